Context: an optimization exercise on an open-source flow, tuned for small area, a short achievable clock period and few clock cycles per item. The choices shown serve that exercise and are no tape-out recipe. At most, simulation tests tie the RTL to the original design; equivalence was not proved. Runs are listed by start time; runs that overlapped did not see each other's results, and the first one shown may already differ from the original design. The series may have gaps, and a smaller design here may also do less where the tests do not look. Function not checked in runs 5 to 9 and 12 to 15: the RTL went through the layout flow alone.

===== design/flow/config.mk =====
export PLATFORM = sky130hd
export DESIGN_NAME = hlsm_dp_param
export DESIGN_NICKNAME = hlsm_dp_param
export VERILOG_FILES = /design/flow/design.v
export SDC_FILE = /design/flow/constraint.sdc
export NUM_CORES = 4
export LEC_CHECK = 0
export CAP_MARGIN = 20
export CORE_MARGIN = 2
export CORE_UTILIZATION = 40
export SLEW_MARGIN = 20

===== design/flow/constraint.sdc =====
create_clock -name core_clock -period 12.5 [get_ports {Clk}]
set_input_delay 2.5000 -clock core_clock [delete_from_list [all_inputs] [get_ports {Clk}]]
set_output_delay 2.5000 -clock core_clock [all_outputs]
set_load 0.01 [all_outputs]

===== design/flow/run.sh =====
#!/bin/bash
# synth_recipe.tcl (not shown) runs the flow's synth.tcl, then flattens the netlist and writes it again
# the make line also repeats each setting of config.mk as NAME=value (left out here)
make -C /OpenROAD-flow-scripts/flow DESIGN_CONFIG=/design/flow/config.mk WORK_HOME=/design/flow/orfs CLKGATE_MAP_FILE= SYNTH_SCRIPT=/design/flow/synth_recipe.tcl finish

===== design/flow/design.v =====
module hlsm_dp_param #(
  parameter int unsigned DATA_WIDTH = 32,
  parameter bit          SIGNED     = 1'b0,
  parameter int unsigned MUL_LAT    = 1
) (
  input  logic                  Clk,
  input  logic                  Rst,
  input  logic                  Start,
  input  logic [DATA_WIDTH-1:0] a,
  input  logic [DATA_WIDTH-1:0] b,
  input  logic [DATA_WIDTH-1:0] c,
  output logic                  Busy,
  output logic                  Done,
  output logic [DATA_WIDTH-1:0] z,
  output logic [DATA_WIDTH-1:0] x,
  output logic                  Ovf
);
  localparam int unsigned W  = DATA_WIDTH;
  localparam int unsigned PW = 2 * DATA_WIDTH;
  localparam int unsigned CW = (MUL_LAT > 1) ? $clog2(MUL_LAT) : 1;
  typedef enum logic [2:0] {
    START_WAIT = 3'd0,
    S_ADD      = 3'd1,
    S_MUL      = 3'd2,
    S_CMP      = 3'd3,
    S_SEL      = 3'd4,
    S_OUT      = 3'd5,
    FINAL      = 3'd6
  } state_t;
  state_t state, state_n;
  logic [W-1:0]  ar, br, cr;
  logic [W-1:0]  d, e, f;
  logic [W-1:0]  zrin, xrin;
  logic          g;
  logic [CW-1:0] cnt;
  logic ld_ops, ld_add, ld_mul, dec_mul, ld_cmp, ld_sel, ld_out, ld_fin;
  function automatic logic [W:0] ext1(input logic [W-1:0] v);
    ext1 = SIGNED ? {v[W-1], v} : {1'b0, v};
  endfunction
  function automatic logic [PW-1:0] ext2(input logic [W-1:0] v);
    ext2 = SIGNED ? {{W{v[W-1]}}, v} : {{W{1'b0}}, v};
  endfunction
  logic [W:0]    sum_d, sum_e, diff_x;
  logic [PW-1:0] prod;
  logic          ovf_d, ovf_e, ovf_p, ovf_x, gt;
  assign sum_d  = ext1(ar) + ext1(br);
  assign sum_e  = ext1(ar) + ext1(cr);
  assign prod   = ext2(ar) * ext2(cr);
  assign diff_x = ext1(f) - ext1(d);
  assign ovf_d  = (sum_d  != ext1(sum_d[W-1:0]));
  assign ovf_e  = (sum_e  != ext1(sum_e[W-1:0]));
  assign ovf_p  = (prod   != ext2(prod[W-1:0]));
  assign ovf_x  = (diff_x != ext1(diff_x[W-1:0]));
  assign gt     = ($signed(ext1(d)) > $signed(ext1(e)));
  always_ff @(posedge Clk or posedge Rst) begin
    if (Rst) state <= START_WAIT;
    else     state <= state_n;
  end
  always_comb begin
    state_n = state;
    case (state)
      START_WAIT: if (Start) state_n = S_ADD;
      S_ADD:      state_n = S_MUL;
      S_MUL:      if (cnt == '0) state_n = S_CMP;
      S_CMP:      state_n = S_SEL;
      S_SEL:      state_n = S_OUT;
      S_OUT:      state_n = FINAL;
      FINAL:      state_n = START_WAIT;
      default:    state_n = START_WAIT;
    endcase
  end
  always_comb begin
    ld_ops  = 1'b0;
    ld_add  = 1'b0;
    ld_mul  = 1'b0;
    dec_mul = 1'b0;
    ld_cmp  = 1'b0;
    ld_sel  = 1'b0;
    ld_out  = 1'b0;
    ld_fin  = 1'b0;
    case (state)
      START_WAIT: ld_ops = Start;
      S_ADD:      ld_add = 1'b1;
      S_MUL: begin
        ld_mul  = (cnt == '0);
        dec_mul = (cnt != '0);
      end
      S_CMP:      ld_cmp = 1'b1;
      S_SEL:      ld_sel = 1'b1;
      S_OUT:      ld_out = 1'b1;
      FINAL:      ld_fin = 1'b1;
      default:    ld_ops = 1'b0;
    endcase
  end
  always_ff @(posedge Clk or posedge Rst) begin
    if (Rst) begin
      ar   <= '0;
      br   <= '0;
      cr   <= '0;
      d    <= '0;
      e    <= '0;
      f    <= '0;
      g    <= 1'b0;
      zrin <= '0;
      xrin <= '0;
      cnt  <= '0;
      z    <= '0;
      x    <= '0;
      Done <= 1'b0;
      Busy <= 1'b0;
      Ovf  <= 1'b0;
    end else begin
      if (ld_ops) begin
        ar   <= a;
        br   <= b;
        cr   <= c;
        Done <= 1'b0;
        Busy <= 1'b1;
        Ovf  <= 1'b0;
      end
      if (ld_add) begin
        d   <= sum_d[W-1:0];
        e   <= sum_e[W-1:0];
        cnt <= CW'(MUL_LAT - 1);
        Ovf <= Ovf | ovf_d | ovf_e;
      end
      if (dec_mul) cnt <= cnt - CW'(1);
      if (ld_mul) begin
        f   <= prod[W-1:0];
        Ovf <= Ovf | ovf_p;
      end
      if (ld_cmp) g <= gt;
      if (ld_sel) begin
        zrin <= g ? d : e;
        xrin <= diff_x[W-1:0];
        Ovf  <= Ovf | ovf_x;
      end
      if (ld_out) begin
        z <= zrin;
        x <= xrin;
      end
      if (ld_fin) begin
        Done <= 1'b1;
        Busy <= 1'b0;
      end
    end
  end
endmodule

==> results of run 1 <==
## worst max-delay path: stages, from the launching register on
cell and delay [ps]:
dfrtp_1 650, buf_4 380, and2_1 220, fa_1 500
inv_1 60, fa_1 520, inv_1 50, fa_1 500
inv_1 60, fa_1 530, inv_1 60, fa_1 490
fa_1 460, fa_1 510, inv_1 50, fa_1 500
inv_1 50, ha_1 410, and3_1 260, nand2_1 150
a311oi_2 760, o2111ai_1 330, a2111oi_0 660, nor3_1 130
xor2_1 260, nand4_1 120, or4_1 410, a221o_1 320
## cell usage in the layout (no fill, tap or decap), drive strengths merged, types with 10 or more instances in the layout
master         netlist  routed
fa                 898     898
inv                853     857
nand2              706     706
and2               574     574
ha                 393     393
dfrtp              328     328
o21ai              260     260
a21oi              170     170
mux2               167     167
clkdlybuf4s50        0     165
nor2               103     103
buf                 13      74
xnor2               61      61
xor2                59      59
a21o                47      47
clkbuf             273      47
nand4               41      41
mux2i               40      40
nor3                36      36
nand3               35      35
o21a                30      30
nand2b              28      28
o21bai              26      26
nor2b               21      21
a31oi               17      17
a211oi              17      17
o31ai               14      14
nor4                13      13
o211ai              13      13
clkinv               0      12
or3                 11      11
a21boi              11      11
and3                10      10
or2                 10      10
## synth_stat cells, types with 11 or more instances
library cell and count:
fa_1 898, inv_1 853, nand2_1 706, and2_1 574, ha_1 393, dfrtp_1 328
clkbuf_1 273, o21ai_0 250, a21oi_1 170, mux2_2 167, nor2_1 103, xnor2_1 61
xor2_1 59, a21o_1 47, nand4_1 41, mux2i_1 40, nor3_1 36, nand3_1 35
o21a_1 30, nand2b_1 28, o21bai_1 26, nor2b_1 21, a31oi_1 16, a211oi_1 15
o31ai_1 14, nor4_1 13, o211ai_1 12, or3_1 11
## final cells by class
| type | count | area [µm²] |
|---|---|---|
| sequential | 328 | 8210 |
| clock buffer | 47 | 1030 |
| tap | 1650 | 2060 |
| inverter | 853 | 3210 |
| clock inverter | 19 | 176 |
| timing repair buffer | 239 | 2220 |
| fill | 12400 | 70600 |
| multi-input combinational | 3900 | 38300 |
| antenna | 2 | 5.00 |
## registers in the layout, summed over array words and instances (netlist names), 3 cells and up
name,count
ar,32
d,32
f,32
e,32
cr,32
x,32
z,32
br,32
state,3
zrin,32
xrin,32
## metrics by stage
stage / setup WS [ps] / hold slack (ps)
floorplan: 917 / 435
global placement: 2990 / 454
detailed placement: 3080 / 466
CTS: 3000 / 480
global route: 2670 / 481
finish: 2920 / 474
## metal layers
metal	up-vias	wire length [µm]	global-route usage
met5	-	0	0
met1	19300	60700	0.296
met4	0	4800	0.0684
met3	223	7350	0.0291
met2	913	71000	0.391
li1	16800	-	-
## kinds of logic after synthesis
| kind of cell | count (synthesis) | share of synthesized area |
|---|---|---|
| compound gates | 675 | 0.0811 |
| fa+ha+maj | 1291 | 0.451 |
| buf+inv | 1139 | 0.0843 |
| simple gates | 1607 | 0.157 |
| xor+xnor | 120 | 0.0207 |
| flops | 328 | 0.162 |
| mux | 207 | 0.0449 |
## how the worst max path moves through the flow
stage,end,cells after the start,startpoint,slack [ps]
global route,Ovf,28,ar[9],2670
detailed placement,Ovf,27,cr[18],3080
finish,Ovf,27,cr[18],2920
floorplan,Busy,1,Rst,920
global placement,Ovf,24,ar[22],2990
CTS,Ovf,27,cr[18],3000
==> reports/results.txt, run 1 <==
Largest area contributor in the netlist: fa_1
Die Ht: 360 µm
Initial antenna violation count: 7
Worst r2r path cells: 27
Root buf cell: clkbuf_16
Mean Syn Cell Area: 9.47 µm²
Fin Setup TNS: 0 ps
Worst Hold Depth: 2
Worst Hold Class: reg -> reg
Overall Global Routing Usage: 0.226
I/O pin total: 166
Yosys cell types: 78
IO buf count: 165
Post-CTS setup buffers: 0
Post-synth EDFFs: 0
Ratio of cells with drive above 1 in the final layout: 0.0629
Largest net degree at the start of global routing: 152
Global placement routability congestion: 0.954
Run status: complete, no violations
Min cycle time layout: 9580 ps
Post-route DRC: 0
Design Area, Final: 55300 µm²
Worst-path maximum fanout: 23
WHS Endpoint: xrin[1]
CTS Sinks: 328
Crit. End Element: flop
Total gr overflow: 0
Via/cell ratio: 5.28
Area grow syn2layout: 8.75%
CTS hold repair buffers: 0
WL/cell: 20.4 µm
Die Width: 360 µm
Relative slew slack: 0.237
Sequential area share after synthesis: 0.162
RSZ-0062 raised after global routing: false
CTS tree: done
Number of core rows: 130
DP Wirelength: 115000 µm
Starting Density: 0.404
Final wirelength: 144000 µm
Crit path launch type: flop
Post-Syn Instances: 5367
Die footprint: 130000 µm²
HP Start: xrin[1]
Final cell count without fillers: 7038
Fin Clk Skew: 36.3 ps
WP data required: 12950 ps
Register bit total from synthesis: 328
Tightest Pin Transition: 1140 ps
Core area: 126000 µm²
R2R Setup Slk: 2920 ps
Async SR Flop Fraction: 1.00
TritonRoute pass-1 iters: 6
Netlist Area Pre-Place: 50800 µm²
DRT iter0 DRCs: 2496
TritonCTS Buffers: 36
H-Tree Depth: 2
Clock tree buffer depth: 3
Tcrit/Tclk final: 0.766
Data arrival, critical path: 10030 ps
Crit path kind: reg -> reg
FF-to-FF End: Ovf
Ranking of synthesized cells by area: fa_1, dfrtp_1, ha_1
Fmax: 104 MHz
Util after Layout: 0.439
Via Count: 37200
Placed instance area: 54000 µm²
Worst-skew pair later-pin latency: 580 ps
Setup violators final: 0
Max Slew Vio Count: 0
Max-Cap Viols: 0
Clock transition at the registers of the reported paths: 70 ps
Top cell type's share of synthesized area: 0.354
Fin. Hold Viols: 0
Final nets: 6748
Synth warnings: 1
R2r startpoint: cr[18]
Vias in the first global route: 40000
Top FF cell, synth: dfrtp_1
Routed Antenna Nets: 0
Post-CTS sizing: 0
Dpl cells: 6970
First-pass GRT wire length: 230000 µm
Testbench counts, summed over its fixed seeds: cycles 16,800, items 2,400.
Power of run 1 is not shown: default switching activity piles up to over one toggle a cycle in this logic, so the estimate is an artifact.
==> run 2, diff against run 1 <==
==> design/flow/design.v (replaced) <==
module hlsm_dp_param (
  input  logic        Clk,
  input  logic        Rst,
  input  logic        Start,
  input  logic [31:0] a,
  input  logic [31:0] b,
  input  logic [31:0] c,
  output logic        Busy,
  output logic        Done,
  output logic [31:0] z,
  output logic [31:0] x,
  output logic        Ovf
);
  logic        acc;
  assign acc = Start & ~Busy;
  logic [32:0] sd, se;
  logic        bgtc, gt, pair;
  logic [31:0] csuf;
  logic [16:0] eo, et, en;
  logic [31:0] ar, dr;
  logic [16:0] bo, bt, bn;
  logic        ov1;
  assign gt = (sd[32] == se[32]) ? bgtc : se[32];
  always_comb begin
    csuf[31] = c[31];
    for (int k = 30; k >= 0; k--) csuf[k] = csuf[k+1] | c[k];
    pair = 1'b0;
    for (int i = 1; i < 32; i++) pair = pair | (a[i] & csuf[32-i]);
  end
  always_comb begin
    for (int r = 0; r < 17; r++) begin
      logic m1, m0, mm;
      m1 = (2*r+1 < 32) ? c[2*r+1] : 1'b0;
      m0 = (2*r < 32) ? c[2*r] : 1'b0;
      mm = (r == 0) ? 1'b0 : c[2*r-1];
      eo[r] = m0 ^ mm;
      et[r] = (m1 & ~m0 & ~mm) | (~m1 & m0 & mm);
      en[r] = m1;
    end
  end
  always_ff @(posedge Clk) begin
    ar <= a;
    dr <= sd[31:0];
    bo <= eo;
    bt <= et;
    bn <= en;
  end
  always_ff @(posedge Clk) begin
    if (acc) begin
      z   <= gt ? sd[31:0] : se[31:0];
      ov1 <= sd[32] | se[32] | pair;
    end
  end
  logic [32:0] pp [17];
  logic [32:0] ts, tc;
  logic [31:0] s3, c3, s3r, c3r;
  logic        cf, cfr, p32r;
  for (genvar r = 0; r < 17; r++) begin : g_row
    for (genvar k = 0; k < 33 - 2*r; k++) begin : g_bit
      hdp_bs u_bs (bo[r], bt[r], bn[r], (k < 32) ? ar[k] : 1'b0, (k >= 1 && k <= 32) ? ar[k-1] : 1'b0, pp[r][k]);
    end
  end
  always_ff @(posedge Clk) begin
    if (Busy) begin
      s3r  <= s3;
      c3r  <= c3;
      cfr  <= cf;
      p32r <= ts[32] ^ tc[32] ^ cf;
    end
  end
  logic [32:0] xs;
  logic        fged;
  assign x = xs[31:0];
  assign fged = cfr ? (c3r[31] & xs[32]) : (c3r[31] | xs[32]);
  assign Ovf  = ov1 | p32r | ~fged;
  always_ff @(posedge Clk or posedge Rst) begin
    if (Rst) begin
      Busy <= 1'b0;
      Done <= 1'b0;
    end else begin
      Busy <= acc;
      Done <= Busy | (Done & ~acc);
    end
  end
  logic hp1, hg2, hp3, hg4, hp5, hg6, hp7, hg8, hp9, hg10, hp11, hg12,
        hp13, hg14, hp15, hg16, hp17, hg18, hp19, hg20, hp21, hg22, hp23, hg24,
        hp25, hg26, hp27, hg28, hp29, hg30, hp31, hg32, hp33, hg34, hp35, hg36,
        hp37, hg38, hp39, hg40, hp41, hg42, hp43, hg44, hp45, hg46, hp47, hg48,
        hp49, hg50, hp51, hg52, hp53, hg54, hp55, hg56, hp57, hg58, hp59, hg60,
        hp61, hg62, hp63, hg64, g65, g66, p67, g68, p69, g70, p71, g72,
        p73, g74, p75, g76, p77, g78, p79, g80, p81, g82, p83, g84,
        p85, g86, p87, g88, p89, g90, p91, g92, p93, g94, p95, g96,
        g97, g98, p99, g100, p101, g102, p103, g104, p105, g106, p107, g108,
        p109, g110, p111, g112, p113, g114, p115, g116, p117, g118, p119, g120,
        p121, g122, p123, g124, p125, g126, g127, g128, g129, g130, p131, g132,
        p133, g134, p135, g136, p137, g138, p139, g140, p141, g142, p143, g144,
        p145, g146, p147, g148, p149, g150, p151, g152, p153, g154, g155, g156,
        g157, g158, g159, g160, g161, g162, p163, g164, p165, g166, p167, g168,
        p169, g170, p171, g172, p173, g174, p175, g176, p177, g178, g179, g180,
        g181, g182, g183, g184, g185, g186, g187, g188, g189, g190, g191, g192,
        g193, hp194, hg195, hp196, hg197, hp198, hg199, hp200, hg201, hp202, hg203, hp204,
        hg205, hp206, hg207, hp208, hg209, hp210, hg211, hp212, hg213, hp214, hg215, hp216,
        hg217, hp218, hg219, hp220, hg221, hp222, hg223, hp224, hg225, hp226, hg227, hp228,
        hg229, hp230, hg231, hp232, hg233, hp234, hg235, hp236, hg237, hp238, hg239, hp240,
        hg241, hp242, hg243, hp244, hg245, hp246, hg247, hp248, hg249, hp250, hg251, hp252,
        hg253, hp254, hg255, hp256, hg257, g258, g259, p260, g261, p262, g263, p264,
        g265, p266, g267, p268, g269, p270, g271, p272, g273, p274, g275, p276,
        g277, p278, g279, p280, g281, p282, g283, p284, g285, p286, g287, p288,
        g289, g290, g291, p292, g293, p294, g295, p296, g297, p298, g299, p300,
        g301, p302, g303, p304, g305, p306, g307, p308, g309, p310, g311, p312,
        g313, p314, g315, p316, g317, p318, g319, g320, g321, g322, g323, p324,
        g325, p326, g327, p328, g329, p330, g331, p332, g333, p334, g335, p336,
        g337, p338, g339, p340, g341, p342, g343, p344, g345, p346, g347, g348,
        g349, g350, g351, g352, g353, g354, g355, p356, g357, p358, g359, p360,
        g361, p362, g363, p364, g365, p366, g367, p368, g369, p370, g371, g372,
        g373, g374, g375, g376, g377, g378, g379, g380, g381, g382, g383, g384,
        g385, g386, hp387, hg388, hp389, hg390, hp391, hg392, hp393, hg394, hp395, hg396,
        hp397, hg398, hp399, hg400, hp401, hg402, hp403, hg404, hp405, hg406, hp407, hg408,
        hp409, hg410, hp411, hg412, hp413, hg414, hp415, hg416, hp417, hg418, hp419, hg420,
        hp421, hg422, hp423, hg424, hp425, hg426, hp427, hg428, hp429, hg430, hp431, hg432,
        hp433, hg434, hp435, hg436, hp437, hg438, hp439, hg440, hp441, hg442, hp443, hg444,
        hp445, hg446, hp447, hg448, hp449, hg450, g451, g452, p453, g454, p455, g456,
        p457, g458, p459, g460, p461, g462, p463, g464, p465, g466, p467, g468,
        p469, g470, p471, g472, p473, g474, p475, g476, p477, g478, p479, g480,
        p481, g482, g483, p484, g485, p486, g487, p488, g489, p490, g491, p492,
        g493, p494, g495, p496, g497, g498, p499, g500, p501, g502, p503, g504,
        g505, p506, g507, t508, k509, t510, k511, t512, k513, t514, k515, t516,
        k517, t518, k519, t520, k521, t522, k523, t524, k525, t526, k527, t528,
        k529, t530, k531, t532, k533, t534, k535, t536, k537, t538, k539, t540,
        k541, t542, k543, t544, k545, t546, k547, t548, k549, t550, k551, t552,
        k553, t554, k555, t556, k557, t558, k559, t560, k561, t562, k563, t564,
        k565, t566, k567, t568, k569, t570, k571, t572, k573, t574, k575, t576,
        k577, t578, k579, t580, k581, t582, k583, t584, k585, t586, k587, t588,
        k589, t590, k591, t592, k593, t594, k595, t596, k597, t598, k599, t600,
        k601, t602, k603, t604, k605, t606, k607, t608, k609, t610, k611, t612,
        k613, t614, k615, t616, k617, t618, k619, t620, k621, t622, k623, t624,
        k625, t626, k627, t628, k629, t630, k631, t632, k633, t634, k635, t636,
        k637, t638, k639, t640, k641, t642, k643, t644, k645, t646, k647, t648,
        k649, t650, k651, t652, k653, t654, k655, t656, k657, t658, k659, t660,
        k661, t662, k663, t664, k665, t666, k667, t668, k669, t670, k671, t672,
        k673, t674, k675, t676, k677, t678, k679, t680, k681, t682, k683, t684,
        k685, t686, k687, t688, k689, t690, k691, t692, k693, t694, k695, t696,
        k697, t698, k699, t700, k701, t702, k703, t704, k705, t706, k707, t708,
        k709, t710, k711, t712, k713, t714, k715, t716, k717, t718, k719, t720,
        k721, t722, k723, t724, k725, t726, k727, t728, k729, t730, k731, t732,
        k733, t734, k735, t736, k737, t738, k739, t740, k741, t742, k743, t744,
        k745, t746, k747, t748, k749, t750, k751, t752, k753, t754, k755, t756,
        k757, t758, k759, t760, k761, t762, k763, t764, k765, t766, k767, t768,
        k769, t770, k771, t772, k773, t774, k775, t776, k777, t778, k779, t780,
        k781, t782, k783, t784, k785, t786, k787, t788, k789, t790, k791, t792,
        k793, t794, k795, t796, k797, t798, k799, t800, k801, t802, k803, t804,
        k805, t806, k807, t808, k809, t810, k811, t812, k813, t814, k815, t816,
        k817, t818, k819, t820, k821, t822, k823, t824, k825, t826, k827, t828,
        k829, t830, k831, t832, k833, t834, k835, t836, k837, t838, k839, t840,
        k841, t842, k843, t844, k845, t846, k847, t848, k849, t850, k851, t852,
        k853, t854, k855, t856, k857, t858, k859, t860, k861, t862, k863, t864,
        k865, t866, k867, t868, k869, t870, k871, t872, k873, t874, k875, t876,
        k877, t878, k879, t880, k881, t882, k883, t884, k885, t886, k887, t888,
        k889, t890, k891, t892, k893, t894, k895, t896, k897, t898, k899, t900,
        k901, t902, k903, t904, k905, t906, k907, t908, k909, t910, k911, t912,
        k913, t914, k915, t916, k917, t918, k919, t920, k921, t922, k923, t924,
        k925, t926, k927, t928, k929, t930, k931, t932, k933, t934, k935, t936,
        k937, t938, k939, t940, k941, t942, k943, t944, k945, t946, k947, t948,
        k949, t950, k951, t952, k953, t954, k955, t956, k957, t958, k959, t960,
        k961, t962, k963, t964, k965, t966, k967, t968, k969, t970, k971, t972,
        k973, t974, k975, t976, k977, t978, k979, t980, k981, t982, k983, t984,
        k985, t986, k987, t988, k989, t990, k991, t992, k993, t994, k995, t996,
        k997, t998, k999, t1000, k1001, t1002, k1003, t1004, k1005, t1006, k1007, t1008,
        k1009, t1010, k1011, t1012, k1013, t1014, k1015, t1016, k1017, t1018, k1019, hp1020,
        hg1021, hp1022, hg1023, hp1024, hg1025, hp1026, hg1027, hp1028, hg1029, hp1030, hg1031, hp1032,
        hg1033, hp1034, hg1035, hp1036, hg1037, hp1038, hg1039, hp1040, hg1041, hp1042, hg1043, hp1044,
        hg1045, hp1046, hg1047, hp1048, hg1049, hp1050, hg1051, hp1052, hg1053, hp1054, hg1055, hp1056,
        hg1057, hp1058, hg1059, hp1060, hg1061, hp1062, hg1063, hp1064, hg1065, hp1066, hg1067, hp1068,
        hg1069, hp1070, hg1071, hp1072, hg1073, hp1074, hg1075, hp1076, hg1077, hp1078, hg1079, hp1080,
        hg1081, hp1082, hg1083, g1084, g1085, p1086, g1087, p1088, g1089, p1090, g1091, p1092,
        g1093, p1094, g1095, p1096, g1097, p1098, g1099, p1100, g1101, p1102, g1103, p1104,
        g1105, p1106, g1107, p1108, g1109, p1110, g1111, p1112, g1113, p1114, g1115, g1116,
        p1117, g1118, p1119, g1120, p1121, g1122, p1123, g1124, p1125, g1126, p1127, g1128,
        p1129, g1130, g1131, p1132, g1133, p1134, g1135, p1136, g1137, g1138, p1139, g1140,
        hp1141, hg1142, hp1143, hg1144, hp1145, hg1146, hp1147, hg1148, hp1149, hg1150, hp1151, hg1152,
        hp1153, hg1154, hp1155, hg1156, hp1157, hg1158, hp1159, hg1160, hp1161, hg1162, hp1163, hg1164,
        hp1165, hg1166, hp1167, hg1168, hp1169, hg1170, hp1171, hg1172, hp1173, hg1174, hp1175, hg1176,
        hp1177, hg1178, hp1179, hg1180, hp1181, hg1182, hp1183, hg1184, hp1185, hg1186, hp1187, hg1188,
        hp1189, hg1190, hp1191, hg1192, hp1193, hg1194, hp1195, hg1196, hp1197, hg1198, hp1199, hg1200,
        hp1201, hg1202, g1203, g1204, p1205, g1206, p1207, g1208, p1209, g1210, p1211, g1212,
        p1213, g1214, p1215, g1216, p1217, g1218, p1219, g1220, p1221, g1222, p1223, g1224,
        p1225, g1226, p1227, g1228, p1229, g1230, p1231, g1232, p1233, g1234, g1235, g1236,
        p1237, g1238, p1239, g1240, p1241, g1242, p1243, g1244, p1245, g1246, p1247, g1248,
        p1249, g1250, p1251, g1252, p1253, g1254, p1255, g1256, p1257, g1258, p1259, g1260,
        p1261, g1262, p1263, g1264, g1265, g1266, g1267, g1268, p1269, g1270, p1271, g1272,
        p1273, g1274, p1275, g1276, p1277, g1278, p1279, g1280, p1281, g1282, p1283, g1284,
        p1285, g1286, p1287, g1288, p1289, g1290, p1291, g1292, g1293, g1294, g1295, g1296,
        g1297, g1298, g1299, g1300, p1301, g1302, p1303, g1304, p1305, g1306, p1307, g1308,
        p1309, g1310, p1311, g1312, p1313, g1314, p1315, g1316, g1317, g1318, g1319, g1320,
        g1321, g1322, g1323, g1324, g1325, g1326, g1327, g1328, g1329, g1330, g1331;
  hdp_ha uhp1 (a[0], b[0], hp1, hg2);
  hdp_ha uhp3 (a[1], b[1], hp3, hg4);
  hdp_ha uhp5 (a[2], b[2], hp5, hg6);
  hdp_ha uhp7 (a[3], b[3], hp7, hg8);
  hdp_ha uhp9 (a[4], b[4], hp9, hg10);
  hdp_ha uhp11 (a[5], b[5], hp11, hg12);
  hdp_ha uhp13 (a[6], b[6], hp13, hg14);
  hdp_ha uhp15 (a[7], b[7], hp15, hg16);
  hdp_ha uhp17 (a[8], b[8], hp17, hg18);
  hdp_ha uhp19 (a[9], b[9], hp19, hg20);
  hdp_ha uhp21 (a[10], b[10], hp21, hg22);
  hdp_ha uhp23 (a[11], b[11], hp23, hg24);
  hdp_ha uhp25 (a[12], b[12], hp25, hg26);
  hdp_ha uhp27 (a[13], b[13], hp27, hg28);
  hdp_ha uhp29 (a[14], b[14], hp29, hg30);
  hdp_ha uhp31 (a[15], b[15], hp31, hg32);
  hdp_ha uhp33 (a[16], b[16], hp33, hg34);
  hdp_ha uhp35 (a[17], b[17], hp35, hg36);
  hdp_ha uhp37 (a[18], b[18], hp37, hg38);
  hdp_ha uhp39 (a[19], b[19], hp39, hg40);
  hdp_ha uhp41 (a[20], b[20], hp41, hg42);
  hdp_ha uhp43 (a[21], b[21], hp43, hg44);
  hdp_ha uhp45 (a[22], b[22], hp45, hg46);
  hdp_ha uhp47 (a[23], b[23], hp47, hg48);
  hdp_ha uhp49 (a[24], b[24], hp49, hg50);
  hdp_ha uhp51 (a[25], b[25], hp51, hg52);
  hdp_ha uhp53 (a[26], b[26], hp53, hg54);
  hdp_ha uhp55 (a[27], b[27], hp55, hg56);
  hdp_ha uhp57 (a[28], b[28], hp57, hg58);
  hdp_ha uhp59 (a[29], b[29], hp59, hg60);
  hdp_ha uhp61 (a[30], b[30], hp61, hg62);
  hdp_ha uhp63 (a[31], b[31], hp63, hg64);
  hdp_g ug65 (hg4, hp3, hg2, g65);
  hdp_gp ug66 (hg8, hp7, hg6, hp5, g66, p67);
  hdp_gp ug68 (hg12, hp11, hg10, hp9, g68, p69);
  hdp_gp ug70 (hg16, hp15, hg14, hp13, g70, p71);
  hdp_gp ug72 (hg20, hp19, hg18, hp17, g72, p73);
  hdp_gp ug74 (hg24, hp23, hg22, hp21, g74, p75);
  hdp_gp ug76 (hg28, hp27, hg26, hp25, g76, p77);
  hdp_gp ug78 (hg32, hp31, hg30, hp29, g78, p79);
  hdp_gp ug80 (hg36, hp35, hg34, hp33, g80, p81);
  hdp_gp ug82 (hg40, hp39, hg38, hp37, g82, p83);
  hdp_gp ug84 (hg44, hp43, hg42, hp41, g84, p85);
  hdp_gp ug86 (hg48, hp47, hg46, hp45, g86, p87);
  hdp_gp ug88 (hg52, hp51, hg50, hp49, g88, p89);
  hdp_gp ug90 (hg56, hp55, hg54, hp53, g90, p91);
  hdp_gp ug92 (hg60, hp59, hg58, hp57, g92, p93);
  hdp_gp ug94 (hg64, hp63, hg62, hp61, g94, p95);
  hdp_g ug96 (hg6, hp5, g65, g96);
  hdp_g ug97 (g66, p67, g65, g97);
  hdp_gp ug98 (hg14, hp13, g68, p69, g98, p99);
  hdp_gp ug100 (g70, p71, g68, p69, g100, p101);
  hdp_gp ug102 (hg22, hp21, g72, p73, g102, p103);
  hdp_gp ug104 (g74, p75, g72, p73, g104, p105);
  hdp_gp ug106 (hg30, hp29, g76, p77, g106, p107);
  hdp_gp ug108 (g78, p79, g76, p77, g108, p109);
  hdp_gp ug110 (hg38, hp37, g80, p81, g110, p111);
  hdp_gp ug112 (g82, p83, g80, p81, g112, p113);
  hdp_gp ug114 (hg46, hp45, g84, p85, g114, p115);
  hdp_gp ug116 (g86, p87, g84, p85, g116, p117);
  hdp_gp ug118 (hg54, hp53, g88, p89, g118, p119);
  hdp_gp ug120 (g90, p91, g88, p89, g120, p121);
  hdp_gp ug122 (hg62, hp61, g92, p93, g122, p123);
  hdp_gp ug124 (g94, p95, g92, p93, g124, p125);
  hdp_g ug126 (hg10, hp9, g97, g126);
  hdp_g ug127 (g68, p69, g97, g127);
  hdp_g ug128 (g98, p99, g97, g128);
  hdp_g ug129 (g100, p101, g97, g129);
  hdp_gp ug130 (hg26, hp25, g104, p105, g130, p131);
  hdp_gp ug132 (g76, p77, g104, p105, g132, p133);
  hdp_gp ug134 (g106, p107, g104, p105, g134, p135);
  hdp_gp ug136 (g108, p109, g104, p105, g136, p137);
  hdp_gp ug138 (hg42, hp41, g112, p113, g138, p139);
  hdp_gp ug140 (g84, p85, g112, p113, g140, p141);
  hdp_gp ug142 (g114, p115, g112, p113, g142, p143);
  hdp_gp ug144 (g116, p117, g112, p113, g144, p145);
  hdp_gp ug146 (hg58, hp57, g120, p121, g146, p147);
  hdp_gp ug148 (g92, p93, g120, p121, g148, p149);
  hdp_gp ug150 (g122, p123, g120, p121, g150, p151);
  hdp_gp ug152 (g124, p125, g120, p121, g152, p153);
  hdp_g ug154 (hg18, hp17, g129, g154);
  hdp_g ug155 (g72, p73, g129, g155);
  hdp_g ug156 (g102, p103, g129, g156);
  hdp_g ug157 (g104, p105, g129, g157);
  hdp_g ug158 (g130, p131, g129, g158);
  hdp_g ug159 (g132, p133, g129, g159);
  hdp_g ug160 (g134, p135, g129, g160);
  hdp_g ug161 (g136, p137, g129, g161);
  hdp_gp ug162 (hg50, hp49, g144, p145, g162, p163);
  hdp_gp ug164 (g88, p89, g144, p145, g164, p165);
  hdp_gp ug166 (g118, p119, g144, p145, g166, p167);
  hdp_gp ug168 (g120, p121, g144, p145, g168, p169);
  hdp_gp ug170 (g146, p147, g144, p145, g170, p171);
  hdp_gp ug172 (g148, p149, g144, p145, g172, p173);
  hdp_gp ug174 (g150, p151, g144, p145, g174, p175);
  hdp_gp ug176 (g152, p153, g144, p145, g176, p177);
  hdp_g ug178 (hg34, hp33, g161, g178);
  hdp_g ug179 (g80, p81, g161, g179);
  hdp_g ug180 (g110, p111, g161, g180);
  hdp_g ug181 (g112, p113, g161, g181);
  hdp_g ug182 (g138, p139, g161, g182);
  hdp_g ug183 (g140, p141, g161, g183);
  hdp_g ug184 (g142, p143, g161, g184);
  hdp_g ug185 (g144, p145, g161, g185);
  hdp_g ug186 (g162, p163, g161, g186);
  hdp_g ug187 (g164, p165, g161, g187);
  hdp_g ug188 (g166, p167, g161, g188);
  hdp_g ug189 (g168, p169, g161, g189);
  hdp_g ug190 (g170, p171, g161, g190);
  hdp_g ug191 (g172, p173, g161, g191);
  hdp_g ug192 (g174, p175, g161, g192);
  hdp_g ug193 (g176, p177, g161, g193);
  assign sd[0] = hp1;
  assign sd[1] = hp3 ^ hg2;
  assign sd[2] = hp5 ^ g65;
  assign sd[3] = hp7 ^ g96;
  assign sd[4] = hp9 ^ g97;
  assign sd[5] = hp11 ^ g126;
  assign sd[6] = hp13 ^ g127;
  assign sd[7] = hp15 ^ g128;
  assign sd[8] = hp17 ^ g129;
  assign sd[9] = hp19 ^ g154;
  assign sd[10] = hp21 ^ g155;
  assign sd[11] = hp23 ^ g156;
  assign sd[12] = hp25 ^ g157;
  assign sd[13] = hp27 ^ g158;
  assign sd[14] = hp29 ^ g159;
  assign sd[15] = hp31 ^ g160;
  assign sd[16] = hp33 ^ g161;
  assign sd[17] = hp35 ^ g178;
  assign sd[18] = hp37 ^ g179;
  assign sd[19] = hp39 ^ g180;
  assign sd[20] = hp41 ^ g181;
  assign sd[21] = hp43 ^ g182;
  assign sd[22] = hp45 ^ g183;
  assign sd[23] = hp47 ^ g184;
  assign sd[24] = hp49 ^ g185;
  assign sd[25] = hp51 ^ g186;
  assign sd[26] = hp53 ^ g187;
  assign sd[27] = hp55 ^ g188;
  assign sd[28] = hp57 ^ g189;
  assign sd[29] = hp59 ^ g190;
  assign sd[30] = hp61 ^ g191;
  assign sd[31] = hp63 ^ g192;
  assign sd[32] = g193;
  hdp_ha uhp194 (a[0], c[0], hp194, hg195);
  hdp_ha uhp196 (a[1], c[1], hp196, hg197);
  hdp_ha uhp198 (a[2], c[2], hp198, hg199);
  hdp_ha uhp200 (a[3], c[3], hp200, hg201);
  hdp_ha uhp202 (a[4], c[4], hp202, hg203);
  hdp_ha uhp204 (a[5], c[5], hp204, hg205);
  hdp_ha uhp206 (a[6], c[6], hp206, hg207);
  hdp_ha uhp208 (a[7], c[7], hp208, hg209);
  hdp_ha uhp210 (a[8], c[8], hp210, hg211);
  hdp_ha uhp212 (a[9], c[9], hp212, hg213);
  hdp_ha uhp214 (a[10], c[10], hp214, hg215);
  hdp_ha uhp216 (a[11], c[11], hp216, hg217);
  hdp_ha uhp218 (a[12], c[12], hp218, hg219);
  hdp_ha uhp220 (a[13], c[13], hp220, hg221);
  hdp_ha uhp222 (a[14], c[14], hp222, hg223);
  hdp_ha uhp224 (a[15], c[15], hp224, hg225);
  hdp_ha uhp226 (a[16], c[16], hp226, hg227);
  hdp_ha uhp228 (a[17], c[17], hp228, hg229);
  hdp_ha uhp230 (a[18], c[18], hp230, hg231);
  hdp_ha uhp232 (a[19], c[19], hp232, hg233);
  hdp_ha uhp234 (a[20], c[20], hp234, hg235);
  hdp_ha uhp236 (a[21], c[21], hp236, hg237);
  hdp_ha uhp238 (a[22], c[22], hp238, hg239);
  hdp_ha uhp240 (a[23], c[23], hp240, hg241);
  hdp_ha uhp242 (a[24], c[24], hp242, hg243);
  hdp_ha uhp244 (a[25], c[25], hp244, hg245);
  hdp_ha uhp246 (a[26], c[26], hp246, hg247);
  hdp_ha uhp248 (a[27], c[27], hp248, hg249);
  hdp_ha uhp250 (a[28], c[28], hp250, hg251);
  hdp_ha uhp252 (a[29], c[29], hp252, hg253);
  hdp_ha uhp254 (a[30], c[30], hp254, hg255);
  hdp_ha uhp256 (a[31], c[31], hp256, hg257);
  hdp_g ug258 (hg197, hp196, hg195, g258);
  hdp_gp ug259 (hg201, hp200, hg199, hp198, g259, p260);
  hdp_gp ug261 (hg205, hp204, hg203, hp202, g261, p262);
  hdp_gp ug263 (hg209, hp208, hg207, hp206, g263, p264);
  hdp_gp ug265 (hg213, hp212, hg211, hp210, g265, p266);
  hdp_gp ug267 (hg217, hp216, hg215, hp214, g267, p268);
  hdp_gp ug269 (hg221, hp220, hg219, hp218, g269, p270);
  hdp_gp ug271 (hg225, hp224, hg223, hp222, g271, p272);
  hdp_gp ug273 (hg229, hp228, hg227, hp226, g273, p274);
  hdp_gp ug275 (hg233, hp232, hg231, hp230, g275, p276);
  hdp_gp ug277 (hg237, hp236, hg235, hp234, g277, p278);
  hdp_gp ug279 (hg241, hp240, hg239, hp238, g279, p280);
  hdp_gp ug281 (hg245, hp244, hg243, hp242, g281, p282);
  hdp_gp ug283 (hg249, hp248, hg247, hp246, g283, p284);
  hdp_gp ug285 (hg253, hp252, hg251, hp250, g285, p286);
  hdp_gp ug287 (hg257, hp256, hg255, hp254, g287, p288);
  hdp_g ug289 (hg199, hp198, g258, g289);
  hdp_g ug290 (g259, p260, g258, g290);
  hdp_gp ug291 (hg207, hp206, g261, p262, g291, p292);
  hdp_gp ug293 (g263, p264, g261, p262, g293, p294);
  hdp_gp ug295 (hg215, hp214, g265, p266, g295, p296);
  hdp_gp ug297 (g267, p268, g265, p266, g297, p298);
  hdp_gp ug299 (hg223, hp222, g269, p270, g299, p300);
  hdp_gp ug301 (g271, p272, g269, p270, g301, p302);
  hdp_gp ug303 (hg231, hp230, g273, p274, g303, p304);
  hdp_gp ug305 (g275, p276, g273, p274, g305, p306);
  hdp_gp ug307 (hg239, hp238, g277, p278, g307, p308);
  hdp_gp ug309 (g279, p280, g277, p278, g309, p310);
  hdp_gp ug311 (hg247, hp246, g281, p282, g311, p312);
  hdp_gp ug313 (g283, p284, g281, p282, g313, p314);
  hdp_gp ug315 (hg255, hp254, g285, p286, g315, p316);
  hdp_gp ug317 (g287, p288, g285, p286, g317, p318);
  hdp_g ug319 (hg203, hp202, g290, g319);
  hdp_g ug320 (g261, p262, g290, g320);
  hdp_g ug321 (g291, p292, g290, g321);
  hdp_g ug322 (g293, p294, g290, g322);
  hdp_gp ug323 (hg219, hp218, g297, p298, g323, p324);
  hdp_gp ug325 (g269, p270, g297, p298, g325, p326);
  hdp_gp ug327 (g299, p300, g297, p298, g327, p328);
  hdp_gp ug329 (g301, p302, g297, p298, g329, p330);
  hdp_gp ug331 (hg235, hp234, g305, p306, g331, p332);
  hdp_gp ug333 (g277, p278, g305, p306, g333, p334);
  hdp_gp ug335 (g307, p308, g305, p306, g335, p336);
  hdp_gp ug337 (g309, p310, g305, p306, g337, p338);
  hdp_gp ug339 (hg251, hp250, g313, p314, g339, p340);
  hdp_gp ug341 (g285, p286, g313, p314, g341, p342);
  hdp_gp ug343 (g315, p316, g313, p314, g343, p344);
  hdp_gp ug345 (g317, p318, g313, p314, g345, p346);
  hdp_g ug347 (hg211, hp210, g322, g347);
  hdp_g ug348 (g265, p266, g322, g348);
  hdp_g ug349 (g295, p296, g322, g349);
  hdp_g ug350 (g297, p298, g322, g350);
  hdp_g ug351 (g323, p324, g322, g351);
  hdp_g ug352 (g325, p326, g322, g352);
  hdp_g ug353 (g327, p328, g322, g353);
  hdp_g ug354 (g329, p330, g322, g354);
  hdp_gp ug355 (hg243, hp242, g337, p338, g355, p356);
  hdp_gp ug357 (g281, p282, g337, p338, g357, p358);
  hdp_gp ug359 (g311, p312, g337, p338, g359, p360);
  hdp_gp ug361 (g313, p314, g337, p338, g361, p362);
  hdp_gp ug363 (g339, p340, g337, p338, g363, p364);
  hdp_gp ug365 (g341, p342, g337, p338, g365, p366);
  hdp_gp ug367 (g343, p344, g337, p338, g367, p368);
  hdp_gp ug369 (g345, p346, g337, p338, g369, p370);
  hdp_g ug371 (hg227, hp226, g354, g371);
  hdp_g ug372 (g273, p274, g354, g372);
  hdp_g ug373 (g303, p304, g354, g373);
  hdp_g ug374 (g305, p306, g354, g374);
  hdp_g ug375 (g331, p332, g354, g375);
  hdp_g ug376 (g333, p334, g354, g376);
  hdp_g ug377 (g335, p336, g354, g377);
  hdp_g ug378 (g337, p338, g354, g378);
  hdp_g ug379 (g355, p356, g354, g379);
  hdp_g ug380 (g357, p358, g354, g380);
  hdp_g ug381 (g359, p360, g354, g381);
  hdp_g ug382 (g361, p362, g354, g382);
  hdp_g ug383 (g363, p364, g354, g383);
  hdp_g ug384 (g365, p366, g354, g384);
  hdp_g ug385 (g367, p368, g354, g385);
  hdp_g ug386 (g369, p370, g354, g386);
  assign se[0] = hp194;
  assign se[1] = hp196 ^ hg195;
  assign se[2] = hp198 ^ g258;
  assign se[3] = hp200 ^ g289;
  assign se[4] = hp202 ^ g290;
  assign se[5] = hp204 ^ g319;
  assign se[6] = hp206 ^ g320;
  assign se[7] = hp208 ^ g321;
  assign se[8] = hp210 ^ g322;
  assign se[9] = hp212 ^ g347;
  assign se[10] = hp214 ^ g348;
  assign se[11] = hp216 ^ g349;
  assign se[12] = hp218 ^ g350;
  assign se[13] = hp220 ^ g351;
  assign se[14] = hp222 ^ g352;
  assign se[15] = hp224 ^ g353;
  assign se[16] = hp226 ^ g354;
  assign se[17] = hp228 ^ g371;
  assign se[18] = hp230 ^ g372;
  assign se[19] = hp232 ^ g373;
  assign se[20] = hp234 ^ g374;
  assign se[21] = hp236 ^ g375;
  assign se[22] = hp238 ^ g376;
  assign se[23] = hp240 ^ g377;
  assign se[24] = hp242 ^ g378;
  assign se[25] = hp244 ^ g379;
  assign se[26] = hp246 ^ g380;
  assign se[27] = hp248 ^ g381;
  assign se[28] = hp250 ^ g382;
  assign se[29] = hp252 ^ g383;
  assign se[30] = hp254 ^ g384;
  assign se[31] = hp256 ^ g385;
  assign se[32] = g386;
  hdp_ha uhp387 (b[0], ~c[0], hp387, hg388);
  hdp_ha uhp389 (b[1], ~c[1], hp389, hg390);
  hdp_ha uhp391 (b[2], ~c[2], hp391, hg392);
  hdp_ha uhp393 (b[3], ~c[3], hp393, hg394);
  hdp_ha uhp395 (b[4], ~c[4], hp395, hg396);
  hdp_ha uhp397 (b[5], ~c[5], hp397, hg398);
  hdp_ha uhp399 (b[6], ~c[6], hp399, hg400);
  hdp_ha uhp401 (b[7], ~c[7], hp401, hg402);
  hdp_ha uhp403 (b[8], ~c[8], hp403, hg404);
  hdp_ha uhp405 (b[9], ~c[9], hp405, hg406);
  hdp_ha uhp407 (b[10], ~c[10], hp407, hg408);
  hdp_ha uhp409 (b[11], ~c[11], hp409, hg410);
  hdp_ha uhp411 (b[12], ~c[12], hp411, hg412);
  hdp_ha uhp413 (b[13], ~c[13], hp413, hg414);
  hdp_ha uhp415 (b[14], ~c[14], hp415, hg416);
  hdp_ha uhp417 (b[15], ~c[15], hp417, hg418);
  hdp_ha uhp419 (b[16], ~c[16], hp419, hg420);
  hdp_ha uhp421 (b[17], ~c[17], hp421, hg422);
  hdp_ha uhp423 (b[18], ~c[18], hp423, hg424);
  hdp_ha uhp425 (b[19], ~c[19], hp425, hg426);
  hdp_ha uhp427 (b[20], ~c[20], hp427, hg428);
  hdp_ha uhp429 (b[21], ~c[21], hp429, hg430);
  hdp_ha uhp431 (b[22], ~c[22], hp431, hg432);
  hdp_ha uhp433 (b[23], ~c[23], hp433, hg434);
  hdp_ha uhp435 (b[24], ~c[24], hp435, hg436);
  hdp_ha uhp437 (b[25], ~c[25], hp437, hg438);
  hdp_ha uhp439 (b[26], ~c[26], hp439, hg440);
  hdp_ha uhp441 (b[27], ~c[27], hp441, hg442);
  hdp_ha uhp443 (b[28], ~c[28], hp443, hg444);
  hdp_ha uhp445 (b[29], ~c[29], hp445, hg446);
  hdp_ha uhp447 (b[30], ~c[30], hp447, hg448);
  hdp_ha uhp449 (b[31], ~c[31], hp449, hg450);
  hdp_g ug451 (hg390, hp389, hg388, g451);
  hdp_gp ug452 (hg394, hp393, hg392, hp391, g452, p453);
  hdp_gp ug454 (hg398, hp397, hg396, hp395, g454, p455);
  hdp_gp ug456 (hg402, hp401, hg400, hp399, g456, p457);
  hdp_gp ug458 (hg406, hp405, hg404, hp403, g458, p459);
  hdp_gp ug460 (hg410, hp409, hg408, hp407, g460, p461);
  hdp_gp ug462 (hg414, hp413, hg412, hp411, g462, p463);
  hdp_gp ug464 (hg418, hp417, hg416, hp415, g464, p465);
  hdp_gp ug466 (hg422, hp421, hg420, hp419, g466, p467);
  hdp_gp ug468 (hg426, hp425, hg424, hp423, g468, p469);
  hdp_gp ug470 (hg430, hp429, hg428, hp427, g470, p471);
  hdp_gp ug472 (hg434, hp433, hg432, hp431, g472, p473);
  hdp_gp ug474 (hg438, hp437, hg436, hp435, g474, p475);
  hdp_gp ug476 (hg442, hp441, hg440, hp439, g476, p477);
  hdp_gp ug478 (hg446, hp445, hg444, hp443, g478, p479);
  hdp_gp ug480 (hg450, hp449, hg448, hp447, g480, p481);
  hdp_g ug482 (g452, p453, g451, g482);
  hdp_gp ug483 (g456, p457, g454, p455, g483, p484);
  hdp_gp ug485 (g460, p461, g458, p459, g485, p486);
  hdp_gp ug487 (g464, p465, g462, p463, g487, p488);
  hdp_gp ug489 (g468, p469, g466, p467, g489, p490);
  hdp_gp ug491 (g472, p473, g470, p471, g491, p492);
  hdp_gp ug493 (g476, p477, g474, p475, g493, p494);
  hdp_gp ug495 (g480, p481, g478, p479, g495, p496);
  hdp_g ug497 (g483, p484, g482, g497);
  hdp_gp ug498 (g487, p488, g485, p486, g498, p499);
  hdp_gp ug500 (g491, p492, g489, p490, g500, p501);
  hdp_gp ug502 (g495, p496, g493, p494, g502, p503);
  hdp_g ug504 (g498, p499, g497, g504);
  hdp_gp ug505 (g502, p503, g500, p501, g505, p506);
  hdp_g ug507 (g505, p506, g504, g507);
  assign bgtc = g507;
  hdp_ha ut508 (pp[0][24], pp[1][22], t508, k509);
  hdp_ha ut510 (pp[0][25], pp[1][23], t510, k511);
  hdp_fa ut512 (pp[0][26], pp[1][24], pp[2][22], t512, k513);
  hdp_ha ut514 (pp[3][20], pp[4][18], t514, k515);
  hdp_fa ut516 (pp[0][27], pp[1][25], pp[2][23], t516, k517);
  hdp_ha ut518 (pp[3][21], pp[4][19], t518, k519);
  hdp_fa ut520 (pp[0][28], pp[1][26], pp[2][24], t520, k521);
  hdp_fa ut522 (pp[3][22], pp[4][20], pp[5][18], t522, k523);
  hdp_ha ut524 (pp[6][16], pp[7][14], t524, k525);
  hdp_fa ut526 (pp[0][29], pp[1][27], pp[2][25], t526, k527);
  hdp_fa ut528 (pp[3][23], pp[4][21], pp[5][19], t528, k529);
  hdp_ha ut530 (pp[6][17], pp[7][15], t530, k531);
  hdp_fa ut532 (pp[0][30], pp[1][28], pp[2][26], t532, k533);
  hdp_fa ut534 (pp[3][24], pp[4][22], pp[5][20], t534, k535);
  hdp_fa ut536 (pp[6][18], pp[7][16], pp[8][14], t536, k537);
  hdp_ha ut538 (pp[9][12], pp[10][10], t538, k539);
  hdp_fa ut540 (pp[0][31], pp[1][29], pp[2][27], t540, k541);
  hdp_fa ut542 (pp[3][25], pp[4][23], pp[5][21], t542, k543);
  hdp_fa ut544 (pp[6][19], pp[7][17], pp[8][15], t544, k545);
  hdp_ha ut546 (pp[9][13], pp[10][11], t546, k547);
  hdp_fa ut548 (pp[0][32], pp[1][30], pp[2][28], t548, k549);
  hdp_fa ut550 (pp[3][26], pp[4][24], pp[5][22], t550, k551);
  hdp_fa ut552 (pp[6][20], pp[7][18], pp[8][16], t552, k553);
  hdp_fa ut554 (pp[9][14], pp[10][12], pp[11][10], t554, k555);
  hdp_ha ut556 (pp[12][8], pp[13][6], t556, k557);
  hdp_ha ut558 (pp[0][16], pp[1][14], t558, k559);
  hdp_ha ut560 (pp[0][17], pp[1][15], t560, k561);
  hdp_fa ut562 (pp[0][18], pp[1][16], pp[2][14], t562, k563);
  hdp_ha ut564 (pp[3][12], pp[4][10], t564, k565);
  hdp_fa ut566 (pp[0][19], pp[1][17], pp[2][15], t566, k567);
  hdp_ha ut568 (pp[3][13], pp[4][11], t568, k569);
  hdp_fa ut570 (pp[0][20], pp[1][18], pp[2][16], t570, k571);
  hdp_fa ut572 (pp[3][14], pp[4][12], pp[5][10], t572, k573);
  hdp_ha ut574 (pp[6][8], pp[7][6], t574, k575);
  hdp_fa ut576 (pp[0][21], pp[1][19], pp[2][17], t576, k577);
  hdp_fa ut578 (pp[3][15], pp[4][13], pp[5][11], t578, k579);
  hdp_ha ut580 (pp[6][9], pp[7][7], t580, k581);
  hdp_fa ut582 (pp[0][22], pp[1][20], pp[2][18], t582, k583);
  hdp_fa ut584 (pp[3][16], pp[4][14], pp[5][12], t584, k585);
  hdp_fa ut586 (pp[6][10], pp[7][8], pp[8][6], t586, k587);
  hdp_ha ut588 (pp[9][4], pp[10][2], t588, k589);
  hdp_fa ut590 (pp[0][23], pp[1][21], pp[2][19], t590, k591);
  hdp_fa ut592 (pp[3][17], pp[4][15], pp[5][13], t592, k593);
  hdp_fa ut594 (pp[6][11], pp[7][9], pp[8][7], t594, k595);
  hdp_ha ut596 (pp[9][5], pp[10][3], t596, k597);
  hdp_fa ut598 (pp[2][20], pp[3][18], pp[4][16], t598, k599);
  hdp_fa ut600 (pp[5][14], pp[6][12], pp[7][10], t600, k601);
  hdp_fa ut602 (pp[8][8], pp[9][6], pp[10][4], t602, k603);
  hdp_fa ut604 (pp[11][2], pp[12][0], bn[12], t604, k605);
  hdp_fa ut606 (pp[2][21], pp[3][19], pp[4][17], t606, k607);
  hdp_fa ut608 (pp[5][15], pp[6][13], pp[7][11], t608, k609);
  hdp_fa ut610 (pp[8][9], pp[9][7], pp[10][5], t610, k611);
  hdp_fa ut612 (pp[11][3], pp[12][1], t510, t612, k613);
  hdp_fa ut614 (pp[5][16], pp[6][14], pp[7][12], t614, k615);
  hdp_fa ut616 (pp[8][10], pp[9][8], pp[10][6], t616, k617);
  hdp_fa ut618 (pp[11][4], pp[12][2], pp[13][0], t618, k619);
  hdp_fa ut620 (bn[13], t512, t514, t620, k621);
  hdp_fa ut622 (pp[5][17], pp[6][15], pp[7][13], t622, k623);
  hdp_fa ut624 (pp[8][11], pp[9][9], pp[10][7], t624, k625);
  hdp_fa ut626 (pp[11][5], pp[12][3], pp[13][1], t626, k627);
  hdp_fa ut628 (t516, t518, k513, t628, k629);
  hdp_fa ut630 (pp[8][12], pp[9][10], pp[10][8], t630, k631);
  hdp_fa ut632 (pp[11][6], pp[12][4], pp[13][2], t632, k633);
  hdp_fa ut634 (pp[14][0], bn[14], t520, t634, k635);
  hdp_fa ut636 (t522, t524, k517, t636, k637);
  hdp_fa ut638 (pp[8][13], pp[9][11], pp[10][9], t638, k639);
  hdp_fa ut640 (pp[11][7], pp[12][5], pp[13][3], t640, k641);
  hdp_fa ut642 (pp[14][1], t526, t528, t642, k643);
  hdp_fa ut644 (t530, k521, k523, t644, k645);
  hdp_fa ut646 (pp[11][8], pp[12][6], pp[13][4], t646, k647);
  hdp_fa ut648 (pp[14][2], pp[15][0], bn[15], t648, k649);
  hdp_fa ut650 (t532, t534, t536, t650, k651);
  hdp_fa ut652 (t538, k527, k529, t652, k653);
  hdp_fa ut654 (pp[11][9], pp[12][7], pp[13][5], t654, k655);
  hdp_fa ut656 (pp[14][3], pp[15][1], t540, t656, k657);
  hdp_fa ut658 (t542, t544, t546, t658, k659);
  hdp_fa ut660 (k533, k535, k537, t660, k661);
  hdp_fa ut662 (pp[14][4], pp[15][2], pp[16][0], t662, k663);
  hdp_fa ut664 (bn[16], t548, t550, t664, k665);
  hdp_fa ut666 (t552, t554, t556, t666, k667);
  hdp_fa ut668 (k541, k543, k545, t668, k669);
  hdp_ha ut670 (pp[0][10], pp[1][8], t670, k671);
  hdp_ha ut672 (pp[0][11], pp[1][9], t672, k673);
  hdp_fa ut674 (pp[0][12], pp[1][10], pp[2][8], t674, k675);
  hdp_ha ut676 (pp[3][6], pp[4][4], t676, k677);
  hdp_fa ut678 (pp[0][13], pp[1][11], pp[2][9], t678, k679);
  hdp_ha ut680 (pp[3][7], pp[4][5], t680, k681);
  hdp_fa ut682 (pp[0][14], pp[1][12], pp[2][10], t682, k683);
  hdp_fa ut684 (pp[3][8], pp[4][6], pp[5][4], t684, k685);
  hdp_ha ut686 (pp[6][2], pp[7][0], t686, k687);
  hdp_fa ut688 (pp[0][15], pp[1][13], pp[2][11], t688, k689);
  hdp_fa ut690 (pp[3][9], pp[4][7], pp[5][5], t690, k691);
  hdp_ha ut692 (pp[6][3], pp[7][1], t692, k693);
  hdp_fa ut694 (pp[2][12], pp[3][10], pp[4][8], t694, k695);
  hdp_fa ut696 (pp[5][6], pp[6][4], pp[7][2], t696, k697);
  hdp_fa ut698 (pp[8][0], bn[8], t558, t698, k699);
  hdp_fa ut700 (pp[2][13], pp[3][11], pp[4][9], t700, k701);
  hdp_fa ut702 (pp[5][7], pp[6][5], pp[7][3], t702, k703);
  hdp_fa ut704 (pp[8][1], t560, k559, t704, k705);
  hdp_fa ut706 (pp[5][8], pp[6][6], pp[7][4], t706, k707);
  hdp_fa ut708 (pp[8][2], pp[9][0], bn[9], t708, k709);
  hdp_fa ut710 (t562, t564, k561, t710, k711);
  hdp_fa ut712 (pp[5][9], pp[6][7], pp[7][5], t712, k713);
  hdp_fa ut714 (pp[8][3], pp[9][1], t566, t714, k715);
  hdp_fa ut716 (t568, k563, k565, t716, k717);
  hdp_fa ut718 (pp[8][4], pp[9][2], pp[10][0], t718, k719);
  hdp_fa ut720 (bn[10], t570, t572, t720, k721);
  hdp_fa ut722 (t574, k567, k569, t722, k723);
  hdp_fa ut724 (pp[8][5], pp[9][3], pp[10][1], t724, k725);
  hdp_fa ut726 (t576, t578, t580, t726, k727);
  hdp_fa ut728 (k571, k573, k575, t728, k729);
  hdp_fa ut730 (pp[11][0], bn[11], t582, t730, k731);
  hdp_fa ut732 (t584, t586, t588, t732, k733);
  hdp_fa ut734 (k577, k579, k581, t734, k735);
  hdp_fa ut736 (pp[11][1], t590, t592, t736, k737);
  hdp_fa ut738 (t594, t596, k583, t738, k739);
  hdp_fa ut740 (k585, k587, k589, t740, k741);
  hdp_fa ut742 (t508, t598, t600, t742, k743);
  hdp_fa ut744 (t602, t604, k591, t744, k745);
  hdp_fa ut746 (k593, k595, k597, t746, k747);
  hdp_fa ut748 (k509, t606, t608, t748, k749);
  hdp_fa ut750 (t610, t612, k599, t750, k751);
  hdp_fa ut752 (k601, k603, k605, t752, k753);
  hdp_fa ut754 (k511, t614, t616, t754, k755);
  hdp_fa ut756 (t618, t620, k607, t756, k757);
  hdp_fa ut758 (k609, k611, k613, t758, k759);
  hdp_fa ut760 (k515, t622, t624, t760, k761);
  hdp_fa ut762 (t626, t628, k615, t762, k763);
  hdp_fa ut764 (k617, k619, k621, t764, k765);
  hdp_fa ut766 (k519, t630, t632, t766, k767);
  hdp_fa ut768 (t634, t636, k623, t768, k769);
  hdp_fa ut770 (k625, k627, k629, t770, k771);
  hdp_fa ut772 (k525, t638, t640, t772, k773);
  hdp_fa ut774 (t642, t644, k631, t774, k775);
  hdp_fa ut776 (k633, k635, k637, t776, k777);
  hdp_fa ut778 (k531, t646, t648, t778, k779);
  hdp_fa ut780 (t650, t652, k639, t780, k781);
  hdp_fa ut782 (k641, k643, k645, t782, k783);
  hdp_fa ut784 (k539, t654, t656, t784, k785);
  hdp_fa ut786 (t658, t660, k647, t786, k787);
  hdp_fa ut788 (k649, k651, k653, t788, k789);
  hdp_fa ut790 (k547, t662, t664, t790, k791);
  hdp_fa ut792 (t666, t668, k655, t792, k793);
  hdp_fa ut794 (k657, k659, k661, t794, k795);
  hdp_ha ut796 (pp[0][6], pp[1][4], t796, k797);
  hdp_ha ut798 (pp[0][7], pp[1][5], t798, k799);
  hdp_fa ut800 (pp[0][8], pp[1][6], pp[2][4], t800, k801);
  hdp_ha ut802 (pp[3][2], pp[4][0], t802, k803);
  hdp_fa ut804 (pp[0][9], pp[1][7], pp[2][5], t804, k805);
  hdp_ha ut806 (pp[3][3], pp[4][1], t806, k807);
  hdp_fa ut808 (pp[2][6], pp[3][4], pp[4][2], t808, k809);
  hdp_fa ut810 (pp[5][0], bn[5], t670, t810, k811);
  hdp_fa ut812 (pp[2][7], pp[3][5], pp[4][3], t812, k813);
  hdp_fa ut814 (pp[5][1], t672, k671, t814, k815);
  hdp_fa ut816 (pp[5][2], pp[6][0], bn[6], t816, k817);
  hdp_fa ut818 (t674, t676, k673, t818, k819);
  hdp_fa ut820 (pp[5][3], pp[6][1], t678, t820, k821);
  hdp_fa ut822 (t680, k675, k677, t822, k823);
  hdp_fa ut824 (bn[7], t682, t684, t824, k825);
  hdp_fa ut826 (t686, k679, k681, t826, k827);
  hdp_fa ut828 (t688, t690, t692, t828, k829);
  hdp_fa ut830 (k683, k685, k687, t830, k831);
  hdp_fa ut832 (t694, t696, t698, t832, k833);
  hdp_fa ut834 (k689, k691, k693, t834, k835);
  hdp_fa ut836 (t700, t702, t704, t836, k837);
  hdp_fa ut838 (k695, k697, k699, t838, k839);
  hdp_fa ut840 (t706, t708, t710, t840, k841);
  hdp_fa ut842 (k701, k703, k705, t842, k843);
  hdp_fa ut844 (t712, t714, t716, t844, k845);
  hdp_fa ut846 (k707, k709, k711, t846, k847);
  hdp_fa ut848 (t718, t720, t722, t848, k849);
  hdp_fa ut850 (k713, k715, k717, t850, k851);
  hdp_fa ut852 (t724, t726, t728, t852, k853);
  hdp_fa ut854 (k719, k721, k723, t854, k855);
  hdp_fa ut856 (t730, t732, t734, t856, k857);
  hdp_fa ut858 (k725, k727, k729, t858, k859);
  hdp_fa ut860 (t736, t738, t740, t860, k861);
  hdp_fa ut862 (k731, k733, k735, t862, k863);
  hdp_fa ut864 (t742, t744, t746, t864, k865);
  hdp_fa ut866 (k737, k739, k741, t866, k867);
  hdp_fa ut868 (t748, t750, t752, t868, k869);
  hdp_fa ut870 (k743, k745, k747, t870, k871);
  hdp_fa ut872 (t754, t756, t758, t872, k873);
  hdp_fa ut874 (k749, k751, k753, t874, k875);
  hdp_fa ut876 (t760, t762, t764, t876, k877);
  hdp_fa ut878 (k755, k757, k759, t878, k879);
  hdp_fa ut880 (t766, t768, t770, t880, k881);
  hdp_fa ut882 (k761, k763, k765, t882, k883);
  hdp_fa ut884 (t772, t774, t776, t884, k885);
  hdp_fa ut886 (k767, k769, k771, t886, k887);
  hdp_fa ut888 (t778, t780, t782, t888, k889);
  hdp_fa ut890 (k773, k775, k777, t890, k891);
  hdp_fa ut892 (t784, t786, t788, t892, k893);
  hdp_fa ut894 (k779, k781, k783, t894, k895);
  hdp_fa ut896 (t790, t792, t794, t896, k897);
  hdp_fa ut898 (k785, k787, k789, t898, k899);
  hdp_ha ut900 (pp[0][4], pp[1][2], t900, k901);
  hdp_ha ut902 (pp[0][5], pp[1][3], t902, k903);
  hdp_fa ut904 (pp[2][2], pp[3][0], bn[3], t904, k905);
  hdp_fa ut906 (pp[2][3], pp[3][1], t798, t906, k907);
  hdp_fa ut908 (bn[4], t800, t802, t908, k909);
  hdp_fa ut910 (t804, t806, k801, t910, k911);
  hdp_fa ut912 (t808, t810, k805, t912, k913);
  hdp_fa ut914 (t812, t814, k809, t914, k915);
  hdp_fa ut916 (t816, t818, k813, t916, k917);
  hdp_fa ut918 (t820, t822, k817, t918, k919);
  hdp_fa ut920 (t824, t826, k821, t920, k921);
  hdp_fa ut922 (t828, t830, k825, t922, k923);
  hdp_fa ut924 (t832, t834, k829, t924, k925);
  hdp_fa ut926 (t836, t838, k833, t926, k927);
  hdp_fa ut928 (t840, t842, k837, t928, k929);
  hdp_fa ut930 (t844, t846, k841, t930, k931);
  hdp_fa ut932 (t848, t850, k845, t932, k933);
  hdp_fa ut934 (t852, t854, k849, t934, k935);
  hdp_fa ut936 (t856, t858, k853, t936, k937);
  hdp_fa ut938 (t860, t862, k857, t938, k939);
  hdp_fa ut940 (t864, t866, k861, t940, k941);
  hdp_fa ut942 (t868, t870, k865, t942, k943);
  hdp_fa ut944 (t872, t874, k869, t944, k945);
  hdp_fa ut946 (t876, t878, k873, t946, k947);
  hdp_fa ut948 (t880, t882, k877, t948, k949);
  hdp_fa ut950 (t884, t886, k881, t950, k951);
  hdp_fa ut952 (t888, t890, k885, t952, k953);
  hdp_fa ut954 (t892, t894, k889, t954, k955);
  hdp_fa ut956 (t896, t898, k893, t956, k957);
  hdp_ha ut958 (pp[0][2], pp[1][0], t958, k959);
  hdp_ha ut960 (pp[0][3], pp[1][1], t960, k961);
  hdp_fa ut962 (pp[2][0], bn[2], t900, t962, k963);
  hdp_fa ut964 (pp[2][1], t902, k901, t964, k965);
  hdp_fa ut966 (t796, t904, k903, t966, k967);
  hdp_fa ut968 (k797, t906, k905, t968, k969);
  hdp_fa ut970 (k799, t908, k907, t970, k971);
  hdp_fa ut972 (k803, t910, k909, t972, k973);
  hdp_fa ut974 (k807, t912, k911, t974, k975);
  hdp_fa ut976 (k811, t914, k913, t976, k977);
  hdp_fa ut978 (k815, t916, k915, t978, k979);
  hdp_fa ut980 (k819, t918, k917, t980, k981);
  hdp_fa ut982 (k823, t920, k919, t982, k983);
  hdp_fa ut984 (k827, t922, k921, t984, k985);
  hdp_fa ut986 (k831, t924, k923, t986, k987);
  hdp_fa ut988 (k835, t926, k925, t988, k989);
  hdp_fa ut990 (k839, t928, k927, t990, k991);
  hdp_fa ut992 (k843, t930, k929, t992, k993);
  hdp_fa ut994 (k847, t932, k931, t994, k995);
  hdp_fa ut996 (k851, t934, k933, t996, k997);
  hdp_fa ut998 (k855, t936, k935, t998, k999);
  hdp_fa ut1000 (k859, t938, k937, t1000, k1001);
  hdp_fa ut1002 (k863, t940, k939, t1002, k1003);
  hdp_fa ut1004 (k867, t942, k941, t1004, k1005);
  hdp_fa ut1006 (k871, t944, k943, t1006, k1007);
  hdp_fa ut1008 (k875, t946, k945, t1008, k1009);
  hdp_fa ut1010 (k879, t948, k947, t1010, k1011);
  hdp_fa ut1012 (k883, t950, k949, t1012, k1013);
  hdp_fa ut1014 (k887, t952, k951, t1014, k1015);
  hdp_fa ut1016 (k891, t954, k953, t1016, k1017);
  hdp_fa ut1018 (k895, t956, k955, t1018, k1019);
  assign ts = {t1018, t1016, t1014, t1012, t1010, t1008, t1006, t1004, t1002, t1000, t998, t996, t994, t992, t990, t988, t986, t984, t982, t980, t978, t976, t974, t972, t970, t968, t966, t964, t962, t960, bn[1], pp[0][1], pp[0][0]};
  assign tc = {k1017, k1015, k1013, k1011, k1009, k1007, k1005, k1003, k1001, k999, k997, k995, k993, k991, k989, k987, k985, k983, k981, k979, k977, k975, k973, k971, k969, k967, k965, k963, k961, k959, t958, 1'b0, bn[0]};
  hdp_ha uhp1020 (ts[0], tc[0], hp1020, hg1021);
  hdp_ha uhp1022 (ts[1], tc[1], hp1022, hg1023);
  hdp_ha uhp1024 (ts[2], tc[2], hp1024, hg1025);
  hdp_ha uhp1026 (ts[3], tc[3], hp1026, hg1027);
  hdp_ha uhp1028 (ts[4], tc[4], hp1028, hg1029);
  hdp_ha uhp1030 (ts[5], tc[5], hp1030, hg1031);
  hdp_ha uhp1032 (ts[6], tc[6], hp1032, hg1033);
  hdp_ha uhp1034 (ts[7], tc[7], hp1034, hg1035);
  hdp_ha uhp1036 (ts[8], tc[8], hp1036, hg1037);
  hdp_ha uhp1038 (ts[9], tc[9], hp1038, hg1039);
  hdp_ha uhp1040 (ts[10], tc[10], hp1040, hg1041);
  hdp_ha uhp1042 (ts[11], tc[11], hp1042, hg1043);
  hdp_ha uhp1044 (ts[12], tc[12], hp1044, hg1045);
  hdp_ha uhp1046 (ts[13], tc[13], hp1046, hg1047);
  hdp_ha uhp1048 (ts[14], tc[14], hp1048, hg1049);
  hdp_ha uhp1050 (ts[15], tc[15], hp1050, hg1051);
  hdp_ha uhp1052 (ts[16], tc[16], hp1052, hg1053);
  hdp_ha uhp1054 (ts[17], tc[17], hp1054, hg1055);
  hdp_ha uhp1056 (ts[18], tc[18], hp1056, hg1057);
  hdp_ha uhp1058 (ts[19], tc[19], hp1058, hg1059);
  hdp_ha uhp1060 (ts[20], tc[20], hp1060, hg1061);
  hdp_ha uhp1062 (ts[21], tc[21], hp1062, hg1063);
  hdp_ha uhp1064 (ts[22], tc[22], hp1064, hg1065);
  hdp_ha uhp1066 (ts[23], tc[23], hp1066, hg1067);
  hdp_ha uhp1068 (ts[24], tc[24], hp1068, hg1069);
  hdp_ha uhp1070 (ts[25], tc[25], hp1070, hg1071);
  hdp_ha uhp1072 (ts[26], tc[26], hp1072, hg1073);
  hdp_ha uhp1074 (ts[27], tc[27], hp1074, hg1075);
  hdp_ha uhp1076 (ts[28], tc[28], hp1076, hg1077);
  hdp_ha uhp1078 (ts[29], tc[29], hp1078, hg1079);
  hdp_ha uhp1080 (ts[30], tc[30], hp1080, hg1081);
  hdp_ha uhp1082 (ts[31], tc[31], hp1082, hg1083);
  hdp_g ug1084 (hg1023, hp1022, hg1021, g1084);
  hdp_gp ug1085 (hg1027, hp1026, hg1025, hp1024, g1085, p1086);
  hdp_gp ug1087 (hg1031, hp1030, hg1029, hp1028, g1087, p1088);
  hdp_gp ug1089 (hg1035, hp1034, hg1033, hp1032, g1089, p1090);
  hdp_gp ug1091 (hg1039, hp1038, hg1037, hp1036, g1091, p1092);
  hdp_gp ug1093 (hg1043, hp1042, hg1041, hp1040, g1093, p1094);
  hdp_gp ug1095 (hg1047, hp1046, hg1045, hp1044, g1095, p1096);
  hdp_gp ug1097 (hg1051, hp1050, hg1049, hp1048, g1097, p1098);
  hdp_gp ug1099 (hg1055, hp1054, hg1053, hp1052, g1099, p1100);
  hdp_gp ug1101 (hg1059, hp1058, hg1057, hp1056, g1101, p1102);
  hdp_gp ug1103 (hg1063, hp1062, hg1061, hp1060, g1103, p1104);
  hdp_gp ug1105 (hg1067, hp1066, hg1065, hp1064, g1105, p1106);
  hdp_gp ug1107 (hg1071, hp1070, hg1069, hp1068, g1107, p1108);
  hdp_gp ug1109 (hg1075, hp1074, hg1073, hp1072, g1109, p1110);
  hdp_gp ug1111 (hg1079, hp1078, hg1077, hp1076, g1111, p1112);
  hdp_gp ug1113 (hg1083, hp1082, hg1081, hp1080, g1113, p1114);
  hdp_g ug1115 (g1085, p1086, g1084, g1115);
  hdp_gp ug1116 (g1089, p1090, g1087, p1088, g1116, p1117);
  hdp_gp ug1118 (g1093, p1094, g1091, p1092, g1118, p1119);
  hdp_gp ug1120 (g1097, p1098, g1095, p1096, g1120, p1121);
  hdp_gp ug1122 (g1101, p1102, g1099, p1100, g1122, p1123);
  hdp_gp ug1124 (g1105, p1106, g1103, p1104, g1124, p1125);
  hdp_gp ug1126 (g1109, p1110, g1107, p1108, g1126, p1127);
  hdp_gp ug1128 (g1113, p1114, g1111, p1112, g1128, p1129);
  hdp_g ug1130 (g1116, p1117, g1115, g1130);
  hdp_gp ug1131 (g1120, p1121, g1118, p1119, g1131, p1132);
  hdp_gp ug1133 (g1124, p1125, g1122, p1123, g1133, p1134);
  hdp_gp ug1135 (g1128, p1129, g1126, p1127, g1135, p1136);
  hdp_g ug1137 (g1131, p1132, g1130, g1137);
  hdp_gp ug1138 (g1135, p1136, g1133, p1134, g1138, p1139);
  hdp_g ug1140 (g1138, p1139, g1137, g1140);
  assign cf = g1140;
  hdp_fa us3_0 (ts[0], tc[0], ~dr[0], s3[0], c3[0]);
  hdp_fa us3_1 (ts[1], tc[1], ~dr[1], s3[1], c3[1]);
  hdp_fa us3_2 (ts[2], tc[2], ~dr[2], s3[2], c3[2]);
  hdp_fa us3_3 (ts[3], tc[3], ~dr[3], s3[3], c3[3]);
  hdp_fa us3_4 (ts[4], tc[4], ~dr[4], s3[4], c3[4]);
  hdp_fa us3_5 (ts[5], tc[5], ~dr[5], s3[5], c3[5]);
  hdp_fa us3_6 (ts[6], tc[6], ~dr[6], s3[6], c3[6]);
  hdp_fa us3_7 (ts[7], tc[7], ~dr[7], s3[7], c3[7]);
  hdp_fa us3_8 (ts[8], tc[8], ~dr[8], s3[8], c3[8]);
  hdp_fa us3_9 (ts[9], tc[9], ~dr[9], s3[9], c3[9]);
  hdp_fa us3_10 (ts[10], tc[10], ~dr[10], s3[10], c3[10]);
  hdp_fa us3_11 (ts[11], tc[11], ~dr[11], s3[11], c3[11]);
  hdp_fa us3_12 (ts[12], tc[12], ~dr[12], s3[12], c3[12]);
  hdp_fa us3_13 (ts[13], tc[13], ~dr[13], s3[13], c3[13]);
  hdp_fa us3_14 (ts[14], tc[14], ~dr[14], s3[14], c3[14]);
  hdp_fa us3_15 (ts[15], tc[15], ~dr[15], s3[15], c3[15]);
  hdp_fa us3_16 (ts[16], tc[16], ~dr[16], s3[16], c3[16]);
  hdp_fa us3_17 (ts[17], tc[17], ~dr[17], s3[17], c3[17]);
  hdp_fa us3_18 (ts[18], tc[18], ~dr[18], s3[18], c3[18]);
  hdp_fa us3_19 (ts[19], tc[19], ~dr[19], s3[19], c3[19]);
  hdp_fa us3_20 (ts[20], tc[20], ~dr[20], s3[20], c3[20]);
  hdp_fa us3_21 (ts[21], tc[21], ~dr[21], s3[21], c3[21]);
  hdp_fa us3_22 (ts[22], tc[22], ~dr[22], s3[22], c3[22]);
  hdp_fa us3_23 (ts[23], tc[23], ~dr[23], s3[23], c3[23]);
  hdp_fa us3_24 (ts[24], tc[24], ~dr[24], s3[24], c3[24]);
  hdp_fa us3_25 (ts[25], tc[25], ~dr[25], s3[25], c3[25]);
  hdp_fa us3_26 (ts[26], tc[26], ~dr[26], s3[26], c3[26]);
  hdp_fa us3_27 (ts[27], tc[27], ~dr[27], s3[27], c3[27]);
  hdp_fa us3_28 (ts[28], tc[28], ~dr[28], s3[28], c3[28]);
  hdp_fa us3_29 (ts[29], tc[29], ~dr[29], s3[29], c3[29]);
  hdp_fa us3_30 (ts[30], tc[30], ~dr[30], s3[30], c3[30]);
  hdp_fa us3_31 (ts[31], tc[31], ~dr[31], s3[31], c3[31]);
  hdp_ha uhp1141 (s3r[1], c3r[0], hp1141, hg1142);
  hdp_ha uhp1143 (s3r[2], c3r[1], hp1143, hg1144);
  hdp_ha uhp1145 (s3r[3], c3r[2], hp1145, hg1146);
  hdp_ha uhp1147 (s3r[4], c3r[3], hp1147, hg1148);
  hdp_ha uhp1149 (s3r[5], c3r[4], hp1149, hg1150);
  hdp_ha uhp1151 (s3r[6], c3r[5], hp1151, hg1152);
  hdp_ha uhp1153 (s3r[7], c3r[6], hp1153, hg1154);
  hdp_ha uhp1155 (s3r[8], c3r[7], hp1155, hg1156);
  hdp_ha uhp1157 (s3r[9], c3r[8], hp1157, hg1158);
  hdp_ha uhp1159 (s3r[10], c3r[9], hp1159, hg1160);
  hdp_ha uhp1161 (s3r[11], c3r[10], hp1161, hg1162);
  hdp_ha uhp1163 (s3r[12], c3r[11], hp1163, hg1164);
  hdp_ha uhp1165 (s3r[13], c3r[12], hp1165, hg1166);
  hdp_ha uhp1167 (s3r[14], c3r[13], hp1167, hg1168);
  hdp_ha uhp1169 (s3r[15], c3r[14], hp1169, hg1170);
  hdp_ha uhp1171 (s3r[16], c3r[15], hp1171, hg1172);
  hdp_ha uhp1173 (s3r[17], c3r[16], hp1173, hg1174);
  hdp_ha uhp1175 (s3r[18], c3r[17], hp1175, hg1176);
  hdp_ha uhp1177 (s3r[19], c3r[18], hp1177, hg1178);
  hdp_ha uhp1179 (s3r[20], c3r[19], hp1179, hg1180);
  hdp_ha uhp1181 (s3r[21], c3r[20], hp1181, hg1182);
  hdp_ha uhp1183 (s3r[22], c3r[21], hp1183, hg1184);
  hdp_ha uhp1185 (s3r[23], c3r[22], hp1185, hg1186);
  hdp_ha uhp1187 (s3r[24], c3r[23], hp1187, hg1188);
  hdp_ha uhp1189 (s3r[25], c3r[24], hp1189, hg1190);
  hdp_ha uhp1191 (s3r[26], c3r[25], hp1191, hg1192);
  hdp_ha uhp1193 (s3r[27], c3r[26], hp1193, hg1194);
  hdp_ha uhp1195 (s3r[28], c3r[27], hp1195, hg1196);
  hdp_ha uhp1197 (s3r[29], c3r[28], hp1197, hg1198);
  hdp_ha uhp1199 (s3r[30], c3r[29], hp1199, hg1200);
  hdp_ha uhp1201 (s3r[31], c3r[30], hp1201, hg1202);
  hdp_g ug1203 (hg1142, hp1141, s3r[0], g1203);
  hdp_gp ug1204 (hg1146, hp1145, hg1144, hp1143, g1204, p1205);
  hdp_gp ug1206 (hg1150, hp1149, hg1148, hp1147, g1206, p1207);
  hdp_gp ug1208 (hg1154, hp1153, hg1152, hp1151, g1208, p1209);
  hdp_gp ug1210 (hg1158, hp1157, hg1156, hp1155, g1210, p1211);
  hdp_gp ug1212 (hg1162, hp1161, hg1160, hp1159, g1212, p1213);
  hdp_gp ug1214 (hg1166, hp1165, hg1164, hp1163, g1214, p1215);
  hdp_gp ug1216 (hg1170, hp1169, hg1168, hp1167, g1216, p1217);
  hdp_gp ug1218 (hg1174, hp1173, hg1172, hp1171, g1218, p1219);
  hdp_gp ug1220 (hg1178, hp1177, hg1176, hp1175, g1220, p1221);
  hdp_gp ug1222 (hg1182, hp1181, hg1180, hp1179, g1222, p1223);
  hdp_gp ug1224 (hg1186, hp1185, hg1184, hp1183, g1224, p1225);
  hdp_gp ug1226 (hg1190, hp1189, hg1188, hp1187, g1226, p1227);
  hdp_gp ug1228 (hg1194, hp1193, hg1192, hp1191, g1228, p1229);
  hdp_gp ug1230 (hg1198, hp1197, hg1196, hp1195, g1230, p1231);
  hdp_gp ug1232 (hg1202, hp1201, hg1200, hp1199, g1232, p1233);
  hdp_g ug1234 (hg1144, hp1143, g1203, g1234);
  hdp_g ug1235 (g1204, p1205, g1203, g1235);
  hdp_gp ug1236 (hg1152, hp1151, g1206, p1207, g1236, p1237);
  hdp_gp ug1238 (g1208, p1209, g1206, p1207, g1238, p1239);
  hdp_gp ug1240 (hg1160, hp1159, g1210, p1211, g1240, p1241);
  hdp_gp ug1242 (g1212, p1213, g1210, p1211, g1242, p1243);
  hdp_gp ug1244 (hg1168, hp1167, g1214, p1215, g1244, p1245);
  hdp_gp ug1246 (g1216, p1217, g1214, p1215, g1246, p1247);
  hdp_gp ug1248 (hg1176, hp1175, g1218, p1219, g1248, p1249);
  hdp_gp ug1250 (g1220, p1221, g1218, p1219, g1250, p1251);
  hdp_gp ug1252 (hg1184, hp1183, g1222, p1223, g1252, p1253);
  hdp_gp ug1254 (g1224, p1225, g1222, p1223, g1254, p1255);
  hdp_gp ug1256 (hg1192, hp1191, g1226, p1227, g1256, p1257);
  hdp_gp ug1258 (g1228, p1229, g1226, p1227, g1258, p1259);
  hdp_gp ug1260 (hg1200, hp1199, g1230, p1231, g1260, p1261);
  hdp_gp ug1262 (g1232, p1233, g1230, p1231, g1262, p1263);
  hdp_g ug1264 (hg1148, hp1147, g1235, g1264);
  hdp_g ug1265 (g1206, p1207, g1235, g1265);
  hdp_g ug1266 (g1236, p1237, g1235, g1266);
  hdp_g ug1267 (g1238, p1239, g1235, g1267);
  hdp_gp ug1268 (hg1164, hp1163, g1242, p1243, g1268, p1269);
  hdp_gp ug1270 (g1214, p1215, g1242, p1243, g1270, p1271);
  hdp_gp ug1272 (g1244, p1245, g1242, p1243, g1272, p1273);
  hdp_gp ug1274 (g1246, p1247, g1242, p1243, g1274, p1275);
  hdp_gp ug1276 (hg1180, hp1179, g1250, p1251, g1276, p1277);
  hdp_gp ug1278 (g1222, p1223, g1250, p1251, g1278, p1279);
  hdp_gp ug1280 (g1252, p1253, g1250, p1251, g1280, p1281);
  hdp_gp ug1282 (g1254, p1255, g1250, p1251, g1282, p1283);
  hdp_gp ug1284 (hg1196, hp1195, g1258, p1259, g1284, p1285);
  hdp_gp ug1286 (g1230, p1231, g1258, p1259, g1286, p1287);
  hdp_gp ug1288 (g1260, p1261, g1258, p1259, g1288, p1289);
  hdp_gp ug1290 (g1262, p1263, g1258, p1259, g1290, p1291);
  hdp_g ug1292 (hg1156, hp1155, g1267, g1292);
  hdp_g ug1293 (g1210, p1211, g1267, g1293);
  hdp_g ug1294 (g1240, p1241, g1267, g1294);
  hdp_g ug1295 (g1242, p1243, g1267, g1295);
  hdp_g ug1296 (g1268, p1269, g1267, g1296);
  hdp_g ug1297 (g1270, p1271, g1267, g1297);
  hdp_g ug1298 (g1272, p1273, g1267, g1298);
  hdp_g ug1299 (g1274, p1275, g1267, g1299);
  hdp_gp ug1300 (hg1188, hp1187, g1282, p1283, g1300, p1301);
  hdp_gp ug1302 (g1226, p1227, g1282, p1283, g1302, p1303);
  hdp_gp ug1304 (g1256, p1257, g1282, p1283, g1304, p1305);
  hdp_gp ug1306 (g1258, p1259, g1282, p1283, g1306, p1307);
  hdp_gp ug1308 (g1284, p1285, g1282, p1283, g1308, p1309);
  hdp_gp ug1310 (g1286, p1287, g1282, p1283, g1310, p1311);
  hdp_gp ug1312 (g1288, p1289, g1282, p1283, g1312, p1313);
  hdp_gp ug1314 (g1290, p1291, g1282, p1283, g1314, p1315);
  hdp_g ug1316 (hg1172, hp1171, g1299, g1316);
  hdp_g ug1317 (g1218, p1219, g1299, g1317);
  hdp_g ug1318 (g1248, p1249, g1299, g1318);
  hdp_g ug1319 (g1250, p1251, g1299, g1319);
  hdp_g ug1320 (g1276, p1277, g1299, g1320);
  hdp_g ug1321 (g1278, p1279, g1299, g1321);
  hdp_g ug1322 (g1280, p1281, g1299, g1322);
  hdp_g ug1323 (g1282, p1283, g1299, g1323);
  hdp_g ug1324 (g1300, p1301, g1299, g1324);
  hdp_g ug1325 (g1302, p1303, g1299, g1325);
  hdp_g ug1326 (g1304, p1305, g1299, g1326);
  hdp_g ug1327 (g1306, p1307, g1299, g1327);
  hdp_g ug1328 (g1308, p1309, g1299, g1328);
  hdp_g ug1329 (g1310, p1311, g1299, g1329);
  hdp_g ug1330 (g1312, p1313, g1299, g1330);
  hdp_g ug1331 (g1314, p1315, g1299, g1331);
  assign xs[0] = ~s3r[0];
  assign xs[1] = hp1141 ^ s3r[0];
  assign xs[2] = hp1143 ^ g1203;
  assign xs[3] = hp1145 ^ g1234;
  assign xs[4] = hp1147 ^ g1235;
  assign xs[5] = hp1149 ^ g1264;
  assign xs[6] = hp1151 ^ g1265;
  assign xs[7] = hp1153 ^ g1266;
  assign xs[8] = hp1155 ^ g1267;
  assign xs[9] = hp1157 ^ g1292;
  assign xs[10] = hp1159 ^ g1293;
  assign xs[11] = hp1161 ^ g1294;
  assign xs[12] = hp1163 ^ g1295;
  assign xs[13] = hp1165 ^ g1296;
  assign xs[14] = hp1167 ^ g1297;
  assign xs[15] = hp1169 ^ g1298;
  assign xs[16] = hp1171 ^ g1299;
  assign xs[17] = hp1173 ^ g1316;
  assign xs[18] = hp1175 ^ g1317;
  assign xs[19] = hp1177 ^ g1318;
  assign xs[20] = hp1179 ^ g1319;
  assign xs[21] = hp1181 ^ g1320;
  assign xs[22] = hp1183 ^ g1321;
  assign xs[23] = hp1185 ^ g1322;
  assign xs[24] = hp1187 ^ g1323;
  assign xs[25] = hp1189 ^ g1324;
  assign xs[26] = hp1191 ^ g1325;
  assign xs[27] = hp1193 ^ g1326;
  assign xs[28] = hp1195 ^ g1327;
  assign xs[29] = hp1197 ^ g1328;
  assign xs[30] = hp1199 ^ g1329;
  assign xs[31] = hp1201 ^ g1330;
  assign xs[32] = g1331;
endmodule
module hdp_fa (input logic a, input logic b, input logic ci, output logic s, output logic co);
  assign s  = a ^ b ^ ci;
  assign co = (a & b) | (a & ci) | (b & ci);
endmodule
module hdp_ha (input logic a, input logic b, output logic s, output logic co);
  assign s  = a ^ b;
  assign co = a & b;
endmodule
module hdp_gp (input logic gh, input logic ph, input logic gl, input logic pl, output logic g, output logic p);
  assign g = gh | (ph & gl);
  assign p = ph & pl;
endmodule
module hdp_g (input logic gh, input logic ph, input logic gl, output logic g);
  assign g = gh | (ph & gl);
endmodule
module hdp_bs (input logic one, input logic two, input logic neg, input logic a1, input logic a0, output logic p);
  assign p = ((one & a1) | (two & a0)) ^ neg;
endmodule
--- a/design/flow/config.mk
+++ b/design/flow/config.mk
@@ -8,4 +8,7 @@
 export CAP_MARGIN = 20
 export CORE_MARGIN = 2
 export CORE_UTILIZATION = 40
+export SETUP_SLACK_MARGIN = 5
 export SLEW_MARGIN = 20
+export SYNTH_HIERARCHICAL = 1
+export SYNTH_MINIMUM_KEEP_SIZE = 0
==> run 2 against run 1 <==
Final area decreased by 48%. Setup slack improved by 3100 ps. Register-to-register slack improved by 3100 ps. Final cell count decreased by 55%. Via count decreased by 51%. Clock-buffer cell count decreased by 14. Worst hold slack improved by 8.5 ps. Wire length decreased by 45%. Area after synthesis decreased by 51%. Largest cell class unchanged. Highest routed layer is now met5.
==> reports/results.txt, run 2 <==
Run status: complete, no violations
Total gr overflow: 0
Worst r2r path cells: 16
R2r startpoint: bo[5]
Worst-path maximum fanout: 23
Worst Hold Class: reg -> reg
Fin Clk Skew: 24.6 ps
Synth warnings: 8
Netlist Area Pre-Place: 24700 µm²
HP Start: Done
Routed Antenna Nets: 0
Post-CTS setup buffers: 0
Register bit total from synthesis: 213
Ratio of cells with drive above 1 in the final layout: 0.166
IO buf count: 165
Area occupied by multi-input gates: 19200 µm²
Top cell type's share of synthesized area: 0.209
Worst Hold Depth: 1
Final wirelength: 79300 µm
Fin. Hold Viols: 0
Post-Syn Instances: 2114
Fill cells: 5636
Min cycle time layout: 6490 ps
Overall Global Routing Usage: 0.251
RSZ-0062 raised after global routing: false
Data arrival, critical path: 6820 ps
Root buf cell: clkbuf_16
Via Count: 18200
Die Ht: 252 µm
Mean Syn Cell Area: 11.7 µm²
Top-count cell post-synth: xnor2_1
Crit path launch type: flop
WL/cell: 25.0 µm
ANT cells: 0
Clock tree buffer depth: 3
Slowest-stage cell, CP: dfxtp_2
Async SR Flop Fraction: 0.00939
Design Area, Final: 28600 µm²
Die footprint: 63700 µm²
Max incr delay on CP: 990 ps
H-Tree Depth: 1
Most common cell after layout, fill and taps aside: xnor2_1
TritonCTS Buffers: 26
Area grow syn2layout: 16.1%
Number of core rows: 91
Worst-skew pair later-pin latency: 600 ps
Fmax: 154 MHz
CTS Sinks: 213
FF-to-FF End: p32r
Largest area contributor in the netlist: fa_1
Die Width: 252 µm
Core area: 61400 µm²
Ranking of synthesized cells by area: fa_1, a22oi_2, edfxtp_1
First-pass GRT wire length: 120000 µm
Most common cell on crit path: fa_1
Placed instance area: 27700 µm²
Worst path cell trace: a22oi_2 > xnor2_1 > fa_1 > fa_1 > fa_1 > fa_1 > fa_1 > fa_1 > ha_1 > and2_1 > and2_1 > and2_1 > and2_1 > a21o_1 > xnor2_1 > xnor2_1
Clock transition at the registers of the reported paths: 60 ps
Vias in the first global route: 19200
Post-route DRC: 0
CTS hold repair buffers: 0
TritonRoute pass-1 iters: 5
Final nets: 2906
DRT iter0 DRCs: 1279
Post-CTS sizing: 0
CTS tree: done
Tightest Pin Transition: 1110 ps
Max-Cap Viols: 0
Relative slew slack: 0.259
Crit. End Element: flop
WP data required: 12830 ps
Starting Density: 0.402
Max Slew Vio Count: 0
Most frequent cells in the layout: xnor2_1, a21o_1, a22oi_2
Tcrit/Tclk final: 0.519
Yosys cell types: 43
DP Wirelength: 58500 µm
Crit path kind: reg -> reg
R2R Setup Slk: 6010 ps
Synth top cells by count: xnor2_1, a21o_1, a22oi_2
I/O pin total: 166
Largest net degree at the start of global routing: 59
Post-synth EDFFs: 99
Fin Setup TNS: 0 ps
Sequential area share after synthesis: 0.213
Initial antenna violation count: 2
Top FF cell, synth: dfxtp_1
Global placement routability congestion: 0.920
Via/cell ratio: 5.75
WHS Endpoint: Done
Sequential Area: 5280 µm²
Setup violators final: 0
[run 2: changes by cell type after synthesis, moves of 134 or more]
cell,change
a21oi_1,-134
nand2_1,-682
o21ai_0,-234
inv_1,-782
ha_1,-202
and2_1,-375
mux2_2,-166
a21o_1,+256
xnor2_1,+261
dfrtp_1,-326
fa_1,-641
clkbuf_1,-258
a22oi_2,+289
[run 2: cell type report]
cell class | instances | share of cell area
multi-input cells | 1835 | 0.669
repair buffers | 212 | 0.0700
inverters | 71 | 0.00931
flip-flops and latches | 213 | 0.184
well taps | 790 | 0.0345
clock buffers | 33 | 0.0258
clock inverters | 15 | 0.00669
[run 2: cell families after synthesis]
logic type / after synthesis / share of synthesized area
AO/OA/AOI/OAI: 663 / 0.255
XOR/XNOR: 399 / 0.142
adder cells (fa/ha/maj): 449 / 0.306
buffers and inverters: 88 / 0.0137
flip-flops: 213 / 0.213
multiplexers: 2 / 0.000862
other: 1 / 0.000152
AND/OR/NAND/NOR: 299 / 0.0691
[run 2: per-stage QoR]
stage / hold WS [ps] / setup WS, ps / cells / utilization
finish: 483 / 6010 / 3169 / 0.467
floorplan: 521 / 6180 / 2136 / -
global placement: 463 / 5570 / 3121 / 0.451
detailed placement: 470 / 5550 / 3121 / 0.451
CTS: 484 / 6000 / 3169 / 0.467
global route: 493 / 5760 / 3169 / 0.467
[run 2: worst max-delay path by stage]
stage | slack [ps] | startpoint | endpoint | depth (start not counted)
final | 6010 | bo[5] | p32r | 16
after global routing | 5760 | bo[5] | p32r | 16
after CTS | 6000 | s3r[1] | Ovf | 9
after detailed placement | 5550 | c[7] | z[0] | 13
after global placement | 5570 | c[7] | z[0] | 13
after floorplan | 6180 | bo[0] | p32r | 16
[run 2: critical path, delay by kind of cell (launching register included)]
kind | cells | cell delay, ps
xor gates and xnor gates | 3 | 510
adders and majority gates | 7 | 3550
DFF | 1 | 990
and+or+nand+nor | 4 | 700
AOI/OAI and AO/OA | 2 | 440
[run 2: modules after synthesis (local to each module, per instance)]
module / flops+latches / cells inside
hdp_bs: 0 / 2
hdp_fa: 0 / 1
hdp_g: 0 / 1
hdp_gp: 0 / 2
hdp_ha: 0 / 1
hlsm_dp_param: 213 / 588
[run 2: per-layer routing]
metal	vias up	track usage	routed length [µm]
met5	-	0	23
met3	148	0.0414	4550
met4	4	0.0793	2440
met2	585	0.418	37600
met1	9388	0.332	34700
li1	8081	-	-
Testbench counts for the RTL of run 2, summed over its fixed seeds: cycles 4,800, items 2,400.
Power of run 2 is not shown: the default activity estimate is doubtful for this run.
==> run 3, diff against run 2 <==
==> design/flow/flow/run.sh (new file) <==
#!/bin/bash
set -euo pipefail
bash standard.sh SETUP_SLACK_MARGIN=${MARGIN:-7.5} \
  "BUFFER_PORTS_ARGS=-buffer_cell sky130_fd_sc_hd__buf_2" finish > flow_make.log 2>&1
==> design/flow/standard.sh (new file) <==
#!/bin/bash
# synth_recipe.tcl (not shown) runs the flow's synth.tcl, then flattens the netlist and writes it again
# the make line also repeats each setting of config.mk as NAME=value (left out here)
make -C /OpenROAD-flow-scripts/flow DESIGN_CONFIG=/design/flow/config.mk WORK_HOME=/design/flow/orfs CLKGATE_MAP_FILE= SYNTH_SCRIPT=/design/flow/synth_recipe.tcl "${@:-finish}"
--- a/design/flow/config.mk
+++ b/design/flow/config.mk
@@ -8,7 +8,6 @@
 export CAP_MARGIN = 20
 export CORE_MARGIN = 2
 export CORE_UTILIZATION = 40
-export SETUP_SLACK_MARGIN = 5
 export SLEW_MARGIN = 20
 export SYNTH_HIERARCHICAL = 1
 export SYNTH_MINIMUM_KEEP_SIZE = 0
removed: design/flow/run.sh
==> run 3 against run 2 <==
Still clean. Register-to-register slack improved by 920 ps. Critical path depth did not move. Wire length rose by 5.2%.
==> reports/results.txt, run 3 <==
Sequential area share after synthesis: 0.213
Global routing's busiest layer: met2
Final wirelength: 83400 µm
TritonCTS Buffers: 26
Global placement routability congestion: 0.889
Crit path kind: reg -> reg
Crit. Startpoint: ar[23]
Die Ht: 252 µm
Run status: complete, no violations
Crit. End Element: flop
Register bit total from synthesis: 213
Most common cell on crit path: fa_1
I/O pin total: 166
M2 GR Usage: 0.437
Max incr delay on CP: 570 ps
Largest net degree at the start of global routing: 52
R2R Setup Slk: 6930 ps
Area occupied by multi-input gates: 20100 µm²
Most common cell after layout, fill and taps aside: xnor2_1
Crit path launch type: flop
Die Width: 252 µm
Initial antenna violation count: 1
Worst Hold Class: reg -> reg
Ratio of cells with drive above 1 in the final layout: 0.329
Worst-skew pair later-pin latency: 590 ps
Slowest-stage cell, CP: fa_1
Setup violators final: 0
Fmax: 179 MHz
Final nets: 3007
HP Start: Done
WL/cell: 25.5 µm
Fill cells: 5374
Synth warnings: 8
Ranking of synthesized cells by area: fa_1, a22oi_2, edfxtp_1
Min cycle time layout: 5570 ps
WP data required: 12840 ps
M3 GR Usage: 0.0376
Post-Syn Instances: 2114
Post-route DRC: 0
Routed Antenna Nets: 0
First-pass GRT wire length: 125000 µm
Via Count: 18900
Top-count cell post-synth: xnor2_1
Worst-path maximum fanout: 10
DP Wirelength: 57800 µm
Post-synth EDFFs: 99
Max-Cap Viols: 0
FF-to-FF End: p32r
Worst path cell trace: a22oi_2 > xnor2_2 > fa_1 > fa_1 > fa_1 > fa_1 > fa_1 > fa_1 > ha_1 > a21o_1 > a21o_1 > a21o_1 > a21o_1 > a21o_4 > xnor2_2 > xnor2_1
CTS tree: done
Relative slew slack: 0.420
TritonRoute pass-1 iters: 8
Clock tree buffer depth: 3
Max Slew Vio Count: 0
R2r startpoint: ar[23]
Root buf cell: clkbuf_16
Fin Setup TNS: 0 ps
Total gr overflow: 0
Starting Density: 0.402
WHS Endpoint: Done
Most frequent cells in the layout: xnor2_1, a21o_1, a22oi_2
Worst r2r path cells: 16
Worst Hold Depth: 1
Netlist Area Pre-Place: 24700 µm²
Overall Global Routing Usage: 0.261
RSZ-0062 raised after global routing: true
Core area: 61400 µm²
Largest area contributor in the netlist: fa_1
Sequential Area: 5470 µm²
CTS Sinks: 213
Area grow syn2layout: 22.5%
Fin. Hold Viols: 0
Mean Syn Cell Area: 11.7 µm²
Vias in the first global route: 20100
Met1 Use GR: 0.337
IO buf count: 165
Top cell type's share of synthesized area: 0.209
Data arrival, critical path: 5910 ps
Number of core rows: 91
Fin Clk Skew: 12.6 ps
Clock transition at the registers of the reported paths: 60 ps
Top FF cell, synth: dfxtp_1
Tightest Pin Transition: 868 ps
H-Tree Depth: 1
Via/cell ratio: 5.77
Async SR Flop Fraction: 0.00939
Die footprint: 63700 µm²
DRT iter0 DRCs: 1508
Yosys cell types: 43
Synth top cells by count: xnor2_1, a21o_1, a22oi_2
Tcrit/Tclk final: 0.446
## run 3: cell counts after synthesis
Identical to the previous run, type by type.
## run 3: worst max path at each step
stage | endpoint | depth (start not counted)
3_5_place_dp | z[0] | 12
6_report | p32r | 16
4_1_cts | Ovf | 9
5_1_grt | p32r | 16
2_1_floorplan | p32r | 16
3_3_place_gp | z[0] | 12
## run 3: critical path, delay by kind of cell (launching register included)
kind	cells	cell delay, ps
adder cells (fa/ha/maj)	7	3310
AO/OA/AOI/OAI	6	1190
XOR/XNOR	3	420
flip-flops	1	400
## run 3: logic make-up after synthesis
family          Yosys count  share of synthesized area
flops                   213                      0.213
simple gates            299                     0.0691
mux                       2                   0.000862
xor+xnor                399                      0.142
other cells               1                   0.000152
buf+inv                  88                     0.0137
compound gates          663                      0.255
fa+ha+maj               449                      0.306
## run 3: timing repair
action,CTS,global route
hold endpoints to repair,0,0
endpoints found under the setup margin,52,30
hold buffers,0,0
gates cloned,2,0
pin swaps,36,35
resized for setup,138,44
setup buffers,127,6
## run 3: area by class of cell
cell class,count,share of cell area
clock inverter,8,0.00277
antenna,1,0.0000828
multi-input combinational,1835,0.665
timing repair buffer,313,0.0822
tap,790,0.0327
clock buffer,39,0.0273
sequential,213,0.181
inverter,71,0.00882
## run 3: metal layers
layer,share of wire,up-vias
li1,-,8291
met1,0.42,9627
met2,0.47,727
met3,0.057,212
met4,0.047,0
met5,0,-
## run 3: through the flow
| step | setup WS [ps] | std cells | util | hold WS [ps] | area [µm²] |
|---|---|---|---|---|---|
| 2_1_floorplan | 7150 | 2136 | - | 521 | 25000 |
| 3_3_place_gp | 6350 | 3086 | 0.437 | 457 | 26800 |
| 3_5_place_dp | 6320 | 3087 | 0.438 | 465 | 26900 |
| 4_1_cts | 6980 | 3263 | 0.488 | 478 | 29900 |
| 5_1_grt | 6800 | 3270 | 0.492 | 511 | 30200 |
| 6_report | 6930 | 3270 | 0.492 | 474 | 30200 |
## run 3: per-module statistics from Yosys, one instance, submodules excluded
module         cell area [µm²]  cells
hlsm_dp_param             7480    588
hdp_bs                    21.3      2
hdp_fa                    20.0      1
hdp_gp                    13.8      2
hdp_ha                    12.5      1
hdp_g                     7.51      1
Power of run 3 is not shown: the default activity estimate is doubtful for this run.
==> run 4, diff against run 3 <==
==> design/flow/flow/run.sh (replaced) <==
#!/bin/bash
# Own layout flow: the standard flow (standard.sh) in three parts.
#  1. standard synthesis, unchanged;
#  2. flow/downsize.tcl: every combinational cell that synthesis mapped to a
#     drive strength above 1 is set to strength 1 (same function and pins); the
#     resizer later upsizes what timing needs;
#  3. the rest of the standard flow, with a tighter internal repair target for
#     setup (SETUP_SLACK_MARGIN; the SDC is unchanged) and buf_2 port buffers.
# Each tool's output goes to a log file of its own here (and ORFS's per-step
# logs under orfs/logs).
set -euo pipefail
MARGIN=${MARGIN:-7.5}
bash standard.sh synth > make_synth.log 2>&1
openroad -no_init -exit flow/downsize.tcl > downsize.log 2>&1
bash standard.sh SETUP_SLACK_MARGIN=$MARGIN \
  "BUFFER_PORTS_ARGS=-buffer_cell sky130_fd_sc_hd__buf_2" finish > make_finish.log 2>&1
==> design/flow/flow/downsize.tcl (new file) <==
# Set combinational cells of drive strength > 1 to strength 1 in 1_synth.odb.
set odb_file orfs/results/sky130hd/hlsm_dp_param/base/1_synth.odb
read_db $odb_file
set db [ord::get_db]
set n 0
foreach inst [[ord::get_db_block] getInsts] {
  set m [$inst getMaster]
  set name [$m getName]
  if {[regexp {^(sky130_fd_sc_hd__)(\w+)_([0-9]+)$} $name -> pre base size]} {
    if {$size <= 1} continue
    if {[regexp {^(df|edf|sdf|dl|clk|buf|inv|conb|tap|fill|decap)} $base]} continue
    set small [$db findMaster ${pre}${base}_1]
    if {$small eq "NULL" || $small eq ""} continue
    # same pin names required
    set p1 [lsort [lmap t [$m getMTerms] {$t getName}]]
    set p2 [lsort [lmap t [$small getMTerms] {$t getName}]]
    if {$p1 ne $p2} continue
    $inst swapMaster $small
    incr n
  }
}
puts "downsized $n cells"
write_db $odb_file
==> run 4 against run 3 <==
Non-clock buffer count grew 2. Worst hold slack better by 0.77 ps. Critical path depth rose by 1. Final cell count decreased by 0.61%. Sequential share of layout area rose by 1.0 points. Core utilization is 0.39 points higher. Clock-buffer cell count down 5. Wire length is 3.2% lower. Largest cell class unchanged.
==> reports/results.txt, run 4 <==
Run status: complete, no violations
Vias in the first global route: 19800
Die Width: 245 µm
Post-Syn Instances: 2114
Final cell count without fillers: 3250
WL/cell: 24.8 µm
Tcrit/Tclk final: 0.450
Util after Layout: 0.496
CTS hold repair buffers: 0
Data arrival, critical path: 5950 ps
TritonCTS Buffers: 26
Global placement routability congestion: 0.898
HP Start: Done
Netlist Area Pre-Place: 23200 µm²
Fmax: 178 MHz
Worst Hold Class: reg -> reg
Relative slew slack: 0.453
Fin Clk Skew: 10.4 ps
Root buf cell: clkbuf_16
Crit. End Element: flop
Number of core rows: 88
Crit path launch type: flop
H-Tree Depth: 1
CTS Sinks: 213
Area grow syn2layout: 23.0%
Via/cell ratio: 5.82
Min cycle time layout: 5620 ps
Post-route DRC: 0
Max Slew Vio Count: 0
Fill cells: 5155
Final wirelength: 80700 µm
Crit path kind: reg -> reg
Setup violators final: 0
Synth warnings: 8
Total gr overflow: 0
Overall Global Routing Usage: 0.266
DRT iter0 DRCs: 1685
Initial antenna violation count: 3
Fin. Hold Viols: 0
Largest net degree at the start of global routing: 56
Dpl cells: 3065
Routed Antenna Nets: 0
Die footprint: 59900 µm²
Final nets: 3009
Core area: 57500 µm²
Ratio of cells with drive above 1 in the final layout: 0.213
TritonRoute pass-1 iters: 6
Worst hold slack: 475 ps
R2r startpoint: bt[6]
Clock tree buffer depth: 3
Worst-skew pair later-pin latency: 590 ps
Most frequent cells in the layout: xnor2_1, a21o_1, a22oi_1
Starting Density: 0.404
WP data required: 12830 ps
Mean Syn Cell Area: 11.0 µm²
Crit. Startpoint: bt[6]
DP Wirelength: 55300 µm
RSZ-0062 raised after global routing: true
First-pass GRT wire length: 121000 µm
Max-Cap Viols: 0
I/O pin total: 166
Tightest Pin Transition: 819 ps
Fin Setup TNS: 0 ps
Most common cell after layout, fill and taps aside: xnor2_1
Die Ht: 245 µm
Clock transition at the registers of the reported paths: 60 ps
CTS tree: done
Via Count: 18900
Worst-path maximum fanout: 4
IO buf count: 165
-- run 4: cell type report --
type                       count  area [µm²]  area share
clock buffer                  34         753      0.0264
tap                          765         957      0.0335
multi-input combinational   1835       18600       0.653
clock inverter                13         101     0.00355
timing repair buffer         315        2360      0.0828
antenna                        4        10.0    0.000351
inverter                      71         267     0.00934
sequential                   213        5450       0.191
-- run 4: metal layers --
metal | part of all wire | track usage | up-vias
li1 | - | - | 8298
met1 | 0.40 | 0.340 | 9513
met2 | 0.47 | 0.436 | 860
met3 | 0.080 | 0.0476 | 232
met4 | 0.050 | 0.127 | 2
met5 | 0.00014 | 0 | -
-- run 4: worst paths after layout --
| check | endpoint | cells after the start | slack, ps |
|---|---|---|---|
| min in group asynchronous | Done | 2 | 1760 |
| worst max-delay path | p32r | 17 | 6880 |
| worst max register to register | p32r | 17 | 6880 |
| max in group asynchronous | Busy | 2 | 10620 |
| worst min-delay path | Done | 1 | 470 |
| worst min register to register | Done | 1 | 470 |
-- run 4: metrics by stage --
step                      cell area, µm²  worst slack (ps)
after CTS                          27800              6890
after global routing               28500              6740
after detailed placement           25400              6310
after global placement             25400              6340
after floorplan                    23600              7200
final                              28500              6880
-- run 4: timing repair --
| item | CTS | global route |
|---|---|---|
| setup buffers | 118 | 14 |
| endpoints found under the hold margin | 0 | 0 |
| pin swaps | 40 | 58 |
| gates cloned | 2 | 0 |
| resized for setup | 80 | 84 |
| endpoints found under the setup margin | 54 | 59 |
-- run 4: worst max-delay path, cell delays in order (launching register included) --
cell and delay, ps:
dfxtp_4 360, buf_4 140, a22oi_2 190, xnor2_2 110, fa_2 420, fa_1 630, fa_1 460, fa_1 600
fa_1 480, fa_1 590, ha_4 230, and2_4 160, a21o_1 200, a21o_1 160, a21o_1 150, a21o_4 210
xnor2_2 140, xnor2_1 130
Power of run 4 is not shown: the default activity estimate is doubtful for this run.
--- run 5: outline of the changes from run 4 ---
design/flow/design.v: 1066 -> 1084 lines; modules unchanged: 5
  hlsm_dp_param: edited, 1048 -> 1060 lines, shown in part
  hdp_x2: new, 3 lines
  hdp_mj: new, 3 lines
==> module hlsm_dp_param, changes in run 5, first 37 of 1057 lines <==
@@ -54,7 +54,8 @@
   logic [32:0] pp [17];
   logic [32:0] ts, tc;
   logic [31:0] s3, c3, s3r, c3r;
-  logic        cf, cfr, p32r;
+  logic [7:0] bg, bp, bgr, bpr;
+  logic        t32r, cfr, p32r;
   for (genvar r = 0; r < 17; r++) begin : g_row
     for (genvar k = 0; k < 33 - 2*r; k++) begin : g_bit
       hdp_bs u_bs (bo[r], bt[r], bn[r], (k < 32) ? ar[k] : 1'b0, (k >= 1 && k <= 32) ? ar[k-1] : 1'b0, pp[r][k]);
@@ -64,13 +65,16 @@
     if (Busy) begin
       s3r  <= s3;
       c3r  <= c3;
-      cfr  <= cf;
-      p32r <= ts[32] ^ tc[32] ^ cf;
+      bgr  <= bg;
+      bpr  <= bp;
+      t32r <= ts[32] ^ tc[32];
     end
   end
   logic [32:0] xs;
   logic        fged;
   assign x = xs[31:0];
+  assign cfr  = bgr[7] | (bpr[7] & (bgr[6] | (bpr[6] & (bgr[5] | (bpr[5] & (bgr[4] | (bpr[4] & (bgr[3] | (bpr[3] & (bgr[2] | (bpr[2] & (bgr[1] | (bpr[1] & (bgr[0]))))))))))))));
+  assign p32r = t32r ^ cfr;
   assign fged = cfr ? (c3r[31] & xs[32]) : (c3r[31] | xs[32]);
   assign Ovf  = ov1 | p32r | ~fged;
   always_ff @(posedge Clk or posedge Rst) begin
@@ -167,32 +171,32 @@
         k985, t986, k987, t988, k989, t990, k991, t992, k993, t994, k995, t996,
         k997, t998, k999, t1000, k1001, t1002, k1003, t1004, k1005, t1006, k1007, t1008,
         k1009, t1010, k1011, t1012, k1013, t1014, k1015, t1016, k1017, t1018, k1019, hp1020,
-        hg1021, hp1022, hg1023, hp1024, hg1025, hp1026, hg1027, hp1028, hg1029, hp1030, hg1031, hp1032,
-        hg1033, hp1034, hg1035, hp1036, hg1037, hp1038, hg1039, hp1040, hg1041, hp1042, hg1043, hp1044,
-        hg1045, hp1046, hg1047, hp1048, hg1049, hp1050, hg1051, hp1052, hg1053, hp1054, hg1055, hp1056,
-        hg1057, hp1058, hg1059, hp1060, hg1061, hp1062, hg1063, hp1064, hg1065, hp1066, hg1067, hp1068,
==> module hdp_x2 as of run 5 <==
module hdp_x2 (input logic a, input logic b, output logic y);
  assign y = a ^ b;
endmodule
==> module hdp_mj as of run 5 <==
module hdp_mj (input logic a, input logic b, input logic c, output logic y);
  assign y = (a & b) | (a & c) | (b & c);
endmodule
==> run 5 against run 4 <==
Register-to-register slack improved by 710 ps. Clock-buffer cell count shrank 3. Worst hold slack better by 2.7 ps. Clock skew rose by 29 ps. Critical path depth down 5. Sequential cell count is 14 higher. Setup slack gained 130 ps. Highest routed layer unchanged.
==> reports/results.txt, run 5 <==
Run status: complete, no violations
Max Slew Vio Count: 0
H-Tree Depth: 1
Total gr overflow: 0
TritonRoute pass-1 iters: 8
Setup violators final: 0
CTS Sinks: 227
Fin Clk Skew: 39.0 ps
Fin. Hold Viols: 0
Worst path cell trace: ha_1 > a21o_1 > a21o_1 > a21o_4 > a21o_1 > buf_12 > a21o_1 > nor2_1 > nor2_1 > o21a_1 > o21bai_1 > buf_2
Number of core rows: 88
Clock tree buffer depth: 3
Core area: 58000 µm²
Ratio of cells with drive above 1 in the final layout: 0.165
Die Ht: 247 µm
Data arrival, critical path: 2990 ps
Worst Hold Class: reg -> reg
Area occupied by multi-input gates: 18000 µm²
Via/cell ratio: 5.86
Clock transition at the registers of the reported paths: 60 ps
Dpl cells: 3093
WP data required: 10000 ps
Met3 routed WL: 6640 µm
Global placement routability congestion: 0.904
RSZ-0062 raised after global routing: true
Die footprint: 60900 µm²
Sequential Area: 5800 µm²
DP Wirelength: 56100 µm
WL/cell: 24.4 µm
Post-route DRC: 0
Synth warnings: 8
Fill cells: 5300
Crit path launch type: flop
Worst hold slack: 477 ps
Netlist Area Pre-Place: 23600 µm²
Max incr delay on CP: 410 ps
Largest net degree at the start of global routing: 64
Routed Antenna Nets: 0
Highest Signal Layer: met5
Fin Setup TNS: 0 ps
Min cycle time layout: 5490 ps
Crit. End Element: output port
Relative slew slack: 0.443
IO buf count: 165
TritonCTS Buffers: 27
DRT iter0 DRCs: 1657
Final wirelength: 78200 µm
Starting Density: 0.406
First-pass GRT wire length: 115000 µm
Tightest Pin Transition: 834 ps
Root buf cell: clkbuf_16
Most common cell after layout, fill and taps aside: xnor2_1
Post-Syn Instances: 2121
Worst-skew pair later-pin latency: 600 ps
Slowest-stage cell, CP: edfxtp_1
Fmax: 182 MHz
Wire length on met1: 32100 µm
Crit path kind: reg -> out
Max-Cap Viols: 0
Final nets: 2956
Most common cell on crit path: a21o_1
Most frequent cells in the layout: xnor2_1, a21o_1, a22oi_1
Final cell count without fillers: 3199
Vias in the first global route: 19200
Tcrit/Tclk final: 0.439
Overall Global Routing Usage: 0.249
I/O pin total: 166
Routed wl met2: 36600 µm
Worst-path maximum fanout: 3
Mean Syn Cell Area: 11.1 µm²
Via Count: 18700
CTS hold repair buffers: 0
Die Width: 247 µm
Initial antenna violation count: 6
CTS tree: done
Area grow syn2layout: 18.2%
run 5: layout make-up:
class / count / share of cell area
timing repair buffer: 252 / 0.0712
tap: 765 / 0.0344
clock inverter: 19 / 0.00512
sequential: 227 / 0.208
inverter: 69 / 0.00930
multi-input combinational: 1832 / 0.646
antenna: 4 / 0.000359
clock buffer: 31 / 0.0259
run 5: final timing paths:
check	start	to	slack [ps]	cells past startpoint
max in group asynchronous	Rst	Busy	10600	2
worst min-delay path	Done	Done	480	1
worst min register to register	Done	Done	480	1
worst max register to register	bt[5]	bgr[7]	7590	12
worst max-delay path	s3r[5]	Ovf	7010	12
min in group asynchronous	Rst	Busy	1760	2
run 5: worst max-delay path, delay by kind of cell (launching register included):
kind                       cells  cell delay, ps
and+or+nand+nor                2             140
buffers and inverters          2             300
AOI/OAI and AO/OA              7            1180
adders and majority gates      1             350
DFF                            1             410
run 5: per-stage QoR:
stage          setup WS [ps]   util  area, µm²
3_5_place_dp            6630  0.444      25800
6_report                7010  0.480      27900
5_1_grt                 6840  0.480      27900
3_3_place_gp            6700  0.444      25800
4_1_cts                 6930  0.469      27200
2_1_floorplan           7460      -      23800
run 5: timing repair:
action	in CTS	in global routing
endpoints found under the setup margin	76	49
setup buffers	20	21
pin swaps	13	45
gates cloned	3	8
endpoints found under the hold margin	0	0
gates resized for setup	97	63
run 5: metal layers:
metal / track usage / vias to the layer above
met5: 0 / -
met4: 0.0773 / 4
met3: 0.0415 / 177
met2: 0.413 / 897
met1: 0.332 / 9436
li1: - / 8223
Power of run 5 is not shown: the default activity estimate is doubtful for this run.
==> run 6, diff against run 5 <==
--- a/design/flow/design.v
+++ b/design/flow/design.v
@@ -53,7 +53,8 @@
   end
   logic [32:0] pp [17];
   logic [32:0] ts, tc;
-  logic [31:0] s3, c3, s3r, c3r;
+  logic [31:0] s3, c3, xp, xg, xpr, xgr;
+  logic        c3r31;
   logic [7:0] bg, bp, bgr, bpr;
   logic        t32r, cfr, p32r;
   for (genvar r = 0; r < 17; r++) begin : g_row
@@ -63,8 +64,9 @@
   end
   always_ff @(posedge Clk) begin
     if (Busy) begin
-      s3r  <= s3;
-      c3r  <= c3;
+      xpr   <= xp;
+      xgr   <= xg;
+      c3r31 <= c3[31];
       bgr  <= bg;
       bpr  <= bp;
       t32r <= ts[32] ^ tc[32];
@@ -75,7 +77,7 @@
   assign x = xs[31:0];
   assign cfr  = bgr[7] | (bpr[7] & (bgr[6] | (bpr[6] & (bgr[5] | (bpr[5] & (bgr[4] | (bpr[4] & (bgr[3] | (bpr[3] & (bgr[2] | (bpr[2] & (bgr[1] | (bpr[1] & (bgr[0]))))))))))))));
   assign p32r = t32r ^ cfr;
-  assign fged = cfr ? (c3r[31] & xs[32]) : (c3r[31] | xs[32]);
+  assign fged = cfr ? (c3r31 & xs[32]) : (c3r31 | xs[32]);
   assign Ovf  = ov1 | p32r | ~fged;
   always_ff @(posedge Clk or posedge Rst) begin
     if (Rst) begin
@@ -180,23 +182,17 @@
         hg1093, hp1094, hg1095, hp1096, hg1097, g1098, p1099, g1100, p1101, g1102, p1103, hp1104,
         hg1105, hp1106, hg1107, hp1108, hg1109, hp1110, hg1111, g1112, p1113, g1114, p1115, g1116,
         p1117, hp1118, hg1119, hp1120, hg1121, hp1122, hg1123, hp1124, hg1125, g1126, p1127, g1128,
-        p1129, g1130, p1131, hp1132, hg1133, hp1134, hg1135, hp1136, hg1137, hp1138, hg1139, hp1140,
-        hg1141, hp1142, hg1143, hp1144, hg1145, hp1146, hg1147, hp1148, hg1149, hp1150, hg1151, hp1152,
-        hg1153, hp1154, hg1155, hp1156, hg1157, hp1158, hg1159, hp1160, hg1161, hp1162, hg1163, hp1164,
-        hg1165, hp1166, hg1167, hp1168, hg1169, hp1170, hg1171, hp1172, hg1173, hp1174, hg1175, hp1176,
-        hg1177, hp1178, hg1179, hp1180, hg1181, hp1182, hg1183, hp1184, hg1185, hp1186, hg1187, hp1188,
-        hg1189, hp1190, hg1191, hp1192, hg1193, g1194, g1195, p1196, g1197, p1198, g1199, p1200,
+        p1129, g1130, p1131, g1132, g1133, p1134, g1135, p1136, g1137, p1138, g1139, p1140,
+        g1141, p1142, g1143, p1144, g1145, p1146, g1147, p1148, g1149, p1150, g1151, p1152,
+        g1153, p1154, g1155, p1156, g1157, p1158, g1159, p1160, g1161, p1162, g1163, g1164,
+        g1165, p1166, g1167, p1168, g1169, p1170, g1171, p1172, g1173, p1174, g1175, p1176,
+        g1177, p1178, g1179, p1180, g1181, p1182, g1183, p1184, g1185, p1186, g1187, p1188,
+        g1189, p1190, g1191, p1192, g1193, g1194, g1195, g1196, g1197, p1198, g1199, p1200,
         g1201, p1202, g1203, p1204, g1205, p1206, g1207, p1208, g1209, p1210, g1211, p1212,
-        g1213, p1214, g1215, p1216, g1217, p1218, g1219, p1220, g1221, p1222, g1223, p1224,
-        g1225, g1226, g1227, p1228, g1229, p1230, g1231, p1232, g1233, p1234, g1235, p1236,
-        g1237, p1238, g1239, p1240, g1241, p1242, g1243, p1244, g1245, p1246, g1247, p1248,
-        g1249, p1250, g1251, p1252, g1253, p1254, g1255, g1256, g1257, g1258, g1259, p1260,
-        g1261, p1262, g1263, p1264, g1265, p1266, g1267, p1268, g1269, p1270, g1271, p1272,
-        g1273, p1274, g1275, p1276, g1277, p1278, g1279, p1280, g1281, p1282, g1283, g1284,
-        g1285, g1286, g1287, g1288, g1289, g1290, g1291, p1292, g1293, p1294, g1295, p1296,
-        g1297, p1298, g1299, p1300, g1301, p1302, g1303, p1304, g1305, p1306, g1307, g1308,
-        g1309, g1310, g1311, g1312, g1313, g1314, g1315, g1316, g1317, g1318, g1319, g1320,
-        g1321, g1322;
+        g1213, p1214, g1215, p1216, g1217, p1218, g1219, p1220, g1221, g1222, g1223, g1224,
+        g1225, g1226, g1227, g1228, g1229, p1230, g1231, p1232, g1233, p1234, g1235, p1236,
+        g1237, p1238, g1239, p1240, g1241, p1242, g1243, p1244, g1245, g1246, g1247, g1248,
+        g1249, g1250, g1251, g1252, g1253, g1254, g1255, g1256, g1257, g1258, g1259, g1260;
   hdp_ha uhp1 (a[0], b[0], hp1, hg2);
   hdp_ha uhp3 (a[1], b[1], hp3, hg4);
   hdp_ha uhp5 (a[2], b[2], hp5, hg6);
@@ -913,150 +909,152 @@
   hdp_fa uc255 (ts[29], tc[29], ~dr[29], s3[29], c3[29]);
   hdp_fa uc256 (ts[30], tc[30], ~dr[30], s3[30], c3[30]);
   hdp_fa uc257 (ts[31], tc[31], ~dr[31], s3[31], c3[31]);
-  hdp_ha uhp1132 (s3r[1], c3r[0], hp1132, hg1133);
-  hdp_ha uhp1134 (s3r[2], c3r[1], hp1134, hg1135);
-  hdp_ha uhp1136 (s3r[3], c3r[2], hp1136, hg1137);
-  hdp_ha uhp1138 (s3r[4], c3r[3], hp1138, hg1139);
-  hdp_ha uhp1140 (s3r[5], c3r[4], hp1140, hg1141);
-  hdp_ha uhp1142 (s3r[6], c3r[5], hp1142, hg1143);
-  hdp_ha uhp1144 (s3r[7], c3r[6], hp1144, hg1145);
-  hdp_ha uhp1146 (s3r[8], c3r[7], hp1146, hg1147);
-  hdp_ha uhp1148 (s3r[9], c3r[8], hp1148, hg1149);
-  hdp_ha uhp1150 (s3r[10], c3r[9], hp1150, hg1151);
-  hdp_ha uhp1152 (s3r[11], c3r[10], hp1152, hg1153);
-  hdp_ha uhp1154 (s3r[12], c3r[11], hp1154, hg1155);
-  hdp_ha uhp1156 (s3r[13], c3r[12], hp1156, hg1157);
-  hdp_ha uhp1158 (s3r[14], c3r[13], hp1158, hg1159);
-  hdp_ha uhp1160 (s3r[15], c3r[14], hp1160, hg1161);
-  hdp_ha uhp1162 (s3r[16], c3r[15], hp1162, hg1163);
-  hdp_ha uhp1164 (s3r[17], c3r[16], hp1164, hg1165);
-  hdp_ha uhp1166 (s3r[18], c3r[17], hp1166, hg1167);
-  hdp_ha uhp1168 (s3r[19], c3r[18], hp1168, hg1169);
-  hdp_ha uhp1170 (s3r[20], c3r[19], hp1170, hg1171);
-  hdp_ha uhp1172 (s3r[21], c3r[20], hp1172, hg1173);
-  hdp_ha uhp1174 (s3r[22], c3r[21], hp1174, hg1175);
-  hdp_ha uhp1176 (s3r[23], c3r[22], hp1176, hg1177);
-  hdp_ha uhp1178 (s3r[24], c3r[23], hp1178, hg1179);
-  hdp_ha uhp1180 (s3r[25], c3r[24], hp1180, hg1181);
-  hdp_ha uhp1182 (s3r[26], c3r[25], hp1182, hg1183);
-  hdp_ha uhp1184 (s3r[27], c3r[26], hp1184, hg1185);
-  hdp_ha uhp1186 (s3r[28], c3r[27], hp1186, hg1187);
-  hdp_ha uhp1188 (s3r[29], c3r[28], hp1188, hg1189);
-  hdp_ha uhp1190 (s3r[30], c3r[29], hp1190, hg1191);
-  hdp_ha uhp1192 (s3r[31], c3r[30], hp1192, hg1193);
-  hdp_g ug1194 (hg1133, hp1132, s3r[0], g1194);
-  hdp_gp ug1195 (hg1137, hp1136, hg1135, hp1134, g1195, p1196);
-  hdp_gp ug1197 (hg1141, hp1140, hg1139, hp1138, g1197, p1198);
-  hdp_gp ug1199 (hg1145, hp1144, hg1143, hp1142, g1199, p1200);
-  hdp_gp ug1201 (hg1149, hp1148, hg1147, hp1146, g1201, p1202);
-  hdp_gp ug1203 (hg1153, hp1152, hg1151, hp1150, g1203, p1204);
-  hdp_gp ug1205 (hg1157, hp1156, hg1155, hp1154, g1205, p1206);
-  hdp_gp ug1207 (hg1161, hp1160, hg1159, hp1158, g1207, p1208);
-  hdp_gp ug1209 (hg1165, hp1164, hg1163, hp1162, g1209, p1210);
-  hdp_gp ug1211 (hg1169, hp1168, hg1167, hp1166, g1211, p1212);
-  hdp_gp ug1213 (hg1173, hp1172, hg1171, hp1170, g1213, p1214);
-  hdp_gp ug1215 (hg1177, hp1176, hg1175, hp1174, g1215, p1216);
-  hdp_gp ug1217 (hg1181, hp1180, hg1179, hp1178, g1217, p1218);
-  hdp_gp ug1219 (hg1185, hp1184, hg1183, hp1182, g1219, p1220);
-  hdp_gp ug1221 (hg1189, hp1188, hg1187, hp1186, g1221, p1222);
-  hdp_gp ug1223 (hg1193, hp1192, hg1191, hp1190, g1223, p1224);
-  hdp_g ug1225 (hg1135, hp1134, g1194, g1225);
-  hdp_g ug1226 (g1195, p1196, g1194, g1226);
-  hdp_gp ug1227 (hg1143, hp1142, g1197, p1198, g1227, p1228);
-  hdp_gp ug1229 (g1199, p1200, g1197, p1198, g1229, p1230);
-  hdp_gp ug1231 (hg1151, hp1150, g1201, p1202, g1231, p1232);
-  hdp_gp ug1233 (g1203, p1204, g1201, p1202, g1233, p1234);
-  hdp_gp ug1235 (hg1159, hp1158, g1205, p1206, g1235, p1236);
-  hdp_gp ug1237 (g1207, p1208, g1205, p1206, g1237, p1238);
-  hdp_gp ug1239 (hg1167, hp1166, g1209, p1210, g1239, p1240);
-  hdp_gp ug1241 (g1211, p1212, g1209, p1210, g1241, p1242);
-  hdp_gp ug1243 (hg1175, hp1174, g1213, p1214, g1243, p1244);
-  hdp_gp ug1245 (g1215, p1216, g1213, p1214, g1245, p1246);
-  hdp_gp ug1247 (hg1183, hp1182, g1217, p1218, g1247, p1248);
-  hdp_gp ug1249 (g1219, p1220, g1217, p1218, g1249, p1250);
-  hdp_gp ug1251 (hg1191, hp1190, g1221, p1222, g1251, p1252);
-  hdp_gp ug1253 (g1223, p1224, g1221, p1222, g1253, p1254);
-  hdp_g ug1255 (hg1139, hp1138, g1226, g1255);
-  hdp_g ug1256 (g1197, p1198, g1226, g1256);
-  hdp_g ug1257 (g1227, p1228, g1226, g1257);
-  hdp_g ug1258 (g1229, p1230, g1226, g1258);
-  hdp_gp ug1259 (hg1155, hp1154, g1233, p1234, g1259, p1260);
-  hdp_gp ug1261 (g1205, p1206, g1233, p1234, g1261, p1262);
-  hdp_gp ug1263 (g1235, p1236, g1233, p1234, g1263, p1264);
-  hdp_gp ug1265 (g1237, p1238, g1233, p1234, g1265, p1266);
-  hdp_gp ug1267 (hg1171, hp1170, g1241, p1242, g1267, p1268);
-  hdp_gp ug1269 (g1213, p1214, g1241, p1242, g1269, p1270);
-  hdp_gp ug1271 (g1243, p1244, g1241, p1242, g1271, p1272);
-  hdp_gp ug1273 (g1245, p1246, g1241, p1242, g1273, p1274);
-  hdp_gp ug1275 (hg1187, hp1186, g1249, p1250, g1275, p1276);
-  hdp_gp ug1277 (g1221, p1222, g1249, p1250, g1277, p1278);
-  hdp_gp ug1279 (g1251, p1252, g1249, p1250, g1279, p1280);
-  hdp_gp ug1281 (g1253, p1254, g1249, p1250, g1281, p1282);
-  hdp_g ug1283 (hg1147, hp1146, g1258, g1283);
-  hdp_g ug1284 (g1201, p1202, g1258, g1284);
-  hdp_g ug1285 (g1231, p1232, g1258, g1285);
-  hdp_g ug1286 (g1233, p1234, g1258, g1286);
-  hdp_g ug1287 (g1259, p1260, g1258, g1287);
-  hdp_g ug1288 (g1261, p1262, g1258, g1288);
-  hdp_g ug1289 (g1263, p1264, g1258, g1289);
-  hdp_g ug1290 (g1265, p1266, g1258, g1290);
-  hdp_gp ug1291 (hg1179, hp1178, g1273, p1274, g1291, p1292);
-  hdp_gp ug1293 (g1217, p1218, g1273, p1274, g1293, p1294);
-  hdp_gp ug1295 (g1247, p1248, g1273, p1274, g1295, p1296);
-  hdp_gp ug1297 (g1249, p1250, g1273, p1274, g1297, p1298);
-  hdp_gp ug1299 (g1275, p1276, g1273, p1274, g1299, p1300);
-  hdp_gp ug1301 (g1277, p1278, g1273, p1274, g1301, p1302);
-  hdp_gp ug1303 (g1279, p1280, g1273, p1274, g1303, p1304);
-  hdp_gp ug1305 (g1281, p1282, g1273, p1274, g1305, p1306);
-  hdp_g ug1307 (hg1163, hp1162, g1290, g1307);
-  hdp_g ug1308 (g1209, p1210, g1290, g1308);
-  hdp_g ug1309 (g1239, p1240, g1290, g1309);
-  hdp_g ug1310 (g1241, p1242, g1290, g1310);
-  hdp_g ug1311 (g1267, p1268, g1290, g1311);
-  hdp_g ug1312 (g1269, p1270, g1290, g1312);
-  hdp_g ug1313 (g1271, p1272, g1290, g1313);
-  hdp_g ug1314 (g1273, p1274, g1290, g1314);
-  hdp_g ug1315 (g1291, p1292, g1290, g1315);
-  hdp_g ug1316 (g1293, p1294, g1290, g1316);
-  hdp_g ug1317 (g1295, p1296, g1290, g1317);
-  hdp_g ug1318 (g1297, p1298, g1290, g1318);
-  hdp_g ug1319 (g1299, p1300, g1290, g1319);
-  hdp_g ug1320 (g1301, p1302, g1290, g1320);
-  hdp_g ug1321 (g1303, p1304, g1290, g1321);
-  hdp_g ug1322 (g1305, p1306, g1290, g1322);
-  assign xs[0] = ~s3r[0];
-  assign xs[1] = hp1132 ^ s3r[0];
-  assign xs[2] = hp1134 ^ g1194;
-  assign xs[3] = hp1136 ^ g1225;
-  assign xs[4] = hp1138 ^ g1226;
-  assign xs[5] = hp1140 ^ g1255;
-  assign xs[6] = hp1142 ^ g1256;
-  assign xs[7] = hp1144 ^ g1257;
-  assign xs[8] = hp1146 ^ g1258;
-  assign xs[9] = hp1148 ^ g1283;
-  assign xs[10] = hp1150 ^ g1284;
-  assign xs[11] = hp1152 ^ g1285;
-  assign xs[12] = hp1154 ^ g1286;
-  assign xs[13] = hp1156 ^ g1287;
-  assign xs[14] = hp1158 ^ g1288;
-  assign xs[15] = hp1160 ^ g1289;
-  assign xs[16] = hp1162 ^ g1290;
-  assign xs[17] = hp1164 ^ g1307;
-  assign xs[18] = hp1166 ^ g1308;
-  assign xs[19] = hp1168 ^ g1309;
-  assign xs[20] = hp1170 ^ g1310;
-  assign xs[21] = hp1172 ^ g1311;
-  assign xs[22] = hp1174 ^ g1312;
-  assign xs[23] = hp1176 ^ g1313;
-  assign xs[24] = hp1178 ^ g1314;
-  assign xs[25] = hp1180 ^ g1315;
-  assign xs[26] = hp1182 ^ g1316;
-  assign xs[27] = hp1184 ^ g1317;
-  assign xs[28] = hp1186 ^ g1318;
-  assign xs[29] = hp1188 ^ g1319;
-  assign xs[30] = hp1190 ^ g1320;
-  assign xs[31] = hp1192 ^ g1321;
-  assign xs[32] = g1322;
+  assign xp[0] = ~s3[0];
+  assign xg[0] = s3[0];
+  hdp_ha u_xpg1 (s3[1], c3[0], xp[1], xg[1]);
+  hdp_ha u_xpg2 (s3[2], c3[1], xp[2], xg[2]);
+  hdp_ha u_xpg3 (s3[3], c3[2], xp[3], xg[3]);
+  hdp_ha u_xpg4 (s3[4], c3[3], xp[4], xg[4]);
+  hdp_ha u_xpg5 (s3[5], c3[4], xp[5], xg[5]);
+  hdp_ha u_xpg6 (s3[6], c3[5], xp[6], xg[6]);
+  hdp_ha u_xpg7 (s3[7], c3[6], xp[7], xg[7]);
+  hdp_ha u_xpg8 (s3[8], c3[7], xp[8], xg[8]);
+  hdp_ha u_xpg9 (s3[9], c3[8], xp[9], xg[9]);
+  hdp_ha u_xpg10 (s3[10], c3[9], xp[10], xg[10]);
+  hdp_ha u_xpg11 (s3[11], c3[10], xp[11], xg[11]);
+  hdp_ha u_xpg12 (s3[12], c3[11], xp[12], xg[12]);
+  hdp_ha u_xpg13 (s3[13], c3[12], xp[13], xg[13]);
+  hdp_ha u_xpg14 (s3[14], c3[13], xp[14], xg[14]);
+  hdp_ha u_xpg15 (s3[15], c3[14], xp[15], xg[15]);
+  hdp_ha u_xpg16 (s3[16], c3[15], xp[16], xg[16]);
+  hdp_ha u_xpg17 (s3[17], c3[16], xp[17], xg[17]);
+  hdp_ha u_xpg18 (s3[18], c3[17], xp[18], xg[18]);
+  hdp_ha u_xpg19 (s3[19], c3[18], xp[19], xg[19]);
+  hdp_ha u_xpg20 (s3[20], c3[19], xp[20], xg[20]);
+  hdp_ha u_xpg21 (s3[21], c3[20], xp[21], xg[21]);
+  hdp_ha u_xpg22 (s3[22], c3[21], xp[22], xg[22]);
+  hdp_ha u_xpg23 (s3[23], c3[22], xp[23], xg[23]);
+  hdp_ha u_xpg24 (s3[24], c3[23], xp[24], xg[24]);
+  hdp_ha u_xpg25 (s3[25], c3[24], xp[25], xg[25]);
+  hdp_ha u_xpg26 (s3[26], c3[25], xp[26], xg[26]);
+  hdp_ha u_xpg27 (s3[27], c3[26], xp[27], xg[27]);
+  hdp_ha u_xpg28 (s3[28], c3[27], xp[28], xg[28]);
+  hdp_ha u_xpg29 (s3[29], c3[28], xp[29], xg[29]);
+  hdp_ha u_xpg30 (s3[30], c3[29], xp[30], xg[30]);
+  hdp_ha u_xpg31 (s3[31], c3[30], xp[31], xg[31]);
+  hdp_g ug1132 (xgr[1], xpr[1], xgr[0], g1132);
+  hdp_gp ug1133 (xgr[3], xpr[3], xgr[2], xpr[2], g1133, p1134);
+  hdp_gp ug1135 (xgr[5], xpr[5], xgr[4], xpr[4], g1135, p1136);
+  hdp_gp ug1137 (xgr[7], xpr[7], xgr[6], xpr[6], g1137, p1138);
+  hdp_gp ug1139 (xgr[9], xpr[9], xgr[8], xpr[8], g1139, p1140);
+  hdp_gp ug1141 (xgr[11], xpr[11], xgr[10], xpr[10], g1141, p1142);
+  hdp_gp ug1143 (xgr[13], xpr[13], xgr[12], xpr[12], g1143, p1144);
+  hdp_gp ug1145 (xgr[15], xpr[15], xgr[14], xpr[14], g1145, p1146);
+  hdp_gp ug1147 (xgr[17], xpr[17], xgr[16], xpr[16], g1147, p1148);
+  hdp_gp ug1149 (xgr[19], xpr[19], xgr[18], xpr[18], g1149, p1150);
+  hdp_gp ug1151 (xgr[21], xpr[21], xgr[20], xpr[20], g1151, p1152);
+  hdp_gp ug1153 (xgr[23], xpr[23], xgr[22], xpr[22], g1153, p1154);
+  hdp_gp ug1155 (xgr[25], xpr[25], xgr[24], xpr[24], g1155, p1156);
+  hdp_gp ug1157 (xgr[27], xpr[27], xgr[26], xpr[26], g1157, p1158);
+  hdp_gp ug1159 (xgr[29], xpr[29], xgr[28], xpr[28], g1159, p1160);
+  hdp_gp ug1161 (xgr[31], xpr[31], xgr[30], xpr[30], g1161, p1162);
+  hdp_g ug1163 (xgr[2], xpr[2], g1132, g1163);
+  hdp_g ug1164 (g1133, p1134, g1132, g1164);
+  hdp_gp ug1165 (xgr[6], xpr[6], g1135, p1136, g1165, p1166);
+  hdp_gp ug1167 (g1137, p1138, g1135, p1136, g1167, p1168);
+  hdp_gp ug1169 (xgr[10], xpr[10], g1139, p1140, g1169, p1170);
+  hdp_gp ug1171 (g1141, p1142, g1139, p1140, g1171, p1172);
+  hdp_gp ug1173 (xgr[14], xpr[14], g1143, p1144, g1173, p1174);
+  hdp_gp ug1175 (g1145, p1146, g1143, p1144, g1175, p1176);
+  hdp_gp ug1177 (xgr[18], xpr[18], g1147, p1148, g1177, p1178);
+  hdp_gp ug1179 (g1149, p1150, g1147, p1148, g1179, p1180);
+  hdp_gp ug1181 (xgr[22], xpr[22], g1151, p1152, g1181, p1182);
+  hdp_gp ug1183 (g1153, p1154, g1151, p1152, g1183, p1184);
+  hdp_gp ug1185 (xgr[26], xpr[26], g1155, p1156, g1185, p1186);
+  hdp_gp ug1187 (g1157, p1158, g1155, p1156, g1187, p1188);
+  hdp_gp ug1189 (xgr[30], xpr[30], g1159, p1160, g1189, p1190);
+  hdp_gp ug1191 (g1161, p1162, g1159, p1160, g1191, p1192);
+  hdp_g ug1193 (xgr[4], xpr[4], g1164, g1193);
+  hdp_g ug1194 (g1135, p1136, g1164, g1194);
+  hdp_g ug1195 (g1165, p1166, g1164, g1195);
+  hdp_g ug1196 (g1167, p1168, g1164, g1196);
+  hdp_gp ug1197 (xgr[12], xpr[12], g1171, p1172, g1197, p1198);
+  hdp_gp ug1199 (g1143, p1144, g1171, p1172, g1199, p1200);
+  hdp_gp ug1201 (g1173, p1174, g1171, p1172, g1201, p1202);
+  hdp_gp ug1203 (g1175, p1176, g1171, p1172, g1203, p1204);
+  hdp_gp ug1205 (xgr[20], xpr[20], g1179, p1180, g1205, p1206);
+  hdp_gp ug1207 (g1151, p1152, g1179, p1180, g1207, p1208);
+  hdp_gp ug1209 (g1181, p1182, g1179, p1180, g1209, p1210);
+  hdp_gp ug1211 (g1183, p1184, g1179, p1180, g1211, p1212);
+  hdp_gp ug1213 (xgr[28], xpr[28], g1187, p1188, g1213, p1214);
+  hdp_gp ug1215 (g1159, p1160, g1187, p1188, g1215, p1216);
+  hdp_gp ug1217 (g1189, p1190, g1187, p1188, g1217, p1218);
+  hdp_gp ug1219 (g1191, p1192, g1187, p1188, g1219, p1220);
+  hdp_g ug1221 (xgr[8], xpr[8], g1196, g1221);
+  hdp_g ug1222 (g1139, p1140, g1196, g1222);
+  hdp_g ug1223 (g1169, p1170, g1196, g1223);
+  hdp_g ug1224 (g1171, p1172, g1196, g1224);
+  hdp_g ug1225 (g1197, p1198, g1196, g1225);
+  hdp_g ug1226 (g1199, p1200, g1196, g1226);
+  hdp_g ug1227 (g1201, p1202, g1196, g1227);
+  hdp_g ug1228 (g1203, p1204, g1196, g1228);
+  hdp_gp ug1229 (xgr[24], xpr[24], g1211, p1212, g1229, p1230);
+  hdp_gp ug1231 (g1155, p1156, g1211, p1212, g1231, p1232);
+  hdp_gp ug1233 (g1185, p1186, g1211, p1212, g1233, p1234);
+  hdp_gp ug1235 (g1187, p1188, g1211, p1212, g1235, p1236);
+  hdp_gp ug1237 (g1213, p1214, g1211, p1212, g1237, p1238);
+  hdp_gp ug1239 (g1215, p1216, g1211, p1212, g1239, p1240);
+  hdp_gp ug1241 (g1217, p1218, g1211, p1212, g1241, p1242);
+  hdp_gp ug1243 (g1219, p1220, g1211, p1212, g1243, p1244);
+  hdp_g ug1245 (xgr[16], xpr[16], g1228, g1245);
+  hdp_g ug1246 (g1147, p1148, g1228, g1246);
+  hdp_g ug1247 (g1177, p1178, g1228, g1247);
+  hdp_g ug1248 (g1179, p1180, g1228, g1248);
+  hdp_g ug1249 (g1205, p1206, g1228, g1249);
+  hdp_g ug1250 (g1207, p1208, g1228, g1250);
+  hdp_g ug1251 (g1209, p1210, g1228, g1251);
+  hdp_g ug1252 (g1211, p1212, g1228, g1252);
+  hdp_g ug1253 (g1229, p1230, g1228, g1253);
+  hdp_g ug1254 (g1231, p1232, g1228, g1254);
+  hdp_g ug1255 (g1233, p1234, g1228, g1255);
+  hdp_g ug1256 (g1235, p1236, g1228, g1256);
+  hdp_g ug1257 (g1237, p1238, g1228, g1257);
+  hdp_g ug1258 (g1239, p1240, g1228, g1258);
+  hdp_g ug1259 (g1241, p1242, g1228, g1259);
+  hdp_g ug1260 (g1243, p1244, g1228, g1260);
+  assign xs[0] = xpr[0];
+  assign xs[1] = xpr[1] ^ xgr[0];
+  assign xs[2] = xpr[2] ^ g1132;
+  assign xs[3] = xpr[3] ^ g1163;
+  assign xs[4] = xpr[4] ^ g1164;
+  assign xs[5] = xpr[5] ^ g1193;
+  assign xs[6] = xpr[6] ^ g1194;
+  assign xs[7] = xpr[7] ^ g1195;
+  assign xs[8] = xpr[8] ^ g1196;
+  assign xs[9] = xpr[9] ^ g1221;
+  assign xs[10] = xpr[10] ^ g1222;
+  assign xs[11] = xpr[11] ^ g1223;
+  assign xs[12] = xpr[12] ^ g1224;
+  assign xs[13] = xpr[13] ^ g1225;
+  assign xs[14] = xpr[14] ^ g1226;
+  assign xs[15] = xpr[15] ^ g1227;
+  assign xs[16] = xpr[16] ^ g1228;
+  assign xs[17] = xpr[17] ^ g1245;
+  assign xs[18] = xpr[18] ^ g1246;
+  assign xs[19] = xpr[19] ^ g1247;
+  assign xs[20] = xpr[20] ^ g1248;
+  assign xs[21] = xpr[21] ^ g1249;
+  assign xs[22] = xpr[22] ^ g1250;
+  assign xs[23] = xpr[23] ^ g1251;
+  assign xs[24] = xpr[24] ^ g1252;
+  assign xs[25] = xpr[25] ^ g1253;
+  assign xs[26] = xpr[26] ^ g1254;
+  assign xs[27] = xpr[27] ^ g1255;
+  assign xs[28] = xpr[28] ^ g1256;
+  assign xs[29] = xpr[29] ^ g1257;
+  assign xs[30] = xpr[30] ^ g1258;
+  assign xs[31] = xpr[31] ^ g1259;
+  assign xs[32] = g1260;
 endmodule
 module hdp_fa (input logic a, input logic b, input logic ci, output logic s, output logic co);
   assign s  = a ^ b ^ ci;
==> run 6 against run 5 <==
Clock skew up 19 ps. Final area up 0.67%. Sequential cell count up 1. Clock-buffer cell count unchanged. Final cell count up 1.0%. Fmax up 4.7%. Synthesized cell count about the same. Die area up 0.16%. Critical path depth down 1. Via count down 0.62%. Setup slack better by 250 ps. Area after synthesis up 0.16%. Largest cell class unchanged.
==> reports/results.txt, run 6 <==
Run status: complete, no violations
Clock transition at the registers of the reported paths: 60 ps
Mean Syn Cell Area: 11.1 µm²
Initial antenna violation count: 0
Data arrival, critical path: 2740 ps
Worst Hold Depth: 1
Worst-path maximum fanout: 3
DRT iter0 DRCs: 1648
Total gr overflow: 0
Number of core rows: 89
CTS Sinks: 228
First-pass GRT wire length: 116000 µm
TritonRoute pass-1 iters: 7
Fin. Hold Viols: 0
DP Wirelength: 55800 µm
Setup violators final: 0
Most common cell after layout, fill and taps aside: xnor2_1
FF-to-FF End: xpr[31]
Max Slew Vio Count: 0
Via Count: 18600
Crit. End Element: output port
Die footprint: 61000 µm²
Starting Density: 0.402
Crit path launch type: flop
Global placement routability congestion: 0.934
Relative slew slack: 0.387
Largest net degree at the start of global routing: 64
WP data required: 10000 ps
Via/cell ratio: 5.76
Post-Syn Instances: 2123
Worst-skew pair later-pin latency: 620 ps
Core area: 58700 µm²
Vias in the first global route: 19100
Post-route DRC: 0
Clock tree buffer depth: 3
H-Tree Depth: 1
Die Ht: 247 µm
Fin Setup TNS: 0 ps
Fin Clk Skew: 57.7 ps
RSZ-0062 raised after global routing: true
Final wirelength: 77700 µm
IO buf count: 165
Ratio of cells with drive above 1 in the final layout: 0.181
Synth warnings: 8
Fill cells: 5299
Worst r2r path cells: 11
TritonCTS Buffers: 28
Overall Global Routing Usage: 0.250
Max-Cap Viols: 0
Die Width: 247 µm
Min cycle time layout: 5240 ps
HP Start: Done
I/O pin total: 166
Crit. Startpoint: xpr[1]
Netlist Area Pre-Place: 23600 µm²
Routed Antenna Nets: 0
Tightest Pin Transition: 918 ps
Crit path kind: reg -> out
Most frequent cells in the layout: xnor2_1, a21o_1, a22oi_1
Tcrit/Tclk final: 0.419
WHS Endpoint: Done
Area grow syn2layout: 18.8%
Fmax: 191 MHz
R2R Setup Slk: 7410 ps
WL/cell: 24.0 µm
CTS tree: done
Worst Hold Class: reg -> reg
Final nets: 2982
R2r startpoint: bo[0]
Root buf cell: clkbuf_16
-- run 6: per-layer routing --
metal	up-vias	global-route usage	part of all wire
met5	-	0	0
met1	9354	0.331	0.42
met3	166	0.0430	0.075
li1	8274	-	-
met2	827	0.409	0.47
met4	0	0.0916	0.039
-- run 6: worst max-delay path, stage by stage, from the launching register on --
cell and delay [ps]:
edfxtp_1 400, a21o_1 220, a21o_4 230, a21o_4 240, a21o_1 190, buf_12 140
a21o_1 160, nor2_1 90, nor2_1 50, o21a_1 90, o21bai_1 160, buf_2 160
-- run 6: cell type report --
type                    instances  area [µm²]  share of cell area
flip-flops and latches        228        5870               0.209
repair buffers                276        1980              0.0706
clock inverters                21         205             0.00732
well taps                     773         967              0.0345
inverters                      69         259             0.00923
multi-input cells            1832       18000               0.643
diodes                          2        5.00            0.000178
clock buffers                  31         722              0.0257
-- run 6: through the flow --
step / hold slack, ps / utilization / setup slack, ps / std cells / cell area (µm²)
4_1_cts: 486 / 0.467 / 7120 / 3191 / 27400
5_1_grt: 521 / 0.478 / 7110 / 3230 / 28000
3_5_place_dp: 471 / 0.438 / 6660 / 3087 / 25700
6_report: 481 / 0.478 / 7260 / 3232 / 28100
2_1_floorplan: 521 / - / 7460 / 2145 / 23800
3_3_place_gp: 459 / 0.438 / 6700 / 3086 / 25700
-- run 6: worst max-delay path by stage --
stage	to	slack, ps	depth (start not counted)
finish	Ovf	7260	11
global route	Ovf	7110	11
CTS	Ovf	7120	11
detailed placement	z[0]	6660	12
global placement	z[0]	6700	12
floorplan	ov1	7460	13
-- run 6: repair_timing --
item / in CTS / in global routing
gates resized for setup: 91 / 55
hold buffers: 0 / 0
setup endpoints to repair: 71 / 43
setup buffers: 51 / 35
pin swaps: 45 / 70
gates cloned: 1 / 4
Power of run 6 is not shown: the default activity estimate is doubtful for this run.
==> run 7, diff against run 6 <==
--- a/design/flow/design.v
+++ b/design/flow/design.v
@@ -73,12 +73,13 @@
     end
   end
   logic [32:0] xs;
-  logic        fged;
+  logic        ovk, ovm;
   assign x = xs[31:0];
   assign cfr  = bgr[7] | (bpr[7] & (bgr[6] | (bpr[6] & (bgr[5] | (bpr[5] & (bgr[4] | (bpr[4] & (bgr[3] | (bpr[3] & (bgr[2] | (bpr[2] & (bgr[1] | (bpr[1] & (bgr[0]))))))))))))));
   assign p32r = t32r ^ cfr;
-  assign fged = cfr ? (c3r31 & xs[32]) : (c3r31 | xs[32]);
-  assign Ovf  = ov1 | p32r | ~fged;
+  assign ovk = ov1 | p32r | (cfr & ~c3r31);
+  assign ovm = cfr | ~c3r31;
+  assign Ovf = ovk | (ovm & ~xs[32]);
   always_ff @(posedge Clk or posedge Rst) begin
     if (Rst) begin
       Busy <= 1'b0;
--- a/design/flow/config.mk
+++ b/design/flow/config.mk
@@ -8,6 +8,7 @@
 export CAP_MARGIN = 20
 export CORE_MARGIN = 2
 export CORE_UTILIZATION = 40
+export CTS_BUF_LIST = sky130_fd_sc_hd__clkbuf_4 sky130_fd_sc_hd__clkbuf_8
 export SLEW_MARGIN = 20
 export SYNTH_HIERARCHICAL = 1
 export SYNTH_MINIMUM_KEEP_SIZE = 0
==> run 7 against run 6 <==
Fmax shrank 0.51%. Sequential share of layout area shrank 0.19 points. Register-to-register slack lost 70 ps.
==> reports/results.txt, run 7 <==
Util after Layout: 0.483
Post-Syn Instances: 2123
Post-route DRC: 0
Global placement routability congestion: 0.927
Netlist Area Pre-Place: 23600 µm²
Fin Clk Skew: 62.6 ps
WL/cell: 24.3 µm
Largest net degree at the start of global routing: 64
I/O pin total: 166
H-Tree Depth: 2
Via/cell ratio: 5.84
Max Slew Vio Count: 0
TritonCTS Buffers: 44
Total gr overflow: 0
Ratio of cells with drive above 1 in the final layout: 0.198
WP data required: 10000 ps
DRT iter0 DRCs: 1739
Max incr delay on CP: 390 ps
Die Ht: 247 µm
Final cell count without fillers: 3269
Overall Global Routing Usage: 0.254
Most frequent cells in the layout: xnor2_1, a21o_1, a22oi_1
Clock transition at the registers of the reported paths: 60 ps
RSZ-0062 raised after global routing: true
Crit path kind: reg -> out
Tightest Pin Transition: 936 ps
Die footprint: 61000 µm²
Final wirelength: 79300 µm
First-pass GRT wire length: 117000 µm
Crit. End Element: output port
Min cycle time layout: 5270 ps
Run status: complete, no violations
Starting Density: 0.402
Area grow syn2layout: 20.2%
Most common cell after layout, fill and taps aside: xnor2_1
Fin Setup TNS: 0 ps
Most common cell on crit path: a21o_1
Fmax: 190 MHz
Routed Antenna Nets: 0
Mean Syn Cell Area: 11.1 µm²
Core area: 58700 µm²
Dpl cells: 3087
Worst path cell trace: a21o_1 > a21o_4 > a21o_4 > a21o_1 > buf_12 > buf_6 > buf_6 > a21o_1 > xor2_1 > buf_2
Worst-skew pair later-pin latency: 660 ps
Number of core rows: 89
Data arrival, critical path: 2770 ps
Crit path launch type: flop
DP Wirelength: 56000 µm
Die Width: 247 µm
Worst-path maximum fanout: 8
Clock tree buffer depth: 3
CTS Sinks: 228
Root buf cell: clkbuf_8
Relative slew slack: 0.375
TritonRoute pass-1 iters: 7
Tcrit/Tclk final: 0.421
Setup violators final: 0
Worst Hold Class: reg -> reg
Fin. Hold Viols: 0
Slowest-stage cell, CP: edfxtp_1
Initial antenna violation count: 6
IO buf count: 165
Max-Cap Viols: 0
Via Count: 19100
Synth warnings: 8
Final nets: 3007
Vias in the first global route: 19200
CTS tree: done
[run 7: layer usage]
layer | GRT usage | vias to the layer above | routed length, µm
li1 | - | 8322 | -
met1 | 0.335 | 9615 | 32300
met2 | 0.418 | 952 | 37500
met5 | 0 | - | 42
met4 | 0.0904 | 6 | 3210
met3 | 0.0458 | 211 | 6350
[run 7: worst max-delay path, delay by kind of cell, from the launching register on]
kind	cells	cell delay, ps
AO/OA/AOI/OAI	5	1040
buffers and inverters	4	520
XOR/XNOR	1	150
flip-flops	1	390
[run 7: area by class of cell]
class | count | area [µm²]
Multi-Input combinational cell | 1832 | 18000
Inverter | 69 | 259
Fill cell | 5290 | 30300
Sequential cell | 228 | 5880
Timing Repair Buffer | 285 | 2110
Clock inverter | 22 | 345
Antenna cell | 1 | 2.50
Tap cell | 773 | 967
Clock buffer | 59 | 756
[run 7: worst paths after layout]
path | from | slack (ps) | end | cells after the start
max in group asynchronous | Rst | 10700 | Busy | 2
max reg2reg | bo[2] | 7340 | xpr[27] | 11
min | Done | 480 | Done | 1
min reg2reg | Done | 480 | Done | 1
min in group asynchronous | Rst | 1680 | Busy | 2
max | xpr[1] | 7230 | x[17] | 10
[run 7: stage by stage]
step,cell area [µm²],hold slack [ps],setup WS [ps]
3_3_place_gp,25700,459,6700
6_report,28400,484,7230
5_1_grt,28400,514,7080
2_1_floorplan,23800,521,7460
3_5_place_dp,25700,473,6650
4_1_cts,27800,488,7100
[run 7: repair_timing]
item | 4_1_cts | 5_1_grt
endpoints found under the setup margin | 69 | 42
setup buffers | 73 | 22
gates resized for setup | 101 | 55
hold buffers | 0 | 0
pin swaps | 52 | 66
cloned | 2 | 3
Power of run 7 is not shown: the default activity estimate is doubtful for this run.
==> run 8, diff against run 7 <==
--- a/design/flow/design.v
+++ b/design/flow/design.v
@@ -40,17 +40,21 @@
   end
   always_ff @(posedge Clk) begin
     ar <= a;
-    dr <= sd[31:0];
     bo <= eo;
     bt <= et;
     bn <= en;
   end
+  logic [31:0] er;
+  logic        gtr;
   always_ff @(posedge Clk) begin
     if (acc) begin
-      z   <= gt ? sd[31:0] : se[31:0];
+      dr  <= sd[31:0];
+      er  <= se[31:0];
+      gtr <= gt;
       ov1 <= sd[32] | se[32] | pair;
     end
   end
+  assign z = gtr ? dr : er;
   logic [32:0] pp [17];
   logic [32:0] ts, tc;
   logic [31:0] s3, c3, xp, xg, xpr, xgr;
==> run 8 against run 7 <==
Still clean. Die area is 1.8% higher. Synthesized cell count is 1.3% lower. Sequential share of layout area is 0.97 points higher. Critical path type unchanged. Critical endpoint is now Ovf.
==> reports/results.txt, run 8 <==
R2r startpoint: bo[1]
Total gr overflow: 0
Tightest Pin Transition: 917 ps
Most common cell after layout, fill and taps aside: a21o_1
FF-to-FF End: xpr[27]
Die footprint: 62100 µm²
WP data required: 10000 ps
First-pass GRT wire length: 115000 µm
Setup violators final: 0
Die Width: 249 µm
Routed Antenna Nets: 0
Vias in the first global route: 19000
WHS Endpoint: Done
Post-route DRC: 0
Clock transition at the registers of the reported paths: 60 ps
Post-Syn Instances: 2095
Crit path launch type: flop
Design Area, Final: 28700 µm²
R2R Setup Slk: 7520 ps
TritonRoute pass-1 iters: 6
Max incr delay on CP: 410 ps
Run status: complete, no violations
Tcrit/Tclk final: 0.418
HP Start: Done
Final nets: 2981
Number of core rows: 89
Die Ht: 249 µm
Initial antenna violation count: 6
Crit. End Element: output port
Area grow syn2layout: 19.4%
DP Wirelength: 55600 µm
H-Tree Depth: 2
Via/cell ratio: 5.76
Final wirelength: 77400 µm
Sequential Area: 6230 µm²
Fill cells: 5370
Fin. Hold Viols: 0
Worst Hold Class: reg -> reg
Netlist Area Pre-Place: 24000 µm²
Area occupied by multi-input gates: 18200 µm²
Most frequent cells in the layout: a21o_1, xnor2_1, a22oi_1
Root buf cell: clkbuf_8
Most common cell on crit path: a21o_1
Worst Hold Depth: 1
TritonCTS Buffers: 41
Fin Clk Skew: 34.2 ps
I/O pin total: 166
Largest net degree at the start of global routing: 69
Fin Setup TNS: 0 ps
Overall Global Routing Usage: 0.243
Slowest-stage cell, CP: edfxtp_1
Max Slew Vio Count: 0
Data arrival, critical path: 2730 ps
Worst-path maximum fanout: 8
Clock tree buffer depth: 3
Crit path kind: reg -> out
CTS Sinks: 229
Min cycle time layout: 5230 ps
CTS tree: done
DRT iter0 DRCs: 1750
IO buf count: 165
Top delay family on crit path: compound AO/OA/AOI/OAI gates
Fmax: 191 MHz
Core area: 59200 µm²
Mean Syn Cell Area: 11.5 µm²
Placed instance area: 26200 µm²
Worst path cell trace: a21o_1 > a21o_4 > a21o_4 > a21o_1 > buf_12 > a21o_1 > nor2_1 > nor2_1 > o21a_1 > o21bai_1 > buf_2
Ratio of cells with drive above 1 in the final layout: 0.196
Via Count: 18700
RSZ-0062 raised after global routing: true
Synth warnings: 8
CTS hold repair buffers: 0
Relative slew slack: 0.388
Starting Density: 0.406
Max-Cap Viols: 0
Worst r2r path cells: 11
WL/cell: 23.9 µm
CP bufs+invs: 2
Global placement routability congestion: 0.904
Worst-skew pair later-pin latency: 640 ps
-- run 8: routing by layer --
| metal | part of all wire | wire [µm] | GRT usage | vias up |
|---|---|---|---|---|
| met3 | 0.072 | 5570 | 0.0361 | 187 |
| met2 | 0.48 | 37000 | 0.408 | 831 |
| met1 | 0.41 | 31800 | 0.318 | 9389 |
| met4 | 0.039 | 3050 | 0.0890 | 0 |
| met5 | 0 | 0 | 0 | - |
| li1 | - | - | - | 8294 |
-- run 8: through the flow --
step           hold slack [ps]  cells  setup slack [ps]   util
6_report                   494   3246              7270  0.484
4_1_cts                    491   3179              7200  0.470
3_5_place_dp               467   3062              6800  0.442
3_3_place_gp               463   3062              6890  0.442
5_1_grt                    516   3246              7120  0.484
2_1_floorplan              521   2117              6700      -
-- run 8: worst max-delay path by stage --
stage / from / end / slack [ps] / depth (start not counted)
finish: xgr[0] / Ovf / 7270 / 11
global route: xpr[1] / Ovf / 7120 / 11
CTS: xpr[17] / Ovf / 7200 / 10
detailed placement: a[2] / ov1 / 6800 / 15
global placement: a[2] / ov1 / 6890 / 15
floorplan: Start / dr[0] / 6700 / 2
-- run 8: timing repair --
action,CTS,global route
gates cloned,1,2
pin swaps,34,81
endpoints found under the hold margin,0,0
setup buffers,40,59
resized for setup,83,67
endpoints found under the setup margin,42,39
-- run 8: layout make-up --
cell class,count,share of cell area
Tap cell,773,0.0337
Timing Repair Buffer,288,0.0716
Clock inverter,26,0.0113
Antenna cell,6,0.000523
Sequential cell,229,0.217
Multi-Input combinational cell,1805,0.634
Inverter,69,0.00929
Clock buffer,50,0.0227
-- run 8: worst reg2reg max path: cells and delay by family (launching register included) --
kind / cells / cell delay, ps
buffers and inverters: 1 / 140
adder cells (fa/ha/maj): 8 / 3910
flip-flops: 1 / 350
XOR/XNOR: 1 / 100
AO/OA/AOI/OAI: 1 / 210
Power of run 8 is not shown: the default activity estimate is doubtful for this run.
==> run 9, diff against run 8 <==
--- a/design/flow/design.v
+++ b/design/flow/design.v
@@ -40,21 +40,17 @@
   end
   always_ff @(posedge Clk) begin
     ar <= a;
+    dr <= sd[31:0];
     bo <= eo;
     bt <= et;
     bn <= en;
   end
-  logic [31:0] er;
-  logic        gtr;
   always_ff @(posedge Clk) begin
     if (acc) begin
-      dr  <= sd[31:0];
-      er  <= se[31:0];
-      gtr <= gt;
+      z   <= gt ? sd[31:0] : se[31:0];
       ov1 <= sd[32] | se[32] | pair;
     end
   end
-  assign z = gtr ? dr : er;
   logic [32:0] pp [17];
   logic [32:0] ts, tc;
   logic [31:0] s3, c3, xp, xg, xpr, xgr;
@@ -83,7 +79,7 @@
   assign p32r = t32r ^ cfr;
   assign ovk = ov1 | p32r | (cfr & ~c3r31);
   assign ovm = cfr | ~c3r31;
-  assign Ovf = ovk | (ovm & ~xs[32]);
+  hdp_aon u_ovf (ovk, ovm, xs[32], Ovf);
   always_ff @(posedge Clk or posedge Rst) begin
     if (Rst) begin
       Busy <= 1'b0;
@@ -1076,6 +1072,9 @@
 module hdp_g (input logic gh, input logic ph, input logic gl, output logic g);
   assign g = gh | (ph & gl);
 endmodule
+module hdp_aon (input logic k, input logic m, input logic x, output logic y);
+  assign y = k | (m & ~x);
+endmodule
 module hdp_x2 (input logic a, input logic b, output logic y);
   assign y = a ^ b;
 endmodule
--- a/design/flow/flow/run.sh
+++ b/design/flow/flow/run.sh
@@ -9,7 +9,7 @@
 # Each tool's output goes to a log file of its own here (and ORFS's per-step
 # logs under orfs/logs).
 set -euo pipefail
-MARGIN=${MARGIN:-7.5}
+MARGIN=${MARGIN:-9}
 bash standard.sh synth > make_synth.log 2>&1
 openroad -no_init -exit flow/downsize.tcl > downsize.log 2>&1
 bash standard.sh SETUP_SLACK_MARGIN=$MARGIN \
==> run 9 against run 8 <==
Critical endpoint is now x[31]. Non-clock buffer count rose by 80. Area after synthesis shrank 1.7%. Critical path depth is 3 lower. Fmax increased by 2.2%. Die area decreased by 1.7%.
==> reports/results.txt, run 9 <==
Run status: complete, no violations
Tcrit/Tclk final: 0.409
Ratio of cells with drive above 1 in the final layout: 0.380
TritonCTS Buffers: 42
DP Wirelength: 57800 µm
Clock transition at the registers of the reported paths: 60 ps
Most common cell on crit path: a21o_4
Final nets: 3090
Area grow syn2layout: 36.7%
Global placement routability congestion: 0.905
Tightest Pin Transition: 832 ps
Routed Antenna Nets: 0
Via/cell ratio: 5.85
First-pass GRT wire length: 126000 µm
Die footprint: 61000 µm²
Post-route DRC: 0
I/O pin total: 166
Sequential Area: 5940 µm²
Crit path kind: reg -> out
RSZ-0062 raised after global routing: true
Fmax: 195 MHz
TritonRoute pass-1 iters: 6
Crit path launch type: flop
Overall Global Routing Usage: 0.279
Post-Syn Instances: 2125
Root buf cell: clkbuf_8
Max-Cap Viols: 0
Most frequent cells in the layout: a21o_1, xnor2_1, a22oi_1
Worst-skew pair later-pin latency: 680 ps
Max incr delay on CP: 400 ps
IO buf count: 165
Relative slew slack: 0.446
Setup violators final: 0
DRT iter0 DRCs: 1816
Starting Density: 0.402
Core area: 58700 µm²
Worst Hold Class: reg -> reg
Fill cells: 4942
Most common cell after layout, fill and taps aside: a21o_1
Area occupied by multi-input gates: 20700 µm²
Netlist Area Pre-Place: 23600 µm²
H-Tree Depth: 2
Largest net degree at the start of global routing: 64
Number of core rows: 89
CTS hold repair buffers: 0
Slowest-stage cell, CP: edfxtp_1
Initial antenna violation count: 2
Die Width: 247 µm
Fin Clk Skew: 66.4 ps
Die Ht: 247 µm
Data arrival, critical path: 2620 ps
CTS Sinks: 228
Synth warnings: 8
Total gr overflow: 0
Worst-path maximum fanout: 8
Clock tree buffer depth: 3
Via Count: 19600
Worst path cell trace: a21o_1 > a21o_4 > a21o_4 > a21o_4 > buf_12 > a21o_1 > xor2_2 > buf_2
WL/cell: 25.7 µm
Final wirelength: 86000 µm
Min cycle time layout: 5120 ps
WP data required: 10000 ps
Crit. End Element: output port
CTS tree: done
Mean Syn Cell Area: 11.1 µm²
Vias in the first global route: 20400
Fin. Hold Viols: 0
Max Slew Vio Count: 0
Fin Setup TNS: 0 ps
==> run 9: area by class of cell <==
type / instances / share of cell area
antenna: 2 / 0.000155
clock buffer: 57 / 0.0222
clock inverter: 21 / 0.00837
inverter: 70 / 0.00814
multi-input combinational: 1833 / 0.643
sequential: 228 / 0.184
tap: 773 / 0.0300
timing repair buffer: 368 / 0.104
==> run 9: final timing paths <==
| check | from | endpoint | slack (ps) | cells past startpoint |
|---|---|---|---|---|
| min in group asynchronous | Rst | Busy | 1670 | 2 |
| setup reg to reg | bo[4] | xpr[30] | 7540 | 10 |
| hold reg to reg | Done | Done | 590 | 2 |
| hold / removal | Done | Done | 590 | 2 |
| setup / recovery | xpr[1] | x[31] | 7380 | 8 |
| max in group asynchronous | Rst | Busy | 10710 | 2 |
==> run 9: what timing repair did <==
item                                   CTS  global route
resized for setup                      355            96
setup endpoints to repair              187           188
endpoints found under the hold margin    0             0
setup buffers                          141            47
pin swaps                              146            89
gates cloned                             9             1
==> run 9: stage by stage <==
stage                     instances  hold slack, ps  setup WS, ps  utilization  area, µm²
final                          3352             589          7380        0.550      32300
after global routing           3351             611          7320        0.550      32300
after CTS                      3302             500          7330        0.536      31400
after detailed placement       3074             488          6580        0.459      26900
after global placement         3073             458          6630        0.458      26900
after floorplan                2147             521          7460            -      25200
==> run 9: critical path: cells and delay by family, from the launching register on <==
family,cells,cell delay (ps)
DFF,1,400
buffers and inverters,2,280
xor gates and xnor gates,1,140
AOI/OAI and AO/OA,5,1110
==> run 9: layer usage <==
layer | routed length (µm) | vias up | track usage | share of wire
met2 | 40600 | 979 | 0.456 | 0.47
met5 | 0 | - | 0 | 0
met1 | 34000 | 9920 | 0.354 | 0.40
li1 | - | 8468 | - | -
met4 | 4470 | 0 | 0.141 | 0.052
met3 | 6990 | 246 | 0.0514 | 0.081
Power of run 9 is not shown: the default activity estimate is doubtful for this run.
==> run 10: too many edits to list; what changed since run 9 <==
design/flow/design.v: 1086 -> 1037 lines; modules unchanged: 8
  hlsm_dp_param: edited, 1059 -> 1010 lines, shown in part
==> module hlsm_dp_param, changes in run 10, first 40 of 1615 lines <==
@@ -40,17 +40,21 @@
   end
   always_ff @(posedge Clk) begin
     ar <= a;
-    dr <= sd[31:0];
     bo <= eo;
     bt <= et;
     bn <= en;
   end
+  logic [31:0] er;
+  logic        gtr;
   always_ff @(posedge Clk) begin
     if (acc) begin
-      z   <= gt ? sd[31:0] : se[31:0];
+      dr  <= sd[31:0];
+      er  <= se[31:0];
+      gtr <= gt;
       ov1 <= sd[32] | se[32] | pair;
     end
   end
+  assign z = gtr ? dr : er;
   logic [32:0] pp [17];
   logic [32:0] ts, tc;
   logic [31:0] s3, c3, xp, xg, xpr, xgr;
@@ -97,41 +101,41 @@
         hp61, hg62, hp63, hg64, g65, g66, p67, g68, p69, g70, p71, g72,
         p73, g74, p75, g76, p77, g78, p79, g80, p81, g82, p83, g84,
         p85, g86, p87, g88, p89, g90, p91, g92, p93, g94, p95, g96,
-        g97, g98, p99, g100, p101, g102, p103, g104, p105, g106, p107, g108,
-        p109, g110, p111, g112, p113, g114, p115, g116, p117, g118, p119, g120,
-        p121, g122, p123, g124, p125, g126, g127, g128, g129, g130, p131, g132,
-        p133, g134, p135, g136, p137, g138, p139, g140, p141, g142, p143, g144,
-        p145, g146, p147, g148, p149, g150, p151, g152, p153, g154, g155, g156,
-        g157, g158, g159, g160, g161, g162, p163, g164, p165, g166, p167, g168,
-        p169, g170, p171, g172, p173, g174, p175, g176, p177, g178, g179, g180,
-        g181, g182, g183, g184, g185, g186, g187, g188, g189, g190, g191, g192,
-        g193, hp194, hg195, hp196, hg197, hp198, hg199, hp200, hg201, hp202, hg203, hp204,
-        hg205, hp206, hg207, hp208, hg209, hp210, hg211, hp212, hg213, hp214, hg215, hp216,
-        hg217, hp218, hg219, hp220, hg221, hp222, hg223, hp224, hg225, hp226, hg227, hp228,
-        hg229, hp230, hg231, hp232, hg233, hp234, hg235, hp236, hg237, hp238, hg239, hp240,
--- a/design/flow/flow/run.sh
+++ b/design/flow/flow/run.sh
@@ -9,7 +9,7 @@
 # Each tool's output goes to a log file of its own here (and ORFS's per-step
 # logs under orfs/logs).
 set -euo pipefail
-MARGIN=${MARGIN:-9}
+MARGIN=${MARGIN:-6}
 bash standard.sh synth > make_synth.log 2>&1
 openroad -no_init -exit flow/downsize.tcl > downsize.log 2>&1
 bash standard.sh SETUP_SLACK_MARGIN=$MARGIN \
==> run 10 against run 9 <==
Still clean. Setup slack worse by 490 ps. Core utilization down 9.3 points. Worst hold slack worse by 110 ps. Wire length is 17% lower. Final cell count down 8.9%. Via count is 11% lower. Fmax down 8.7%. Final area shrank 18%. Register-to-register slack worse by 640 ps. Highest routed layer unchanged.
==> reports/results.txt, run 10 <==
Initial antenna violation count: 3
Run status: complete, no violations
Relative slew slack: 0.361
Data arrival, critical path: 5960 ps
Overall Global Routing Usage: 0.239
Post-CTS setup buffers: 0
Clock tree buffer depth: 3
Via/cell ratio: 5.69
Worst-path maximum fanout: 19
Worst Hold Class: reg -> reg
Crit path launch type: flop
Routed Antenna Nets: 0
Final wirelength: 71400 µm
Ratio of cells with drive above 1 in the final layout: 0.121
Setup violators final: 0
CTS tree: done
CTS Sinks: 229
Die Width: 246 µm
TritonRoute pass-1 iters: 9
Vias in the first global route: 18300
Post-Syn Instances: 2002
Post-route DRC: 0
Tightest Pin Transition: 958 ps
H-Tree Depth: 2
Total gr overflow: 0
R2R Setup Slk: 6900 ps
IO buf count: 165
FF-to-FF End: xpr[31]
Final nets: 2801
Die footprint: 60500 µm²
M2 GR Usage: 0.397
Root buf cell: clkbuf_8
Max-Cap Viols: 0
DP Wirelength: 53900 µm
R2r startpoint: bo[7]
CTS hold repair buffers: 0
Die Ht: 246 µm
Largest net degree at the start of global routing: 63
Via Count: 17400
Util after Layout: 0.457
Global routing's busiest layer: met2
First-pass GRT wire length: 110000 µm
Crit path kind: reg -> reg
Mean Syn Cell Area: 11.7 µm²
Min cycle time layout: 5600 ps
Worst-skew pair later-pin latency: 650 ps
Tcrit/Tclk final: 0.448
Sequential Area: 6080 µm²
WL/cell: 23.4 µm
Netlist Area Pre-Place: 23400 µm²
Global placement routability congestion: 0.890
Area occupied by multi-input gates: 17100 µm²
WP data required: 12860 ps
Most common cell after layout, fill and taps aside: a22oi_1
Final cell count without fillers: 3053
TritonCTS Buffers: 40
Area grow syn2layout: 12.9%
Core area: 57800 µm²
Most frequent cells in the layout: a22oi_1, xnor2_1, fa_1
Fin Setup TNS: 0 ps
Dpl cells: 2976
Fin Clk Skew: 60.0 ps
Crit path to: xpr[31]
DRT iter0 DRCs: 1303
Fill cells: 5357
Fmax: 178 MHz
Post-CTS sizing: 0
Crit. Startpoint: bo[7]
M3 GR Usage: 0.0365
Clock transition at the registers of the reported paths: 80 ps
Fin. Hold Viols: 0
RSZ-0062 raised after global routing: false
Synth warnings: 8
Crit. End Element: flop
I/O pin total: 166
Max Slew Vio Count: 0
Number of core rows: 88
Met1 Use GR: 0.312
Worst r2r path cells: 10
Starting Density: 0.405
-- run 10: area by class of cell --
class / instances / share of cell area
sequential: 229 / 0.230
clock inverter: 16 / 0.00691
clock buffer: 57 / 0.0275
tap: 765 / 0.0362
antenna: 3 / 0.000284
multi-input combinational: 1709 / 0.647
inverter: 71 / 0.0101
timing repair buffer: 203 / 0.0423
-- run 10: metrics by stage --
| step | setup slack [ps] | area (µm²) | hold slack (ps) |
|---|---|---|---|
| detailed placement | 6930 | 25500 | 474 |
| finish | 6900 | 26400 | 483 |
| floorplan | 6690 | 23500 | 521 |
| global route | 6730 | 26400 | 517 |
| CTS | 6840 | 26400 | 487 |
| global placement | 6950 | 25500 | 458 |
-- run 10: critical path: stages (launching register included) --
cell and delay, ps:
dfxtp_1 830, a22oi_1 230, xnor2_1 280, fa_1 500
fa_1 500, fa_1 580, fa_1 460, fa_1 610
fa_1 490, fa_1 500, ha_1 300
-- run 10: worst min-delay path by stage --
stage	startpoint	end	slack, ps	cells after the start
after global placement	Done	Done	460	1
after CTS	Done	Done	490	1
after global routing	Done	Done	520	1
final	Done	Done	480	1
after detailed placement	Done	Done	470	1
after floorplan	Done	Done	520	1
-- run 10: metal layers --
metal | part of all wire | up-vias
li1 | - | 7765
met1 | 0.42 | 8789
met2 | 0.48 | 666
met3 | 0.065 | 153
met4 | 0.035 | 0
met5 | 0 | -
Testbench counts for the RTL of run 10, summed over its fixed seeds: cycles 4,800, items 2,400.
Power of run 10 is not shown: the default activity estimate is doubtful for this run.
==> run 11, diff against run 10 <==
--- a/design/flow/flow/run.sh
+++ b/design/flow/flow/run.sh
@@ -9,7 +9,7 @@
 # Each tool's output goes to a log file of its own here (and ORFS's per-step
 # logs under orfs/logs).
 set -euo pipefail
-MARGIN=${MARGIN:-6}
+MARGIN=${MARGIN:-7.5}
 bash standard.sh synth > make_synth.log 2>&1
 openroad -no_init -exit flow/downsize.tcl > downsize.log 2>&1
 bash standard.sh SETUP_SLACK_MARGIN=$MARGIN \
==> run 11 against run 10 <==
Via count increased by 4.3%. Register-to-register slack improved by 650 ps. Synthesized cell count unchanged. Critical path type is now reg -> out. Fmax increased by 11%. Critical endpoint is now x[26].
==> reports/results.txt, run 11 <==
Max Slew Vio Count: 0
Largest net degree at the start of global routing: 63
Area grow syn2layout: 18.9%
Crit path kind: reg -> out
Core area: 57800 µm²
Total gr overflow: 0
Worst path cell trace: a21o_1 > a21o_4 > a21o_4 > a21o_4 > a21o_1 > xor2_1 > buf_2
Setup violators final: 0
Via/cell ratio: 5.76
Most frequent cells in the layout: xnor2_1, a22oi_1, a21o_1, fa_1, ha_1
TritonCTS Buffers: 43
Initial antenna violation count: 2
Die Width: 246 µm
Number of core rows: 88
Synth warnings: 8
Fin. Hold Viols: 0
TritonRoute pass-1 iters: 7
Worst hold slack: 478 ps
CTS Sinks: 229
Vias in the first global route: 18900
Min cycle time layout: 5050 ps
Crit path launch type: flop
Starting Density: 0.405
CTS hold repair buffers: 0
Crit. End Element: output port
Clock tree buffer depth: 3
DP Wirelength: 53800 µm
Max incr delay on CP: 380 ps
Global placement routability congestion: 0.888
Routed Antenna Nets: 0
Worst-path maximum fanout: 5
Relative slew slack: 0.425
Die footprint: 60500 µm²
RSZ-0062 raised after global routing: true
Root buf cell: clkbuf_8
First-pass GRT wire length: 114000 µm
Fmax: 198 MHz
I/O pin total: 166
Clock transition at the registers of the reported paths: 60 ps
WL/cell: 24.1 µm
Slowest-stage cell, CP: edfxtp_1
Most common cell after layout, fill and taps aside: xnor2_1
Post-Syn Instances: 2002
Overall Global Routing Usage: 0.251
Data arrival, critical path: 2550 ps
Tightest Pin Transition: 856 ps
H-Tree Depth: 2
IO buf count: 165
Via Count: 18100
Worst r2r path cells: 10
Worst Hold Depth: 1
Tcrit/Tclk final: 0.404
Mean Syn Cell Area: 11.7 µm²
Worst-skew pair later-pin latency: 640 ps
Max-Cap Viols: 0
Post-route DRC: 0
Die Ht: 246 µm
Worst Hold Class: reg -> reg
Netlist Area Pre-Place: 23400 µm²
Final wirelength: 75900 µm
Run status: complete, no violations
CTS tree: done
WP data required: 10000 ps
Final nets: 2889
Fin Setup TNS: 0 ps
DRT iter0 DRCs: 1510
Placement Setup Slack: 6910 ps
Most common cell on crit path: a21o_4
Ratio of cells with drive above 1 in the final layout: 0.202
PnR worst setup slack: 7450 ps
Fin Clk Skew: 30.1 ps
==> run 11: worst max-delay path, delay by kind of cell (launching register included) <==
family	cells	cell delay, ps
buffers and inverters	1	170
xor gates and xnor gates	1	190
AOI/OAI and AO/OA	5	1160
DFF	1	380
==> run 11: layout make-up <==
cell class,instances,area [µm²]
fill,5246,30000
multi-input combinational,1711,17500
sequential,229,6230
timing repair buffer,286,1930
tap,765,957
clock buffer,58,723
inverter,71,274
clock inverter,21,195
antenna,2,5.00
==> run 11: path summary, 6_finish.rpt <==
path,end,slack [ps],startpoint
min in group asynchronous,Busy,1710,Rst
setup / recovery,x[26],7450,xpr[1]
max in group asynchronous,Busy,10670,Rst
hold reg to reg,Done,480,Done
setup reg to reg,xpr[30],7550,bo[7]
hold / removal,Done,480,Done
==> run 11: timing repair <==
action	CTS	global route
gates cloned	3	0
setup buffers	40	62
pin swaps	34	78
endpoints found under the setup margin	39	41
resized for setup	80	64
==> run 11: metal layers <==
metal  track usage  vias up  wire [µm]
met3        0.0452      167       6100
met4        0.0968        2       2860
met1         0.323     9145      30700
met5             0        -          7
li1              -     7955          -
met2         0.417      850      36200
==> run 11: stage by stage <==
stage / util / cells / cell area [µm²]
2_1_floorplan: - / 2024 / 23600
3_3_place_gp: 0.441 / 2957 / 25500
3_5_place_dp: 0.441 / 2957 / 25500
4_1_cts: 0.468 / 3079 / 27100
5_1_grt: 0.481 / 3142 / 27800
6_report: 0.481 / 3143 / 27800
Power of run 11 is not shown: the default activity estimate is doubtful for this run.
==> run 12, diff against run 11 <==
--- a/design/flow/design.v
+++ b/design/flow/design.v
@@ -63,7 +63,15 @@
   logic        t32r, cfr, p32r;
   for (genvar r = 0; r < 17; r++) begin : g_row
     for (genvar k = 0; k < 33 - 2*r; k++) begin : g_bit
-      hdp_bs u_bs (bo[r], bt[r], bn[r], (k < 32) ? ar[k] : 1'b0, (k >= 1 && k <= 32) ? ar[k-1] : 1'b0, pp[r][k]);
+      if (r == 16) begin : g_top
+        assign pp[r][k] = bo[r] & ar[k];             
+      end else if (k == 0) begin : g_lsb
+        assign pp[r][k] = (bo[r] & ar[k]) ^ bn[r];
+      end else if (k == 32) begin : g_msb
+        assign pp[r][k] = (bt[r] & ar[k-1]) ^ bn[r];
+      end else begin : g_mid
+        hdp_bs u_bs (bo[r], bt[r], bn[r], ar[k], ar[k-1], pp[r][k]);
+      end
     end
   end
   always_ff @(posedge Clk) begin
--- a/design/flow/flow/run.sh
+++ b/design/flow/flow/run.sh
@@ -9,7 +9,7 @@
 # Each tool's output goes to a log file of its own here (and ORFS's per-step
 # logs under orfs/logs).
 set -euo pipefail
-MARGIN=${MARGIN:-7.5}
+MARGIN=${MARGIN:-8.25}
 bash standard.sh synth > make_synth.log 2>&1
 openroad -no_init -exit flow/downsize.tcl > downsize.log 2>&1
 bash standard.sh SETUP_SLACK_MARGIN=$MARGIN \
==> run 12 against run 11 <==
Clock skew rose by 5.4 ps. Via count fell by 0.39%. Sequential share of layout area fell by 1.5 points. Area after synthesis fell by 0.35%. Die area fell by 0.35%. Critical endpoint is now x[21]. Critical path type unchanged. Sequential cell count did not move. Global-route usage rose by 1.2 points. Register-to-register slack got worse by 20 ps.
==> reports/results.txt, run 12 <==
Global placement routability congestion: 0.882
CTS tree: done
Crit. End Element: output port
CTS Sinks: 229
Post-route DRC: 0
Tcrit/Tclk final: 0.406
Netlist Area Pre-Place: 23300 µm²
RSZ-0062 raised after global routing: true
Tightest Pin Transition: 924 ps
Total gr overflow: 0
Post-Syn Instances: 2002
Relative slew slack: 0.384
Slowest-stage cell, CP: edfxtp_1
Root buf cell: clkbuf_8
Ratio of cells with drive above 1 in the final layout: 0.323
Worst path cell trace: a21o_1 > a21o_4 > a21o_4 > a21o_4 > a21o_1 > xor2_1 > buf_2
DP Wirelength: 53600 µm
Via/cell ratio: 5.74
Max-Cap Viols: 0
First-pass GRT wire length: 119000 µm
Overall Global Routing Usage: 0.262
Fill cells: 4939
HP Start: Done
H-Tree Depth: 2
Final wirelength: 78800 µm
Number of core rows: 88
Crit path kind: reg -> out
WP data required: 10000 ps
R2R Setup Slk: 7530 ps
Die Ht: 246 µm
TritonRoute pass-1 iters: 7
Area grow syn2layout: 29.2%
TritonCTS Buffers: 41
Routed Antenna Nets: 0
WHS Endpoint: Done
FF-to-FF End: xpr[31]
Most frequent cells in the layout: xnor2_1, a21o_1, a22oi_1
DRT iter0 DRCs: 1579
Clock transition at the registers of the reported paths: 60 ps
Fin Setup TNS: 0 ps
Starting Density: 0.404
Fin Clk Skew: 35.4 ps
Setup violators final: 0
R2r startpoint: bt[6]
Mean Syn Cell Area: 11.7 µm²
Die footprint: 60300 µm²
Fmax: 197 MHz
Worst Hold Class: reg -> reg
Worst Hold Depth: 1
Crit path launch type: flop
Max Slew Vio Count: 0
Via Count: 18000
Core area: 57700 µm²
Worst r2r path cells: 10
Worst-skew pair later-pin latency: 640 ps
Most common cell on crit path: a21o_4
Vias in the first global route: 19500
Fin. Hold Viols: 0
I/O pin total: 166
Data arrival, critical path: 2580 ps
Largest net degree at the start of global routing: 68
Most common cell after layout, fill and taps aside: xnor2_1
Run status: complete, no violations
Min cycle time layout: 5080 ps
WL/cell: 25.1 µm
Final nets: 2893
Clock tree buffer depth: 3
Synth warnings: 9
Max incr delay on CP: 390 ps
IO buf count: 165
Die Width: 246 µm
Worst-path maximum fanout: 6
Initial antenna violation count: 2
==> run 12: worst max path at each step <==
stage | startpoint | to | slack (ps) | depth (start not counted)
after floorplan | Start | dr[0] | 6700 | 2
after global placement | a[1] | ov1 | 6960 | 15
after detailed placement | c[1] | ov1 | 6900 | 15
after CTS | xgr[0] | x[21] | 7310 | 7
after global routing | xpr[1] | x[18] | 7290 | 7
final | xpr[1] | x[21] | 7420 | 7
==> run 12: through the flow <==
stage | setup WS (ps) | utilization | hold slack, ps | area [µm²] | cells
2_1_floorplan | 6700 | - | 521 | 24200 | 2004
3_3_place_gp | 6960 | 0.449 | 458 | 25900 | 2920
3_5_place_dp | 6900 | 0.449 | 485 | 25900 | 2920
4_1_cts | 7310 | 0.514 | 501 | 29600 | 3123
5_1_grt | 7290 | 0.522 | 573 | 30100 | 3144
6_report | 7420 | 0.522 | 534 | 30100 | 3144
==> run 12: final cells by class <==
cell class                      instances  area [µm²]  area share
Inverter                               70         270     0.00897
Tap cell                              765         957      0.0318
Antenna cell                            2        5.00    0.000166
Timing Repair Buffer                  314        2740      0.0910
Clock inverter                         23         279     0.00926
Sequential cell                       229        6290       0.209
Multi-Input combinational cell       1690       19000       0.629
Clock buffer                           51         646      0.0214
==> run 12: worst max-delay path: cells and delay by family (launching register included) <==
kind | cells | cell delay (ps)
AO/OA/AOI/OAI | 5 | 1190
buffers and inverters | 1 | 160
flip-flops | 1 | 390
XOR/XNOR | 1 | 190
==> run 12: timing repair <==
item,in CTS,in global routing
cloned,5,0
resized for setup,298,63
setup buffers,124,19
hold buffers,0,0
setup endpoints to repair,122,119
pin swaps,121,81
==> run 12: routing by layer <==
layer	GRT usage	share of wire
met5	0	0
met4	0.130	0.049
met3	0.0363	0.059
met2	0.446	0.49
met1	0.327	0.40
Power of run 12 is not shown: the default activity estimate is doubtful for this run.
==> run 13, diff against run 12 <==
--- a/design/flow/flow/run.sh
+++ b/design/flow/flow/run.sh
@@ -9,7 +9,7 @@
 # Each tool's output goes to a log file of its own here (and ORFS's per-step
 # logs under orfs/logs).
 set -euo pipefail
-MARGIN=${MARGIN:-8.25}
+MARGIN=${MARGIN:-7.5}
 bash standard.sh synth > make_synth.log 2>&1
 openroad -no_init -exit flow/downsize.tcl > downsize.log 2>&1
 bash standard.sh SETUP_SLACK_MARGIN=$MARGIN \
==> run 13 against run 12 <==
Via count fell by 1.4%. Clock skew grew 2.1 ps. Worst hold slack worse by 40 ps. Critical path type unchanged. Critical endpoint is now x[24]. Largest cell class unchanged. Highest routed layer is now met5.
==> reports/results.txt, run 13 <==
Run status: complete, no violations
Worst-path maximum fanout: 5
Die footprint: 60300 µm²
Total gr overflow: 0
IO buf count: 165
Post-Syn Instances: 2002
Starting Density: 0.404
Number of core rows: 88
Max incr delay on CP: 400 ps
Worst path cell trace: a21o_1 > a21o_4 > a21o_4 > a21o_4 > a21o_1 > xor2_1 > buf_2
Area grow syn2layout: 17.9%
Global placement routability congestion: 0.919
DP Wirelength: 53100 µm
Tightest Pin Transition: 946 ps
Mean Syn Cell Area: 11.7 µm²
Post-route DRC: 0
Most common cell on crit path: a21o_4
Largest net degree at the start of global routing: 71
Die Width: 246 µm
TritonRoute pass-1 iters: 6
Overall Global Routing Usage: 0.243
Ratio of cells with drive above 1 in the final layout: 0.197
Tcrit/Tclk final: 0.402
Min cycle time layout: 5020 ps
Fin Setup TNS: 0 ps
Final cell count without fillers: 3103
Max Slew Vio Count: 0
Sequential Area: 6230 µm²
Crit. End Element: output port
CTS hold repair buffers: 0
Initial antenna violation count: 3
Setup violators final: 0
Vias in the first global route: 18400
Worst Hold Class: reg -> reg
H-Tree Depth: 2
Clock transition at the registers of the reported paths: 50 ps
Area occupied by multi-input gates: 17300 µm²
Fin. Hold Viols: 0
First-pass GRT wire length: 111000 µm
CTS Sinks: 229
Most frequent cells in the layout: xnor2_1, a22oi_1, fa_1
Slowest-stage cell, CP: edfxtp_1
Fmax: 199 MHz
Core area: 57700 µm²
Dpl cells: 2936
Most common cell after layout, fill and taps aside: xnor2_1
Relative slew slack: 0.369
Final wirelength: 73900 µm
Final nets: 2852
Via/cell ratio: 5.73
Routed Antenna Nets: 0
Data arrival, critical path: 2520 ps
RSZ-0062 raised after global routing: true
Die Ht: 246 µm
DRT iter0 DRCs: 1546
Root buf cell: clkbuf_8
TritonCTS Buffers: 41
Synth warnings: 9
Max-Cap Viols: 0
Fill cells: 5279
WL/cell: 23.8 µm
Fin Clk Skew: 37.5 ps
Clock tree buffer depth: 3
Via Count: 17800
Worst-skew pair later-pin latency: 650 ps
Netlist Area Pre-Place: 23300 µm²
Crit path launch type: flop
Crit path kind: reg -> out
CTS tree: done
I/O pin total: 166
WP data required: 10000 ps
-- run 13: area by class of cell --
cell class                 instances  area share
multi-input combinational       1690       0.630
sequential                       229       0.226
timing repair buffer             273      0.0673
tap                              765      0.0348
clock buffer                      62      0.0271
inverter                          70     0.00982
clock inverter                    12     0.00400
antenna                            2    0.000182
-- run 13: layer usage --
layer	up-vias	global-route usage	wire length, µm
met1	9007	0.310	29800
met4	2	0.0963	2820
met3	178	0.0440	5610
li1	7854	-	-
met5	-	0	11
met2	750	0.406	35700
-- run 13: metrics by stage --
step	hold WS (ps)	utilization	cell area [µm²]	worst slack, ps
floorplan	521	-	23500	6700
global placement	462	0.439	25300	6950
detailed placement	487	0.439	25300	6910
CTS	499	0.465	26800	7360
global route	518	0.477	27500	7370
finish	494	0.477	27500	7480
-- run 13: final timing paths --
kind,slack (ps),end,cells past startpoint,from
max,7480,x[24],7,xgr[0]
max in group asynchronous,10680,Busy,2,Rst
min reg2reg,490,Done,1,Done
min in group asynchronous,1700,Busy,2,Rst
min,490,Done,1,Done
max reg2reg,7480,xpr[28],12,ar[17]
-- run 13: repair_timing --
action,4_1_cts,5_1_grt
pin swaps,32,73
gates cloned,3,0
gates resized for setup,83,59
endpoints found under the setup margin,62,41
setup buffers,33,55
-- run 13: critical path: cells and delay by family, from the launching register on --
family / cells / cell delay [ps]
buffers and inverters: 1 / 150
XOR/XNOR: 1 / 150
AO/OA/AOI/OAI: 5 / 1170
flip-flops: 1 / 400
Power of run 13 is not shown: the default activity estimate is doubtful for this run.
==> run 14, diff against run 13 <==
==> design/flow/design.v (replaced) <==
module hlsm_dp_param (
  input  logic        Clk,
  input  logic        Rst,
  input  logic        Start,
  input  logic [31:0] a,
  input  logic [31:0] b,
  input  logic [31:0] c,
  output logic        Busy,
  output logic        Done,
  output logic [31:0] z,
  output logic [31:0] x,
  output logic        Ovf
);
  logic        acc;
  assign acc = Start & ~Busy;
  logic [32:0] sd, se;
  logic        bgtc, gt, pair;
  logic [31:0] csuf;
  logic [16:0] eo, et, en;
  logic [31:0] ar, dr;
  logic [16:0] bo, bt, bn;
  logic        ov1;
  assign gt = (sd[32] == se[32]) ? bgtc : se[32];
  always_comb begin
    csuf[31] = c[31];
    for (int k = 30; k >= 0; k--) csuf[k] = csuf[k+1] | c[k];
    pair = 1'b0;
    for (int i = 1; i < 32; i++) pair = pair | (a[i] & csuf[32-i]);
  end
  always_comb begin
    for (int r = 0; r < 17; r++) begin
      logic m1, m0, mm;
      m1 = (2*r+1 < 32) ? c[2*r+1] : 1'b0;
      m0 = (2*r < 32) ? c[2*r] : 1'b0;
      mm = (r == 0) ? 1'b0 : c[2*r-1];
      eo[r] = m0 ^ mm;
      et[r] = (m1 & ~m0 & ~mm) | (~m1 & m0 & mm);
      en[r] = m1;
    end
  end
  always_ff @(posedge Clk) begin
    ar <= a;
    bo <= eo;
    bt <= et;
    bn <= en;
  end
  logic [31:0] er;
  logic        gtr;
  always_ff @(posedge Clk) begin
    if (acc) begin
      dr  <= sd[31:0];
      er  <= se[31:0];
      gtr <= gt;
      ov1 <= sd[32] | se[32] | pair;
    end
  end
  assign z = gtr ? dr : er;
  logic [32:0] pp [17];
  logic [32:0] ts, tc;
  logic [31:0] s3, c3, xp, xg, xpr, xgr;
  logic        c3r31;
  logic [7:0] bg, bp, bgr, bpr;
  logic        t32r, cfr, p32r;
  for (genvar r = 0; r < 17; r++) begin : g_row
    for (genvar k = 0; k < 33 - 2*r; k++) begin : g_bit
      if (r == 16) begin : g_top
        assign pp[r][k] = bo[r] & ar[k];             
      end else if (k == 0) begin : g_lsb
        assign pp[r][k] = (bo[r] & ar[k]) ^ bn[r];
      end else if (k == 32) begin : g_msb
        assign pp[r][k] = (bt[r] & ar[k-1]) ^ bn[r];
      end else begin : g_mid
        hdp_bs u_bs (bo[r], bt[r], bn[r], ar[k], ar[k-1], pp[r][k]);
      end
    end
  end
  always_ff @(posedge Clk) begin
    if (Busy) begin
      xpr   <= xp;
      xgr   <= xg;
      c3r31 <= c3[31];
      bgr  <= bg;
      bpr  <= bp;
      t32r <= ts[32] ^ tc[32];
    end
  end
  logic [32:0] xs;
  logic        ovk, ovm;
  assign x = xs[31:0];
  assign cfr  = bgr[7] | (bpr[7] & (bgr[6] | (bpr[6] & (bgr[5] | (bpr[5] & (bgr[4] | (bpr[4] & (bgr[3] | (bpr[3] & (bgr[2] | (bpr[2] & (bgr[1] | (bpr[1] & (bgr[0]))))))))))))));
  assign p32r = t32r ^ cfr;
  assign ovk = ov1 | p32r | (cfr & ~c3r31);
  assign ovm = cfr | ~c3r31;
  hdp_aon u_ovf (ovk, ovm, xs[32], Ovf);
  always_ff @(posedge Clk or posedge Rst) begin
    if (Rst) begin
      Busy <= 1'b0;
      Done <= 1'b0;
    end else begin
      Busy <= acc;
      Done <= Busy | (Done & ~acc);
    end
  end
  logic [3:0] bsum0;
  logic [3:0] bsum1;
  logic [3:0] bsum2;
  logic [3:0] bsum3;
  logic [3:0] bsum4;
  logic [3:0] bsum5;
  logic [3:0] bsum6;
  logic [3:0] bsum7;
  logic hp1, hg2, hp3, hg4, hp5, hg6, hp7, hg8, hp9, hg10, hp11, hg12,
        hp13, hg14, hp15, hg16, hp17, hg18, hp19, hg20, hp21, hg22, hp23, hg24,
        hp25, hg26, hp27, hg28, hp29, hg30, hp31, hg32, hp33, hg34, hp35, hg36,
        hp37, hg38, hp39, hg40, hp41, hg42, hp43, hg44, hp45, hg46, hp47, hg48,
        hp49, hg50, hp51, hg52, hp53, hg54, hp55, hg56, hp57, hg58, hp59, hg60,
        hp61, hg62, hp63, hg64, g65, g66, p67, g68, p69, g70, p71, g72,
        p73, g74, p75, g76, p77, g78, p79, g80, p81, g82, p83, g84,
        p85, g86, p87, g88, p89, g90, p91, g92, p93, g94, p95, g96,
        g97, p98, g99, p100, g101, p102, g103, p104, g105, p106, g107, p108,
        g109, p110, g111, g112, p113, g114, p115, g116, p117, g118, g119, p120,
        g121, g122, g123, g124, g125, g126, g127, g128, g129, g130, g131, g132,
        g133, g134, g135, g136, g137, g138, g139, g140, g141, g142, g143, g144,
        g145, g146, g147, hp148, hg149, hp150, hg151, hp152, hg153, hp154, hg155, hp156,
        hg157, hp158, hg159, hp160, hg161, hp162, hg163, hp164, hg165, hp166, hg167, hp168,
        hg169, hp170, hg171, hp172, hg173, hp174, hg175, hp176, hg177, hp178, hg179, hp180,
        hg181, hp182, hg183, hp184, hg185, hp186, hg187, hp188, hg189, hp190, hg191, hp192,
        hg193, hp194, hg195, hp196, hg197, hp198, hg199, hp200, hg201, hp202, hg203, hp204,
        hg205, hp206, hg207, hp208, hg209, hp210, hg211, g212, g213, p214, g215, p216,
        g217, p218, g219, p220, g221, p222, g223, p224, g225, p226, g227, p228,
        g229, p230, g231, p232, g233, p234, g235, p236, g237, p238, g239, p240,
        g241, p242, g243, g244, p245, g246, p247, g248, p249, g250, p251, g252,
        p253, g254, p255, g256, p257, g258, g259, p260, g261, p262, g263, p264,
        g265, g266, p267, g268, g269, g270, g271, g272, g273, g274, g275, g276,
        g277, g278, g279, g280, g281, g282, g283, g284, g285, g286, g287, g288,
        g289, g290, g291, g292, g293, g294, t295, k296, t297, k298, t299, k300,
        t301, k302, t303, k304, t305, k306, t307, k308, t309, k310, t311, k312,
        t313, k314, t315, k316, t317, k318, t319, k320, t321, k322, t323, k324,
        t325, k326, t327, k328, t329, k330, t331, k332, t333, k334, t335, k336,
        t337, k338, t339, k340, t341, k342, t343, k344, t345, k346, t347, k348,
        t349, k350, t351, k352, t353, k354, t355, k356, t357, k358, t359, k360,
        t361, k362, t363, k364, t365, k366, t367, k368, t369, k370, t371, k372,
        t373, k374, t375, k376, t377, k378, t379, k380, t381, k382, t383, k384,
        t385, k386, t387, k388, t389, k390, t391, k392, t393, k394, t395, k396,
        t397, k398, t399, k400, t401, k402, t403, k404, t405, k406, t407, k408,
        t409, k410, t411, k412, t413, k414, t415, k416, t417, k418, t419, k420,
        t421, k422, t423, k424, t425, k426, t427, k428, t429, k430, t431, k432,
        t433, k434, t435, k436, t437, k438, t439, k440, t441, k442, t443, k444,
        t445, k446, t447, k448, t449, k450, t451, k452, t453, k454, t455, k456,
        t457, k458, t459, k460, t461, k462, t463, k464, t465, k466, t467, k468,
        t469, k470, t471, k472, t473, k474, t475, k476, t477, k478, t479, k480,
        t481, k482, t483, k484, t485, k486, t487, k488, t489, k490, t491, k492,
        t493, k494, t495, k496, t497, k498, t499, k500, t501, k502, t503, k504,
        t505, k506, t507, k508, t509, k510, t511, k512, t513, k514, t515, k516,
        t517, k518, t519, k520, t521, k522, t523, k524, t525, k526, t527, k528,
        t529, k530, t531, k532, t533, k534, t535, k536, t537, k538, t539, k540,
        t541, k542, t543, k544, t545, k546, t547, k548, t549, k550, t551, k552,
        t553, k554, t555, k556, t557, k558, t559, k560, t561, k562, t563, k564,
        t565, k566, t567, k568, t569, k570, t571, k572, t573, k574, t575, k576,
        t577, k578, t579, k580, t581, k582, t583, k584, t585, k586, t587, k588,
        t589, k590, t591, k592, t593, k594, t595, k596, t597, k598, t599, k600,
        t601, k602, t603, k604, t605, k606, t607, k608, t609, k610, t611, k612,
        t613, k614, t615, k616, t617, k618, t619, k620, t621, k622, t623, k624,
        t625, k626, t627, k628, t629, k630, t631, k632, t633, k634, t635, k636,
        t637, k638, t639, k640, t641, k642, t643, k644, t645, k646, t647, k648,
        t649, k650, t651, k652, t653, k654, t655, k656, t657, k658, t659, k660,
        t661, k662, t663, k664, t665, k666, t667, k668, t669, k670, t671, k672,
        t673, k674, t675, k676, t677, k678, t679, k680, t681, k682, t683, k684,
        t685, k686, t687, k688, t689, k690, t691, k692, t693, k694, t695, k696,
        t697, k698, t699, k700, t701, k702, t703, k704, t705, k706, t707, k708,
        t709, k710, t711, k712, t713, k714, t715, k716, t717, k718, t719, k720,
        t721, k722, t723, k724, t725, k726, t727, k728, t729, k730, t731, k732,
        t733, k734, t735, k736, t737, k738, t739, k740, t741, k742, t743, k744,
        t745, k746, t747, k748, t749, k750, t751, k752, t753, k754, t755, k756,
        t757, k758, t759, k760, t761, k762, t763, k764, t765, k766, t767, k768,
        t769, k770, t771, k772, t773, k774, t775, k776, t777, k778, t779, k780,
        t781, k782, t783, k784, t785, k786, t787, k788, t789, k790, t791, k792,
        t793, k794, t795, k796, t797, k798, t799, k800, t801, k802, t803, k804,
        t805, k806, g807, g808, p809, g810, p811, g812, p813, g814, p815, g816,
        p817, g818, p819, g820, p821, g822, p823, g824, p825, g826, p827, g828,
        p829, g830, p831, g832, p833, g834, p835, g836, p837, g838, g839, g840,
        p841, g842, p843, g844, p845, g846, p847, g848, p849, g850, p851, g852,
        p853, g854, p855, g856, p857, g858, p859, g860, p861, g862, p863, g864,
        p865, g866, p867, g868, g869, g870, g871, g872, p873, g874, p875, g876,
        p877, g878, p879, g880, p881, g882, p883, g884, p885, g886, p887, g888,
        p889, g890, p891, g892, p893, g894, p895, g896, g897, g898, g899, g900,
        g901, g902, g903, g904, p905, g906, p907, g908, p909, g910, p911, g912,
        p913, g914, p915, g916, p917, g918, p919, g920, g921, g922, g923, g924,
        g925, g926, g927, g928, g929, g930, g931, g932, g933, g934, g935;
  hdp_ha uhp1 (a[0], b[0], hp1, hg2);
  hdp_ha uhp3 (a[1], b[1], hp3, hg4);
  hdp_ha uhp5 (a[2], b[2], hp5, hg6);
  hdp_ha uhp7 (a[3], b[3], hp7, hg8);
  hdp_ha uhp9 (a[4], b[4], hp9, hg10);
  hdp_ha uhp11 (a[5], b[5], hp11, hg12);
  hdp_ha uhp13 (a[6], b[6], hp13, hg14);
  hdp_ha uhp15 (a[7], b[7], hp15, hg16);
  hdp_ha uhp17 (a[8], b[8], hp17, hg18);
  hdp_ha uhp19 (a[9], b[9], hp19, hg20);
  hdp_ha uhp21 (a[10], b[10], hp21, hg22);
  hdp_ha uhp23 (a[11], b[11], hp23, hg24);
  hdp_ha uhp25 (a[12], b[12], hp25, hg26);
  hdp_ha uhp27 (a[13], b[13], hp27, hg28);
  hdp_ha uhp29 (a[14], b[14], hp29, hg30);
  hdp_ha uhp31 (a[15], b[15], hp31, hg32);
  hdp_ha uhp33 (a[16], b[16], hp33, hg34);
  hdp_ha uhp35 (a[17], b[17], hp35, hg36);
  hdp_ha uhp37 (a[18], b[18], hp37, hg38);
  hdp_ha uhp39 (a[19], b[19], hp39, hg40);
  hdp_ha uhp41 (a[20], b[20], hp41, hg42);
  hdp_ha uhp43 (a[21], b[21], hp43, hg44);
  hdp_ha uhp45 (a[22], b[22], hp45, hg46);
  hdp_ha uhp47 (a[23], b[23], hp47, hg48);
  hdp_ha uhp49 (a[24], b[24], hp49, hg50);
  hdp_ha uhp51 (a[25], b[25], hp51, hg52);
  hdp_ha uhp53 (a[26], b[26], hp53, hg54);
  hdp_ha uhp55 (a[27], b[27], hp55, hg56);
  hdp_ha uhp57 (a[28], b[28], hp57, hg58);
  hdp_ha uhp59 (a[29], b[29], hp59, hg60);
  hdp_ha uhp61 (a[30], b[30], hp61, hg62);
  hdp_ha uhp63 (a[31], b[31], hp63, hg64);
  hdp_g ug65 (hg4, hp3, hg2, g65);
  hdp_gp ug66 (hg8, hp7, hg6, hp5, g66, p67);
  hdp_gp ug68 (hg12, hp11, hg10, hp9, g68, p69);
  hdp_gp ug70 (hg16, hp15, hg14, hp13, g70, p71);
  hdp_gp ug72 (hg20, hp19, hg18, hp17, g72, p73);
  hdp_gp ug74 (hg24, hp23, hg22, hp21, g74, p75);
  hdp_gp ug76 (hg28, hp27, hg26, hp25, g76, p77);
  hdp_gp ug78 (hg32, hp31, hg30, hp29, g78, p79);
  hdp_gp ug80 (hg36, hp35, hg34, hp33, g80, p81);
  hdp_gp ug82 (hg40, hp39, hg38, hp37, g82, p83);
  hdp_gp ug84 (hg44, hp43, hg42, hp41, g84, p85);
  hdp_gp ug86 (hg48, hp47, hg46, hp45, g86, p87);
  hdp_gp ug88 (hg52, hp51, hg50, hp49, g88, p89);
  hdp_gp ug90 (hg56, hp55, hg54, hp53, g90, p91);
  hdp_gp ug92 (hg60, hp59, hg58, hp57, g92, p93);
  hdp_gp ug94 (hg64, hp63, hg62, hp61, g94, p95);
  hdp_g ug96 (g66, p67, g65, g96);
  hdp_gp ug97 (g70, p71, g68, p69, g97, p98);
  hdp_gp ug99 (g74, p75, g72, p73, g99, p100);
  hdp_gp ug101 (g78, p79, g76, p77, g101, p102);
  hdp_gp ug103 (g82, p83, g80, p81, g103, p104);
  hdp_gp ug105 (g86, p87, g84, p85, g105, p106);
  hdp_gp ug107 (g90, p91, g88, p89, g107, p108);
  hdp_gp ug109 (g94, p95, g92, p93, g109, p110);
  hdp_g ug111 (g97, p98, g96, g111);
  hdp_gp ug112 (g101, p102, g99, p100, g112, p113);
  hdp_gp ug114 (g105, p106, g103, p104, g114, p115);
  hdp_gp ug116 (g109, p110, g107, p108, g116, p117);
  hdp_g ug118 (g112, p113, g111, g118);
  hdp_gp ug119 (g116, p117, g114, p115, g119, p120);
  hdp_g ug121 (g119, p120, g118, g121);
  hdp_g ug122 (g114, p115, g118, g122);
  hdp_g ug123 (g99, p100, g111, g123);
  hdp_g ug124 (g103, p104, g118, g124);
  hdp_g ug125 (g107, p108, g122, g125);
  hdp_g ug126 (g68, p69, g96, g126);
  hdp_g ug127 (g72, p73, g111, g127);
  hdp_g ug128 (g76, p77, g123, g128);
  hdp_g ug129 (g80, p81, g118, g129);
  hdp_g ug130 (g84, p85, g124, g130);
  hdp_g ug131 (g88, p89, g122, g131);
  hdp_g ug132 (g92, p93, g125, g132);
  hdp_g ug133 (hg6, hp5, g65, g133);
  hdp_g ug134 (hg10, hp9, g96, g134);
  hdp_g ug135 (hg14, hp13, g126, g135);
  hdp_g ug136 (hg18, hp17, g111, g136);
  hdp_g ug137 (hg22, hp21, g127, g137);
  hdp_g ug138 (hg26, hp25, g123, g138);
  hdp_g ug139 (hg30, hp29, g128, g139);
  hdp_g ug140 (hg34, hp33, g118, g140);
  hdp_g ug141 (hg38, hp37, g129, g141);
  hdp_g ug142 (hg42, hp41, g124, g142);
  hdp_g ug143 (hg46, hp45, g130, g143);
  hdp_g ug144 (hg50, hp49, g122, g144);
  hdp_g ug145 (hg54, hp53, g131, g145);
  hdp_g ug146 (hg58, hp57, g125, g146);
  hdp_g ug147 (hg62, hp61, g132, g147);
  assign sd[0] = hp1;
  assign sd[1] = hp3 ^ hg2;
  assign sd[2] = hp5 ^ g65;
  assign sd[3] = hp7 ^ g133;
  assign sd[4] = hp9 ^ g96;
  assign sd[5] = hp11 ^ g134;
  assign sd[6] = hp13 ^ g126;
  assign sd[7] = hp15 ^ g135;
  assign sd[8] = hp17 ^ g111;
  assign sd[9] = hp19 ^ g136;
  assign sd[10] = hp21 ^ g127;
  assign sd[11] = hp23 ^ g137;
  assign sd[12] = hp25 ^ g123;
  assign sd[13] = hp27 ^ g138;
  assign sd[14] = hp29 ^ g128;
  assign sd[15] = hp31 ^ g139;
  assign sd[16] = hp33 ^ g118;
  assign sd[17] = hp35 ^ g140;
  assign sd[18] = hp37 ^ g129;
  assign sd[19] = hp39 ^ g141;
  assign sd[20] = hp41 ^ g124;
  assign sd[21] = hp43 ^ g142;
  assign sd[22] = hp45 ^ g130;
  assign sd[23] = hp47 ^ g143;
  assign sd[24] = hp49 ^ g122;
  assign sd[25] = hp51 ^ g144;
  assign sd[26] = hp53 ^ g131;
  assign sd[27] = hp55 ^ g145;
  assign sd[28] = hp57 ^ g125;
  assign sd[29] = hp59 ^ g146;
  assign sd[30] = hp61 ^ g132;
  assign sd[31] = hp63 ^ g147;
  assign sd[32] = g121;
  hdp_ha uhp148 (a[0], c[0], hp148, hg149);
  hdp_ha uhp150 (a[1], c[1], hp150, hg151);
  hdp_ha uhp152 (a[2], c[2], hp152, hg153);
  hdp_ha uhp154 (a[3], c[3], hp154, hg155);
  hdp_ha uhp156 (a[4], c[4], hp156, hg157);
  hdp_ha uhp158 (a[5], c[5], hp158, hg159);
  hdp_ha uhp160 (a[6], c[6], hp160, hg161);
  hdp_ha uhp162 (a[7], c[7], hp162, hg163);
  hdp_ha uhp164 (a[8], c[8], hp164, hg165);
  hdp_ha uhp166 (a[9], c[9], hp166, hg167);
  hdp_ha uhp168 (a[10], c[10], hp168, hg169);
  hdp_ha uhp170 (a[11], c[11], hp170, hg171);
  hdp_ha uhp172 (a[12], c[12], hp172, hg173);
  hdp_ha uhp174 (a[13], c[13], hp174, hg175);
  hdp_ha uhp176 (a[14], c[14], hp176, hg177);
  hdp_ha uhp178 (a[15], c[15], hp178, hg179);
  hdp_ha uhp180 (a[16], c[16], hp180, hg181);
  hdp_ha uhp182 (a[17], c[17], hp182, hg183);
  hdp_ha uhp184 (a[18], c[18], hp184, hg185);
  hdp_ha uhp186 (a[19], c[19], hp186, hg187);
  hdp_ha uhp188 (a[20], c[20], hp188, hg189);
  hdp_ha uhp190 (a[21], c[21], hp190, hg191);
  hdp_ha uhp192 (a[22], c[22], hp192, hg193);
  hdp_ha uhp194 (a[23], c[23], hp194, hg195);
  hdp_ha uhp196 (a[24], c[24], hp196, hg197);
  hdp_ha uhp198 (a[25], c[25], hp198, hg199);
  hdp_ha uhp200 (a[26], c[26], hp200, hg201);
  hdp_ha uhp202 (a[27], c[27], hp202, hg203);
  hdp_ha uhp204 (a[28], c[28], hp204, hg205);
  hdp_ha uhp206 (a[29], c[29], hp206, hg207);
  hdp_ha uhp208 (a[30], c[30], hp208, hg209);
  hdp_ha uhp210 (a[31], c[31], hp210, hg211);
  hdp_g ug212 (hg151, hp150, hg149, g212);
  hdp_gp ug213 (hg155, hp154, hg153, hp152, g213, p214);
  hdp_gp ug215 (hg159, hp158, hg157, hp156, g215, p216);
  hdp_gp ug217 (hg163, hp162, hg161, hp160, g217, p218);
  hdp_gp ug219 (hg167, hp166, hg165, hp164, g219, p220);
  hdp_gp ug221 (hg171, hp170, hg169, hp168, g221, p222);
  hdp_gp ug223 (hg175, hp174, hg173, hp172, g223, p224);
  hdp_gp ug225 (hg179, hp178, hg177, hp176, g225, p226);
  hdp_gp ug227 (hg183, hp182, hg181, hp180, g227, p228);
  hdp_gp ug229 (hg187, hp186, hg185, hp184, g229, p230);
  hdp_gp ug231 (hg191, hp190, hg189, hp188, g231, p232);
  hdp_gp ug233 (hg195, hp194, hg193, hp192, g233, p234);
  hdp_gp ug235 (hg199, hp198, hg197, hp196, g235, p236);
  hdp_gp ug237 (hg203, hp202, hg201, hp200, g237, p238);
  hdp_gp ug239 (hg207, hp206, hg205, hp204, g239, p240);
  hdp_gp ug241 (hg211, hp210, hg209, hp208, g241, p242);
  hdp_g ug243 (g213, p214, g212, g243);
  hdp_gp ug244 (g217, p218, g215, p216, g244, p245);
  hdp_gp ug246 (g221, p222, g219, p220, g246, p247);
  hdp_gp ug248 (g225, p226, g223, p224, g248, p249);
  hdp_gp ug250 (g229, p230, g227, p228, g250, p251);
  hdp_gp ug252 (g233, p234, g231, p232, g252, p253);
  hdp_gp ug254 (g237, p238, g235, p236, g254, p255);
  hdp_gp ug256 (g241, p242, g239, p240, g256, p257);
  hdp_g ug258 (g244, p245, g243, g258);
  hdp_gp ug259 (g248, p249, g246, p247, g259, p260);
  hdp_gp ug261 (g252, p253, g250, p251, g261, p262);
  hdp_gp ug263 (g256, p257, g254, p255, g263, p264);
  hdp_g ug265 (g259, p260, g258, g265);
  hdp_gp ug266 (g263, p264, g261, p262, g266, p267);
  hdp_g ug268 (g266, p267, g265, g268);
  hdp_g ug269 (g261, p262, g265, g269);
  hdp_g ug270 (g246, p247, g258, g270);
  hdp_g ug271 (g250, p251, g265, g271);
  hdp_g ug272 (g254, p255, g269, g272);
  hdp_g ug273 (g215, p216, g243, g273);
  hdp_g ug274 (g219, p220, g258, g274);
  hdp_g ug275 (g223, p224, g270, g275);
  hdp_g ug276 (g227, p228, g265, g276);
  hdp_g ug277 (g231, p232, g271, g277);
  hdp_g ug278 (g235, p236, g269, g278);
  hdp_g ug279 (g239, p240, g272, g279);
  hdp_g ug280 (hg153, hp152, g212, g280);
  hdp_g ug281 (hg157, hp156, g243, g281);
  hdp_g ug282 (hg161, hp160, g273, g282);
  hdp_g ug283 (hg165, hp164, g258, g283);
  hdp_g ug284 (hg169, hp168, g274, g284);
  hdp_g ug285 (hg173, hp172, g270, g285);
  hdp_g ug286 (hg177, hp176, g275, g286);
  hdp_g ug287 (hg181, hp180, g265, g287);
  hdp_g ug288 (hg185, hp184, g276, g288);
  hdp_g ug289 (hg189, hp188, g271, g289);
  hdp_g ug290 (hg193, hp192, g277, g290);
  hdp_g ug291 (hg197, hp196, g269, g291);
  hdp_g ug292 (hg201, hp200, g278, g292);
  hdp_g ug293 (hg205, hp204, g272, g293);
  hdp_g ug294 (hg209, hp208, g279, g294);
  assign se[0] = hp148;
  assign se[1] = hp150 ^ hg149;
  assign se[2] = hp152 ^ g212;
  assign se[3] = hp154 ^ g280;
  assign se[4] = hp156 ^ g243;
  assign se[5] = hp158 ^ g281;
  assign se[6] = hp160 ^ g273;
  assign se[7] = hp162 ^ g282;
  assign se[8] = hp164 ^ g258;
  assign se[9] = hp166 ^ g283;
  assign se[10] = hp168 ^ g274;
  assign se[11] = hp170 ^ g284;
  assign se[12] = hp172 ^ g270;
  assign se[13] = hp174 ^ g285;
  assign se[14] = hp176 ^ g275;
  assign se[15] = hp178 ^ g286;
  assign se[16] = hp180 ^ g265;
  assign se[17] = hp182 ^ g287;
  assign se[18] = hp184 ^ g276;
  assign se[19] = hp186 ^ g288;
  assign se[20] = hp188 ^ g271;
  assign se[21] = hp190 ^ g289;
  assign se[22] = hp192 ^ g277;
  assign se[23] = hp194 ^ g290;
  assign se[24] = hp196 ^ g269;
  assign se[25] = hp198 ^ g291;
  assign se[26] = hp200 ^ g278;
  assign se[27] = hp202 ^ g292;
  assign se[28] = hp204 ^ g272;
  assign se[29] = hp206 ^ g293;
  assign se[30] = hp208 ^ g279;
  assign se[31] = hp210 ^ g294;
  assign se[32] = g268;
  assign bgtc = b > c;
  hdp_ha ut295 (pp[0][24], pp[1][22], t295, k296);
  hdp_ha ut297 (pp[0][25], pp[1][23], t297, k298);
  hdp_fa uc1 (pp[0][26], pp[1][24], pp[2][22], t299, k300);
  hdp_ha ut301 (pp[3][20], pp[4][18], t301, k302);
  hdp_fa uc2 (pp[0][27], pp[1][25], pp[2][23], t303, k304);
  hdp_ha ut305 (pp[3][21], pp[4][19], t305, k306);
  hdp_fa uc3 (pp[0][28], pp[1][26], pp[2][24], t307, k308);
  hdp_fa uc4 (pp[3][22], pp[4][20], pp[5][18], t309, k310);
  hdp_ha ut311 (pp[6][16], pp[7][14], t311, k312);
  hdp_fa uc5 (pp[0][29], pp[1][27], pp[2][25], t313, k314);
  hdp_fa uc6 (pp[3][23], pp[4][21], pp[5][19], t315, k316);
  hdp_ha ut317 (pp[6][17], pp[7][15], t317, k318);
  hdp_fa uc7 (pp[0][30], pp[1][28], pp[2][26], t319, k320);
  hdp_fa uc8 (pp[3][24], pp[4][22], pp[5][20], t321, k322);
  hdp_fa uc9 (pp[6][18], pp[7][16], pp[8][14], t323, k324);
  hdp_ha ut325 (pp[9][12], pp[10][10], t325, k326);
  hdp_fa uc10 (pp[0][31], pp[1][29], pp[2][27], t327, k328);
  hdp_fa uc11 (pp[3][25], pp[4][23], pp[5][21], t329, k330);
  hdp_fa uc12 (pp[6][19], pp[7][17], pp[8][15], t331, k332);
  hdp_ha ut333 (pp[9][13], pp[10][11], t333, k334);
  hdp_fa uc13 (pp[0][32], pp[1][30], pp[2][28], t335, k336);
  hdp_fa uc14 (pp[3][26], pp[4][24], pp[5][22], t337, k338);
  hdp_fa uc15 (pp[6][20], pp[7][18], pp[8][16], t339, k340);
  hdp_fa uc16 (pp[9][14], pp[10][12], pp[11][10], t341, k342);
  hdp_ha ut343 (pp[12][8], pp[13][6], t343, k344);
  hdp_ha ut345 (pp[0][16], pp[1][14], t345, k346);
  hdp_ha ut347 (pp[0][17], pp[1][15], t347, k348);
  hdp_fa uc17 (pp[0][18], pp[1][16], pp[2][14], t349, k350);
  hdp_ha ut351 (pp[3][12], pp[4][10], t351, k352);
  hdp_fa uc18 (pp[0][19], pp[1][17], pp[2][15], t353, k354);
  hdp_ha ut355 (pp[3][13], pp[4][11], t355, k356);
  hdp_fa uc19 (pp[0][20], pp[1][18], pp[2][16], t357, k358);
  hdp_fa uc20 (pp[3][14], pp[4][12], pp[5][10], t359, k360);
  hdp_ha ut361 (pp[6][8], pp[7][6], t361, k362);
  hdp_fa uc21 (pp[0][21], pp[1][19], pp[2][17], t363, k364);
  hdp_fa uc22 (pp[3][15], pp[4][13], pp[5][11], t365, k366);
  hdp_ha ut367 (pp[6][9], pp[7][7], t367, k368);
  hdp_fa uc23 (pp[0][22], pp[1][20], pp[2][18], t369, k370);
  hdp_fa uc24 (pp[3][16], pp[4][14], pp[5][12], t371, k372);
  hdp_fa uc25 (pp[6][10], pp[7][8], pp[8][6], t373, k374);
  hdp_ha ut375 (pp[9][4], pp[10][2], t375, k376);
  hdp_fa uc26 (pp[0][23], pp[1][21], pp[2][19], t377, k378);
  hdp_fa uc27 (pp[3][17], pp[4][15], pp[5][13], t379, k380);
  hdp_fa uc28 (pp[6][11], pp[7][9], pp[8][7], t381, k382);
  hdp_ha ut383 (pp[9][5], pp[10][3], t383, k384);
  hdp_fa uc29 (pp[2][20], pp[3][18], pp[4][16], t385, k386);
  hdp_fa uc30 (pp[5][14], pp[6][12], pp[7][10], t387, k388);
  hdp_fa uc31 (pp[8][8], pp[9][6], pp[10][4], t389, k390);
  hdp_fa uc32 (pp[11][2], pp[12][0], bn[12], t391, k392);
  hdp_fa uc33 (pp[2][21], pp[3][19], pp[4][17], t393, k394);
  hdp_fa uc34 (pp[5][15], pp[6][13], pp[7][11], t395, k396);
  hdp_fa uc35 (pp[8][9], pp[9][7], pp[10][5], t397, k398);
  hdp_fa uc36 (pp[11][3], pp[12][1], t297, t399, k400);
  hdp_fa uc37 (pp[5][16], pp[6][14], pp[7][12], t401, k402);
  hdp_fa uc38 (pp[8][10], pp[9][8], pp[10][6], t403, k404);
  hdp_fa uc39 (pp[11][4], pp[12][2], pp[13][0], t405, k406);
  hdp_fa uc40 (bn[13], t299, t301, t407, k408);
  hdp_fa uc41 (pp[5][17], pp[6][15], pp[7][13], t409, k410);
  hdp_fa uc42 (pp[8][11], pp[9][9], pp[10][7], t411, k412);
  hdp_fa uc43 (pp[11][5], pp[12][3], pp[13][1], t413, k414);
  hdp_fa uc44 (t303, t305, k300, t415, k416);
  hdp_fa uc45 (pp[8][12], pp[9][10], pp[10][8], t417, k418);
  hdp_fa uc46 (pp[11][6], pp[12][4], pp[13][2], t419, k420);
  hdp_fa uc47 (pp[14][0], bn[14], t307, t421, k422);
  hdp_fa uc48 (t309, t311, k304, t423, k424);
  hdp_fa uc49 (pp[8][13], pp[9][11], pp[10][9], t425, k426);
  hdp_fa uc50 (pp[11][7], pp[12][5], pp[13][3], t427, k428);
  hdp_fa uc51 (pp[14][1], t313, t315, t429, k430);
  hdp_fa uc52 (t317, k308, k310, t431, k432);
  hdp_fa uc53 (pp[11][8], pp[12][6], pp[13][4], t433, k434);
  hdp_fa uc54 (pp[14][2], pp[15][0], bn[15], t435, k436);
  hdp_fa uc55 (t319, t321, t323, t437, k438);
  hdp_fa uc56 (t325, k314, k316, t439, k440);
  hdp_fa uc57 (pp[11][9], pp[12][7], pp[13][5], t441, k442);
  hdp_fa uc58 (pp[14][3], pp[15][1], t327, t443, k444);
  hdp_fa uc59 (t329, t331, t333, t445, k446);
  hdp_fa uc60 (k320, k322, k324, t447, k448);
  hdp_fa uc61 (pp[14][4], pp[15][2], pp[16][0], t449, k450);
  hdp_fa uc62 (bn[16], t335, t337, t451, k452);
  hdp_fa uc63 (t339, t341, t343, t453, k454);
  hdp_fa uc64 (k328, k330, k332, t455, k456);
  hdp_ha ut457 (pp[0][10], pp[1][8], t457, k458);
  hdp_ha ut459 (pp[0][11], pp[1][9], t459, k460);
  hdp_fa uc65 (pp[0][12], pp[1][10], pp[2][8], t461, k462);
  hdp_ha ut463 (pp[3][6], pp[4][4], t463, k464);
  hdp_fa uc66 (pp[0][13], pp[1][11], pp[2][9], t465, k466);
  hdp_ha ut467 (pp[3][7], pp[4][5], t467, k468);
  hdp_fa uc67 (pp[0][14], pp[1][12], pp[2][10], t469, k470);
  hdp_fa uc68 (pp[3][8], pp[4][6], pp[5][4], t471, k472);
  hdp_ha ut473 (pp[6][2], pp[7][0], t473, k474);
  hdp_fa uc69 (pp[0][15], pp[1][13], pp[2][11], t475, k476);
  hdp_fa uc70 (pp[3][9], pp[4][7], pp[5][5], t477, k478);
  hdp_ha ut479 (pp[6][3], pp[7][1], t479, k480);
  hdp_fa uc71 (pp[2][12], pp[3][10], pp[4][8], t481, k482);
  hdp_fa uc72 (pp[5][6], pp[6][4], pp[7][2], t483, k484);
  hdp_fa uc73 (pp[8][0], bn[8], t345, t485, k486);
  hdp_fa uc74 (pp[2][13], pp[3][11], pp[4][9], t487, k488);
  hdp_fa uc75 (pp[5][7], pp[6][5], pp[7][3], t489, k490);
  hdp_fa uc76 (pp[8][1], t347, k346, t491, k492);
  hdp_fa uc77 (pp[5][8], pp[6][6], pp[7][4], t493, k494);
  hdp_fa uc78 (pp[8][2], pp[9][0], bn[9], t495, k496);
  hdp_fa uc79 (t349, t351, k348, t497, k498);
  hdp_fa uc80 (pp[5][9], pp[6][7], pp[7][5], t499, k500);
  hdp_fa uc81 (pp[8][3], pp[9][1], t353, t501, k502);
  hdp_fa uc82 (t355, k350, k352, t503, k504);
  hdp_fa uc83 (pp[8][4], pp[9][2], pp[10][0], t505, k506);
  hdp_fa uc84 (bn[10], t357, t359, t507, k508);
  hdp_fa uc85 (t361, k354, k356, t509, k510);
  hdp_fa uc86 (pp[8][5], pp[9][3], pp[10][1], t511, k512);
  hdp_fa uc87 (t363, t365, t367, t513, k514);
  hdp_fa uc88 (k358, k360, k362, t515, k516);
  hdp_fa uc89 (pp[11][0], bn[11], t369, t517, k518);
  hdp_fa uc90 (t371, t373, t375, t519, k520);
  hdp_fa uc91 (k364, k366, k368, t521, k522);
  hdp_fa uc92 (pp[11][1], t377, t379, t523, k524);
  hdp_fa uc93 (t381, t383, k370, t525, k526);
  hdp_fa uc94 (k372, k374, k376, t527, k528);
  hdp_fa uc95 (t295, t385, t387, t529, k530);
  hdp_fa uc96 (t389, t391, k378, t531, k532);
  hdp_fa uc97 (k380, k382, k384, t533, k534);
  hdp_fa uc98 (k296, t393, t395, t535, k536);
  hdp_fa uc99 (t397, t399, k386, t537, k538);
  hdp_fa uc100 (k388, k390, k392, t539, k540);
  hdp_fa uc101 (k298, t401, t403, t541, k542);
  hdp_fa uc102 (t405, t407, k394, t543, k544);
  hdp_fa uc103 (k396, k398, k400, t545, k546);
  hdp_fa uc104 (k302, t409, t411, t547, k548);
  hdp_fa uc105 (t413, t415, k402, t549, k550);
  hdp_fa uc106 (k404, k406, k408, t551, k552);
  hdp_fa uc107 (k306, t417, t419, t553, k554);
  hdp_fa uc108 (t421, t423, k410, t555, k556);
  hdp_fa uc109 (k412, k414, k416, t557, k558);
  hdp_fa uc110 (k312, t425, t427, t559, k560);
  hdp_fa uc111 (t429, t431, k418, t561, k562);
  hdp_fa uc112 (k420, k422, k424, t563, k564);
  hdp_fa uc113 (k318, t433, t435, t565, k566);
  hdp_fa uc114 (t437, t439, k426, t567, k568);
  hdp_fa uc115 (k428, k430, k432, t569, k570);
  hdp_fa uc116 (k326, t441, t443, t571, k572);
  hdp_fa uc117 (t445, t447, k434, t573, k574);
  hdp_fa uc118 (k436, k438, k440, t575, k576);
  hdp_fa uc119 (k334, t449, t451, t577, k578);
  hdp_fa uc120 (t453, t455, k442, t579, k580);
  hdp_fa uc121 (k444, k446, k448, t581, k582);
  hdp_ha ut583 (pp[0][6], pp[1][4], t583, k584);
  hdp_ha ut585 (pp[0][7], pp[1][5], t585, k586);
  hdp_fa uc122 (pp[0][8], pp[1][6], pp[2][4], t587, k588);
  hdp_ha ut589 (pp[3][2], pp[4][0], t589, k590);
  hdp_fa uc123 (pp[0][9], pp[1][7], pp[2][5], t591, k592);
  hdp_ha ut593 (pp[3][3], pp[4][1], t593, k594);
  hdp_fa uc124 (pp[2][6], pp[3][4], pp[4][2], t595, k596);
  hdp_fa uc125 (pp[5][0], bn[5], t457, t597, k598);
  hdp_fa uc126 (pp[2][7], pp[3][5], pp[4][3], t599, k600);
  hdp_fa uc127 (pp[5][1], t459, k458, t601, k602);
  hdp_fa uc128 (pp[5][2], pp[6][0], bn[6], t603, k604);
  hdp_fa uc129 (t461, t463, k460, t605, k606);
  hdp_fa uc130 (pp[5][3], pp[6][1], t465, t607, k608);
  hdp_fa uc131 (t467, k462, k464, t609, k610);
  hdp_fa uc132 (bn[7], t469, t471, t611, k612);
  hdp_fa uc133 (t473, k466, k468, t613, k614);
  hdp_fa uc134 (t475, t477, t479, t615, k616);
  hdp_fa uc135 (k470, k472, k474, t617, k618);
  hdp_fa uc136 (t481, t483, t485, t619, k620);
  hdp_fa uc137 (k476, k478, k480, t621, k622);
  hdp_fa uc138 (t487, t489, t491, t623, k624);
  hdp_fa uc139 (k482, k484, k486, t625, k626);
  hdp_fa uc140 (t493, t495, t497, t627, k628);
  hdp_fa uc141 (k488, k490, k492, t629, k630);
  hdp_fa uc142 (t499, t501, t503, t631, k632);
  hdp_fa uc143 (k494, k496, k498, t633, k634);
  hdp_fa uc144 (t505, t507, t509, t635, k636);
  hdp_fa uc145 (k500, k502, k504, t637, k638);
  hdp_fa uc146 (t511, t513, t515, t639, k640);
  hdp_fa uc147 (k506, k508, k510, t641, k642);
  hdp_fa uc148 (t517, t519, t521, t643, k644);
  hdp_fa uc149 (k512, k514, k516, t645, k646);
  hdp_fa uc150 (t523, t525, t527, t647, k648);
  hdp_fa uc151 (k518, k520, k522, t649, k650);
  hdp_fa uc152 (t529, t531, t533, t651, k652);
  hdp_fa uc153 (k524, k526, k528, t653, k654);
  hdp_fa uc154 (t535, t537, t539, t655, k656);
  hdp_fa uc155 (k530, k532, k534, t657, k658);
  hdp_fa uc156 (t541, t543, t545, t659, k660);
  hdp_fa uc157 (k536, k538, k540, t661, k662);
  hdp_fa uc158 (t547, t549, t551, t663, k664);
  hdp_fa uc159 (k542, k544, k546, t665, k666);
  hdp_fa uc160 (t553, t555, t557, t667, k668);
  hdp_fa uc161 (k548, k550, k552, t669, k670);
  hdp_fa uc162 (t559, t561, t563, t671, k672);
  hdp_fa uc163 (k554, k556, k558, t673, k674);
  hdp_fa uc164 (t565, t567, t569, t675, k676);
  hdp_fa uc165 (k560, k562, k564, t677, k678);
  hdp_fa uc166 (t571, t573, t575, t679, k680);
  hdp_fa uc167 (k566, k568, k570, t681, k682);
  hdp_fa uc168 (t577, t579, t581, t683, k684);
  hdp_fa uc169 (k572, k574, k576, t685, k686);
  hdp_ha ut687 (pp[0][4], pp[1][2], t687, k688);
  hdp_ha ut689 (pp[0][5], pp[1][3], t689, k690);
  hdp_fa uc170 (pp[2][2], pp[3][0], bn[3], t691, k692);
  hdp_fa uc171 (pp[2][3], pp[3][1], t585, t693, k694);
  hdp_fa uc172 (bn[4], t587, t589, t695, k696);
  hdp_fa uc173 (t591, t593, k588, t697, k698);
  hdp_fa uc174 (t595, t597, k592, t699, k700);
  hdp_fa uc175 (t599, t601, k596, t701, k702);
  hdp_fa uc176 (t603, t605, k600, t703, k704);
  hdp_fa uc177 (t607, t609, k604, t705, k706);
  hdp_fa uc178 (t611, t613, k608, t707, k708);
  hdp_fa uc179 (t615, t617, k612, t709, k710);
  hdp_fa uc180 (t619, t621, k616, t711, k712);
  hdp_fa uc181 (t623, t625, k620, t713, k714);
  hdp_fa uc182 (t627, t629, k624, t715, k716);
  hdp_fa uc183 (t631, t633, k628, t717, k718);
  hdp_fa uc184 (t635, t637, k632, t719, k720);
  hdp_fa uc185 (t639, t641, k636, t721, k722);
  hdp_fa uc186 (t643, t645, k640, t723, k724);
  hdp_fa uc187 (t647, t649, k644, t725, k726);
  hdp_fa uc188 (t651, t653, k648, t727, k728);
  hdp_fa uc189 (t655, t657, k652, t729, k730);
  hdp_fa uc190 (t659, t661, k656, t731, k732);
  hdp_fa uc191 (t663, t665, k660, t733, k734);
  hdp_fa uc192 (t667, t669, k664, t735, k736);
  hdp_fa uc193 (t671, t673, k668, t737, k738);
  hdp_fa uc194 (t675, t677, k672, t739, k740);
  hdp_fa uc195 (t679, t681, k676, t741, k742);
  hdp_fa uc196 (t683, t685, k680, t743, k744);
  hdp_ha ut745 (pp[0][2], pp[1][0], t745, k746);
  hdp_ha ut747 (pp[0][3], pp[1][1], t747, k748);
  hdp_fa uc197 (pp[2][0], bn[2], t687, t749, k750);
  hdp_fa uc198 (pp[2][1], t689, k688, t751, k752);
  hdp_fa uc199 (t583, t691, k690, t753, k754);
  hdp_fa uc200 (k584, t693, k692, t755, k756);
  hdp_fa uc201 (k586, t695, k694, t757, k758);
  hdp_fa uc202 (k590, t697, k696, t759, k760);
  hdp_fa uc203 (k594, t699, k698, t761, k762);
  hdp_fa uc204 (k598, t701, k700, t763, k764);
  hdp_fa uc205 (k602, t703, k702, t765, k766);
  hdp_fa uc206 (k606, t705, k704, t767, k768);
  hdp_fa uc207 (k610, t707, k706, t769, k770);
  hdp_fa uc208 (k614, t709, k708, t771, k772);
  hdp_fa uc209 (k618, t711, k710, t773, k774);
  hdp_fa uc210 (k622, t713, k712, t775, k776);
  hdp_fa uc211 (k626, t715, k714, t777, k778);
  hdp_fa uc212 (k630, t717, k716, t779, k780);
  hdp_fa uc213 (k634, t719, k718, t781, k782);
  hdp_fa uc214 (k638, t721, k720, t783, k784);
  hdp_fa uc215 (k642, t723, k722, t785, k786);
  hdp_fa uc216 (k646, t725, k724, t787, k788);
  hdp_fa uc217 (k650, t727, k726, t789, k790);
  hdp_fa uc218 (k654, t729, k728, t791, k792);
  hdp_fa uc219 (k658, t731, k730, t793, k794);
  hdp_fa uc220 (k662, t733, k732, t795, k796);
  hdp_fa uc221 (k666, t735, k734, t797, k798);
  hdp_fa uc222 (k670, t737, k736, t799, k800);
  hdp_fa uc223 (k674, t739, k738, t801, k802);
  hdp_fa uc224 (k678, t741, k740, t803, k804);
  hdp_fa uc225 (k682, t743, k742, t805, k806);
  assign ts = {t805, t803, t801, t799, t797, t795, t793, t791, t789, t787, t785, t783, t781, t779, t777, t775, t773, t771, t769, t767, t765, t763, t761, t759, t757, t755, t753, t751, t749, t747, bn[1], pp[0][1], pp[0][0]};
  assign tc = {k804, k802, k800, k798, k796, k794, k792, k790, k788, k786, k784, k782, k780, k778, k776, k774, k772, k770, k768, k766, k764, k762, k760, k758, k756, k754, k752, k750, k748, k746, t745, 1'b0, bn[0]};
  assign {bg[0], bsum0} = {1'b0, ts[3:0]} + {1'b0, tc[3:0]};
  assign bp[0] = &(ts[3:0] ^ tc[3:0]);
  assign {bg[1], bsum1} = {1'b0, ts[7:4]} + {1'b0, tc[7:4]};
  assign bp[1] = &(ts[7:4] ^ tc[7:4]);
  assign {bg[2], bsum2} = {1'b0, ts[11:8]} + {1'b0, tc[11:8]};
  assign bp[2] = &(ts[11:8] ^ tc[11:8]);
  assign {bg[3], bsum3} = {1'b0, ts[15:12]} + {1'b0, tc[15:12]};
  assign bp[3] = &(ts[15:12] ^ tc[15:12]);
  assign {bg[4], bsum4} = {1'b0, ts[19:16]} + {1'b0, tc[19:16]};
  assign bp[4] = &(ts[19:16] ^ tc[19:16]);
  assign {bg[5], bsum5} = {1'b0, ts[23:20]} + {1'b0, tc[23:20]};
  assign bp[5] = &(ts[23:20] ^ tc[23:20]);
  assign {bg[6], bsum6} = {1'b0, ts[27:24]} + {1'b0, tc[27:24]};
  assign bp[6] = &(ts[27:24] ^ tc[27:24]);
  assign {bg[7], bsum7} = {1'b0, ts[31:28]} + {1'b0, tc[31:28]};
  assign bp[7] = &(ts[31:28] ^ tc[31:28]);
  hdp_fa uc226 (ts[0], tc[0], ~dr[0], s3[0], c3[0]);
  hdp_fa uc227 (ts[1], tc[1], ~dr[1], s3[1], c3[1]);
  hdp_fa uc228 (ts[2], tc[2], ~dr[2], s3[2], c3[2]);
  hdp_fa uc229 (ts[3], tc[3], ~dr[3], s3[3], c3[3]);
  hdp_fa uc230 (ts[4], tc[4], ~dr[4], s3[4], c3[4]);
  hdp_fa uc231 (ts[5], tc[5], ~dr[5], s3[5], c3[5]);
  hdp_fa uc232 (ts[6], tc[6], ~dr[6], s3[6], c3[6]);
  hdp_fa uc233 (ts[7], tc[7], ~dr[7], s3[7], c3[7]);
  hdp_fa uc234 (ts[8], tc[8], ~dr[8], s3[8], c3[8]);
  hdp_fa uc235 (ts[9], tc[9], ~dr[9], s3[9], c3[9]);
  hdp_fa uc236 (ts[10], tc[10], ~dr[10], s3[10], c3[10]);
  hdp_fa uc237 (ts[11], tc[11], ~dr[11], s3[11], c3[11]);
  hdp_fa uc238 (ts[12], tc[12], ~dr[12], s3[12], c3[12]);
  hdp_fa uc239 (ts[13], tc[13], ~dr[13], s3[13], c3[13]);
  hdp_fa uc240 (ts[14], tc[14], ~dr[14], s3[14], c3[14]);
  hdp_fa uc241 (ts[15], tc[15], ~dr[15], s3[15], c3[15]);
  hdp_fa uc242 (ts[16], tc[16], ~dr[16], s3[16], c3[16]);
  hdp_fa uc243 (ts[17], tc[17], ~dr[17], s3[17], c3[17]);
  hdp_fa uc244 (ts[18], tc[18], ~dr[18], s3[18], c3[18]);
  hdp_fa uc245 (ts[19], tc[19], ~dr[19], s3[19], c3[19]);
  hdp_fa uc246 (ts[20], tc[20], ~dr[20], s3[20], c3[20]);
  hdp_fa uc247 (ts[21], tc[21], ~dr[21], s3[21], c3[21]);
  hdp_fa uc248 (ts[22], tc[22], ~dr[22], s3[22], c3[22]);
  hdp_fa uc249 (ts[23], tc[23], ~dr[23], s3[23], c3[23]);
  hdp_fa uc250 (ts[24], tc[24], ~dr[24], s3[24], c3[24]);
  hdp_fa uc251 (ts[25], tc[25], ~dr[25], s3[25], c3[25]);
  hdp_fa uc252 (ts[26], tc[26], ~dr[26], s3[26], c3[26]);
  hdp_fa uc253 (ts[27], tc[27], ~dr[27], s3[27], c3[27]);
  hdp_fa uc254 (ts[28], tc[28], ~dr[28], s3[28], c3[28]);
  hdp_fa uc255 (ts[29], tc[29], ~dr[29], s3[29], c3[29]);
  hdp_fa uc256 (ts[30], tc[30], ~dr[30], s3[30], c3[30]);
  hdp_fa uc257 (ts[31], tc[31], ~dr[31], s3[31], c3[31]);
  assign xp[0] = ~s3[0];
  assign xg[0] = s3[0];
  hdp_ha u_xpg1 (s3[1], c3[0], xp[1], xg[1]);
  hdp_ha u_xpg2 (s3[2], c3[1], xp[2], xg[2]);
  hdp_ha u_xpg3 (s3[3], c3[2], xp[3], xg[3]);
  hdp_ha u_xpg4 (s3[4], c3[3], xp[4], xg[4]);
  hdp_ha u_xpg5 (s3[5], c3[4], xp[5], xg[5]);
  hdp_ha u_xpg6 (s3[6], c3[5], xp[6], xg[6]);
  hdp_ha u_xpg7 (s3[7], c3[6], xp[7], xg[7]);
  hdp_ha u_xpg8 (s3[8], c3[7], xp[8], xg[8]);
  hdp_ha u_xpg9 (s3[9], c3[8], xp[9], xg[9]);
  hdp_ha u_xpg10 (s3[10], c3[9], xp[10], xg[10]);
  hdp_ha u_xpg11 (s3[11], c3[10], xp[11], xg[11]);
  hdp_ha u_xpg12 (s3[12], c3[11], xp[12], xg[12]);
  hdp_ha u_xpg13 (s3[13], c3[12], xp[13], xg[13]);
  hdp_ha u_xpg14 (s3[14], c3[13], xp[14], xg[14]);
  hdp_ha u_xpg15 (s3[15], c3[14], xp[15], xg[15]);
  hdp_ha u_xpg16 (s3[16], c3[15], xp[16], xg[16]);
  hdp_ha u_xpg17 (s3[17], c3[16], xp[17], xg[17]);
  hdp_ha u_xpg18 (s3[18], c3[17], xp[18], xg[18]);
  hdp_ha u_xpg19 (s3[19], c3[18], xp[19], xg[19]);
  hdp_ha u_xpg20 (s3[20], c3[19], xp[20], xg[20]);
  hdp_ha u_xpg21 (s3[21], c3[20], xp[21], xg[21]);
  hdp_ha u_xpg22 (s3[22], c3[21], xp[22], xg[22]);
  hdp_ha u_xpg23 (s3[23], c3[22], xp[23], xg[23]);
  hdp_ha u_xpg24 (s3[24], c3[23], xp[24], xg[24]);
  hdp_ha u_xpg25 (s3[25], c3[24], xp[25], xg[25]);
  hdp_ha u_xpg26 (s3[26], c3[25], xp[26], xg[26]);
  hdp_ha u_xpg27 (s3[27], c3[26], xp[27], xg[27]);
  hdp_ha u_xpg28 (s3[28], c3[27], xp[28], xg[28]);
  hdp_ha u_xpg29 (s3[29], c3[28], xp[29], xg[29]);
  hdp_ha u_xpg30 (s3[30], c3[29], xp[30], xg[30]);
  hdp_ha u_xpg31 (s3[31], c3[30], xp[31], xg[31]);
  hdp_g ug807 (xgr[1], xpr[1], xgr[0], g807);
  hdp_gp ug808 (xgr[3], xpr[3], xgr[2], xpr[2], g808, p809);
  hdp_gp ug810 (xgr[5], xpr[5], xgr[4], xpr[4], g810, p811);
  hdp_gp ug812 (xgr[7], xpr[7], xgr[6], xpr[6], g812, p813);
  hdp_gp ug814 (xgr[9], xpr[9], xgr[8], xpr[8], g814, p815);
  hdp_gp ug816 (xgr[11], xpr[11], xgr[10], xpr[10], g816, p817);
  hdp_gp ug818 (xgr[13], xpr[13], xgr[12], xpr[12], g818, p819);
  hdp_gp ug820 (xgr[15], xpr[15], xgr[14], xpr[14], g820, p821);
  hdp_gp ug822 (xgr[17], xpr[17], xgr[16], xpr[16], g822, p823);
  hdp_gp ug824 (xgr[19], xpr[19], xgr[18], xpr[18], g824, p825);
  hdp_gp ug826 (xgr[21], xpr[21], xgr[20], xpr[20], g826, p827);
  hdp_gp ug828 (xgr[23], xpr[23], xgr[22], xpr[22], g828, p829);
  hdp_gp ug830 (xgr[25], xpr[25], xgr[24], xpr[24], g830, p831);
  hdp_gp ug832 (xgr[27], xpr[27], xgr[26], xpr[26], g832, p833);
  hdp_gp ug834 (xgr[29], xpr[29], xgr[28], xpr[28], g834, p835);
  hdp_gp ug836 (xgr[31], xpr[31], xgr[30], xpr[30], g836, p837);
  hdp_g ug838 (xgr[2], xpr[2], g807, g838);
  hdp_g ug839 (g808, p809, g807, g839);
  hdp_gp ug840 (xgr[6], xpr[6], g810, p811, g840, p841);
  hdp_gp ug842 (g812, p813, g810, p811, g842, p843);
  hdp_gp ug844 (xgr[10], xpr[10], g814, p815, g844, p845);
  hdp_gp ug846 (g816, p817, g814, p815, g846, p847);
  hdp_gp ug848 (xgr[14], xpr[14], g818, p819, g848, p849);
  hdp_gp ug850 (g820, p821, g818, p819, g850, p851);
  hdp_gp ug852 (xgr[18], xpr[18], g822, p823, g852, p853);
  hdp_gp ug854 (g824, p825, g822, p823, g854, p855);
  hdp_gp ug856 (xgr[22], xpr[22], g826, p827, g856, p857);
  hdp_gp ug858 (g828, p829, g826, p827, g858, p859);
  hdp_gp ug860 (xgr[26], xpr[26], g830, p831, g860, p861);
  hdp_gp ug862 (g832, p833, g830, p831, g862, p863);
  hdp_gp ug864 (xgr[30], xpr[30], g834, p835, g864, p865);
  hdp_gp ug866 (g836, p837, g834, p835, g866, p867);
  hdp_g ug868 (xgr[4], xpr[4], g839, g868);
  hdp_g ug869 (g810, p811, g839, g869);
  hdp_g ug870 (g840, p841, g839, g870);
  hdp_g ug871 (g842, p843, g839, g871);
  hdp_gp ug872 (xgr[12], xpr[12], g846, p847, g872, p873);
  hdp_gp ug874 (g818, p819, g846, p847, g874, p875);
  hdp_gp ug876 (g848, p849, g846, p847, g876, p877);
  hdp_gp ug878 (g850, p851, g846, p847, g878, p879);
  hdp_gp ug880 (xgr[20], xpr[20], g854, p855, g880, p881);
  hdp_gp ug882 (g826, p827, g854, p855, g882, p883);
  hdp_gp ug884 (g856, p857, g854, p855, g884, p885);
  hdp_gp ug886 (g858, p859, g854, p855, g886, p887);
  hdp_gp ug888 (xgr[28], xpr[28], g862, p863, g888, p889);
  hdp_gp ug890 (g834, p835, g862, p863, g890, p891);
  hdp_gp ug892 (g864, p865, g862, p863, g892, p893);
  hdp_gp ug894 (g866, p867, g862, p863, g894, p895);
  hdp_g ug896 (xgr[8], xpr[8], g871, g896);
  hdp_g ug897 (g814, p815, g871, g897);
  hdp_g ug898 (g844, p845, g871, g898);
  hdp_g ug899 (g846, p847, g871, g899);
  hdp_g ug900 (g872, p873, g871, g900);
  hdp_g ug901 (g874, p875, g871, g901);
  hdp_g ug902 (g876, p877, g871, g902);
  hdp_g ug903 (g878, p879, g871, g903);
  hdp_gp ug904 (xgr[24], xpr[24], g886, p887, g904, p905);
  hdp_gp ug906 (g830, p831, g886, p887, g906, p907);
  hdp_gp ug908 (g860, p861, g886, p887, g908, p909);
  hdp_gp ug910 (g862, p863, g886, p887, g910, p911);
  hdp_gp ug912 (g888, p889, g886, p887, g912, p913);
  hdp_gp ug914 (g890, p891, g886, p887, g914, p915);
  hdp_gp ug916 (g892, p893, g886, p887, g916, p917);
  hdp_gp ug918 (g894, p895, g886, p887, g918, p919);
  hdp_g ug920 (xgr[16], xpr[16], g903, g920);
  hdp_g ug921 (g822, p823, g903, g921);
  hdp_g ug922 (g852, p853, g903, g922);
  hdp_g ug923 (g854, p855, g903, g923);
  hdp_g ug924 (g880, p881, g903, g924);
  hdp_g ug925 (g882, p883, g903, g925);
  hdp_g ug926 (g884, p885, g903, g926);
  hdp_g ug927 (g886, p887, g903, g927);
  hdp_g ug928 (g904, p905, g903, g928);
  hdp_g ug929 (g906, p907, g903, g929);
  hdp_g ug930 (g908, p909, g903, g930);
  hdp_g ug931 (g910, p911, g903, g931);
  hdp_g ug932 (g912, p913, g903, g932);
  hdp_g ug933 (g914, p915, g903, g933);
  hdp_g ug934 (g916, p917, g903, g934);
  hdp_g ug935 (g918, p919, g903, g935);
  assign xs[0] = xpr[0];
  assign xs[1] = xpr[1] ^ xgr[0];
  assign xs[2] = xpr[2] ^ g807;
  assign xs[3] = xpr[3] ^ g838;
  assign xs[4] = xpr[4] ^ g839;
  assign xs[5] = xpr[5] ^ g868;
  assign xs[6] = xpr[6] ^ g869;
  assign xs[7] = xpr[7] ^ g870;
  assign xs[8] = xpr[8] ^ g871;
  assign xs[9] = xpr[9] ^ g896;
  assign xs[10] = xpr[10] ^ g897;
  assign xs[11] = xpr[11] ^ g898;
  assign xs[12] = xpr[12] ^ g899;
  assign xs[13] = xpr[13] ^ g900;
  assign xs[14] = xpr[14] ^ g901;
  assign xs[15] = xpr[15] ^ g902;
  assign xs[16] = xpr[16] ^ g903;
  assign xs[17] = xpr[17] ^ g920;
  assign xs[18] = xpr[18] ^ g921;
  assign xs[19] = xpr[19] ^ g922;
  assign xs[20] = xpr[20] ^ g923;
  assign xs[21] = xpr[21] ^ g924;
  assign xs[22] = xpr[22] ^ g925;
  assign xs[23] = xpr[23] ^ g926;
  assign xs[24] = xpr[24] ^ g927;
  assign xs[25] = xpr[25] ^ g928;
  assign xs[26] = xpr[26] ^ g929;
  assign xs[27] = xpr[27] ^ g930;
  assign xs[28] = xpr[28] ^ g931;
  assign xs[29] = xpr[29] ^ g932;
  assign xs[30] = xpr[30] ^ g933;
  assign xs[31] = xpr[31] ^ g934;
  assign xs[32] = g935;
endmodule
module hdp_fa (input logic a, input logic b, input logic ci, output logic s, output logic co);
  assign s  = a ^ b ^ ci;
  assign co = (a & b) | (a & ci) | (b & ci);
endmodule
module hdp_ha (input logic a, input logic b, output logic s, output logic co);
  assign s  = a ^ b;
  assign co = a & b;
endmodule
module hdp_gp (input logic gh, input logic ph, input logic gl, input logic pl, output logic g, output logic p);
  assign g = gh | (ph & gl);
  assign p = ph & pl;
endmodule
module hdp_g (input logic gh, input logic ph, input logic gl, output logic g);
  assign g = gh | (ph & gl);
endmodule
module hdp_aon (input logic k, input logic m, input logic x, output logic y);
  assign y = k | (m & ~x);
endmodule
module hdp_x2 (input logic a, input logic b, output logic y);
  assign y = a ^ b;
endmodule
module hdp_mj (input logic a, input logic b, input logic c, output logic y);
  assign y = (a & b) | (a & c) | (b & c);
endmodule
module hdp_bs (input logic one, input logic two, input logic neg, input logic a1, input logic a0, output logic p);
  assign p = ((one & a1) | (two & a0)) ^ neg;
endmodule
==> run 14 against run 13 <==
Setup slack got worse by 20 ps. Wire length grew 5.0%. Via count is 0.94% higher. Clock skew grew 9.4 ps. Critical path depth unchanged. Final area is 0.33% higher. Clock-buffer cell count fell by 4. Die area fell by 0.54%.
==> reports/results.txt, run 14 <==
Run status: complete, no violations
Fin Setup TNS: 0 ps
I/O pin total: 166
Post-Syn Instances: 1993
Tcrit/Tclk final: 0.403
Via Count: 18000
Final nets: 2838
Total gr overflow: 0
R2R Setup Slk: 7480 ps
Fin Clk Skew: 46.9 ps
DRT iter0 DRCs: 1601
First-pass GRT wire length: 115000 µm
Max-Cap Viols: 0
Mean Syn Cell Area: 11.6 µm²
Dpl cells: 2929
Overall Global Routing Usage: 0.257
Sequential Area: 6220 µm²
CTS tree: done
Starting Density: 0.404
Wire length on met1: 31600 µm
HP Start: Done
Met3 routed WL: 7050 µm
Final wirelength: 77600 µm
Worst hold slack: 483 ps
Netlist Area Pre-Place: 23200 µm²
Fmax: 198 MHz
Worst r2r path cells: 11
Largest net degree at the start of global routing: 68
H-Tree Depth: 2
Number of core rows: 88
Crit path launch type: flop
Die footprint: 59900 µm²
FF-to-FF End: xpr[31]
Die Ht: 245 µm
Clock transition at the registers of the reported paths: 60 ps
Min cycle time layout: 5040 ps
Highest Signal Layer: met5
Most frequent cells in the layout: xnor2_1, a22oi_1, fa_1
TritonCTS Buffers: 42
Vias in the first global route: 18400
WHS Endpoint: Done
Fin. Hold Viols: 0
Tightest Pin Transition: 940 ps
TritonRoute pass-1 iters: 6
Root buf cell: clkbuf_8
Data arrival, critical path: 2540 ps
Ratio of cells with drive above 1 in the final layout: 0.200
Routed wl met2: 36000 µm
Die Width: 245 µm
Placed instance area: 25200 µm²
Fill cells: 5286
Clock tree buffer depth: 3
Crit. End Element: output port
Final cell count without fillers: 3090
Worst-path maximum fanout: 5
Crit path kind: reg -> out
Design Area, Final: 27600 µm²
Routed Antenna Nets: 0
DP Wirelength: 55200 µm
Initial antenna violation count: 10
Worst-skew pair later-pin latency: 640 ps
Synth warnings: 9
IO buf count: 165
Post-route DRC: 0
RSZ-0062 raised after global routing: true
Core area: 57500 µm²
Global placement routability congestion: 0.908
WL/cell: 25.1 µm
CTS hold repair buffers: 0
Area grow syn2layout: 19.0%
R2r startpoint: bt[6]
Via/cell ratio: 5.81
Most common cell after layout, fill and taps aside: xnor2_1
CTS Sinks: 229
Max Slew Vio Count: 0
Relative slew slack: 0.372
Worst Hold Depth: 1
Worst Hold Class: reg -> reg
Setup violators final: 0
WP data required: 10000 ps
Area occupied by multi-input gates: 17300 µm²
-- run 14: worst max path at each step --
stage	slack (ps)	from	cells after the start	to
floorplan	6700	Start	2	dr[0]
global placement	6940	a[1]	14	ov1
detailed placement	6860	a[1]	14	ov1
CTS	7330	bgr[5]	6	Ovf
global route	7360	xgr[0]	7	x[29]
finish	7460	xpr[1]	7	x[30]
-- run 14: area by class of cell --
cell class                 count  share of cell area
antenna                        4            0.000363
clock inverter                15             0.00580
inverter                      75              0.0105
sequential                   229               0.225
tap                          765              0.0347
timing repair buffer         269              0.0712
multi-input combinational   1675               0.626
clock buffer                  58              0.0264
-- run 14: repair_timing --
action | 4_1_cts | 5_1_grt
cloned | 5 | 1
resized for setup | 84 | 76
setup buffers | 26 | 52
pin swaps | 36 | 80
endpoints found under the setup margin | 53 | 40
-- run 14: metal layers --
layer,vias up,track usage
met3,182,0.0567
met4,8,0.0789
li1,7880,-
met5,-,0
met2,884,0.420
met1,9005,0.339
-- run 14: stage by stage --
| stage | util | setup WS (ps) |
|---|---|---|
| floorplan | - | 6700 |
| global placement | 0.439 | 6940 |
| detailed placement | 0.439 | 6860 |
| CTS | 0.466 | 7330 |
| global route | 0.480 | 7360 |
| finish | 0.480 | 7460 |
-- run 14: worst max-delay path, cell delays in order (launching register included) --
cell      delay, ps
edfxtp_1        390
a21o_1          230
a21o_4          240
a21o_4          270
a21o_4          270
a21o_1          200
xor2_1          150
buf_2           150
Power of run 14 is not shown: the default activity estimate is doubtful for this run.
==> run 15, diff against run 14 <==
--- a/design/flow/design.v
+++ b/design/flow/design.v
@@ -101,14 +101,6 @@
       Done <= Busy | (Done & ~acc);
     end
   end
-  logic [3:0] bsum0;
-  logic [3:0] bsum1;
-  logic [3:0] bsum2;
-  logic [3:0] bsum3;
-  logic [3:0] bsum4;
-  logic [3:0] bsum5;
-  logic [3:0] bsum6;
-  logic [3:0] bsum7;
   logic hp1, hg2, hp3, hg4, hp5, hg6, hp7, hg8, hp9, hg10, hp11, hg12,
         hp13, hg14, hp15, hg16, hp17, hg18, hp19, hg20, hp21, hg22, hp23, hg24,
         hp25, hg26, hp27, hg28, hp29, hg30, hp31, hg32, hp33, hg34, hp35, hg36,
@@ -176,17 +168,35 @@
         t769, k770, t771, k772, t773, k774, t775, k776, t777, k778, t779, k780,
         t781, k782, t783, k784, t785, k786, t787, k788, t789, k790, t791, k792,
         t793, k794, t795, k796, t797, k798, t799, k800, t801, k802, t803, k804,
-        t805, k806, g807, g808, p809, g810, p811, g812, p813, g814, p815, g816,
-        p817, g818, p819, g820, p821, g822, p823, g824, p825, g826, p827, g828,
-        p829, g830, p831, g832, p833, g834, p835, g836, p837, g838, g839, g840,
-        p841, g842, p843, g844, p845, g846, p847, g848, p849, g850, p851, g852,
-        p853, g854, p855, g856, p857, g858, p859, g860, p861, g862, p863, g864,
-        p865, g866, p867, g868, g869, g870, g871, g872, p873, g874, p875, g876,
-        p877, g878, p879, g880, p881, g882, p883, g884, p885, g886, p887, g888,
-        p889, g890, p891, g892, p893, g894, p895, g896, g897, g898, g899, g900,
-        g901, g902, g903, g904, p905, g906, p907, g908, p909, g910, p911, g912,
-        p913, g914, p915, g916, p917, g918, p919, g920, g921, g922, g923, g924,
-        g925, g926, g927, g928, g929, g930, g931, g932, g933, g934, g935;
+        t805, k806, hp807, hg808, hp809, hg810, hp811, hg812, hp813, hg814, g815, p816,
+        g817, p818, g819, p820, hp821, hg822, hp823, hg824, hp825, hg826, hp827, hg828,
+        g829, p830, g831, p832, g833, p834, hp835, hg836, hp837, hg838, hp839, hg840,
+        hp841, hg842, g843, p844, g845, p846, g847, p848, hp849, hg850, hp851, hg852,
+        hp853, hg854, hp855, hg856, g857, p858, g859, p860, g861, p862, hp863, hg864,
+        hp865, hg866, hp867, hg868, hp869, hg870, g871, p872, g873, p874, g875, p876,
+        hp877, hg878, hp879, hg880, hp881, hg882, hp883, hg884, g885, p886, g887, p888,
+        g889, p890, hp891, hg892, hp893, hg894, hp895, hg896, hp897, hg898, g899, p900,
+        g901, p902, g903, p904, hp905, hg906, hp907, hg908, hp909, hg910, hp911, hg912,
+        g913, p914, g915, p916, g917, p918, g919, g920, p921, g922, p923, g924,
+        p925, g926, p927, g928, p929, g930, p931, g932, p933, g934, p935, g936,
+        p937, g938, p939, g940, p941, g942, p943, g944, p945, g946, p947, g948,
+        p949, g950, p951, g952, p953, g954, p955, g956, p957, g958, p959, g960,
+        p961, g962, p963, g964, p965, g966, p967, g968, p969, g970, p971, g972,
+        p973, g974, p975, g976, p977, g978, p979, g980, g981, g982, p983, g984,
+        p985, g986, p987, g988, p989, g990, p991, g992, p993, g994, p995, g996,
+        p997, g998, p999, g1000, p1001, g1002, p1003, g1004, p1005, g1006, p1007, g1008,
+        p1009, g1010, p1011, g1012, p1013, g1014, p1015, g1016, p1017, g1018, p1019, g1020,
+        p1021, g1022, p1023, g1024, p1025, g1026, p1027, g1028, p1029, g1030, p1031, g1032,
+        p1033, g1034, p1035, g1036, p1037, g1038, g1039, g1040, g1041, g1042, p1043, g1044,
+        p1045, g1046, p1047, g1048, p1049, g1050, p1051, g1052, p1053, g1054, p1055, g1056,
+        p1057, g1058, p1059, g1060, p1061, g1062, p1063, g1064, p1065, g1066, p1067, g1068,
+        p1069, g1070, p1071, g1072, p1073, g1074, p1075, g1076, p1077, g1078, p1079, g1080,
+        p1081, g1082, p1083, g1084, p1085, g1086, p1087, g1088, p1089, g1090, g1091, g1092,
+        g1093, g1094, g1095, g1096, g1097, g1098, p1099, g1100, p1101, g1102, p1103, g1104,
+        p1105, g1106, p1107, g1108, p1109, g1110, p1111, g1112, p1113, g1114, p1115, g1116,
+        p1117, g1118, p1119, g1120, p1121, g1122, p1123, g1124, p1125, g1126, p1127, g1128,
+        p1129, g1130, g1131, g1132, g1133, g1134, g1135, g1136, g1137, g1138, g1139, g1140,
+        g1141, g1142, g1143, g1144, g1145;
   hdp_ha uhp1 (a[0], b[0], hp1, hg2);
   hdp_ha uhp3 (a[1], b[1], hp3, hg4);
   hdp_ha uhp5 (a[2], b[2], hp5, hg6);
@@ -432,280 +442,336 @@
   assign se[31] = hp210 ^ g294;
   assign se[32] = g268;
   assign bgtc = b > c;
-  hdp_ha ut295 (pp[0][24], pp[1][22], t295, k296);
+  hdp_ha ut295 (bn[12], pp[0][24], t295, k296);
   hdp_ha ut297 (pp[0][25], pp[1][23], t297, k298);
-  hdp_fa uc1 (pp[0][26], pp[1][24], pp[2][22], t299, k300);
-  hdp_ha ut301 (pp[3][20], pp[4][18], t301, k302);
+  hdp_fa uc1 (bn[13], pp[0][26], pp[1][24], t299, k300);
+  hdp_ha ut301 (pp[2][22], pp[3][20], t301, k302);
   hdp_fa uc2 (pp[0][27], pp[1][25], pp[2][23], t303, k304);
   hdp_ha ut305 (pp[3][21], pp[4][19], t305, k306);
-  hdp_fa uc3 (pp[0][28], pp[1][26], pp[2][24], t307, k308);
-  hdp_fa uc4 (pp[3][22], pp[4][20], pp[5][18], t309, k310);
-  hdp_ha ut311 (pp[6][16], pp[7][14], t311, k312);
+  hdp_fa uc3 (bn[14], pp[0][28], pp[1][26], t307, k308);
+  hdp_fa uc4 (pp[2][24], pp[3][22], pp[4][20], t309, k310);
+  hdp_ha ut311 (pp[5][18], pp[6][16], t311, k312);
   hdp_fa uc5 (pp[0][29], pp[1][27], pp[2][25], t313, k314);
   hdp_fa uc6 (pp[3][23], pp[4][21], pp[5][19], t315, k316);
   hdp_ha ut317 (pp[6][17], pp[7][15], t317, k318);
-  hdp_fa uc7 (pp[0][30], pp[1][28], pp[2][26], t319, k320);
-  hdp_fa uc8 (pp[3][24], pp[4][22], pp[5][20], t321, k322);
-  hdp_fa uc9 (pp[6][18], pp[7][16], pp[8][14], t323, k324);
-  hdp_ha ut325 (pp[9][12], pp[10][10], t325, k326);
+  hdp_fa uc7 (bn[15], pp[0][30], pp[1][28], t319, k320);
+  hdp_fa uc8 (pp[2][26], pp[3][24], pp[4][22], t321, k322);
+  hdp_fa uc9 (pp[5][20], pp[6][18], pp[7][16], t323, k324);
+  hdp_ha ut325 (pp[8][14], pp[9][12], t325, k326);
   hdp_fa uc10 (pp[0][31], pp[1][29], pp[2][27], t327, k328);
   hdp_fa uc11 (pp[3][25], pp[4][23], pp[5][21], t329, k330);
   hdp_fa uc12 (pp[6][19], pp[7][17], pp[8][15], t331, k332);
   hdp_ha ut333 (pp[9][13], pp[10][11], t333, k334);
-  hdp_fa uc13 (pp[0][32], pp[1][30], pp[2][28], t335, k336);
-  hdp_fa uc14 (pp[3][26], pp[4][24], pp[5][22], t337, k338);
-  hdp_fa uc15 (pp[6][20], pp[7][18], pp[8][16], t339, k340);
-  hdp_fa uc16 (pp[9][14], pp[10][12], pp[11][10], t341, k342);
-  hdp_ha ut343 (pp[12][8], pp[13][6], t343, k344);
-  hdp_ha ut345 (pp[0][16], pp[1][14], t345, k346);
+  hdp_fa uc13 (bn[16], pp[0][32], pp[1][30], t335, k336);
+  hdp_fa uc14 (pp[2][28], pp[3][26], pp[4][24], t337, k338);
+  hdp_fa uc15 (pp[5][22], pp[6][20], pp[7][18], t339, k340);
+  hdp_fa uc16 (pp[8][16], pp[9][14], pp[10][12], t341, k342);
+  hdp_ha ut343 (pp[11][10], pp[12][8], t343, k344);
+  hdp_ha ut345 (bn[8], pp[0][16], t345, k346);
   hdp_ha ut347 (pp[0][17], pp[1][15], t347, k348);
-  hdp_fa uc17 (pp[0][18], pp[1][16], pp[2][14], t349, k350);
-  hdp_ha ut351 (pp[3][12], pp[4][10], t351, k352);
+  hdp_fa uc17 (bn[9], pp[0][18], pp[1][16], t349, k350);
+  hdp_ha ut351 (pp[2][14], pp[3][12], t351, k352);
   hdp_fa uc18 (pp[0][19], pp[1][17], pp[2][15], t353, k354);
   hdp_ha ut355 (pp[3][13], pp[4][11], t355, k356);
-  hdp_fa uc19 (pp[0][20], pp[1][18], pp[2][16], t357, k358);
-  hdp_fa uc20 (pp[3][14], pp[4][12], pp[5][10], t359, k360);
-  hdp_ha ut361 (pp[6][8], pp[7][6], t361, k362);
+  hdp_fa uc19 (bn[10], pp[0][20], pp[1][18], t357, k358);
+  hdp_fa uc20 (pp[2][16], pp[3][14], pp[4][12], t359, k360);
+  hdp_ha ut361 (pp[5][10], pp[6][8], t361, k362);
   hdp_fa uc21 (pp[0][21], pp[1][19], pp[2][17], t363, k364);
   hdp_fa uc22 (pp[3][15], pp[4][13], pp[5][11], t365, k366);
   hdp_ha ut367 (pp[6][9], pp[7][7], t367, k368);
-  hdp_fa uc23 (pp[0][22], pp[1][20], pp[2][18], t369, k370);
-  hdp_fa uc24 (pp[3][16], pp[4][14], pp[5][12], t371, k372);
-  hdp_fa uc25 (pp[6][10], pp[7][8], pp[8][6], t373, k374);
-  hdp_ha ut375 (pp[9][4], pp[10][2], t375, k376);
+  hdp_fa uc23 (bn[11], pp[0][22], pp[1][20], t369, k370);
+  hdp_fa uc24 (pp[2][18], pp[3][16], pp[4][14], t371, k372);
+  hdp_fa uc25 (pp[5][12], pp[6][10], pp[7][8], t373, k374);
+  hdp_ha ut375 (pp[8][6], pp[9][4], t375, k376);
   hdp_fa uc26 (pp[0][23], pp[1][21], pp[2][19], t377, k378);
   hdp_fa uc27 (pp[3][17], pp[4][15], pp[5][13], t379, k380);
   hdp_fa uc28 (pp[6][11], pp[7][9], pp[8][7], t381, k382);
   hdp_ha ut383 (pp[9][5], pp[10][3], t383, k384);
-  hdp_fa uc29 (pp[2][20], pp[3][18], pp[4][16], t385, k386);
-  hdp_fa uc30 (pp[5][14], pp[6][12], pp[7][10], t387, k388);
-  hdp_fa uc31 (pp[8][8], pp[9][6], pp[10][4], t389, k390);
-  hdp_fa uc32 (pp[11][2], pp[12][0], bn[12], t391, k392);
+  hdp_fa uc29 (pp[1][22], pp[2][20], pp[3][18], t385, k386);
+  hdp_fa uc30 (pp[4][16], pp[5][14], pp[6][12], t387, k388);
+  hdp_fa uc31 (pp[7][10], pp[8][8], pp[9][6], t389, k390);
+  hdp_fa uc32 (pp[10][4], pp[11][2], pp[12][0], t391, k392);
   hdp_fa uc33 (pp[2][21], pp[3][19], pp[4][17], t393, k394);
   hdp_fa uc34 (pp[5][15], pp[6][13], pp[7][11], t395, k396);
   hdp_fa uc35 (pp[8][9], pp[9][7], pp[10][5], t397, k398);
-  hdp_fa uc36 (pp[11][3], pp[12][1], t297, t399, k400);
-  hdp_fa uc37 (pp[5][16], pp[6][14], pp[7][12], t401, k402);
-  hdp_fa uc38 (pp[8][10], pp[9][8], pp[10][6], t403, k404);
-  hdp_fa uc39 (pp[11][4], pp[12][2], pp[13][0], t405, k406);
-  hdp_fa uc40 (bn[13], t299, t301, t407, k408);
+  hdp_fa uc36 (pp[11][3], pp[12][1], k296, t399, k400);
+  hdp_fa uc37 (pp[4][18], pp[5][16], pp[6][14], t401, k402);
+  hdp_fa uc38 (pp[7][12], pp[8][10], pp[9][8], t403, k404);
+  hdp_fa uc39 (pp[10][6], pp[11][4], pp[12][2], t405, k406);
+  hdp_fa uc40 (pp[13][0], k298, t301, t407, k408);
   hdp_fa uc41 (pp[5][17], pp[6][15], pp[7][13], t409, k410);
   hdp_fa uc42 (pp[8][11], pp[9][9], pp[10][7], t411, k412);
   hdp_fa uc43 (pp[11][5], pp[12][3], pp[13][1], t413, k414);
-  hdp_fa uc44 (t303, t305, k300, t415, k416);
-  hdp_fa uc45 (pp[8][12], pp[9][10], pp[10][8], t417, k418);
-  hdp_fa uc46 (pp[11][6], pp[12][4], pp[13][2], t419, k420);
-  hdp_fa uc47 (pp[14][0], bn[14], t307, t421, k422);
-  hdp_fa uc48 (t309, t311, k304, t423, k424);
+  hdp_fa uc44 (k302, t305, k300, t415, k416);
+  hdp_fa uc45 (pp[7][14], pp[8][12], pp[9][10], t417, k418);
+  hdp_fa uc46 (pp[10][8], pp[11][6], pp[12][4], t419, k420);
+  hdp_fa uc47 (pp[13][2], pp[14][0], k306, t421, k422);
+  hdp_fa uc48 (t311, k304, t307, t423, k424);
   hdp_fa uc49 (pp[8][13], pp[9][11], pp[10][9], t425, k426);
   hdp_fa uc50 (pp[11][7], pp[12][5], pp[13][3], t427, k428);
-  hdp_fa uc51 (pp[14][1], t313, t315, t429, k430);
-  hdp_fa uc52 (t317, k308, k310, t431, k432);
-  hdp_fa uc53 (pp[11][8], pp[12][6], pp[13][4], t433, k434);
-  hdp_fa uc54 (pp[14][2], pp[15][0], bn[15], t435, k436);
-  hdp_fa uc55 (t319, t321, t323, t437, k438);
-  hdp_fa uc56 (t325, k314, k316, t439, k440);
+  hdp_fa uc51 (pp[14][1], k312, t317, t429, k430);
+  hdp_fa uc52 (k308, k310, t313, t431, k432);
+  hdp_fa uc53 (pp[10][10], pp[11][8], pp[12][6], t433, k434);
+  hdp_fa uc54 (pp[13][4], pp[14][2], pp[15][0], t435, k436);
+  hdp_fa uc55 (k318, t325, k314, t437, k438);
+  hdp_fa uc56 (k316, t319, t321, t439, k440);
   hdp_fa uc57 (pp[11][9], pp[12][7], pp[13][5], t441, k442);
-  hdp_fa uc58 (pp[14][3], pp[15][1], t327, t443, k444);
-  hdp_fa uc59 (t329, t331, t333, t445, k446);
-  hdp_fa uc60 (k320, k322, k324, t447, k448);
-  hdp_fa uc61 (pp[14][4], pp[15][2], pp[16][0], t449, k450);
-  hdp_fa uc62 (bn[16], t335, t337, t451, k452);
-  hdp_fa uc63 (t339, t341, t343, t453, k454);
-  hdp_fa uc64 (k328, k330, k332, t455, k456);
-  hdp_ha ut457 (pp[0][10], pp[1][8], t457, k458);
+  hdp_fa uc58 (pp[14][3], pp[15][1], k326, t443, k444);
+  hdp_fa uc59 (t333, k320, k322, t445, k446);
+  hdp_fa uc60 (k324, t327, t329, t447, k448);
+  hdp_fa uc61 (pp[13][6], pp[14][4], pp[15][2], t449, k450);
+  hdp_fa uc62 (pp[16][0], k334, t343, t451, k452);
+  hdp_fa uc63 (k328, k330, k332, t453, k454);
+  hdp_fa uc64 (t335, t337, t339, t455, k456);
+  hdp_ha ut457 (bn[5], pp[0][10], t457, k458);
   hdp_ha ut459 (pp[0][11], pp[1][9], t459, k460);
-  hdp_fa uc65 (pp[0][12], pp[1][10], pp[2][8], t461, k462);
-  hdp_ha ut463 (pp[3][6], pp[4][4], t463, k464);
+  hdp_fa uc65 (bn[6], pp[0][12], pp[1][10], t461, k462);
+  hdp_ha ut463 (pp[2][8], pp[3][6], t463, k464);
   hdp_fa uc66 (pp[0][13], pp[1][11], pp[2][9], t465, k466);
   hdp_ha ut467 (pp[3][7], pp[4][5], t467, k468);
-  hdp_fa uc67 (pp[0][14], pp[1][12], pp[2][10], t469, k470);
-  hdp_fa uc68 (pp[3][8], pp[4][6], pp[5][4], t471, k472);
-  hdp_ha ut473 (pp[6][2], pp[7][0], t473, k474);
+  hdp_fa uc67 (bn[7], pp[0][14], pp[1][12], t469, k470);
+  hdp_fa uc68 (pp[2][10], pp[3][8], pp[4][6], t471, k472);
+  hdp_ha ut473 (pp[5][4], pp[6][2], t473, k474);
   hdp_fa uc69 (pp[0][15], pp[1][13], pp[2][11], t475, k476);
   hdp_fa uc70 (pp[3][9], pp[4][7], pp[5][5], t477, k478);
   hdp_ha ut479 (pp[6][3], pp[7][1], t479, k480);
-  hdp_fa uc71 (pp[2][12], pp[3][10], pp[4][8], t481, k482);
-  hdp_fa uc72 (pp[5][6], pp[6][4], pp[7][2], t483, k484);
-  hdp_fa uc73 (pp[8][0], bn[8], t345, t485, k486);
+  hdp_fa uc71 (pp[1][14], pp[2][12], pp[3][10], t481, k482);
+  hdp_fa uc72 (pp[4][8], pp[5][6], pp[6][4], t483, k484);
+  hdp_fa uc73 (pp[7][2], pp[8][0], t345, t485, k486);
   hdp_fa uc74 (pp[2][13], pp[3][11], pp[4][9], t487, k488);
   hdp_fa uc75 (pp[5][7], pp[6][5], pp[7][3], t489, k490);
-  hdp_fa uc76 (pp[8][1], t347, k346, t491, k492);
-  hdp_fa uc77 (pp[5][8], pp[6][6], pp[7][4], t493, k494);
-  hdp_fa uc78 (pp[8][2], pp[9][0], bn[9], t495, k496);
-  hdp_fa uc79 (t349, t351, k348, t497, k498);
+  hdp_fa uc76 (pp[8][1], k346, t347, t491, k492);
+  hdp_fa uc77 (pp[4][10], pp[5][8], pp[6][6], t493, k494);
+  hdp_fa uc78 (pp[7][4], pp[8][2], pp[9][0], t495, k496);
+  hdp_fa uc79 (k348, t351, t349, t497, k498);
   hdp_fa uc80 (pp[5][9], pp[6][7], pp[7][5], t499, k500);
-  hdp_fa uc81 (pp[8][3], pp[9][1], t353, t501, k502);
-  hdp_fa uc82 (t355, k350, k352, t503, k504);
-  hdp_fa uc83 (pp[8][4], pp[9][2], pp[10][0], t505, k506);
-  hdp_fa uc84 (bn[10], t357, t359, t507, k508);
-  hdp_fa uc85 (t361, k354, k356, t509, k510);
+  hdp_fa uc81 (pp[8][3], pp[9][1], k352, t501, k502);
+  hdp_fa uc82 (t355, k350, t353, t503, k504);
+  hdp_fa uc83 (pp[7][6], pp[8][4], pp[9][2], t505, k506);
+  hdp_fa uc84 (pp[10][0], k356, t361, t507, k508);
+  hdp_fa uc85 (k354, t357, t359, t509, k510);
   hdp_fa uc86 (pp[8][5], pp[9][3], pp[10][1], t511, k512);
-  hdp_fa uc87 (t363, t365, t367, t513, k514);
-  hdp_fa uc88 (k358, k360, k362, t515, k516);
-  hdp_fa uc89 (pp[11][0], bn[11], t369, t517, k518);
-  hdp_fa uc90 (t371, t373, t375, t519, k520);
-  hdp_fa uc91 (k364, k366, k368, t521, k522);
-  hdp_fa uc92 (pp[11][1], t377, t379, t523, k524);
-  hdp_fa uc93 (t381, t383, k370, t525, k526);
-  hdp_fa uc94 (k372, k374, k376, t527, k528);
-  hdp_fa uc95 (t295, t385, t387, t529, k530);
-  hdp_fa uc96 (t389, t391, k378, t531, k532);
-  hdp_fa uc97 (k380, k382, k384, t533, k534);
-  hdp_fa uc98 (k296, t393, t395, t535, k536);
-  hdp_fa uc99 (t397, t399, k386, t537, k538);
-  hdp_fa uc100 (k388, k390, k392, t539, k540);
-  hdp_fa uc101 (k298, t401, t403, t541, k542);
-  hdp_fa uc102 (t405, t407, k394, t543, k544);
-  hdp_fa uc103 (k396, k398, k400, t545, k546);
-  hdp_fa uc104 (k302, t409, t411, t547, k548);
-  hdp_fa uc105 (t413, t415, k402, t549, k550);
-  hdp_fa uc106 (k404, k406, k408, t551, k552);
-  hdp_fa uc107 (k306, t417, t419, t553, k554);
-  hdp_fa uc108 (t421, t423, k410, t555, k556);
-  hdp_fa uc109 (k412, k414, k416, t557, k558);
-  hdp_fa uc110 (k312, t425, t427, t559, k560);
-  hdp_fa uc111 (t429, t431, k418, t561, k562);
-  hdp_fa uc112 (k420, k422, k424, t563, k564);
-  hdp_fa uc113 (k318, t433, t435, t565, k566);
-  hdp_fa uc114 (t437, t439, k426, t567, k568);
-  hdp_fa uc115 (k428, k430, k432, t569, k570);
-  hdp_fa uc116 (k326, t441, t443, t571, k572);
-  hdp_fa uc117 (t445, t447, k434, t573, k574);
-  hdp_fa uc118 (k436, k438, k440, t575, k576);
-  hdp_fa uc119 (k334, t449, t451, t577, k578);
-  hdp_fa uc120 (t453, t455, k442, t579, k580);
-  hdp_fa uc121 (k444, k446, k448, t581, k582);
-  hdp_ha ut583 (pp[0][6], pp[1][4], t583, k584);
+  hdp_fa uc87 (k362, t367, k358, t513, k514);
+  hdp_fa uc88 (k360, t363, t365, t515, k516);
+  hdp_fa uc89 (pp[10][2], pp[11][0], k368, t517, k518);
+  hdp_fa uc90 (t375, k364, k366, t519, k520);
+  hdp_fa uc91 (t369, t371, t373, t521, k522);
+  hdp_fa uc92 (pp[11][1], k376, t383, t523, k524);
+  hdp_fa uc93 (k370, k372, k374, t525, k526);
+  hdp_fa uc94 (t377, t379, t381, t527, k528);
+  hdp_fa uc95 (k384, t295, k378, t529, k530);
+  hdp_fa uc96 (k380, k382, t385, t531, k532);
+  hdp_fa uc97 (t387, t389, t391, t533, k534);
+  hdp_fa uc98 (t297, k386, k388, t535, k536);
+  hdp_fa uc99 (k390, k392, t393, t537, k538);
+  hdp_fa uc100 (t395, t397, t399, t539, k540);
+  hdp_fa uc101 (k394, k396, k398, t541, k542);
+  hdp_fa uc102 (t299, t401, t403, t543, k544);
+  hdp_fa uc103 (t405, k400, t407, t545, k546);
+  hdp_fa uc104 (k402, k404, k406, t547, k548);
+  hdp_fa uc105 (t303, t409, t411, t549, k550);
+  hdp_fa uc106 (t413, k408, t415, t551, k552);
+  hdp_fa uc107 (k410, k412, k414, t553, k554);
+  hdp_fa uc108 (t309, t417, t419, t555, k556);
+  hdp_fa uc109 (t421, k416, t423, t557, k558);
+  hdp_fa uc110 (k418, k420, t315, t559, k560);
+  hdp_fa uc111 (t425, t427, k422, t561, k562);
+  hdp_fa uc112 (t429, k424, t431, t563, k564);
+  hdp_fa uc113 (k426, k428, t323, t565, k566);
+  hdp_fa uc114 (t433, t435, k430, t567, k568);
+  hdp_fa uc115 (t437, k432, t439, t569, k570);
+  hdp_fa uc116 (k434, k436, t331, t571, k572);
+  hdp_fa uc117 (t441, t443, k438, t573, k574);
+  hdp_fa uc118 (t445, k440, t447, t575, k576);
+  hdp_fa uc119 (k442, t341, t449, t577, k578);
+  hdp_fa uc120 (k444, k446, t451, t579, k580);
+  hdp_fa uc121 (t453, k448, t455, t581, k582);
+  hdp_ha ut583 (bn[3], pp[0][6], t583, k584);
   hdp_ha ut585 (pp[0][7], pp[1][5], t585, k586);
-  hdp_fa uc122 (pp[0][8], pp[1][6], pp[2][4], t587, k588);
-  hdp_ha ut589 (pp[3][2], pp[4][0], t589, k590);
+  hdp_fa uc122 (bn[4], pp[0][8], pp[1][6], t587, k588);
+  hdp_ha ut589 (pp[2][4], pp[3][2], t589, k590);
   hdp_fa uc123 (pp[0][9], pp[1][7], pp[2][5], t591, k592);
   hdp_ha ut593 (pp[3][3], pp[4][1], t593, k594);
-  hdp_fa uc124 (pp[2][6], pp[3][4], pp[4][2], t595, k596);
-  hdp_fa uc125 (pp[5][0], bn[5], t457, t597, k598);
+  hdp_fa uc124 (pp[1][8], pp[2][6], pp[3][4], t595, k596);
+  hdp_fa uc125 (pp[4][2], pp[5][0], t457, t597, k598);
   hdp_fa uc126 (pp[2][7], pp[3][5], pp[4][3], t599, k600);
-  hdp_fa uc127 (pp[5][1], t459, k458, t601, k602);
-  hdp_fa uc128 (pp[5][2], pp[6][0], bn[6], t603, k604);
-  hdp_fa uc129 (t461, t463, k460, t605, k606);
-  hdp_fa uc130 (pp[5][3], pp[6][1], t465, t607, k608);
-  hdp_fa uc131 (t467, k462, k464, t609, k610);
-  hdp_fa uc132 (bn[7], t469, t471, t611, k612);
-  hdp_fa uc133 (t473, k466, k468, t613, k614);
-  hdp_fa uc134 (t475, t477, t479, t615, k616);
-  hdp_fa uc135 (k470, k472, k474, t617, k618);
-  hdp_fa uc136 (t481, t483, t485, t619, k620);
-  hdp_fa uc137 (k476, k478, k480, t621, k622);
-  hdp_fa uc138 (t487, t489, t491, t623, k624);
-  hdp_fa uc139 (k482, k484, k486, t625, k626);
-  hdp_fa uc140 (t493, t495, t497, t627, k628);
-  hdp_fa uc141 (k488, k490, k492, t629, k630);
-  hdp_fa uc142 (t499, t501, t503, t631, k632);
-  hdp_fa uc143 (k494, k496, k498, t633, k634);
-  hdp_fa uc144 (t505, t507, t509, t635, k636);
-  hdp_fa uc145 (k500, k502, k504, t637, k638);
-  hdp_fa uc146 (t511, t513, t515, t639, k640);
-  hdp_fa uc147 (k506, k508, k510, t641, k642);
-  hdp_fa uc148 (t517, t519, t521, t643, k644);
-  hdp_fa uc149 (k512, k514, k516, t645, k646);
-  hdp_fa uc150 (t523, t525, t527, t647, k648);
-  hdp_fa uc151 (k518, k520, k522, t649, k650);
-  hdp_fa uc152 (t529, t531, t533, t651, k652);
-  hdp_fa uc153 (k524, k526, k528, t653, k654);
-  hdp_fa uc154 (t535, t537, t539, t655, k656);
-  hdp_fa uc155 (k530, k532, k534, t657, k658);
-  hdp_fa uc156 (t541, t543, t545, t659, k660);
-  hdp_fa uc157 (k536, k538, k540, t661, k662);
-  hdp_fa uc158 (t547, t549, t551, t663, k664);
-  hdp_fa uc159 (k542, k544, k546, t665, k666);
-  hdp_fa uc160 (t553, t555, t557, t667, k668);
-  hdp_fa uc161 (k548, k550, k552, t669, k670);
-  hdp_fa uc162 (t559, t561, t563, t671, k672);
-  hdp_fa uc163 (k554, k556, k558, t673, k674);
-  hdp_fa uc164 (t565, t567, t569, t675, k676);
-  hdp_fa uc165 (k560, k562, k564, t677, k678);
-  hdp_fa uc166 (t571, t573, t575, t679, k680);
-  hdp_fa uc167 (k566, k568, k570, t681, k682);
-  hdp_fa uc168 (t577, t579, t581, t683, k684);
-  hdp_fa uc169 (k572, k574, k576, t685, k686);
-  hdp_ha ut687 (pp[0][4], pp[1][2], t687, k688);
+  hdp_fa uc127 (pp[5][1], k458, t459, t601, k602);
+  hdp_fa uc128 (pp[4][4], pp[5][2], pp[6][0], t603, k604);
+  hdp_fa uc129 (k460, t463, t461, t605, k606);
+  hdp_fa uc130 (pp[5][3], pp[6][1], k464, t607, k608);
+  hdp_fa uc131 (t467, k462, t465, t609, k610);
+  hdp_fa uc132 (pp[7][0], k468, t473, t611, k612);
+  hdp_fa uc133 (k466, t469, t471, t613, k614);
+  hdp_fa uc134 (k474, t479, k470, t615, k616);
+  hdp_fa uc135 (k472, t475, t477, t617, k618);
+  hdp_fa uc136 (k480, k476, k478, t619, k620);
+  hdp_fa uc137 (t481, t483, t485, t621, k622);
+  hdp_fa uc138 (k482, k484, t487, t623, k624);
+  hdp_fa uc139 (t489, k486, t491, t625, k626);
+  hdp_fa uc140 (k488, k490, t493, t627, k628);
+  hdp_fa uc141 (t495, k492, t497, t629, k630);
+  hdp_fa uc142 (k494, k496, t499, t631, k632);
+  hdp_fa uc143 (t501, k498, t503, t633, k634);
+  hdp_fa uc144 (k500, t505, k502, t635, k636);
+  hdp_fa uc145 (t507, k504, t509, t637, k638);
+  hdp_fa uc146 (k506, t511, k508, t639, k640);
+  hdp_fa uc147 (t513, k510, t515, t641, k642);
+  hdp_fa uc148 (k512, t517, k514, t643, k644);
+  hdp_fa uc149 (t519, k516, t521, t645, k646);
+  hdp_fa uc150 (k518, k520, t523, t647, k648);
+  hdp_fa uc151 (t525, k522, t527, t649, k650);
+  hdp_fa uc152 (k524, k526, t529, t651, k652);
+  hdp_fa uc153 (k528, t531, t533, t653, k654);
+  hdp_fa uc154 (k530, t535, k532, t655, k656);
+  hdp_fa uc155 (k534, t537, t539, t657, k658);
+  hdp_fa uc156 (k536, t541, k538, t659, k660);
+  hdp_fa uc157 (t543, k540, t545, t661, k662);
+  hdp_fa uc158 (k542, t547, k544, t663, k664);
+  hdp_fa uc159 (t549, k546, t551, t665, k666);
+  hdp_fa uc160 (k548, t553, k550, t667, k668);
+  hdp_fa uc161 (t555, k552, t557, t669, k670);
+  hdp_fa uc162 (k554, k556, t559, t671, k672);
+  hdp_fa uc163 (t561, k558, t563, t673, k674);
+  hdp_fa uc164 (k560, t565, k562, t675, k676);
+  hdp_fa uc165 (t567, k564, t569, t677, k678);
+  hdp_fa uc166 (k566, t571, k568, t679, k680);
+  hdp_fa uc167 (t573, k570, t575, t681, k682);
+  hdp_fa uc168 (k572, t577, k574, t683, k684);
+  hdp_fa uc169 (t579, k576, t581, t685, k686);
+  hdp_ha ut687 (bn[2], pp[0][4], t687, k688);
   hdp_ha ut689 (pp[0][5], pp[1][3], t689, k690);
-  hdp_fa uc170 (pp[2][2], pp[3][0], bn[3], t691, k692);
-  hdp_fa uc171 (pp[2][3], pp[3][1], t585, t693, k694);
-  hdp_fa uc172 (bn[4], t587, t589, t695, k696);
-  hdp_fa uc173 (t591, t593, k588, t697, k698);
-  hdp_fa uc174 (t595, t597, k592, t699, k700);
-  hdp_fa uc175 (t599, t601, k596, t701, k702);
-  hdp_fa uc176 (t603, t605, k600, t703, k704);
-  hdp_fa uc177 (t607, t609, k604, t705, k706);
-  hdp_fa uc178 (t611, t613, k608, t707, k708);
-  hdp_fa uc179 (t615, t617, k612, t709, k710);
-  hdp_fa uc180 (t619, t621, k616, t711, k712);
-  hdp_fa uc181 (t623, t625, k620, t713, k714);
-  hdp_fa uc182 (t627, t629, k624, t715, k716);
-  hdp_fa uc183 (t631, t633, k628, t717, k718);
-  hdp_fa uc184 (t635, t637, k632, t719, k720);
-  hdp_fa uc185 (t639, t641, k636, t721, k722);
-  hdp_fa uc186 (t643, t645, k640, t723, k724);
-  hdp_fa uc187 (t647, t649, k644, t725, k726);
-  hdp_fa uc188 (t651, t653, k648, t727, k728);
-  hdp_fa uc189 (t655, t657, k652, t729, k730);
-  hdp_fa uc190 (t659, t661, k656, t731, k732);
-  hdp_fa uc191 (t663, t665, k660, t733, k734);
-  hdp_fa uc192 (t667, t669, k664, t735, k736);
-  hdp_fa uc193 (t671, t673, k668, t737, k738);
-  hdp_fa uc194 (t675, t677, k672, t739, k740);
-  hdp_fa uc195 (t679, t681, k676, t741, k742);
-  hdp_fa uc196 (t683, t685, k680, t743, k744);
-  hdp_ha ut745 (pp[0][2], pp[1][0], t745, k746);
+  hdp_fa uc170 (pp[1][4], pp[2][2], pp[3][0], t691, k692);
+  hdp_fa uc171 (pp[2][3], pp[3][1], k584, t693, k694);
+  hdp_fa uc172 (pp[4][0], k586, t589, t695, k696);
+  hdp_fa uc173 (k590, t593, k588, t697, k698);
+  hdp_fa uc174 (k594, k592, t595, t699, k700);
+  hdp_fa uc175 (k596, t599, k598, t701, k702);
+  hdp_fa uc176 (k600, t603, k602, t703, k704);
+  hdp_fa uc177 (k604, t607, k606, t705, k706);
+  hdp_fa uc178 (k608, t611, k610, t707, k708);
+  hdp_fa uc179 (k612, t615, k614, t709, k710);
+  hdp_fa uc180 (k616, t619, k618, t711, k712);
+  hdp_fa uc181 (k620, t623, k622, t713, k714);
+  hdp_fa uc182 (k624, t627, k626, t715, k716);
+  hdp_fa uc183 (k628, t631, k630, t717, k718);
+  hdp_fa uc184 (k632, t635, k634, t719, k720);
+  hdp_fa uc185 (k636, t639, k638, t721, k722);
+  hdp_fa uc186 (k640, t643, k642, t723, k724);
+  hdp_fa uc187 (k644, t647, k646, t725, k726);
+  hdp_fa uc188 (k648, t651, k650, t727, k728);
+  hdp_fa uc189 (k652, t655, k654, t729, k730);
+  hdp_fa uc190 (k656, t659, k658, t731, k732);
+  hdp_fa uc191 (k660, t663, k662, t733, k734);
+  hdp_fa uc192 (k664, t667, k666, t735, k736);
+  hdp_fa uc193 (k668, t671, k670, t737, k738);
+  hdp_fa uc194 (k672, t675, k674, t739, k740);
+  hdp_fa uc195 (k676, t679, k678, t741, k742);
+  hdp_fa uc196 (k680, t683, k682, t743, k744);
+  hdp_ha ut745 (bn[1], pp[0][2], t745, k746);
   hdp_ha ut747 (pp[0][3], pp[1][1], t747, k748);
-  hdp_fa uc197 (pp[2][0], bn[2], t687, t749, k750);
-  hdp_fa uc198 (pp[2][1], t689, k688, t751, k752);
-  hdp_fa uc199 (t583, t691, k690, t753, k754);
-  hdp_fa uc200 (k584, t693, k692, t755, k756);
-  hdp_fa uc201 (k586, t695, k694, t757, k758);
-  hdp_fa uc202 (k590, t697, k696, t759, k760);
-  hdp_fa uc203 (k594, t699, k698, t761, k762);
-  hdp_fa uc204 (k598, t701, k700, t763, k764);
-  hdp_fa uc205 (k602, t703, k702, t765, k766);
-  hdp_fa uc206 (k606, t705, k704, t767, k768);
-  hdp_fa uc207 (k610, t707, k706, t769, k770);
-  hdp_fa uc208 (k614, t709, k708, t771, k772);
-  hdp_fa uc209 (k618, t711, k710, t773, k774);
-  hdp_fa uc210 (k622, t713, k712, t775, k776);
-  hdp_fa uc211 (k626, t715, k714, t777, k778);
-  hdp_fa uc212 (k630, t717, k716, t779, k780);
-  hdp_fa uc213 (k634, t719, k718, t781, k782);
-  hdp_fa uc214 (k638, t721, k720, t783, k784);
-  hdp_fa uc215 (k642, t723, k722, t785, k786);
-  hdp_fa uc216 (k646, t725, k724, t787, k788);
-  hdp_fa uc217 (k650, t727, k726, t789, k790);
-  hdp_fa uc218 (k654, t729, k728, t791, k792);
-  hdp_fa uc219 (k658, t731, k730, t793, k794);
-  hdp_fa uc220 (k662, t733, k732, t795, k796);
-  hdp_fa uc221 (k666, t735, k734, t797, k798);
-  hdp_fa uc222 (k670, t737, k736, t799, k800);
-  hdp_fa uc223 (k674, t739, k738, t801, k802);
-  hdp_fa uc224 (k678, t741, k740, t803, k804);
-  hdp_fa uc225 (k682, t743, k742, t805, k806);
-  assign ts = {t805, t803, t801, t799, t797, t795, t793, t791, t789, t787, t785, t783, t781, t779, t777, t775, t773, t771, t769, t767, t765, t763, t761, t759, t757, t755, t753, t751, t749, t747, bn[1], pp[0][1], pp[0][0]};
-  assign tc = {k804, k802, k800, k798, k796, k794, k792, k790, k788, k786, k784, k782, k780, k778, k776, k774, k772, k770, k768, k766, k764, k762, k760, k758, k756, k754, k752, k750, k748, k746, t745, 1'b0, bn[0]};
-  assign {bg[0], bsum0} = {1'b0, ts[3:0]} + {1'b0, tc[3:0]};
-  assign bp[0] = &(ts[3:0] ^ tc[3:0]);
-  assign {bg[1], bsum1} = {1'b0, ts[7:4]} + {1'b0, tc[7:4]};
-  assign bp[1] = &(ts[7:4] ^ tc[7:4]);
-  assign {bg[2], bsum2} = {1'b0, ts[11:8]} + {1'b0, tc[11:8]};
-  assign bp[2] = &(ts[11:8] ^ tc[11:8]);
-  assign {bg[3], bsum3} = {1'b0, ts[15:12]} + {1'b0, tc[15:12]};
-  assign bp[3] = &(ts[15:12] ^ tc[15:12]);
-  assign {bg[4], bsum4} = {1'b0, ts[19:16]} + {1'b0, tc[19:16]};
-  assign bp[4] = &(ts[19:16] ^ tc[19:16]);
-  assign {bg[5], bsum5} = {1'b0, ts[23:20]} + {1'b0, tc[23:20]};
-  assign bp[5] = &(ts[23:20] ^ tc[23:20]);
-  assign {bg[6], bsum6} = {1'b0, ts[27:24]} + {1'b0, tc[27:24]};
-  assign bp[6] = &(ts[27:24] ^ tc[27:24]);
-  assign {bg[7], bsum7} = {1'b0, ts[31:28]} + {1'b0, tc[31:28]};
-  assign bp[7] = &(ts[31:28] ^ tc[31:28]);
+  hdp_fa uc197 (pp[1][2], pp[2][0], t687, t749, k750);
+  hdp_fa uc198 (pp[2][1], k688, t689, t751, k752);
+  hdp_fa uc199 (k690, t583, t691, t753, k754);
+  hdp_fa uc200 (t585, k692, t693, t755, k756);
+  hdp_fa uc201 (t587, k694, t695, t757, k758);
+  hdp_fa uc202 (t591, k696, t697, t759, k760);
+  hdp_fa uc203 (k698, t597, t699, t761, k762);
+  hdp_fa uc204 (t601, k700, t701, t763, k764);
+  hdp_fa uc205 (t605, k702, t703, t765, k766);
+  hdp_fa uc206 (t609, k704, t705, t767, k768);
+  hdp_fa uc207 (t613, k706, t707, t769, k770);
+  hdp_fa uc208 (t617, k708, t709, t771, k772);
+  hdp_fa uc209 (t621, k710, t711, t773, k774);
+  hdp_fa uc210 (t625, k712, t713, t775, k776);
+  hdp_fa uc211 (t629, k714, t715, t777, k778);
+  hdp_fa uc212 (t633, k716, t717, t779, k780);
+  hdp_fa uc213 (t637, k718, t719, t781, k782);
+  hdp_fa uc214 (t641, k720, t721, t783, k784);
+  hdp_fa uc215 (t645, k722, t723, t785, k786);
+  hdp_fa uc216 (t649, k724, t725, t787, k788);
+  hdp_fa uc217 (t653, k726, t727, t789, k790);
+  hdp_fa uc218 (t657, k728, t729, t791, k792);
+  hdp_fa uc219 (t661, k730, t731, t793, k794);
+  hdp_fa uc220 (t665, k732, t733, t795, k796);
+  hdp_fa uc221 (t669, k734, t735, t797, k798);
+  hdp_fa uc222 (t673, k736, t737, t799, k800);
+  hdp_fa uc223 (t677, k738, t739, t801, k802);
+  hdp_fa uc224 (t681, k740, t741, t803, k804);
+  hdp_fa uc225 (t685, k742, t743, t805, k806);
+  assign ts = {t805, t803, t801, t799, t797, t795, t793, t791, t789, t787, t785, t783, t781, t779, t777, t775, t773, t771, t769, t767, t765, t763, t761, t759, t757, t755, t753, t751, t749, t747, pp[1][0], pp[0][1], bn[0]};
+  assign tc = {k804, k802, k800, k798, k796, k794, k792, k790, k788, k786, k784, k782, k780, k778, k776, k774, k772, k770, k768, k766, k764, k762, k760, k758, k756, k754, k752, k750, k748, k746, t745, 1'b0, pp[0][0]};
+  hdp_ha uhp807 (ts[0], tc[0], hp807, hg808);
+  hdp_ha uhp809 (ts[1], tc[1], hp809, hg810);
+  hdp_ha uhp811 (ts[2], tc[2], hp811, hg812);
+  hdp_ha uhp813 (ts[3], tc[3], hp813, hg814);
+  hdp_gp ug815 (hg810, hp809, hg808, hp807, g815, p816);
+  hdp_gp ug817 (hg814, hp813, hg812, hp811, g817, p818);
+  hdp_gp ug819 (g817, p818, g815, p816, g819, p820);
+  assign bg[0] = g819;
+  assign bp[0] = p820;
+  hdp_ha uhp821 (ts[4], tc[4], hp821, hg822);
+  hdp_ha uhp823 (ts[5], tc[5], hp823, hg824);
+  hdp_ha uhp825 (ts[6], tc[6], hp825, hg826);
+  hdp_ha uhp827 (ts[7], tc[7], hp827, hg828);
+  hdp_gp ug829 (hg824, hp823, hg822, hp821, g829, p830);
+  hdp_gp ug831 (hg828, hp827, hg826, hp825, g831, p832);
+  hdp_gp ug833 (g831, p832, g829, p830, g833, p834);
+  assign bg[1] = g833;
+  assign bp[1] = p834;
+  hdp_ha uhp835 (ts[8], tc[8], hp835, hg836);
+  hdp_ha uhp837 (ts[9], tc[9], hp837, hg838);
+  hdp_ha uhp839 (ts[10], tc[10], hp839, hg840);
+  hdp_ha uhp841 (ts[11], tc[11], hp841, hg842);
+  hdp_gp ug843 (hg838, hp837, hg836, hp835, g843, p844);
+  hdp_gp ug845 (hg842, hp841, hg840, hp839, g845, p846);
+  hdp_gp ug847 (g845, p846, g843, p844, g847, p848);
+  assign bg[2] = g847;
+  assign bp[2] = p848;
+  hdp_ha uhp849 (ts[12], tc[12], hp849, hg850);
+  hdp_ha uhp851 (ts[13], tc[13], hp851, hg852);
+  hdp_ha uhp853 (ts[14], tc[14], hp853, hg854);
+  hdp_ha uhp855 (ts[15], tc[15], hp855, hg856);
+  hdp_gp ug857 (hg852, hp851, hg850, hp849, g857, p858);
+  hdp_gp ug859 (hg856, hp855, hg854, hp853, g859, p860);
+  hdp_gp ug861 (g859, p860, g857, p858, g861, p862);
+  assign bg[3] = g861;
+  assign bp[3] = p862;
+  hdp_ha uhp863 (ts[16], tc[16], hp863, hg864);
+  hdp_ha uhp865 (ts[17], tc[17], hp865, hg866);
+  hdp_ha uhp867 (ts[18], tc[18], hp867, hg868);
+  hdp_ha uhp869 (ts[19], tc[19], hp869, hg870);
+  hdp_gp ug871 (hg866, hp865, hg864, hp863, g871, p872);
+  hdp_gp ug873 (hg870, hp869, hg868, hp867, g873, p874);
+  hdp_gp ug875 (g873, p874, g871, p872, g875, p876);
+  assign bg[4] = g875;
+  assign bp[4] = p876;
+  hdp_ha uhp877 (ts[20], tc[20], hp877, hg878);
+  hdp_ha uhp879 (ts[21], tc[21], hp879, hg880);
+  hdp_ha uhp881 (ts[22], tc[22], hp881, hg882);
+  hdp_ha uhp883 (ts[23], tc[23], hp883, hg884);
+  hdp_gp ug885 (hg880, hp879, hg878, hp877, g885, p886);
+  hdp_gp ug887 (hg884, hp883, hg882, hp881, g887, p888);
+  hdp_gp ug889 (g887, p888, g885, p886, g889, p890);
+  assign bg[5] = g889;
+  assign bp[5] = p890;
+  hdp_ha uhp891 (ts[24], tc[24], hp891, hg892);
+  hdp_ha uhp893 (ts[25], tc[25], hp893, hg894);
+  hdp_ha uhp895 (ts[26], tc[26], hp895, hg896);
+  hdp_ha uhp897 (ts[27], tc[27], hp897, hg898);
+  hdp_gp ug899 (hg894, hp893, hg892, hp891, g899, p900);
+  hdp_gp ug901 (hg898, hp897, hg896, hp895, g901, p902);
+  hdp_gp ug903 (g901, p902, g899, p900, g903, p904);
+  assign bg[6] = g903;
+  assign bp[6] = p904;
+  hdp_ha uhp905 (ts[28], tc[28], hp905, hg906);
+  hdp_ha uhp907 (ts[29], tc[29], hp907, hg908);
+  hdp_ha uhp909 (ts[30], tc[30], hp909, hg910);
+  hdp_ha uhp911 (ts[31], tc[31], hp911, hg912);
+  hdp_gp ug913 (hg908, hp907, hg906, hp905, g913, p914);
+  hdp_gp ug915 (hg912, hp911, hg910, hp909, g915, p916);
+  hdp_gp ug917 (g915, p916, g913, p914, g917, p918);
+  assign bg[7] = g917;
+  assign bp[7] = p918;
   hdp_fa uc226 (ts[0], tc[0], ~dr[0], s3[0], c3[0]);
   hdp_fa uc227 (ts[1], tc[1], ~dr[1], s3[1], c3[1]);
   hdp_fa uc228 (ts[2], tc[2], ~dr[2], s3[2], c3[2]);
@@ -771,119 +837,168 @@
   hdp_ha u_xpg29 (s3[29], c3[28], xp[29], xg[29]);
   hdp_ha u_xpg30 (s3[30], c3[29], xp[30], xg[30]);
   hdp_ha u_xpg31 (s3[31], c3[30], xp[31], xg[31]);
-  hdp_g ug807 (xgr[1], xpr[1], xgr[0], g807);
-  hdp_gp ug808 (xgr[3], xpr[3], xgr[2], xpr[2], g808, p809);
-  hdp_gp ug810 (xgr[5], xpr[5], xgr[4], xpr[4], g810, p811);
-  hdp_gp ug812 (xgr[7], xpr[7], xgr[6], xpr[6], g812, p813);
-  hdp_gp ug814 (xgr[9], xpr[9], xgr[8], xpr[8], g814, p815);
-  hdp_gp ug816 (xgr[11], xpr[11], xgr[10], xpr[10], g816, p817);
-  hdp_gp ug818 (xgr[13], xpr[13], xgr[12], xpr[12], g818, p819);
-  hdp_gp ug820 (xgr[15], xpr[15], xgr[14], xpr[14], g820, p821);
-  hdp_gp ug822 (xgr[17], xpr[17], xgr[16], xpr[16], g822, p823);
-  hdp_gp ug824 (xgr[19], xpr[19], xgr[18], xpr[18], g824, p825);
-  hdp_gp ug826 (xgr[21], xpr[21], xgr[20], xpr[20], g826, p827);
-  hdp_gp ug828 (xgr[23], xpr[23], xgr[22], xpr[22], g828, p829);
-  hdp_gp ug830 (xgr[25], xpr[25], xgr[24], xpr[24], g830, p831);
-  hdp_gp ug832 (xgr[27], xpr[27], xgr[26], xpr[26], g832, p833);
-  hdp_gp ug834 (xgr[29], xpr[29], xgr[28], xpr[28], g834, p835);
-  hdp_gp ug836 (xgr[31], xpr[31], xgr[30], xpr[30], g836, p837);
-  hdp_g ug838 (xgr[2], xpr[2], g807, g838);
-  hdp_g ug839 (g808, p809, g807, g839);
-  hdp_gp ug840 (xgr[6], xpr[6], g810, p811, g840, p841);
-  hdp_gp ug842 (g812, p813, g810, p811, g842, p843);
-  hdp_gp ug844 (xgr[10], xpr[10], g814, p815, g844, p845);
-  hdp_gp ug846 (g816, p817, g814, p815, g846, p847);
-  hdp_gp ug848 (xgr[14], xpr[14], g818, p819, g848, p849);
-  hdp_gp ug850 (g820, p821, g818, p819, g850, p851);
-  hdp_gp ug852 (xgr[18], xpr[18], g822, p823, g852, p853);
-  hdp_gp ug854 (g824, p825, g822, p823, g854, p855);
-  hdp_gp ug856 (xgr[22], xpr[22], g826, p827, g856, p857);
-  hdp_gp ug858 (g828, p829, g826, p827, g858, p859);
-  hdp_gp ug860 (xgr[26], xpr[26], g830, p831, g860, p861);
-  hdp_gp ug862 (g832, p833, g830, p831, g862, p863);
-  hdp_gp ug864 (xgr[30], xpr[30], g834, p835, g864, p865);
-  hdp_gp ug866 (g836, p837, g834, p835, g866, p867);
-  hdp_g ug868 (xgr[4], xpr[4], g839, g868);
-  hdp_g ug869 (g810, p811, g839, g869);
-  hdp_g ug870 (g840, p841, g839, g870);
-  hdp_g ug871 (g842, p843, g839, g871);
-  hdp_gp ug872 (xgr[12], xpr[12], g846, p847, g872, p873);
-  hdp_gp ug874 (g818, p819, g846, p847, g874, p875);
-  hdp_gp ug876 (g848, p849, g846, p847, g876, p877);
-  hdp_gp ug878 (g850, p851, g846, p847, g878, p879);
-  hdp_gp ug880 (xgr[20], xpr[20], g854, p855, g880, p881);
-  hdp_gp ug882 (g826, p827, g854, p855, g882, p883);
-  hdp_gp ug884 (g856, p857, g854, p855, g884, p885);
-  hdp_gp ug886 (g858, p859, g854, p855, g886, p887);
-  hdp_gp ug888 (xgr[28], xpr[28], g862, p863, g888, p889);
-  hdp_gp ug890 (g834, p835, g862, p863, g890, p891);
-  hdp_gp ug892 (g864, p865, g862, p863, g892, p893);
-  hdp_gp ug894 (g866, p867, g862, p863, g894, p895);
-  hdp_g ug896 (xgr[8], xpr[8], g871, g896);
-  hdp_g ug897 (g814, p815, g871, g897);
-  hdp_g ug898 (g844, p845, g871, g898);
-  hdp_g ug899 (g846, p847, g871, g899);
-  hdp_g ug900 (g872, p873, g871, g900);
-  hdp_g ug901 (g874, p875, g871, g901);
-  hdp_g ug902 (g876, p877, g871, g902);
-  hdp_g ug903 (g878, p879, g871, g903);
-  hdp_gp ug904 (xgr[24], xpr[24], g886, p887, g904, p905);
-  hdp_gp ug906 (g830, p831, g886, p887, g906, p907);
-  hdp_gp ug908 (g860, p861, g886, p887, g908, p909);
-  hdp_gp ug910 (g862, p863, g886, p887, g910, p911);
-  hdp_gp ug912 (g888, p889, g886, p887, g912, p913);
-  hdp_gp ug914 (g890, p891, g886, p887, g914, p915);
-  hdp_gp ug916 (g892, p893, g886, p887, g916, p917);
-  hdp_gp ug918 (g894, p895, g886, p887, g918, p919);
-  hdp_g ug920 (xgr[16], xpr[16], g903, g920);
-  hdp_g ug921 (g822, p823, g903, g921);
-  hdp_g ug922 (g852, p853, g903, g922);
-  hdp_g ug923 (g854, p855, g903, g923);
-  hdp_g ug924 (g880, p881, g903, g924);
-  hdp_g ug925 (g882, p883, g903, g925);
-  hdp_g ug926 (g884, p885, g903, g926);
-  hdp_g ug927 (g886, p887, g903, g927);
-  hdp_g ug928 (g904, p905, g903, g928);
-  hdp_g ug929 (g906, p907, g903, g929);
-  hdp_g ug930 (g908, p909, g903, g930);
-  hdp_g ug931 (g910, p911, g903, g931);
-  hdp_g ug932 (g912, p913, g903, g932);
-  hdp_g ug933 (g914, p915, g903, g933);
-  hdp_g ug934 (g916, p917, g903, g934);
-  hdp_g ug935 (g918, p919, g903, g935);
+  hdp_g ug919 (xgr[1], xpr[1], xgr[0], g919);
+  hdp_gp ug920 (xgr[2], xpr[2], xgr[1], xpr[1], g920, p921);
+  hdp_gp ug922 (xgr[3], xpr[3], xgr[2], xpr[2], g922, p923);
+  hdp_gp ug924 (xgr[4], xpr[4], xgr[3], xpr[3], g924, p925);
+  hdp_gp ug926 (xgr[5], xpr[5], xgr[4], xpr[4], g926, p927);
+  hdp_gp ug928 (xgr[6], xpr[6], xgr[5], xpr[5], g928, p929);
+  hdp_gp ug930 (xgr[7], xpr[7], xgr[6], xpr[6], g930, p931);
+  hdp_gp ug932 (xgr[8], xpr[8], xgr[7], xpr[7], g932, p933);
+  hdp_gp ug934 (xgr[9], xpr[9], xgr[8], xpr[8], g934, p935);
+  hdp_gp ug936 (xgr[10], xpr[10], xgr[9], xpr[9], g936, p937);
+  hdp_gp ug938 (xgr[11], xpr[11], xgr[10], xpr[10], g938, p939);
+  hdp_gp ug940 (xgr[12], xpr[12], xgr[11], xpr[11], g940, p941);
+  hdp_gp ug942 (xgr[13], xpr[13], xgr[12], xpr[12], g942, p943);
+  hdp_gp ug944 (xgr[14], xpr[14], xgr[13], xpr[13], g944, p945);
+  hdp_gp ug946 (xgr[15], xpr[15], xgr[14], xpr[14], g946, p947);
+  hdp_gp ug948 (xgr[16], xpr[16], xgr[15], xpr[15], g948, p949);
+  hdp_gp ug950 (xgr[17], xpr[17], xgr[16], xpr[16], g950, p951);
+  hdp_gp ug952 (xgr[18], xpr[18], xgr[17], xpr[17], g952, p953);
+  hdp_gp ug954 (xgr[19], xpr[19], xgr[18], xpr[18], g954, p955);
+  hdp_gp ug956 (xgr[20], xpr[20], xgr[19], xpr[19], g956, p957);
+  hdp_gp ug958 (xgr[21], xpr[21], xgr[20], xpr[20], g958, p959);
+  hdp_gp ug960 (xgr[22], xpr[22], xgr[21], xpr[21], g960, p961);
+  hdp_gp ug962 (xgr[23], xpr[23], xgr[22], xpr[22], g962, p963);
+  hdp_gp ug964 (xgr[24], xpr[24], xgr[23], xpr[23], g964, p965);
+  hdp_gp ug966 (xgr[25], xpr[25], xgr[24], xpr[24], g966, p967);
+  hdp_gp ug968 (xgr[26], xpr[26], xgr[25], xpr[25], g968, p969);
+  hdp_gp ug970 (xgr[27], xpr[27], xgr[26], xpr[26], g970, p971);
+  hdp_gp ug972 (xgr[28], xpr[28], xgr[27], xpr[27], g972, p973);
+  hdp_gp ug974 (xgr[29], xpr[29], xgr[28], xpr[28], g974, p975);
+  hdp_gp ug976 (xgr[30], xpr[30], xgr[29], xpr[29], g976, p977);
+  hdp_gp ug978 (xgr[31], xpr[31], xgr[30], xpr[30], g978, p979);
+  hdp_g ug980 (g920, p921, xgr[0], g980);
+  hdp_g ug981 (g922, p923, g919, g981);
+  hdp_gp ug982 (g924, p925, g920, p921, g982, p983);
+  hdp_gp ug984 (g926, p927, g922, p923, g984, p985);
+  hdp_gp ug986 (g928, p929, g924, p925, g986, p987);
+  hdp_gp ug988 (g930, p931, g926, p927, g988, p989);
+  hdp_gp ug990 (g932, p933, g928, p929, g990, p991);
+  hdp_gp ug992 (g934, p935, g930, p931, g992, p993);
+  hdp_gp ug994 (g936, p937, g932, p933, g994, p995);
+  hdp_gp ug996 (g938, p939, g934, p935, g996, p997);
+  hdp_gp ug998 (g940, p941, g936, p937, g998, p999);
+  hdp_gp ug1000 (g942, p943, g938, p939, g1000, p1001);
+  hdp_gp ug1002 (g944, p945, g940, p941, g1002, p1003);
+  hdp_gp ug1004 (g946, p947, g942, p943, g1004, p1005);
+  hdp_gp ug1006 (g948, p949, g944, p945, g1006, p1007);
+  hdp_gp ug1008 (g950, p951, g946, p947, g1008, p1009);
+  hdp_gp ug1010 (g952, p953, g948, p949, g1010, p1011);
+  hdp_gp ug1012 (g954, p955, g950, p951, g1012, p1013);
+  hdp_gp ug1014 (g956, p957, g952, p953, g1014, p1015);
+  hdp_gp ug1016 (g958, p959, g954, p955, g1016, p1017);
+  hdp_gp ug1018 (g960, p961, g956, p957, g1018, p1019);
+  hdp_gp ug1020 (g962, p963, g958, p959, g1020, p1021);
+  hdp_gp ug1022 (g964, p965, g960, p961, g1022, p1023);
+  hdp_gp ug1024 (g966, p967, g962, p963, g1024, p1025);
+  hdp_gp ug1026 (g968, p969, g964, p965, g1026, p1027);
+  hdp_gp ug1028 (g970, p971, g966, p967, g1028, p1029);
+  hdp_gp ug1030 (g972, p973, g968, p969, g1030, p1031);
+  hdp_gp ug1032 (g974, p975, g970, p971, g1032, p1033);
+  hdp_gp ug1034 (g976, p977, g972, p973, g1034, p1035);
+  hdp_gp ug1036 (g978, p979, g974, p975, g1036, p1037);
+  hdp_g ug1038 (g982, p983, xgr[0], g1038);
+  hdp_g ug1039 (g984, p985, g919, g1039);
+  hdp_g ug1040 (g986, p987, g980, g1040);
+  hdp_g ug1041 (g988, p989, g981, g1041);
+  hdp_gp ug1042 (g990, p991, g982, p983, g1042, p1043);
+  hdp_gp ug1044 (g992, p993, g984, p985, g1044, p1045);
+  hdp_gp ug1046 (g994, p995, g986, p987, g1046, p1047);
+  hdp_gp ug1048 (g996, p997, g988, p989, g1048, p1049);
+  hdp_gp ug1050 (g998, p999, g990, p991, g1050, p1051);
+  hdp_gp ug1052 (g1000, p1001, g992, p993, g1052, p1053);
+  hdp_gp ug1054 (g1002, p1003, g994, p995, g1054, p1055);
+  hdp_gp ug1056 (g1004, p1005, g996, p997, g1056, p1057);
+  hdp_gp ug1058 (g1006, p1007, g998, p999, g1058, p1059);
+  hdp_gp ug1060 (g1008, p1009, g1000, p1001, g1060, p1061);
+  hdp_gp ug1062 (g1010, p1011, g1002, p1003, g1062, p1063);
+  hdp_gp ug1064 (g1012, p1013, g1004, p1005, g1064, p1065);
+  hdp_gp ug1066 (g1014, p1015, g1006, p1007, g1066, p1067);
+  hdp_gp ug1068 (g1016, p1017, g1008, p1009, g1068, p1069);
+  hdp_gp ug1070 (g1018, p1019, g1010, p1011, g1070, p1071);
+  hdp_gp ug1072 (g1020, p1021, g1012, p1013, g1072, p1073);
+  hdp_gp ug1074 (g1022, p1023, g1014, p1015, g1074, p1075);
+  hdp_gp ug1076 (g1024, p1025, g1016, p1017, g1076, p1077);
+  hdp_gp ug1078 (g1026, p1027, g1018, p1019, g1078, p1079);
+  hdp_gp ug1080 (g1028, p1029, g1020, p1021, g1080, p1081);
+  hdp_gp ug1082 (g1030, p1031, g1022, p1023, g1082, p1083);
+  hdp_gp ug1084 (g1032, p1033, g1024, p1025, g1084, p1085);
+  hdp_gp ug1086 (g1034, p1035, g1026, p1027, g1086, p1087);
+  hdp_gp ug1088 (g1036, p1037, g1028, p1029, g1088, p1089);
+  hdp_g ug1090 (g1042, p1043, xgr[0], g1090);
+  hdp_g ug1091 (g1044, p1045, g919, g1091);
+  hdp_g ug1092 (g1046, p1047, g980, g1092);
+  hdp_g ug1093 (g1048, p1049, g981, g1093);
+  hdp_g ug1094 (g1050, p1051, g1038, g1094);
+  hdp_g ug1095 (g1052, p1053, g1039, g1095);
+  hdp_g ug1096 (g1054, p1055, g1040, g1096);
+  hdp_g ug1097 (g1056, p1057, g1041, g1097);
+  hdp_gp ug1098 (g1058, p1059, g1042, p1043, g1098, p1099);
+  hdp_gp ug1100 (g1060, p1061, g1044, p1045, g1100, p1101);
+  hdp_gp ug1102 (g1062, p1063, g1046, p1047, g1102, p1103);
+  hdp_gp ug1104 (g1064, p1065, g1048, p1049, g1104, p1105);
+  hdp_gp ug1106 (g1066, p1067, g1050, p1051, g1106, p1107);
+  hdp_gp ug1108 (g1068, p1069, g1052, p1053, g1108, p1109);
+  hdp_gp ug1110 (g1070, p1071, g1054, p1055, g1110, p1111);
+  hdp_gp ug1112 (g1072, p1073, g1056, p1057, g1112, p1113);
+  hdp_gp ug1114 (g1074, p1075, g1058, p1059, g1114, p1115);
+  hdp_gp ug1116 (g1076, p1077, g1060, p1061, g1116, p1117);
+  hdp_gp ug1118 (g1078, p1079, g1062, p1063, g1118, p1119);
+  hdp_gp ug1120 (g1080, p1081, g1064, p1065, g1120, p1121);
+  hdp_gp ug1122 (g1082, p1083, g1066, p1067, g1122, p1123);
+  hdp_gp ug1124 (g1084, p1085, g1068, p1069, g1124, p1125);
+  hdp_gp ug1126 (g1086, p1087, g1070, p1071, g1126, p1127);
+  hdp_gp ug1128 (g1088, p1089, g1072, p1073, g1128, p1129);
+  hdp_g ug1130 (g1098, p1099, xgr[0], g1130);
+  hdp_g ug1131 (g1100, p1101, g919, g1131);
+  hdp_g ug1132 (g1102, p1103, g980, g1132);
+  hdp_g ug1133 (g1104, p1105, g981, g1133);
+  hdp_g ug1134 (g1106, p1107, g1038, g1134);
+  hdp_g ug1135 (g1108, p1109, g1039, g1135);
+  hdp_g ug1136 (g1110, p1111, g1040, g1136);
+  hdp_g ug1137 (g1112, p1113, g1041, g1137);
+  hdp_g ug1138 (g1114, p1115, g1090, g1138);
+  hdp_g ug1139 (g1116, p1117, g1091, g1139);
+  hdp_g ug1140 (g1118, p1119, g1092, g1140);
+  hdp_g ug1141 (g1120, p1121, g1093, g1141);
+  hdp_g ug1142 (g1122, p1123, g1094, g1142);
+  hdp_g ug1143 (g1124, p1125, g1095, g1143);
+  hdp_g ug1144 (g1126, p1127, g1096, g1144);
+  hdp_g ug1145 (g1128, p1129, g1097, g1145);
   assign xs[0] = xpr[0];
   assign xs[1] = xpr[1] ^ xgr[0];
-  assign xs[2] = xpr[2] ^ g807;
-  assign xs[3] = xpr[3] ^ g838;
-  assign xs[4] = xpr[4] ^ g839;
-  assign xs[5] = xpr[5] ^ g868;
-  assign xs[6] = xpr[6] ^ g869;
-  assign xs[7] = xpr[7] ^ g870;
-  assign xs[8] = xpr[8] ^ g871;
-  assign xs[9] = xpr[9] ^ g896;
-  assign xs[10] = xpr[10] ^ g897;
-  assign xs[11] = xpr[11] ^ g898;
-  assign xs[12] = xpr[12] ^ g899;
-  assign xs[13] = xpr[13] ^ g900;
-  assign xs[14] = xpr[14] ^ g901;
-  assign xs[15] = xpr[15] ^ g902;
-  assign xs[16] = xpr[16] ^ g903;
-  assign xs[17] = xpr[17] ^ g920;
-  assign xs[18] = xpr[18] ^ g921;
-  assign xs[19] = xpr[19] ^ g922;
-  assign xs[20] = xpr[20] ^ g923;
-  assign xs[21] = xpr[21] ^ g924;
-  assign xs[22] = xpr[22] ^ g925;
-  assign xs[23] = xpr[23] ^ g926;
-  assign xs[24] = xpr[24] ^ g927;
-  assign xs[25] = xpr[25] ^ g928;
-  assign xs[26] = xpr[26] ^ g929;
-  assign xs[27] = xpr[27] ^ g930;
-  assign xs[28] = xpr[28] ^ g931;
-  assign xs[29] = xpr[29] ^ g932;
-  assign xs[30] = xpr[30] ^ g933;
-  assign xs[31] = xpr[31] ^ g934;
-  assign xs[32] = g935;
+  assign xs[2] = xpr[2] ^ g919;
+  assign xs[3] = xpr[3] ^ g980;
+  assign xs[4] = xpr[4] ^ g981;
+  assign xs[5] = xpr[5] ^ g1038;
+  assign xs[6] = xpr[6] ^ g1039;
+  assign xs[7] = xpr[7] ^ g1040;
+  assign xs[8] = xpr[8] ^ g1041;
+  assign xs[9] = xpr[9] ^ g1090;
+  assign xs[10] = xpr[10] ^ g1091;
+  assign xs[11] = xpr[11] ^ g1092;
+  assign xs[12] = xpr[12] ^ g1093;
+  assign xs[13] = xpr[13] ^ g1094;
+  assign xs[14] = xpr[14] ^ g1095;
+  assign xs[15] = xpr[15] ^ g1096;
+  assign xs[16] = xpr[16] ^ g1097;
+  assign xs[17] = xpr[17] ^ g1130;
+  assign xs[18] = xpr[18] ^ g1131;
+  assign xs[19] = xpr[19] ^ g1132;
+  assign xs[20] = xpr[20] ^ g1133;
+  assign xs[21] = xpr[21] ^ g1134;
+  assign xs[22] = xpr[22] ^ g1135;
+  assign xs[23] = xpr[23] ^ g1136;
+  assign xs[24] = xpr[24] ^ g1137;
+  assign xs[25] = xpr[25] ^ g1138;
+  assign xs[26] = xpr[26] ^ g1139;
+  assign xs[27] = xpr[27] ^ g1140;
+  assign xs[28] = xpr[28] ^ g1141;
+  assign xs[29] = xpr[29] ^ g1142;
+  assign xs[30] = xpr[30] ^ g1143;
+  assign xs[31] = xpr[31] ^ g1144;
+  assign xs[32] = g1145;
 endmodule
 module hdp_fa (input logic a, input logic b, input logic ci, output logic s, output logic co);
   assign s  = a ^ b ^ ci;
==> run 15 against run 14 <==
First-iteration DRC count up 11%. Critical endpoint is now x[20]. Area after synthesis rose by 3.0%. Still clean on timing, DRC and antenna. Via count is 4.0% higher. Core utilization decreased by 0.78 points. Final cell count up 2.4%. Critical path type unchanged. Fmax grew 1.9%.
==> reports/results.txt, run 15 <==
Run status: complete, no violations
WL/cell: 26.0 µm
I/O pin total: 166
Worst-path maximum fanout: 4
Tightest Pin Transition: 967 ps
Number of core rows: 89
R2r startpoint: bn[1]
Area occupied by multi-input gates: 18000 µm²
Most common cell after layout, fill and taps aside: xnor2_1
Post-Syn Instances: 2089
TritonCTS Buffers: 40
Via Count: 18700
Vias in the first global route: 19500
Clock tree buffer depth: 3
Initial antenna violation count: 7
Netlist Area Pre-Place: 23900 µm²
Setup violators final: 0
Overall Global Routing Usage: 0.257
Routed Antenna Nets: 0
HP Start: Done
Worst Hold Depth: 1
FF-to-FF End: xpr[31]
TritonRoute pass-1 iters: 6
Global placement routability congestion: 0.938
Starting Density: 0.405
Via/cell ratio: 5.90
WHS Endpoint: Done
Tcrit/Tclk final: 0.396
Crit path kind: reg -> out
Max Slew Vio Count: 0
Fin Clk Skew: 28.9 ps
Worst-skew pair later-pin latency: 620 ps
Total gr overflow: 0
Post-route DRC: 0
Die Width: 248 µm
Crit path launch type: flop
Die footprint: 61700 µm²
Most frequent cells in the layout: xnor2_1, a21o_1, a22oi_1
Max-Cap Viols: 0
Synth warnings: 9
DP Wirelength: 60100 µm
Clock transition at the registers of the reported paths: 60 ps
H-Tree Depth: 2
Relative slew slack: 0.354
Ratio of cells with drive above 1 in the final layout: 0.166
CTS hold repair buffers: 0
CTS Sinks: 229
Min cycle time layout: 4950 ps
RSZ-0062 raised after global routing: true
DRT iter0 DRCs: 1783
Final nets: 2901
Data arrival, critical path: 2450 ps
WP data required: 10000 ps
R2R Setup Slk: 7620 ps
Worst hold slack: 478 ps
Fin. Hold Viols: 0
Die Ht: 248 µm
Largest net degree at the start of global routing: 78
IO buf count: 165
Fin Setup TNS: 0 ps
Sequential Area: 6120 µm²
First-pass GRT wire length: 121000 µm
Crit. End Element: output port
Core area: 59000 µm²
Worst r2r path cells: 10
Fmax: 202 MHz
Area grow syn2layout: 16.7%
Worst Hold Class: reg -> reg
Fill cells: 5473
Final wirelength: 82300 µm
Root buf cell: clkbuf_8
CTS tree: done
Mean Syn Cell Area: 11.4 µm²
run 15: changes by cell type in the layout (fill, tap and decap cells not counted), moves of 10 or more:
cell     delta
a22oi_1    +16
buf_4      -26
ha_1       -17
and2_1     +73
a22oi_2    -13
dfxtp_2    +10
dfxtp_4    -29
ha_4       +18
a21o_1     +79
dfxtp_1    +19
run 15: repair_timing:
| item | CTS | global route |
|---|---|---|
| pin swaps | 1 | 26 |
| endpoints found under the setup margin | 10 | 14 |
| resized for setup | 15 | 125 |
| setup buffers | 2 | 19 |
| gates cloned | 0 | 6 |
run 15: area by class of cell:
cell class / instances / share of cell area
antenna: 5 / 0.000449
sequential: 229 / 0.220
tap: 773 / 0.0347
timing repair buffer: 235 / 0.0593
multi-input combinational: 1778 / 0.646
clock buffer: 57 / 0.0248
inverter: 70 / 0.00969
clock inverter: 17 / 0.00534
run 15: worst max-delay path by stage:
stage,start,end,slack (ps),cells after the start
2_1_floorplan,Start,dr[0],6700,2
3_3_place_gp,c[1],ov1,6920,15
3_5_place_dp,a[1],ov1,6900,15
4_1_cts,bn[3],xpr[31],7470,10
5_1_grt,a[1],ov1,7470,15
6_report,xpr[17],x[20],7550,7
run 15: per-stage QoR:
step / cells / instance area (µm²) / util / worst slack [ps]
6_report: 3164 / 27900 / 0.472 / 7550
4_1_cts: 3134 / 27000 / 0.457 / 7470
5_1_grt: 3163 / 27900 / 0.472 / 7470
2_1_floorplan: 2091 / 24000 / - / 6700
3_3_place_gp: 3058 / 26100 / 0.442 / 6920
3_5_place_dp: 3058 / 26100 / 0.442 / 6900
run 15: worst max-delay path: stages (launching register included):
cell and delay (ps):
edfxtp_1 500, and2_1 240, and2_1 160, and2_1 200, and2_1 170, a21o_1 180, xor2_1 220, buf_2 170
run 15: metal layers:
| layer | vias up | global-route usage | share of wire |
|---|---|---|---|
| li1 | 8130 | - | - |
| met1 | 9314 | 0.339 | 0.41 |
| met2 | 989 | 0.407 | 0.46 |
| met3 | 236 | 0.0627 | 0.091 |
| met4 | 4 | 0.0975 | 0.040 |
| met5 | - | 0 | 0.00027 |
Power of run 15 is not shown: the default activity estimate is doubtful for this run.
==> run 16, diff against run 15 <==
--- a/design/flow/design.v
+++ b/design/flow/design.v
@@ -180,23 +180,15 @@
         g913, p914, g915, p916, g917, p918, g919, g920, p921, g922, p923, g924,
         p925, g926, p927, g928, p929, g930, p931, g932, p933, g934, p935, g936,
         p937, g938, p939, g940, p941, g942, p943, g944, p945, g946, p947, g948,
-        p949, g950, p951, g952, p953, g954, p955, g956, p957, g958, p959, g960,
+        p949, g950, g951, g952, p953, g954, p955, g956, p957, g958, p959, g960,
         p961, g962, p963, g964, p965, g966, p967, g968, p969, g970, p971, g972,
-        p973, g974, p975, g976, p977, g978, p979, g980, g981, g982, p983, g984,
+        p973, g974, p975, g976, p977, g978, p979, g980, g981, g982, g983, g984,
         p985, g986, p987, g988, p989, g990, p991, g992, p993, g994, p995, g996,
         p997, g998, p999, g1000, p1001, g1002, p1003, g1004, p1005, g1006, p1007, g1008,
-        p1009, g1010, p1011, g1012, p1013, g1014, p1015, g1016, p1017, g1018, p1019, g1020,
+        g1009, g1010, g1011, g1012, g1013, g1014, g1015, g1016, p1017, g1018, p1019, g1020,
         p1021, g1022, p1023, g1024, p1025, g1026, p1027, g1028, p1029, g1030, p1031, g1032,
-        p1033, g1034, p1035, g1036, p1037, g1038, g1039, g1040, g1041, g1042, p1043, g1044,
-        p1045, g1046, p1047, g1048, p1049, g1050, p1051, g1052, p1053, g1054, p1055, g1056,
-        p1057, g1058, p1059, g1060, p1061, g1062, p1063, g1064, p1065, g1066, p1067, g1068,
-        p1069, g1070, p1071, g1072, p1073, g1074, p1075, g1076, p1077, g1078, p1079, g1080,
-        p1081, g1082, p1083, g1084, p1085, g1086, p1087, g1088, p1089, g1090, g1091, g1092,
-        g1093, g1094, g1095, g1096, g1097, g1098, p1099, g1100, p1101, g1102, p1103, g1104,
-        p1105, g1106, p1107, g1108, p1109, g1110, p1111, g1112, p1113, g1114, p1115, g1116,
-        p1117, g1118, p1119, g1120, p1121, g1122, p1123, g1124, p1125, g1126, p1127, g1128,
-        p1129, g1130, g1131, g1132, g1133, g1134, g1135, g1136, g1137, g1138, g1139, g1140,
-        g1141, g1142, g1143, g1144, g1145;
+        g1033, g1034, g1035, g1036, g1037, g1038, g1039, g1040, g1041, g1042, g1043, g1044,
+        g1045, g1046, g1047;
   hdp_ha uhp1 (a[0], b[0], hp1, hg2);
   hdp_ha uhp3 (a[1], b[1], hp3, hg4);
   hdp_ha uhp5 (a[2], b[2], hp5, hg6);
@@ -838,167 +830,118 @@
   hdp_ha u_xpg30 (s3[30], c3[29], xp[30], xg[30]);
   hdp_ha u_xpg31 (s3[31], c3[30], xp[31], xg[31]);
   hdp_g ug919 (xgr[1], xpr[1], xgr[0], g919);
-  hdp_gp ug920 (xgr[2], xpr[2], xgr[1], xpr[1], g920, p921);
-  hdp_gp ug922 (xgr[3], xpr[3], xgr[2], xpr[2], g922, p923);
-  hdp_gp ug924 (xgr[4], xpr[4], xgr[3], xpr[3], g924, p925);
-  hdp_gp ug926 (xgr[5], xpr[5], xgr[4], xpr[4], g926, p927);
-  hdp_gp ug928 (xgr[6], xpr[6], xgr[5], xpr[5], g928, p929);
-  hdp_gp ug930 (xgr[7], xpr[7], xgr[6], xpr[6], g930, p931);
-  hdp_gp ug932 (xgr[8], xpr[8], xgr[7], xpr[7], g932, p933);
-  hdp_gp ug934 (xgr[9], xpr[9], xgr[8], xpr[8], g934, p935);
-  hdp_gp ug936 (xgr[10], xpr[10], xgr[9], xpr[9], g936, p937);
-  hdp_gp ug938 (xgr[11], xpr[11], xgr[10], xpr[10], g938, p939);
-  hdp_gp ug940 (xgr[12], xpr[12], xgr[11], xpr[11], g940, p941);
-  hdp_gp ug942 (xgr[13], xpr[13], xgr[12], xpr[12], g942, p943);
-  hdp_gp ug944 (xgr[14], xpr[14], xgr[13], xpr[13], g944, p945);
-  hdp_gp ug946 (xgr[15], xpr[15], xgr[14], xpr[14], g946, p947);
-  hdp_gp ug948 (xgr[16], xpr[16], xgr[15], xpr[15], g948, p949);
-  hdp_gp ug950 (xgr[17], xpr[17], xgr[16], xpr[16], g950, p951);
-  hdp_gp ug952 (xgr[18], xpr[18], xgr[17], xpr[17], g952, p953);
-  hdp_gp ug954 (xgr[19], xpr[19], xgr[18], xpr[18], g954, p955);
-  hdp_gp ug956 (xgr[20], xpr[20], xgr[19], xpr[19], g956, p957);
-  hdp_gp ug958 (xgr[21], xpr[21], xgr[20], xpr[20], g958, p959);
-  hdp_gp ug960 (xgr[22], xpr[22], xgr[21], xpr[21], g960, p961);
-  hdp_gp ug962 (xgr[23], xpr[23], xgr[22], xpr[22], g962, p963);
-  hdp_gp ug964 (xgr[24], xpr[24], xgr[23], xpr[23], g964, p965);
-  hdp_gp ug966 (xgr[25], xpr[25], xgr[24], xpr[24], g966, p967);
-  hdp_gp ug968 (xgr[26], xpr[26], xgr[25], xpr[25], g968, p969);
-  hdp_gp ug970 (xgr[27], xpr[27], xgr[26], xpr[26], g970, p971);
-  hdp_gp ug972 (xgr[28], xpr[28], xgr[27], xpr[27], g972, p973);
-  hdp_gp ug974 (xgr[29], xpr[29], xgr[28], xpr[28], g974, p975);
-  hdp_gp ug976 (xgr[30], xpr[30], xgr[29], xpr[29], g976, p977);
-  hdp_gp ug978 (xgr[31], xpr[31], xgr[30], xpr[30], g978, p979);
-  hdp_g ug980 (g920, p921, xgr[0], g980);
-  hdp_g ug981 (g922, p923, g919, g981);
-  hdp_gp ug982 (g924, p925, g920, p921, g982, p983);
-  hdp_gp ug984 (g926, p927, g922, p923, g984, p985);
-  hdp_gp ug986 (g928, p929, g924, p925, g986, p987);
-  hdp_gp ug988 (g930, p931, g926, p927, g988, p989);
-  hdp_gp ug990 (g932, p933, g928, p929, g990, p991);
-  hdp_gp ug992 (g934, p935, g930, p931, g992, p993);
-  hdp_gp ug994 (g936, p937, g932, p933, g994, p995);
-  hdp_gp ug996 (g938, p939, g934, p935, g996, p997);
-  hdp_gp ug998 (g940, p941, g936, p937, g998, p999);
-  hdp_gp ug1000 (g942, p943, g938, p939, g1000, p1001);
-  hdp_gp ug1002 (g944, p945, g940, p941, g1002, p1003);
-  hdp_gp ug1004 (g946, p947, g942, p943, g1004, p1005);
-  hdp_gp ug1006 (g948, p949, g944, p945, g1006, p1007);
-  hdp_gp ug1008 (g950, p951, g946, p947, g1008, p1009);
-  hdp_gp ug1010 (g952, p953, g948, p949, g1010, p1011);
-  hdp_gp ug1012 (g954, p955, g950, p951, g1012, p1013);
-  hdp_gp ug1014 (g956, p957, g952, p953, g1014, p1015);
-  hdp_gp ug1016 (g958, p959, g954, p955, g1016, p1017);
-  hdp_gp ug1018 (g960, p961, g956, p957, g1018, p1019);
-  hdp_gp ug1020 (g962, p963, g958, p959, g1020, p1021);
-  hdp_gp ug1022 (g964, p965, g960, p961, g1022, p1023);
-  hdp_gp ug1024 (g966, p967, g962, p963, g1024, p1025);
-  hdp_gp ug1026 (g968, p969, g964, p965, g1026, p1027);
-  hdp_gp ug1028 (g970, p971, g966, p967, g1028, p1029);
-  hdp_gp ug1030 (g972, p973, g968, p969, g1030, p1031);
-  hdp_gp ug1032 (g974, p975, g970, p971, g1032, p1033);
-  hdp_gp ug1034 (g976, p977, g972, p973, g1034, p1035);
-  hdp_gp ug1036 (g978, p979, g974, p975, g1036, p1037);
-  hdp_g ug1038 (g982, p983, xgr[0], g1038);
-  hdp_g ug1039 (g984, p985, g919, g1039);
-  hdp_g ug1040 (g986, p987, g980, g1040);
-  hdp_g ug1041 (g988, p989, g981, g1041);
-  hdp_gp ug1042 (g990, p991, g982, p983, g1042, p1043);
-  hdp_gp ug1044 (g992, p993, g984, p985, g1044, p1045);
-  hdp_gp ug1046 (g994, p995, g986, p987, g1046, p1047);
-  hdp_gp ug1048 (g996, p997, g988, p989, g1048, p1049);
-  hdp_gp ug1050 (g998, p999, g990, p991, g1050, p1051);
-  hdp_gp ug1052 (g1000, p1001, g992, p993, g1052, p1053);
-  hdp_gp ug1054 (g1002, p1003, g994, p995, g1054, p1055);
-  hdp_gp ug1056 (g1004, p1005, g996, p997, g1056, p1057);
-  hdp_gp ug1058 (g1006, p1007, g998, p999, g1058, p1059);
-  hdp_gp ug1060 (g1008, p1009, g1000, p1001, g1060, p1061);
-  hdp_gp ug1062 (g1010, p1011, g1002, p1003, g1062, p1063);
-  hdp_gp ug1064 (g1012, p1013, g1004, p1005, g1064, p1065);
-  hdp_gp ug1066 (g1014, p1015, g1006, p1007, g1066, p1067);
-  hdp_gp ug1068 (g1016, p1017, g1008, p1009, g1068, p1069);
-  hdp_gp ug1070 (g1018, p1019, g1010, p1011, g1070, p1071);
-  hdp_gp ug1072 (g1020, p1021, g1012, p1013, g1072, p1073);
-  hdp_gp ug1074 (g1022, p1023, g1014, p1015, g1074, p1075);
-  hdp_gp ug1076 (g1024, p1025, g1016, p1017, g1076, p1077);
-  hdp_gp ug1078 (g1026, p1027, g1018, p1019, g1078, p1079);
-  hdp_gp ug1080 (g1028, p1029, g1020, p1021, g1080, p1081);
-  hdp_gp ug1082 (g1030, p1031, g1022, p1023, g1082, p1083);
-  hdp_gp ug1084 (g1032, p1033, g1024, p1025, g1084, p1085);
-  hdp_gp ug1086 (g1034, p1035, g1026, p1027, g1086, p1087);
-  hdp_gp ug1088 (g1036, p1037, g1028, p1029, g1088, p1089);
-  hdp_g ug1090 (g1042, p1043, xgr[0], g1090);
-  hdp_g ug1091 (g1044, p1045, g919, g1091);
-  hdp_g ug1092 (g1046, p1047, g980, g1092);
-  hdp_g ug1093 (g1048, p1049, g981, g1093);
-  hdp_g ug1094 (g1050, p1051, g1038, g1094);
-  hdp_g ug1095 (g1052, p1053, g1039, g1095);
-  hdp_g ug1096 (g1054, p1055, g1040, g1096);
-  hdp_g ug1097 (g1056, p1057, g1041, g1097);
-  hdp_gp ug1098 (g1058, p1059, g1042, p1043, g1098, p1099);
-  hdp_gp ug1100 (g1060, p1061, g1044, p1045, g1100, p1101);
-  hdp_gp ug1102 (g1062, p1063, g1046, p1047, g1102, p1103);
-  hdp_gp ug1104 (g1064, p1065, g1048, p1049, g1104, p1105);
-  hdp_gp ug1106 (g1066, p1067, g1050, p1051, g1106, p1107);
-  hdp_gp ug1108 (g1068, p1069, g1052, p1053, g1108, p1109);
-  hdp_gp ug1110 (g1070, p1071, g1054, p1055, g1110, p1111);
-  hdp_gp ug1112 (g1072, p1073, g1056, p1057, g1112, p1113);
-  hdp_gp ug1114 (g1074, p1075, g1058, p1059, g1114, p1115);
-  hdp_gp ug1116 (g1076, p1077, g1060, p1061, g1116, p1117);
-  hdp_gp ug1118 (g1078, p1079, g1062, p1063, g1118, p1119);
-  hdp_gp ug1120 (g1080, p1081, g1064, p1065, g1120, p1121);
-  hdp_gp ug1122 (g1082, p1083, g1066, p1067, g1122, p1123);
-  hdp_gp ug1124 (g1084, p1085, g1068, p1069, g1124, p1125);
-  hdp_gp ug1126 (g1086, p1087, g1070, p1071, g1126, p1127);
-  hdp_gp ug1128 (g1088, p1089, g1072, p1073, g1128, p1129);
-  hdp_g ug1130 (g1098, p1099, xgr[0], g1130);
-  hdp_g ug1131 (g1100, p1101, g919, g1131);
-  hdp_g ug1132 (g1102, p1103, g980, g1132);
-  hdp_g ug1133 (g1104, p1105, g981, g1133);
-  hdp_g ug1134 (g1106, p1107, g1038, g1134);
-  hdp_g ug1135 (g1108, p1109, g1039, g1135);
-  hdp_g ug1136 (g1110, p1111, g1040, g1136);
-  hdp_g ug1137 (g1112, p1113, g1041, g1137);
-  hdp_g ug1138 (g1114, p1115, g1090, g1138);
-  hdp_g ug1139 (g1116, p1117, g1091, g1139);
-  hdp_g ug1140 (g1118, p1119, g1092, g1140);
-  hdp_g ug1141 (g1120, p1121, g1093, g1141);
-  hdp_g ug1142 (g1122, p1123, g1094, g1142);
-  hdp_g ug1143 (g1124, p1125, g1095, g1143);
-  hdp_g ug1144 (g1126, p1127, g1096, g1144);
-  hdp_g ug1145 (g1128, p1129, g1097, g1145);
+  hdp_gp ug920 (xgr[3], xpr[3], xgr[2], xpr[2], g920, p921);
+  hdp_gp ug922 (xgr[5], xpr[5], xgr[4], xpr[4], g922, p923);
+  hdp_gp ug924 (xgr[7], xpr[7], xgr[6], xpr[6], g924, p925);
+  hdp_gp ug926 (xgr[9], xpr[9], xgr[8], xpr[8], g926, p927);
+  hdp_gp ug928 (xgr[11], xpr[11], xgr[10], xpr[10], g928, p929);
+  hdp_gp ug930 (xgr[13], xpr[13], xgr[12], xpr[12], g930, p931);
+  hdp_gp ug932 (xgr[15], xpr[15], xgr[14], xpr[14], g932, p933);
+  hdp_gp ug934 (xgr[17], xpr[17], xgr[16], xpr[16], g934, p935);
+  hdp_gp ug936 (xgr[19], xpr[19], xgr[18], xpr[18], g936, p937);
+  hdp_gp ug938 (xgr[21], xpr[21], xgr[20], xpr[20], g938, p939);
+  hdp_gp ug940 (xgr[23], xpr[23], xgr[22], xpr[22], g940, p941);
+  hdp_gp ug942 (xgr[25], xpr[25], xgr[24], xpr[24], g942, p943);
+  hdp_gp ug944 (xgr[27], xpr[27], xgr[26], xpr[26], g944, p945);
+  hdp_gp ug946 (xgr[29], xpr[29], xgr[28], xpr[28], g946, p947);
+  hdp_gp ug948 (xgr[31], xpr[31], xgr[30], xpr[30], g948, p949);
+  hdp_g ug950 (xgr[2], xpr[2], g919, g950);
+  hdp_g ug951 (g920, p921, g919, g951);
+  hdp_gp ug952 (xgr[6], xpr[6], g922, p923, g952, p953);
+  hdp_gp ug954 (g924, p925, g922, p923, g954, p955);
+  hdp_gp ug956 (xgr[10], xpr[10], g926, p927, g956, p957);
+  hdp_gp ug958 (g928, p929, g926, p927, g958, p959);
+  hdp_gp ug960 (xgr[14], xpr[14], g930, p931, g960, p961);
+  hdp_gp ug962 (g932, p933, g930, p931, g962, p963);
+  hdp_gp ug964 (xgr[18], xpr[18], g934, p935, g964, p965);
+  hdp_gp ug966 (g936, p937, g934, p935, g966, p967);
+  hdp_gp ug968 (xgr[22], xpr[22], g938, p939, g968, p969);
+  hdp_gp ug970 (g940, p941, g938, p939, g970, p971);
+  hdp_gp ug972 (xgr[26], xpr[26], g942, p943, g972, p973);
+  hdp_gp ug974 (g944, p945, g942, p943, g974, p975);
+  hdp_gp ug976 (xgr[30], xpr[30], g946, p947, g976, p977);
+  hdp_gp ug978 (g948, p949, g946, p947, g978, p979);
+  hdp_g ug980 (xgr[4], xpr[4], g951, g980);
+  hdp_g ug981 (g922, p923, g951, g981);
+  hdp_g ug982 (g952, p953, g951, g982);
+  hdp_g ug983 (g954, p955, g951, g983);
+  hdp_gp ug984 (xgr[12], xpr[12], g958, p959, g984, p985);
+  hdp_gp ug986 (g930, p931, g958, p959, g986, p987);
+  hdp_gp ug988 (g960, p961, g958, p959, g988, p989);
+  hdp_gp ug990 (g962, p963, g958, p959, g990, p991);
+  hdp_gp ug992 (xgr[20], xpr[20], g966, p967, g992, p993);
+  hdp_gp ug994 (g938, p939, g966, p967, g994, p995);
+  hdp_gp ug996 (g968, p969, g966, p967, g996, p997);
+  hdp_gp ug998 (g970, p971, g966, p967, g998, p999);
+  hdp_gp ug1000 (xgr[28], xpr[28], g974, p975, g1000, p1001);
+  hdp_gp ug1002 (g946, p947, g974, p975, g1002, p1003);
+  hdp_gp ug1004 (g976, p977, g974, p975, g1004, p1005);
+  hdp_gp ug1006 (g978, p979, g974, p975, g1006, p1007);
+  hdp_g ug1008 (xgr[8], xpr[8], g983, g1008);
+  hdp_g ug1009 (g926, p927, g983, g1009);
+  hdp_g ug1010 (g956, p957, g983, g1010);
+  hdp_g ug1011 (g958, p959, g983, g1011);
+  hdp_g ug1012 (g984, p985, g983, g1012);
+  hdp_g ug1013 (g986, p987, g983, g1013);
+  hdp_g ug1014 (g988, p989, g983, g1014);
+  hdp_g ug1015 (g990, p991, g983, g1015);
+  hdp_gp ug1016 (xgr[24], xpr[24], g998, p999, g1016, p1017);
+  hdp_gp ug1018 (g942, p943, g998, p999, g1018, p1019);
+  hdp_gp ug1020 (g972, p973, g998, p999, g1020, p1021);
+  hdp_gp ug1022 (g974, p975, g998, p999, g1022, p1023);
+  hdp_gp ug1024 (g1000, p1001, g998, p999, g1024, p1025);
+  hdp_gp ug1026 (g1002, p1003, g998, p999, g1026, p1027);
+  hdp_gp ug1028 (g1004, p1005, g998, p999, g1028, p1029);
+  hdp_gp ug1030 (g1006, p1007, g998, p999, g1030, p1031);
+  hdp_g ug1032 (xgr[16], xpr[16], g1015, g1032);
+  hdp_g ug1033 (g934, p935, g1015, g1033);
+  hdp_g ug1034 (g964, p965, g1015, g1034);
+  hdp_g ug1035 (g966, p967, g1015, g1035);
+  hdp_g ug1036 (g992, p993, g1015, g1036);
+  hdp_g ug1037 (g994, p995, g1015, g1037);
+  hdp_g ug1038 (g996, p997, g1015, g1038);
+  hdp_g ug1039 (g998, p999, g1015, g1039);
+  hdp_g ug1040 (g1016, p1017, g1015, g1040);
+  hdp_g ug1041 (g1018, p1019, g1015, g1041);
+  hdp_g ug1042 (g1020, p1021, g1015, g1042);
+  hdp_g ug1043 (g1022, p1023, g1015, g1043);
+  hdp_g ug1044 (g1024, p1025, g1015, g1044);
+  hdp_g ug1045 (g1026, p1027, g1015, g1045);
+  hdp_g ug1046 (g1028, p1029, g1015, g1046);
+  hdp_g ug1047 (g1030, p1031, g1015, g1047);
   assign xs[0] = xpr[0];
   assign xs[1] = xpr[1] ^ xgr[0];
   assign xs[2] = xpr[2] ^ g919;
-  assign xs[3] = xpr[3] ^ g980;
-  assign xs[4] = xpr[4] ^ g981;
-  assign xs[5] = xpr[5] ^ g1038;
-  assign xs[6] = xpr[6] ^ g1039;
-  assign xs[7] = xpr[7] ^ g1040;
-  assign xs[8] = xpr[8] ^ g1041;
-  assign xs[9] = xpr[9] ^ g1090;
-  assign xs[10] = xpr[10] ^ g1091;
-  assign xs[11] = xpr[11] ^ g1092;
-  assign xs[12] = xpr[12] ^ g1093;
-  assign xs[13] = xpr[13] ^ g1094;
-  assign xs[14] = xpr[14] ^ g1095;
-  assign xs[15] = xpr[15] ^ g1096;
-  assign xs[16] = xpr[16] ^ g1097;
-  assign xs[17] = xpr[17] ^ g1130;
-  assign xs[18] = xpr[18] ^ g1131;
-  assign xs[19] = xpr[19] ^ g1132;
-  assign xs[20] = xpr[20] ^ g1133;
-  assign xs[21] = xpr[21] ^ g1134;
-  assign xs[22] = xpr[22] ^ g1135;
-  assign xs[23] = xpr[23] ^ g1136;
-  assign xs[24] = xpr[24] ^ g1137;
-  assign xs[25] = xpr[25] ^ g1138;
-  assign xs[26] = xpr[26] ^ g1139;
-  assign xs[27] = xpr[27] ^ g1140;
-  assign xs[28] = xpr[28] ^ g1141;
-  assign xs[29] = xpr[29] ^ g1142;
-  assign xs[30] = xpr[30] ^ g1143;
-  assign xs[31] = xpr[31] ^ g1144;
-  assign xs[32] = g1145;
+  assign xs[3] = xpr[3] ^ g950;
+  assign xs[4] = xpr[4] ^ g951;
+  assign xs[5] = xpr[5] ^ g980;
+  assign xs[6] = xpr[6] ^ g981;
+  assign xs[7] = xpr[7] ^ g982;
+  assign xs[8] = xpr[8] ^ g983;
+  assign xs[9] = xpr[9] ^ g1008;
+  assign xs[10] = xpr[10] ^ g1009;
+  assign xs[11] = xpr[11] ^ g1010;
+  assign xs[12] = xpr[12] ^ g1011;
+  assign xs[13] = xpr[13] ^ g1012;
+  assign xs[14] = xpr[14] ^ g1013;
+  assign xs[15] = xpr[15] ^ g1014;
+  assign xs[16] = xpr[16] ^ g1015;
+  assign xs[17] = xpr[17] ^ g1032;
+  assign xs[18] = xpr[18] ^ g1033;
+  assign xs[19] = xpr[19] ^ g1034;
+  assign xs[20] = xpr[20] ^ g1035;
+  assign xs[21] = xpr[21] ^ g1036;
+  assign xs[22] = xpr[22] ^ g1037;
+  assign xs[23] = xpr[23] ^ g1038;
+  assign xs[24] = xpr[24] ^ g1039;
+  assign xs[25] = xpr[25] ^ g1040;
+  assign xs[26] = xpr[26] ^ g1041;
+  assign xs[27] = xpr[27] ^ g1042;
+  assign xs[28] = xpr[28] ^ g1043;
+  assign xs[29] = xpr[29] ^ g1044;
+  assign xs[30] = xpr[30] ^ g1045;
+  assign xs[31] = xpr[31] ^ g1046;
+  assign xs[32] = g1047;
 endmodule
 module hdp_fa (input logic a, input logic b, input logic ci, output logic s, output logic co);
   assign s  = a ^ b ^ ci;
==> run 16 against run 15 <==
Final area decreased by 1.7%. Final cell count shrank 4.0%. Area after synthesis fell by 2.8%. Sequential cell count stayed put. Largest cell class unchanged.
==> reports/results.txt, run 16 <==
Run status: complete, no violations
Routed Antenna Nets: 0
Crit path launch type: flop
Mean Syn Cell Area: 11.7 µm²
Clock tree buffer depth: 3
Root buf cell: clkbuf_8
Data arrival, critical path: 2540 ps
Die Width: 245 µm
DP Wirelength: 55700 µm
Core area: 57600 µm²
Ratio of cells with drive above 1 in the final layout: 0.175
Post-route DRC: 0
Max-Cap Viols: 0
Die Ht: 245 µm
Synth warnings: 9
Fin. Hold Viols: 0
Max Slew Vio Count: 0
Via Count: 17500
First-pass GRT wire length: 113000 µm
Clock transition at the registers of the reported paths: 60 ps
Crit. End Element: output port
Tcrit/Tclk final: 0.403
Global placement routability congestion: 0.904
Fin Clk Skew: 26.7 ps
Number of core rows: 88
Top delay family on crit path: compound AO/OA/AOI/OAI gates
Most common cell on crit path: a21o_4
Worst Hold Class: reg -> reg
Max incr delay on CP: 400 ps
Starting Density: 0.403
Slowest-stage cell, CP: edfxtp_1
CP bufs+invs: 1
CTS Sinks: 229
Most frequent cells in the layout: xnor2_1, a22oi_1, fa_1
Netlist Area Pre-Place: 23200 µm²
Fmax: 199 MHz
TritonRoute pass-1 iters: 6
RSZ-0062 raised after global routing: true
Worst-path maximum fanout: 5
Final nets: 2790
TritonCTS Buffers: 40
Setup violators final: 0
Worst path cell trace: a21o_1 > a21o_4 > a21o_4 > a21o_4 > a21o_1 > xor2_1 > buf_2
Min cycle time layout: 5040 ps
Tightest Pin Transition: 1010 ps
Worst-skew pair later-pin latency: 620 ps
Relative slew slack: 0.328
Crit path kind: reg -> out
Overall Global Routing Usage: 0.251
Initial antenna violation count: 2
Util after Layout: 0.476
Final wirelength: 76300 µm
Worst hold slack: 483 ps
Via/cell ratio: 5.75
H-Tree Depth: 2
Post-Syn Instances: 1991
WL/cell: 25.1 µm
Die footprint: 60000 µm²
Total gr overflow: 0
Vias in the first global route: 18600
WP data required: 10000 ps
IO buf count: 165
Area grow syn2layout: 18.0%
I/O pin total: 166
DRT iter0 DRCs: 1677
Most common cell after layout, fill and taps aside: xnor2_1
CTS tree: done
Largest net degree at the start of global routing: 68
Fin Setup TNS: 0 ps
## run 16: worst reg2reg max path, cell delays in order, from the launching register on
cell and delay [ps]:
dfxtp_1 320, buf_6 270, a22oi_1 200, xnor2_1 200
fa_1 480, fa_1 520, fa_1 460, fa_1 400
fa_1 510, fa_1 460, fa_1 510, ha_1 300
## run 16: final cells by class
| cell class | instances | area (µm²) |
|---|---|---|
| tap | 765 | 957 |
| multi-input combinational | 1682 | 17700 |
| sequential | 229 | 6130 |
| clock buffer | 55 | 713 |
| timing repair buffer | 220 | 1500 |
| fill | 5227 | 30200 |
| clock inverter | 15 | 143 |
| inverter | 70 | 270 |
| antenna | 2 | 5.00 |
## run 16: metrics by stage
step	cell area, µm²	worst slack [ps]	std cells
after global placement	25300	6970	2940
final	27400	7460	3038
after CTS	26300	7370	3019
after detailed placement	25300	6920	2940
after global routing	27400	7340	3037
after floorplan	23300	6700	1993
## run 16: layer usage
layer	wire, µm	global-route usage	vias up
li1	-	-	7761
met1	31500	0.326	8839
met2	36500	0.418	708
met3	5310	0.0437	161
met4	2990	0.0994	0
met5	0	0	-
## run 16: final timing paths
kind                       startpoint  slack, ps       to  depth (start not counted)
min                              Done        480     Done                          1
max reg2reg                     bo[2]       7610  xpr[30]                         11
min in group asynchronous         Rst       1720     Busy                          2
min reg2reg                      Done        480     Done                          1
max in group asynchronous         Rst      10650     Busy                          2
max                            xpr[1]       7460    x[25]                          7
## run 16: what timing repair did
item	4_1_cts	5_1_grt
pin swaps	6	30
gates cloned	2	2
setup endpoints to repair	45	32
gates resized for setup	37	141
setup buffers	7	15
hold buffers	0	0
Testbench counts for the RTL of run 16, summed over its fixed seeds: cycles 4,800, items 2,400.
Power of run 16 is not shown: the default activity estimate is doubtful for this run.
==> run 17, diff against run 16 <==
--- a/design/flow/config.mk
+++ b/design/flow/config.mk
@@ -7,7 +7,7 @@
 export LEC_CHECK = 0
 export CAP_MARGIN = 20
 export CORE_MARGIN = 2
-export CORE_UTILIZATION = 40
+export CORE_UTILIZATION = 55
 export CTS_BUF_LIST = sky130_fd_sc_hd__clkbuf_4 sky130_fd_sc_hd__clkbuf_8
 export SLEW_MARGIN = 20
 export SYNTH_HIERARCHICAL = 1
==> run 17 against run 16 <==
First-iteration DRC count rose by 4.6%. Fmax decreased by 0.49%. Global-route usage up 8.3 points. Via count is 1.5% higher. Area after synthesis is the same. Register-to-register slack about the same. Clock-buffer cell count up 10. Worst hold slack better by 9.6 ps. Critical endpoint is now ov1. Critical path type is now in -> reg. Clock skew up 0.66 ps. Final area fell by 1.9%.
==> reports/results.txt, run 17 <==
Fin. Hold Viols: 0
Number of core rows: 75
Clock transition at the registers of the reported paths: 70 ps
Tightest Pin Transition: 891 ps
Design Area, Final: 26900 µm²
Overall Global Routing Usage: 0.334
Run status: complete, no violations
Most common cell after layout, fill and taps aside: xnor2_1
Crit. End Element: flop
CTS hold repair buffers: 0
First-pass GRT wire length: 110000 µm
I/O pin total: 166
Root buf cell: clkbuf_8
Fin Clk Skew: 27.4 ps
Most frequent cells in the layout: xnor2_1, a22oi_1, fa_1
Ratio of cells with drive above 1 in the final layout: 0.169
Setup violators final: 0
Total gr overflow: 0
Synth warnings: 9
WP data required: 12880 ps
Max Slew Vio Count: 0
Worst Hold Class: reg -> reg
Fill cells: 3375
Placed instance area: 25100 µm²
Worst-skew pair later-pin latency: 640 ps
WL/cell: 26.1 µm
Starting Density: 0.555
Final cell count without fillers: 2822
Crit path launch type: input pin
TritonCTS Buffers: 42
Die Width: 209 µm
Final nets: 2795
IO buf count: 165
Data arrival, critical path: 5440 ps
Largest net degree at the start of global routing: 68
CTS tree: done
Initial antenna violation count: 1
Relative slew slack: 0.406
Via Count: 17700
CTS Sinks: 229
Clock tree buffer depth: 3
Via/cell ratio: 6.28
Global placement routability congestion: 0.940
Vias in the first global route: 18200
Fin Setup TNS: 0 ps
Dpl cells: 2718
Worst hold slack: 492 ps
Die footprint: 43900 µm²
Area grow syn2layout: 15.7%
DP Wirelength: 53500 µm
RSZ-0062 raised after global routing: true
Netlist Area Pre-Place: 23200 µm²
H-Tree Depth: 2
Tcrit/Tclk final: 0.405
Die Ht: 209 µm
Core area: 41900 µm²
Mean Syn Cell Area: 11.7 µm²
Post-route DRC: 0
Min cycle time layout: 5060 ps
Final wirelength: 73700 µm
Worst-path maximum fanout: 6
Fmax: 198 MHz
DRT iter0 DRCs: 1754
Crit path kind: in -> reg
Max-Cap Viols: 0
Post-Syn Instances: 1991
Routed Antenna Nets: 0
TritonRoute pass-1 iters: 9
-- run 17: metal layers --
layer / routed length (µm) / track usage
met3: 6600 / 0.0624
met4: 2640 / 0.125
met1: 30600 / 0.458
met5: 0 / 0
met2: 33800 / 0.533
-- run 17: through the flow --
| stage | utilization | setup WS (ps) |
|---|---|---|
| 2_1_floorplan | - | 6700 |
| 3_5_place_dp | 0.599 | 6810 |
| 3_3_place_gp | 0.599 | 6980 |
| 5_1_grt | 0.642 | 7270 |
| 4_1_cts | 0.626 | 7370 |
| 6_report | 0.642 | 7440 |
-- run 17: area by class of cell --
type	instances	area [µm²]	share of cell area
flip-flops and latches	229	6130	0.228
diodes	1	2.50	0.0000931
multi-input cells	1682	17200	0.640
repair buffers	223	1590	0.0592
well taps	539	674	0.0251
clock buffers	65	832	0.0310
clock inverters	13	169	0.00628
inverters	70	270	0.0101
-- run 17: critical path, cell delays in order --
cell,delay [ps]
buf_2,220
ha_4,250
and2_1,170
and2_1,170
a21o_4,230
a21o_4,250
a21o_1,170
inv_2,70
ha_4,120
a21boi_2,140
nand4_1,100
a2111oi_2,360
o2111ai_2,230
nor4_2,330
nand4_1,130
-- run 17: final timing paths --
check	start	to	slack [ps]	cells past startpoint
worst max-delay path	a[7]	ov1	7440	15
worst min-delay path	Done	Done	490	1
worst max register to register	bn[0]	xpr[30]	7600	10
worst min register to register	Done	Done	490	1
max in group asynchronous	Rst	Busy	10670	2
min in group asynchronous	Rst	Busy	1710	2
-- run 17: repair_timing --
item                                    in CTS  in global routing
pin swaps                                    8                 26
resized for setup                           33                 91
cloned                                       2                  7
setup buffers                                5                 11
endpoints found under the setup margin      37                 34
Power of run 17 is not shown: the default activity estimate is doubtful for this run.
==> run 18, diff against run 17 <==
--- a/design/flow/config.mk
+++ b/design/flow/config.mk
@@ -7,7 +7,7 @@
 export LEC_CHECK = 0
 export CAP_MARGIN = 20
 export CORE_MARGIN = 2
-export CORE_UTILIZATION = 55
+export CORE_UTILIZATION = 70
 export CTS_BUF_LIST = sky130_fd_sc_hd__clkbuf_4 sky130_fd_sc_hd__clkbuf_8
 export SLEW_MARGIN = 20
 export SYNTH_HIERARCHICAL = 1
==> run 18 against run 17 <==
Area after synthesis did not move. Setup slack better by 7.6 ps. Sequential share of layout area up 0.49 points. Final area fell by 2.2%. Synthesized cell count did not move. Wire length down 4.0%. Fmax up 0.15%. Largest cell class unchanged. First-iteration DRC count up 23%.
==> reports/results.txt, run 18 <==
Routed Antenna Nets: 0
Clock tree buffer depth: 3
FF-to-FF End: xpr[31]
Relative slew slack: 0.313
IO buf count: 165
Tcrit/Tclk final: 0.404
R2r startpoint: bo[0]
Vias in the first global route: 18700
Overall Global Routing Usage: 0.409
Number of core rows: 66
First-pass GRT wire length: 106000 µm
DP Wirelength: 50600 µm
TritonCTS Buffers: 39
Die Width: 186 µm
Worst Hold Depth: 1
Root buf cell: clkbuf_8
WL/cell: 26.1 µm
CTS Sinks: 229
Fmax: 198 MHz
Worst Hold Class: reg -> reg
M2 GR Usage: 0.641
Most common cell after layout, fill and taps aside: xnor2_1
Setup violators final: 0
Min cycle time layout: 5050 ps
R2R Setup Slk: 7570 ps
Synth warnings: 9
Ratio of cells with drive above 1 in the final layout: 0.152
Worst-skew pair later-pin latency: 600 ps
Crit path kind: reg -> out
DRT iter0 DRCs: 2159
Post-Syn Instances: 1991
Starting Density: 0.712
Area grow syn2layout: 13.2%
HP Start: Done
Largest net degree at the start of global routing: 71
Worst path cell trace: a21oi_1 > nor2b_1 > o21ai_1 > a211o_1 > mux2i_1 > nand2b_1 > a21o_1 > buf_2
RSZ-0062 raised after global routing: true
Max Slew Vio Count: 0
Max-Cap Viols: 0
WP data required: 10000 ps
Global routing's busiest layer: met2
Netlist Area Pre-Place: 23200 µm²
Fin Clk Skew: 33.0 ps
TritonRoute pass-1 iters: 7
Fin. Hold Viols: 0
Via/cell ratio: 6.80
Mean Syn Cell Area: 11.7 µm²
Top delay family on crit path: compound AO/OA/AOI/OAI gates
Initial antenna violation count: 1
Via Count: 18400
Die footprint: 34700 µm²
Post-route DRC: 0
Total gr overflow: 0
Most frequent cells in the layout: xnor2_1, a22oi_1, fa_1
Crit path launch type: flop
H-Tree Depth: 2
Global placement routability congestion: 0.980
Run status: complete, no violations
Fin Setup TNS: 0 ps
ANT cells: 0
Core area: 32600 µm²
I/O pin total: 166
Tightest Pin Transition: 1030 ps
Met1 Use GR: 0.526
Final wirelength: 70700 µm
Crit. End Element: output port
Max incr delay on CP: 360 ps
WHS Endpoint: Done
M3 GR Usage: 0.109
Clock transition at the registers of the reported paths: 60 ps
Slowest-stage cell, CP: edfxtp_1
Die Ht: 186 µm
CTS tree: done
Worst r2r path cells: 11
Worst-path maximum fanout: 2
CP bufs+invs: 1
Data arrival, critical path: 2550 ps
Final nets: 2785
[run 18: layout make-up]
| type | instances | area [µm²] |
|---|---|---|
| multi-input cells | 1682 | 17000 |
| fillers | 2028 | 6340 |
| flip-flops and latches | 229 | 6120 |
| repair buffers | 216 | 1430 |
| clock buffers | 60 | 726 |
| well taps | 442 | 553 |
| inverters | 70 | 270 |
| clock inverters | 12 | 149 |
[run 18: per-layer routing]
layer / part of all wire / up-vias
li1: - / 7750
met1: 0.37 / 8974
met2: 0.45 / 1409
met3: 0.13 / 312
met4: 0.054 / 0
met5: 0 / -
[run 18: through the flow]
stage | worst slack (ps) | instance area [µm²] | hold slack (ps) | utilization | cells
2_1_floorplan | 6700 | 23300 | 521 | - | 1993
3_3_place_gp | 7020 | 24900 | 467 | 0.764 | 2622
3_5_place_dp | 6870 | 24900 | 464 | 0.764 | 2622
4_1_cts | 7450 | 25900 | 496 | 0.795 | 2703
5_1_grt | 7370 | 26300 | 527 | 0.806 | 2711
6_report | 7450 | 26300 | 491 | 0.806 | 2711
[run 18: how the worst max path moves through the flow]
| stage | from | to | slack, ps | depth (start not counted) |
|---|---|---|---|---|
| 2_1_floorplan | Start | dr[0] | 6700 | 2 |
| 3_3_place_gp | c[1] | ov1 | 7020 | 15 |
| 3_5_place_dp | c[1] | ov1 | 6870 | 15 |
| 4_1_cts | xpr[1] | x[31] | 7450 | 7 |
| 5_1_grt | xpr[1] | x[19] | 7370 | 7 |
| 6_report | bpr[1] | Ovf | 7450 | 8 |
[run 18: repair_timing]
action | 4_1_cts | 5_1_grt
cloned | 2 | 5
endpoints found under the setup margin | 27 | 30
pin swaps | 11 | 18
gates resized for setup | 25 | 53
hold buffers | 0 | 0
setup buffers | 7 | 3
Power of run 18 is not shown: the default activity estimate is doubtful for this run.
==> run 19, diff against run 18 <==
--- a/design/flow/design.v
+++ b/design/flow/design.v
@@ -14,12 +14,13 @@
   logic        acc;
   assign acc = Start & ~Busy;
   logic [32:0] sd, se;
-  logic        bgtc, gt, pair;
+  logic        bgtc, gt, pair, ovs;
   logic [31:0] csuf;
   logic [16:0] eo, et, en;
   logic [31:0] ar, dr;
   logic [16:0] bo, bt, bn;
   logic        ov1;
+  hdp_or3 u_ovs (pair, sd[32], se[32], ovs);
   assign gt = (sd[32] == se[32]) ? bgtc : se[32];
   always_comb begin
     csuf[31] = c[31];
@@ -51,7 +52,7 @@
       dr  <= sd[31:0];
       er  <= se[31:0];
       gtr <= gt;
-      ov1 <= sd[32] | se[32] | pair;
+      ov1 <= ovs;
     end
   end
   assign z = gtr ? dr : er;
@@ -958,6 +959,9 @@
 module hdp_g (input logic gh, input logic ph, input logic gl, output logic g);
   assign g = gh | (ph & gl);
 endmodule
+module hdp_or3 (input logic a, input logic b, input logic c, output logic y);
+  assign y = a | b | c;
+endmodule
 module hdp_aon (input logic k, input logic m, input logic x, output logic y);
   assign y = k | (m & ~x);
 endmodule
==> run 19 against run 18 <==
Non-clock buffer count shrank 6. Fmax grew 1.3%. Critical path depth shrank 1. Wire length shrank 3.6%. Highest routed layer is now met5.
==> reports/results.txt, run 19 <==
First-pass GRT wire length: 105000 µm
Core area: 32600 µm²
Post-route DRC: 0
Crit. End Element: output port
Max incr delay on CP: 400 ps
CTS Sinks: 229
Worst r2r path cells: 11
Die Ht: 186 µm
R2R Setup Slk: 7570 ps
DP Wirelength: 50200 µm
R2r startpoint: bo[0]
Data arrival, critical path: 2490 ps
Via Count: 18000
ANT cells: 0
Worst Hold Depth: 1
Area grow syn2layout: 12.1%
Final wirelength: 68100 µm
Fmax: 200 MHz
Starting Density: 0.711
Via/cell ratio: 6.66
H-Tree Depth: 2
Slowest-stage cell, CP: edfxtp_1
Number of core rows: 66
WP data required: 10000 ps
Initial antenna violation count: 6
Tcrit/Tclk final: 0.399
FF-to-FF End: xpr[30]
WHS Endpoint: Done
Fin Setup TNS: 0 ps
Fin. Hold Viols: 0
I/O pin total: 166
Synth warnings: 9
RSZ-0062 raised after global routing: true
Overall Global Routing Usage: 0.404
Worst-skew pair later-pin latency: 590 ps
TritonCTS Buffers: 41
Root buf cell: clkbuf_8
Total gr overflow: 0
Area occupied by multi-input gates: 16900 µm²
Vias in the first global route: 18900
Die Width: 186 µm
CTS tree: done
Most frequent cells in the layout: xnor2_1, a22oi_1, fa_1
Most common cell after layout, fill and taps aside: xnor2_1
Max Slew Vio Count: 0
Most common cell on crit path: a21o_4
Routed Antenna Nets: 0
Worst path cell trace: a21o_1 > a21o_4 > a21o_4 > a21o_4 > a21o_1 > xor2_1 > buf_2
IO buf count: 165
WL/cell: 25.2 µm
Die footprint: 34600 µm²
Final nets: 2779
DRT iter0 DRCs: 1827
TritonRoute pass-1 iters: 9
Fill cells: 2051
Tightest Pin Transition: 1140 ps
Mean Syn Cell Area: 11.7 µm²
Worst Hold Class: reg -> reg
Run status: complete, no violations
Clock tree buffer depth: 3
Sequential Area: 6110 µm²
Netlist Area Pre-Place: 23200 µm²
Post-Syn Instances: 1990
HP Start: Done
Max-Cap Viols: 0
Worst-path maximum fanout: 5
Crit path kind: reg -> out
Relative slew slack: 0.241
Clock transition at the registers of the reported paths: 60 ps
Setup violators final: 0
Global placement routability congestion: 0.981
Min cycle time layout: 4990 ps
Fin Clk Skew: 36.0 ps
Largest net degree at the start of global routing: 70
Ratio of cells with drive above 1 in the final layout: 0.143
Crit path launch type: flop
run 19: layer usage:
layer  vias to the layer above  wire length (µm)  share of wire  track usage
li1                       7734                 -              -            -
met5                         -                76         0.0011            0
met3                       285              8160           0.12        0.126
met2                      1237             30300           0.45        0.627
met4                        12              3610          0.053        0.204
met1                      8775             26000           0.38        0.512
run 19: worst max path at each step:
stage | slack [ps] | to | cells past startpoint | start
finish | 7510 | x[31] | 7 | xpr[1]
global route | 7450 | x[20] | 7 | xpr[1]
CTS | 7460 | Ovf | 9 | bgr[2]
detailed placement | 7200 | ov1 | 8 | c[28]
global placement | 7280 | ov1 | 8 | c[28]
floorplan | 6700 | dr[0] | 2 | Start
run 19: repair_timing:
action / CTS / global route
endpoints found under the setup margin: 25 / 26
setup buffers: 6 / 4
cloned: 2 / 0
hold buffers: 0 / 0
pin swaps: 5 / 9
resized for setup: 22 / 35
run 19: layout make-up:
| class | count | share of cell area |
|---|---|---|
| multi-input combinational | 1680 | 0.650 |
| timing repair buffer | 210 | 0.0476 |
| sequential | 229 | 0.235 |
| tap | 442 | 0.0213 |
| clock inverter | 13 | 0.00472 |
| inverter | 71 | 0.0105 |
| clock buffer | 63 | 0.0307 |
run 19: worst max-delay path, delay by kind of cell, from the launching register on:
kind / cells / cell delay [ps]
buf+inv: 1 / 150
compound gates: 5 / 1200
flops: 1 / 400
xor+xnor: 1 / 160
run 19: through the flow:
stage / cell area (µm²) / std cells / hold WS [ps] / util / setup slack, ps
final: 26000 / 2708 / 536 / 0.797 / 7510
after global routing: 26000 / 2708 / 537 / 0.797 / 7450
after CTS: 25900 / 2704 / 528 / 0.793 / 7460
after detailed placement: 24800 / 2620 / 513 / 0.761 / 7200
after global placement: 24800 / 2620 / 464 / 0.761 / 7280
after floorplan: 23200 / 1992 / 521 / - / 6700
Testbench counts for the RTL of run 19, summed over its fixed seeds: cycles 4,800, items 2,400.
Power of run 19 is not shown: the default activity estimate is doubtful for this run.
==> run 20, diff against run 19 <==
--- a/design/flow/config.mk
+++ b/design/flow/config.mk
@@ -7,8 +7,9 @@
 export LEC_CHECK = 0
 export CAP_MARGIN = 20
 export CORE_MARGIN = 2
-export CORE_UTILIZATION = 70
+export CORE_UTILIZATION = 55
 export CTS_BUF_LIST = sky130_fd_sc_hd__clkbuf_4 sky130_fd_sc_hd__clkbuf_8
+export PLACE_DENSITY = 0.75
 export SLEW_MARGIN = 20
 export SYNTH_HIERARCHICAL = 1
 export SYNTH_MINIMUM_KEEP_SIZE = 0
==> run 20 against run 19 <==
Critical path depth unchanged. Sequential cell count did not move. Die area increased by 27%. Area after synthesis unchanged. Critical path type unchanged. Largest cell class unchanged.
==> reports/results.txt, run 20 <==
Clock transition at the registers of the reported paths: 60 ps
DP Wirelength: 51200 µm
Max Slew Vio Count: 0
Fill cells: 3258
CTS tree: done
Max-Cap Viols: 0
ANT cells: 0
Fin Setup TNS: 0 ps
Fin. Hold Viols: 0
Die Ht: 209 µm
I/O pin total: 166
Post-Syn Instances: 1990
Die footprint: 43800 µm²
Tcrit/Tclk final: 0.403
Most common cell after layout, fill and taps aside: xnor2_1
Vias in the first global route: 18400
Crit path kind: reg -> out
Via Count: 17700
Global placement routability congestion: 0.947
Run status: complete, no violations
Clock tree buffer depth: 3
WL/cell: 24.7 µm
Sequential Area: 6130 µm²
Largest net degree at the start of global routing: 66
CTS Sinks: 229
Total gr overflow: 0
Die Width: 209 µm
Fmax: 198 MHz
First-pass GRT wire length: 106000 µm
Overall Global Routing Usage: 0.316
Tightest Pin Transition: 913 ps
Worst Hold Class: reg -> reg
Min cycle time layout: 5040 ps
TritonCTS Buffers: 40
RSZ-0062 raised after global routing: true
Synth warnings: 9
Netlist Area Pre-Place: 23200 µm²
Number of core rows: 75
Routed Antenna Nets: 0
Mean Syn Cell Area: 11.7 µm²
Initial antenna violation count: 1
Relative slew slack: 0.391
Area grow syn2layout: 13.4%
Area occupied by multi-input gates: 16900 µm²
Final nets: 2782
CTS hold repair buffers: 0
Post-route DRC: 0
Setup violators final: 0
H-Tree Depth: 2
Crit path launch type: flop
Via/cell ratio: 6.32
Final wirelength: 69200 µm
IO buf count: 165
Ratio of cells with drive above 1 in the final layout: 0.148
Starting Density: 0.556
Fin Clk Skew: 55.2 ps
WP data required: 10000 ps
TritonRoute pass-1 iters: 9
DRT iter0 DRCs: 1879
Crit. End Element: output port
Worst-skew pair later-pin latency: 640 ps
Most frequent cells in the layout: xnor2_1, a22oi_1, fa_1
Data arrival, critical path: 2540 ps
Worst-path maximum fanout: 8
Core area: 41800 µm²
Root buf cell: clkbuf_8
## run 20: worst paths after layout
check                           endpoint  slack (ps)  depth (start not counted)  startpoint
worst max-delay path               x[22]        7460                          7      xpr[1]
worst min-delay path                Done         480                          1        Done
worst max register to register   xpr[31]        7540                         10       bn[0]
worst min register to register      Done         480                          1        Done
max in group asynchronous           Busy       10670                          2         Rst
min in group asynchronous           Done        1700                          2         Rst
## run 20: critical path, cell delays in order, from the launching register on
cell	delay [ps]
edfxtp_1	390
a21o_1	260
a21o_4	240
a21o_4	260
a21o_4	270
a21o_1	200
xor2_1	150
buf_2	140
## run 20: layout make-up
class,instances,area share
Tap cell,539,0.0256
Clock buffer,48,0.0239
Timing Repair Buffer,214,0.0529
Multi-Input combinational cell,1680,0.644
Clock inverter,24,0.0100
Inverter,71,0.0104
Sequential cell,229,0.233
## run 20: repair_timing
action                                  CTS  global route
gates resized for setup                  31            50
endpoints found under the setup margin   29            30
pin swaps                                 7            21
cloned                                    2             4
setup buffers                             7             7
## run 20: through the flow
stage | hold WS [ps] | utilization | instances | instance area (µm²) | worst slack [ps]
2_1_floorplan | 521 | - | 1992 | 23200 | 6700
3_3_place_gp | 460 | 0.597 | 2713 | 24900 | 7200
3_5_place_dp | 472 | 0.597 | 2713 | 24900 | 7140
4_1_cts | 487 | 0.622 | 2794 | 26000 | 7390
5_1_grt | 520 | 0.630 | 2805 | 26300 | 7350
6_report | 482 | 0.630 | 2805 | 26300 | 7460
## run 20: metal layers
metal / track usage / part of all wire / vias to the layer above
met1: 0.425 / 0.40 / 8823
met5: 0 / 0.00017 / -
li1: - / - / 7744
met2: 0.503 / 0.46 / 962
met3: 0.0594 / 0.089 / 192
met4: 0.141 / 0.047 / 2
Power of run 20 is not shown: the default activity estimate is doubtful for this run.
==> run 21, diff against run 20 <==
==> design/flow/config.mk (replaced) <==
export PLATFORM = sky130hd
export DESIGN_NAME = hlsm_dp_param
export DESIGN_NICKNAME = hlsm_dp_param
export VERILOG_FILES = /design/flow/design.v
export SDC_FILE = /design/flow/constraint.sdc
export NUM_CORES = 4
export LEC_CHECK = 0
export CAP_MARGIN = 20
export CORE_MARGIN = 2
export CORE_UTILIZATION = 70
export CTS_BUF_LIST = sky130_fd_sc_hd__clkbuf_8 sky130_fd_sc_hd__clkbuf_16
export CTS_CLUSTER_DIAMETER = 60
export CTS_CLUSTER_SIZE = 30
export SLEW_MARGIN = 20
export SYNTH_HIERARCHICAL = 1
export SYNTH_MINIMUM_KEEP_SIZE = 0
==> run 21 against run 20 <==
Wire length increased by 1.5%. Fmax increased by 1.6%. Global-route usage increased by 8.9 points. Die area decreased by 21%. Non-clock buffer count unchanged. Worst hold slack improved by 44 ps. Core utilization increased by 17 points. Final area decreased by 1.1%.
==> reports/results.txt, run 21 <==
Via/cell ratio: 6.76
Final cell count without fillers: 2678
Total gr overflow: 0
Crit path kind: reg -> out
Overall Global Routing Usage: 0.406
Initial antenna violation count: 5
Most frequent cells in the layout: xnor2_1, a22oi_1, fa_1
Data arrival, critical path: 2460 ps
DP Wirelength: 50200 µm
Worst Hold Class: reg -> reg
Fin Setup TNS: 0 ps
Largest net degree at the start of global routing: 70
Worst-path maximum fanout: 8
Final wirelength: 70200 µm
Min cycle time layout: 4960 ps
First-pass GRT wire length: 105000 µm
WL/cell: 26.2 µm
DRT iter0 DRCs: 2124
Crit path launch type: flop
Die Ht: 186 µm
Area occupied by multi-input gates: 16900 µm²
Vias in the first global route: 18900
Dpl cells: 2620
Root buf cell: clkbuf_16
Ratio of cells with drive above 1 in the final layout: 0.134
WP data required: 10000 ps
H-Tree Depth: 1
CTS Sinks: 229
Sequential Area: 6120 µm²
Worst-skew pair later-pin latency: 550 ps
Clock tree buffer depth: 3
TritonCTS Buffers: 23
Most common cell after layout, fill and taps aside: xnor2_1
HP Start: Done
Worst r2r path cells: 10
Tightest Pin Transition: 1130 ps
Run status: complete, no violations
Worst Hold Depth: 1
CTS tree: done
Routed Antenna Nets: 0
WHS Endpoint: Done
Placement Setup Slack: 7200 ps
FF-to-FF End: xpr[30]
I/O pin total: 166
IO buf count: 165
Mean Syn Cell Area: 11.7 µm²
Clock transition at the registers of the reported paths: 70 ps
Die footprint: 34600 µm²
TritonRoute pass-1 iters: 9
Tcrit/Tclk final: 0.397
Worst hold slack: 526 ps
CTS hold repair buffers: 0
Post-route DRC: 0
Via Count: 18100
RSZ-0062 raised after global routing: true
Fin Clk Skew: 24.0 ps
Setup violators final: 0
Max-Cap Viols: 0
Synth warnings: 9
Global placement routability congestion: 0.981
Number of core rows: 66
R2r startpoint: bn[0]
Netlist Area Pre-Place: 23200 µm²
Die Width: 186 µm
Relative slew slack: 0.243
Fill cells: 2030
Starting Density: 0.711
Area grow syn2layout: 12.2%
Crit. End Element: output port
PnR worst setup slack: 7540 ps
Post-Syn Instances: 1990
Fin. Hold Viols: 0
Max Slew Vio Count: 0
Crit. Startpoint: xpr[1]
Fmax: 202 MHz
Final nets: 2765
R2R Setup Slk: 7550 ps
Core area: 32600 µm²
==> run 21: cell types whose count changed in the layout (fill, tap and decap cells not counted), sizes merged <==
cell	delta
clkbuf	-20
clkinvlp	-3
diode	+1
inv	+5
bufinv	-4
clkinv	-9
==> run 21: layout make-up <==
class / instances / share of cell area
Multi-Input combinational cell: 1680 / 0.650
Sequential cell: 229 / 0.235
Timing Repair Buffer: 214 / 0.0517
Clock buffer: 28 / 0.0252
Tap cell: 442 / 0.0213
Inverter: 71 / 0.0105
Clock inverter: 13 / 0.00615
Antenna cell: 1 / 0.0000962
==> run 21: worst max path at each step <==
stage | endpoint | cells past startpoint
3_3_place_gp | ov1 | 8
2_1_floorplan | dr[0] | 2
4_1_cts | x[31] | 7
6_report | x[21] | 7
3_5_place_dp | ov1 | 8
5_1_grt | x[17] | 7
==> run 21: timing repair <==
action | 4_1_cts | 5_1_grt
pin swaps | 5 | 12
gates cloned | 2 | 4
setup buffers | 6 | 4
resized for setup | 25 | 42
endpoints found under the setup margin | 25 | 25
==> run 21: through the flow <==
stage | utilization | area, µm²
6_report | 0.798 | 26000
5_1_grt | 0.798 | 26000
4_1_cts | 0.790 | 25800
3_5_place_dp | 0.761 | 24800
3_3_place_gp | 0.761 | 24800
2_1_floorplan | - | 23200
==> run 21: layer usage <==
layer / global-route usage / part of all wire / up-vias
li1: - / - / 7696
met1: 0.514 / 0.38 / 8862
met2: 0.640 / 0.46 / 1278
met3: 0.119 / 0.12 / 254
met4: 0.198 / 0.046 / 10
met5: 0 / 0.0022 / -
==> run 21: critical path, stage by stage, from the launching register on <==
cell,delay (ps)
edfxtp_1,400
a21o_1,240
a21o_4,240
a21o_4,260
a21o_4,260
a21o_1,180
xor2_1,170
buf_2,150
Power of run 21 is not shown: the default activity estimate is doubtful for this run.
==> run 22, diff against run 21 <==
--- a/design/flow/config.mk
+++ b/design/flow/config.mk
@@ -7,7 +7,7 @@
 export LEC_CHECK = 0
 export CAP_MARGIN = 20
 export CORE_MARGIN = 2
-export CORE_UTILIZATION = 70
+export CORE_UTILIZATION = 55
 export CTS_BUF_LIST = sky130_fd_sc_hd__clkbuf_8 sky130_fd_sc_hd__clkbuf_16
 export CTS_CLUSTER_DIAMETER = 60
 export CTS_CLUSTER_SIZE = 30
==> run 22 against run 21 <==
Still clean on timing, DRC and antenna. Register-to-register slack got worse by 20 ps. Setup slack got worse by 19 ps. Non-clock buffer count down 10. Sequential share of layout area is essentially flat. Clock-buffer cell count is 3 lower. Area after synthesis stayed put. Wire length up 0.94%. Fmax decreased by 0.39%. Sequential cell count unchanged. Final cell count grew 3.4%. First-iteration DRC count is 16% lower. Core utilization down 17 points.
==> reports/results.txt, run 22 <==
DP Wirelength: 53100 µm
Overall Global Routing Usage: 0.326
Area occupied by multi-input gates: 16900 µm²
Max incr delay on CP: 400 ps
Largest net degree at the start of global routing: 70
Min cycle time layout: 4980 ps
Max-Cap Viols: 0
Die Ht: 209 µm
Netlist Area Pre-Place: 23200 µm²
Number of core rows: 75
Worst Hold Class: reg -> reg
Area grow syn2layout: 12.2%
Tcrit/Tclk final: 0.399
M3 GR Usage: 0.0554
Total gr overflow: 0
Fill cells: 3433
Synth warnings: 9
Vias in the first global route: 18000
DRT iter0 DRCs: 1775
Post-Syn Instances: 1990
RSZ-0062 raised after global routing: true
Final wirelength: 70900 µm
Starting Density: 0.556
Worst-skew pair later-pin latency: 580 ps
Sequential Area: 6120 µm²
Run status: complete, no violations
Die footprint: 43800 µm²
Initial antenna violation count: 3
Fin Clk Skew: 40.8 ps
TritonRoute pass-1 iters: 6
Most common cell after layout, fill and taps aside: xnor2_1
I/O pin total: 166
First-pass GRT wire length: 108000 µm
Clock tree buffer depth: 3
Slowest-stage cell, CP: edfxtp_1
TritonCTS Buffers: 24
Post-route DRC: 0
Met1 Use GR: 0.454
WL/cell: 25.6 µm
Core area: 41800 µm²
Die Width: 209 µm
CTS tree: done
Via Count: 17400
CTS Sinks: 229
Relative slew slack: 0.286
Worst path cell trace: a21o_1 > a21o_4 > a21o_4 > a21o_4 > a21o_1 > xor2_1 > buf_2
Setup violators final: 0
Data arrival, critical path: 2480 ps
Global routing's busiest layer: met2
Most frequent cells in the layout: xnor2_1, a22oi_1, fa_1
Most common cell on crit path: a21o_4
Via/cell ratio: 6.29
Global placement routability congestion: 0.928
Max Slew Vio Count: 0
Crit path launch type: flop
Mean Syn Cell Area: 11.7 µm²
Root buf cell: clkbuf_16
WP data required: 10000 ps
IO buf count: 165
Fin Setup TNS: 0 ps
Crit path kind: reg -> out
Fin. Hold Viols: 0
Routed Antenna Nets: 0
Ratio of cells with drive above 1 in the final layout: 0.132
Crit. End Element: output port
M2 GR Usage: 0.539
Tightest Pin Transition: 1070 ps
H-Tree Depth: 1
Worst-path maximum fanout: 8
Clock transition at the registers of the reported paths: 80 ps
Final nets: 2756
Fmax: 201 MHz
-- run 22: cell types whose count changed in the layout (fill, tap and decap cells not counted), moves of 3 or more --
cell and delta:
dfxtp_2 +6, clkinv_8 +3, inv_16 +3, buf_6 -3
buf_4 -4, clkbuf_8 -5, clkinv_2 +3, dfxtp_1 -5
-- run 22: final timing paths --
check | end | from | cells past startpoint | slack [ps]
worst max register to register | xpr[31] | bt[9] | 10 | 7530
max in group asynchronous | Busy | Rst | 2 | 10620
worst min-delay path | Done | Done | 1 | 490
min in group asynchronous | Busy | Rst | 2 | 1750
worst max-delay path | x[27] | xgr[0] | 7 | 7520
worst min register to register | Done | Done | 1 | 490
-- run 22: timing repair --
item / CTS / global route
resized for setup: 30 / 32
setup buffers: 5 / 3
hold buffers: 0 / 0
pin swaps: 5 / 6
cloned: 2 / 1
endpoints found under the setup margin: 29 / 27
-- run 22: layout make-up --
| type | instances | area share |
|---|---|---|
| clock inverter | 19 | 0.00850 |
| inverter | 71 | 0.0105 |
| sequential | 229 | 0.235 |
| antenna | 2 | 0.000192 |
| multi-input combinational | 1680 | 0.649 |
| timing repair buffer | 204 | 0.0462 |
| tap | 539 | 0.0259 |
| clock buffer | 25 | 0.0240 |
-- run 22: stage by stage --
stage / worst slack [ps] / hold WS (ps) / util / instance area [µm²] / instances
after global routing: 7450 / 518 / 0.623 / 26000 / 2767
after global placement: 7260 / 461 / 0.597 / 24900 / 2712
final: 7520 / 490 / 0.624 / 26000 / 2769
after CTS: 7490 / 492 / 0.620 / 25900 / 2763
after detailed placement: 7180 / 472 / 0.597 / 24900 / 2712
after floorplan: 6700 / 521 / - / 23200 / 1992
-- run 22: worst max-delay path, delay by kind of cell, from the launching register on --
kind	cells	cell delay, ps
compound gates	5	1210
xor+xnor	1	150
flops	1	400
buf+inv	1	140
-- run 22: layer usage --
metal  vias to the layer above  wire [µm]
li1                       7693          -
met1                      8812      29700
met2                       803      33500
met3                       113       6210
met4                         2       1430
met5                         -         13
Power of run 22 is not shown: the default activity estimate is doubtful for this run.
==> run 23, diff against run 22 <==
--- a/design/flow/config.mk
+++ b/design/flow/config.mk
@@ -9,8 +9,8 @@
 export CORE_MARGIN = 2
 export CORE_UTILIZATION = 55
 export CTS_BUF_LIST = sky130_fd_sc_hd__clkbuf_8 sky130_fd_sc_hd__clkbuf_16
-export CTS_CLUSTER_DIAMETER = 60
-export CTS_CLUSTER_SIZE = 30
+export CTS_CLUSTER_DIAMETER = 80
+export CTS_CLUSTER_SIZE = 40
 export SLEW_MARGIN = 20
 export SYNTH_HIERARCHICAL = 1
 export SYNTH_MINIMUM_KEEP_SIZE = 0
==> run 23 against run 22 <==
Register-to-register slack better by 40 ps. Die area did not move. Via count about the same. Global-route usage barely moved. Critical path depth did not move. Core utilization down 0.41 points. Non-clock buffer count is the same. Final cell count shrank 0.36%. Final area down 0.65%. Area after synthesis unchanged. Synthesized cell count did not move. Largest cell class unchanged. Highest routed layer unchanged.
==> reports/results.txt, run 23 <==
Core area: 41800 µm²
Fmax: 202 MHz
DP Wirelength: 53100 µm
Final nets: 2751
Crit path to: x[27]
Fin Setup TNS: 0 ps
Max-Cap Viols: 0
Worst Hold Class: reg -> reg
Number of core rows: 75
Most common cell on crit path: a21o_4
Vias in the first global route: 18000
Worst-skew pair later-pin latency: 550 ps
Area grow syn2layout: 11.5%
H-Tree Depth: 1
Crit. Startpoint: xpr[1]
TritonRoute pass-1 iters: 7
IO buf count: 165
Run status: complete, no violations
Clock tree buffer depth: 3
Global placement routability congestion: 0.928
CTS Sinks: 229
CTS hold repair buffers: 0
Die footprint: 43800 µm²
Die Width: 209 µm
Post-route DRC: 0
Max incr delay on CP: 400 ps
Most frequent cells in the layout: xnor2_1, a22oi_1, fa_1
Relative slew slack: 0.265
Clock transition at the registers of the reported paths: 90 ps
R2R Setup Slk: 7570 ps
Fin. Hold Viols: 0
Synth warnings: 9
TritonCTS Buffers: 19
Total gr overflow: 0
DRT iter0 DRCs: 1760
Routed Antenna Nets: 0
Via Count: 17400
Root buf cell: clkbuf_16
Fin Clk Skew: 30.8 ps
Overall Global Routing Usage: 0.326
Starting Density: 0.556
R2r startpoint: bt[9]
Worst path cell trace: a21o_1 > a21o_4 > a21o_4 > a21o_4 > a21o_1 > xor2_1 > buf_2
Crit. End Element: output port
First-pass GRT wire length: 108000 µm
Worst-path maximum fanout: 8
Post-Syn Instances: 1990
CTS tree: done
Ratio of cells with drive above 1 in the final layout: 0.128
RSZ-0062 raised after global routing: true
Data arrival, critical path: 2440 ps
Slowest-stage cell, CP: edfxtp_1
I/O pin total: 166
Most common cell after layout, fill and taps aside: xnor2_1
Final wirelength: 70900 µm
Die Ht: 209 µm
Setup violators final: 0
Mean Syn Cell Area: 11.7 µm²
Crit path launch type: flop
Tightest Pin Transition: 1100 ps
FF-to-FF End: xpr[31]
Max Slew Vio Count: 0
Largest net degree at the start of global routing: 70
WP data required: 10000 ps
WL/cell: 25.7 µm
Crit path kind: reg -> out
Tcrit/Tclk final: 0.396
Initial antenna violation count: 3
Netlist Area Pre-Place: 23200 µm²
Worst r2r path cells: 10
Via/cell ratio: 6.31
Min cycle time layout: 4940 ps
run 23: how the worst min path moves through the flow:
stage	startpoint	end	slack, ps	cells past startpoint
5_1_grt	Done	Done	520	1
2_1_floorplan	Done	Done	520	1
6_report	Done	Done	490	1
3_3_place_gp	Done	Done	460	1
4_1_cts	Done	Done	490	1
3_5_place_dp	Done	Done	470	1
run 23: critical path: cells and delay by family, from the launching register on:
family	cells	cell delay, ps
xor+xnor	1	150
compound gates	5	1180
buf+inv	1	140
flops	1	400
run 23: through the flow:
step                hold slack, ps  area [µm²]  utilization  cells  setup slack, ps
floorplan                      521       23200            -   1992             6700
global placement               461       24900        0.597   2712             7260
detailed placement             472       24900        0.597   2712             7180
CTS                            494       25800        0.617   2753             7500
global route                   521       25900        0.619   2757             7460
finish                         492       25900        0.620   2759             7560
run 23: area by class of cell:
type | count | area (µm²)
clock inverters | 13 | 201
well taps | 539 | 674
clock buffers | 21 | 526
repair buffers | 204 | 1180
multi-input cells | 1680 | 16900
diodes | 2 | 5.00
fillers | 3442 | 15900
inverters | 71 | 274
flip-flops and latches | 229 | 6120
run 23: metal layers:
layer | up-vias | routed length [µm] | share of wire | GRT usage
li1 | 7678 | - | - | -
met1 | 8832 | 29800 | 0.42 | 0.453
met2 | 799 | 33500 | 0.47 | 0.538
met3 | 97 | 6160 | 0.087 | 0.0564
met4 | 2 | 1450 | 0.020 | 0.0722
met5 | - | 14 | 0.00020 | 0
run 23: repair_timing:
item                                    in CTS  in global routing
pin swaps                                    4                  5
endpoints found under the setup margin      28                 27
gates resized for setup                     27                 28
setup buffers                                5                  4
cloned                                       2                  0
Power of run 23 is not shown: the default activity estimate is doubtful for this run.
==> run 24, diff against run 23 <==
--- a/design/flow/config.mk
+++ b/design/flow/config.mk
@@ -8,9 +8,7 @@
 export CAP_MARGIN = 20
 export CORE_MARGIN = 2
 export CORE_UTILIZATION = 55
-export CTS_BUF_LIST = sky130_fd_sc_hd__clkbuf_8 sky130_fd_sc_hd__clkbuf_16
-export CTS_CLUSTER_DIAMETER = 80
-export CTS_CLUSTER_SIZE = 40
+export CTS_BUF_LIST = sky130_fd_sc_hd__clkbuf_4 sky130_fd_sc_hd__clkbuf_8
 export SLEW_MARGIN = 20
 export SYNTH_HIERARCHICAL = 1
 export SYNTH_MINIMUM_KEEP_SIZE = 0
==> run 24 against run 23 <==
Final area up 0.65%. Sequential cell count unchanged. Fmax is 1.4% lower. Non-clock buffer count did not move. Die area is the same. Via count up 0.62%. Global-route usage rose by 0.43 points. Core utilization grew 0.40 points. Worst hold slack got worse by 5.4 ps. Setup slack lost 70 ps. Critical path type unchanged. Largest cell class unchanged.
==> reports/results.txt, run 24 <==
Worst-skew pair later-pin latency: 660 ps
TritonRoute pass-1 iters: 6
Synth warnings: 9
Vias in the first global route: 18300
Fmax: 199 MHz
Via Count: 17500
Worst r2r path cells: 10
Ratio of cells with drive above 1 in the final layout: 0.143
Most frequent cells in the layout: xnor2_1, a22oi_1, fa_1
CTS Sinks: 229
Final nets: 2774
Root buf cell: clkbuf_8
Final wirelength: 71500 µm
Run status: complete, no violations
First-pass GRT wire length: 109000 µm
Crit. End Element: output port
FF-to-FF End: xpr[31]
Overall Global Routing Usage: 0.330
Fin. Hold Viols: 0
CTS hold repair buffers: 0
Tightest Pin Transition: 1090 ps
IO buf count: 165
Fin Setup TNS: 0 ps
Die footprint: 43800 µm²
Global placement routability congestion: 0.928
Sequential Area: 6110 µm²
Die Width: 209 µm
DRT iter0 DRCs: 1757
Setup violators final: 0
Total gr overflow: 0
Post-route DRC: 0
Number of core rows: 75
Max-Cap Viols: 0
Data arrival, critical path: 2510 ps
R2r startpoint: bt[8]
Largest net degree at the start of global routing: 70
Worst Hold Depth: 1
DP Wirelength: 53100 µm
Via/cell ratio: 6.25
R2R Setup Slk: 7560 ps
Min cycle time layout: 5010 ps
Fin Clk Skew: 73.6 ps
Placed instance area: 24900 µm²
Routed Antenna Nets: 0
Mean Syn Cell Area: 11.7 µm²
Area occupied by multi-input gates: 16900 µm²
TritonCTS Buffers: 42
HP Start: Done
RSZ-0062 raised after global routing: true
Core area: 41800 µm²
Netlist Area Pre-Place: 23200 µm²
Tcrit/Tclk final: 0.401
H-Tree Depth: 2
Starting Density: 0.556
WHS Endpoint: Done
Worst-path maximum fanout: 5
Die Ht: 209 µm
WL/cell: 25.5 µm
Design Area, Final: 26000 µm²
Relative slew slack: 0.270
Initial antenna violation count: 3
Max Slew Vio Count: 0
Area grow syn2layout: 12.2%
Clock tree buffer depth: 3
Most common cell after layout, fill and taps aside: xnor2_1
Crit path kind: reg -> out
Util after Layout: 0.624
Fill cells: 3435
WP data required: 10000 ps
Worst Hold Class: reg -> reg
Crit path launch type: flop
Post-Syn Instances: 1990
Clock transition at the registers of the reported paths: 60 ps
I/O pin total: 166
CTS tree: done
## run 24: metrics by stage
step | worst slack [ps] | hold slack (ps) | std cells
after floorplan | 6700 | 521 | 1992
after CTS | 7440 | 488 | 2798
final | 7490 | 486 | 2804
after global placement | 7260 | 461 | 2712
after global routing | 7420 | 513 | 2801
after detailed placement | 7180 | 472 | 2712
## run 24: worst max-delay path, stage by stage, from the launching register on
cell	delay (ps)
edfxtp_1	390
a21o_1	230
a21o_4	240
a21o_4	270
a21o_4	270
a21o_1	200
xor2_1	150
buf_2	140
## run 24: per-layer routing
layer	wire length (µm)	GRT usage
met1	30000	0.452
met2	33700	0.540
met3	6100	0.0633
met4	1660	0.0929
met5	13	0
## run 24: timing repair
action,CTS,global route
cloned,2,0
setup buffers,6,3
pin swaps,5,5
endpoints found under the setup margin,26,35
resized for setup,22,25
## run 24: layout make-up
type | instances | share of cell area
Timing Repair Buffer | 204 | 0.0444
Clock inverter | 16 | 0.00447
Clock buffer | 62 | 0.0301
Tap cell | 539 | 0.0259
Sequential cell | 229 | 0.235
Multi-Input combinational cell | 1680 | 0.650
Antenna cell | 3 | 0.000288
Inverter | 71 | 0.0105
## run 24: worst max-delay path by stage
stage / slack [ps] / cells after the start / startpoint / end
detailed placement: 7180 / 8 / c[28] / ov1
floorplan: 6700 / 2 / Start / dr[0]
global placement: 7260 / 8 / c[28] / ov1
global route: 7420 / 7 / xpr[1] / x[29]
CTS: 7440 / 7 / xgr[0] / x[28]
finish: 7490 / 7 / xgr[0] / x[31]
Power of run 24 is not shown: the default activity estimate is doubtful for this run.
==> run 25, diff against run 24 <==
--- a/design/flow/flow/run.sh
+++ b/design/flow/flow/run.sh
@@ -9,7 +9,7 @@
 # Each tool's output goes to a log file of its own here (and ORFS's per-step
 # logs under orfs/logs).
 set -euo pipefail
-MARGIN=${MARGIN:-7.5}
+MARGIN=${MARGIN:-7.25}
 bash standard.sh synth > make_synth.log 2>&1
 openroad -no_init -exit flow/downsize.tcl > downsize.log 2>&1
 bash standard.sh SETUP_SLACK_MARGIN=$MARGIN \
--- a/design/flow/config.mk
+++ b/design/flow/config.mk
@@ -8,7 +8,9 @@
 export CAP_MARGIN = 20
 export CORE_MARGIN = 2
 export CORE_UTILIZATION = 55
-export CTS_BUF_LIST = sky130_fd_sc_hd__clkbuf_4 sky130_fd_sc_hd__clkbuf_8
+export CTS_BUF_LIST = sky130_fd_sc_hd__clkbuf_8 sky130_fd_sc_hd__clkbuf_16
+export CTS_CLUSTER_DIAMETER = 80
+export CTS_CLUSTER_SIZE = 40
 export SLEW_MARGIN = 20
 export SYNTH_HIERARCHICAL = 1
 export SYNTH_MINIMUM_KEEP_SIZE = 0
==> run 25 against run 24 <==
Still clean on timing, DRC and antenna. Die area stayed put. Final cell count shrank 1.9%. Setup slack got worse by 110 ps. Sequential cell count unchanged. Wire length decreased by 3.6%. Register-to-register slack lost 180 ps. Worst hold slack gained 13 ps. Clock-buffer cell count shrank 46. Synthesized cell count unchanged. Non-clock buffer count is 2 lower. Via count fell by 1.7%. Core utilization shrank 1.1 points.
==> reports/results.txt, run 25 <==
Final wirelength: 68900 µm
Setup violators final: 0
Ratio of cells with drive above 1 in the final layout: 0.113
Relative slew slack: 0.218
Overall Global Routing Usage: 0.321
Fin. Hold Viols: 0
Crit path launch type: flop
Fill cells: 3530
Crit path kind: reg -> reg
Via Count: 17200
Netlist Area Pre-Place: 23200 µm²
Fin Setup TNS: 0 ps
Run status: complete, no violations
Most common cell on crit path: fa_1
CTS tree: done
Wire length on met1: 29400 µm
Max Slew Vio Count: 0
Max incr delay on CP: 910 ps
CTS Sinks: 229
Fmax: 195 MHz
Number of core rows: 75
First-pass GRT wire length: 107000 µm
Root buf cell: clkbuf_16
Sequential Area: 6090 µm²
Tightest Pin Transition: 1170 ps
Largest net degree at the start of global routing: 68
Area grow syn2layout: 10.2%
Via/cell ratio: 6.26
Global placement routability congestion: 0.941
WL/cell: 25.0 µm
Vias in the first global route: 17800
Min cycle time layout: 5120 ps
TritonRoute pass-1 iters: 6
Starting Density: 0.556
Synth warnings: 9
Met3 routed WL: 6040 µm
Slowest-stage cell, CP: dfxtp_1
Area occupied by multi-input gates: 16800 µm²
Routed Antenna Nets: 0
Data arrival, critical path: 5390 ps
Worst path cell trace: a22oi_1 > xnor2_1 > ha_1 > fa_1 > fa_1 > fa_1 > fa_1 > fa_1 > fa_1 > ha_1
Clock transition at the registers of the reported paths: 110 ps
Max-Cap Viols: 0
Total gr overflow: 0
WP data required: 12770 ps
Worst Hold Class: reg -> reg
Most common cell after layout, fill and taps aside: xnor2_1
Die Ht: 209 µm
Post-Syn Instances: 1990
I/O pin total: 166
CTS hold repair buffers: 0
DP Wirelength: 52300 µm
Core area: 41800 µm²
Tcrit/Tclk final: 0.410
DRT iter0 DRCs: 1520
RSZ-0062 raised after global routing: true
IO buf count: 165
Worst-skew pair later-pin latency: 570 ps
Mean Syn Cell Area: 11.7 µm²
Most frequent cells in the layout: xnor2_1, a22oi_1, fa_1
Routed wl met2: 31400 µm
Fin Clk Skew: 66.4 ps
Die Width: 209 µm
Highest Signal Layer: met5
Die footprint: 43800 µm²
Crit. End Element: flop
Final nets: 2744
Clock tree buffer depth: 3
Worst-path maximum fanout: 16
Post-route DRC: 0
H-Tree Depth: 1
Initial antenna violation count: 4
TritonCTS Buffers: 16
==> run 25: cell count changes in the layout (fill, tap and decap cells not counted), moves of 4 or more <==
cell       change
clkbuf_8      -51
clkbuf_16     +16
dfxtp_1       +13
clkbuf_4      -11
dfxtp_2       -11
clkinv_2       -9
a21o_4         -6
a21o_1         +4
==> run 25: metal layers <==
layer  GRT usage  up-vias
met5           0        -
met4      0.0919        4
met3      0.0625      142
met2       0.510      766
met1       0.450     8655
li1            -     7645
==> run 25: cell type report <==
cell class | count | share of cell area
Antenna cell | 3 | 0.000294
Tap cell | 539 | 0.0264
Clock inverter | 12 | 0.00651
Inverter | 71 | 0.0107
Multi-Input combinational cell | 1678 | 0.658
Clock buffer | 16 | 0.0157
Timing Repair Buffer | 202 | 0.0439
Sequential cell | 229 | 0.238
==> run 25: metrics by stage <==
step	utilization	std cells	hold slack [ps]	instance area, µm²	setup WS [ps]
floorplan	-	1992	521	23200	6700
global placement	0.597	2719	465	24900	7090
detailed placement	0.597	2719	472	24900	7060
CTS	0.611	2747	498	25500	7240
global route	0.612	2747	509	25600	7240
finish	0.612	2750	499	25600	7380
==> run 25: timing repair <==
action | in CTS | in global routing
gates resized for setup | 4 | 17
setup buffers | 0 | 0
setup endpoints to repair | 20 | 25
pin swaps | 0 | 1
endpoints found under the hold margin | 0 | 0
==> run 25: path summary, 6_finish.rpt <==
| check | cells after the start | startpoint | slack (ps) | to |
|---|---|---|---|---|
| hold reg to reg | 1 | Done | 500 | Done |
| min in group asynchronous | 2 | Rst | 1760 | Busy |
| hold / removal | 1 | Done | 500 | Done |
| setup / recovery | 10 | bt[8] | 7380 | xpr[31] |
| setup reg to reg | 10 | bt[8] | 7380 | xpr[31] |
| max in group asynchronous | 2 | Rst | 10620 | Busy |
==> run 25: worst max-delay path: cells and delay by family, from the launching register on <==
family                     cells  cell delay, ps
xor gates and xnor gates       1             180
DFF                            1             910
adders and majority gates      8            3520
AOI/OAI and AO/OA              1             200
Power of run 25 is not shown: the default activity estimate is doubtful for this run.
==> run 26, diff against run 25 <==
--- a/design/flow/flow/run.sh
+++ b/design/flow/flow/run.sh
@@ -9,7 +9,7 @@
 # Each tool's output goes to a log file of its own here (and ORFS's per-step
 # logs under orfs/logs).
 set -euo pipefail
-MARGIN=${MARGIN:-7.25}
+MARGIN=${MARGIN:-7.75}
 bash standard.sh synth > make_synth.log 2>&1
 openroad -no_init -exit flow/downsize.tcl > downsize.log 2>&1
 bash standard.sh SETUP_SLACK_MARGIN=$MARGIN \
==> run 26 against run 25 <==
Sequential cell count stayed put. Sequential share of layout area decreased by 0.62 points. Global-route usage grew 1.7 points. Fmax rose by 3.4%. Synthesized cell count did not move. Core utilization up 2.8 points. Final area is 4.5% higher. Non-clock buffer count is 54 higher.
==> reports/results.txt, run 26 <==
Placed instance area: 24900 µm²
Worst r2r path cells: 11
Final wirelength: 73200 µm
Crit path launch type: flop
Ratio of cells with drive above 1 in the final layout: 0.174
WHS Endpoint: Done
Overall Global Routing Usage: 0.338
Fin. Hold Viols: 0
Worst Hold Depth: 1
Worst Hold Class: reg -> reg
Worst-path maximum fanout: 5
Fill cells: 3332
Number of core rows: 75
WP data required: 10000 ps
TritonRoute pass-1 iters: 5
Synth warnings: 9
Fin Clk Skew: 44.1 ps
WL/cell: 26.0 µm
Worst path cell trace: a21o_1 > a21o_4 > a21o_4 > a21o_4 > a21o_1 > xor2_1 > buf_2
Min cycle time layout: 4950 ps
Data arrival, critical path: 2450 ps
TritonCTS Buffers: 19
HP Start: Done
Netlist Area Pre-Place: 23200 µm²
Most frequent cells in the layout: xnor2_1, a22oi_1, fa_1
Max-Cap Viols: 0
Tcrit/Tclk final: 0.396
DP Wirelength: 52600 µm
IO buf count: 165
Via/cell ratio: 6.33
Initial antenna violation count: 4
Core area: 41800 µm²
Total gr overflow: 0
Run status: complete, no violations
Most common cell after layout, fill and taps aside: xnor2_1
Slowest-stage cell, CP: edfxtp_1
Clock tree buffer depth: 3
First-pass GRT wire length: 111000 µm
Relative slew slack: 0.408
Mean Syn Cell Area: 11.7 µm²
Fin Setup TNS: 0 ps
Die Ht: 209 µm
CTS Sinks: 229
I/O pin total: 166
Die footprint: 43800 µm²
Max incr delay on CP: 420 ps
FF-to-FF End: xpr[30]
Clock transition at the registers of the reported paths: 90 ps
Root buf cell: clkbuf_16
DRT iter0 DRCs: 1743
Via Count: 17800
Most common cell on crit path: a21o_4
Worst-skew pair later-pin latency: 570 ps
Crit. Startpoint: xgr[0]
R2r startpoint: bo[1]
Tightest Pin Transition: 886 ps
Die Width: 209 µm
Area grow syn2layout: 15.2%
Largest net degree at the start of global routing: 68
Design Area, Final: 26700 µm²
Global placement routability congestion: 0.936
Max Slew Vio Count: 0
Starting Density: 0.556
H-Tree Depth: 1
R2R Setup Slk: 7750 ps
Vias in the first global route: 18200
Routed Antenna Nets: 0
Crit. End Element: output port
Crit path kind: reg -> out
Post-route DRC: 0
Final nets: 2803
Setup violators final: 0
CTS tree: done
RSZ-0062 raised after global routing: true
Fmax: 202 MHz
Post-Syn Instances: 1990
## run 26: worst max-delay path, delay by kind of cell, from the launching register on
kind / cells / cell delay [ps]
compound gates: 5 / 1170
xor+xnor: 1 / 150
buf+inv: 1 / 140
flops: 1 / 420
## run 26: repair_timing
| item | CTS | global route |
|---|---|---|
| gates cloned | 6 | 0 |
| pin swaps | 45 | 39 |
| endpoints found under the setup margin | 46 | 50 |
| resized for setup | 88 | 44 |
| hold buffers | 0 | 0 |
| setup buffers | 55 | 6 |
## run 26: worst max-delay path by stage
stage	end	cells past startpoint
after detailed placement	ov1	8
after CTS	x[17]	7
final	x[22]	7
after floorplan	dr[0]	2
after global routing	x[17]	7
after global placement	ov1	8
## run 26: area by class of cell
| type | count | area [µm²] | share of cell area |
|---|---|---|---|
| multi-input cells | 1680 | 17100 | 0.639 |
| flip-flops and latches | 229 | 6190 | 0.232 |
| repair buffers | 256 | 1810 | 0.0678 |
| well taps | 539 | 674 | 0.0252 |
| clock buffers | 19 | 475 | 0.0178 |
| inverters | 71 | 274 | 0.0103 |
| clock inverters | 15 | 194 | 0.00726 |
| diodes | 5 | 12.5 | 0.000468 |
## run 26: routing by layer
metal / track usage / share of wire / vias up
met1: 0.463 / 0.41 / 9026
met2: 0.550 / 0.47 / 868
li1: - / - / 7791
met5: 0 / 0.00041 / -
met3: 0.0661 / 0.090 / 132
met4: 0.0938 / 0.027 / 4
## run 26: through the flow
| stage | utilization | instances | worst slack [ps] | hold WS [ps] |
|---|---|---|---|---|
| after floorplan | - | 1992 | 6700 | 521 |
| final | 0.640 | 2814 | 7550 | 492 |
| after global routing | 0.640 | 2810 | 7450 | 515 |
| after detailed placement | 0.596 | 2708 | 7260 | 476 |
| after global placement | 0.596 | 2708 | 7290 | 464 |
| after CTS | 0.635 | 2803 | 7510 | 498 |
Power of run 26 is not shown: the default activity estimate is doubtful for this run.
==> run 27, diff against run 26 <==
==> design/flow/flow/run.sh (replaced) <==
#!/bin/bash
# Own layout flow: the standard flow (standard.sh) in three parts.
#  1. standard synthesis, unchanged;
#  3. the rest of the standard flow, with a tighter internal repair target for
#     setup (SETUP_SLACK_MARGIN; the SDC is unchanged) and buf_2 port buffers.
# Each tool's output goes to a log file of its own here (and ORFS's per-step
# logs under orfs/logs).
set -euo pipefail
MARGIN=${MARGIN:-7.5}
bash standard.sh synth > make_synth.log 2>&1
openroad -no_init -exit flow/size.tcl > size.log 2>&1
bash standard.sh SETUP_SLACK_MARGIN=$MARGIN \
  "BUFFER_PORTS_ARGS=-buffer_cell sky130_fd_sc_hd__buf_2" finish > make_finish.log 2>&1
==> design/flow/flow/size.tcl (new file) <==
set odb_file orfs/results/sky130hd/hlsm_dp_param/base/1_synth.odb
read_db $odb_file
set db [ord::get_db]
set n 0
set f 0
foreach inst [[ord::get_db_block] getInsts] {
  set m [$inst getMaster]
  set name [$m getName]
  if {![regexp {^(sky130_fd_sc_hd__)(\w+)_([0-9]+)$} $name -> pre base size]} continue
  if {$base eq "dfxtp"} {
    if {[regexp {^(ar|bo|bt|bn|ur0|ur1)\\?\[} [$inst getName]] && $size != 4} {
      $inst swapMaster [$db findMaster ${pre}dfxtp_4]
      incr f
    }
    continue
  }
  if {$size <= 1} continue
  if {[regexp {^(df|edf|sdf|dl|clk|buf|inv|conb|tap|fill|decap)} $base]} continue
  set small [$db findMaster ${pre}${base}_1]
  if {$small eq "NULL" || $small eq ""} continue
  set p1 [lsort [lmap t [$m getMTerms] {$t getName}]]
  set p2 [lsort [lmap t [$small getMTerms] {$t getName}]]
  if {$p1 ne $p2} continue
  $inst swapMaster $small
  incr n
}
puts "downsized $n cells, set $f selector-driving registers to strength 4"
write_db $odb_file
removed: design/flow/flow/downsize.tcl
==> run 27 against run 26 <==
Highest routed layer unchanged. Sequential cell count unchanged. Worst hold slack improved by 24 ps. Final cell count decreased by 2.3%.
==> reports/results.txt, run 27 <==
Max Slew Vio Count: 0
H-Tree Depth: 1
Netlist Area Pre-Place: 23500 µm²
Crit. End Element: output port
Most common cell on crit path: a21o_4
Root buf cell: clkbuf_16
Final cell count without fillers: 2748
Highest Signal Layer: met5
WP data required: 10000 ps
IO buf count: 165
Die footprint: 44400 µm²
Largest net degree at the start of global routing: 63
CTS Sinks: 229
Met3 routed WL: 6090 µm
Post-route DRC: 0
Clock tree buffer depth: 3
Most common cell after layout, fill and taps aside: xnor2_1
Dpl cells: 2686
Most frequent cells in the layout: xnor2_1, a22oi_1, fa_1
Clock transition at the registers of the reported paths: 100 ps
Worst path cell trace: and2_4 > a21o_4 > a21o_4 > a21o_4 > a21o_1 > xor2_1 > buf_2
Min cycle time layout: 4930 ps
Die Ht: 211 µm
DRT iter0 DRCs: 1584
Fin Clk Skew: 42.8 ps
Routed wl met2: 33800 µm
Top delay family on crit path: compound AO/OA/AOI/OAI gates
RSZ-0062 raised after global routing: true
First-pass GRT wire length: 108000 µm
Relative slew slack: 0.450
Slowest-stage cell, CP: edfxtp_1
Global placement routability congestion: 0.905
Fmax: 203 MHz
Wire length on met1: 30900 µm
Worst-skew pair later-pin latency: 570 ps
CP bufs+invs: 1
Final wirelength: 72800 µm
Run status: complete, no violations
Via Count: 17300
Total gr overflow: 0
Ratio of cells with drive above 1 in the final layout: 0.145
Design Area, Final: 26000 µm²
Number of core rows: 75
Via/cell ratio: 6.29
Crit path launch type: flop
Worst-path maximum fanout: 5
Tightest Pin Transition: 825 ps
Data arrival, critical path: 2430 ps
Fin Setup TNS: 0 ps
DP Wirelength: 52900 µm
Synth warnings: 9
Final nets: 2739
Worst Hold Class: reg -> reg
Core area: 42000 µm²
TritonRoute pass-1 iters: 7
I/O pin total: 166
Overall Global Routing Usage: 0.325
TritonCTS Buffers: 18
Fin. Hold Viols: 0
Worst hold slack: 516 ps
Die Width: 211 µm
Routed Antenna Nets: 0
Crit path kind: reg -> out
Setup violators final: 0
Max incr delay on CP: 450 ps
Mean Syn Cell Area: 11.8 µm²
Starting Density: 0.559
Placed instance area: 25000 µm²
WL/cell: 26.5 µm
Initial antenna violation count: 7
Vias in the first global route: 18000
Post-Syn Instances: 1990
CTS tree: done
Area grow syn2layout: 10.8%
Tcrit/Tclk final: 0.394
Max-Cap Viols: 0
run 27: layer usage:
layer | global-route usage | vias up
li1 | - | 7653
met1 | 0.453 | 8696
met2 | 0.522 | 802
met3 | 0.0656 | 136
met4 | 0.0857 | 4
met5 | 0 | -
run 27: final cells by class:
| class | instances | area (µm²) |
|---|---|---|
| Clock inverter | 14 | 188 |
| Timing Repair Buffer | 193 | 1170 |
| Multi-Input combinational cell | 1680 | 16900 |
| Sequential cell | 229 | 6370 |
| Clock buffer | 18 | 450 |
| Inverter | 71 | 274 |
| Fill cell | 3454 | 16000 |
| Tap cell | 539 | 674 |
| Antenna cell | 4 | 10.0 |
run 27: worst paths after layout:
| path | from | to | slack (ps) | cells after the start |
|---|---|---|---|---|
| setup / recovery | xpr[2] | x[27] | 7570 | 7 |
| hold / removal | Done | Done | 520 | 1 |
| setup reg to reg | bt[4] | xpr[31] | 7600 | 10 |
| hold reg to reg | Done | Done | 520 | 1 |
| max in group asynchronous | Rst | Busy | 10610 | 2 |
| min in group asynchronous | Rst | Busy | 1770 | 2 |
run 27: repair_timing:
action	CTS	global route
hold buffers	0	0
setup buffers	6	18
resized for setup	10	8
gates cloned	2	0
setup endpoints to repair	22	25
pin swaps	5	6
run 27: per-stage QoR:
step / worst slack, ps / util
2_1_floorplan: 6700 / -
5_1_grt: 7480 / 0.619
6_report: 7570 / 0.619
4_1_cts: 7480 / 0.613
3_3_place_gp: 7250 / 0.595
3_5_place_dp: 7220 / 0.595
run 27: worst register-to-register path, stage by stage, from the launching register on:
cell	delay, ps
dfxtp_4	580
a22oi_1	170
xnor2_1	210
fa_1	490
fa_1	520
fa_1	470
fa_1	400
fa_1	510
fa_1	470
fa_1	510
ha_1	310
Power of run 27 is not shown: the default activity estimate is doubtful for this run.

re-timing with driven ports:
In the flow no input, the clock included, has a driving cell. The finished layouts below were timed again as built, in two steps.
Step 1 (the two cells are an assumption about what drives the block):
set clk [get_ports {Clk}]
set_driving_cell -lib_cell sky130_fd_sc_hd__clkbuf_16 $clk
set_driving_cell -lib_cell sky130_fd_sc_hd__buf_2 [delete_from_list [all_inputs] $clk]
Step 2 times the ports against the registers' clock, not the clock port: input delays grow and output delays shrink by t, the midpoint of the rising clock arrivals with the driver on.
Three values: ideal, step 1, step 2; two values: the first two.
| run | t, ns | slack for setup (ns) | worst hold slack (ns) | worst data-port slew with drivers (ns) | pins driven straight from the clock port |
|---|---|---|---|---|---|
| run 1 | 0.621 | 2.921 / 2.921 / 2.921 | 0.474 / 0.474 / 0.474 | 0.07 | 1 |
| run 2 | 0.643 | 6.012 / 6.012 / 5.518 | 0.483 / 0.483 / 0.483 | 0.13 | 1 |
| run 3 | 0.644 | 6.927 / 6.927 / 6.864 | 0.474 / 0.474 / 0.474 | 0.10 | 1 |
| run 4 | 0.644 | 6.879 / 6.879 / 6.861 | 0.475 / 0.475 / 0.475 | 0.09 | 1 |
| run 5 | 0.639 | 7.012 / 6.952 / 6.935 | 0.477 / 0.477 / 0.477 | 0.07 | 1 |
| run 6 | 0.652 | 7.260 / 7.195 / 6.933 | 0.481 / 0.481 / 0.481 | 0.06 | 1 |
| run 7 | 0.690 | 7.233 / 7.171 / 6.851 | 0.484 / 0.484 / 0.484 | 0.06 | 1 |
| run 8 | 0.677 | 7.273 / 7.218 / 6.841 | 0.494 / 0.494 / 0.494 | 0.10 | 1 |
| run 9 | 0.699 | 7.385 / 7.334 / 7.155 | 0.589 / 0.589 / 0.589 | 0.14 | 1 |
| run 10 | 0.676 | 6.897 / 6.897 / 6.897 | 0.483 / 0.483 / 0.483 | 0.09 | 1 |
| run 11 | 0.679 | 7.446 / 7.389 / 6.941 | 0.478 / 0.478 / 0.478 | 0.07 | 1 |
| run 12 | 0.678 | 7.425 / 7.373 / 7.186 | 0.534 / 0.534 / 0.534 | 0.09 | 1 |
| run 13 | 0.680 | 7.478 / 7.428 / 6.953 | 0.494 / 0.494 / 0.494 | 0.07 | 1 |
| run 14 | 0.676 | 7.458 / 7.395 / 6.946 | 0.483 / 0.483 / 0.483 | 0.14 | 1 |
| run 15 | 0.655 | 7.551 / 7.498 / 6.929 | 0.478 / 0.478 / 0.478 | 0.08 | 1 |
| run 16 | 0.663 | 7.465 / 7.412 / 6.989 | 0.483 / 0.483 / 0.483 | 0.07 | 1 |
| run 17 | 0.679 | 7.440 / 7.413 / 6.789 | 0.492 / 0.492 / 0.492 | 0.07 | 1 |
| run 18 | 0.637 | 7.447 / 7.395 / 6.952 | 0.491 / 0.491 / 0.491 | 0.05 | 1 |
| run 19 | 0.621 | 7.511 / 7.462 / 7.171 | 0.536 / 0.536 / 0.536 | 0.09 | 1 |
| run 20 | 0.665 | 7.458 / 7.406 / 7.082 | 0.482 / 0.482 / 0.482 | 0.05 | 1 |
| run 21 | 0.595 | 7.538 / 7.482 / 7.152 | 0.526 / 0.526 / 0.526 | 0.09 | 1 |
| run 22 | 0.619 | 7.518 / 7.461 / 7.105 | 0.490 / 0.490 / 0.490 | 0.08 | 1 |
| run 23 | 0.599 | 7.555 / 7.496 / 7.149 | 0.492 / 0.492 / 0.492 | 0.08 | 1 |
| run 24 | 0.676 | 7.485 / 7.428 / 7.085 | 0.486 / 0.486 / 0.486 | 0.08 | 1 |
| run 25 | 0.599 | 7.377 / 7.323 / 7.000 | 0.499 / 0.499 / 0.499 | 0.07 | 1 |
| run 26 | 0.607 | 7.547 / 7.488 / 7.178 | 0.492 / 0.492 / 0.492 | 0.07 | 1 |
| run 27 | 0.607 | 7.571 / 7.514 / 7.186 | 0.516 / 0.516 / 0.516 | 0.07 | 1 |
After both steps setup and hold are still met in every run listed. For run 17, which loses most, drivers alone change the setup slack by -0.027 ns; drivers and shift together by -0.651 ns.
